This is an optimization exercise on Yosys and OpenROAD, whose aim is small area, a short achievable clock period and few clock cycles per item, not a production implementation. At most, simulation tests tie the RTL to the original design; equivalence was not proved. Runs are listed by start time; runs that overlapped did not see each other's results, and the first one shown may already differ from the original design. Not every run is shown, and edits may drop behaviour that the tests do not exercise. Function not checked in runs 3 to 6, 15, 18 and 20: the RTL went through the layout flow alone. Power is estimated from default activity; no workload was simulated.

`config.mk`:
```
export PLATFORM = sky130hd
export DESIGN_NAME = clyde_top
export DESIGN_NICKNAME = clyde_top
export VERILOG_FILES = /design/flow/design.v
export SDC_FILE = /design/flow/constraint.sdc
export NUM_CORES = 4
export LEC_CHECK = 0
export CAP_MARGIN = 20
export CORE_MARGIN = 2
export CORE_UTILIZATION = 40
export SLEW_MARGIN = 20
```
`constraint.sdc`:
```
create_clock -name core_clock -period 6.0 [get_ports {clk}]
set_input_delay 1.2000 -clock core_clock [delete_from_list [all_inputs] [get_ports {clk}]]
set_output_delay 1.2000 -clock core_clock [all_outputs]
set_load 0.01 [all_outputs]
```
`design.v`:
```
`timescale 1ns/1ps
`default_nettype none
module clyde_ctrl (
    input  logic clk,
    input  logic arst_n,
    input  logic start,
    output logic busy,
    output logic done,
    output logic cmd_load,
    output logic cmd_sbox,
    output logic cmd_lbox,
    output logic cmd_tk_add
);
    localparam int SB_STEPS       = 4;
    localparam int ROUNDS         = 12;
    localparam int CHUNK_CNT_BITS = 3;
    localparam int ROUND_CNT_BITS = 4;
    logic [CHUNK_CNT_BITS-1:0] chunk_cnt;
    logic [ROUND_CNT_BITS-1:0] round_cnt;
    logic                      lbox_phase;
    logic                      last_round;
    logic                      run_end;
    assign lbox_phase = (chunk_cnt == CHUNK_CNT_BITS'(SB_STEPS));
    assign last_round = (round_cnt == ROUND_CNT_BITS'(ROUNDS - 1));
    assign cmd_load   = start & ~busy;
    assign cmd_sbox   = busy & ~lbox_phase;
    assign cmd_lbox   = busy & lbox_phase;
    assign cmd_tk_add = cmd_lbox & round_cnt[0];
    assign run_end = cmd_lbox & last_round;
    always_ff @(posedge clk or negedge arst_n) begin
        if (!arst_n) begin
            busy      <= 1'b0;
            done      <= 1'b0;
            chunk_cnt <= '0;
            round_cnt <= '0;
        end else begin
            done <= run_end;
            if (cmd_load) begin
                busy      <= 1'b1;
                chunk_cnt <= '0;
                round_cnt <= '0;
            end else if (busy) begin
                if (lbox_phase) begin
                    chunk_cnt <= '0;
                    round_cnt <= last_round ? '0 : round_cnt + 1'b1;
                end else begin
                    chunk_cnt <= chunk_cnt + 1'b1;
                end
                if (run_end) begin
                    busy <= 1'b0;
                end
            end
        end
    end
endmodule
`default_nettype wire
`timescale 1ns/1ps
`default_nettype none
module clyde_sbox_layer (
    input  logic [127:0] state_in,
    output logic [127:0] state_out
);
    localparam int ROW_BITS = 32;
    localparam int SB_COLS  = 8;
    logic [SB_COLS-1:0] x0, x1, x2, x3;
    logic [SB_COLS-1:0] y0, y1, y2, y3;
    assign x0 = state_in[0*ROW_BITS +: SB_COLS];
    assign x1 = state_in[1*ROW_BITS +: SB_COLS];
    assign x2 = state_in[2*ROW_BITS +: SB_COLS];
    assign x3 = state_in[3*ROW_BITS +: SB_COLS];
    assign y1 = (x0 & x1) ^ x2;
    assign y0 = (x3 & x0) ^ x1;
    assign y3 = (y1 & x3) ^ x0;
    assign y2 = (y0 & y1) ^ x3;
    assign state_out[0*ROW_BITS +: ROW_BITS] = {y0, state_in[0*ROW_BITS+SB_COLS +: ROW_BITS-SB_COLS]};
    assign state_out[1*ROW_BITS +: ROW_BITS] = {y1, state_in[1*ROW_BITS+SB_COLS +: ROW_BITS-SB_COLS]};
    assign state_out[2*ROW_BITS +: ROW_BITS] = {y2, state_in[2*ROW_BITS+SB_COLS +: ROW_BITS-SB_COLS]};
    assign state_out[3*ROW_BITS +: ROW_BITS] = {y3, state_in[3*ROW_BITS+SB_COLS +: ROW_BITS-SB_COLS]};
endmodule
`default_nettype wire
`timescale 1ns/1ps
`default_nettype none
module clyde_lbox_layer (
    input  logic [127:0] state_in,
    output logic [127:0] state_out
);
    localparam int LB_ROT_A = 12;
    localparam int LB_ROT_B = 3;
    logic [31:0] r0, r1, r2, r3;
    logic [31:0] x_new0, y_new0, x_new1, y_new1;
    assign r0 = state_in[31:0];
    assign r1 = state_in[63:32];
    assign r2 = state_in[95:64];
    assign r3 = state_in[127:96];
    assign x_new0 = r0 ^ {r1[LB_ROT_A-1:0], r1[31:LB_ROT_A]};
    assign x_new1 = r2 ^ {r3[LB_ROT_A-1:0], r3[31:LB_ROT_A]};
    assign y_new0 = r1 ^ {x_new0[LB_ROT_B-1:0], x_new0[31:LB_ROT_B]};
    assign y_new1 = r3 ^ {x_new1[LB_ROT_B-1:0], x_new1[31:LB_ROT_B]};
    assign state_out = {y_new1, x_new1, y_new0, x_new0};
endmodule
`default_nettype wire
`timescale 1ns/1ps
`default_nettype none
module clyde_tweakey (
    input  logic         clk,
    input  logic         arst_n,
    input  logic [127:0] tweak,
    input  logic [127:0] key,
    input  logic         cmd_load,
    input  logic         cmd_lbox,
    input  logic         cmd_tk_add,
    output logic [127:0] tk_value,
    output logic [3:0]   w_value
);
    localparam logic [3:0] W_INIT = 4'd1;
    logic [127:0] tweak_q;
    logic [127:0] tweak_phi;
    logic [3:0]   w_q;
    assign tweak_phi = {tweak_q[63:0], tweak_q[63:0] ^ tweak_q[127:64]};
    always_ff @(posedge clk) begin
        if (cmd_load) begin
            tweak_q <= tweak;
        end else if (cmd_tk_add) begin
            tweak_q <= tweak_phi;
        end
    end
    always_ff @(posedge clk or negedge arst_n) begin
        if (!arst_n) begin
            w_q <= W_INIT;
        end else if (cmd_load) begin
            w_q <= W_INIT;
        end else if (cmd_lbox) begin
            w_q <= {w_q[2:0], w_q[3] ^ w_q[0]};
        end
    end
    assign tk_value = key ^ tweak_phi;
    assign w_value  = w_q;
endmodule
`default_nettype wire
`timescale 1ns/1ps
`default_nettype none
module clyde_datapath (
    input  logic         clk,
    input  logic         arst_n,
    input  logic [127:0] data_in,
    input  logic [127:0] key,
    input  logic [127:0] tweak,
    input  logic         cmd_load,
    input  logic         cmd_sbox,
    input  logic         cmd_lbox,
    input  logic         cmd_tk_add,
    output logic [127:0] data_out
);
    logic [127:0] state_q;
    logic [127:0] state_d;
    logic [127:0] sbox_out;
    logic [127:0] lbox_out;
    logic [127:0] tk_value;
    logic [3:0]   w_value;
    clyde_sbox_layer u_sbox (
        .state_in  (state_q),
        .state_out (sbox_out)
    );
    clyde_lbox_layer u_lbox (
        .state_in  (state_q),
        .state_out (lbox_out)
    );
    clyde_tweakey u_tweakey (
        .clk        (clk),
        .arst_n     (arst_n),
        .tweak      (tweak),
        .key        (key),
        .cmd_load   (cmd_load),
        .cmd_lbox   (cmd_lbox),
        .cmd_tk_add (cmd_tk_add),
        .tk_value   (tk_value),
        .w_value    (w_value)
    );
    always_comb begin
        state_d = state_q;
        if (cmd_load) begin
            state_d = data_in ^ key ^ tweak;
        end else if (cmd_sbox) begin
            state_d = sbox_out;
        end else if (cmd_lbox) begin
            state_d = lbox_out;
            state_d[0]  = state_d[0]  ^ w_value[0];
            state_d[32] = state_d[32] ^ w_value[1];
            state_d[64] = state_d[64] ^ w_value[2];
            state_d[96] = state_d[96] ^ w_value[3];
            if (cmd_tk_add) begin
                state_d = state_d ^ tk_value;
            end
        end
    end
    always_ff @(posedge clk or negedge arst_n) begin
        if (!arst_n) begin
            state_q <= '0;
        end else begin
            state_q <= state_d;
        end
    end
    assign data_out = state_q;
endmodule
`default_nettype wire
`timescale 1ns/1ps
`default_nettype none
module clyde_top (
    input  logic         clk,
    input  logic         arst_n,
    input  logic         start,
    input  logic [127:0] data_in,
    input  logic [127:0] key,
    input  logic [127:0] tweak,
    output logic [127:0] data_out,
    output logic         busy,
    output logic         done
);
    logic cmd_load;
    logic cmd_sbox;
    logic cmd_lbox;
    logic cmd_tk_add;
    clyde_ctrl u_ctrl (
        .clk        (clk),
        .arst_n     (arst_n),
        .start      (start),
        .busy       (busy),
        .done       (done),
        .cmd_load   (cmd_load),
        .cmd_sbox   (cmd_sbox),
        .cmd_lbox   (cmd_lbox),
        .cmd_tk_add (cmd_tk_add)
    );
    clyde_datapath u_datapath (
        .clk        (clk),
        .arst_n     (arst_n),
        .data_in    (data_in),
        .key        (key),
        .tweak      (tweak),
        .cmd_load   (cmd_load),
        .cmd_sbox   (cmd_sbox),
        .cmd_lbox   (cmd_lbox),
        .cmd_tk_add (cmd_tk_add),
        .data_out   (data_out)
    );
endmodule
`default_nettype wire
```
`run.sh`:
```
#!/bin/bash
# synth_recipe.tcl (not shown) runs the flow's synth.tcl, then flattens the netlist and writes it again
# the make line also repeats each setting of config.mk as NAME=value (left out here)
make -C /OpenROAD-flow-scripts/flow DESIGN_CONFIG=/design/flow/config.mk WORK_HOME=/design/flow/orfs CLKGATE_MAP_FILE= SYNTH_SCRIPT=/design/flow/synth_recipe.tcl finish
```
==> flow_metrics.env, run 1 <==
export IMPL_outcome="timing/DRC/antenna clean"
export IMPL_clkSlewWorstSetupHoldPaths_ns=0.06
export IMPL_cp_start_kind="register"
export IMPL_syn_area_per_cell_um2=9.66
export IMPL_viasPerCell=5.73
export IMPL_fp_dieH_um=234
export IMPL_drtIter0Drc=1878
export IMPL_port_buffer_count=516
export IMPL_slew_headroom_pct=19.3
export IMPL_synth_seq_cells=269
export IMPL_grt_max_degree=194
export IMPL_syn_nets=2571
export IMPL_io_pins=517
export IMPL_post_drt_wl_per_cell_um=27.9
export IMPL_fin_cells=3315
export IMPL_ys_seq_area_share_pct=35.0
export IMPL_overflow=0
export IMPL_synthCells=2181
export IMPL_endpoint_kind="primary output"
export IMPL_synth_warnings=3
export IMPL_hold_path_class="reg -> reg"
export IMPL_ctsHoldBuffers=0
export IMPL_cts_made_buffers=36
export IMPL_hpwl_mm=71.3
export IMPL_clkSinkCount=269
export IMPL_cts_path_max_buffers=3
export IMPL_report_final_slew_viol_count=0
export IMPL_place_gp_congestion=0.944
export IMPL_synth_async_reset_ratio_pct=52.4
export IMPL_hold_path_depth=1
export IMPL_fp_dieW_um=234
export IMPL_synth_cell_type_count=55
export IMPL_rows=84
export IMPL_timing_hold_violations_final=0
export IMPL_p_leak_nw=10.8
export IMPL_synth_edf_count=128
export IMPL_clock_latency_ns=0.56
export IMPL_syn_area_um2=21100
export IMPL_worstPathMaxFanout=57
export IMPL_drc=0
export IMPL_final_core_util_pct=53.0
export IMPL_reg2reg_depth=3
export IMPL_cts_resized=0
export IMPL_core_region_area_um2=52300
export IMPL_cts_setup_buffers=0
export IMPL_fmax_ghz=0.259
export IMPL_setup_viol=0
export IMPL_layout_drive_gt1_share_pct=3.39
export IMPL_root_buffer="clkbuf_16"
export IMPL_drt_wl_total_mm=92.5
export IMPL_placed_cells=3251
export IMPL_area_delta_synth_final_pct=31.5
export IMPL_crit_type="reg -> out"
export IMPL_worst_hold_slack_ns=0.549
export IMPL_ant_nets=0
export IMPL_clock_skew_ns=0.0174
export IMPL_ir_drop_uv=235
export IMPL_start_util_pct=40.3
export IMPL_first_pass_iters=8
export IMPL_drv_cap=0
export IMPL_grt_pass1_vias=18400
export IMPL_htreeDepth=2
export IMPL_final_common_cell="clkdlybuf4s50_1"
export IMPL_critPathRequiredTime_ns=4.80
export IMPL_final_nets=2991
export IMPL_cts_tree="built"
export IMPL_period_share_pct=64.4
export IMPL_fin_area_um2=27700
export IMPL_most_common_layout_cells="clkdlybuf4s50_1 (514), xnor2_1 (426), nand2_1 (323)"
export IMPL_num_vias=19000
export IMPL_power_density_nw_per_um2=502
export IMPL_min_period_ns=3.86
export IMPL_die_area_um2=54500
export IMPL_arrival_ns=2.66
export IMPL_dpl_cell_area_um2=26600
export IMPL_rsz0062_at_grt="no"
export IMPL_setup_tns_ns=0
export IMPL_antenna_found_initial=0
export IMPL_synthFlopType="dfrtp_1"
export IMPL_grtUsageTotal_pct=33.3
export IMPL_n_antenna_cell=0
export IMPL_grt_pass1_wl_mm=130
export IMPL_worstMarginPinSlew_ns=1.20
-- power breakdown --
part | internal, W | switching, W
registers | 0.00259 | 0.00161
logic | 0.00365 | 0.00399
clock network | 0.00117 | 0.000890
total | 0.00741 | 0.00649
-- kinds of logic after synthesis --
group                      after synthesis  synth area share (%)
muxes                                   40                  1.91
adders and majority gates                3                 0.178
DFF                                    269                  35.0
buffers and inverters                  165                  3.41
xor gates and xnor gates               607                  31.9
and+or+nand+nor                        665                  14.1
AOI/OAI and AO/OA                      432                  13.5
-- metrics by stage --
stage                     worst slack [ns]  total power, W
final                                 2.14          0.0139
after global routing                  2.07          0.0144
after global placement                2.74          0.0116
after CTS                             2.15          0.0138
after floorplan                      0.860         0.00799
after detailed placement              2.66          0.0117
-- cell usage after synthesis (23+ instances only) --
cell type / number / share of area (%)
mux2i_1: 39 / 1.9
o21ai_0: 46 / 1.1
clkbuf_1: 79 / 1.4
xnor3_1: 40 / 4.3
xor2_1: 83 / 3.4
xnor2_1: 427 / 18
and3_1: 50 / 1.5
a221oi_1: 42 / 1.7
edfxtp_1: 128 / 18
o211ai_1: 23 / 0.82
a41oi_1: 23 / 0.96
dfrtp_1: 140 / 17
nor3_1: 24 / 0.57
nand2_1: 325 / 5.8
nor2_1: 143 / 2.5
nor2b_1: 49 / 1.5
buf_2: 55 / 1.3
a21oi_1: 155 / 3.7
a21o_1: 23 / 0.82
nand3_1: 27 / 0.64
a211oi_1: 67 / 2.4
xor3_1: 57 / 6.4
-- worst max-delay path: stages (launching register included) --
cell             delay [ns]
dfrtp_4                0.87
buf_4                  0.55
clkdlybuf4s50_1        0.63
-- sequential cells by signal, indices dropped and copies added, names as in the netlist --
| signal | flops |
|---|---|
| u_ctrl.done | 1 |
| u_datapath.u_tweakey.w_q | 4 |
| u_datapath.state_q | 128 |
| u_ctrl.chunk_cnt | 3 |
| u_ctrl.busy | 1 |
| u_ctrl.round_cnt | 4 |
| u_datapath.u_tweakey.tweak_q | 128 |
-- path summary, 6_finish.rpt --
kind / slack (ns) / from / end
setup / recovery: 2.14 / u_ctrl.busy / busy
hold / removal: 0.55 / u_ctrl.round_cnt[1] / u_ctrl.round_cnt[1]
setup reg to reg: 2.76 / u_ctrl.busy / u_datapath.u_tweakey.tweak_q[123]
hold reg to reg: 0.55 / u_ctrl.round_cnt[1] / u_ctrl.round_cnt[1]
max in group asynchronous: 4.15 / arst_n / u_ctrl.busy
min in group asynchronous: 0.63 / arst_n / u_datapath.state_q[19]
-- per-layer routing --
metal  wire [um]  global-route usage [%]  vias to the layer above
met5           0                       0                        -
met4        5210                    16.6                        0
met3        8370                    6.67                      191
met2       40900                    50.6                     1086
met1       38000                    44.9                     9276
li1            -                       -                     8447
-- cell type report --
class                      instances  area, um2
clock buffer                      50       1000
clock inverter                    14       71.3
fill                            4758      24600
inverter                          12       45.0
multi-input combinational       1747      13000
sequential                       269       7380
tap                              688        861
timing repair buffer             535       5320
Testbench counts, summed over its fixed seeds: cycles 15,624, blocks 256.
==> run 2, diff against run 1 <==
==> design.v (replaced) <==
`timescale 1ns/1ps
`default_nettype none
module clyde_ctrl (
    input  logic       clk,
    input  logic       arst_n,
    input  logic       start,
    output logic       busy,
    output logic       done,
    output logic       cmd_load,
    output logic [3:0] w_even,
    output logic [3:0] w_odd
);
    localparam logic [3:0] W_INIT = 4'b0001;
    localparam logic [3:0] W_LAST = 4'b1100;
    logic [3:0] w_q;
    logic       last_step;
    logic [3:0] w_after;
    assign w_even    = w_q;
    assign w_odd     = {w_q[2:0], w_q[3] ^ w_q[0]};
    assign w_after   = {w_odd[2:0], w_odd[3] ^ w_odd[0]};
    assign cmd_load  = start & ~busy;
    assign last_step = (w_q == W_LAST);
    always_ff @(posedge clk) begin
        w_q <= busy ? w_after : W_INIT;
    end
    always_ff @(posedge clk or negedge arst_n) begin
        if (!arst_n) begin
            busy <= 1'b0;
            done <= 1'b0;
        end else begin
            done <= busy & last_step;
            busy <= cmd_load | (busy & ~last_step);
        end
    end
endmodule
`default_nettype wire
`timescale 1ns/1ps
`default_nettype none
module clyde_sbox_layer (
    input  logic [127:0] state_in,
    output logic [127:0] state_out
);
    logic [31:0] x0, x1, x2, x3;
    logic [31:0] y0, y1, y2, y3;
    assign x0 = state_in[31:0];
    assign x1 = state_in[63:32];
    assign x2 = state_in[95:64];
    assign x3 = state_in[127:96];
    assign y1 = (x0 & x1) ^ x2;
    assign y0 = (x3 & x0) ^ x1;
    assign y3 = (y1 & x3) ^ x0;
    assign y2 = (y0 & y1) ^ x3;
    assign state_out = {y3, y2, y1, y0};
endmodule
`default_nettype wire
`timescale 1ns/1ps
`default_nettype none
module clyde_lbox_layer (
    input  logic [127:0] state_in,
    input  logic [3:0]   w_value,
    output logic [127:0] state_out
);
    localparam int LB_ROT_A = 12;
    localparam int LB_ROT_B = 3;
    logic [31:0] r0, r1, r2, r3;
    logic [31:0] x_new0, y_new0, x_new1, y_new1;
    assign r0 = state_in[31:0];
    assign r1 = state_in[63:32];
    assign r2 = state_in[95:64];
    assign r3 = state_in[127:96];
    assign x_new0 = r0 ^ {r1[LB_ROT_A-1:0], r1[31:LB_ROT_A]};
    assign x_new1 = r2 ^ {r3[LB_ROT_A-1:0], r3[31:LB_ROT_A]};
    assign y_new0 = r1 ^ {x_new0[LB_ROT_B-1:0], x_new0[31:LB_ROT_B]};
    assign y_new1 = r3 ^ {x_new1[LB_ROT_B-1:0], x_new1[31:LB_ROT_B]};
    assign state_out = {y_new1[31:1], y_new1[0] ^ w_value[3],
                        x_new1[31:1], x_new1[0] ^ w_value[2],
                        y_new0[31:1], y_new0[0] ^ w_value[1],
                        x_new0[31:1], x_new0[0] ^ w_value[0]};
endmodule
`default_nettype wire
`timescale 1ns/1ps
`default_nettype none
module clyde_tweakey (
    input  logic         clk,
    input  logic         busy,
    input  logic [127:0] tweak,
    input  logic [127:0] key,
    output logic [127:0] tk_value
);
    logic [127:0] tweak_q;
    logic [127:0] tweak_d;
    assign tweak_d = busy ? {tweak_q[63:0], tweak_q[63:0] ^ tweak_q[127:64]} : tweak;
    always_ff @(posedge clk) begin
        tweak_q <= tweak_d;
    end
    assign tk_value = key ^ tweak_d;
endmodule
`default_nettype wire
`timescale 1ns/1ps
`default_nettype none
module clyde_datapath (
    input  logic         clk,
    input  logic [127:0] data_in,
    input  logic [127:0] key,
    input  logic [127:0] tweak,
    input  logic         busy,
    input  logic         cmd_load,
    input  logic [3:0]   w_even,
    input  logic [3:0]   w_odd,
    output logic [127:0] data_out
);
    logic [127:0] state_q;
    logic [127:0] state_d;
    logic [127:0] sbox_a, lbox_a, sbox_b, lbox_b;
    logic [127:0] tk_value;
    clyde_sbox_layer u_sbox_a (.state_in(state_q), .state_out(sbox_a));
    clyde_lbox_layer u_lbox_a (.state_in(sbox_a), .w_value(w_even), .state_out(lbox_a));
    clyde_sbox_layer u_sbox_b (.state_in(lbox_a), .state_out(sbox_b));
    clyde_lbox_layer u_lbox_b (.state_in(sbox_b), .w_value(w_odd), .state_out(lbox_b));
    clyde_tweakey u_tweakey (
        .clk      (clk),
        .busy     (busy),
        .tweak    (tweak),
        .key      (key),
        .tk_value (tk_value)
    );
    always_comb begin
        if (busy)          state_d = lbox_b ^ tk_value;
        else if (cmd_load) state_d = data_in ^ tk_value;
        else               state_d = state_q;
    end
    always_ff @(posedge clk) begin
        state_q <= state_d;
    end
    assign data_out = state_q;
endmodule
`default_nettype wire
`timescale 1ns/1ps
`default_nettype none
module clyde_top (
    input  logic         clk,
    input  logic         arst_n,
    input  logic         start,
    input  logic [127:0] data_in,
    input  logic [127:0] key,
    input  logic [127:0] tweak,
    output logic [127:0] data_out,
    output logic         busy,
    output logic         done
);
    logic       cmd_load;
    logic [3:0] w_even;
    logic [3:0] w_odd;
    clyde_ctrl u_ctrl (
        .clk      (clk),
        .arst_n   (arst_n),
        .start    (start),
        .busy     (busy),
        .done     (done),
        .cmd_load (cmd_load),
        .w_even   (w_even),
        .w_odd    (w_odd)
    );
    clyde_datapath u_datapath (
        .clk      (clk),
        .data_in  (data_in),
        .key      (key),
        .tweak    (tweak),
        .busy     (busy),
        .cmd_load (cmd_load),
        .w_even   (w_even),
        .w_odd    (w_odd),
        .data_out (data_out)
    );
endmodule
`default_nettype wire
==> run 2 against run 1 <==
Net effect:
- global-route usage is 9.2 points lower
- first-iteration DRC count decreased by 49%
- synthesized cell count grew 0.37%
- non-clock buffer count is 10 lower
- hold slack got worse by 0.010 ns
- via count is 6.0% lower
- synthesized area increased by 2.2%
- cell count is 3.2% higher
- die area is 2.2% higher
==> flow_metrics.env, run 2 <==
export IMPL_rr_endpoint="u_datapath.state_q[75]"
export IMPL_synthFlopType="dfxtp_1"
export IMPL_grt_busiest_layer="met2"
export IMPL_report_final_slew_viol_count=0
export IMPL_ys_top_cells_by_count="xnor2_1 (442), nor2_1 (207), xor2_1 (197), a21oi_1 (185), dfxtp_1 (132)"
export IMPL_hold_path_class="reg -> reg"
export IMPL_place_gp_congestion=0.879
export IMPL_clkSlewWorstSetupHoldPaths_ns=0.06
export IMPL_final_nets=3082
export IMPL_synth_edf_count=128
export IMPL_htreeDepth=1
export IMPL_layout_drive_gt1_share_pct=6.70
export IMPL_rsz0062_at_grt="no"
export IMPL_synthMostInstantiatedCell="xnor2_1"
export IMPL_drv_cap=0
export IMPL_place_ws_ns=2.02
export IMPL_port_buffer_count=516
export IMPL_rows=85
export IMPL_drtIter0Drc=961
export IMPL_area_delta_synth_final_pct=32.2
export IMPL_fmax_ghz=0.251
export IMPL_grt_pass1_vias=17800
export IMPL_reg2reg_depth=10
export IMPL_ant_nets=0
export IMPL_ctsHoldBuffers=0
export IMPL_arrival_ns=4.32
export IMPL_grtUsageMet2_pct=42.2
export IMPL_root_buffer="clkbuf_16"
export IMPL_io_pins=517
export IMPL_min_period_ns=3.99
export IMPL_grt_max_degree=144
export IMPL_start_util_pct=40.3
export IMPL_synth_seq_cells=262
export IMPL_r2r_start="u_datapath.state_q[70]"
export IMPL_drt_wl_total_mm=69.7
export IMPL_period_share_pct=66.5
export IMPL_cts_made_buffers=31
export IMPL_hpwl_mm=55.9
export IMPL_regArea_um2=6540
export IMPL_num_vias=17900
export IMPL_met1_usage_pct=30.0
export IMPL_synth_async_reset_ratio_pct=0.763
export IMPL_outcome="timing/DRC/antenna clean"
export IMPL_endpoint_kind="register"
export IMPL_drc=0
export IMPL_antenna_found_initial=9
export IMPL_fin_ws_ns=2.01
export IMPL_worstMarginPinSlew_ns=1.03
export IMPL_timing_hold_violations_final=0
export IMPL_placed_cells=3358
export IMPL_synth_warnings=3
export IMPL_hold_path_end="u_datapath.u_tweakey.tweak_q[80]"
export IMPL_final_common_cell="clkdlybuf4s50_1"
export IMPL_cts_tree="built"
export IMPL_setup_tns_ns=0
export IMPL_worstPathMaxFanout=8
export IMPL_syn_area_um2=21500
export IMPL_viasPerCell=5.22
export IMPL_min_delay_start="u_datapath.u_tweakey.tweak_q[16]"
export IMPL_fp_dieH_um=236
export IMPL_final_core_util_pct=53.2
export IMPL_core_region_area_um2=53500
export IMPL_syn_nets=2576
export IMPL_grt_pass1_wl_mm=104
export IMPL_synth_top_area_share_pct=18.0
export IMPL_syn_area_per_cell_um2=9.84
export IMPL_post_drt_wl_per_cell_um=20.4
export IMPL_clkSinkCount=262
export IMPL_grt_util_met3_pct=4.12
export IMPL_critPathRequiredTime_ns=6.33
export IMPL_setup_viol=0
export IMPL_cts_setup_buffers=0
export IMPL_cts_resized=0
export IMPL_multiInputGateArea_um2=14700
export IMPL_largestRegisters="u_datapath.state_q x128, u_datapath.u_tweakey.tweak_q x128, u_ctrl.w_q x4"
export IMPL_grtUsageTotal_pct=24.1
export IMPL_clock_skew_ns=0.0152
export IMPL_synth_area_leaders="xnor2_1 (18%), edfxtp_1 (18%), dfxtp_1 (12%)"
export IMPL_cp_start_kind="register"
export IMPL_fin_cells=3421
export IMPL_crit_type="reg -> reg"
export IMPL_fp_dieW_um=236
export IMPL_r2r_slack_ns=2.01
export IMPL_synthCells=2189
export IMPL_die_area_um2=55700
export IMPL_first_pass_iters=7
export IMPL_fill_cells=4862
export IMPL_clock_latency_ns=0.60
export IMPL_synth_largest_area_cell="xnor2_1"
export IMPL_hold_path_depth=1
export IMPL_overflow=0
export IMPL_synth_cell_type_count=93
export IMPL_cts_path_max_buffers=3
export IMPL_slew_headroom_pct=31.1
export IMPL_ys_seq_area_share_pct=30.3
export IMPL_most_common_layout_cells="clkdlybuf4s50_1 (516), xnor2_1 (442), nor2_1 (207)"
[run 2: cell count changes after synthesis, moves of 38 or more]
cell	previous run	this run
nor2_1	143	207
mux2i_1	39	77
dfxtp_1	0	132
clkbuf_1	79	31
buf_2	55	2
dfrtp_1	140	2
and3_1	50	11
xor3_1	57	16
mux2_2	1	76
a211oi_1	67	9
nor2b_1	49	11
xor2_1	83	197
nand2_1	325	131
[run 2: kinds of logic (layout without fill, tap and decap cells)]
group / Yosys count / in the layout / synth area share (%)
DFF: 262 / 262 / 30.3
and+or+nand+nor: 521 / 521 / 11.6
muxes: 160 / 160 / 7.92
xor gates and xnor gates: 733 / 733 / 35.5
buffers and inverters: 75 / 604 / 1.40
AOI/OAI and AO/OA: 421 / 421 / 12.4
other: 0 / 7 / 0
adders and majority gates: 17 / 17 / 0.790
[run 2: cell type report]
class | instances | share of cell area [%]
antenna | 7 | 0.0615
clock buffer | 46 | 3.21
clock inverter | 10 | 0.294
inverter | 23 | 0.321
multi-input combinational | 1852 | 51.6
sequential | 262 | 23.0
tap | 696 | 3.06
timing repair buffer | 525 | 18.5
[run 2: per-layer routing]
| layer | routed length [um] | part of all wire [%] |
|---|---|---|
| met5 | 19 | 0.027 |
| met4 | 2450 | 3.5 |
| met3 | 3960 | 5.7 |
| met2 | 33800 | 48 |
| met1 | 29500 | 42 |
[run 2: critical path: stages (launching register included)]
cell,delay (ns)
edfxtp_1,0.50
and4b_1,0.24
a311oi_1,0.77
nand3_1,0.31
and3_1,0.33
o2111a_1,0.26
or4_1,0.60
xor2_1,0.25
nand2_1,0.08
o21ai_1,0.14
xnor3_1,0.25
[run 2: worst max path at each step]
| stage | startpoint | endpoint | cells after the start |
|---|---|---|---|
| finish | u_datapath.state_q[70] | u_datapath.state_q[75] | 10 |
| global route | u_datapath.state_q[102] | u_datapath.state_q[75] | 10 |
| CTS | u_datapath.state_q[102] | u_datapath.state_q[75] | 10 |
| detailed placement | u_datapath.state_q[102] | u_datapath.state_q[75] | 10 |
| global placement | u_datapath.state_q[102] | u_datapath.state_q[75] | 10 |
| floorplan | u_ctrl.busy | u_datapath.state_q[0] | 6 |
[run 2: stage by stage]
| step | hold slack (ns) | area (um2) |
|---|---|---|
| finish | 0.539 | 28500 |
| global route | 0.557 | 28500 |
| CTS | 0.541 | 28500 |
| detailed placement | 0.526 | 27500 |
| global placement | 0.510 | 27500 |
| floorplan | 0.484 | 21500 |
Testbench counts for the RTL of run 2, summed over its fixed seeds: cycles 1,800, blocks 256.
Power of run 2 is not shown: default switching activity piles up to over one toggle a cycle in this logic, so the estimate is an artifact.
==> run 3, diff against run 2 <==
--- a/design.v
+++ b/design.v
@@ -36,21 +36,25 @@
 `default_nettype wire
 `timescale 1ns/1ps
 `default_nettype none
+module clyde_sbox_col (
+    input  logic [3:0] x,
+    output logic [3:0] y
+);
+    assign y[1] = (x[0] & x[1]) ^ x[2];
+    assign y[0] = (x[3] & x[0]) ^ x[1];
+    assign y[3] = (y[1] & x[3]) ^ x[0];
+    assign y[2] = (y[0] & y[1]) ^ x[3];
+endmodule
 module clyde_sbox_layer (
     input  logic [127:0] state_in,
     output logic [127:0] state_out
 );
-    logic [31:0] x0, x1, x2, x3;
-    logic [31:0] y0, y1, y2, y3;
-    assign x0 = state_in[31:0];
-    assign x1 = state_in[63:32];
-    assign x2 = state_in[95:64];
-    assign x3 = state_in[127:96];
-    assign y1 = (x0 & x1) ^ x2;
-    assign y0 = (x3 & x0) ^ x1;
-    assign y3 = (y1 & x3) ^ x0;
-    assign y2 = (y0 & y1) ^ x3;
-    assign state_out = {y3, y2, y1, y0};
+    for (genvar c = 0; c < 32; c++) begin : g_col
+        clyde_sbox_col u_col (
+            .x ({state_in[96+c], state_in[64+c], state_in[32+c], state_in[c]}),
+            .y ({state_out[96+c], state_out[64+c], state_out[32+c], state_out[c]})
+        );
+    end
 endmodule
 `default_nettype wire
 `timescale 1ns/1ps
--- a/config.mk
+++ b/config.mk
@@ -9,3 +9,4 @@
 export CORE_MARGIN = 2
 export CORE_UTILIZATION = 40
 export SLEW_MARGIN = 20
+export SYNTH_HIERARCHICAL = 1
==> run 3 against run 2 <==
Net effect:
- critical path depth up 2
- global-route usage about the same
- register-to-register slack lost 0.03 ns
- core utilization grew 1.1 points
- clock skew is 0.011 ns higher
- critical path type unchanged
- sequential share of layout area increased by 0.96 points
- synthesized cell count fell by 3.3%
==> flow_metrics.env, run 3 <==
export IMPL_outcome="timing/DRC/antenna clean"
export IMPL_first_pass_iters=5
export IMPL_grt_pass1_vias=16900
export IMPL_clkSlewWorstSetupHoldPaths_ns=0.05
export IMPL_syn_area_um2=20400
export IMPL_post_drt_wl_per_cell_um=19.7
export IMPL_path_cells="nand2_1 > mux2i_1 > a21oi_1 > xor2_1 > xor2_1 > or2_1 > a21oi_1 > a311oi_1 > xor2_1 > xor2_1 > mux2i_1 > xnor2_1"
export IMPL_drv_cap=0
export IMPL_fp_dieW_um=230
export IMPL_met3_length_mm=4.22
export IMPL_hold_path_depth=1
export IMPL_wl_met2_mm=31.7
export IMPL_synthMostInstantiatedCell="xor2_1"
export IMPL_reg2reg_depth=12
export IMPL_cts_path_max_buffers=3
export IMPL_ant_nets=0
export IMPL_place_gp_congestion=0.888
export IMPL_wl_met1_mm=27.6
export IMPL_start_util_pct=40.5
export IMPL_cts_setup_buffers=0
export IMPL_synth_seq_cells=262
export IMPL_fin_area_um2=27300
export IMPL_crit_type="reg -> reg"
export IMPL_io_pins=517
export IMPL_synth_area_leaders="edfxtp_1 (19%), xor2_1 (16%), xnor2_1 (15%)"
export IMPL_grtUsageTotal_pct=24.1
export IMPL_fp_dieH_um=230
export IMPL_synth_cell_type_count=27
export IMPL_root_buffer="clkbuf_16"
export IMPL_min_period_ns=4.02
export IMPL_synth_largest_area_cell="edfxtp_1"
export IMPL_rows=82
export IMPL_antenna_found_initial=12
export IMPL_synth_edf_count=128
export IMPL_ys_seq_area_share_pct=32.1
export IMPL_ctsHoldBuffers=0
export IMPL_synth_async_reset_ratio_pct=0.763
export IMPL_cp_start_kind="register"
export IMPL_fmax_ghz=0.249
export IMPL_clock_skew_ns=0.0263
export IMPL_syn_nets=2503
export IMPL_worstPathMaxFanout=8
export IMPL_viasPerCell=5.03
export IMPL_synthFlopType="dfxtp_1"
export IMPL_drc=0
export IMPL_top_layer_used="met5"
export IMPL_cts_resized=0
export IMPL_placed_cells=3267
export IMPL_arrival_ns=4.30
export IMPL_r2r_start="u_datapath.state_q[69]"
export IMPL_synthCells=2116
export IMPL_dpl_cell_area_um2=26100
export IMPL_synth_warnings=9
export IMPL_drtIter0Drc=799
export IMPL_cpMaxStageDelayCell="xor2_1"
export IMPL_setup_tns_ns=0
export IMPL_timing_hold_violations_final=0
export IMPL_num_vias=16800
export IMPL_critPathRequiredTime_ns=6.28
export IMPL_hpwl_mm=52.4
export IMPL_grt_pass1_wl_mm=97.6
export IMPL_crit_path_frequent_cell="xor2_1"
export IMPL_max_stage_delay_ns=0.62
export IMPL_clock_latency_ns=0.55
export IMPL_drt_wl_total_mm=65.8
export IMPL_final_common_cell="clkdlybuf4s50_1"
export IMPL_r2r_slack_ns=1.98
export IMPL_layout_drive_gt1_share_pct=7.15
export IMPL_final_nets=3019
export IMPL_endpoint_kind="register"
export IMPL_clkSinkCount=262
export IMPL_htreeDepth=2
export IMPL_min_delay_start="u_datapath.u_tweakey.tweak_q[43]"
export IMPL_period_share_pct=66.9
export IMPL_fin_cells=3337
export IMPL_hold_path_class="reg -> reg"
export IMPL_port_buffer_count=516
export IMPL_cts_made_buffers=35
export IMPL_slew_headroom_pct=35.1
export IMPL_rsz0062_at_grt="no"
export IMPL_rr_endpoint="u_datapath.state_q[115]"
export IMPL_die_area_um2=52800
export IMPL_core_region_area_um2=50300
export IMPL_largestRegisters="u_datapath.state_q x128, u_datapath.u_tweakey.tweak_q x128, u_ctrl.w_q x4"
export IMPL_report_final_slew_viol_count=0
export IMPL_cts_tree="built"
export IMPL_most_common_layout_cells="clkdlybuf4s50_1 (516), xor2_1 (372), xnor2_1 (340)"
export IMPL_syn_area_per_cell_um2=9.63
export IMPL_setup_viol=0
export IMPL_area_delta_synth_final_pct=34.1
export IMPL_overflow=0
export IMPL_grt_max_degree=122
export IMPL_synth_top_area_share_pct=18.9
export IMPL_hold_path_end="u_datapath.u_tweakey.tweak_q[107]"
export IMPL_worstMarginPinSlew_ns=0.973
export IMPL_ys_top_cells_by_count="xor2_1 (372), xnor2_1 (340), a21oi_1 (256), nand2_1 (193), mux2i_1 (192)"
-- run 3: Yosys stat by module, one instance, submodules excluded, a selection --
module | area [um2] | cells inside | flops+latches | times used
clyde_ctrl | 259 | 23 | 6 | 1
clyde_datapath | 6410 | 400 | 128 | 1
clyde_tweakey | 6110 | 533 | 128 | 1
clyde_sbox_col | 82.6 | 14 | 0 | 64
clyde_lbox_layer | 1160 | 132 | 0 | 2
-- run 3: kinds of logic after synthesis --
logic type	share of synthesized area, %
xor+xnor	30.7
simple gates	8.51
compound gates	11.8
flops	32.1
mux	13.9
buf+inv	2.97
-- run 3: worst max path at each step --
stage / from / endpoint / cells after the start
global route: u_datapath.state_q[71] / u_datapath.state_q[117] / 12
floorplan: start / u_datapath.state_q[0] / 2
detailed placement: u_datapath.state_q[69] / u_datapath.state_q[115] / 12
global placement: u_datapath.state_q[69] / u_datapath.state_q[115] / 12
CTS: u_datapath.state_q[69] / u_datapath.state_q[115] / 12
finish: u_datapath.state_q[69] / u_datapath.state_q[115] / 12
-- run 3: through the flow --
stage          worst slack (ns)  hold slack (ns)  util [%]
6_report                   1.98            0.523      54.4
2_1_floorplan              2.68            0.443         -
3_3_place_gp               2.16            0.505      51.9
5_1_grt                    1.82            0.539      54.4
4_1_cts                    2.09            0.527      54.3
3_5_place_dp               2.12            0.514      51.9
-- run 3: cell type report --
| class | count | area (um2) |
|---|---|---|
| Fill cell | 4503 | 22900 |
| Multi-Input combinational cell | 1748 | 13200 |
| Sequential cell | 262 | 6540 |
| Timing Repair Buffer | 521 | 5240 |
| Clock buffer | 49 | 1030 |
| Tap cell | 672 | 841 |
| Inverter | 64 | 240 |
| Clock inverter | 14 | 176 |
| Antenna cell | 7 | 17.5 |
-- run 3: metal layers --
layer	global-route usage [%]	vias up
met4	8.77	10
met1	29.4	7910
li1	-	8322
met3	5.32	96
met5	0	-
met2	41.4	456
-- run 3: critical path, delay by kind of cell (launching register included) --
kind | cells | cell delay, ns
mux | 2 | 0.20
xor+xnor | 5 | 1.79
flops | 1 | 0.51
simple gates | 2 | 0.31
compound gates | 3 | 0.94
Power of run 3 is left out for the same reason.
==> run 4, diff against run 3 <==
==> flow/run.sh (new file) <==
#!/bin/bash
# Standard layout, with plain buf_1 cells as the port buffers in place of the
# delay buffers buffer_ports picks by default. Every port still gets a buffer.
set -euo pipefail
export BUFFER_PORTS_ARGS="-buffer_cell sky130_fd_sc_hd__buf_1"
bash standard.sh > standard_flow.log 2>&1
==> standard.sh (new file) <==
#!/bin/bash
# synth_recipe.tcl (not shown) runs the flow's synth.tcl, then flattens the netlist and writes it again
# the make line also repeats each setting of config.mk as NAME=value (left out here)
make -C /OpenROAD-flow-scripts/flow DESIGN_CONFIG=/design/flow/config.mk WORK_HOME=/design/flow/orfs CLKGATE_MAP_FILE= SYNTH_SCRIPT=/design/flow/synth_recipe.tcl "${@:-finish}"
removed: run.sh
==> run 4 against run 3 <==
Net effect:
- still clean
- flip-flop and latch count did not move
- maximum frequency rose by 2.2%
- non-clock buffer count did not move
- design area fell by 13%
- via count rose by 0.64%
- die area did not move
- count of clock-buffer cells in the layout did not move
- cell count fell by 0.30%
- register-to-register slack improved by 0.09 ns
- critical path type unchanged
- critical endpoint is now u_datapath.state_q[110]
- largest cell class unchanged
==> flow_metrics.env, run 4 <==
export IMPL_drt_wl_total_mm=62.1
export IMPL_cts_resized=0
export IMPL_synth_edf_count=128
export IMPL_overflow=0
export IMPL_cts_tree="built"
export IMPL_grt_pass1_wl_mm=92.5
export IMPL_post_drt_wl_per_cell_um=18.7
export IMPL_dpl_cell_area_um2=22900
export IMPL_synth_top_area_share_pct=18.9
export IMPL_core_region_area_um2=50300
export IMPL_fin_area_um2=23900
export IMPL_synth_async_reset_ratio_pct=0.763
export IMPL_root_buffer="clkbuf_16"
export IMPL_period_share_pct=65.5
export IMPL_grt_max_degree=136
export IMPL_synth_warnings=9
export IMPL_setup_viol=0
export IMPL_fp_dieH_um=230
export IMPL_regArea_um2=6540
export IMPL_final_core_util_pct=47.5
export IMPL_slew_headroom_pct=32.9
export IMPL_crit_family="XOR/XNOR gates"
export IMPL_ant_nets=0
export IMPL_place_gp_congestion=0.897
export IMPL_fin_cells=3327
export IMPL_worstMarginPinSlew_ns=1.01
export IMPL_cts_made_buffers=31
export IMPL_largestRegisters="u_datapath.state_q x128, u_datapath.u_tweakey.tweak_q x128, u_ctrl.w_q x4"
export IMPL_clkSlewWorstSetupHoldPaths_ns=0.06
export IMPL_hpwl_mm=49.8
export IMPL_fill_cells=4914
export IMPL_max_stage_delay_ns=0.58
export IMPL_cts_path_max_buffers=3
export IMPL_rows=82
export IMPL_grt_pass1_vias=16400
export IMPL_synth_seq_cells=262
export IMPL_ys_top_cells_by_count="xor2_1 (372), xnor2_1 (340), a21oi_1 (256), nand2_1 (193), mux2i_1 (192)"
export IMPL_ys_seq_area_share_pct=32.1
export IMPL_antenna_found_initial=7
export IMPL_drtIter0Drc=910
export IMPL_min_period_ns=3.93
export IMPL_die_area_um2=52800
export IMPL_clock_skew_ns=0.0155
export IMPL_layout_drive_gt1_share_pct=6.75
export IMPL_cp_start_kind="register"
export IMPL_synthCells=2116
export IMPL_area_delta_synth_final_pct=17.1
export IMPL_report_final_slew_viol_count=0
export IMPL_fmax_ghz=0.254
export IMPL_critPathBufInv=0
export IMPL_worstPathMaxFanout=8
export IMPL_placed_cells=3267
export IMPL_crit_path_frequent_cell="xor2_1"
export IMPL_grtUsageTotal_pct=22.4
export IMPL_cts_setup_buffers=0
export IMPL_drv_cap=0
export IMPL_ctsHoldBuffers=0
export IMPL_num_vias=16900
export IMPL_cpMaxStageDelayCell="xor2_1"
export IMPL_first_pass_iters=5
export IMPL_multiInputGateArea_um2=13200
export IMPL_clock_latency_ns=0.57
export IMPL_final_nets=3015
export IMPL_endpoint_kind="register"
export IMPL_most_common_layout_cells="buf_1 (516), xor2_1 (372), xnor2_1 (340)"
export IMPL_syn_area_per_cell_um2=9.63
export IMPL_fp_dieW_um=230
export IMPL_drc=0
export IMPL_outcome="timing/DRC/antenna clean"
export IMPL_synth_area_leaders="edfxtp_1 (19%), xor2_1 (16%), xnor2_1 (15%)"
export IMPL_path_cells="nand2_1 > mux2i_1 > a21oi_1 > xor2_1 > xor2_1 > or2_1 > a21oi_1 > a311oi_1 > xor2_1 > xor2_1 > mux2i_1 > xnor2_1"
export IMPL_io_pins=517
export IMPL_start_util_pct=40.5
export IMPL_arrival_ns=4.23
export IMPL_setup_tns_ns=0
export IMPL_synth_cell_type_count=27
export IMPL_synthMostInstantiatedCell="xor2_1"
export IMPL_clkSinkCount=262
export IMPL_synth_largest_area_cell="edfxtp_1"
export IMPL_synthFlopType="dfxtp_1"
export IMPL_crit_type="reg -> reg"
export IMPL_final_common_cell="buf_1"
export IMPL_viasPerCell=5.08
export IMPL_syn_nets=2503
export IMPL_rsz0062_at_grt="no"
export IMPL_syn_area_um2=20400
export IMPL_hold_path_class="in -> async"
export IMPL_port_buffer_count=516
export IMPL_timing_hold_violations_final=0
export IMPL_htreeDepth=1
export IMPL_critPathRequiredTime_ns=6.30
[run 4: path summary, 6_finish.rpt]
check	startpoint	end	slack, ns	cells after the start
setup / recovery	u_datapath.state_q[64]	u_datapath.state_q[110]	2.07	12
hold / removal	arst_n	u_ctrl.busy	0.43	1
setup reg to reg	u_datapath.state_q[64]	u_datapath.state_q[110]	2.07	12
hold reg to reg	u_datapath.u_tweakey.tweak_q[37]	u_datapath.u_tweakey.tweak_q[101]	0.52	1
max in group asynchronous	arst_n	u_ctrl.busy	5.40	1
min in group core_clock	u_datapath.u_tweakey.tweak_q[37]	u_datapath.u_tweakey.tweak_q[101]	0.52	1
[run 4: per-layer routing]
metal,wire length (um),share of wire [%],GRT usage [%],vias up
met1,26200,42,28.2,7995
li1,-,-,-,8328
met2,30200,49,39.0,473
met5,57,0.092,0,-
met3,3540,5.7,3.75,98
met4,2010,3.2,6.94,8
[run 4: logic make-up after synthesis]
| group | Yosys count | share of synthesized area (%) |
|---|---|---|
| XOR/XNOR | 713 | 30.7 |
| AND/OR/NAND/NOR | 393 | 8.51 |
| AO/OA/AOI/OAI | 385 | 11.8 |
| flip-flops | 262 | 32.1 |
| multiplexers | 257 | 13.9 |
| buffers and inverters | 106 | 2.97 |
[run 4: final cells by class]
cell class | count | share of cell area, %
diodes | 4 | 0.0419
repair buffers | 521 | 8.43
clock buffers | 49 | 3.88
flip-flops and latches | 262 | 27.4
well taps | 672 | 3.52
clock inverters | 7 | 0.262
inverters | 64 | 1.01
multi-input cells | 1748 | 55.5
[run 4: through the flow]
stage / worst slack, ns / hold slack (ns)
2_1_floorplan: 2.68 / 0.443
3_3_place_gp: 2.20 / 0.503
3_5_place_dp: 2.13 / 0.511
4_1_cts: 2.12 / 0.397
5_1_grt: 1.80 / 0.415
6_report: 2.07 / 0.430
[run 4: modules after synthesis, one instance, submodules excluded, a selection]
module,flops+latches,copies in the design,area [um2]
clyde_tweakey,128,1,6110
clyde_ctrl,6,1,259
clyde_lbox_layer,0,2,1160
clyde_sbox_col,0,64,82.6
clyde_datapath,128,1,6410
Power of run 4 is left out for the same reason.
==> run 5, diff against run 4 <==
--- a/config.mk
+++ b/config.mk
@@ -8,5 +8,6 @@
 export CAP_MARGIN = 20
 export CORE_MARGIN = 2
 export CORE_UTILIZATION = 40
+export SETUP_SLACK_MARGIN = 2.4
 export SLEW_MARGIN = 20
 export SYNTH_HIERARCHICAL = 1
==> run 5 against run 4 <==
Net effect:
- setup slack gained 0.35 ns
- register-to-register slack improved by 0.35 ns
- via count is 1.7% higher
- still clean on timing, DRC and antenna
- sequential share of layout area decreased by 1.7 points
- count of clock-buffer cells in the layout is the same
- wire length is 2.8% higher
- highest routed layer unchanged
- non-clock buffer count is 47 higher
- maximum frequency rose by 9.8%
==> flow_metrics.env, run 5 <==
export IMPL_synth_area_leaders="edfxtp_1 (19%), xor2_1 (16%), xnor2_1 (15%)"
export IMPL_start_util_pct=40.5
export IMPL_report_final_slew_viol_count=0
export IMPL_top_layer_used="met5"
export IMPL_crit_path_frequent_cell="xor2_1"
export IMPL_clkSlewWorstSetupHoldPaths_ns=0.06
export IMPL_core_region_area_um2=50300
export IMPL_reg2reg_depth=10
export IMPL_rsz0062_at_grt="yes"
export IMPL_final_core_util_pct=50.7
export IMPL_r2r_start="u_datapath.state_q[53]"
export IMPL_num_vias=17200
export IMPL_synthAdderAreaFrac_pct=0
export IMPL_regArea_um2=6540
export IMPL_fin_cells=3373
export IMPL_dpl_cell_area_um2=22900
export IMPL_place_gp_congestion=0.897
export IMPL_critPathRequiredTime_ns=6.31
export IMPL_synthCells=2116
export IMPL_max_stage_delay_ns=0.57
export IMPL_die_area_um2=52800
export IMPL_first_pass_iters=5
export IMPL_final_nets=3062
export IMPL_root_buffer="clkbuf_16"
export IMPL_largestRegisters="u_datapath.state_q x128, u_datapath.u_tweakey.tweak_q x128, u_ctrl.w_q x4"
export IMPL_grt_pass1_wl_mm=93.3
export IMPL_ys_seq_area_share_pct=32.1
export IMPL_fp_dieW_um=230
export IMPL_layout_drive_gt1_share_pct=15.0
export IMPL_hold_path_class="in -> async"
export IMPL_fin_area_um2=25500
export IMPL_multiInputGateArea_um2=14500
export IMPL_wl_met1_mm=26.5
export IMPL_synth_top_area_share_pct=18.9
export IMPL_synth_cell_type_count=27
export IMPL_hpwl_mm=49.8
export IMPL_cts_tree="built"
export IMPL_crit_family="XOR/XNOR gates"
export IMPL_drtIter0Drc=996
export IMPL_fp_dieH_um=230
export IMPL_ys_top_cells_by_count="xor2_1 (372), xnor2_1 (340), a21oi_1 (256), nand2_1 (193), mux2i_1 (192)"
export IMPL_synth_mux_area_share_pct=13.9
export IMPL_synthMostInstantiatedCell="xor2_1"
export IMPL_clock_latency_ns=0.58
export IMPL_fill_cells=4752
export IMPL_crit_type="reg -> reg"
export IMPL_cts_path_max_buffers=3
export IMPL_critPathLaunch="u_datapath.state_q[53]"
export IMPL_overflow=0
export IMPL_viasPerCell=5.10
export IMPL_rr_endpoint="u_datapath.state_q[119]"
export IMPL_rows=82
export IMPL_syn_area_per_cell_um2=9.63
export IMPL_cp_start_kind="register"
export IMPL_cpMaxStageDelayCell="xnor2_1"
export IMPL_placed_cells=3267
export IMPL_synth_compound_area_share_pct=11.8
export IMPL_worstMarginPinSlew_ns=1.00
export IMPL_area_delta_synth_final_pct=25.0
export IMPL_synth_edf_count=128
export IMPL_synth_async_reset_ratio_pct=0.763
export IMPL_drv_cap=0
export IMPL_clock_skew_ns=0.0204
export IMPL_synth_warnings=9
export IMPL_synthFlopType="dfxtp_1"
export IMPL_synth_seq_cells=262
export IMPL_wl_met2_mm=31.5
export IMPL_synth_comb_area_leader="XOR/XNOR gates"
export IMPL_port_buffer_count=516
export IMPL_synth_xor_area_share_pct=30.7
export IMPL_htreeDepth=1
export IMPL_grt_pass1_vias=16500
export IMPL_io_pins=517
export IMPL_path_cells="nand2_1 > xnor2_1 > xor2_2 > xor2_1 > mux2i_1 > a21oi_1 > xor2_1 > xor2_1 > mux2i_1 > xnor2_1"
export IMPL_antenna_found_initial=7
export IMPL_period_share_pct=59.7
export IMPL_critPathBufInv=0
export IMPL_synthSimpleGateAreaFrac_pct=8.51
export IMPL_syn_nets=2503
export IMPL_arrival_ns=3.89
export IMPL_outcome="timing/DRC/antenna clean"
export IMPL_met3_length_mm=3.70
export IMPL_fmax_ghz=0.279
export IMPL_min_period_ns=3.58
export IMPL_setup_tns_ns=0
export IMPL_slew_headroom_pct=33.4
export IMPL_ant_nets=0
export IMPL_syn_area_um2=20400
export IMPL_most_common_layout_cells="buf_1 (516), xnor2_1 (308), xor2_1 (278)"
export IMPL_grtUsageTotal_pct=22.6
export IMPL_endpoint_kind="register"
export IMPL_grt_max_degree=136
export IMPL_cts_made_buffers=31
export IMPL_post_drt_wl_per_cell_um=18.9
export IMPL_synth_largest_area_cell="edfxtp_1"
export IMPL_drc=0
export IMPL_timing_hold_violations_final=0
export IMPL_clkSinkCount=262
export IMPL_setup_viol=0
export IMPL_final_common_cell="buf_1"
export IMPL_worstPathMaxFanout=7
export IMPL_drt_wl_total_mm=63.8
export IMPL_r2r_slack_ns=2.42
export IMPL_ctsHoldBuffers=0
## run 5: cell counts after synthesis
No cell type changed its count.
## run 5: worst register-to-register path: stages, from the launching register on
cell,delay [ns]
edfxtp_1,0.48
nand2_1,0.10
xnor2_1,0.57
xor2_2,0.41
xor2_1,0.42
mux2i_1,0.14
a21oi_1,0.39
xor2_1,0.36
xor2_1,0.21
mux2i_1,0.11
xnor2_1,0.13
## run 5: cell families after synthesis
family,after synthesis
xor gates and xnor gates,713
and+or+nand+nor,393
AOI/OAI and AO/OA,385
DFF,262
muxes,257
buffers and inverters,106
## run 5: area by class of cell
| cell class | count | share of cell area [%] |
|---|---|---|
| diodes | 3 | 0.0295 |
| clock buffers | 49 | 3.63 |
| clock inverters | 7 | 0.245 |
| inverters | 64 | 0.943 |
| multi-input cells | 1748 | 56.9 |
| flip-flops and latches | 262 | 25.7 |
| well taps | 672 | 3.30 |
| repair buffers | 568 | 9.28 |
## run 5: repair_timing
action | 4_1_cts | 5_1_grt
hold endpoints to repair | 0 | 0
setup endpoints to repair | 45 | 97
gates cloned | 0 | 0
gates resized for setup | 63 | 124
setup buffers | 1 | 46
pin swaps | 4 | 15
## run 5: worst max-delay path by stage
stage	to	slack (ns)	depth (start not counted)
2_1_floorplan	u_datapath.state_q[0]	2.68	2
3_3_place_gp	u_datapath.state_q[107]	2.20	12
3_5_place_dp	u_datapath.state_q[110]	2.13	12
4_1_cts	u_datapath.state_q[111]	2.33	12
5_1_grt	u_datapath.state_q[55]	2.24	10
6_report	u_datapath.state_q[119]	2.42	10
## run 5: through the flow
step | setup slack (ns) | hold slack (ns)
floorplan | 2.68 | 0.443
global placement | 2.20 | 0.503
detailed placement | 2.13 | 0.511
CTS | 2.33 | 0.397
global route | 2.24 | 0.415
finish | 2.42 | 0.431
## run 5: layer usage
metal / track usage, % / vias to the layer above
met5: 0 / -
met2: 39.4 / 511
met4: 6.88 / 8
met3: 3.82 / 108
li1: - / 8311
met1: 28.4 / 8250
## run 5: per-module statistics from Yosys (local to each module, per instance), excerpt
module            cell area (um2)  times used  cells inside  flops+latches
clyde_ctrl                    259           1            23              6
clyde_datapath               6410           1           400            128
clyde_sbox_col               82.6          64            14              0
clyde_lbox_layer             1160           2           132              0
clyde_tweakey                6110           1           533            128
Power of run 5 is left out for the same reason.
==> run 6, diff against run 5 <==
--- a/config.mk
+++ b/config.mk
@@ -8,6 +8,6 @@
 export CAP_MARGIN = 20
 export CORE_MARGIN = 2
 export CORE_UTILIZATION = 40
-export SETUP_SLACK_MARGIN = 2.4
+export SETUP_SLACK_MARGIN = 3.0
 export SLEW_MARGIN = 20
 export SYNTH_HIERARCHICAL = 1
==> run 6 against run 5 <==
Net effect:
- still clean on timing, DRC and antenna
- maximum frequency rose by 7.9%
- die area did not move
- design area rose by 32%
- core utilization rose by 16 points
- register-to-register slack improved by 0.26 ns
- critical path depth rose by 2
- flip-flop and latch count did not move
- synthesized cell count did not move
- wire length rose by 26%
- sequential share of layout area fell by 6.3 points
- global-route usage rose by 3.4 points
- critical path type unchanged
- critical endpoint is now u_datapath.state_q[127]
==> flow_metrics.env, run 6 <==
export IMPL_outcome="timing/DRC/antenna clean"
export IMPL_worstPathMaxFanout=7
export IMPL_worst_hold_slack_ns=0.392
export IMPL_synth_top_area_share_pct=18.9
export IMPL_synthCells=2116
export IMPL_htreeDepth=1
export IMPL_cts_path_max_buffers=3
export IMPL_fin_area_um2=33700
export IMPL_hpwl_mm=49.0
export IMPL_grt_pass1_wl_mm=108
export IMPL_layout_drive_gt1_share_pct=41.6
export IMPL_clkSinkCount=262
export IMPL_syn_nets=2503
export IMPL_synth_comb_area_leader="XOR/XNOR gates"
export IMPL_report_final_slew_viol_count=0
export IMPL_area_delta_synth_final_pct=65.4
export IMPL_core_region_area_um2=50300
export IMPL_ys_top_cells_by_count="xor2_1 (372), xnor2_1 (340), a21oi_1 (256), nand2_1 (193), mux2i_1 (192)"
export IMPL_synth_async_reset_ratio_pct=0.763
export IMPL_fmax_ghz=0.301
export IMPL_cp_start_kind="register"
export IMPL_grtUsageTotal_pct=26.0
export IMPL_fp_dieW_um=230
export IMPL_rsz0062_at_grt="yes"
export IMPL_grt_pass1_vias=19800
export IMPL_synth_edf_count=128
export IMPL_synthMostInstantiatedCell="xor2_1"
export IMPL_post_drt_wl_per_cell_um=20.5
export IMPL_syn_area_per_cell_um2=9.63
export IMPL_die_area_um2=52800
export IMPL_slew_headroom_pct=37.1
export IMPL_place_gp_congestion=0.895
export IMPL_viasPerCell=5.23
export IMPL_synthSimpleGateAreaFrac_pct=8.51
export IMPL_drtIter0Drc=1251
export IMPL_io_pins=517
export IMPL_synth_compound_area_share_pct=11.8
export IMPL_first_pass_iters=5
export IMPL_port_buffer_count=516
export IMPL_fin_ws_ns=2.68
export IMPL_num_vias=20600
export IMPL_overflow=0
export IMPL_hold_path_class="in -> async"
export IMPL_cts_made_buffers=31
export IMPL_setup_tns_ns=0
export IMPL_arrival_ns=3.65
export IMPL_ys_seq_area_share_pct=32.1
export IMPL_clock_skew_ns=0.0237
export IMPL_period_share_pct=55.3
export IMPL_min_period_ns=3.32
export IMPL_syn_area_um2=20400
export IMPL_rows=82
export IMPL_final_nets=3619
export IMPL_synth_area_leaders="edfxtp_1 (19%), xor2_1 (16%), xnor2_1 (15%)"
export IMPL_clkSlewWorstSetupHoldPaths_ns=0.06
export IMPL_ant_nets=0
export IMPL_most_common_layout_cells="buf_4 (561), buf_1 (516), xnor2_1 (220)"
export IMPL_synth_xor_area_share_pct=30.7
export IMPL_ctsHoldBuffers=0
export IMPL_drt_wl_total_mm=80.7
export IMPL_start_util_pct=40.5
export IMPL_drv_cap=0
export IMPL_fp_dieH_um=230
export IMPL_root_buffer="clkbuf_16"
export IMPL_synth_warnings=9
export IMPL_synth_seq_cells=262
export IMPL_endpoint_kind="register"
export IMPL_clock_latency_ns=0.60
export IMPL_critPathRequiredTime_ns=6.33
export IMPL_synthAdderAreaFrac_pct=0
export IMPL_dpl_cell_area_um2=22900
export IMPL_final_common_cell="buf_4"
export IMPL_worstMarginPinSlew_ns=0.944
export IMPL_synth_largest_area_cell="edfxtp_1"
export IMPL_synth_cell_type_count=27
export IMPL_synthFlopType="dfxtp_1"
export IMPL_fill_cells=3588
export IMPL_largestRegisters="u_datapath.state_q x128, u_datapath.u_tweakey.tweak_q x128, u_ctrl.w_q x4"
export IMPL_drc=0
export IMPL_place_ws_ns=2.09
export IMPL_crit_type="reg -> reg"
export IMPL_setup_viol=0
export IMPL_cts_tree="built"
export IMPL_timing_hold_violations_final=0
export IMPL_antenna_found_initial=7
export IMPL_grt_max_degree=117
export IMPL_synth_mux_area_share_pct=13.9
run 6: cell count changes in the layout (fill, tap and decap cells not counted), moves of 66 or more:
cell / previous run / this run
buf_4: 49 / 561
a21oi_1: 218 / 110
a21oi_2: 99 / 192
xnor2_1: 308 / 220
xor2_1: 278 / 204
xnor2_4: 0 / 66
run 6: cells by family after synthesis:
logic type / after synthesis
mux: 257
buf+inv: 106
xor+xnor: 713
compound gates: 385
flops: 262
simple gates: 393
run 6: Yosys stat by module, one instance, submodules excluded, a selection:
module	copies in the design	cells inside	flops+latches	cell area, um2
clyde_sbox_col	64	14	0	82.6
clyde_ctrl	1	23	6	259
clyde_tweakey	1	533	128	6110
clyde_datapath	1	400	128	6410
clyde_lbox_layer	2	132	0	1160
run 6: final cells by class:
class | instances | area [um2] | area share (%)
Clock inverter | 11 | 60.1 | 0.178
Antenna cell | 7 | 17.5 | 0.0520
Clock buffer | 46 | 842 | 2.50
Tap cell | 672 | 841 | 2.49
Multi-Input combinational cell | 1748 | 18400 | 54.7
Timing Repair Buffer | 1125 | 6750 | 20.0
Sequential cell | 262 | 6540 | 19.4
Inverter | 64 | 240 | 0.713
run 6: routing by layer:
metal	share of wire (%)	global-route usage [%]	wire, um
met2	51	47.0	41100
met4	5.5	9.84	4430
met5	0	0	0
met1	37	31.0	30200
met3	6.1	3.89	4900
run 6: path summary, 6_finish.rpt:
kind	from	endpoint	slack, ns	depth (start not counted)
max	u_datapath.state_q[81]	u_datapath.state_q[127]	2.68	12
min	arst_n	u_ctrl.busy	0.39	1
max reg2reg	u_datapath.state_q[81]	u_datapath.state_q[127]	2.68	12
min reg2reg	u_datapath.u_tweakey.tweak_q[55]	u_datapath.u_tweakey.tweak_q[119]	0.52	1
max in group asynchronous	arst_n	u_ctrl.busy	5.47	1
min in group core_clock	u_datapath.u_tweakey.tweak_q[55]	u_datapath.u_tweakey.tweak_q[119]	0.52	1
run 6: timing repair:
| action | 4_1_cts | 5_1_grt |
|---|---|---|
| pin swaps | 192 | 275 |
| endpoints found under the setup margin | 129 | 122 |
| cloned | 0 | 0 |
| gates resized for setup | 484 | 306 |
| setup buffers | 358 | 246 |
run 6: through the flow:
stage,cells,util [%]
final,3935,67.1
after global routing,3935,67.1
after CTS,3682,59.7
after detailed placement,3267,45.5
after global placement,3267,45.5
after floorplan,2116,-
run 6: worst max-delay path, stage by stage, from the launching register on:
cell	delay (ns)
edfxtp_1	0.51
nand2_2	0.14
buf_4	0.12
mux2i_2	0.08
a21oi_4	0.30
xor2_4	0.28
xor2_4	0.27
a21oi_1	0.16
a311oi_2	0.35
xor2_2	0.25
xor2_1	0.26
mux2i_1	0.15
xnor2_1	0.18
Power of run 6 is left out for the same reason.
==> run 7, diff against run 6 <==
--- a/design.v
+++ b/design.v
@@ -36,14 +36,22 @@
 `default_nettype wire
 `timescale 1ns/1ps
 `default_nettype none
+module clyde_andxor (
+    input  logic a,
+    input  logic b,
+    input  logic c,
+    output logic y
+);
+    assign y = (a & b) ^ c;
+endmodule
 module clyde_sbox_col (
     input  logic [3:0] x,
     output logic [3:0] y
 );
-    assign y[1] = (x[0] & x[1]) ^ x[2];
-    assign y[0] = (x[3] & x[0]) ^ x[1];
-    assign y[3] = (y[1] & x[3]) ^ x[0];
-    assign y[2] = (y[0] & y[1]) ^ x[3];
+    clyde_andxor u_y1 (.a(x[0]), .b(x[1]), .c(x[2]), .y(y[1]));
+    clyde_andxor u_y0 (.a(x[3]), .b(x[0]), .c(x[1]), .y(y[0]));
+    clyde_andxor u_y3 (.a(y[1]), .b(x[3]), .c(x[0]), .y(y[3]));
+    clyde_andxor u_y2 (.a(y[0]), .b(y[1]), .c(x[3]), .y(y[2]));
 endmodule
 module clyde_sbox_layer (
     input  logic [127:0] state_in,
--- a/config.mk
+++ b/config.mk
@@ -8,6 +8,6 @@
 export CAP_MARGIN = 20
 export CORE_MARGIN = 2
 export CORE_UTILIZATION = 40
-export SETUP_SLACK_MARGIN = 3.0
+export SETUP_SLACK_MARGIN = 2.4
 export SLEW_MARGIN = 20
 export SYNTH_HIERARCHICAL = 1
==> run 7 against run 6 <==
Net effect:
- still clean
- flip-flop and latch count did not move
- global-route usage shrank 3.2 points
- design area shrank 23%
- register-to-register slack got worse by 0.26 ns
- setup slack worse by 0.26 ns
- hold slack got worse by 0.0065 ns
- highest routed layer is now met5
==> flow_metrics.env, run 7 <==
export IMPL_core_region_area_um2=45300
export IMPL_place_gp_congestion=0.878
export IMPL_drt_wl_total_mm=58.7
export IMPL_fmax_ghz=0.280
export IMPL_synth_area_leaders="xnor2_1 (22%), edfxtp_1 (21%), xor2_1 (18%)"
export IMPL_grt_pass1_wl_mm=82.1
export IMPL_clock_skew_ns=0.0152
export IMPL_grt_max_degree=129
export IMPL_viasPerCell=4.75
export IMPL_final_nets=2773
export IMPL_synthMostInstantiatedCell="xnor2_1"
export IMPL_crit_type="reg -> reg"
export IMPL_timing_hold_violations_final=0
export IMPL_largestRegisters="u_datapath.state_q x128, u_datapath.u_tweakey.tweak_q x128, u_ctrl.w_q x4"
export IMPL_clkSlewWorstSetupHoldPaths_ns=0.06
export IMPL_overflow=0
export IMPL_syn_area_per_cell_um2=10.6
export IMPL_syn_nets=2119
export IMPL_drc=0
export IMPL_syn_area_um2=18300
export IMPL_clkSinkCount=262
export IMPL_synth_seq_cells=262
export IMPL_port_buffer_count=516
export IMPL_setup_viol=0
export IMPL_drv_cap=0
export IMPL_ys_top_cells_by_count="xnor2_1 (468), xor2_1 (372), nand2_1 (257), dfxtp_1 (132)"
export IMPL_drtIter0Drc=822
export IMPL_cts_path_max_buffers=3
export IMPL_fp_dieW_um=218
export IMPL_outcome="timing/DRC/antenna clean"
export IMPL_first_pass_iters=5
export IMPL_arrival_ns=3.91
export IMPL_clock_latency_ns=0.59
export IMPL_rows=78
export IMPL_post_drt_wl_per_cell_um=19.4
export IMPL_ant_nets=0
export IMPL_slew_headroom_pct=36.0
export IMPL_start_util_pct=40.4
export IMPL_worstPathMaxFanout=4
export IMPL_endpoint_kind="register"
export IMPL_rsz0062_at_grt="yes"
export IMPL_cts_made_buffers=31
export IMPL_synth_cell_type_count=22
export IMPL_period_share_pct=59.6
export IMPL_antenna_found_initial=4
export IMPL_hold_path_class="in -> async"
export IMPL_min_period_ns=3.58
export IMPL_synthFlopType="dfxtp_1"
export IMPL_ctsHoldBuffers=0
export IMPL_most_common_layout_cells="buf_1 (516), xnor2_1 (299), xor2_1 (283)"
export IMPL_synth_top_area_share_pct=22.4
export IMPL_report_final_slew_viol_count=0
export IMPL_cp_start_kind="register"
export IMPL_synthCells=1732
export IMPL_layout_drive_gt1_share_pct=24.6
export IMPL_setup_tns_ns=0
export IMPL_critPathRequiredTime_ns=6.33
export IMPL_cts_tree="built"
export IMPL_synth_warnings=9
export IMPL_grt_pass1_vias=14200
export IMPL_synth_largest_area_cell="xnor2_1"
export IMPL_synth_edf_count=128
export IMPL_synth_async_reset_ratio_pct=0.763
export IMPL_die_area_um2=47500
export IMPL_final_common_cell="buf_1"
export IMPL_root_buffer="clkbuf_16"
export IMPL_htreeDepth=1
export IMPL_area_delta_synth_final_pct=42.2
export IMPL_io_pins=517
export IMPL_worstMarginPinSlew_ns=0.959
export IMPL_fp_dieH_um=218
export IMPL_num_vias=14300
export IMPL_ys_seq_area_share_pct=35.7
export IMPL_hpwl_mm=44.7
export IMPL_grtUsageTotal_pct=22.8
==> run 7: changes by cell type after synthesis, sizes merged <==
cell,change
a21oi,-256
a311oi,-64
inv,-64
mux2i,-64
nand2,+64
nand3,-64
or2,-64
xnor2,+128
==> run 7: cells by family (layout without fill, tap and decap cells) <==
group / count (synthesis) / after routing / synth area share, %
simple gates: 329 / 329 / 6.86
mux: 193 / 193 / 12.0
flops: 262 / 262 / 35.7
compound gates: 65 / 65 / 3.11
xor+xnor: 841 / 841 / 40.3
other cells: 0 / 8 / 0
buf+inv: 42 / 721 / 1.99
==> run 7: worst paths after layout <==
kind                                                     end                             start  slack (ns)  cells after the start
hold / removal                                   u_ctrl.busy                            arst_n        0.39                      1
setup reg to reg                     u_datapath.state_q[115]             u_datapath.state_q[5]        2.42                     14
min in group core_clock    u_datapath.u_tweakey.tweak_q[105]  u_datapath.u_tweakey.tweak_q[41]        0.52                      1
hold reg to reg            u_datapath.u_tweakey.tweak_q[105]  u_datapath.u_tweakey.tweak_q[41]        0.52                      1
max in group asynchronous                        u_ctrl.busy                            arst_n        5.47                      1
setup / recovery                     u_datapath.state_q[115]             u_datapath.state_q[5]        2.42                     14
==> run 7: critical path: stages (launching register included) <==
cell	delay [ns]
edfxtp_1	0.44
nand2_1	0.16
xnor2_4	0.27
nand2_1	0.18
xnor2_4	0.27
xor2_2	0.30
xor2_2	0.25
nand2_1	0.12
xnor2_1	0.28
nand2_1	0.11
xnor2_1	0.20
xor2_1	0.29
xor2_1	0.19
mux2i_1	0.11
xnor2_1	0.16
==> run 7: metrics by stage <==
stage               hold WS, ns  cell area, um2  utilization [%]  cells  worst slack [ns]
floorplan                 0.443           18300                -   1732              2.68
global placement          0.503           20700             45.7   2810              1.65
detailed placement        0.514           20700             45.7   2810              1.74
CTS                       0.348           23000             50.9   2887              2.33
global route              0.354           26000             57.4   3013              2.16
finish                    0.386           26000             57.5   3019              2.42
==> run 7: modules after synthesis, one instance, submodules excluded, a selection <==
| module | cells | flip-flops and latches | cell area [um2] | copies in the design |
|---|---|---|---|---|
| clyde_datapath | 400 | 128 | 6410 | 1 |
| clyde_tweakey | 533 | 128 | 6110 | 1 |
| clyde_lbox_layer | 132 | 0 | 1160 | 2 |
| clyde_ctrl | 23 | 6 | 259 | 1 |
| clyde_andxor | 2 | 0 | 12.5 | 256 |
==> run 7: area by class of cell <==
cell class / instances / area (um2)
clock buffer: 41 / 843
tap: 600 / 751
timing repair buffer: 663 / 3150
sequential: 262 / 6540
fill: 3883 / 19300
multi-input combinational: 1428 / 14500
antenna: 8 / 20.0
clock inverter: 17 / 225
==> run 7: layer usage <==
layer / vias to the layer above / track usage, % / routed length (um)
met5: - / 0 / 13
met4: 2 / 6.26 / 1450
met3: 71 / 4.31 / 3590
met2: 460 / 40.8 / 30400
met1: 6948 / 27.8 / 23300
li1: 6859 / - / -
==> run 7: what timing repair did <==
item | CTS | global route
gates resized for setup | 140 | 226
setup buffers | 19 | 124
pin swaps | 8 | 62
setup endpoints to repair | 77 | 68
Testbench counts for the RTL of run 7, summed over its fixed seeds: cycles 1,800, blocks 256.
Power of run 7 is left out for the same reason.
==> run 8, diff against run 7 <==
--- a/config.mk
+++ b/config.mk
@@ -8,6 +8,5 @@
 export CAP_MARGIN = 20
 export CORE_MARGIN = 2
 export CORE_UTILIZATION = 40
-export SETUP_SLACK_MARGIN = 2.4
 export SLEW_MARGIN = 20
 export SYNTH_HIERARCHICAL = 1
==> run 8 against run 7 <==
Net effect:
- still clean on timing, DRC and antenna
- maximum frequency fell by 18%
- flip-flop and latch count unchanged
- first-iteration DRC count decreased by 17%
- setup slack lost 0.77 ns
- wire length fell by 7.0%
- clock skew increased by 0.0011 ns
- non-clock buffer count fell by 143
- largest cell class unchanged
==> flow_metrics.env, run 8 <==
export IMPL_critPathRequiredTime_ns=6.34
export IMPL_clock_skew_ns=0.0164
export IMPL_synthMostInstantiatedCell="xnor2_1"
export IMPL_fp_dieW_um=218
export IMPL_grt_pass1_wl_mm=80.2
export IMPL_outcome="timing/DRC/antenna clean"
export IMPL_slew_headroom_pct=36.3
export IMPL_cts_resized=0
export IMPL_place_gp_congestion=0.878
export IMPL_crit_type="reg -> reg"
export IMPL_cts_path_max_buffers=3
export IMPL_setup_tns_ns=0
export IMPL_period_share_pct=72.4
export IMPL_synthFlopType="dfxtp_1"
export IMPL_report_final_slew_viol_count=0
export IMPL_fp_dieH_um=218
export IMPL_start_util_pct=40.4
export IMPL_ant_nets=0
export IMPL_final_common_cell="buf_1"
export IMPL_synth_seq_cells=262
export IMPL_most_common_layout_cells="buf_1 (516), xnor2_1 (468), xor2_1 (372)"
export IMPL_die_area_um2=47500
export IMPL_num_vias=13600
export IMPL_drt_wl_total_mm=54.6
export IMPL_cts_setup_buffers=0
export IMPL_drtIter0Drc=686
export IMPL_hpwl_mm=44.7
export IMPL_drc=0
export IMPL_hold_path_class="in -> async"
export IMPL_synth_async_reset_ratio_pct=0.763
export IMPL_overflow=0
export IMPL_ys_seq_area_share_pct=35.7
export IMPL_port_buffer_count=516
export IMPL_syn_area_per_cell_um2=10.6
export IMPL_syn_nets=2119
export IMPL_layout_drive_gt1_share_pct=8.07
export IMPL_worstPathMaxFanout=4
export IMPL_post_drt_wl_per_cell_um=19.0
export IMPL_synth_warnings=9
export IMPL_largestRegisters="u_datapath.state_q x128, u_datapath.u_tweakey.tweak_q x128, u_ctrl.w_q x4"
export IMPL_viasPerCell=4.71
export IMPL_root_buffer="clkbuf_16"
export IMPL_worstMarginPinSlew_ns=0.949
export IMPL_grtUsageTotal_pct=22.2
export IMPL_cts_made_buffers=31
export IMPL_grt_max_degree=129
export IMPL_syn_area_um2=18300
export IMPL_drv_cap=0
export IMPL_antenna_found_initial=4
export IMPL_synth_top_area_share_pct=22.4
export IMPL_synth_largest_area_cell="xnor2_1"
export IMPL_io_pins=517
export IMPL_clkSinkCount=262
export IMPL_rows=78
export IMPL_synth_edf_count=128
export IMPL_ctsHoldBuffers=0
export IMPL_first_pass_iters=5
export IMPL_clkSlewWorstSetupHoldPaths_ns=0.06
export IMPL_rsz0062_at_grt="no"
export IMPL_ys_top_cells_by_count="xnor2_1 (468), xor2_1 (372), nand2_1 (257), dfxtp_1 (132)"
export IMPL_clock_latency_ns=0.59
export IMPL_setup_viol=0
export IMPL_area_delta_synth_final_pct=19.0
export IMPL_min_period_ns=4.34
export IMPL_cts_tree="built"
export IMPL_arrival_ns=4.68
export IMPL_synth_cell_type_count=22
export IMPL_synthCells=1732
export IMPL_final_nets=2630
export IMPL_fmax_ghz=0.230
export IMPL_cp_start_kind="register"
export IMPL_grt_pass1_vias=13800
export IMPL_synth_area_leaders="xnor2_1 (22%), edfxtp_1 (21%), xor2_1 (18%)"
export IMPL_core_region_area_um2=45300
export IMPL_timing_hold_violations_final=0
export IMPL_endpoint_kind="register"
export IMPL_htreeDepth=1
-- run 8: cell counts after synthesis --
Identical to the previous run, type by type.
-- run 8: kinds of logic after synthesis --
family | count (synthesis) | share of synthesized area (%)
AO/OA/AOI/OAI | 65 | 3.11
XOR/XNOR | 841 | 40.3
buffers and inverters | 42 | 1.99
flip-flops | 262 | 35.7
multiplexers | 193 | 12.0
AND/OR/NAND/NOR | 329 | 6.86
-- run 8: final timing paths --
kind | end | startpoint | slack (ns) | depth (start not counted)
worst max-delay path | u_datapath.state_q[100] | u_datapath.state_q[19] | 1.66 | 12
worst min-delay path | u_ctrl.busy | arst_n | 0.39 | 1
worst max register to register | u_datapath.state_q[100] | u_datapath.state_q[19] | 1.66 | 12
worst min register to register | u_datapath.u_tweakey.tweak_q[105] | u_datapath.u_tweakey.tweak_q[41] | 0.52 | 1
max in group asynchronous | u_ctrl.busy | arst_n | 5.47 | 1
min in group core_clock | u_datapath.u_tweakey.tweak_q[105] | u_datapath.u_tweakey.tweak_q[41] | 0.52 | 1
-- run 8: per-module statistics from Yosys (local to each module, per instance), excerpt --
module	flip-flops and latches	cell area, um2
clyde_andxor	0	12.5
clyde_lbox_layer	0	1160
clyde_ctrl	6	259
clyde_datapath	128	6410
clyde_tweakey	128	6110
-- run 8: cell type report --
cell class | count | area (um2)
fillers | 4329 | 23500
multi-input cells | 1428 | 11400
flip-flops and latches | 262 | 6540
repair buffers | 520 | 2000
clock buffers | 41 | 843
well taps | 600 | 751
clock inverters | 17 | 225
diodes | 8 | 20.0
-- run 8: critical path: stages, from the launching register on --
cell	delay, ns
edfxtp_1	0.41
nand2_1	0.09
xnor2_1	0.75
nand2_1	0.15
xnor2_1	0.24
xor2_1	0.18
xnor2_1	0.78
nand2_1	0.16
xnor2_1	0.58
xor2_1	0.32
xor2_1	0.18
mux2i_1	0.11
xnor2_1	0.15
-- run 8: stage by stage --
| step | setup slack (ns) | hold slack [ns] | cell area [um2] | util [%] | std cells |
|---|---|---|---|---|---|
| 2_1_floorplan | 2.68 | 0.443 | 18300 | - | 1732 |
| 3_3_place_gp | 1.65 | 0.503 | 20700 | 45.7 | 2810 |
| 3_5_place_dp | 1.74 | 0.514 | 20700 | 45.7 | 2810 |
| 4_1_cts | 1.71 | 0.348 | 21800 | 48.1 | 2868 |
| 5_1_grt | 1.38 | 0.354 | 21800 | 48.1 | 2870 |
| 6_report | 1.66 | 0.389 | 21800 | 48.1 | 2876 |
-- run 8: layer usage --
metal	vias up	global-route usage (%)	routed length, um
met3	55	4.35	3610
li1	6651	-	-
met2	442	39.8	27300
met1	6401	27.2	22400
met5	-	0	13
met4	2	5.60	1230
Power of run 8 is left out for the same reason.
==> run 9, diff against run 8 <==
--- a/config.mk
+++ b/config.mk
@@ -7,6 +7,7 @@
 export LEC_CHECK = 0
 export CAP_MARGIN = 20
 export CORE_MARGIN = 2
-export CORE_UTILIZATION = 40
+export CORE_UTILIZATION = 60
+export SETUP_SLACK_MARGIN = 2.4
 export SLEW_MARGIN = 20
 export SYNTH_HIERARCHICAL = 1
==> run 9 against run 8 <==
Net effect:
- critical path type unchanged
- count of clock-buffer cells in the layout is 3 lower
- sequential share of layout area down 3.2 points
- wire length is 5.3% higher
- cell count decreased by 4.3%
- register-to-register slack improved by 0.60 ns
- synthesized area unchanged
- setup slack improved by 0.60 ns
- first-iteration DRC count up 51%
- still clean
- critical path depth up 2
- synthesized cell count unchanged
==> flow_metrics.env, run 9 <==
export IMPL_worstMarginPinSlew_ns=0.997
export IMPL_period_share_pct=62.4
export IMPL_grtUsageTotal_pct=32.6
export IMPL_core_region_area_um2=29800
export IMPL_layout_drive_gt1_share_pct=20.7
export IMPL_cp_start_kind="register"
export IMPL_htreeDepth=1
export IMPL_slew_headroom_pct=33.6
export IMPL_crit_type="reg -> reg"
export IMPL_num_vias=14600
export IMPL_timing_hold_violations_final=0
export IMPL_clkSlewWorstSetupHoldPaths_ns=0.06
export IMPL_synthFlopType="dfxtp_1"
export IMPL_place_gp_congestion=0.905
export IMPL_endpoint_kind="register"
export IMPL_largestRegisters="u_datapath.state_q x128, u_datapath.u_tweakey.tweak_q x128, u_ctrl.w_q x4"
export IMPL_drtIter0Drc=1035
export IMPL_max_stage_delay_ns=0.46
export IMPL_clock_skew_ns=0.0160
export IMPL_hpwl_mm=43.0
export IMPL_viasPerCell=5.29
export IMPL_overflow=0
export IMPL_fill_cells=1830
export IMPL_regArea_um2=6540
export IMPL_fmax_ghz=0.267
export IMPL_hold_path_class="in -> async"
export IMPL_clock_latency_ns=0.56
export IMPL_synth_top_area_share_pct=22.4
export IMPL_cts_tree="built"
export IMPL_io_pins=517
export IMPL_setup_tns_ns=0
export IMPL_ys_seq_area_share_pct=35.7
export IMPL_synth_warnings=9
export IMPL_rows=63
export IMPL_cts_path_max_buffers=3
export IMPL_drt_wl_total_mm=57.5
export IMPL_syn_area_um2=18300
export IMPL_die_area_um2=31900
export IMPL_cts_made_buffers=30
export IMPL_post_drt_wl_per_cell_um=20.9
export IMPL_critPathRequiredTime_ns=6.30
export IMPL_syn_area_per_cell_um2=10.6
export IMPL_grt_max_degree=111
export IMPL_syn_nets=2119
export IMPL_clkSinkCount=262
export IMPL_synth_async_reset_ratio_pct=0.763
export IMPL_start_util_pct=61.4
export IMPL_synth_seq_cells=262
export IMPL_area_delta_synth_final_pct=33.4
export IMPL_antenna_found_initial=8
export IMPL_final_nets=2716
export IMPL_worstPathMaxFanout=4
export IMPL_outcome="timing/DRC/antenna clean"
export IMPL_synthCells=1732
export IMPL_ys_top_cells_by_count="xnor2_1 (468), xor2_1 (372), nand2_1 (257), dfxtp_1 (132)"
export IMPL_grt_pass1_vias=13900
export IMPL_ant_nets=0
export IMPL_synth_area_leaders="xnor2_1 (22%), edfxtp_1 (21%), xor2_1 (18%)"
export IMPL_most_common_layout_cells="buf_1 (516), xnor2_1 (331), xor2_1 (294)"
export IMPL_synth_largest_area_cell="xnor2_1"
export IMPL_rsz0062_at_grt="yes"
export IMPL_fp_dieW_um=179
export IMPL_final_common_cell="buf_1"
export IMPL_arrival_ns=4.05
export IMPL_multiInputGateArea_um2=13700
export IMPL_synth_edf_count=128
export IMPL_synth_cell_type_count=22
export IMPL_drv_cap=0
export IMPL_first_pass_iters=5
export IMPL_cpMaxStageDelayCell="edfxtp_1"
export IMPL_setup_viol=0
export IMPL_synthMostInstantiatedCell="xnor2_1"
export IMPL_drc=0
export IMPL_crit_path_frequent_cell="xnor2_1"
export IMPL_fp_dieH_um=179
export IMPL_grt_pass1_wl_mm=78.1
export IMPL_path_cells="nand2_1 > xnor2_1 > nand2_1 > xnor2_1 > xor2_2 > xor2_2 > nand2_1 > xnor2_1 > nand2_1 > xnor2_1 > xor2_1 > xor2_1 > mux2i_1 > xnor2_1"
export IMPL_root_buffer="clkbuf_16"
export IMPL_report_final_slew_viol_count=0
export IMPL_port_buffer_count=516
export IMPL_min_period_ns=3.74
==> run 9: cell counts after synthesis <==
No cell type changed its count.
==> run 9: kinds of logic (layout without fill, tap and decap cells) <==
logic type	after synthesis	count (layout)	share of synthesized area [%]
multiplexers	193	193	12.0
other	0	8	0
AND/OR/NAND/NOR	329	329	6.86
flip-flops	262	262	35.7
buffers and inverters	42	663	1.99
AO/OA/AOI/OAI	65	65	3.11
XOR/XNOR	841	841	40.3
==> run 9: repair_timing <==
action,in CTS,in global routing
hold buffers,0,0
setup buffers,4,81
endpoints found under the setup margin,58,74
endpoints found under the hold margin,0,0
gates cloned,0,0
pin swaps,4,39
gates resized for setup,78,197
==> run 9: routing by layer <==
| layer | wire (um) | global-route usage [%] |
|---|---|---|
| met1 | 21300 | 39.5 |
| met3 | 4560 | 5.75 |
| met5 | 13 | 0 |
| met4 | 2100 | 11.6 |
| met2 | 29500 | 57.9 |
==> run 9: per-module statistics from Yosys (local to each module, per instance), excerpt <==
module,cells inside,times used,flops+latches,area [um2]
clyde_datapath,400,1,128,6410
clyde_ctrl,23,1,6,259
clyde_tweakey,533,1,128,6110
clyde_andxor,2,256,0,12.5
clyde_lbox_layer,132,2,0,1160
==> run 9: final timing paths <==
kind / start / end / slack, ns / cells past startpoint
max in group asynchronous: arst_n / u_ctrl.busy / 5.43 / 1
min: arst_n / u_ctrl.done / 0.42 / 1
min in group core_clock: u_datapath.u_tweakey.tweak_q[19] / u_datapath.u_tweakey.tweak_q[83] / 0.52 / 1
min reg2reg: u_datapath.u_tweakey.tweak_q[19] / u_datapath.u_tweakey.tweak_q[83] / 0.52 / 1
max: u_datapath.state_q[119] / u_datapath.state_q[113] / 2.26 / 14
max reg2reg: u_datapath.state_q[119] / u_datapath.state_q[113] / 2.26 / 14
==> run 9: final cells by class <==
type	count	share of cell area, %
Multi-Input combinational cell	1428	56.0
Tap cell	390	2.00
Clock inverter	18	0.805
Clock buffer	38	3.46
Timing Repair Buffer	607	10.9
Sequential cell	262	26.8
Antenna cell	8	0.0820
==> run 9: per-stage QoR <==
stage	hold WS [ns]	setup WS [ns]	instance area (um2)	std cells	utilization [%]
after global placement	0.502	1.84	20400	2602	68.5
after CTS	0.402	2.26	22100	2662	74.2
after global routing	0.420	2.12	24400	2748	81.9
after detailed placement	0.511	1.88	20400	2602	68.5
after floorplan	0.443	2.68	18300	1732	-
final	0.421	2.26	24400	2751	81.9
==> run 9: critical path: cells and delay by family (launching register included) <==
kind / cells / cell delay (ns)
AND/OR/NAND/NOR: 4 / 0.46
XOR/XNOR: 9 / 2.41
flip-flops: 1 / 0.46
multiplexers: 1 / 0.17
Power of run 9 is left out for the same reason.
==> run 10, diff against run 9 <==
--- a/config.mk
+++ b/config.mk
@@ -7,7 +7,8 @@
 export LEC_CHECK = 0
 export CAP_MARGIN = 20
 export CORE_MARGIN = 2
-export CORE_UTILIZATION = 60
+export CORE_UTILIZATION = 70
+export PLACE_DENSITY = 0.8
 export SETUP_SLACK_MARGIN = 2.4
 export SLEW_MARGIN = 20
 export SYNTH_HIERARCHICAL = 1
==> run 10 against run 9 <==
Net effect:
- highest routed layer is now met4
- hold slack gained 0.030 ns
- critical endpoint is now u_datapath.state_q[110]
- first-iteration DRC count grew 71%
- count of clock-buffer cells in the layout grew 2
- non-clock buffer count shrank 9
- synthesized cell count is the same
- core utilization grew 11 points
- sequential share of layout area grew 0.53 points
==> flow_metrics.env, run 10 <==
export IMPL_outcome="timing/DRC/antenna clean"
export IMPL_clock_latency_ns=0.56
export IMPL_synth_cell_type_count=22
export IMPL_syn_area_per_cell_um2=10.6
export IMPL_grtUsageTotal_pct=37.5
export IMPL_endpoint_kind="register"
export IMPL_clkSlewWorstSetupHoldPaths_ns=0.06
export IMPL_place_gp_congestion=0.943
export IMPL_cts_path_max_buffers=3
export IMPL_most_common_layout_cells="buf_1 (516), xnor2_1 (335), xor2_1 (303)"
export IMPL_synth_edf_count=128
export IMPL_antenna_found_initial=6
export IMPL_io_pins=517
export IMPL_synthAdderAreaFrac_pct=0
export IMPL_crit_type="reg -> reg"
export IMPL_synth_async_reset_ratio_pct=0.763
export IMPL_ys_top_cells_by_count="xnor2_1 (468), xor2_1 (372), nand2_1 (257), dfxtp_1 (132)"
export IMPL_overflow=0
export IMPL_clkSinkCount=262
export IMPL_die_area_um2=27400
export IMPL_synthMostInstantiatedCell="xnor2_1"
export IMPL_synth_warnings=9
export IMPL_drtIter0Drc=1775
export IMPL_viasPerCell=5.94
export IMPL_core_region_area_um2=25800
export IMPL_post_drt_wl_per_cell_um=24.7
export IMPL_ctsHoldBuffers=0
export IMPL_synthFlopType="dfxtp_1"
export IMPL_grt_pass1_vias=14700
export IMPL_synth_top_area_share_pct=22.4
export IMPL_synth_xor_area_share_pct=40.3
export IMPL_final_nets=2706
export IMPL_port_buffer_count=516
export IMPL_synth_compound_area_share_pct=3.11
export IMPL_fp_dieW_um=166
export IMPL_setup_tns_ns=0
export IMPL_worstPathMaxFanout=4
export IMPL_rsz0062_at_grt="yes"
export IMPL_cp_start_kind="register"
export IMPL_path_cells="nand2_1 > xnor2_2 > nand2_1 > xnor2_2 > xor2_2 > xor2_1 > nand2_1 > xnor2_1 > nand2_1 > xnor2_1 > xor2_1 > xor2_1 > mux2i_1 > xnor2_1"
export IMPL_rows=59
export IMPL_synthSimpleGateAreaFrac_pct=6.86
export IMPL_htreeDepth=1
export IMPL_final_common_cell="buf_1"
export IMPL_synth_largest_area_cell="xnor2_1"
export IMPL_cts_tree="built"
export IMPL_ant_nets=0
export IMPL_critPathRequiredTime_ns=6.30
export IMPL_cpMaxStageDelayCell="edfxtp_1"
export IMPL_crit_family="XOR/XNOR gates"
export IMPL_synth_comb_area_leader="XOR/XNOR gates"
export IMPL_hpwl_mm=41.7
export IMPL_synth_area_leaders="xnor2_1 (22%), edfxtp_1 (21%), xor2_1 (18%)"
export IMPL_fill_cells=950
export IMPL_num_vias=15900
export IMPL_area_delta_synth_final_pct=30.8
export IMPL_period_share_pct=67.5
export IMPL_arrival_ns=4.36
export IMPL_worstMarginPinSlew_ns=1.06
export IMPL_synth_mux_area_share_pct=12.0
export IMPL_grt_pass1_wl_mm=80.9
export IMPL_ys_seq_area_share_pct=35.7
export IMPL_synth_seq_cells=262
export IMPL_report_final_slew_viol_count=0
export IMPL_fp_dieH_um=166
export IMPL_layout_drive_gt1_share_pct=19.7
export IMPL_synthCells=1732
export IMPL_drc=0
export IMPL_crit_path_frequent_cell="nand2_1"
export IMPL_slew_headroom_pct=29.0
export IMPL_syn_area_um2=18300
export IMPL_grt_max_degree=147
export IMPL_syn_nets=2119
export IMPL_cts_made_buffers=29
export IMPL_min_period_ns=4.05
export IMPL_timing_hold_violations_final=0
export IMPL_largestRegisters="u_datapath.state_q x128, u_datapath.u_tweakey.tweak_q x128, u_ctrl.w_q x4"
export IMPL_clock_skew_ns=0.0275
export IMPL_drv_cap=0
export IMPL_hold_path_class="in -> async"
export IMPL_start_util_pct=70.8
export IMPL_fmax_ghz=0.247
export IMPL_root_buffer="clkbuf_16"
export IMPL_first_pass_iters=5
export IMPL_drt_wl_total_mm=66.1
export IMPL_setup_viol=0
export IMPL_critPathBufInv=0
export IMPL_max_stage_delay_ns=0.45
==> run 10: cell types whose count changed in the layout (fill, tap and decap cells not counted), sizes merged <==
cell and change:
inv +1, buf -9, clkinv -2, bufinv -3, clkbuf +2, clkinvlp -1
diode -2
==> run 10: kinds of logic (layout without fill, tap and decap cells) <==
family	after synthesis	in the layout
simple gates	329	329
compound gates	65	65
other cells	0	6
buf+inv	42	651
mux	193	193
xor+xnor	841	841
flops	262	262
==> run 10: repair_timing <==
| action | in CTS | in global routing |
|---|---|---|
| setup endpoints to repair | 50 | 75 |
| setup buffers | 3 | 73 |
| gates resized for setup | 77 | 176 |
| pin swaps | 4 | 32 |
==> run 10: metal layers <==
metal  track usage, %  wire length [um]  up-vias
met4             18.1              5960        0
met1             44.8             22000     7595
met5                0                 0        -
li1                 -                 -     6742
met3             6.16              6100      394
met2             65.9             32100     1209
==> run 10: per-module statistics from Yosys, one instance, submodules excluded, a selection <==
module	copies in the design	cell area [um2]	flops+latches	cells inside
clyde_datapath	1	6410	128	400
clyde_lbox_layer	2	1160	0	132
clyde_tweakey	1	6110	128	533
clyde_ctrl	1	259	6	23
clyde_andxor	256	12.5	0	2
==> run 10: layout make-up <==
| cell class | count | area, um2 | area share, % |
|---|---|---|---|
| timing repair buffer | 598 | 2560 | 10.7 |
| tap | 335 | 419 | 1.75 |
| antenna | 6 | 15.0 | 0.0627 |
| clock buffer | 40 | 828 | 3.46 |
| multi-input combinational | 1428 | 13500 | 56.3 |
| sequential | 262 | 6540 | 27.3 |
| clock inverter | 13 | 97.6 | 0.408 |
==> run 10: worst paths after layout <==
| check | start | end | slack (ns) | depth (start not counted) |
|---|---|---|---|---|
| worst max-delay path | u_datapath.state_q[0] | u_datapath.state_q[110] | 1.95 | 14 |
| worst min-delay path | arst_n | u_ctrl.done | 0.45 | 1 |
| worst max register to register | u_datapath.state_q[0] | u_datapath.state_q[110] | 1.95 | 14 |
| worst min register to register | u_datapath.u_tweakey.tweak_q[55] | u_datapath.u_tweakey.tweak_q[119] | 0.53 | 1 |
| max in group asynchronous | arst_n | u_ctrl.busy | 5.36 | 1 |
| min in group core_clock | u_datapath.u_tweakey.tweak_q[55] | u_datapath.u_tweakey.tweak_q[119] | 0.53 | 1 |
==> run 10: stage by stage <==
stage | hold slack (ns) | worst slack [ns] | instance area (um2) | std cells | utilization [%]
after floorplan | 0.443 | 2.68 | 18300 | 1732 | -
after global placement | 0.502 | 1.80 | 20400 | 2547 | 78.8
after detailed placement | 0.511 | 1.90 | 20400 | 2547 | 78.8
after CTS | 0.431 | 2.37 | 21900 | 2603 | 84.8
after global routing | 0.457 | 1.81 | 23900 | 2681 | 92.6
final | 0.451 | 1.95 | 23900 | 2682 | 92.7
Power of run 10 is left out for the same reason.
==> run 11, diff against run 10 <==
==> flow/run.sh (replaced) <==
#!/bin/bash
# Standard layout, with plain buf_1 cells as the port buffers in place of the
# delay buffers buffer_ports picks by default (every port still gets a
# buffer), and a clock tree built from mid-size clock buffers without
# dummy loads.
set -euo pipefail
export BUFFER_PORTS_ARGS="-buffer_cell sky130_fd_sc_hd__buf_1"
export CTS_ARGS="-sink_clustering_enable -repair_clock_nets -dont_use_dummy_load -buf_list {sky130_fd_sc_hd__clkbuf_4 sky130_fd_sc_hd__clkbuf_8}"
bash standard.sh > standard_flow.log 2>&1
--- a/config.mk
+++ b/config.mk
@@ -7,8 +7,7 @@
 export LEC_CHECK = 0
 export CAP_MARGIN = 20
 export CORE_MARGIN = 2
-export CORE_UTILIZATION = 70
-export PLACE_DENSITY = 0.8
+export CORE_UTILIZATION = 60
 export SETUP_SLACK_MARGIN = 2.4
 export SLEW_MARGIN = 20
 export SYNTH_HIERARCHICAL = 1
==> run 11 against run 10 <==
Net effect:
- via count shrank 8.4%
- non-clock buffer count grew 14
- first-iteration DRC count decreased by 53%
- clock skew is 0.018 ns higher
- hold slack lost 0.036 ns
- count of clock-buffer cells in the layout rose by 5
- highest routed layer is now met5
==> flow_metrics.env, run 11 <==
export IMPL_core_region_area_um2=29800
export IMPL_cp_start_kind="register"
export IMPL_cts_made_buffers=45
export IMPL_grt_max_degree=111
export IMPL_fin_area_um2=24100
export IMPL_drtIter0Drc=832
export IMPL_setup_tns_ns=0
export IMPL_cts_tree="built"
export IMPL_multiInputGateArea_um2=13700
export IMPL_most_common_layout_cells="buf_1 (516), xnor2_1 (330), xor2_1 (296)"
export IMPL_synth_warnings=9
export IMPL_regArea_um2=6540
export IMPL_synthCells=1732
export IMPL_hpwl_mm=43.0
export IMPL_fin_ws_ns=2.22
export IMPL_synth_largest_area_cell="xnor2_1"
export IMPL_syn_area_per_cell_um2=10.6
export IMPL_first_pass_iters=5
export IMPL_synthMostInstantiatedCell="xnor2_1"
export IMPL_slew_headroom_pct=33.9
export IMPL_synth_area_leaders="xnor2_1 (22%), edfxtp_1 (21%), xor2_1 (18%)"
export IMPL_place_ws_ns=1.88
export IMPL_synth_top_area_share_pct=22.4
export IMPL_ys_top_cells_by_count="xnor2_1 (468), xor2_1 (372), nand2_1 (257), dfxtp_1 (132)"
export IMPL_rows=63
export IMPL_num_vias=14600
export IMPL_port_buffer_count=516
export IMPL_fmax_ghz=0.264
export IMPL_crit_type="reg -> reg"
export IMPL_largestRegisters="u_datapath.state_q x128, u_datapath.u_tweakey.tweak_q x128, u_ctrl.w_q x4"
export IMPL_area_delta_synth_final_pct=31.7
export IMPL_syn_area_um2=18300
export IMPL_critPathRequiredTime_ns=6.29
export IMPL_clock_latency_ns=0.57
export IMPL_start_util_pct=61.4
export IMPL_synth_cell_type_count=22
export IMPL_root_buffer="clkbuf_8"
export IMPL_rsz0062_at_grt="yes"
export IMPL_synth_async_reset_ratio_pct=0.763
export IMPL_outcome="timing/DRC/antenna clean"
export IMPL_viasPerCell=5.32
export IMPL_fin_cells=2747
export IMPL_worstMarginPinSlew_ns=0.991
export IMPL_drv_cap=0
export IMPL_clkSlewWorstSetupHoldPaths_ns=0.06
export IMPL_overflow=0
export IMPL_fp_dieH_um=179
export IMPL_worstPathMaxFanout=4
export IMPL_post_drt_wl_per_cell_um=20.8
export IMPL_dpl_cell_area_um2=20400
export IMPL_arrival_ns=4.07
export IMPL_drc=0
export IMPL_antenna_found_initial=9
export IMPL_synth_seq_cells=262
export IMPL_fill_cells=1883
export IMPL_endpoint_kind="register"
export IMPL_htreeDepth=2
export IMPL_die_area_um2=31900
export IMPL_drt_wl_total_mm=57.2
export IMPL_fp_dieW_um=179
export IMPL_layout_drive_gt1_share_pct=20.9
export IMPL_reg2reg_depth=12
export IMPL_grt_pass1_vias=14100
export IMPL_place_gp_congestion=0.905
export IMPL_grtUsageTotal_pct=32.6
export IMPL_hold_path_class="in -> async"
export IMPL_syn_nets=2119
export IMPL_placed_cells=2602
export IMPL_final_common_cell="buf_1"
export IMPL_min_period_ns=3.78
export IMPL_synth_edf_count=128
export IMPL_clock_skew_ns=0.0459
export IMPL_setup_viol=0
export IMPL_grt_pass1_wl_mm=77.8
export IMPL_ys_seq_area_share_pct=35.7
export IMPL_report_final_slew_viol_count=0
export IMPL_final_nets=2736
export IMPL_clkSinkCount=262
export IMPL_io_pins=517
export IMPL_timing_hold_violations_final=0
export IMPL_period_share_pct=63.0
export IMPL_ant_nets=0
export IMPL_ctsHoldBuffers=0
export IMPL_synthFlopType="dfxtp_1"
export IMPL_cts_path_max_buffers=3
==> run 11: cell types whose count changed in the layout (fill, tap and decap cells not counted), sizes merged <==
cell,delta
diode,+4
clkbuf,+5
bufinv,-1
clkinvlp,-2
inv,-1
buf,+14
clkinv,-9
==> run 11: worst paths after layout <==
check	start	endpoint	slack (ns)
max	u_datapath.state_q[121]	u_datapath.state_q[103]	2.22
max in group asynchronous	arst_n	u_ctrl.busy	5.44
max reg2reg	u_datapath.state_q[121]	u_datapath.state_q[103]	2.22
min in group core_clock	u_datapath.u_tweakey.tweak_q[29]	u_datapath.u_tweakey.tweak_q[93]	0.51
min reg2reg	u_datapath.u_tweakey.tweak_q[29]	u_datapath.u_tweakey.tweak_q[93]	0.51
min	arst_n	u_ctrl.busy	0.42
==> run 11: logic make-up (layout without fill, tap and decap cells) <==
group | count (synthesis) | in the layout | synth area share [%]
xor+xnor | 841 | 841 | 40.3
compound gates | 65 | 65 | 3.11
simple gates | 329 | 329 | 6.86
mux | 193 | 193 | 12.0
flops | 262 | 262 | 35.7
other cells | 0 | 10 | 0
buf+inv | 42 | 657 | 1.99
==> run 11: final cells by class <==
cell class	instances	share of cell area (%)
timing repair buffer	612	11.3
multi-input combinational	1428	56.9
clock buffer	45	2.57
antenna	10	0.104
sequential	262	27.1
tap	390	2.02
==> run 11: per-stage QoR <==
| step | hold WS, ns | utilization [%] |
|---|---|---|
| finish | 0.415 | 80.9 |
| global route | 0.405 | 80.9 |
| CTS | 0.393 | 72.7 |
| detailed placement | 0.511 | 68.5 |
| global placement | 0.502 | 68.5 |
| floorplan | 0.443 | - |
==> run 11: what timing repair did <==
action | CTS | global route
endpoints found under the setup margin | 58 | 69
resized for setup | 73 | 208
setup buffers | 8 | 82
pin swaps | 3 | 43
==> run 11: per-layer routing <==
metal | vias up | part of all wire [%] | global-route usage (%)
met4 | 2 | 4.0 | 12.7
met5 | - | 0.023 | 0
met1 | 7059 | 37 | 39.1
met3 | 125 | 8.1 | 6.84
li1 | 6759 | - | -
met2 | 661 | 51 | 56.9
==> run 11: Yosys stat by module (local to each module, per instance), excerpt <==
| module | cells | times used | area [um2] | flops+latches |
|---|---|---|---|---|
| clyde_tweakey | 533 | 1 | 6110 | 128 |
| clyde_datapath | 400 | 1 | 6410 | 128 |
| clyde_ctrl | 23 | 1 | 259 | 6 |
| clyde_lbox_layer | 132 | 2 | 1160 | 0 |
| clyde_andxor | 2 | 256 | 12.5 | 0 |
==> run 11: critical path, stage by stage, from the launching register on <==
cell	delay, ns
edfxtp_1	0.47
nand2_1	0.15
xnor2_1	0.42
xor2_2	0.32
xor2_1	0.29
nand2_1	0.18
xnor2_4	0.35
nand2_1	0.22
xnor2_4	0.31
xor2_1	0.33
xor2_1	0.19
mux2i_1	0.11
xnor2_1	0.16
Power of run 11 is left out for the same reason.
==> run 12, diff against run 11 <==
--- a/config.mk
+++ b/config.mk
@@ -7,7 +7,7 @@
 export LEC_CHECK = 0
 export CAP_MARGIN = 20
 export CORE_MARGIN = 2
-export CORE_UTILIZATION = 60
-export SETUP_SLACK_MARGIN = 2.4
+export CORE_UTILIZATION = 50
+export SETUP_SLACK_MARGIN = 2.0
 export SLEW_MARGIN = 20
 export SYNTH_HIERARCHICAL = 1
==> run 12 against run 11 <==
Net effect:
- die area is 20% higher
- clock skew hardly changed
- cell count is 0.29% lower
==> flow_metrics.env, run 12 <==
export IMPL_synth_cell_type_count=22
export IMPL_worstMarginPinSlew_ns=0.948
export IMPL_cp_start_kind="register"
export IMPL_rsz0062_at_grt="yes"
export IMPL_grt_max_degree=64
export IMPL_critPathBufInv=0
export IMPL_r2r_start="u_datapath.state_q[21]"
export IMPL_synth_top_area_share_pct=22.4
export IMPL_syn_area_um2=18300
export IMPL_grt_pass1_vias=13900
export IMPL_syn_area_per_cell_um2=10.6
export IMPL_crit_type="reg -> reg"
export IMPL_hold_path_class="in -> async"
export IMPL_drtIter0Drc=661
export IMPL_htreeDepth=2
export IMPL_synthMostInstantiatedCell="xnor2_1"
export IMPL_overflow=0
export IMPL_synthFlopType="dfxtp_1"
export IMPL_most_common_layout_cells="buf_1 (516), xnor2_1 (425), xor2_1 (363)"
export IMPL_antenna_found_initial=4
export IMPL_multiInputGateArea_um2=11800
export IMPL_rows=70
export IMPL_period_share_pct=63.9
export IMPL_final_nets=2655
export IMPL_clock_skew_ns=0.0463
export IMPL_slew_headroom_pct=36.8
export IMPL_num_vias=13500
export IMPL_report_final_slew_viol_count=0
export IMPL_synth_async_reset_ratio_pct=0.763
export IMPL_grt_pass1_wl_mm=80.7
export IMPL_synth_seq_cells=262
export IMPL_fill_cells=3340
export IMPL_cts_tree="built"
export IMPL_worstPathMaxFanout=4
export IMPL_ctsHoldBuffers=0
export IMPL_synth_warnings=9
export IMPL_max_stage_delay_ns=0.40
export IMPL_drv_cap=0
export IMPL_ant_nets=0
export IMPL_cts_made_buffers=50
export IMPL_synth_edf_count=128
export IMPL_cpMaxStageDelayCell="edfxtp_1"
export IMPL_synth_area_leaders="xnor2_1 (22%), edfxtp_1 (21%), xor2_1 (18%)"
export IMPL_synthCells=1732
export IMPL_timing_hold_violations_final=0
export IMPL_rr_endpoint="u_datapath.state_q[99]"
export IMPL_fin_cells=2739
export IMPL_layout_drive_gt1_share_pct=10.7
export IMPL_fmax_ghz=0.261
export IMPL_critPathRequiredTime_ns=6.39
export IMPL_viasPerCell=4.93
export IMPL_die_area_um2=38100
export IMPL_clock_latency_ns=0.64
export IMPL_drc=0
export IMPL_worst_path_stages=14
export IMPL_crit_path_frequent_cell="xnor2_1"
export IMPL_first_pass_iters=5
export IMPL_endpoint_kind="register"
export IMPL_core_region_area_um2=36300
export IMPL_ys_seq_area_share_pct=35.7
export IMPL_post_drt_wl_per_cell_um=20.1
export IMPL_reg2reg_depth=14
export IMPL_crit_family="XOR/XNOR gates"
export IMPL_hpwl_mm=44.6
export IMPL_final_common_cell="buf_1"
export IMPL_start_util_pct=50.3
export IMPL_root_buffer="clkbuf_8"
export IMPL_grtUsageTotal_pct=28.2
export IMPL_outcome="timing/DRC/antenna clean"
export IMPL_port_buffer_count=516
export IMPL_arrival_ns=4.22
export IMPL_area_delta_synth_final_pct=18.3
export IMPL_setup_viol=0
export IMPL_cts_path_max_buffers=3
export IMPL_largestRegisters="u_datapath.state_q x128, u_datapath.u_tweakey.tweak_q x128, u_ctrl.w_q x4"
export IMPL_regArea_um2=6540
export IMPL_worst_hold_slack_ns=0.353
export IMPL_placed_cells=2682
export IMPL_r2r_slack_ns=2.17
export IMPL_place_gp_congestion=0.879
export IMPL_fp_dieH_um=195
export IMPL_clkSinkCount=262
export IMPL_clkSlewWorstSetupHoldPaths_ns=0.06
export IMPL_setup_tns_ns=0
export IMPL_syn_nets=2119
export IMPL_drt_wl_total_mm=55.0
export IMPL_critPathLaunch="u_datapath.state_q[21]"
export IMPL_min_period_ns=3.83
export IMPL_ys_top_cells_by_count="xnor2_1 (468), xor2_1 (372), nand2_1 (257), dfxtp_1 (132)"
export IMPL_io_pins=517
export IMPL_path_cells="nand2_1 > xnor2_1 > nand2_1 > xnor2_1 > xor2_1 > xor2_1 > nand2_1 > xnor2_1 > nand2_1 > xnor2_1 > xor2_1 > xor2_1 > mux2i_1 > xnor2_1"
export IMPL_fp_dieW_um=195
export IMPL_synth_largest_area_cell="xnor2_1"
run 12: layer usage:
metal | share of wire (%) | global-route usage [%] | wire length [um]
met5 | 0 | 0 | 0
met4 | 2.6 | 8.74 | 1430
met3 | 7.5 | 7.32 | 4130
met2 | 49 | 48.9 | 27000
met1 | 41 | 34.3 | 22400
run 12: cell families after synthesis:
logic type | share of synthesized area, %
compound gates | 3.11
xor+xnor | 40.3
buf+inv | 1.99
flops | 35.7
mux | 12.0
simple gates | 6.86
run 12: cell type report:
| cell class | count | share of cell area (%) |
|---|---|---|
| antenna | 5 | 0.0578 |
| clock buffer | 50 | 3.18 |
| multi-input combinational | 1428 | 54.6 |
| sequential | 262 | 30.2 |
| tap | 468 | 2.70 |
| timing repair buffer | 526 | 9.29 |
run 12: worst reg2reg max path, stage by stage (launching register included):
cell and delay (ns):
edfxtp_1 0.40, nand2_1 0.08, xnor2_1 0.39, nand2_1 0.13, xnor2_1 0.35, xor2_1 0.35, xor2_1 0.31, nand2_1 0.11
xnor2_1 0.26, nand2_1 0.10, xnor2_1 0.19, xor2_1 0.35, xor2_1 0.27, mux2i_1 0.13, xnor2_1 0.16
run 12: stage by stage:
step	setup slack (ns)	area, um2	util [%]
after global placement	1.68	20500	56.5
after detailed placement	1.68	20500	56.5
after floorplan	2.68	18300	-
after global routing	1.97	21600	59.5
after CTS	2.01	21300	58.6
final	2.17	21700	59.6
run 12: what timing repair did:
| action | in CTS | in global routing |
|---|---|---|
| pin swaps | 0 | 1 |
| endpoints found under the setup margin | 11 | 30 |
| gates resized for setup | 13 | 41 |
| setup buffers | 0 | 2 |
run 12: Yosys stat by module (local to each module, per instance), a selection:
| module | times used | flops+latches |
|---|---|---|
| clyde_lbox_layer | 2 | 0 |
| clyde_ctrl | 1 | 6 |
| clyde_andxor | 256 | 0 |
| clyde_datapath | 1 | 128 |
| clyde_tweakey | 1 | 128 |
run 12: how the worst max path moves through the flow:
stage                              endpoint  slack, ns
finish               u_datapath.state_q[99]       2.17
global route        u_datapath.state_q[100]       1.97
floorplan             u_datapath.state_q[0]       2.68
detailed placement  u_datapath.state_q[113]       1.68
global placement    u_datapath.state_q[113]       1.68
CTS                 u_datapath.state_q[113]       2.01
Power of run 12 is left out for the same reason.
==> run 13, diff against run 12 <==
--- a/config.mk
+++ b/config.mk
@@ -8,6 +8,6 @@
 export CAP_MARGIN = 20
 export CORE_MARGIN = 2
 export CORE_UTILIZATION = 50
-export SETUP_SLACK_MARGIN = 2.0
+export SETUP_SLACK_MARGIN = 1.5
 export SLEW_MARGIN = 20
 export SYNTH_HIERARCHICAL = 1
==> run 13 against run 12 <==
Net effect:
- still clean on timing, DRC and antenna
- non-clock buffer count shrank 2
- synthesized area is the same
- critical path depth shrank 1
==> flow_metrics.env, run 13 <==
export IMPL_outcome="timing/DRC/antenna clean"
export IMPL_fin_area_um2=21200
export IMPL_ant_nets=0
export IMPL_timing_hold_violations_final=0
export IMPL_final_nets=2653
export IMPL_syn_area_um2=18300
export IMPL_synth_async_reset_ratio_pct=0.763
export IMPL_fp_dieW_um=195
export IMPL_r2r_start="u_datapath.state_q[12]"
export IMPL_clkSinkCount=262
export IMPL_synthMostInstantiatedCell="xnor2_1"
export IMPL_layout_drive_gt1_share_pct=8.48
export IMPL_fmax_ghz=0.236
export IMPL_grt_util_met3_pct=7.29
export IMPL_die_area_um2=38100
export IMPL_met1_usage_pct=34.3
export IMPL_slew_headroom_pct=35.8
export IMPL_setup_tns_ns=0
export IMPL_most_common_layout_cells="buf_1 (516), xnor2_1 (465), xor2_1 (372)"
export IMPL_clock_skew_ns=0.0496
export IMPL_rr_endpoint="u_datapath.state_q[113]"
export IMPL_port_buffer_count=516
export IMPL_period_share_pct=70.6
export IMPL_clock_latency_ns=0.64
export IMPL_grt_pass1_wl_mm=80.6
export IMPL_endpoint_kind="register"
export IMPL_final_core_util_pct=58.5
export IMPL_final_common_cell="buf_1"
export IMPL_synth_seq_cells=262
export IMPL_reg2reg_depth=13
export IMPL_synth_area_leaders="xnor2_1 (22%), edfxtp_1 (21%), xor2_1 (18%)"
export IMPL_io_pins=517
export IMPL_post_drt_wl_per_cell_um=20.0
export IMPL_overflow=0
export IMPL_cts_resized=0
export IMPL_rows=70
export IMPL_drt_wl_total_mm=54.7
export IMPL_setup_viol=0
export IMPL_place_gp_congestion=0.879
export IMPL_synth_cell_type_count=22
export IMPL_root_buffer="clkbuf_8"
export IMPL_crit_type="reg -> reg"
export IMPL_worstPathMaxFanout=4
export IMPL_largestRegisters="u_datapath.state_q x128, u_datapath.u_tweakey.tweak_q x128, u_ctrl.w_q x4"
export IMPL_arrival_ns=4.60
export IMPL_ys_seq_area_share_pct=35.7
export IMPL_htreeDepth=2
export IMPL_syn_nets=2119
export IMPL_synthCells=1732
export IMPL_worst_hold_slack_ns=0.349
export IMPL_fill_cells=3367
export IMPL_viasPerCell=4.92
export IMPL_ctsHoldBuffers=0
export IMPL_synth_warnings=9
export IMPL_clkSlewWorstSetupHoldPaths_ns=0.06
export IMPL_synth_edf_count=128
export IMPL_cts_made_buffers=50
export IMPL_r2r_slack_ns=1.76
export IMPL_rsz0062_at_grt="no"
export IMPL_core_region_area_um2=36300
export IMPL_drtIter0Drc=642
export IMPL_cts_tree="built"
export IMPL_antenna_found_initial=4
export IMPL_grt_max_degree=64
export IMPL_synthFlopType="dfxtp_1"
export IMPL_hpwl_mm=44.6
export IMPL_drc=0
export IMPL_ys_top_cells_by_count="xnor2_1 (468), xor2_1 (372), nand2_1 (257), dfxtp_1 (132)"
export IMPL_num_vias=13500
export IMPL_area_delta_synth_final_pct=16.1
export IMPL_min_period_ns=4.24
export IMPL_start_util_pct=50.3
export IMPL_hold_path_class="in -> async"
export IMPL_cts_path_max_buffers=3
export IMPL_dpl_cell_area_um2=20500
export IMPL_worstMarginPinSlew_ns=0.963
export IMPL_grtUsageMet2_pct=48.8
export IMPL_report_final_slew_viol_count=0
export IMPL_grtUsageTotal_pct=28.2
export IMPL_synth_largest_area_cell="xnor2_1"
export IMPL_synth_top_area_share_pct=22.4
export IMPL_critPathRequiredTime_ns=6.36
export IMPL_fp_dieH_um=195
export IMPL_grt_pass1_vias=13900
export IMPL_cts_setup_buffers=0
export IMPL_first_pass_iters=5
export IMPL_syn_area_per_cell_um2=10.6
export IMPL_grt_busiest_layer="met2"
export IMPL_cp_start_kind="register"
export IMPL_drv_cap=0
[run 13: cell count changes in the layout (fill, tap and decap cells not counted), sizes merged]
cell,previous run,this run
diode,5,6
buf,526,524
[run 13: modules after synthesis (local to each module, per instance), a selection]
module / flip-flops and latches / cells inside / cell area (um2)
clyde_andxor: 0 / 2 / 12.5
clyde_datapath: 128 / 400 / 6410
clyde_ctrl: 6 / 23 / 259
clyde_tweakey: 128 / 533 / 6110
clyde_lbox_layer: 0 / 132 / 1160
[run 13: logic make-up (layout without fill, tap and decap cells)]
family,after synthesis,in the layout,share of synthesized area (%)
simple gates,329,329,6.86
mux,193,193,12.0
other cells,0,6,0
flops,262,262,35.7
compound gates,65,65,3.11
xor+xnor,841,841,40.3
buf+inv,42,574,1.99
[run 13: worst max-delay path by stage]
stage | start | end | cells after the start | slack, ns
after floorplan | start | u_datapath.state_q[0] | 2 | 2.68
after global placement | u_datapath.state_q[12] | u_datapath.state_q[113] | 13 | 1.68
after detailed placement | u_datapath.state_q[12] | u_datapath.state_q[113] | 13 | 1.68
after CTS | u_datapath.state_q[12] | u_datapath.state_q[113] | 13 | 1.65
after global routing | u_datapath.state_q[12] | u_datapath.state_q[113] | 13 | 1.61
final | u_datapath.state_q[12] | u_datapath.state_q[113] | 13 | 1.76
[run 13: area by class of cell]
type,instances,area (um2),area share [%]
multi-input cells,1428,11400,53.8
repair buffers,524,2000,9.40
flip-flops and latches,262,6540,30.8
diodes,6,15.0,0.0707
well taps,468,586,2.76
clock buffers,50,688,3.24
[run 13: stage by stage]
stage / instances / setup slack, ns
detailed placement: 2682 / 1.68
global placement: 2682 / 1.68
floorplan: 1732 / 2.68
global route: 2734 / 1.61
CTS: 2732 / 1.65
finish: 2738 / 1.76
[run 13: critical path, cell delays in order, from the launching register on]
cell	delay [ns]
edfxtp_1	0.45
nand2_1	0.10
xnor2_1	0.51
nand2_1	0.15
xnor2_1	0.43
xnor2_1	0.26
xnor2_1	0.17
xnor2_2	0.41
nand2_1	0.12
xnor2_1	0.47
xor2_1	0.36
xor2_1	0.25
mux2i_1	0.12
xnor2_1	0.15
[run 13: per-layer routing]
metal,share of wire [%],vias up
met5,0,-
met4,2.7,0
met3,7.0,87
met2,49,455
met1,42,6275
li1,-,6663
Power of run 13 is left out for the same reason.
==> run 14, diff against run 13 <==
--- a/config.mk
+++ b/config.mk
@@ -8,6 +8,6 @@
 export CAP_MARGIN = 20
 export CORE_MARGIN = 2
 export CORE_UTILIZATION = 50
-export SETUP_SLACK_MARGIN = 1.5
+export SETUP_SLACK_MARGIN = 2.6
 export SLEW_MARGIN = 20
 export SYNTH_HIERARCHICAL = 1
==> run 14 against run 13 <==
Net effect:
- critical path depth did not move
- still clean on timing, DRC and antenna
- die area did not move
- first-iteration DRC count increased by 52%
- highest routed layer unchanged
- sequential share of layout area fell by 7.6 points
- critical path type unchanged
- synthesized cell count stayed put
==> flow_metrics.env, run 14 <==
export IMPL_outcome="timing/DRC/antenna clean"
export IMPL_fmax_ghz=0.277
export IMPL_drc=0
export IMPL_drv_cap=0
export IMPL_hpwl_mm=44.6
export IMPL_cts_path_max_buffers=3
export IMPL_overflow=0
export IMPL_core_region_area_um2=36300
export IMPL_crit_family="XOR/XNOR gates"
export IMPL_port_buffer_count=516
export IMPL_first_pass_iters=5
export IMPL_synth_seq_cells=262
export IMPL_fp_dieH_um=195
export IMPL_endpoint_kind="register"
export IMPL_largestRegisters="u_datapath.state_q x128, u_datapath.u_tweakey.tweak_q x128, u_ctrl.w_q x4"
export IMPL_clkSlewWorstSetupHoldPaths_ns=0.05
export IMPL_crit_path_frequent_cell="nand2_1"
export IMPL_min_period_ns=3.60
export IMPL_grt_max_degree=64
export IMPL_regArea_um2=6540
export IMPL_cpMaxStageDelayCell="edfxtp_1"
export IMPL_viasPerCell=5.16
export IMPL_placed_cells=2682
export IMPL_worst_hold_slack_ns=0.341
export IMPL_drtIter0Drc=976
export IMPL_grt_pass1_vias=14800
export IMPL_syn_area_um2=18300
export IMPL_cp_start_kind="register"
export IMPL_syn_area_per_cell_um2=10.6
export IMPL_root_buffer="clkbuf_8"
export IMPL_io_pins=517
export IMPL_die_area_um2=38100
export IMPL_cts_tree="built"
export IMPL_synthFlopType="dfxtp_1"
export IMPL_fin_cells=3061
export IMPL_htreeDepth=2
export IMPL_synthMostInstantiatedCell="xnor2_1"
export IMPL_rows=70
export IMPL_crit_type="reg -> reg"
export IMPL_area_delta_synth_final_pct=54.5
export IMPL_cts_made_buffers=50
export IMPL_worstMarginPinSlew_ns=0.985
export IMPL_arrival_ns=4.00
export IMPL_critPathBufInv=1
export IMPL_ys_top_cells_by_count="xnor2_1 (468), xor2_1 (372), nand2_1 (257), dfxtp_1 (132)"
export IMPL_antenna_found_initial=5
export IMPL_ys_seq_area_share_pct=35.7
export IMPL_slew_headroom_pct=34.4
export IMPL_hold_path_class="in -> async"
export IMPL_num_vias=15800
export IMPL_synth_top_area_share_pct=22.4
export IMPL_final_common_cell="buf_1"
export IMPL_period_share_pct=60.1
export IMPL_place_gp_congestion=0.879
export IMPL_report_final_slew_viol_count=0
export IMPL_setup_viol=0
export IMPL_synth_area_leaders="xnor2_1 (22%), edfxtp_1 (21%), xor2_1 (18%)"
export IMPL_layout_drive_gt1_share_pct=35.1
export IMPL_setup_tns_ns=0
export IMPL_start_util_pct=50.3
export IMPL_synth_edf_count=128
export IMPL_path_cells="nand2_1 > xnor2_4 > nand2_1 > xnor2_2 > xor2_4 > xor2_2 > nand2_1 > xnor2_2 > buf_4 > xor2_1 > xor2_1 > mux2i_1 > xnor2_1"
export IMPL_grt_pass1_wl_mm=85.4
export IMPL_final_nets=2977
export IMPL_rsz0062_at_grt="yes"
export IMPL_grtUsageTotal_pct=29.9
export IMPL_timing_hold_violations_final=0
export IMPL_drt_wl_total_mm=67.6
export IMPL_critPathRequiredTime_ns=6.39
export IMPL_clock_skew_ns=0.0622
export IMPL_ant_nets=0
export IMPL_synth_largest_area_cell="xnor2_1"
export IMPL_clkSinkCount=262
export IMPL_fill_cells=2360
export IMPL_synth_async_reset_ratio_pct=0.763
export IMPL_final_core_util_pct=77.8
export IMPL_worstPathMaxFanout=4
export IMPL_synth_cell_type_count=22
export IMPL_synth_warnings=9
export IMPL_syn_nets=2119
export IMPL_most_common_layout_cells="buf_1 (516), buf_4 (312), xor2_1 (239)"
export IMPL_synthCells=1732
export IMPL_post_drt_wl_per_cell_um=22.1
export IMPL_ctsHoldBuffers=0
export IMPL_max_stage_delay_ns=0.44
export IMPL_clock_latency_ns=0.65
export IMPL_fp_dieW_um=195
export IMPL_multiInputGateArea_um2=15800
[run 14: worst register-to-register path: cells and delay by family, from the launching register on]
family | cells | cell delay (ns)
xor gates and xnor gates | 8 | 2.19
buffers and inverters | 1 | 0.16
muxes | 1 | 0.15
DFF | 1 | 0.44
and+or+nand+nor | 3 | 0.45
[run 14: routing by layer]
layer / up-vias / part of all wire, % / routed length [um] / GRT usage, %
li1: 7200 / - / - / -
met1: 7748 / 38 / 25700 / 36.0
met2: 696 / 51 / 34400 / 51.8
met3: 156 / 6.7 / 4540 / 7.67
met4: 0 / 4.4 / 2980 / 10.6
met5: - / 0 / 0 / 0
[run 14: repair_timing]
item	in CTS	in global routing
pin swaps	47	163
setup buffers	83	241
endpoints found under the setup margin	103	89
resized for setup	239	301
[run 14: kinds of logic after synthesis]
group,Yosys count,share of synthesized area [%]
flip-flops,262,35.7
AO/OA/AOI/OAI,65,3.11
multiplexers,193,12.0
XOR/XNOR,841,40.3
AND/OR/NAND/NOR,329,6.86
buffers and inverters,42,1.99
[run 14: worst paths after layout]
check                                                        end                              from  cells past startpoint  slack [ns]
max in group asynchronous                            u_ctrl.done                            arst_n                      1        5.51
worst min-delay path                                 u_ctrl.busy                            arst_n                      1        0.34
worst max register to register            u_datapath.state_q[56]           u_datapath.state_q[126]                     13        2.40
worst max-delay path                      u_datapath.state_q[56]           u_datapath.state_q[126]                     13        2.40
min in group core_clock         u_datapath.u_tweakey.tweak_q[88]  u_datapath.u_tweakey.tweak_q[24]                      1        0.48
worst min register to register  u_datapath.u_tweakey.tweak_q[88]  u_datapath.u_tweakey.tweak_q[24]                      1        0.48
[run 14: Yosys stat by module (local to each module, per instance), excerpt]
module	cells inside	times used	area, um2
clyde_datapath	400	1	6410
clyde_tweakey	533	1	6110
clyde_lbox_layer	132	2	1160
clyde_ctrl	23	1	259
clyde_andxor	2	256	12.5
[run 14: through the flow]
stage	cell area [um2]	setup slack [ns]
6_report	28300	2.40
5_1_grt	28300	2.33
4_1_cts	23900	2.52
3_5_place_dp	20500	1.68
3_3_place_gp	20500	1.68
2_1_floorplan	18300	2.68
[run 14: layout make-up]
| cell class | instances | area share (%) |
|---|---|---|
| timing repair buffer | 848 | 16.5 |
| antenna | 5 | 0.0443 |
| tap | 468 | 2.07 |
| multi-input combinational | 1428 | 55.8 |
| sequential | 262 | 23.1 |
| clock buffer | 50 | 2.43 |
Power of run 14 is left out for the same reason.
==> run 15, diff against run 14 <==
--- a/design.v
+++ b/design.v
@@ -53,15 +53,37 @@
     clyde_andxor u_y3 (.a(y[1]), .b(x[3]), .c(x[0]), .y(y[3]));
     clyde_andxor u_y2 (.a(y[0]), .b(y[1]), .c(x[3]), .y(y[2]));
 endmodule
-module clyde_sbox_layer (
+module clyde_sbox_col_late (
+    input  logic [3:0] x,
+    output logic [3:0] y
+);
+    logic n01;
+    logic m11;
+    clyde_andxor u_y1 (.a(x[0]), .b(x[1]), .c(x[2]), .y(y[1]));
+    clyde_andxor u_y0 (.a(x[3]), .b(x[0]), .c(x[1]), .y(y[0]));
+    clyde_andxor u_y3 (.a(y[1]), .b(x[3]), .c(x[0]), .y(y[3]));
+    assign n01 = ~(x[0] & y[1]);
+    assign m11 = x[1] & y[1];
+    clyde_andxor u_y2 (.a(x[3]), .b(n01), .c(m11), .y(y[2]));
+endmodule
+module clyde_sbox_layer #(
+    parameter bit LATE_X3 = 1'b0
+) (
     input  logic [127:0] state_in,
     output logic [127:0] state_out
 );
     for (genvar c = 0; c < 32; c++) begin : g_col
-        clyde_sbox_col u_col (
-            .x ({state_in[96+c], state_in[64+c], state_in[32+c], state_in[c]}),
-            .y ({state_out[96+c], state_out[64+c], state_out[32+c], state_out[c]})
-        );
+        if (LATE_X3) begin : g_late
+            clyde_sbox_col_late u_col (
+                .x ({state_in[96+c], state_in[64+c], state_in[32+c], state_in[c]}),
+                .y ({state_out[96+c], state_out[64+c], state_out[32+c], state_out[c]})
+            );
+        end else begin : g_std
+            clyde_sbox_col u_col (
+                .x ({state_in[96+c], state_in[64+c], state_in[32+c], state_in[c]}),
+                .y ({state_out[96+c], state_out[64+c], state_out[32+c], state_out[c]})
+            );
+        end
     end
 endmodule
 `default_nettype wire
@@ -127,7 +149,7 @@
     logic [127:0] tk_value;
     clyde_sbox_layer u_sbox_a (.state_in(state_q), .state_out(sbox_a));
     clyde_lbox_layer u_lbox_a (.state_in(sbox_a), .w_value(w_even), .state_out(lbox_a));
-    clyde_sbox_layer u_sbox_b (.state_in(lbox_a), .state_out(sbox_b));
+    clyde_sbox_layer #(.LATE_X3(1'b1)) u_sbox_b (.state_in(lbox_a), .state_out(sbox_b));
     clyde_lbox_layer u_lbox_b (.state_in(sbox_b), .w_value(w_odd), .state_out(lbox_b));
     clyde_tweakey u_tweakey (
         .clk      (clk),
--- a/config.mk
+++ b/config.mk
@@ -8,6 +8,6 @@
 export CAP_MARGIN = 20
 export CORE_MARGIN = 2
 export CORE_UTILIZATION = 50
-export SETUP_SLACK_MARGIN = 2.6
+export SETUP_SLACK_MARGIN = 2.0
 export SLEW_MARGIN = 20
 export SYNTH_HIERARCHICAL = 1
==> run 15 against run 14 <==
Net effect:
- critical path type unchanged
- setup slack got worse by 0.31 ns
- hold slack improved by 0.036 ns
- still clean
- sequential share of layout area rose by 6.7 points
- via count fell by 13%
- count of clock-buffer cells in the layout fell by 3
- first-iteration DRC count fell by 37%
==> flow_metrics.env, run 15 <==
export IMPL_cts_path_max_buffers=3
export IMPL_final_nets=2711
export IMPL_rsz0062_at_grt="yes"
export IMPL_hpwl_mm=44.9
export IMPL_root_buffer="clkbuf_8"
export IMPL_syn_area_um2=18600
export IMPL_core_region_area_um2=36600
export IMPL_ant_nets=0
export IMPL_min_period_ns=3.92
export IMPL_viasPerCell=4.94
export IMPL_fill_cells=3394
export IMPL_overflow=0
export IMPL_worstMarginPinSlew_ns=0.905
export IMPL_clkSinkCount=262
export IMPL_grtUsageTotal_pct=27.8
export IMPL_synth_async_reset_ratio_pct=0.763
export IMPL_ctsHoldBuffers=0
export IMPL_slew_headroom_pct=39.7
export IMPL_grt_pass1_wl_mm=81.1
export IMPL_setup_viol=0
export IMPL_outcome="timing/DRC/antenna clean"
export IMPL_arrival_ns=4.28
export IMPL_antenna_found_initial=3
export IMPL_synth_area_leaders="xnor2_1 (22%), edfxtp_1 (21%), xor2_1 (17%)"
export IMPL_synth_warnings=9
export IMPL_critPathBufInv=0
export IMPL_rows=70
export IMPL_syn_nets=2183
export IMPL_first_pass_iters=5
export IMPL_grt_max_degree=129
export IMPL_wl_met2_mm=27.7
export IMPL_synth_top_area_share_pct=22.0
export IMPL_drt_wl_total_mm=55.6
export IMPL_synthFlopType="dfxtp_1"
export IMPL_cts_tree="built"
export IMPL_cp_start_kind="register"
export IMPL_crit_type="reg -> reg"
export IMPL_post_drt_wl_per_cell_um=19.9
export IMPL_report_final_slew_viol_count=0
export IMPL_critPathRequiredTime_ns=6.37
export IMPL_fin_ws_ns=2.08
export IMPL_io_pins=517
export IMPL_most_common_layout_cells="buf_1 (516), xnor2_1 (428), xor2_1 (358)"
export IMPL_wl_met1_mm=22.9
export IMPL_drtIter0Drc=619
export IMPL_synthCells=1796
export IMPL_cpMaxStageDelayCell="xnor2_1"
export IMPL_drc=0
export IMPL_final_common_cell="buf_1"
export IMPL_layout_drive_gt1_share_pct=10.2
export IMPL_htreeDepth=2
export IMPL_drv_cap=0
export IMPL_endpoint_kind="register"
export IMPL_crit_family="XOR/XNOR gates"
export IMPL_area_delta_synth_final_pct=17.7
export IMPL_regArea_um2=6540
export IMPL_cts_setup_buffers=0
export IMPL_cts_made_buffers=47
export IMPL_ys_seq_area_share_pct=35.1
export IMPL_grt_pass1_vias=14100
export IMPL_setup_tns_ns=0
export IMPL_clock_skew_ns=0.0321
export IMPL_die_area_um2=38800
export IMPL_worstPathMaxFanout=5
export IMPL_period_share_pct=65.3
export IMPL_hold_path_class="in -> async"
export IMPL_max_stage_delay_ns=0.44
export IMPL_synth_seq_cells=262
export IMPL_ys_top_cells_by_count="xnor2_1 (468), xor2_1 (372), nand2_1 (289), dfxtp_1 (132)"
export IMPL_path_cells="nand2_1 > xnor2_1 > xor2_2 > xor2_1 > nand2_1 > xnor2_2 > nand2_1 > xnor2_1 > xor2_1 > xor2_1 > mux2i_1 > xnor2_1"
export IMPL_port_buffer_count=516
export IMPL_syn_area_per_cell_um2=10.4
export IMPL_fp_dieW_um=197
export IMPL_num_vias=13800
export IMPL_met3_length_mm=3.36
export IMPL_largestRegisters="u_datapath.state_q x128, u_datapath.u_tweakey.tweak_q x128, u_ctrl.w_q x4"
export IMPL_place_ws_ns=1.56
export IMPL_multiInputGateArea_um2=12100
export IMPL_synthMostInstantiatedCell="xnor2_1"
export IMPL_clkSlewWorstSetupHoldPaths_ns=0.06
export IMPL_start_util_pct=50.9
export IMPL_fp_dieH_um=197
export IMPL_synth_edf_count=128
export IMPL_synth_cell_type_count=22
export IMPL_timing_hold_violations_final=0
export IMPL_synth_largest_area_cell="xnor2_1"
export IMPL_clock_latency_ns=0.62
export IMPL_fmax_ghz=0.255
export IMPL_top_layer_used="met5"
export IMPL_place_gp_congestion=0.879
## run 15: changes by cell type after synthesis
cell / before / now
nand2_1: 257 / 289
and2_1: 3 / 35
## run 15: kinds of logic after synthesis
family | Yosys count | synth area share [%]
XOR/XNOR | 841 | 39.6
AND/OR/NAND/NOR | 393 | 8.46
flip-flops | 262 | 35.1
multiplexers | 193 | 11.8
AO/OA/AOI/OAI | 65 | 3.06
buffers and inverters | 42 | 1.96
## run 15: layout make-up
type                    instances  area share (%)
repair buffers                521            9.12
flip-flops and latches        262            29.8
well taps                     468            2.67
clock buffers                  47            2.95
diodes                          1          0.0114
multi-input cells            1492            55.4
## run 15: modules after synthesis, one instance, submodules excluded, excerpt
module,times used,flops+latches,cell area (um2)
clyde_ctrl,1,6,259
clyde_datapath,1,128,6410
clyde_sbox_col_late,32,0,10.0
clyde_tweakey,1,128,6110
clyde_andxor,256,0,12.5
clyde_lbox_layer,2,0,1160
## run 15: per-stage QoR
step	hold WS (ns)	cell area, um2	utilization, %	cells
CTS	0.332	21600	59.0	2790
global placement	0.504	20800	56.9	2743
global route	0.364	21900	59.9	2791
floorplan	0.443	18600	-	1796
finish	0.376	21900	59.9	2791
detailed placement	0.511	20800	56.9	2743
## run 15: routing by layer
metal / track usage, % / vias to the layer above
met5: 0 / -
met4: 9.72 / 4
met3: 5.48 / 85
met2: 49.3 / 431
met1: 33.5 / 6470
li1: - / 6803
## run 15: path summary, 6_finish.rpt
path	start	end	slack [ns]	cells past startpoint
worst max-delay path	u_datapath.state_q[125]	u_datapath.state_q[107]	2.08	12
min in group core_clock	u_datapath.u_tweakey.tweak_q[35]	u_datapath.u_tweakey.tweak_q[99]	0.52	1
max in group asynchronous	arst_n	u_ctrl.busy	5.48	1
worst min-delay path	arst_n	u_ctrl.busy	0.38	1
worst max register to register	u_datapath.state_q[125]	u_datapath.state_q[107]	2.08	12
worst min register to register	u_datapath.u_tweakey.tweak_q[35]	u_datapath.u_tweakey.tweak_q[99]	0.52	1
## run 15: repair_timing
item | CTS | global route
endpoints found under the setup margin | 14 | 39
pin swaps | 0 | 0
gates resized for setup | 12 | 43
endpoints found under the hold margin | 0 | 0
Power of run 15 is left out for the same reason.
==> run 16, diff against run 15 <==
--- a/design.v
+++ b/design.v
@@ -53,37 +53,15 @@
     clyde_andxor u_y3 (.a(y[1]), .b(x[3]), .c(x[0]), .y(y[3]));
     clyde_andxor u_y2 (.a(y[0]), .b(y[1]), .c(x[3]), .y(y[2]));
 endmodule
-module clyde_sbox_col_late (
-    input  logic [3:0] x,
-    output logic [3:0] y
-);
-    logic n01;
-    logic m11;
-    clyde_andxor u_y1 (.a(x[0]), .b(x[1]), .c(x[2]), .y(y[1]));
-    clyde_andxor u_y0 (.a(x[3]), .b(x[0]), .c(x[1]), .y(y[0]));
-    clyde_andxor u_y3 (.a(y[1]), .b(x[3]), .c(x[0]), .y(y[3]));
-    assign n01 = ~(x[0] & y[1]);
-    assign m11 = x[1] & y[1];
-    clyde_andxor u_y2 (.a(x[3]), .b(n01), .c(m11), .y(y[2]));
-endmodule
-module clyde_sbox_layer #(
-    parameter bit LATE_X3 = 1'b0
-) (
+module clyde_sbox_layer (
     input  logic [127:0] state_in,
     output logic [127:0] state_out
 );
     for (genvar c = 0; c < 32; c++) begin : g_col
-        if (LATE_X3) begin : g_late
-            clyde_sbox_col_late u_col (
-                .x ({state_in[96+c], state_in[64+c], state_in[32+c], state_in[c]}),
-                .y ({state_out[96+c], state_out[64+c], state_out[32+c], state_out[c]})
-            );
-        end else begin : g_std
-            clyde_sbox_col u_col (
-                .x ({state_in[96+c], state_in[64+c], state_in[32+c], state_in[c]}),
-                .y ({state_out[96+c], state_out[64+c], state_out[32+c], state_out[c]})
-            );
-        end
+        clyde_sbox_col u_col (
+            .x ({state_in[96+c], state_in[64+c], state_in[32+c], state_in[c]}),
+            .y ({state_out[96+c], state_out[64+c], state_out[32+c], state_out[c]})
+        );
     end
 endmodule
 `default_nettype wire
@@ -149,7 +127,7 @@
     logic [127:0] tk_value;
     clyde_sbox_layer u_sbox_a (.state_in(state_q), .state_out(sbox_a));
     clyde_lbox_layer u_lbox_a (.state_in(sbox_a), .w_value(w_even), .state_out(lbox_a));
-    clyde_sbox_layer #(.LATE_X3(1'b1)) u_sbox_b (.state_in(lbox_a), .state_out(sbox_b));
+    clyde_sbox_layer u_sbox_b (.state_in(lbox_a), .state_out(sbox_b));
     clyde_lbox_layer u_lbox_b (.state_in(sbox_b), .w_value(w_odd), .state_out(lbox_b));
     clyde_tweakey u_tweakey (
         .clk      (clk),
--- a/config.mk
+++ b/config.mk
@@ -7,7 +7,7 @@
 export LEC_CHECK = 0
 export CAP_MARGIN = 20
 export CORE_MARGIN = 2
-export CORE_UTILIZATION = 50
+export CORE_UTILIZATION = 55
 export SETUP_SLACK_MARGIN = 2.0
 export SLEW_MARGIN = 20
 export SYNTH_HIERARCHICAL = 1
==> run 16 against run 15 <==
Net effect:
- design area is 1.8% lower
- non-clock buffer count unchanged
- cell count decreased by 3.1%
- die area is 10% lower
- clock skew is 0.012 ns higher
- wire length fell by 2.3%
- critical path depth is the same
- register-to-register slack got worse by 0.09 ns
- maximum frequency decreased by 2.2%
- largest cell class unchanged
==> flow_metrics.env, run 16 <==
export IMPL_rsz0062_at_grt="yes"
export IMPL_most_common_layout_cells="buf_1 (516), xnor2_1 (429), xor2_1 (367)"
export IMPL_synth_async_reset_ratio_pct=0.763
export IMPL_fp_dieW_um=186
export IMPL_reg2reg_depth=12
export IMPL_synthAdderAreaFrac_pct=0
export IMPL_fp_dieH_um=186
export IMPL_htreeDepth=2
export IMPL_die_area_um2=34700
export IMPL_ys_top_cells_by_count="xnor2_1 (468), xor2_1 (372), nand2_1 (257), dfxtp_1 (132)"
export IMPL_synth_largest_area_cell="xnor2_1"
export IMPL_crit_type="reg -> reg"
export IMPL_overflow=0
export IMPL_viasPerCell=5.08
export IMPL_layout_drive_gt1_share_pct=10.1
export IMPL_slew_headroom_pct=38.8
export IMPL_io_pins=517
export IMPL_post_drt_wl_per_cell_um=20.1
export IMPL_grtUsageTotal_pct=30.7
export IMPL_syn_nets=2119
export IMPL_period_share_pct=66.8
export IMPL_clkSlewWorstSetupHoldPaths_ns=0.06
export IMPL_r2r_slack_ns=1.99
export IMPL_num_vias=13700
export IMPL_clock_latency_ns=0.59
export IMPL_min_period_ns=4.01
export IMPL_cts_tree="built"
export IMPL_hpwl_mm=43.7
export IMPL_cts_setup_buffers=0
export IMPL_grt_pass1_vias=14300
export IMPL_clock_skew_ns=0.0442
export IMPL_core_region_area_um2=32600
export IMPL_synth_seq_cells=262
export IMPL_synth_comb_area_leader="XOR/XNOR gates"
export IMPL_rows=66
export IMPL_grt_pass1_wl_mm=82.0
export IMPL_rr_endpoint="u_datapath.state_q[100]"
export IMPL_r2r_start="u_datapath.state_q[2]"
export IMPL_fmax_ghz=0.250
export IMPL_outcome="timing/DRC/antenna clean"
export IMPL_first_pass_iters=5
export IMPL_cts_path_max_buffers=3
export IMPL_synth_cell_type_count=22
export IMPL_worstMarginPinSlew_ns=0.918
export IMPL_final_common_cell="buf_1"
export IMPL_synthCells=1732
export IMPL_synth_xor_area_share_pct=40.3
export IMPL_setup_tns_ns=0
export IMPL_final_nets=2648
export IMPL_worstPathMaxFanout=4
export IMPL_area_delta_synth_final_pct=17.6
export IMPL_start_util_pct=56.1
export IMPL_synth_edf_count=128
export IMPL_arrival_ns=4.32
export IMPL_max_stage_delay_ns=0.48
export IMPL_ctsHoldBuffers=0
export IMPL_drc=0
export IMPL_synthSimpleGateAreaFrac_pct=6.86
export IMPL_antenna_found_initial=4
export IMPL_syn_area_um2=18300
export IMPL_cpMaxStageDelayCell="xor2_1"
export IMPL_critPathLaunch="u_datapath.state_q[2]"
export IMPL_clkSinkCount=262
export IMPL_port_buffer_count=516
export IMPL_drt_wl_total_mm=54.3
export IMPL_root_buffer="clkbuf_8"
export IMPL_synth_compound_area_share_pct=3.11
export IMPL_drtIter0Drc=800
export IMPL_ys_seq_area_share_pct=35.7
export IMPL_cts_made_buffers=48
export IMPL_hold_path_class="in -> async"
export IMPL_critPathRequiredTime_ns=6.31
export IMPL_syn_area_per_cell_um2=10.6
export IMPL_report_final_slew_viol_count=0
export IMPL_crit_path_frequent_cell="xor2_1"
export IMPL_crit_family="XOR/XNOR gates"
export IMPL_largestRegisters="u_datapath.state_q x128, u_datapath.u_tweakey.tweak_q x128, u_ctrl.w_q x4"
export IMPL_place_gp_congestion=0.884
export IMPL_worst_hold_slack_ns=0.398
export IMPL_synthFlopType="dfxtp_1"
export IMPL_endpoint_kind="register"
export IMPL_cp_start_kind="register"
export IMPL_ant_nets=0
export IMPL_setup_viol=0
export IMPL_synth_warnings=9
export IMPL_synth_area_leaders="xnor2_1 (22%), edfxtp_1 (21%), xor2_1 (18%)"
export IMPL_grt_max_degree=139
export IMPL_synth_mux_area_share_pct=12.0
export IMPL_timing_hold_violations_final=0
export IMPL_synth_top_area_share_pct=22.4
export IMPL_synthMostInstantiatedCell="xnor2_1"
export IMPL_drv_cap=0
export IMPL_path_cells="nand2_1 > xnor2_2 > xor2_1 > xor2_1 > nand2_1 > xnor2_2 > nand2_1 > xnor2_2 > xor2_1 > xor2_1 > mux2i_1 > xnor2_1"
export IMPL_critPathBufInv=0
-- run 16: cell families after synthesis --
family,Yosys count
multiplexers,193
AO/OA/AOI/OAI,65
AND/OR/NAND/NOR,329
buffers and inverters,42
flip-flops,262
XOR/XNOR,841
-- run 16: metrics by stage --
stage	std cells	utilization [%]	setup slack, ns	instance area (um2)
after floorplan	1732	-	2.68	18300
after global placement	2653	62.8	1.71	20500
after detailed placement	2653	62.8	1.71	20500
after CTS	2701	65.0	1.90	21200
after global routing	2705	66.0	1.84	21500
final	2705	66.0	1.99	21500
-- run 16: worst max path at each step --
stage                                   end  depth (start not counted)  slack, ns
floorplan             u_datapath.state_q[0]                          2       2.68
global placement    u_datapath.state_q[100]                         12       1.71
detailed placement  u_datapath.state_q[100]                         12       1.71
CTS                 u_datapath.state_q[100]                         12       1.90
global route        u_datapath.state_q[100]                         12       1.84
finish              u_datapath.state_q[100]                         12       1.99
-- run 16: layer usage --
layer  vias to the layer above  track usage [%]  share of wire (%)
li1                       6635                -                  -
met1                      6434             37.7                 40
met2                       559             52.7                 48
met3                       101             7.02                8.0
met4                         0             11.6                3.7
met5                         -                0                  0
-- run 16: cell type report --
class,instances,area [um2]
multi-input cells,1428,11800
fillers,2772,11100
flip-flops and latches,262,6540
repair buffers,521,2000
clock buffers,48,661
well taps,442,553
diodes,4,10.0
-- run 16: Yosys stat by module, one instance, submodules excluded, excerpt --
| module | area [um2] | times used | cells inside |
|---|---|---|---|
| clyde_datapath | 6410 | 1 | 400 |
| clyde_tweakey | 6110 | 1 | 533 |
| clyde_lbox_layer | 1160 | 2 | 132 |
| clyde_ctrl | 259 | 1 | 23 |
| clyde_andxor | 12.5 | 256 | 2 |
-- run 16: repair_timing --
item	in CTS	in global routing
endpoints found under the setup margin	7	30
pin swaps	0	1
gates resized for setup	7	40
cloned	0	0
endpoints found under the hold margin	0	0
Testbench counts for the RTL of run 16, summed over its fixed seeds: cycles 1,800, blocks 256.
Power of run 16 is left out for the same reason.
==> run 17, diff against run 16 <==
--- a/config.mk
+++ b/config.mk
@@ -7,7 +7,7 @@
 export LEC_CHECK = 0
 export CAP_MARGIN = 20
 export CORE_MARGIN = 2
-export CORE_UTILIZATION = 55
+export CORE_UTILIZATION = 45
 export SETUP_SLACK_MARGIN = 2.0
 export SLEW_MARGIN = 20
 export SYNTH_HIERARCHICAL = 1
==> run 17 against run 16 <==
Net effect:
- count of clock-buffer cells in the layout is the same
- wire length grew 2.1%
- die area grew 22%
- synthesized cell count is the same
- maximum frequency grew 5.0%
- design area grew 1.2%
- still clean on timing, DRC and antenna
- register-to-register slack gained 0.19 ns
- synthesized area is the same
- sequential share of layout area shrank 0.35 points
- core utilization shrank 11 points
- critical path depth is the same
- via count shrank 1.7%
==> flow_metrics.env, run 17 <==
export IMPL_root_buffer="clkbuf_8"
export IMPL_fill_cells=3717
export IMPL_syn_area_per_cell_um2=10.6
export IMPL_layout_drive_gt1_share_pct=11.1
export IMPL_place_gp_congestion=0.870
export IMPL_syn_area_um2=18300
export IMPL_cts_path_max_buffers=3
export IMPL_synth_async_reset_ratio_pct=0.763
export IMPL_fp_dieH_um=206
export IMPL_cp_start_kind="register"
export IMPL_synth_area_leaders="xnor2_1 (22%), edfxtp_1 (21%), xor2_1 (18%)"
export IMPL_worstPathMaxFanout=4
export IMPL_crit_family="XOR/XNOR gates"
export IMPL_grt_max_degree=139
export IMPL_first_pass_iters=5
export IMPL_grtUsageTotal_pct=25.2
export IMPL_setup_viol=0
export IMPL_synth_cell_type_count=22
export IMPL_path_cells="nand2_1 > xnor2_1 > nand2_1 > xnor2_1 > xor2_1 > xnor2_1 > nand2_1 > xnor2_1 > xor2_1 > xor2_1 > mux2i_1 > xnor2_1"
export IMPL_fmax_ghz=0.262
export IMPL_report_final_slew_viol_count=0
export IMPL_hold_path_class="in -> async"
export IMPL_rows=73
export IMPL_area_delta_synth_final_pct=19.0
export IMPL_htreeDepth=2
export IMPL_ant_nets=0
export IMPL_synth_warnings=9
export IMPL_start_util_pct=45.8
export IMPL_worst_hold_slack_ns=0.386
export IMPL_port_buffer_count=516
export IMPL_met1_usage_pct=31.0
export IMPL_max_stage_delay_ns=0.60
export IMPL_arrival_ns=4.16
export IMPL_final_common_cell="buf_1"
export IMPL_grt_pass1_vias=13800
export IMPL_crit_type="reg -> reg"
export IMPL_regArea_um2=6540
export IMPL_fin_ws_ns=2.18
export IMPL_cpMaxStageDelayCell="xnor2_1"
export IMPL_fin_cells=2791
export IMPL_setup_tns_ns=0
export IMPL_ys_top_cells_by_count="xnor2_1 (468), xor2_1 (372), nand2_1 (257), dfxtp_1 (132)"
export IMPL_multiInputGateArea_um2=11900
export IMPL_place_ws_ns=1.68
export IMPL_ctsHoldBuffers=0
export IMPL_ys_seq_area_share_pct=35.7
export IMPL_grt_util_met3_pct=6.03
export IMPL_core_region_area_um2=39900
export IMPL_cts_tree="built"
export IMPL_synthFlopType="dfxtp_1"
export IMPL_post_drt_wl_per_cell_um=19.9
export IMPL_syn_nets=2119
export IMPL_rsz0062_at_grt="yes"
export IMPL_synth_seq_cells=262
export IMPL_clkSlewWorstSetupHoldPaths_ns=0.06
export IMPL_synth_largest_area_cell="xnor2_1"
export IMPL_crit_path_frequent_cell="xnor2_1"
export IMPL_clkSinkCount=262
export IMPL_synthCells=1732
export IMPL_critPathBufInv=0
export IMPL_overflow=0
export IMPL_hpwl_mm=44.8
export IMPL_timing_hold_violations_final=0
export IMPL_drc=0
export IMPL_io_pins=517
export IMPL_grt_pass1_wl_mm=79.4
export IMPL_placed_cells=2737
export IMPL_drv_cap=0
export IMPL_critPathRequiredTime_ns=6.34
export IMPL_grt_busiest_layer="met2"
export IMPL_drtIter0Drc=734
export IMPL_grtUsageMet2_pct=42.6
export IMPL_synth_edf_count=128
export IMPL_largestRegisters="u_datapath.state_q x128, u_datapath.u_tweakey.tweak_q x128, u_ctrl.w_q x4"
export IMPL_clock_latency_ns=0.63
export IMPL_most_common_layout_cells="buf_1 (516), xnor2_1 (412), xor2_1 (364)"
export IMPL_cts_made_buffers=48
export IMPL_worstMarginPinSlew_ns=1.00
export IMPL_num_vias=13500
export IMPL_die_area_um2=42300
export IMPL_fp_dieW_um=206
export IMPL_antenna_found_initial=9
export IMPL_synthMostInstantiatedCell="xnor2_1"
export IMPL_clock_skew_ns=0.0459
export IMPL_synth_top_area_share_pct=22.4
export IMPL_viasPerCell=4.84
export IMPL_endpoint_kind="register"
export IMPL_slew_headroom_pct=33.0
export IMPL_min_period_ns=3.82
export IMPL_final_nets=2651
export IMPL_drt_wl_total_mm=55.4
export IMPL_outcome="timing/DRC/antenna clean"
export IMPL_period_share_pct=63.6
==> run 17: cell types whose count changed in the layout (fill, tap and decap cells not counted), sizes merged <==
| cell | delta |
|---|---|
| buf | +3 |
==> run 17: worst paths after layout <==
path                                             startpoint                                 to  slack, ns  cells past startpoint
max                                  u_datapath.state_q[50]            u_datapath.state_q[119]       2.18                     12
min                                                  arst_n                        u_ctrl.busy       0.39                      1
max reg2reg                          u_datapath.state_q[50]            u_datapath.state_q[119]       2.18                     12
min reg2reg                u_datapath.u_tweakey.tweak_q[37]  u_datapath.u_tweakey.tweak_q[101]       0.52                      1
max in group asynchronous                            arst_n                        u_ctrl.busy       5.47                      1
min in group core_clock    u_datapath.u_tweakey.tweak_q[37]  u_datapath.u_tweakey.tweak_q[101]       0.52                      1
==> run 17: final cells by class <==
class	instances	area share, %
sequential	262	30.0
antenna	4	0.0460
timing repair buffer	524	9.23
clock buffer	48	3.03
multi-input combinational	1428	54.7
tap	525	3.02
==> run 17: kinds of logic after synthesis <==
group           count (synthesis)  synth area share (%)
flops                         262                  35.7
compound gates                 65                  3.11
xor+xnor                      841                  40.3
buf+inv                        42                  1.99
mux                           193                  12.0
simple gates                  329                  6.86
==> run 17: timing repair <==
| item | in CTS | in global routing |
|---|---|---|
| setup buffers | 0 | 2 |
| endpoints found under the setup margin | 13 | 44 |
| resized for setup | 7 | 59 |
| pin swaps | 0 | 3 |
==> run 17: worst reg2reg max path, stage by stage (launching register included) <==
cell,delay (ns)
edfxtp_1,0.41
nand2_1,0.09
xnor2_1,0.48
nand2_1,0.14
xnor2_1,0.34
xor2_1,0.17
xnor2_1,0.60
nand2_1,0.14
xnor2_1,0.48
xor2_1,0.26
xor2_1,0.17
mux2i_1,0.11
xnor2_1,0.16
==> run 17: metal layers <==
layer	vias to the layer above	wire length (um)
met5	-	62
met4	10	1740
met3	112	4050
met2	441	26700
met1	6287	22900
li1	6645	-
==> run 17: Yosys stat by module (local to each module, per instance), a selection <==
module            copies in the design  cells inside  flip-flops and latches  area [um2]
clyde_tweakey                        1           533                     128        6110
clyde_ctrl                           1            23                       6         259
clyde_andxor                       256             2                       0        12.5
clyde_datapath                       1           400                     128        6410
clyde_lbox_layer                     2           132                       0        1160
==> run 17: per-stage QoR <==
step	util [%]	instance area (um2)
after detailed placement	51.6	20600
after global placement	51.6	20600
after floorplan	-	18300
after CTS	53.4	21300
after global routing	54.6	21800
final	54.6	21800
Power of run 17 is left out for the same reason.
==> run 18, diff against run 17 <==
--- a/design.v
+++ b/design.v
@@ -5,6 +5,7 @@
     input  logic       arst_n,
     input  logic       start,
     output logic       busy,
+    output logic       idle,
     output logic       done,
     output logic       cmd_load,
     output logic [3:0] w_even,
@@ -18,7 +19,8 @@
     assign w_even    = w_q;
     assign w_odd     = {w_q[2:0], w_q[3] ^ w_q[0]};
     assign w_after   = {w_odd[2:0], w_odd[3] ^ w_odd[0]};
-    assign cmd_load  = start & ~busy;
+    assign idle      = ~busy;
+    assign cmd_load  = start & idle;
     assign last_step = (w_q == W_LAST);
     always_ff @(posedge clk) begin
         w_q <= busy ? w_after : W_INIT;
@@ -95,13 +97,15 @@
 module clyde_tweakey (
     input  logic         clk,
     input  logic         busy,
+    input  logic         idle,
     input  logic [127:0] tweak,
     input  logic [127:0] key,
     output logic [127:0] tk_value
 );
     logic [127:0] tweak_q;
     logic [127:0] tweak_d;
-    assign tweak_d = busy ? {tweak_q[63:0], tweak_q[63:0] ^ tweak_q[127:64]} : tweak;
+    assign tweak_d = ({128{busy}} & {tweak_q[63:0], tweak_q[63:0] ^ tweak_q[127:64]})
+                   | ({128{idle}} & tweak);
     always_ff @(posedge clk) begin
         tweak_q <= tweak_d;
     end
@@ -116,6 +120,7 @@
     input  logic [127:0] key,
     input  logic [127:0] tweak,
     input  logic         busy,
+    input  logic         idle,
     input  logic         cmd_load,
     input  logic [3:0]   w_even,
     input  logic [3:0]   w_odd,
@@ -132,17 +137,16 @@
     clyde_tweakey u_tweakey (
         .clk      (clk),
         .busy     (busy),
+        .idle     (idle),
         .tweak    (tweak),
         .key      (key),
         .tk_value (tk_value)
     );
-    always_comb begin
-        if (busy)          state_d = lbox_b ^ tk_value;
-        else if (cmd_load) state_d = data_in ^ tk_value;
-        else               state_d = state_q;
-    end
+    assign state_d = (({128{busy}} & lbox_b) | ({128{idle}} & data_in)) ^ tk_value;
     always_ff @(posedge clk) begin
-        state_q <= state_d;
+        if (busy | cmd_load) begin
+            state_q <= state_d;
+        end
     end
     assign data_out = state_q;
 endmodule
@@ -161,6 +165,7 @@
     output logic         done
 );
     logic       cmd_load;
+    logic       idle;
     logic [3:0] w_even;
     logic [3:0] w_odd;
     clyde_ctrl u_ctrl (
@@ -168,6 +173,7 @@
         .arst_n   (arst_n),
         .start    (start),
         .busy     (busy),
+        .idle     (idle),
         .done     (done),
         .cmd_load (cmd_load),
         .w_even   (w_even),
@@ -179,6 +185,7 @@
         .key      (key),
         .tweak    (tweak),
         .busy     (busy),
+        .idle     (idle),
         .cmd_load (cmd_load),
         .w_even   (w_even),
         .w_odd    (w_odd),
--- a/config.mk
+++ b/config.mk
@@ -7,7 +7,7 @@
 export LEC_CHECK = 0
 export CAP_MARGIN = 20
 export CORE_MARGIN = 2
-export CORE_UTILIZATION = 45
+export CORE_UTILIZATION = 50
 export SETUP_SLACK_MARGIN = 2.0
 export SLEW_MARGIN = 20
 export SYNTH_HIERARCHICAL = 1
==> run 18 against run 17 <==
Net effect:
- still clean on timing, DRC and antenna
- global-route usage up 6.6 points
- critical path depth unchanged
- synthesized cell count down 2.4%
- flip-flop and latch count unchanged
- register-to-register slack worse by 0.33 ns
==> flow_metrics.env, run 18 <==
export IMPL_outcome="timing/DRC/antenna clean"
export IMPL_hold_path_class="in -> async"
export IMPL_period_share_pct=69.1
export IMPL_start_util_pct=50.4
export IMPL_num_vias=14300
export IMPL_synth_seq_cells=262
export IMPL_most_common_layout_cells="buf_1 (516), xor2_1 (421), xnor2_1 (346)"
export IMPL_regArea_um2=6540
export IMPL_viasPerCell=5.36
export IMPL_antenna_found_initial=5
export IMPL_ys_seq_area_share_pct=36.7
export IMPL_fill_cells=3259
export IMPL_endpoint_kind="register"
export IMPL_reg2reg_depth=12
export IMPL_fp_dieW_um=193
export IMPL_synth_top_area_share_pct=21.6
export IMPL_syn_nets=2078
export IMPL_clkSinkCount=262
export IMPL_cts_made_buffers=48
export IMPL_synth_edf_count=128
export IMPL_timing_hold_violations_final=0
export IMPL_synthMostInstantiatedCell="xor2_1"
export IMPL_final_nets=2596
export IMPL_fp_dieH_um=193
export IMPL_slew_headroom_pct=38.6
export IMPL_setup_viol=0
export IMPL_post_drt_wl_per_cell_um=22.9
export IMPL_final_common_cell="buf_1"
export IMPL_worstMarginPinSlew_ns=0.921
export IMPL_first_pass_iters=5
export IMPL_path_cells="nand2_1 > xnor2_2 > xor2_1 > xor2_1 > nand2_1 > xnor2_2 > nand2_1 > xnor2_1 > xor2_2 > xor2_2 > a22oi_1 > xnor2_1"
export IMPL_min_period_ns=4.15
export IMPL_setup_tns_ns=0
export IMPL_r2r_start="u_datapath.state_q[10]"
export IMPL_cts_tree="built"
export IMPL_area_delta_synth_final_pct=19.0
export IMPL_port_buffer_count=516
export IMPL_rsz0062_at_grt="yes"
export IMPL_drc=0
export IMPL_core_region_area_um2=35300
export IMPL_clkSlewWorstSetupHoldPaths_ns=0.05
export IMPL_grtUsageTotal_pct=31.8
export IMPL_drv_cap=0
export IMPL_max_stage_delay_ns=0.57
export IMPL_layout_drive_gt1_share_pct=12.1
export IMPL_io_pins=517
export IMPL_synth_async_reset_ratio_pct=0.763
export IMPL_critPathLaunch="u_datapath.state_q[10]"
export IMPL_cpMaxStageDelayCell="xnor2_1"
export IMPL_ctsHoldBuffers=0
export IMPL_arrival_ns=4.49
export IMPL_syn_area_per_cell_um2=10.5
export IMPL_synth_area_leaders="edfxtp_1 (22%), xor2_1 (21%), xnor2_1 (20%)"
export IMPL_ant_nets=0
export IMPL_critPathRequiredTime_ns=6.34
export IMPL_multiInputGateArea_um2=11300
export IMPL_synth_warnings=9
export IMPL_drt_wl_total_mm=61.2
export IMPL_largestRegisters="u_datapath.state_q x128, u_datapath.u_tweakey.tweak_q x128, u_ctrl.w_q x4"
export IMPL_synthFlopType="dfxtp_1"
export IMPL_die_area_um2=37100
export IMPL_grt_pass1_vias=14200
export IMPL_report_final_slew_viol_count=0
export IMPL_overflow=0
export IMPL_clock_skew_ns=0.0249
export IMPL_synth_largest_area_cell="edfxtp_1"
export IMPL_worstPathMaxFanout=4
export IMPL_fmax_ghz=0.241
export IMPL_syn_area_um2=17800
export IMPL_r2r_slack_ns=1.85
export IMPL_hpwl_mm=48.3
export IMPL_synth_cell_type_count=22
export IMPL_crit_path_frequent_cell="nand2_1"
export IMPL_rows=69
export IMPL_htreeDepth=2
export IMPL_drtIter0Drc=826
export IMPL_cts_path_max_buffers=3
export IMPL_synthCells=1691
export IMPL_cp_start_kind="register"
export IMPL_place_gp_congestion=0.947
export IMPL_root_buffer="clkbuf_8"
export IMPL_clock_latency_ns=0.62
export IMPL_crit_type="reg -> reg"
export IMPL_grt_max_degree=171
export IMPL_grt_pass1_wl_mm=85.6
export IMPL_ys_top_cells_by_count="xor2_1 (436), xnor2_1 (404), nand2_1 (257), dfxtp_1 (132)"
## run 18: worst paths after layout
path                                                    end
setup / recovery                    u_datapath.state_q[108]
hold / removal                                  u_ctrl.busy
setup reg to reg                    u_datapath.state_q[108]
hold reg to reg            u_datapath.u_tweakey.tweak_q[81]
max in group asynchronous                       u_ctrl.busy
min in group core_clock    u_datapath.u_tweakey.tweak_q[81]
## run 18: area by class of cell
cell class / instances / share of cell area, %
diodes: 5 / 0.0591
well taps: 461 / 2.72
inverters: 1 / 0.0532
clock buffers: 48 / 3.12
repair buffers: 531 / 9.80
flip-flops and latches: 262 / 30.9
multi-input cells: 1365 / 53.4
## run 18: what timing repair did
action / 4_1_cts / 5_1_grt
hold endpoints to repair: 0 / 0
pin swaps: 0 / 2
gates resized for setup: 23 / 58
setup endpoints to repair: 22 / 47
setup buffers: 0 / 8
## run 18: critical path: cells and delay by family (launching register included)
| family | cells | cell delay, ns |
|---|---|---|
| AND/OR/NAND/NOR | 3 | 0.39 |
| flip-flops | 1 | 0.46 |
| AO/OA/AOI/OAI | 1 | 0.15 |
| XOR/XNOR | 8 | 2.88 |
## run 18: metal layers
metal  wire length, um  track usage, %  vias up
met5                19               0        -
met4              2820            15.3        4
met3              4800            6.80      125
met2             31100            56.7      594
met1             22400            35.8     6881
li1                  -               -     6720
## run 18: cells by family (layout without fill, tap and decap cells)
kind of cell | count (synthesis) | in the layout | share of synthesized area, %
xor gates and xnor gates | 841 | 841 | 41.4
and+or+nand+nor | 266 | 266 | 5.72
DFF | 262 | 262 | 36.7
AOI/OAI and AO/OA | 257 | 257 | 12.6
buffers and inverters | 64 | 580 | 3.40
muxes | 1 | 1 | 0.0633
other | 0 | 5 | 0
## run 18: metrics by stage
stage               setup slack [ns]  hold slack, ns  std cells  instance area [um2]  util [%]
floorplan                       2.68           0.481       1691                17800         -
detailed placement              1.50           0.518       2612                19800      56.1
global route                    1.85           0.352       2669                21200      59.9
global placement                1.54           0.512       2612                19800      56.1
CTS                             1.87           0.322       2660                20600      58.4
finish                          1.85           0.370       2673                21200      60.0
## run 18: modules after synthesis, one instance, submodules excluded, a selection
module,area (um2),cells inside,flops+latches
clyde_datapath,6150,413,128
clyde_tweakey,5860,476,128
clyde_lbox_layer,1160,132,0
clyde_ctrl,272,26,6
clyde_andxor,12.5,2,0
Power of run 18 is left out for the same reason.
==> run 19, diff against run 18 <==
==> design.v: back to that of run 7 <==
==> flow/run.sh (replaced) <==
#!/bin/bash
# Standard layout, with plain buf_1 cells as the port buffers in place of the
# delay buffers buffer_ports picks by default (every port still gets a
# buffer), and a clock tree built from mid-size clock buffers without
# dummy loads. Gates off the critical paths are then downsized (power
# recovery), which also trims area.
set -euo pipefail
export BUFFER_PORTS_ARGS="-buffer_cell sky130_fd_sc_hd__buf_1"
export CTS_ARGS="-sink_clustering_enable -repair_clock_nets -dont_use_dummy_load -buf_list {sky130_fd_sc_hd__clkbuf_4 sky130_fd_sc_hd__clkbuf_8}"
export RECOVER_POWER=100
bash standard.sh > standard_flow.log 2>&1
==> run 19 against run 18 <==
Net effect:
- register-to-register slack hardly changed
- non-clock buffer count is 5 lower
- hold slack worse by 0.020 ns
- setup slack worse by 0.041 ns
- synthesized cell count is 2.4% higher
- design area is 0.52% lower
- clock skew is 0.021 ns higher
- critical path depth is 10 lower
- via count is 5.3% lower
==> flow_metrics.env, run 19 <==
export IMPL_first_pass_iters=4
export IMPL_syn_area_um2=18300
export IMPL_synth_compound_area_share_pct=3.11
export IMPL_root_buffer="clkbuf_8"
export IMPL_arrival_ns=2.99
export IMPL_ys_top_cells_by_count="xnor2_1 (468), xor2_1 (372), nand2_1 (257), dfxtp_1 (132)"
export IMPL_synth_top_area_share_pct=22.4
export IMPL_cts_made_buffers=50
export IMPL_reg2reg_depth=14
export IMPL_synth_mux_area_share_pct=12.0
export IMPL_grt_pass1_wl_mm=80.7
export IMPL_synth_area_leaders="xnor2_1 (22%), edfxtp_1 (21%), xor2_1 (18%)"
export IMPL_rows=70
export IMPL_synthMostInstantiatedCell="xnor2_1"
export IMPL_final_common_cell="buf_1"
export IMPL_synthSimpleGateAreaFrac_pct=6.86
export IMPL_min_period_ns=4.19
export IMPL_critPathBufInv=2
export IMPL_setup_tns_ns=0
export IMPL_worstMarginPinSlew_ns=1.43
export IMPL_io_pins=517
export IMPL_drc=0
export IMPL_synth_warnings=9
export IMPL_grt_pass1_vias=13900
export IMPL_drv_cap=0
export IMPL_post_drt_wl_per_cell_um=20.1
export IMPL_drt_wl_total_mm=54.9
export IMPL_hpwl_mm=44.6
export IMPL_hold_path_class="in -> async"
export IMPL_synth_xor_area_share_pct=40.3
export IMPL_start_util_pct=50.3
export IMPL_path_cells="buf_4 > buf_1"
export IMPL_place_gp_congestion=0.879
export IMPL_clkSinkCount=262
export IMPL_grtUsageTotal_pct=28.2
export IMPL_synthAdderAreaFrac_pct=0
export IMPL_rsz0062_at_grt="yes"
export IMPL_overflow=0
export IMPL_layout_drive_gt1_share_pct=4.19
export IMPL_synth_largest_area_cell="xnor2_1"
export IMPL_synth_async_reset_ratio_pct=0.763
export IMPL_syn_area_per_cell_um2=10.6
export IMPL_cp_start_kind="register"
export IMPL_clock_skew_ns=0.0459
export IMPL_grt_max_degree=64
export IMPL_period_share_pct=69.8
export IMPL_synthCells=1732
export IMPL_final_nets=2655
export IMPL_port_buffer_count=516
export IMPL_clock_latency_ns=0.64
export IMPL_crit_family="flip-flops"
export IMPL_cts_tree="built"
export IMPL_most_common_layout_cells="buf_1 (514), xnor2_1 (443), xor2_1 (367)"
export IMPL_slew_headroom_pct=4.36
export IMPL_ant_nets=0
export IMPL_fp_dieH_um=195
export IMPL_area_delta_synth_final_pct=15.1
export IMPL_cpMaxStageDelayCell="dfrtp_1"
export IMPL_worst_path_stages=2
export IMPL_htreeDepth=2
export IMPL_setup_viol=0
export IMPL_clkSlewWorstSetupHoldPaths_ns=0.05
export IMPL_num_vias=13600
export IMPL_drtIter0Drc=656
export IMPL_synth_seq_cells=262
export IMPL_report_final_slew_viol_count=0
export IMPL_outcome="timing/DRC/antenna clean"
export IMPL_cts_path_max_buffers=3
export IMPL_die_area_um2=38100
export IMPL_viasPerCell=4.95
export IMPL_crit_type="reg -> out"
export IMPL_synth_edf_count=128
export IMPL_fill_cells=3490
export IMPL_timing_hold_violations_final=0
export IMPL_max_stage_delay_ns=1.30
export IMPL_synth_comb_area_leader="XOR/XNOR gates"
export IMPL_antenna_found_initial=4
export IMPL_ys_seq_area_share_pct=35.7
export IMPL_largestRegisters="u_datapath.state_q x128, u_datapath.u_tweakey.tweak_q x128, u_ctrl.w_q x4"
export IMPL_fp_dieW_um=195
export IMPL_synthFlopType="dfxtp_1"
export IMPL_syn_nets=2119
export IMPL_core_region_area_um2=36300
export IMPL_synth_cell_type_count=22
export IMPL_worstPathMaxFanout=63
export IMPL_endpoint_kind="primary output"
export IMPL_critPathRequiredTime_ns=4.80
export IMPL_fmax_ghz=0.239
## run 19: cell count changes after synthesis, moves of 5 or more
cell / delta
nor2_1: +63
clkbuf_8: -13
xnor2_1: +64
mux2_4: +50
buf_6: -5
mux2_2: +14
a22oi_1: -128
a21oi_2: +64
xor2_1: -64
a22o_2: -128
mux2i_1: +128
buf_4: +5
buf_2: -8
## run 19: final timing paths
kind                                               endpoint  slack, ns                             start
max                                                    busy       1.81                       u_ctrl.busy
min                                             u_ctrl.busy       0.35                            arst_n
max reg2reg                          u_datapath.state_q[97]       1.86            u_datapath.state_q[19]
min reg2reg                u_datapath.u_tweakey.tweak_q[88]       0.51  u_datapath.u_tweakey.tweak_q[24]
max in group asynchronous                       u_ctrl.done       5.52                            arst_n
min in group core_clock    u_datapath.u_tweakey.tweak_q[88]       0.51  u_datapath.u_tweakey.tweak_q[24]
## run 19: what timing repair did
item | in CTS | in global routing
gates cloned | 0 | 0
setup buffers | 0 | 2
hold buffers | 0 | 0
pin swaps | 0 | 1
resized for setup | 13 | 41
setup endpoints to repair | 11 | 30
## run 19: logic make-up after synthesis
logic type / count (synthesis)
compound gates: 65
xor+xnor: 841
buf+inv: 42
flops: 262
mux: 193
simple gates: 329
## run 19: area by class of cell
cell class	instances	area (um2)	area share, %
multi-input combinational	1428	11200	53.4
sequential	262	6540	31.0
timing repair buffer	526	2000	9.51
clock buffer	50	688	3.27
tap	468	586	2.78
antenna	5	12.5	0.0594
## run 19: metal layers
metal | vias up | track usage, % | share of wire [%]
met3 | 90 | 7.32 | 7.4
met1 | 6341 | 34.3 | 41
met5 | - | 0 | 0
met4 | 0 | 8.74 | 2.6
met2 | 465 | 48.9 | 49
li1 | 6663 | - | -
## run 19: per-module statistics from Yosys, one instance, submodules excluded, excerpt
module,cells,times used,area [um2]
clyde_tweakey,533,1,6110
clyde_lbox_layer,132,2,1160
clyde_andxor,2,256,12.5
clyde_ctrl,23,1,259
clyde_datapath,400,1,6410
## run 19: stage by stage
stage	instances	setup WS, ns	instance area [um2]	hold WS (ns)	utilization, %
floorplan	1732	2.68	18300	0.443	-
global placement	2682	1.68	20500	0.504	56.5
detailed placement	2682	1.68	20500	0.508	56.5
CTS	2732	2.01	21300	0.307	58.6
global route	2736	1.55	21100	0.314	57.9
finish	2739	1.81	21100	0.350	57.9
Testbench counts for the RTL of run 19, summed over its fixed seeds: cycles 1,800, blocks 256.
Power of run 19 is left out for the same reason.
==> run 20, diff against run 19 <==
==> design.v: back to that of run 18 <==
==> run 20 against run 19 <==
Net effect:
- now fails the layout checks on max-capacitance violations, max-slew violations
- via count up 5.8%
- global-route usage up 3.5 points
- synthesized cell count down 2.4%
- synthesized area down 2.7%
- critical path type is now reg -> reg
- clock skew down 0.022 ns
- cell count down 2.4%
- flip-flop and latch count unchanged
- non-clock buffer count up 5
- core utilization up 1.0 points
- critical path depth up 1
==> flow_metrics.env, run 20 <==
export IMPL_final_common_cell="buf_1"
export IMPL_hpwl_mm=48.3
export IMPL_cts_tree="built"
export IMPL_arrival_ns=4.89
export IMPL_clock_skew_ns=0.0240
export IMPL_grtUsageTotal_pct=31.8
export IMPL_slew_headroom_pct=-38.7
export IMPL_fp_dieH_um=193
export IMPL_period_share_pct=77.7
export IMPL_worstMarginPinSlew_ns=2.08
export IMPL_cp_start_kind="register"
export IMPL_setup_viol=0
export IMPL_start_util_pct=50.4
export IMPL_cts_path_max_buffers=3
export IMPL_grt_pass1_wl_mm=85.6
export IMPL_rows=69
export IMPL_syn_area_um2=17800
export IMPL_htreeDepth=2
export IMPL_num_vias=14300
export IMPL_synth_area_leaders="edfxtp_1 (22%), xor2_1 (21%), xnor2_1 (20%)"
export IMPL_port_buffer_count=516
export IMPL_synthMostInstantiatedCell="xor2_1"
export IMPL_grt_pass1_vias=14200
export IMPL_viasPerCell=5.37
export IMPL_worst_path_stages=3
export IMPL_max_stage_delay_ns=1.60
export IMPL_rsz0062_at_grt="yes"
export IMPL_synth_top_area_share_pct=21.6
export IMPL_place_gp_congestion=0.947
export IMPL_area_delta_synth_final_pct=17.0
export IMPL_clkSlewWorstSetupHoldPaths_ns=0.05
export IMPL_fp_dieW_um=193
export IMPL_synth_cell_type_count=22
export IMPL_ctsHoldBuffers=0
export IMPL_overflow=0
export IMPL_worstPathMaxFanout=170
export IMPL_ys_seq_area_share_pct=36.7
export IMPL_drv_cap=2
export IMPL_r2r_slack_ns=1.34
export IMPL_first_pass_iters=5
export IMPL_antenna_found_initial=5
export IMPL_report_final_slew_viol_count=78
export IMPL_fmax_ghz=0.214
export IMPL_timing_hold_violations_final=0
export IMPL_post_drt_wl_per_cell_um=22.9
export IMPL_largestRegisters="u_datapath.state_q x128, u_datapath.u_tweakey.tweak_q x128, u_ctrl.w_q x4"
export IMPL_reg2reg_depth=3
export IMPL_clkSinkCount=262
export IMPL_syn_nets=2078
export IMPL_synth_seq_cells=262
export IMPL_core_region_area_um2=35300
export IMPL_path_cells="buf_12 > or2_1 > buf_4"
export IMPL_drtIter0Drc=849
export IMPL_most_common_layout_cells="buf_1 (508), xor2_1 (427), xnor2_1 (377)"
export IMPL_crit_family="simple AND/OR/NAND/NOR gates"
export IMPL_hold_path_class="in -> async"
export IMPL_io_pins=517
export IMPL_critPathBufInv=2
export IMPL_drt_wl_total_mm=61.1
export IMPL_ys_top_cells_by_count="xor2_1 (436), xnor2_1 (404), nand2_1 (257), dfxtp_1 (132)"
export IMPL_outcome="complete, but fails checks"
export IMPL_synth_largest_area_cell="edfxtp_1"
export IMPL_grt_max_degree=171
export IMPL_endpoint_kind="register"
export IMPL_synthFlopType="dfxtp_1"
export IMPL_crit_type="reg -> reg"
export IMPL_clock_latency_ns=0.62
export IMPL_synth_async_reset_ratio_pct=0.763
export IMPL_final_nets=2596
export IMPL_critPathRequiredTime_ns=6.22
export IMPL_die_area_um2=37100
export IMPL_drc=0
export IMPL_root_buffer="clkbuf_8"
export IMPL_min_period_ns=4.66
export IMPL_violatedChecks="max-capacitance violations, max-slew violations"
export IMPL_cts_made_buffers=48
export IMPL_synthCells=1691
export IMPL_cpMaxStageDelayCell="or2_1"
export IMPL_synth_edf_count=128
export IMPL_syn_area_per_cell_um2=10.5
export IMPL_synth_warnings=9
export IMPL_fill_cells=3321
export IMPL_ant_nets=0
export IMPL_setup_tns_ns=0
export IMPL_layout_drive_gt1_share_pct=10.3
run 20: cell types whose count changed after synthesis, moves of 5 or more:
cell      previous run  this run
a22o_2               0       128
nor2_1              65         2
clkbuf_8             0        13
mux2i_1            128         0
mux2_2              14         0
buf_4               14         9
xnor2_1            468       404
buf_6               19        24
xor2_1             372       436
buf_2                9        17
mux2_4              50         0
a22oi_1              0       128
a21oi_2             64         0
run 20: worst register-to-register path: stages, from the launching register on:
cell and delay, ns:
dfrtp_1 1.21, buf_12 0.59, or2_1 1.63, buf_4 0.79
run 20: final cells by class:
type / instances / area [um2] / area share [%]
Multi-Input combinational cell: 1365 / 11000 / 52.6
Timing Repair Buffer: 531 / 2070 / 9.93
Inverter: 1 / 11.3 / 0.0541
Clock buffer: 48 / 661 / 3.17
Sequential cell: 262 / 6540 / 31.4
Tap cell: 461 / 577 / 2.77
Antenna cell: 5 / 12.5 / 0.0601
run 20: path summary, 6_finish.rpt:
path | end | start
setup / recovery | u_datapath.state_q[108] | u_ctrl.busy
hold / removal | u_ctrl.busy | arst_n
setup reg to reg | u_datapath.state_q[108] | u_ctrl.busy
hold reg to reg | u_datapath.u_tweakey.tweak_q[81] | u_datapath.u_tweakey.tweak_q[17]
max in group asynchronous | u_ctrl.done | arst_n
min in group core_clock | u_datapath.u_tweakey.tweak_q[81] | u_datapath.u_tweakey.tweak_q[17]
run 20: cell families after synthesis:
family,count (synthesis),share of synthesized area [%]
xor gates and xnor gates,841,41.4
and+or+nand+nor,266,5.72
DFF,262,36.7
AOI/OAI and AO/OA,257,12.6
buffers and inverters,64,3.40
muxes,1,0.0633
run 20: per-stage QoR:
| step | utilization [%] | instance area (um2) | hold slack, ns | cells | worst slack [ns] |
|---|---|---|---|---|---|
| after floorplan | - | 17800 | 0.481 | 1691 | 2.68 |
| after global placement | 56.1 | 19800 | 0.512 | 2612 | 1.54 |
| after detailed placement | 56.1 | 19800 | 0.518 | 2612 | 1.50 |
| after CTS | 58.4 | 20600 | 0.322 | 2660 | 1.87 |
| after global routing | 58.9 | 20800 | 0.352 | 2669 | 1.01 |
| final | 59.0 | 20800 | 0.370 | 2673 | 1.34 |
run 20: timing repair:
action                                  CTS  global route
gates cloned                              0             0
endpoints found under the setup margin   22            47
resized for setup                        23            58
pin swaps                                 0             2
setup buffers                             0             8
run 20: per-layer routing:
| layer | part of all wire, % | vias to the layer above | track usage [%] |
|---|---|---|---|
| met5 | 0.047 | - | 0 |
| met4 | 4.6 | 4 | 15.3 |
| met3 | 7.8 | 129 | 6.80 |
| met2 | 51 | 589 | 56.7 |
| met1 | 37 | 6895 | 35.8 |
| li1 | - | 6731 | - |
run 20: modules after synthesis (local to each module, per instance), a selection:
module,copies in the design,cells inside
clyde_andxor,256,2
clyde_tweakey,1,476
clyde_ctrl,1,26
clyde_datapath,1,413
clyde_lbox_layer,2,132
Power of run 20 is left out for the same reason.
==> run 21, diff against run 20 <==
--- a/design.v
+++ b/design.v
@@ -55,15 +55,37 @@
     clyde_andxor u_y3 (.a(y[1]), .b(x[3]), .c(x[0]), .y(y[3]));
     clyde_andxor u_y2 (.a(y[0]), .b(y[1]), .c(x[3]), .y(y[2]));
 endmodule
-module clyde_sbox_layer (
+module clyde_sbox_col_late (
+    input  logic [3:0] x,
+    output logic [3:0] y
+);
+    logic n01;
+    logic m11;
+    clyde_andxor u_y1 (.a(x[0]), .b(x[1]), .c(x[2]), .y(y[1]));
+    clyde_andxor u_y0 (.a(x[3]), .b(x[0]), .c(x[1]), .y(y[0]));
+    clyde_andxor u_y3 (.a(y[1]), .b(x[3]), .c(x[0]), .y(y[3]));
+    assign n01 = ~(x[0] & y[1]);
+    assign m11 = x[1] & y[1];
+    clyde_andxor u_y2 (.a(x[3]), .b(n01), .c(m11), .y(y[2]));
+endmodule
+module clyde_sbox_layer #(
+    parameter bit LATE_X3 = 1'b0
+) (
     input  logic [127:0] state_in,
     output logic [127:0] state_out
 );
     for (genvar c = 0; c < 32; c++) begin : g_col
-        clyde_sbox_col u_col (
-            .x ({state_in[96+c], state_in[64+c], state_in[32+c], state_in[c]}),
-            .y ({state_out[96+c], state_out[64+c], state_out[32+c], state_out[c]})
-        );
+        if (LATE_X3) begin : g_late
+            clyde_sbox_col_late u_col (
+                .x ({state_in[96+c], state_in[64+c], state_in[32+c], state_in[c]}),
+                .y ({state_out[96+c], state_out[64+c], state_out[32+c], state_out[c]})
+            );
+        end else begin : g_std
+            clyde_sbox_col u_col (
+                .x ({state_in[96+c], state_in[64+c], state_in[32+c], state_in[c]}),
+                .y ({state_out[96+c], state_out[64+c], state_out[32+c], state_out[c]})
+            );
+        end
     end
 endmodule
 `default_nettype wire
@@ -92,12 +114,29 @@
                         x_new0[31:1], x_new0[0] ^ w_value[0]};
 endmodule
 `default_nettype wire
+`default_nettype none
+module clyde_lbox_x (
+    input  logic [127:0] state_in,
+    output logic [31:0]  x_new0,
+    output logic [31:0]  x_new1
+);
+    localparam int LB_ROT_A = 12;
+    logic [31:0] r0, r1, r2, r3;
+    assign r0 = state_in[31:0];
+    assign r1 = state_in[63:32];
+    assign r2 = state_in[95:64];
+    assign r3 = state_in[127:96];
+    assign x_new0 = r0 ^ {r1[LB_ROT_A-1:0], r1[31:LB_ROT_A]};
+    assign x_new1 = r2 ^ {r3[LB_ROT_A-1:0], r3[31:LB_ROT_A]};
+endmodule
+`default_nettype wire
 `timescale 1ns/1ps
 `default_nettype none
 module clyde_tweakey (
     input  logic         clk,
     input  logic         busy,
     input  logic         idle,
+    input  logic [3:0]   w_value,
     input  logic [127:0] tweak,
     input  logic [127:0] key,
     output logic [127:0] tk_value
@@ -109,7 +148,8 @@
     always_ff @(posedge clk) begin
         tweak_q <= tweak_d;
     end
-    assign tk_value = key ^ tweak_d;
+    assign tk_value = key ^ tweak_d ^ {{31'd0, busy & w_value[3]}, {31'd0, busy & w_value[2]},
+                                       {31'd0, busy & w_value[1]}, {31'd0, busy & w_value[0]}};
 endmodule
 `default_nettype wire
 `timescale 1ns/1ps
@@ -128,21 +168,34 @@
 );
     logic [127:0] state_q;
     logic [127:0] state_d;
-    logic [127:0] sbox_a, lbox_a, sbox_b, lbox_b;
+    logic [127:0] sbox_a, lbox_a, sbox_b;
+    logic [31:0]  x_new0, x_new1;
+    logic [127:0] sel_d;
+    logic [127:0] part_d;
+    logic [63:0]  y_mix;
     logic [127:0] tk_value;
     clyde_sbox_layer u_sbox_a (.state_in(state_q), .state_out(sbox_a));
     clyde_lbox_layer u_lbox_a (.state_in(sbox_a), .w_value(w_even), .state_out(lbox_a));
-    clyde_sbox_layer u_sbox_b (.state_in(lbox_a), .state_out(sbox_b));
-    clyde_lbox_layer u_lbox_b (.state_in(sbox_b), .w_value(w_odd), .state_out(lbox_b));
+    clyde_sbox_layer #(.LATE_X3(1'b1)) u_sbox_b (.state_in(lbox_a), .state_out(sbox_b));
+    clyde_lbox_x     u_lbox_b (.state_in(sbox_b), .x_new0(x_new0), .x_new1(x_new1));
     clyde_tweakey u_tweakey (
         .clk      (clk),
         .busy     (busy),
         .idle     (idle),
+        .w_value  (w_odd),
         .tweak    (tweak),
         .key      (key),
         .tk_value (tk_value)
     );
-    assign state_d = (({128{busy}} & lbox_b) | ({128{idle}} & data_in)) ^ tk_value;
+    assign sel_d  = {sbox_b[127:96], x_new1, sbox_b[63:32], x_new0};
+    assign part_d = (({128{busy}} & sel_d) | ({128{idle}} & data_in)) ^ tk_value;
+    assign y_mix = {x_new1[2:0], x_new1[31:3], x_new0[2:0], x_new0[31:3]};
+    assign state_d[31:0]   = part_d[31:0];
+    assign state_d[95:64]  = part_d[95:64];
+    for (genvar i = 0; i < 32; i++) begin : g_ymix
+        clyde_andxor u_y0 (.a(busy), .b(y_mix[i]),    .c(part_d[32+i]), .y(state_d[32+i]));
+        clyde_andxor u_y1 (.a(busy), .b(y_mix[32+i]), .c(part_d[96+i]), .y(state_d[96+i]));
+    end
     always_ff @(posedge clk) begin
         if (busy | cmd_load) begin
             state_q <= state_d;
==> flow/run.sh (replaced) <==
#!/bin/bash
# Standard layout, with plain buf_1 cells as the port buffers in place of the
# delay buffers buffer_ports picks by default (every port still gets a
# buffer), and a clock tree built from mid-size clock buffers without
# dummy loads.
set -euo pipefail
export BUFFER_PORTS_ARGS="-buffer_cell sky130_fd_sc_hd__buf_1"
export CTS_ARGS="-sink_clustering_enable -repair_clock_nets -dont_use_dummy_load -buf_list {sky130_fd_sc_hd__clkbuf_4 sky130_fd_sc_hd__clkbuf_8}"
bash standard.sh > standard_flow.log 2>&1
==> run 21 against run 20 <==
Net effect:
- now clean on timing, DRC and antenna
- sequential share of layout area down 0.28 points
- maximum frequency increased by 21%
- critical path type unchanged
- design area up 0.96%
- critical path depth up 8
- setup slack better by 0.81 ns
==> flow_metrics.env, run 21 <==
export IMPL_outcome="timing/DRC/antenna clean"
export IMPL_fin_cells=2799
export IMPL_overflow=0
export IMPL_clock_latency_ns=0.63
export IMPL_ctsHoldBuffers=0
export IMPL_core_region_area_um2=35600
export IMPL_cts_made_buffers=49
export IMPL_cts_path_max_buffers=3
export IMPL_drv_cap=0
export IMPL_grt_pass1_wl_mm=88.3
export IMPL_timing_hold_violations_final=0
export IMPL_fmax_ghz=0.259
export IMPL_first_pass_iters=7
export IMPL_grt_pass1_vias=14700
export IMPL_synth_edf_count=128
export IMPL_final_nets=2723
export IMPL_worstMarginPinSlew_ns=1.02
export IMPL_setup_viol=0
export IMPL_antenna_found_initial=6
export IMPL_clkSinkCount=262
export IMPL_period_share_pct=64.3
export IMPL_fp_dieH_um=194
export IMPL_setup_tns_ns=0
export IMPL_synth_cell_type_count=22
export IMPL_start_util_pct=50.9
export IMPL_root_buffer="clkbuf_8"
export IMPL_max_stage_delay_ns=0.53
export IMPL_largestRegisters="u_datapath.state_q x128, u_datapath.u_tweakey.tweak_q x128, u_ctrl.w_q x4"
export IMPL_ant_nets=0
export IMPL_crit_family="XOR/XNOR gates"
export IMPL_htreeDepth=2
export IMPL_rsz0062_at_grt="yes"
export IMPL_area_delta_synth_final_pct=16.1
export IMPL_critPathRequiredTime_ns=6.35
export IMPL_arrival_ns=4.21
export IMPL_num_vias=14900
export IMPL_syn_area_per_cell_um2=9.92
export IMPL_place_ws_ns=1.90
export IMPL_grt_max_degree=190
export IMPL_hpwl_mm=47.4
export IMPL_worstPathMaxFanout=5
export IMPL_path_cells="nand2_1 > xnor2_1 > xor2_1 > xor2_1 > nand2_1 > xnor2_2 > nand2_1 > xnor2_1 > xor2_1 > a22oi_1 > xnor2_1"
export IMPL_fp_dieW_um=194
export IMPL_drt_wl_total_mm=60.4
export IMPL_synth_warnings=9
export IMPL_placed_cells=2746
export IMPL_post_drt_wl_per_cell_um=21.6
export IMPL_layout_drive_gt1_share_pct=3.26
export IMPL_synth_seq_cells=262
export IMPL_ys_seq_area_share_pct=36.1
export IMPL_synth_async_reset_ratio_pct=0.763
export IMPL_cp_start_kind="register"
export IMPL_place_gp_congestion=0.914
export IMPL_clkSlewWorstSetupHoldPaths_ns=0.06
export IMPL_cts_resized=1
export IMPL_synthMostInstantiatedCell="xnor2_1"
export IMPL_most_common_layout_cells="buf_1 (516), xnor2_1 (451), xor2_1 (377)"
export IMPL_cpMaxStageDelayCell="xor2_1"
export IMPL_syn_area_um2=18100
export IMPL_synth_area_leaders="xnor2_1 (22%), edfxtp_1 (21%), xor2_1 (18%)"
export IMPL_rows=69
export IMPL_cts_setup_buffers=0
export IMPL_r2r_slack_ns=2.14
export IMPL_clock_skew_ns=0.0393
export IMPL_final_common_cell="buf_1"
export IMPL_synthFlopType="dfxtp_1"
export IMPL_port_buffer_count=516
export IMPL_ys_top_cells_by_count="xnor2_1 (462), xor2_1 (378), nand2_1 (357), dfxtp_1 (132)"
export IMPL_cts_tree="built"
export IMPL_fin_ws_ns=2.14
export IMPL_endpoint_kind="register"
export IMPL_slew_headroom_pct=32.0
export IMPL_synth_top_area_share_pct=22.4
export IMPL_syn_nets=2211
export IMPL_die_area_um2=37700
export IMPL_drtIter0Drc=901
export IMPL_crit_type="reg -> reg"
export IMPL_drc=0
export IMPL_grtUsageTotal_pct=30.7
export IMPL_report_final_slew_viol_count=0
export IMPL_min_period_ns=3.86
export IMPL_hold_path_class="in -> async"
export IMPL_synth_largest_area_cell="xnor2_1"
export IMPL_io_pins=517
export IMPL_synthCells=1824
export IMPL_viasPerCell=5.34
export IMPL_critPathBufInv=0
-- run 21: changes by cell type after synthesis --
cell,previous run,this run
a22o_2,128,0
a22o_1,0,126
nand2_1,257,357
xnor2_1,404,462
xor2_1,436,378
and2_1,3,35
buf_2,17,35
clkbuf_8,13,0
a22o_4,0,2
buf_4,9,7
buf_6,24,22
-- run 21: path summary, 6_finish.rpt --
check                                            startpoint                           endpoint  depth (start not counted)
max                                  u_datapath.state_q[63]             u_datapath.state_q[68]                         11
max in group asynchronous                            arst_n                        u_ctrl.busy                          1
min reg2reg                u_datapath.u_tweakey.tweak_q[36]  u_datapath.u_tweakey.tweak_q[100]                          1
max reg2reg                          u_datapath.state_q[63]             u_datapath.state_q[68]                         11
min in group core_clock    u_datapath.u_tweakey.tweak_q[36]  u_datapath.u_tweakey.tweak_q[100]                          1
min                                                  arst_n                        u_ctrl.busy                          1
-- run 21: metrics by stage --
stage	hold slack (ns)	utilization, %	area [um2]
3_5_place_dp	0.533	56.9	20200
2_1_floorplan	0.481	-	18100
6_report	0.356	59.1	21000
5_1_grt	0.333	59.1	21000
4_1_cts	0.326	58.8	20900
3_3_place_gp	0.523	56.9	20200
-- run 21: kinds of logic (layout without fill, tap and decap cells) --
kind of cell,count (synthesis),in the layout,share of synthesized area (%)
and+or+nand+nor,398,398,8.81
other,0,4,0
muxes,1,1,0.0622
buffers and inverters,65,575,2.65
xor gates and xnor gates,841,841,40.7
DFF,262,262,36.1
AOI/OAI and AO/OA,257,257,11.6
-- run 21: worst register-to-register path, delay by kind of cell (launching register included) --
kind	cells	cell delay (ns)
compound gates	1	0.15
xor+xnor	7	2.65
flops	1	0.45
simple gates	3	0.36
-- run 21: layout make-up --
class,count,area [um2]
Clock buffer,49,674
Multi-Input combinational cell,1497,11200
Inverter,1,11.3
Fill cell,3280,14500
Tap cell,461,577
Sequential cell,262,6540
Timing Repair Buffer,525,2030
Antenna cell,4,10.0
-- run 21: per-module statistics from Yosys, one instance, submodules excluded, a selection --
module,cells inside,times used
clyde_sbox_col_late,2,32
clyde_andxor,2,320
clyde_lbox_layer,132,1
clyde_ctrl,26,1
clyde_lbox_x,64,1
clyde_tweakey,485,1
clyde_datapath,413,1
-- run 21: metal layers --
metal	part of all wire [%]	vias up	track usage [%]
met2	48	610	52.0
met4	2.6	4	10.0
li1	-	7110	-
met5	0.045	-	0
met3	7.8	83	6.56
met1	41	7135	38.9
Testbench counts for the RTL of run 21, summed over its fixed seeds: cycles 1,800, blocks 256.
Power of run 21 is left out for the same reason.
==> run 22, diff against run 21 <==
--- a/design.v
+++ b/design.v
@@ -55,37 +55,15 @@
     clyde_andxor u_y3 (.a(y[1]), .b(x[3]), .c(x[0]), .y(y[3]));
     clyde_andxor u_y2 (.a(y[0]), .b(y[1]), .c(x[3]), .y(y[2]));
 endmodule
-module clyde_sbox_col_late (
-    input  logic [3:0] x,
-    output logic [3:0] y
-);
-    logic n01;
-    logic m11;
-    clyde_andxor u_y1 (.a(x[0]), .b(x[1]), .c(x[2]), .y(y[1]));
-    clyde_andxor u_y0 (.a(x[3]), .b(x[0]), .c(x[1]), .y(y[0]));
-    clyde_andxor u_y3 (.a(y[1]), .b(x[3]), .c(x[0]), .y(y[3]));
-    assign n01 = ~(x[0] & y[1]);
-    assign m11 = x[1] & y[1];
-    clyde_andxor u_y2 (.a(x[3]), .b(n01), .c(m11), .y(y[2]));
-endmodule
-module clyde_sbox_layer #(
-    parameter bit LATE_X3 = 1'b0
-) (
+module clyde_sbox_layer (
     input  logic [127:0] state_in,
     output logic [127:0] state_out
 );
     for (genvar c = 0; c < 32; c++) begin : g_col
-        if (LATE_X3) begin : g_late
-            clyde_sbox_col_late u_col (
-                .x ({state_in[96+c], state_in[64+c], state_in[32+c], state_in[c]}),
-                .y ({state_out[96+c], state_out[64+c], state_out[32+c], state_out[c]})
-            );
-        end else begin : g_std
-            clyde_sbox_col u_col (
-                .x ({state_in[96+c], state_in[64+c], state_in[32+c], state_in[c]}),
-                .y ({state_out[96+c], state_out[64+c], state_out[32+c], state_out[c]})
-            );
-        end
+        clyde_sbox_col u_col (
+            .x ({state_in[96+c], state_in[64+c], state_in[32+c], state_in[c]}),
+            .y ({state_out[96+c], state_out[64+c], state_out[32+c], state_out[c]})
+        );
     end
 endmodule
 `default_nettype wire
@@ -176,7 +154,7 @@
     logic [127:0] tk_value;
     clyde_sbox_layer u_sbox_a (.state_in(state_q), .state_out(sbox_a));
     clyde_lbox_layer u_lbox_a (.state_in(sbox_a), .w_value(w_even), .state_out(lbox_a));
-    clyde_sbox_layer #(.LATE_X3(1'b1)) u_sbox_b (.state_in(lbox_a), .state_out(sbox_b));
+    clyde_sbox_layer u_sbox_b (.state_in(lbox_a), .state_out(sbox_b));
     clyde_lbox_x     u_lbox_b (.state_in(sbox_b), .x_new0(x_new0), .x_new1(x_new1));
     clyde_tweakey u_tweakey (
         .clk      (clk),
==> run 22 against run 21 <==
Net effect:
- still clean on timing, DRC and antenna
- critical path depth unchanged
- count of clock-buffer cells in the layout decreased by 1
- non-clock buffer count shrank 2
- via count fell by 3.3%
- design area fell by 1.6%
- wire length shrank 1.5%
- first-iteration DRC count grew 7.2%
- die area down 1.7%
- setup slack gained 0.071 ns
- largest cell class unchanged
==> flow_metrics.env, run 22 <==
export IMPL_start_util_pct=50.4
export IMPL_synth_top_area_share_pct=22.8
export IMPL_fill_cells=3294
export IMPL_slew_headroom_pct=49.2
export IMPL_synthCells=1760
export IMPL_layout_drive_gt1_share_pct=3.26
export IMPL_endpoint_kind="register"
export IMPL_report_final_slew_viol_count=0
export IMPL_area_delta_synth_final_pct=16.3
export IMPL_fin_area_um2=20700
export IMPL_setup_viol=0
export IMPL_final_common_cell="buf_1"
export IMPL_period_share_pct=63.1
export IMPL_critPathRequiredTime_ns=6.33
export IMPL_synthFlopType="dfxtp_1"
export IMPL_synth_comb_area_leader="XOR/XNOR gates"
export IMPL_grt_pass1_wl_mm=85.1
export IMPL_synthSimpleGateAreaFrac_pct=7.16
export IMPL_place_gp_congestion=0.920
export IMPL_min_period_ns=3.79
export IMPL_final_nets=2656
export IMPL_viasPerCell=5.29
export IMPL_die_area_um2=37100
export IMPL_syn_area_per_cell_um2=10.1
export IMPL_clkSinkCount=262
export IMPL_cts_setup_buffers=0
export IMPL_synth_mux_area_share_pct=0.0633
export IMPL_timing_hold_violations_final=0
export IMPL_worst_hold_slack_ns=0.397
export IMPL_synth_xor_area_share_pct=41.5
export IMPL_clock_latency_ns=0.63
export IMPL_fin_cells=2734
export IMPL_ys_seq_area_share_pct=36.8
export IMPL_ys_top_cells_by_count="xnor2_1 (462), xor2_1 (378), nand2_1 (325), dfxtp_1 (132)"
export IMPL_drv_cap=0
export IMPL_grt_max_degree=163
export IMPL_hold_path_class="in -> async"
export IMPL_synth_seq_cells=262
export IMPL_htreeDepth=2
export IMPL_syn_area_um2=17800
export IMPL_dpl_cell_area_um2=19900
export IMPL_grt_pass1_vias=14200
export IMPL_syn_nets=2147
export IMPL_placed_cells=2680
export IMPL_antenna_found_initial=5
export IMPL_cts_resized=0
export IMPL_crit_type="reg -> reg"
export IMPL_port_buffer_count=516
export IMPL_synth_edf_count=128
export IMPL_most_common_layout_cells="buf_1 (516), xnor2_1 (449), xor2_1 (378)"
export IMPL_clkSlewWorstSetupHoldPaths_ns=0.06
export IMPL_io_pins=517
export IMPL_rsz0062_at_grt="no"
export IMPL_drc=0
export IMPL_cts_path_max_buffers=3
export IMPL_rows=69
export IMPL_arrival_ns=4.12
export IMPL_synthAdderAreaFrac_pct=0
export IMPL_ctsHoldBuffers=0
export IMPL_fp_dieW_um=193
export IMPL_r2r_slack_ns=2.21
export IMPL_hpwl_mm=46.9
export IMPL_worstPathMaxFanout=4
export IMPL_setup_tns_ns=0
export IMPL_synth_async_reset_ratio_pct=0.763
export IMPL_root_buffer="clkbuf_8"
export IMPL_synth_cell_type_count=22
export IMPL_cts_made_buffers=48
export IMPL_synthMostInstantiatedCell="xnor2_1"
export IMPL_grtUsageTotal_pct=31.1
export IMPL_cp_start_kind="register"
export IMPL_outcome="timing/DRC/antenna clean"
export IMPL_synth_largest_area_cell="xnor2_1"
export IMPL_overflow=0
export IMPL_worstMarginPinSlew_ns=0.762
export IMPL_cts_tree="built"
export IMPL_drt_wl_total_mm=59.5
export IMPL_synth_warnings=9
export IMPL_fp_dieH_um=193
export IMPL_first_pass_iters=5
export IMPL_num_vias=14500
export IMPL_synth_area_leaders="xnor2_1 (23%), edfxtp_1 (22%), xor2_1 (19%)"
export IMPL_core_region_area_um2=35300
export IMPL_ant_nets=0
export IMPL_synth_compound_area_share_pct=11.9
export IMPL_drtIter0Drc=966
export IMPL_clock_skew_ns=0.0505
export IMPL_largestRegisters="u_datapath.state_q x128, u_datapath.u_tweakey.tweak_q x128, u_ctrl.w_q x4"
export IMPL_fmax_ghz=0.264
export IMPL_post_drt_wl_per_cell_um=21.8
run 22: cell types whose count changed after synthesis:
cell,previous run,this run
and2_1,35,3
nand2_1,357,325
run 22: Yosys stat by module (local to each module, per instance), a selection:
| module | cell area, um2 | times used | cells inside |
|---|---|---|---|
| clyde_andxor | 12.5 | 320 | 2 |
| clyde_tweakey | 5640 | 1 | 485 |
| clyde_lbox_x | 561 | 1 | 64 |
| clyde_ctrl | 272 | 1 | 26 |
| clyde_lbox_layer | 1160 | 1 | 132 |
| clyde_datapath | 6150 | 1 | 413 |
run 22: logic make-up (layout without fill, tap and decap cells):
family,Yosys count,in the layout
multiplexers,1,1
XOR/XNOR,841,841
flip-flops,262,262
buffers and inverters,65,572
AO/OA/AOI/OAI,257,257
AND/OR/NAND/NOR,334,334
other,0,6
run 22: final cells by class:
cell class                      instances  area (um2)  share of cell area [%]
Antenna cell                            6        15.0                  0.0726
Clock buffer                           48         661                    3.19
Inverter                                1        11.3                  0.0544
Multi-Input combinational cell       1433       10900                    52.5
Sequential cell                       262        6540                    31.6
Tap cell                              461         577                    2.79
Timing Repair Buffer                  523        2010                    9.74
run 22: per-stage QoR:
stage	setup WS (ns)	util (%)
2_1_floorplan	2.09	-
4_1_cts	2.15	58.3
5_1_grt	2.01	58.6
3_3_place_gp	2.17	56.4
3_5_place_dp	2.15	56.4
6_report	2.21	58.6
run 22: worst max-delay path: stages, from the launching register on:
cell and delay (ns):
edfxtp_1 0.42, nand2_1 0.09, xnor2_1 0.37, xor2_1 0.51, xor2_1 0.33, nand2_1 0.13
xnor2_1 0.54, nand2_1 0.15, xnor2_1 0.41, xor2_1 0.23, a22oi_1 0.15, xnor2_1 0.18
run 22: per-layer routing:
| metal | vias to the layer above | wire length (um) | share of wire (%) | track usage, % |
|---|---|---|---|---|
| met5 | - | 0 | 0 | 0 |
| met4 | 0 | 1750 | 2.9 | 11.1 |
| met3 | 83 | 5170 | 8.7 | 8.33 |
| met2 | 568 | 27800 | 47 | 50.9 |
| met1 | 6883 | 24800 | 42 | 39.5 |
| li1 | 6919 | - | - | - |
run 22: worst paths after layout:
kind                                                        from                                to  cells past startpoint
worst max register to register           u_datapath.state_q[112]            u_datapath.state_q[65]                     11
min in group core_clock         u_datapath.u_tweakey.tweak_q[35]  u_datapath.u_tweakey.tweak_q[99]                      1
worst max-delay path                     u_datapath.state_q[112]            u_datapath.state_q[65]                     11
max in group asynchronous                                 arst_n                       u_ctrl.busy                      1
worst min register to register  u_datapath.u_tweakey.tweak_q[35]  u_datapath.u_tweakey.tweak_q[99]                      1
worst min-delay path                                      arst_n                       u_ctrl.busy                      1
Testbench counts for the RTL of run 22, summed over its fixed seeds: cycles 1,800, blocks 256.
Power of run 22 is left out for the same reason.
==> run 23, diff against run 22 <==
--- a/config.mk
+++ b/config.mk
@@ -8,6 +8,6 @@
 export CAP_MARGIN = 20
 export CORE_MARGIN = 2
 export CORE_UTILIZATION = 50
-export SETUP_SLACK_MARGIN = 2.0
+export SETUP_SLACK_MARGIN = 2.3
 export SLEW_MARGIN = 20
 export SYNTH_HIERARCHICAL = 1
==> run 23 against run 22 <==
Net effect:
- synthesized area unchanged
- die area unchanged
- non-clock buffer count up 5
==> flow_metrics.env, run 23 <==
export IMPL_layout_drive_gt1_share_pct=6.21
export IMPL_post_drt_wl_per_cell_um=21.8
export IMPL_largestRegisters="u_datapath.state_q x128, u_datapath.u_tweakey.tweak_q x128, u_ctrl.w_q x4"
export IMPL_reg2reg_depth=13
export IMPL_synth_top_area_share_pct=22.8
export IMPL_path_cells="nand2_1 > xnor2_4 > nand2_1 > xnor2_2 > xor2_1 > xor2_1 > nand2_1 > xnor2_1 > nand2_1 > xnor2_1 > xor2_1 > a22oi_1 > xnor2_1"
export IMPL_cp_start_kind="register"
export IMPL_synth_area_leaders="xnor2_1 (23%), edfxtp_1 (22%), xor2_1 (19%)"
export IMPL_grt_pass1_vias=14200
export IMPL_rows=69
export IMPL_cpMaxStageDelayCell="edfxtp_1"
export IMPL_rr_endpoint="u_datapath.state_q[90]"
export IMPL_synthCells=1760
export IMPL_ys_top_cells_by_count="xnor2_1 (462), xor2_1 (378), nand2_1 (325), dfxtp_1 (132)"
export IMPL_synth_xor_area_share_pct=41.5
export IMPL_fp_dieW_um=193
export IMPL_num_vias=14500
export IMPL_synth_seq_cells=262
export IMPL_cts_made_buffers=48
export IMPL_synthSimpleGateAreaFrac_pct=7.16
export IMPL_grt_max_degree=173
export IMPL_hpwl_mm=47.1
export IMPL_synth_largest_area_cell="xnor2_1"
export IMPL_die_area_um2=37100
export IMPL_r2r_slack_ns=2.37
export IMPL_slew_headroom_pct=41.3
export IMPL_synth_compound_area_share_pct=11.9
export IMPL_place_gp_congestion=0.919
export IMPL_synthAdderAreaFrac_pct=0
export IMPL_ctsHoldBuffers=0
export IMPL_fp_dieH_um=193
export IMPL_drtIter0Drc=840
export IMPL_crit_type="reg -> reg"
export IMPL_most_common_layout_cells="buf_1 (516), xnor2_1 (400), xor2_1 (365)"
export IMPL_synth_async_reset_ratio_pct=0.763
export IMPL_cts_path_max_buffers=3
export IMPL_fmax_ghz=0.275
export IMPL_clkSlewWorstSetupHoldPaths_ns=0.06
export IMPL_ant_nets=0
export IMPL_synth_warnings=9
export IMPL_setup_viol=0
export IMPL_arrival_ns=3.99
export IMPL_area_delta_synth_final_pct=19.7
export IMPL_drt_wl_total_mm=59.8
export IMPL_worstMarginPinSlew_ns=0.880
export IMPL_grtUsageTotal_pct=31.1
export IMPL_fill_cells=3209
export IMPL_synth_comb_area_leader="XOR/XNOR gates"
export IMPL_clkSinkCount=262
export IMPL_drv_cap=0
export IMPL_viasPerCell=5.30
export IMPL_critPathRequiredTime_ns=6.36
export IMPL_syn_area_per_cell_um2=10.1
export IMPL_cts_tree="built"
export IMPL_report_final_slew_viol_count=0
export IMPL_first_pass_iters=5
export IMPL_drc=0
export IMPL_port_buffer_count=516
export IMPL_io_pins=517
export IMPL_start_util_pct=50.4
export IMPL_overflow=0
export IMPL_endpoint_kind="register"
export IMPL_timing_hold_violations_final=0
export IMPL_clock_skew_ns=0.0443
export IMPL_critPathLaunch="u_datapath.state_q[9]"
export IMPL_final_common_cell="buf_1"
export IMPL_crit_family="XOR/XNOR gates"
export IMPL_hold_path_class="in -> async"
export IMPL_worstPathMaxFanout=4
export IMPL_ys_seq_area_share_pct=36.8
export IMPL_synthFlopType="dfxtp_1"
export IMPL_syn_area_um2=17800
export IMPL_synth_mux_area_share_pct=0.0633
export IMPL_synth_edf_count=128
export IMPL_grt_pass1_wl_mm=84.9
export IMPL_final_core_util_pct=60.3
export IMPL_setup_tns_ns=0
export IMPL_period_share_pct=60.6
export IMPL_rsz0062_at_grt="yes"
export IMPL_outcome="timing/DRC/antenna clean"
export IMPL_critPathBufInv=0
export IMPL_r2r_start="u_datapath.state_q[9]"
export IMPL_antenna_found_initial=5
export IMPL_syn_nets=2147
export IMPL_min_period_ns=3.63
export IMPL_clock_latency_ns=0.63
export IMPL_htreeDepth=2
export IMPL_root_buffer="clkbuf_8"
export IMPL_synth_cell_type_count=22
export IMPL_final_nets=2661
export IMPL_synthMostInstantiatedCell="xnor2_1"
export IMPL_crit_path_frequent_cell="nand2_1"
export IMPL_core_region_area_um2=35300
export IMPL_max_stage_delay_ns=0.45
-- run 23: cell types whose count changed in the layout (fill, tap and decap cells not counted) --
| cell | change |
|---|---|
| diode_2 | -2 |
| xnor2_1 | -49 |
| xnor2_2 | +41 |
| xor2_1 | -13 |
| buf_4 | +4 |
| buf_12 | +1 |
| xor2_2 | +13 |
| xnor2_4 | +8 |
-- run 23: area by class of cell --
class	instances	area [um2]	area share, %
Timing Repair Buffer	528	2060	9.70
Antenna cell	4	10.0	0.0470
Sequential cell	262	6540	30.7
Tap cell	461	577	2.71
Inverter	1	11.3	0.0529
Clock buffer	48	661	3.10
Multi-Input combinational cell	1433	11400	53.7
-- run 23: per-layer routing --
metal,GRT usage [%],share of wire (%),vias up
met1,39.4,41,6937
met5,0,0.064,-
met2,52.2,48,567
met3,6.86,8.6,95
met4,10.8,2.8,6
li1,-,-,6911
-- run 23: timing repair --
item | 4_1_cts | 5_1_grt
setup buffers | 0 | 3
pin swaps | 0 | 1
endpoints found under the setup margin | 29 | 63
resized for setup | 16 | 67
-- run 23: through the flow --
stage               setup slack (ns)  instances  area (um2)  hold slack, ns
floorplan                       2.73       1760       17800           0.481
global placement                2.00       2681       19900           0.523
detailed placement              2.00       2681       19900           0.532
CTS                             2.25       2729       20700           0.312
global route                    2.19       2735       21300           0.348
finish                          2.37       2737       21300           0.364
-- run 23: how the worst max path moves through the flow --
stage	to	slack, ns	cells past startpoint
2_1_floorplan	u_datapath.state_q[0]	2.73	3
4_1_cts	u_datapath.state_q[90]	2.25	13
5_1_grt	u_datapath.state_q[120]	2.19	13
6_report	u_datapath.state_q[90]	2.37	13
3_5_place_dp	u_datapath.state_q[90]	2.00	13
3_3_place_gp	u_datapath.state_q[90]	2.00	13
-- run 23: logic make-up after synthesis --
group,after synthesis
mux,1
compound gates,257
buf+inv,65
xor+xnor,841
simple gates,334
flops,262
-- run 23: modules after synthesis, one instance, submodules excluded, a selection --
module            area, um2  cells  copies in the design  flops+latches
clyde_andxor           12.5      2                   320              0
clyde_ctrl              272     26                     1              6
clyde_datapath         6150    413                     1            128
clyde_lbox_layer       1160    132                     1              0
clyde_lbox_x            561     64                     1              0
clyde_tweakey          5640    485                     1            128
Power of run 23 is left out for the same reason.
==> run 24, diff against run 23 <==
--- a/design.v
+++ b/design.v
@@ -55,15 +55,37 @@
     clyde_andxor u_y3 (.a(y[1]), .b(x[3]), .c(x[0]), .y(y[3]));
     clyde_andxor u_y2 (.a(y[0]), .b(y[1]), .c(x[3]), .y(y[2]));
 endmodule
-module clyde_sbox_layer (
+module clyde_sbox_col_late (
+    input  logic [3:0] x,
+    output logic [3:0] y
+);
+    logic n01;
+    logic m11;
+    clyde_andxor u_y1 (.a(x[0]), .b(x[1]), .c(x[2]), .y(y[1]));
+    clyde_andxor u_y0 (.a(x[3]), .b(x[0]), .c(x[1]), .y(y[0]));
+    clyde_andxor u_y3 (.a(y[1]), .b(x[3]), .c(x[0]), .y(y[3]));
+    assign n01 = ~(x[0] & y[1]);
+    assign m11 = x[1] & y[1];
+    clyde_andxor u_y2 (.a(x[3]), .b(n01), .c(m11), .y(y[2]));
+endmodule
+module clyde_sbox_layer #(
+    parameter bit LATE_X3 = 1'b0
+) (
     input  logic [127:0] state_in,
     output logic [127:0] state_out
 );
     for (genvar c = 0; c < 32; c++) begin : g_col
-        clyde_sbox_col u_col (
-            .x ({state_in[96+c], state_in[64+c], state_in[32+c], state_in[c]}),
-            .y ({state_out[96+c], state_out[64+c], state_out[32+c], state_out[c]})
-        );
+        if (LATE_X3) begin : g_late
+            clyde_sbox_col_late u_col (
+                .x ({state_in[96+c], state_in[64+c], state_in[32+c], state_in[c]}),
+                .y ({state_out[96+c], state_out[64+c], state_out[32+c], state_out[c]})
+            );
+        end else begin : g_std
+            clyde_sbox_col u_col (
+                .x ({state_in[96+c], state_in[64+c], state_in[32+c], state_in[c]}),
+                .y ({state_out[96+c], state_out[64+c], state_out[32+c], state_out[c]})
+            );
+        end
     end
 endmodule
 `default_nettype wire
@@ -154,7 +176,7 @@
     logic [127:0] tk_value;
     clyde_sbox_layer u_sbox_a (.state_in(state_q), .state_out(sbox_a));
     clyde_lbox_layer u_lbox_a (.state_in(sbox_a), .w_value(w_even), .state_out(lbox_a));
-    clyde_sbox_layer u_sbox_b (.state_in(lbox_a), .state_out(sbox_b));
+    clyde_sbox_layer #(.LATE_X3(1'b1)) u_sbox_b (.state_in(lbox_a), .state_out(sbox_b));
     clyde_lbox_x     u_lbox_b (.state_in(sbox_b), .x_new0(x_new0), .x_new1(x_new1));
     clyde_tweakey u_tweakey (
         .clk      (clk),
==> run 24 against run 23 <==
Net effect:
- maximum frequency is 2.4% higher
- wire length is 0.59% lower
- hold slack better by 0.00099 ns
- clock skew is 0.018 ns lower
- synthesized cell count is 3.6% higher
- critical path depth is 2 lower
- setup slack better by 0.084 ns
- flip-flop and latch count stayed put
- design area is 0.73% higher
- highest routed layer unchanged
==> flow_metrics.env, run 24 <==
export IMPL_grt_busiest_layer="met2"
export IMPL_cts_path_max_buffers=3
export IMPL_syn_area_um2=18100
export IMPL_drtIter0Drc=954
export IMPL_cts_setup_buffers=0
export IMPL_grt_pass1_vias=14800
export IMPL_ant_nets=0
export IMPL_grt_max_degree=160
export IMPL_critPathLaunch="u_datapath.state_q[25]"
export IMPL_largestRegisters="u_datapath.state_q x128, u_datapath.u_tweakey.tweak_q x128, u_ctrl.w_q x4"
export IMPL_antenna_found_initial=3
export IMPL_timing_hold_violations_final=0
export IMPL_setup_tns_ns=0
export IMPL_fmax_ghz=0.282
export IMPL_synth_area_leaders="xnor2_1 (22%), edfxtp_1 (21%), xor2_1 (18%)"
export IMPL_rsz0062_at_grt="yes"
export IMPL_synthFlopType="dfxtp_1"
export IMPL_cts_made_buffers=48
export IMPL_outcome="timing/DRC/antenna clean"
export IMPL_cp_start_kind="register"
export IMPL_worstPathMaxFanout=4
export IMPL_setup_viol=0
export IMPL_grt_pass1_wl_mm=87.4
export IMPL_grt_util_met3_pct=6.84
export IMPL_drt_wl_total_mm=59.4
export IMPL_period_share_pct=59.2
export IMPL_ctsHoldBuffers=0
export IMPL_synth_edf_count=128
export IMPL_root_buffer="clkbuf_8"
export IMPL_fill_cells=3235
export IMPL_drv_cap=0
export IMPL_rows=69
export IMPL_crit_type="reg -> reg"
export IMPL_die_area_um2=37700
export IMPL_final_common_cell="buf_1"
export IMPL_area_delta_synth_final_pct=18.4
export IMPL_met1_usage_pct=38.9
export IMPL_clkSlewWorstSetupHoldPaths_ns=0.06
export IMPL_clock_latency_ns=0.62
export IMPL_overflow=0
export IMPL_most_common_layout_cells="buf_1 (516), xnor2_1 (410), xor2_1 (362)"
export IMPL_slew_headroom_pct=26.1
export IMPL_synthCells=1824
export IMPL_start_util_pct=50.9
export IMPL_post_drt_wl_per_cell_um=21.3
export IMPL_grtUsageTotal_pct=30.4
export IMPL_report_final_slew_viol_count=0
export IMPL_arrival_ns=3.91
export IMPL_cpMaxStageDelayCell="edfxtp_1"
export IMPL_ys_top_cells_by_count="xnor2_1 (462), xor2_1 (378), nand2_1 (357), dfxtp_1 (132)"
export IMPL_fp_dieH_um=194
export IMPL_endpoint_kind="register"
export IMPL_drc=0
export IMPL_synth_cell_type_count=22
export IMPL_grtUsageMet2_pct=51.0
export IMPL_r2r_start="u_datapath.state_q[25]"
export IMPL_worstMarginPinSlew_ns=1.11
export IMPL_port_buffer_count=516
export IMPL_io_pins=517
export IMPL_num_vias=14900
export IMPL_syn_area_per_cell_um2=9.92
export IMPL_core_region_area_um2=35600
export IMPL_synth_seq_cells=262
export IMPL_hpwl_mm=46.2
export IMPL_critPathRequiredTime_ns=6.36
export IMPL_synth_async_reset_ratio_pct=0.763
export IMPL_place_gp_congestion=0.952
export IMPL_path_cells="nand2_1 > xnor2_2 > nand2_1 > xnor2_1 > xor2_1 > xor2_1 > nand2_1 > xnor2_1 > xor2_2 > a22oi_1 > xnor2_1"
export IMPL_fp_dieW_um=194
export IMPL_min_period_ns=3.55
export IMPL_ys_seq_area_share_pct=36.1
export IMPL_max_stage_delay_ns=0.44
export IMPL_clock_skew_ns=0.0259
export IMPL_synth_top_area_share_pct=22.4
export IMPL_clkSinkCount=262
export IMPL_synth_largest_area_cell="xnor2_1"
export IMPL_syn_nets=2211
export IMPL_htreeDepth=2
export IMPL_layout_drive_gt1_share_pct=5.66
export IMPL_viasPerCell=5.33
export IMPL_synthMostInstantiatedCell="xnor2_1"
export IMPL_first_pass_iters=5
export IMPL_synth_warnings=9
export IMPL_hold_path_class="in -> async"
export IMPL_cts_tree="built"
export IMPL_final_nets=2723
run 24: changes by cell type after synthesis:
cell	previous run	this run
and2_1	3	35
nand2_1	325	357
run 24: repair_timing:
item,4_1_cts,5_1_grt
setup endpoints to repair,28,61
resized for setup,16,54
pin swaps,0,0
run 24: path summary, 6_finish.rpt:
| path | endpoint | slack (ns) | cells after the start |
|---|---|---|---|
| worst max-delay path | u_datapath.state_q[10] | 2.45 | 11 |
| worst min-delay path | u_ctrl.busy | 0.37 | 1 |
| worst max register to register | u_datapath.state_q[10] | 2.45 | 11 |
| worst min register to register | u_datapath.u_tweakey.tweak_q[87] | 0.54 | 1 |
| max in group asynchronous | u_ctrl.busy | 5.48 | 1 |
| min in group core_clock | u_datapath.u_tweakey.tweak_q[87] | 0.54 | 1 |
run 24: layer usage:
layer	vias to the layer above	wire [um]
met1	7131	24600
li1	7096	-
met3	99	4670
met2	575	28500
met4	2	1690
met5	-	10
run 24: through the flow:
step                      util, %  cell area, um2  setup slack (ns)  instances  hold slack, ns
final                        60.3           21400              2.45       2797           0.365
after CTS                    59.1           21000              2.21       2795           0.320
after global placement       56.9           20200              1.89       2747           0.522
after floorplan                 -           18100              2.73       1824           0.481
after global routing         60.3           21400              2.27       2796           0.343
after detailed placement     56.9           20200              1.90       2747           0.533
run 24: modules after synthesis (local to each module, per instance), a selection:
module	flops+latches	cell area [um2]	cells	copies in the design
clyde_lbox_x	0	561	64	1
clyde_tweakey	128	5640	485	1
clyde_andxor	0	12.5	2	320
clyde_datapath	128	6150	413	1
clyde_sbox_col_late	0	10.0	2	32
clyde_ctrl	6	272	26	1
clyde_lbox_layer	0	1160	132	1
run 24: final cells by class:
| type | count | area [um2] | area share (%) |
|---|---|---|---|
| Antenna cell | 2 | 5.00 | 0.0233 |
| Clock buffer | 48 | 661 | 3.08 |
| Inverter | 1 | 11.3 | 0.0525 |
| Multi-Input combinational cell | 1497 | 11600 | 54.2 |
| Sequential cell | 262 | 6540 | 30.5 |
| Tap cell | 461 | 577 | 2.69 |
| Timing Repair Buffer | 526 | 2020 | 9.44 |
run 24: worst max-delay path: cells and delay by family, from the launching register on:
family	cells	cell delay, ns
XOR/XNOR	7	2.34
flip-flops	1	0.44
AND/OR/NAND/NOR	3	0.34
AO/OA/AOI/OAI	1	0.17
run 24: kinds of logic (layout without fill, tap and decap cells):
family | count (synthesis) | count (layout) | synth area share [%]
AO/OA/AOI/OAI | 257 | 257 | 11.6
AND/OR/NAND/NOR | 398 | 398 | 8.81
multiplexers | 1 | 1 | 0.0622
XOR/XNOR | 841 | 841 | 40.7
flip-flops | 262 | 262 | 36.1
buffers and inverters | 65 | 575 | 2.65
other | 0 | 2 | 0
Testbench counts for the RTL of run 24, summed over its fixed seeds: cycles 1,800, blocks 256.
Power of run 24 is left out for the same reason.
==> run 25, diff against run 24 <==
--- a/design.v
+++ b/design.v
@@ -55,37 +55,15 @@
     clyde_andxor u_y3 (.a(y[1]), .b(x[3]), .c(x[0]), .y(y[3]));
     clyde_andxor u_y2 (.a(y[0]), .b(y[1]), .c(x[3]), .y(y[2]));
 endmodule
-module clyde_sbox_col_late (
-    input  logic [3:0] x,
-    output logic [3:0] y
-);
-    logic n01;
-    logic m11;
-    clyde_andxor u_y1 (.a(x[0]), .b(x[1]), .c(x[2]), .y(y[1]));
-    clyde_andxor u_y0 (.a(x[3]), .b(x[0]), .c(x[1]), .y(y[0]));
-    clyde_andxor u_y3 (.a(y[1]), .b(x[3]), .c(x[0]), .y(y[3]));
-    assign n01 = ~(x[0] & y[1]);
-    assign m11 = x[1] & y[1];
-    clyde_andxor u_y2 (.a(x[3]), .b(n01), .c(m11), .y(y[2]));
-endmodule
-module clyde_sbox_layer #(
-    parameter bit LATE_X3 = 1'b0
-) (
+module clyde_sbox_layer (
     input  logic [127:0] state_in,
     output logic [127:0] state_out
 );
     for (genvar c = 0; c < 32; c++) begin : g_col
-        if (LATE_X3) begin : g_late
-            clyde_sbox_col_late u_col (
-                .x ({state_in[96+c], state_in[64+c], state_in[32+c], state_in[c]}),
-                .y ({state_out[96+c], state_out[64+c], state_out[32+c], state_out[c]})
-            );
-        end else begin : g_std
-            clyde_sbox_col u_col (
-                .x ({state_in[96+c], state_in[64+c], state_in[32+c], state_in[c]}),
-                .y ({state_out[96+c], state_out[64+c], state_out[32+c], state_out[c]})
-            );
-        end
+        clyde_sbox_col u_col (
+            .x ({state_in[96+c], state_in[64+c], state_in[32+c], state_in[c]}),
+            .y ({state_out[96+c], state_out[64+c], state_out[32+c], state_out[c]})
+        );
     end
 endmodule
 `default_nettype wire
@@ -176,7 +154,7 @@
     logic [127:0] tk_value;
     clyde_sbox_layer u_sbox_a (.state_in(state_q), .state_out(sbox_a));
     clyde_lbox_layer u_lbox_a (.state_in(sbox_a), .w_value(w_even), .state_out(lbox_a));
-    clyde_sbox_layer #(.LATE_X3(1'b1)) u_sbox_b (.state_in(lbox_a), .state_out(sbox_b));
+    clyde_sbox_layer u_sbox_b (.state_in(lbox_a), .state_out(sbox_b));
     clyde_lbox_x     u_lbox_b (.state_in(sbox_b), .x_new0(x_new0), .x_new1(x_new1));
     clyde_tweakey u_tweakey (
         .clk      (clk),
--- a/config.mk
+++ b/config.mk
@@ -8,6 +8,6 @@
 export CAP_MARGIN = 20
 export CORE_MARGIN = 2
 export CORE_UTILIZATION = 50
-export SETUP_SLACK_MARGIN = 2.3
+export SETUP_SLACK_MARGIN = 2.5
 export SLEW_MARGIN = 20
 export SYNTH_HIERARCHICAL = 1
==> run 25 against run 24 <==
Net effect:
- synthesized area decreased by 1.8%
- synthesized cell count decreased by 3.5%
- count of clock-buffer cells in the layout unchanged
- design area increased by 5.8%
- largest cell class unchanged
==> flow_metrics.env, run 25 <==
export IMPL_crit_type="reg -> reg"
export IMPL_layout_drive_gt1_share_pct=12.2
export IMPL_wl_met1_mm=24.9
export IMPL_cp_start_kind="register"
export IMPL_grt_max_degree=173
export IMPL_core_region_area_um2=35300
export IMPL_clkSinkCount=262
export IMPL_synth_top_area_share_pct=22.8
export IMPL_overflow=0
export IMPL_worstMarginPinSlew_ns=0.890
export IMPL_synth_async_reset_ratio_pct=0.763
export IMPL_clock_skew_ns=0.0407
export IMPL_synth_area_leaders="xnor2_1 (23%), edfxtp_1 (22%), xor2_1 (19%)"
export IMPL_period_share_pct=57.6
export IMPL_synthFlopType="dfxtp_1"
export IMPL_top_layer_used="met5"
export IMPL_die_area_um2=37100
export IMPL_synth_largest_area_cell="xnor2_1"
export IMPL_drt_wl_total_mm=61.1
export IMPL_arrival_ns=3.79
export IMPL_fill_cells=3018
export IMPL_clock_latency_ns=0.62
export IMPL_fp_dieW_um=193
export IMPL_multiInputGateArea_um2=12500
export IMPL_root_buffer="clkbuf_8"
export IMPL_outcome="timing/DRC/antenna clean"
export IMPL_antenna_found_initial=5
export IMPL_min_period_ns=3.45
export IMPL_met3_length_mm=4.98
export IMPL_endpoint_kind="register"
export IMPL_report_final_slew_viol_count=0
export IMPL_synthMostInstantiatedCell="xnor2_1"
export IMPL_timing_hold_violations_final=0
export IMPL_hold_path_class="in -> async"
export IMPL_io_pins=517
export IMPL_htreeDepth=2
export IMPL_worstPathMaxFanout=4
export IMPL_post_drt_wl_per_cell_um=22.0
export IMPL_start_util_pct=50.4
export IMPL_drv_cap=0
export IMPL_wl_met2_mm=29.3
export IMPL_syn_nets=2147
export IMPL_final_nets=2700
export IMPL_cts_made_buffers=48
export IMPL_slew_headroom_pct=40.6
export IMPL_rsz0062_at_grt="yes"
export IMPL_synthCells=1760
export IMPL_ys_top_cells_by_count="xnor2_1 (462), xor2_1 (378), nand2_1 (325), dfxtp_1 (132)"
export IMPL_regArea_um2=6540
export IMPL_viasPerCell=5.33
export IMPL_drtIter0Drc=800
export IMPL_area_delta_synth_final_pct=27.6
export IMPL_most_common_layout_cells="buf_1 (516), xnor2_1 (349), nand2_1 (324)"
export IMPL_setup_viol=0
export IMPL_fp_dieH_um=193
export IMPL_syn_area_um2=17800
export IMPL_fmax_ghz=0.289
export IMPL_clkSlewWorstSetupHoldPaths_ns=0.06
export IMPL_synth_cell_type_count=22
export IMPL_num_vias=14800
export IMPL_critPathRequiredTime_ns=6.34
export IMPL_ys_seq_area_share_pct=36.8
export IMPL_grtUsageTotal_pct=31.2
export IMPL_ant_nets=0
export IMPL_ctsHoldBuffers=0
export IMPL_setup_tns_ns=0
export IMPL_cts_path_max_buffers=3
export IMPL_first_pass_iters=5
export IMPL_port_buffer_count=516
export IMPL_synth_warnings=9
export IMPL_final_common_cell="buf_1"
export IMPL_synth_seq_cells=262
export IMPL_syn_area_per_cell_um2=10.1
export IMPL_largestRegisters="u_datapath.state_q x128, u_datapath.u_tweakey.tweak_q x128, u_ctrl.w_q x4"
export IMPL_grt_pass1_wl_mm=85.0
export IMPL_hpwl_mm=47.1
export IMPL_cts_tree="built"
export IMPL_drc=0
export IMPL_rows=69
export IMPL_synth_edf_count=128
export IMPL_grt_pass1_vias=14200
export IMPL_final_core_util_pct=64.3
export IMPL_place_gp_congestion=0.919
[run 25: layout make-up]
cell class / count / share of cell area, %
multi-input combinational: 1433 / 55.1
tap: 461 / 2.54
clock buffer: 48 / 2.91
timing repair buffer: 567 / 10.5
antenna: 4 / 0.0441
inverter: 1 / 0.0496
sequential: 262 / 28.8
[run 25: stage by stage]
| step | instance area [um2] | cells | setup WS [ns] | hold WS (ns) |
|---|---|---|---|---|
| after floorplan | 17800 | 1760 | 2.73 | 0.481 |
| after global placement | 19900 | 2681 | 2.00 | 0.523 |
| after detailed placement | 19900 | 2681 | 2.00 | 0.532 |
| after CTS | 21100 | 2730 | 2.45 | 0.312 |
| after global routing | 22700 | 2774 | 2.36 | 0.348 |
| final | 22700 | 2776 | 2.55 | 0.370 |
[run 25: per-module statistics from Yosys (local to each module, per instance), a selection]
module | flops+latches | cells | cell area, um2 | times used
clyde_andxor | 0 | 2 | 12.5 | 320
clyde_ctrl | 6 | 26 | 272 | 1
clyde_datapath | 128 | 413 | 6150 | 1
clyde_lbox_layer | 0 | 132 | 1160 | 1
clyde_lbox_x | 0 | 64 | 561 | 1
clyde_tweakey | 128 | 485 | 5640 | 1
[run 25: worst paths after layout]
check	from	to	slack, ns	cells after the start
worst max-delay path	u_datapath.state_q[6]	u_datapath.state_q[75]	2.55	12
worst min-delay path	arst_n	u_ctrl.busy	0.37	1
worst max register to register	u_datapath.state_q[6]	u_datapath.state_q[75]	2.55	12
worst min register to register	u_datapath.u_tweakey.tweak_q[5]	u_datapath.u_tweakey.tweak_q[69]	0.54	1
max in group asynchronous	arst_n	u_ctrl.busy	5.49	1
min in group core_clock	u_datapath.u_tweakey.tweak_q[5]	u_datapath.u_tweakey.tweak_q[69]	0.54	1
[run 25: cell families (layout without fill, tap and decap cells)]
| family | Yosys count | in the layout | share of synthesized area (%) |
|---|---|---|---|
| flops | 262 | 262 | 36.8 |
| buf+inv | 65 | 616 | 2.69 |
| xor+xnor | 841 | 841 | 41.5 |
| simple gates | 334 | 334 | 7.16 |
| other cells | 0 | 4 | 0 |
| mux | 1 | 1 | 0.0633 |
| compound gates | 257 | 257 | 11.9 |
[run 25: worst max-delay path: stages (launching register included)]
cell and delay (ns):
edfxtp_1 0.48, nand2_1 0.19, xnor2_4 0.28, xor2_1 0.38, xor2_1 0.29, nand2_1 0.10
xnor2_1 0.38, nand2_1 0.12, xnor2_1 0.37, xor2_1 0.20, buf_4 0.15, a22oi_1 0.09
xnor2_1 0.17
[run 25: routing by layer]
layer / track usage, % / vias to the layer above
met5: 0 / -
met1: 39.5 / 7141
li1: - / 6936
met4: 10.8 / 6
met3: 7.20 / 110
met2: 52.2 / 593
[run 25: what timing repair did]
item                                    CTS  global route
pin swaps                                 0            20
endpoints found under the setup margin   66            67
gates resized for setup                  63           151
setup buffers                             1            41
Testbench counts for the RTL of run 25, summed over its fixed seeds: cycles 1,800, blocks 256.
Power of run 25 is left out for the same reason.
==> run 26, diff against run 25 <==
--- a/design.v
+++ b/design.v
@@ -55,15 +55,37 @@
     clyde_andxor u_y3 (.a(y[1]), .b(x[3]), .c(x[0]), .y(y[3]));
     clyde_andxor u_y2 (.a(y[0]), .b(y[1]), .c(x[3]), .y(y[2]));
 endmodule
-module clyde_sbox_layer (
+module clyde_sbox_col_late (
+    input  logic [3:0] x,
+    output logic [3:0] y
+);
+    logic n01;
+    logic m11;
+    clyde_andxor u_y1 (.a(x[0]), .b(x[1]), .c(x[2]), .y(y[1]));
+    clyde_andxor u_y0 (.a(x[3]), .b(x[0]), .c(x[1]), .y(y[0]));
+    clyde_andxor u_y3 (.a(y[1]), .b(x[3]), .c(x[0]), .y(y[3]));
+    assign n01 = ~(x[0] & y[1]);
+    assign m11 = x[1] & y[1];
+    clyde_andxor u_y2 (.a(x[3]), .b(n01), .c(m11), .y(y[2]));
+endmodule
+module clyde_sbox_layer #(
+    parameter bit LATE_X3 = 1'b0
+) (
     input  logic [127:0] state_in,
     output logic [127:0] state_out
 );
     for (genvar c = 0; c < 32; c++) begin : g_col
-        clyde_sbox_col u_col (
-            .x ({state_in[96+c], state_in[64+c], state_in[32+c], state_in[c]}),
-            .y ({state_out[96+c], state_out[64+c], state_out[32+c], state_out[c]})
-        );
+        if (LATE_X3) begin : g_late
+            clyde_sbox_col_late u_col (
+                .x ({state_in[96+c], state_in[64+c], state_in[32+c], state_in[c]}),
+                .y ({state_out[96+c], state_out[64+c], state_out[32+c], state_out[c]})
+            );
+        end else begin : g_std
+            clyde_sbox_col u_col (
+                .x ({state_in[96+c], state_in[64+c], state_in[32+c], state_in[c]}),
+                .y ({state_out[96+c], state_out[64+c], state_out[32+c], state_out[c]})
+            );
+        end
     end
 endmodule
 `default_nettype wire
@@ -154,7 +176,7 @@
     logic [127:0] tk_value;
     clyde_sbox_layer u_sbox_a (.state_in(state_q), .state_out(sbox_a));
     clyde_lbox_layer u_lbox_a (.state_in(sbox_a), .w_value(w_even), .state_out(lbox_a));
-    clyde_sbox_layer u_sbox_b (.state_in(lbox_a), .state_out(sbox_b));
+    clyde_sbox_layer #(.LATE_X3(1'b1)) u_sbox_b (.state_in(lbox_a), .state_out(sbox_b));
     clyde_lbox_x     u_lbox_b (.state_in(sbox_b), .x_new0(x_new0), .x_new1(x_new1));
     clyde_tweakey u_tweakey (
         .clk      (clk),
==> run 26 against run 25 <==
Net effect:
- via count up 1.1%
- critical path depth fell by 1
- maximum frequency increased by 0.97%
- first-iteration DRC count grew 23%
- sequential share of layout area is 0.63 points higher
- count of clock-buffer cells in the layout is the same
- flip-flop and latch count unchanged
- critical endpoint is now u_datapath.state_q[81]
- highest routed layer unchanged
==> flow_metrics.env, run 26 <==
export IMPL_ant_nets=0
export IMPL_synth_async_reset_ratio_pct=0.763
export IMPL_fill_cells=3133
export IMPL_root_buffer="clkbuf_8"
export IMPL_report_final_slew_viol_count=0
export IMPL_synth_largest_area_cell="xnor2_1"
export IMPL_critPathRequiredTime_ns=6.36
export IMPL_final_common_cell="buf_1"
export IMPL_ctsHoldBuffers=0
export IMPL_place_gp_congestion=0.952
export IMPL_clock_latency_ns=0.62
export IMPL_core_region_area_um2=35600
export IMPL_synth_top_area_share_pct=22.4
export IMPL_outcome="timing/DRC/antenna clean"
export IMPL_drv_cap=0
export IMPL_setup_tns_ns=0
export IMPL_drt_wl_total_mm=60.2
export IMPL_synth_area_leaders="xnor2_1 (22%), edfxtp_1 (21%), xor2_1 (18%)"
export IMPL_drtIter0Drc=987
export IMPL_path_cells="nand2_1 > xnor2_2 > nand2_1 > xnor2_2 > xor2_1 > xnor2_1 > nand2_1 > xnor2_1 > xor2_1 > a22oi_1 > xnor2_1"
export IMPL_setup_viol=0
export IMPL_synth_seq_cells=262
export IMPL_cts_path_max_buffers=3
export IMPL_cts_made_buffers=48
export IMPL_period_share_pct=57.0
export IMPL_final_nets=2724
export IMPL_max_stage_delay_ns=0.44
export IMPL_overflow=0
export IMPL_rsz0062_at_grt="yes"
export IMPL_fp_dieW_um=194
export IMPL_timing_hold_violations_final=0
export IMPL_cpMaxStageDelayCell="edfxtp_1"
export IMPL_grt_pass1_wl_mm=87.9
export IMPL_synth_warnings=9
export IMPL_synth_edf_count=128
export IMPL_final_core_util_pct=62.4
export IMPL_crit_type="reg -> reg"
export IMPL_rows=69
export IMPL_endpoint_kind="register"
export IMPL_die_area_um2=37700
export IMPL_arrival_ns=3.78
export IMPL_worstPathMaxFanout=5
export IMPL_num_vias=15000
export IMPL_largestRegisters="u_datapath.state_q x128, u_datapath.u_tweakey.tweak_q x128, u_ctrl.w_q x4"
export IMPL_layout_drive_gt1_share_pct=8.52
export IMPL_min_period_ns=3.42
export IMPL_area_delta_synth_final_pct=22.7
export IMPL_syn_area_per_cell_um2=9.92
export IMPL_first_pass_iters=5
export IMPL_ys_seq_area_share_pct=36.1
export IMPL_clock_skew_ns=0.0281
export IMPL_fp_dieH_um=194
export IMPL_fin_ws_ns=2.58
export IMPL_grtUsageTotal_pct=30.6
export IMPL_fmax_ghz=0.292
export IMPL_grt_max_degree=160
export IMPL_most_common_layout_cells="buf_1 (516), xnor2_1 (370), nand2_1 (357)"
export IMPL_ys_top_cells_by_count="xnor2_1 (462), xor2_1 (378), nand2_1 (357), dfxtp_1 (132)"
export IMPL_clkSinkCount=262
export IMPL_place_ws_ns=1.90
export IMPL_clkSlewWorstSetupHoldPaths_ns=0.06
export IMPL_port_buffer_count=516
export IMPL_synthFlopType="dfxtp_1"
export IMPL_cts_tree="built"
export IMPL_synthCells=1824
export IMPL_post_drt_wl_per_cell_um=21.5
export IMPL_syn_nets=2211
export IMPL_grt_pass1_vias=14800
export IMPL_hpwl_mm=46.2
export IMPL_slew_headroom_pct=32.6
export IMPL_synthMostInstantiatedCell="xnor2_1"
export IMPL_drc=0
export IMPL_syn_area_um2=18100
export IMPL_htreeDepth=2
export IMPL_antenna_found_initial=3
export IMPL_synth_cell_type_count=22
export IMPL_viasPerCell=5.35
export IMPL_hold_path_class="in -> async"
export IMPL_worstMarginPinSlew_ns=1.01
export IMPL_cp_start_kind="register"
export IMPL_start_util_pct=50.9
export IMPL_io_pins=517
==> run 26: cell count changes after synthesis, sizes merged <==
cell / previous run / this run
and2: 3 / 35
nand2: 325 / 357
==> run 26: per-stage QoR <==
step | hold slack (ns) | std cells | area (um2)
4_1_cts | 0.320 | 2795 | 21300
2_1_floorplan | 0.481 | 1824 | 18100
3_3_place_gp | 0.522 | 2747 | 20200
6_report | 0.363 | 2797 | 22200
3_5_place_dp | 0.533 | 2747 | 20200
5_1_grt | 0.341 | 2797 | 22200
==> run 26: kinds of logic after synthesis <==
logic type / count (synthesis) / share of synthesized area, %
AO/OA/AOI/OAI: 257 / 11.6
XOR/XNOR: 841 / 40.7
buffers and inverters: 65 / 2.65
flip-flops: 262 / 36.1
multiplexers: 1 / 0.0622
AND/OR/NAND/NOR: 398 / 8.81
==> run 26: area by class of cell <==
type / instances / area [um2] / area share, %
multi-input cells: 1497 / 12400 / 55.7
flip-flops and latches: 262 / 6540 / 29.5
clock buffers: 48 / 661 / 2.98
well taps: 461 / 577 / 2.60
repair buffers: 527 / 2040 / 9.17
inverters: 1 / 11.3 / 0.0507
diodes: 1 / 2.50 / 0.0113
==> run 26: final timing paths <==
check / cells past startpoint / from / endpoint / slack, ns
max in group asynchronous: 1 / arst_n / u_ctrl.busy / 5.48
hold / removal: 1 / arst_n / u_ctrl.busy / 0.36
hold reg to reg: 1 / u_datapath.u_tweakey.tweak_q[23] / u_datapath.u_tweakey.tweak_q[87] / 0.54
setup / recovery: 11 / u_datapath.state_q[9] / u_datapath.state_q[81] / 2.58
setup reg to reg: 11 / u_datapath.state_q[9] / u_datapath.state_q[81] / 2.58
min in group core_clock: 1 / u_datapath.u_tweakey.tweak_q[23] / u_datapath.u_tweakey.tweak_q[87] / 0.54
==> run 26: Yosys stat by module (local to each module, per instance), a selection <==
module,cells inside,cell area (um2),times used
clyde_datapath,413,6150,1
clyde_sbox_col_late,2,10.0,32
clyde_andxor,2,12.5,320
clyde_lbox_x,64,561,1
clyde_ctrl,26,272,1
clyde_lbox_layer,132,1160,1
clyde_tweakey,485,5640,1
==> run 26: repair_timing <==
item | in CTS | in global routing
setup endpoints to repair | 61 | 73
gates resized for setup | 56 | 104
pin swaps | 0 | 7
setup buffers | 0 | 1
==> run 26: worst max-delay path, delay by kind of cell, from the launching register on <==
family	cells	cell delay (ns)
compound gates	1	0.14
xor+xnor	7	2.15
flops	1	0.44
simple gates	3	0.43
==> run 26: metal layers <==
layer	global-route usage (%)	routed length, um
met2	51.1	29100
met4	9.74	1870
met5	0	24
met3	7.24	5000
met1	39.0	24200
Testbench counts for the RTL of run 26, summed over its fixed seeds: cycles 1,800, blocks 256.
Power of run 26 is left out for the same reason.
==> run 27, diff against run 26 <==
--- a/config.mk
+++ b/config.mk
@@ -8,6 +8,6 @@
 export CAP_MARGIN = 20
 export CORE_MARGIN = 2
 export CORE_UTILIZATION = 50
-export SETUP_SLACK_MARGIN = 2.5
+export SETUP_SLACK_MARGIN = 2.7
 export SLEW_MARGIN = 20
 export SYNTH_HIERARCHICAL = 1
==> run 27 against run 26 <==
Net effect:
- clock skew decreased by 0.011 ns
- critical path type unchanged
- wire length up 4.6%
- still clean on timing, DRC and antenna
- synthesized area unchanged
- synthesized cell count is the same
- setup slack better by 0.12 ns
- flip-flop and latch count unchanged
- non-clock buffer count up 84
- core utilization is 5.7 points higher
- cell count grew 3.0%
==> flow_metrics.env, run 27 <==
export IMPL_placed_cells=2747
export IMPL_antenna_found_initial=4
export IMPL_ys_seq_area_share_pct=36.1
export IMPL_path_cells="nand2_1 > xnor2_2 > xor2_4 > xor2_1 > nand2_1 > xnor2_2 > nand2_1 > xnor2_2 > xor2_1 > a22oi_1 > xnor2_1"
export IMPL_root_buffer="clkbuf_8"
export IMPL_cp_start_kind="register"
export IMPL_port_buffer_count=516
export IMPL_largestRegisters="u_datapath.state_q x128, u_datapath.u_tweakey.tweak_q x128, u_ctrl.w_q x4"
export IMPL_final_core_util_pct=68.2
export IMPL_clkSlewWorstSetupHoldPaths_ns=0.06
export IMPL_grt_pass1_vias=15000
export IMPL_place_ws_ns=1.90
export IMPL_regArea_um2=6540
export IMPL_report_final_slew_viol_count=0
export IMPL_grtUsageTotal_pct=30.9
export IMPL_first_pass_iters=6
export IMPL_num_vias=15500
export IMPL_area_delta_synth_final_pct=33.9
export IMPL_cpMaxStageDelayCell="edfxtp_1"
export IMPL_post_drt_wl_per_cell_um=21.9
export IMPL_fin_cells=2881
export IMPL_synth_area_leaders="xnor2_1 (22%), edfxtp_1 (21%), xor2_1 (18%)"
export IMPL_drc=0
export IMPL_synth_top_area_share_pct=22.4
export IMPL_rows=69
export IMPL_critPathRequiredTime_ns=6.37
export IMPL_place_gp_congestion=0.952
export IMPL_clkSinkCount=262
export IMPL_syn_nets=2211
export IMPL_worstPathMaxFanout=5
export IMPL_die_area_um2=37700
export IMPL_rsz0062_at_grt="yes"
export IMPL_htreeDepth=2
export IMPL_synthFlopType="dfxtp_1"
export IMPL_synth_largest_area_cell="xnor2_1"
export IMPL_drtIter0Drc=1095
export IMPL_crit_type="reg -> reg"
export IMPL_setup_viol=0
export IMPL_synth_async_reset_ratio_pct=0.763
export IMPL_synthMostInstantiatedCell="xnor2_1"
export IMPL_syn_area_per_cell_um2=9.92
export IMPL_ant_nets=0
export IMPL_slew_headroom_pct=41.3
export IMPL_worstMarginPinSlew_ns=0.881
export IMPL_drt_wl_total_mm=63.0
export IMPL_setup_tns_ns=0
export IMPL_arrival_ns=3.67
export IMPL_hold_path_class="in -> async"
export IMPL_viasPerCell=5.39
export IMPL_most_common_layout_cells="buf_1 (516), nand2_1 (357), xnor2_1 (318)"
export IMPL_endpoint_kind="register"
export IMPL_synth_edf_count=128
export IMPL_grt_pass1_wl_mm=88.8
export IMPL_min_period_ns=3.30
export IMPL_ys_top_cells_by_count="xnor2_1 (462), xor2_1 (378), nand2_1 (357), dfxtp_1 (132)"
export IMPL_layout_drive_gt1_share_pct=15.5
export IMPL_drv_cap=0
export IMPL_final_nets=2808
export IMPL_syn_area_um2=18100
export IMPL_fill_cells=2843
export IMPL_synth_seq_cells=262
export IMPL_hpwl_mm=46.2
export IMPL_cts_path_max_buffers=3
export IMPL_grt_max_degree=160
export IMPL_start_util_pct=50.9
export IMPL_outcome="timing/DRC/antenna clean"
export IMPL_period_share_pct=55.0
export IMPL_synthCells=1824
export IMPL_core_region_area_um2=35600
export IMPL_overflow=0
export IMPL_io_pins=517
export IMPL_cts_tree="built"
export IMPL_clock_skew_ns=0.0172
export IMPL_synth_warnings=9
export IMPL_cts_made_buffers=48
export IMPL_clock_latency_ns=0.62
export IMPL_fp_dieW_um=194
export IMPL_multiInputGateArea_um2=13700
export IMPL_synth_cell_type_count=22
export IMPL_fmax_ghz=0.303
export IMPL_timing_hold_violations_final=0
export IMPL_final_common_cell="buf_1"
export IMPL_fin_ws_ns=2.70
export IMPL_max_stage_delay_ns=0.43
export IMPL_fp_dieH_um=194
## run 27: cell counts after synthesis
No cell type changed its count.
## run 27: cell type report
| type | instances | share of cell area, % |
|---|---|---|
| inverter | 1 | 0.0671 |
| clock buffer | 48 | 2.73 |
| timing repair buffer | 611 | 11.4 |
| sequential | 262 | 27.0 |
| multi-input combinational | 1497 | 56.4 |
| antenna | 1 | 0.0103 |
| tap | 461 | 2.38 |
## run 27: cells by family after synthesis
logic type,count (synthesis),synth area share [%]
muxes,1,0.0622
xor gates and xnor gates,841,40.7
DFF,262,36.1
AOI/OAI and AO/OA,257,11.6
and+or+nand+nor,398,8.81
buffers and inverters,65,2.65
## run 27: layer usage
| layer | routed length [um] | global-route usage (%) | up-vias |
|---|---|---|---|
| met1 | 25100 | 39.5 | 7526 |
| li1 | - | - | 7215 |
| met5 | 38 | 0 | - |
| met4 | 1820 | 9.85 | 6 |
| met2 | 31000 | 52.2 | 675 |
| met3 | 5020 | 6.75 | 110 |
## run 27: critical path: cells and delay by family, from the launching register on
| family | cells | cell delay [ns] |
|---|---|---|
| XOR/XNOR | 7 | 2.07 |
| AO/OA/AOI/OAI | 1 | 0.13 |
| flip-flops | 1 | 0.43 |
| AND/OR/NAND/NOR | 3 | 0.41 |
## run 27: final timing paths
kind / start / end / slack [ns] / cells after the start
worst max-delay path: u_datapath.state_q[10] / u_datapath.state_q[91] / 2.70 / 11
worst min-delay path: arst_n / u_ctrl.busy / 0.36 / 1
worst max register to register: u_datapath.state_q[10] / u_datapath.state_q[91] / 2.70 / 11
worst min register to register: u_datapath.u_tweakey.tweak_q[23] / u_datapath.u_tweakey.tweak_q[87] / 0.54 / 1
max in group asynchronous: arst_n / u_ctrl.busy / 5.49 / 1
min in group core_clock: u_datapath.u_tweakey.tweak_q[23] / u_datapath.u_tweakey.tweak_q[87] / 0.54 / 1
## run 27: modules after synthesis (local to each module, per instance), a selection
module,cell area (um2),flip-flops and latches
clyde_ctrl,272,6
clyde_tweakey,5640,128
clyde_andxor,12.5,0
clyde_lbox_x,561,0
clyde_sbox_col_late,10.0,0
clyde_datapath,6150,128
clyde_lbox_layer,1160,0
## run 27: what timing repair did
item | CTS | global route
endpoints found under the setup margin | 84 | 103
endpoints found under the hold margin | 0 | 0
hold buffers | 0 | 0
setup buffers | 3 | 82
pin swaps | 11 | 43
resized for setup | 140 | 169
## run 27: per-stage QoR
step / hold slack, ns / area (um2)
after floorplan: 0.481 / 18100
final: 0.357 / 24200
after CTS: 0.320 / 22000
after global placement: 0.522 / 20200
after detailed placement: 0.533 / 20200
after global routing: 0.341 / 24200
Power of run 27 is left out for the same reason.
==> run 28, diff against run 27 <==
==> flow/run.sh (replaced) <==
#!/bin/bash
# Standard layout, with plain buf_1 cells as the port buffers in place of the
# delay buffers buffer_ports picks by default (every port still gets a
# buffer), and a clock tree built from clkbuf_4 cells without
# dummy loads.
set -euo pipefail
export BUFFER_PORTS_ARGS="-buffer_cell sky130_fd_sc_hd__buf_1"
export CTS_ARGS="-sink_clustering_enable -repair_clock_nets -dont_use_dummy_load -buf_list {sky130_fd_sc_hd__clkbuf_4}"
bash standard.sh > standard_flow.log 2>&1
--- a/config.mk
+++ b/config.mk
@@ -8,6 +8,6 @@
 export CAP_MARGIN = 20
 export CORE_MARGIN = 2
 export CORE_UTILIZATION = 50
-export SETUP_SLACK_MARGIN = 2.7
+export SETUP_SLACK_MARGIN = 2.5
 export SLEW_MARGIN = 20
 export SYNTH_HIERARCHICAL = 1
==> run 28 against run 27 <==
Net effect:
- register-to-register slack got worse by 0.13 ns
- via count shrank 2.7%
- die area did not move
- flip-flop and latch count unchanged
- non-clock buffer count is 84 lower
- sequential share of layout area up 2.6 points
- count of clock-buffer cells in the layout grew 30
- cell count decreased by 1.6%
- synthesized cell count is the same
==> flow_metrics.env, run 28 <==
export IMPL_outcome="timing/DRC/antenna clean"
export IMPL_post_drt_wl_per_cell_um=21.2
export IMPL_synth_cell_type_count=22
export IMPL_antenna_found_initial=9
export IMPL_io_pins=517
export IMPL_endpoint_kind="register"
export IMPL_cts_tree="built"
export IMPL_cts_made_buffers=78
export IMPL_setup_tns_ns=0
export IMPL_cts_path_max_buffers=3
export IMPL_port_buffer_count=516
export IMPL_clock_skew_ns=0.0711
export IMPL_synth_async_reset_ratio_pct=0.763
export IMPL_final_common_cell="buf_1"
export IMPL_synth_seq_cells=262
export IMPL_synthCells=1824
export IMPL_fp_dieH_um=194
export IMPL_regArea_um2=6540
export IMPL_critPathLaunch="u_datapath.state_q[51]"
export IMPL_r2r_start="u_datapath.state_q[51]"
export IMPL_period_share_pct=57.2
export IMPL_hold_path_class="in -> async"
export IMPL_crit_type="reg -> reg"
export IMPL_syn_area_um2=18100
export IMPL_dpl_cell_area_um2=20200
export IMPL_most_common_layout_cells="buf_1 (516), xnor2_1 (366), nand2_1 (357)"
export IMPL_clkSlewWorstSetupHoldPaths_ns=0.07
export IMPL_synth_edf_count=128
export IMPL_drv_cap=0
export IMPL_critPathRequiredTime_ns=6.43
export IMPL_rsz0062_at_grt="yes"
export IMPL_report_final_slew_viol_count=0
export IMPL_synth_top_area_share_pct=22.4
export IMPL_arrival_ns=3.86
export IMPL_first_pass_iters=5
export IMPL_fmax_ghz=0.292
export IMPL_overflow=0
export IMPL_clkSinkCount=262
export IMPL_ant_nets=0
export IMPL_layout_drive_gt1_share_pct=9.81
export IMPL_ctsHoldBuffers=0
export IMPL_fin_area_um2=22100
export IMPL_ys_top_cells_by_count="xnor2_1 (462), xor2_1 (378), nand2_1 (357), dfxtp_1 (132)"
export IMPL_syn_area_per_cell_um2=9.92
export IMPL_synthMostInstantiatedCell="xnor2_1"
export IMPL_setup_viol=0
export IMPL_multiInputGateArea_um2=12400
export IMPL_drt_wl_total_mm=60.2
export IMPL_synth_largest_area_cell="xnor2_1"
export IMPL_area_delta_synth_final_pct=22.2
export IMPL_root_buffer="clkbuf_4"
export IMPL_worstMarginPinSlew_ns=1.11
export IMPL_viasPerCell=5.33
export IMPL_hpwl_mm=46.2
export IMPL_htreeDepth=3
export IMPL_synthFlopType="dfxtp_1"
export IMPL_grt_max_degree=160
export IMPL_syn_nets=2211
export IMPL_num_vias=15100
export IMPL_fp_dieW_um=194
export IMPL_slew_headroom_pct=26.2
export IMPL_synth_area_leaders="xnor2_1 (22%), edfxtp_1 (21%), xor2_1 (18%)"
export IMPL_final_nets=2754
export IMPL_clock_latency_ns=0.75
export IMPL_ys_seq_area_share_pct=36.1
export IMPL_drc=0
export IMPL_worstPathMaxFanout=4
export IMPL_largestRegisters="u_datapath.state_q x128, u_datapath.u_tweakey.tweak_q x128, u_ctrl.w_q x4"
export IMPL_rows=69
export IMPL_grtUsageTotal_pct=30.6
export IMPL_grt_pass1_wl_mm=87.6
export IMPL_synth_warnings=9
export IMPL_die_area_um2=37700
export IMPL_min_period_ns=3.43
export IMPL_place_gp_congestion=0.952
export IMPL_fill_cells=3162
export IMPL_reg2reg_depth=11
export IMPL_core_region_area_um2=35600
export IMPL_drtIter0Drc=966
export IMPL_start_util_pct=50.9
export IMPL_fin_cells=2834
export IMPL_placed_cells=2747
export IMPL_cp_start_kind="register"
export IMPL_grt_pass1_vias=15000
export IMPL_timing_hold_violations_final=0
## run 28: cell type report
type	count	area share, %
Multi-Input combinational cell	1497	55.8
Antenna cell	8	0.0905
Timing Repair Buffer	527	9.22
Sequential cell	262	29.6
Clock buffer	78	2.65
Tap cell	461	2.61
Inverter	1	0.0509
## run 28: metal layers
metal | track usage [%] | share of wire (%) | up-vias
li1 | - | - | 7172
met1 | 38.6 | 41 | 7209
met2 | 49.9 | 48 | 628
met3 | 7.83 | 8.3 | 102
met4 | 12.6 | 3.0 | 4
met5 | 0 | 0.035 | -
## run 28: cells by family after synthesis
kind of cell           count (synthesis)  synth area share [%]
AO/OA/AOI/OAI                        257                  11.6
flip-flops                           262                  36.1
XOR/XNOR                             841                  40.7
AND/OR/NAND/NOR                      398                  8.81
multiplexers                           1                0.0622
buffers and inverters                 65                  2.65
## run 28: modules after synthesis (local to each module, per instance), a selection
module               area, um2  flops+latches  copies in the design  cells inside
clyde_datapath            6150            128                     1           413
clyde_lbox_layer          1160              0                     1           132
clyde_andxor              12.5              0                   320             2
clyde_ctrl                 272              6                     1            26
clyde_sbox_col_late       10.0              0                    32             2
clyde_tweakey             5640            128                     1           485
clyde_lbox_x               561              0                     1            64
## run 28: final timing paths
check | slack [ns] | endpoint
worst max-delay path | 2.57 | u_datapath.state_q[88]
worst min-delay path | 0.24 | u_ctrl.busy
worst max register to register | 2.57 | u_datapath.state_q[88]
worst min register to register | 0.54 | u_datapath.u_tweakey.tweak_q[79]
max in group asynchronous | 5.60 | u_ctrl.busy
min in group core_clock | 0.54 | u_datapath.u_tweakey.tweak_q[79]
## run 28: what timing repair did
| action | 4_1_cts | 5_1_grt |
|---|---|---|
| setup buffers | 0 | 1 |
| pin swaps | 0 | 5 |
| hold endpoints to repair | 0 | 0 |
| resized for setup | 55 | 105 |
| gates cloned | 0 | 0 |
| setup endpoints to repair | 61 | 74 |
## run 28: through the flow
step,hold slack (ns),worst slack [ns],utilization (%)
floorplan,0.481,2.73,-
global placement,0.522,1.89,56.9
detailed placement,0.533,1.90,56.9
CTS,0.171,2.47,59.7
global route,0.208,2.43,62.2
finish,0.244,2.57,62.2
## run 28: worst max-delay path: stages (launching register included)
cell and delay (ns):
edfxtp_1 0.43, nand2_1 0.16, xnor2_4 0.33, nand2_1 0.16, xnor2_2 0.35, xor2_1 0.39, xor2_1 0.30, nand2_1 0.11
xnor2_1 0.38, xor2_1 0.24, a22oi_1 0.12, xnor2_1 0.17
Power of run 28 is left out for the same reason.
==> run 29, diff against run 28 <==
--- a/config.mk
+++ b/config.mk
@@ -7,7 +7,7 @@
 export LEC_CHECK = 0
 export CAP_MARGIN = 20
 export CORE_MARGIN = 2
-export CORE_UTILIZATION = 50
+export CORE_UTILIZATION = 45
 export SETUP_SLACK_MARGIN = 2.5
 export SLEW_MARGIN = 20
 export SYNTH_HIERARCHICAL = 1
==> run 29 against run 28 <==
Net effect:
- setup slack worse by 0.014 ns
- synthesized cell count unchanged
- die area up 11%
==> flow_metrics.env, run 29 <==
export IMPL_outcome="timing/DRC/antenna clean"
export IMPL_report_final_slew_viol_count=0
export IMPL_slew_headroom_pct=38.4
export IMPL_cts_tree="built"
export IMPL_hpwl_mm=45.4
export IMPL_die_area_um2=41800
export IMPL_synth_compound_area_share_pct=11.6
export IMPL_place_gp_congestion=0.878
export IMPL_overflow=0
export IMPL_viasPerCell=5.21
export IMPL_core_region_area_um2=39700
export IMPL_final_common_cell="buf_1"
export IMPL_clock_skew_ns=0.0825
export IMPL_synth_seq_cells=262
export IMPL_synth_largest_area_cell="xnor2_1"
export IMPL_ys_top_cells_by_count="xnor2_1 (462), xor2_1 (378), nand2_1 (357), dfxtp_1 (132)"
export IMPL_cts_made_buffers=76
export IMPL_largestRegisters="u_datapath.state_q x128, u_datapath.u_tweakey.tweak_q x128, u_ctrl.w_q x4"
export IMPL_grt_max_degree=172
export IMPL_htreeDepth=3
export IMPL_clkSlewWorstSetupHoldPaths_ns=0.05
export IMPL_cts_path_max_buffers=3
export IMPL_ant_nets=0
export IMPL_timing_hold_violations_final=0
export IMPL_drc=0
export IMPL_grt_pass1_vias=15000
export IMPL_synthAdderAreaFrac_pct=0
export IMPL_worstMarginPinSlew_ns=0.924
export IMPL_critPathRequiredTime_ns=6.51
export IMPL_synthSimpleGateAreaFrac_pct=8.81
export IMPL_final_nets=2749
export IMPL_grtUsageTotal_pct=27.1
export IMPL_synthMostInstantiatedCell="xnor2_1"
export IMPL_syn_area_per_cell_um2=9.92
export IMPL_rsz0062_at_grt="yes"
export IMPL_synth_area_leaders="xnor2_1 (22%), edfxtp_1 (21%), xor2_1 (18%)"
export IMPL_cp_start_kind="register"
export IMPL_synth_mux_area_share_pct=0.0622
export IMPL_clock_latency_ns=0.78
export IMPL_synth_async_reset_ratio_pct=0.763
export IMPL_ys_seq_area_share_pct=36.1
export IMPL_grt_pass1_wl_mm=85.6
export IMPL_fin_cells=2893
export IMPL_synthCells=1824
export IMPL_first_pass_iters=5
export IMPL_synth_cell_type_count=22
export IMPL_arrival_ns=3.95
export IMPL_hold_path_class="in -> async"
export IMPL_setup_tns_ns=0
export IMPL_placed_cells=2807
export IMPL_fmax_ghz=0.290
export IMPL_period_share_pct=57.4
export IMPL_fin_ws_ns=2.56
export IMPL_synthFlopType="dfxtp_1"
export IMPL_post_drt_wl_per_cell_um=20.3
export IMPL_clkSinkCount=262
export IMPL_root_buffer="clkbuf_4"
export IMPL_syn_area_um2=18100
export IMPL_worstPathMaxFanout=5
export IMPL_most_common_layout_cells="buf_1 (516), xnor2_1 (368), nand2_1 (357)"
export IMPL_antenna_found_initial=8
export IMPL_synth_edf_count=128
export IMPL_drtIter0Drc=963
export IMPL_rows=73
export IMPL_layout_drive_gt1_share_pct=9.53
export IMPL_drt_wl_total_mm=58.9
export IMPL_synth_warnings=9
export IMPL_syn_nets=2211
export IMPL_endpoint_kind="register"
export IMPL_io_pins=517
export IMPL_synth_xor_area_share_pct=40.7
export IMPL_port_buffer_count=516
export IMPL_area_delta_synth_final_pct=22.6
export IMPL_min_period_ns=3.44
export IMPL_fp_dieH_um=205
export IMPL_start_util_pct=45.6
export IMPL_fill_cells=3662
export IMPL_synth_top_area_share_pct=22.4
export IMPL_num_vias=15100
export IMPL_synth_comb_area_leader="XOR/XNOR gates"
export IMPL_drv_cap=0
export IMPL_fp_dieW_um=205
export IMPL_place_ws_ns=1.85
export IMPL_ctsHoldBuffers=0
export IMPL_crit_type="reg -> reg"
export IMPL_setup_viol=0
run 29: what timing repair did:
item / 4_1_cts / 5_1_grt
setup endpoints to repair: 62 / 74
resized for setup: 66 / 92
setup buffers: 0 / 2
hold endpoints to repair: 0 / 0
pin swaps: 0 / 6
run 29: kinds of logic after synthesis:
logic type,Yosys count
buf+inv,65
simple gates,398
flops,262
compound gates,257
xor+xnor,841
mux,1
run 29: metal layers:
| metal | track usage, % | wire, um | share of wire [%] | vias up |
|---|---|---|---|---|
| li1 | - | - | - | 7167 |
| met5 | 0 | 0 | 0 | - |
| met4 | 8.85 | 1270 | 2.2 | 0 |
| met2 | 46.1 | 29100 | 49 | 552 |
| met3 | 6.57 | 4250 | 7.2 | 79 |
| met1 | 33.6 | 24300 | 41 | 7261 |
run 29: final timing paths:
path	depth (start not counted)	slack (ns)	from	end
min in group core_clock	1	0.50	u_datapath.u_tweakey.tweak_q[47]	u_datapath.u_tweakey.tweak_q[111]
hold / removal	1	0.27	arst_n	u_ctrl.done
hold reg to reg	1	0.50	u_datapath.u_tweakey.tweak_q[47]	u_datapath.u_tweakey.tweak_q[111]
max in group asynchronous	1	5.56	arst_n	u_ctrl.busy
setup / recovery	11	2.56	u_datapath.state_q[51]	u_datapath.state_q[91]
setup reg to reg	11	2.56	u_datapath.state_q[51]	u_datapath.state_q[91]
run 29: cell type report:
type                            instances  area [um2]  area share [%]
Sequential cell                       262        6540            29.5
Multi-Input combinational cell       1497       12400            55.7
Timing Repair Buffer                  524        2030            9.17
Antenna cell                            8        20.0          0.0902
Inverter                                1        11.3          0.0507
Tap cell                              525         657            2.96
Clock buffer                           76         571            2.57
run 29: through the flow:
stage          util [%]  area [um2]  hold slack (ns)
4_1_cts            53.8       21400            0.197
2_1_floorplan         -       18100            0.481
3_3_place_gp       51.1       20300            0.521
5_1_grt            55.8       22200            0.191
6_report           55.9       22200            0.271
3_5_place_dp       51.1       20300            0.534
run 29: Yosys stat by module (local to each module, per instance), a selection:
module / times used / cell area, um2
clyde_ctrl: 1 / 272
clyde_lbox_x: 1 / 561
clyde_lbox_layer: 1 / 1160
clyde_datapath: 1 / 6150
clyde_sbox_col_late: 32 / 10.0
clyde_andxor: 320 / 12.5
clyde_tweakey: 1 / 5640
run 29: worst max-delay path, stage by stage (launching register included):
cell and delay [ns]:
edfxtp_1 0.45, nand2_1 0.17, xnor2_4 0.34, nand2_1 0.15, xnor2_2 0.40, xor2_2 0.21
xnor2_2 0.36, nand2_1 0.11, xnor2_1 0.35, xor2_1 0.36, a22oi_1 0.16, xnor2_1 0.17
Power of run 29 is left out for the same reason.
==> run 30, diff against run 29 <==
--- a/config.mk
+++ b/config.mk
@@ -7,7 +7,8 @@
 export LEC_CHECK = 0
 export CAP_MARGIN = 20
 export CORE_MARGIN = 2
-export CORE_UTILIZATION = 45
+export CORE_UTILIZATION = 50
+export GPL_ROUTABILITY_DRIVEN = 0
 export SETUP_SLACK_MARGIN = 2.5
 export SLEW_MARGIN = 20
 export SYNTH_HIERARCHICAL = 1
==> run 30 against run 29 <==
Net effect:
- non-clock buffer count is 3 higher
- clock skew is 0.011 ns lower
- register-to-register slack hardly changed
- count of clock-buffer cells in the layout is 2 higher
- global-route usage is 3.5 points higher
- wire length is 2.3% higher
- via count is 0.37% higher
- core utilization is 6.3 points higher
- maximum frequency is 0.42% higher
- design area is 0.30% lower
- flip-flop and latch count stayed put
- synthesized cell count stayed put
- critical endpoint is now u_datapath.state_q[88]
- largest cell class unchanged
- highest routed layer is now met5
==> flow_metrics.env, run 30 <==
export IMPL_multiInputGateArea_um2=12400
export IMPL_ant_nets=0
export IMPL_die_area_um2=37700
export IMPL_rr_endpoint="u_datapath.state_q[88]"
export IMPL_setup_tns_ns=0
export IMPL_synth_cell_type_count=22
export IMPL_syn_nets=2211
export IMPL_post_drt_wl_per_cell_um=21.2
export IMPL_synthCells=1824
export IMPL_num_vias=15100
export IMPL_final_common_cell="buf_1"
export IMPL_crit_family="XOR/XNOR gates"
export IMPL_drv_cap=0
export IMPL_arrival_ns=3.86
export IMPL_clkSlewWorstSetupHoldPaths_ns=0.07
export IMPL_layout_drive_gt1_share_pct=9.81
export IMPL_htreeDepth=3
export IMPL_grtUsageTotal_pct=30.6
export IMPL_r2r_slack_ns=2.57
export IMPL_endpoint_kind="register"
export IMPL_syn_area_um2=18100
export IMPL_clkSinkCount=262
export IMPL_io_pins=517
export IMPL_synthFlopType="dfxtp_1"
export IMPL_hold_path_class="in -> async"
export IMPL_regArea_um2=6540
export IMPL_cp_start_kind="register"
export IMPL_drtIter0Drc=966
export IMPL_ys_seq_area_share_pct=36.1
export IMPL_synthMostInstantiatedCell="xnor2_1"
export IMPL_rows=69
export IMPL_clock_skew_ns=0.0711
export IMPL_fill_cells=3162
export IMPL_core_region_area_um2=35600
export IMPL_grt_pass1_vias=15000
export IMPL_fmax_ghz=0.292
export IMPL_final_nets=2754
export IMPL_drt_wl_total_mm=60.2
export IMPL_slew_headroom_pct=26.2
export IMPL_max_stage_delay_ns=0.43
export IMPL_timing_hold_violations_final=0
export IMPL_largestRegisters="u_datapath.state_q x128, u_datapath.u_tweakey.tweak_q x128, u_ctrl.w_q x4"
export IMPL_drc=0
export IMPL_antenna_found_initial=9
export IMPL_critPathBufInv=0
export IMPL_ctsHoldBuffers=0
export IMPL_syn_area_per_cell_um2=9.92
export IMPL_path_cells="nand2_1 > xnor2_4 > nand2_1 > xnor2_2 > xor2_1 > xor2_1 > nand2_1 > xnor2_1 > xor2_1 > a22oi_1 > xnor2_1"
export IMPL_area_delta_synth_final_pct=22.2
export IMPL_synth_top_area_share_pct=22.4
export IMPL_period_share_pct=57.2
export IMPL_start_util_pct=50.9
export IMPL_report_final_slew_viol_count=0
export IMPL_ys_top_cells_by_count="xnor2_1 (462), xor2_1 (378), nand2_1 (357), dfxtp_1 (132)"
export IMPL_min_period_ns=3.43
export IMPL_critPathLaunch="u_datapath.state_q[51]"
export IMPL_first_pass_iters=5
export IMPL_viasPerCell=5.33
export IMPL_most_common_layout_cells="buf_1 (516), xnor2_1 (366), nand2_1 (357)"
export IMPL_fp_dieW_um=194
export IMPL_placed_cells=2747
export IMPL_r2r_start="u_datapath.state_q[51]"
export IMPL_port_buffer_count=516
export IMPL_grt_max_degree=160
export IMPL_grt_pass1_wl_mm=87.6
export IMPL_clock_latency_ns=0.75
export IMPL_cts_made_buffers=78
export IMPL_fin_cells=2834
export IMPL_worstMarginPinSlew_ns=1.11
export IMPL_rsz0062_at_grt="yes"
export IMPL_synth_seq_cells=262
export IMPL_outcome="timing/DRC/antenna clean"
export IMPL_overflow=0
export IMPL_synth_warnings=9
export IMPL_reg2reg_depth=11
export IMPL_cts_tree="built"
export IMPL_synth_edf_count=128
export IMPL_fp_dieH_um=194
export IMPL_root_buffer="clkbuf_4"
export IMPL_synth_area_leaders="xnor2_1 (22%), edfxtp_1 (21%), xor2_1 (18%)"
export IMPL_crit_type="reg -> reg"
export IMPL_critPathRequiredTime_ns=6.43
export IMPL_hpwl_mm=46.2
export IMPL_cts_path_max_buffers=3
export IMPL_synth_async_reset_ratio_pct=0.763
export IMPL_worstPathMaxFanout=4
export IMPL_cpMaxStageDelayCell="edfxtp_1"
export IMPL_setup_viol=0
export IMPL_synth_largest_area_cell="xnor2_1"
## run 30: cell types whose count changed in the layout (fill, tap and decap cells not counted), moves of 2 or more
cell      before  now
clkbuf_4      76   78
buf_4          5    9
xnor2_2       75   79
xnor2_1      368  366
xnor2_4       19   17
buf_12         3    1
## run 30: per-module statistics from Yosys, one instance, submodules excluded, excerpt
module	cells	copies in the design
clyde_andxor	2	320
clyde_ctrl	26	1
clyde_datapath	413	1
clyde_lbox_layer	132	1
clyde_lbox_x	64	1
clyde_sbox_col_late	2	32
clyde_tweakey	485	1
## run 30: how the worst max path moves through the flow
stage,to,slack (ns),cells after the start
after global placement,u_datapath.state_q[90],1.89,10
after floorplan,u_datapath.state_q[0],2.73,3
after global routing,u_datapath.state_q[90],2.43,11
after detailed placement,u_datapath.state_q[90],1.90,11
after CTS,u_datapath.state_q[90],2.47,11
final,u_datapath.state_q[88],2.57,11
## run 30: per-stage QoR
step / utilization, % / setup WS, ns / cell area [um2] / hold slack, ns
final: 62.2 / 2.57 / 22100 / 0.244
after floorplan: - / 2.73 / 18100 / 0.481
after CTS: 59.7 / 2.47 / 21200 / 0.171
after detailed placement: 56.9 / 1.90 / 20200 / 0.533
after global placement: 56.9 / 1.89 / 20200 / 0.522
after global routing: 62.2 / 2.43 / 22100 / 0.208
## run 30: routing by layer
layer  up-vias  wire length [um]  share of wire (%)  track usage [%]
met5         -                21              0.035                0
met4         4              1790                3.0             12.6
met3       102              4990                8.3             7.83
met2       628             28900                 48             49.9
met1      7209             24500                 41             38.6
li1       7172                 -                  -                -
## run 30: what timing repair did
item / in CTS / in global routing
gates resized for setup: 55 / 105
pin swaps: 0 / 5
endpoints found under the setup margin: 61 / 74
gates cloned: 0 / 0
setup buffers: 0 / 1
## run 30: final cells by class
class                   count  area share, %
diodes                      8         0.0905
clock buffers              78           2.65
inverters                   1         0.0509
multi-input cells        1497           55.8
flip-flops and latches    262           29.6
well taps                 461           2.61
repair buffers            527           9.22
## run 30: cell families (layout without fill, tap and decap cells)
logic type / after synthesis / after routing / share of synthesized area, %
buffers and inverters: 65 / 606 / 2.65
DFF: 262 / 262 / 36.1
xor gates and xnor gates: 841 / 841 / 40.7
other: 0 / 8 / 0
and+or+nand+nor: 398 / 398 / 8.81
muxes: 1 / 1 / 0.0622
AOI/OAI and AO/OA: 257 / 257 / 11.6
Power of run 30 is left out for the same reason.
==> run 31, diff against run 30 <==
--- a/config.mk
+++ b/config.mk
@@ -8,7 +8,7 @@
 export CAP_MARGIN = 20
 export CORE_MARGIN = 2
 export CORE_UTILIZATION = 50
-export GPL_ROUTABILITY_DRIVEN = 0
+export PLACE_DENSITY = 0.8
 export SETUP_SLACK_MARGIN = 2.5
 export SLEW_MARGIN = 20
 export SYNTH_HIERARCHICAL = 1
==> run 31 against run 30 <==
Net effect:
- critical path depth unchanged
- design area up 0.67%
- critical path type unchanged
- maximum frequency down 4.0%
- via count up 4.1%
- global-route usage down 0.10 points
- synthesized area unchanged
- hold slack worse by 0.0020 ns
- non-clock buffer count up 4
- highest routed layer unchanged
- critical endpoint is now u_datapath.state_q[71]
- still clean on timing, DRC and antenna
- flip-flop and latch count unchanged
- wire length up 1.1%
- largest cell class unchanged
==> flow_metrics.env, run 31 <==
export IMPL_outcome="timing/DRC/antenna clean"
export IMPL_crit_type="reg -> reg"
export IMPL_crit_family="XOR/XNOR gates"
export IMPL_cts_path_max_buffers=3
export IMPL_clock_latency_ns=0.77
export IMPL_ys_seq_area_share_pct=36.1
export IMPL_start_util_pct=50.9
export IMPL_place_gp_congestion=0.979
export IMPL_grtUsageTotal_pct=30.5
export IMPL_grt_pass1_wl_mm=88.4
export IMPL_clkSinkCount=262
export IMPL_fp_dieH_um=194
export IMPL_first_pass_iters=6
export IMPL_hold_path_class="in -> async"
export IMPL_drtIter0Drc=1210
export IMPL_synth_seq_cells=262
export IMPL_synthCells=1824
export IMPL_post_drt_wl_per_cell_um=21.5
export IMPL_clock_skew_ns=0.0569
export IMPL_report_final_slew_viol_count=0
export IMPL_synth_largest_area_cell="xnor2_1"
export IMPL_setup_tns_ns=0
export IMPL_worst_hold_slack_ns=0.242
export IMPL_path_cells="nand2_1 > xnor2_4 > nand2_1 > xnor2_1 > xor2_2 > xor2_1 > nand2_1 > xnor2_2 > xor2_1 > a22oi_1 > xnor2_1"
export IMPL_io_pins=517
export IMPL_synthFlopType="dfxtp_1"
export IMPL_num_vias=15700
export IMPL_largestRegisters="u_datapath.state_q x128, u_datapath.u_tweakey.tweak_q x128, u_ctrl.w_q x4"
export IMPL_slew_headroom_pct=34.7
export IMPL_critPathBufInv=0
export IMPL_rows=69
export IMPL_syn_area_um2=18100
export IMPL_synth_top_area_share_pct=22.4
export IMPL_cts_tree="built"
export IMPL_overflow=0
export IMPL_critPathRequiredTime_ns=6.49
export IMPL_grt_pass1_vias=15600
export IMPL_timing_hold_violations_final=0
export IMPL_crit_path_frequent_cell="nand2_1"
export IMPL_cts_made_buffers=75
export IMPL_final_nets=2755
export IMPL_syn_area_per_cell_um2=9.92
export IMPL_die_area_um2=37700
export IMPL_port_buffer_count=516
export IMPL_grt_max_degree=159
export IMPL_arrival_ns=4.06
export IMPL_worst_path_stages=11
export IMPL_drc=0
export IMPL_period_share_pct=59.6
export IMPL_cpMaxStageDelayCell="edfxtp_1"
export IMPL_endpoint_kind="register"
export IMPL_synthMostInstantiatedCell="xnor2_1"
export IMPL_layout_drive_gt1_share_pct=10.1
export IMPL_fmax_ghz=0.280
export IMPL_synth_cell_type_count=22
export IMPL_most_common_layout_cells="buf_1 (516), xnor2_1 (367), nand2_1 (357)"
export IMPL_worstPathMaxFanout=4
export IMPL_syn_nets=2211
export IMPL_root_buffer="clkbuf_4"
export IMPL_ant_nets=0
export IMPL_drv_cap=0
export IMPL_reg2reg_depth=11
export IMPL_synth_async_reset_ratio_pct=0.763
export IMPL_hpwl_mm=45.8
export IMPL_area_delta_synth_final_pct=23.1
export IMPL_synth_area_leaders="xnor2_1 (22%), edfxtp_1 (21%), xor2_1 (18%)"
export IMPL_clkSlewWorstSetupHoldPaths_ns=0.06
export IMPL_rsz0062_at_grt="yes"
export IMPL_synth_edf_count=128
export IMPL_synth_warnings=9
export IMPL_viasPerCell=5.55
export IMPL_setup_viol=0
export IMPL_min_period_ns=3.57
export IMPL_htreeDepth=3
export IMPL_max_stage_delay_ns=0.44
export IMPL_final_common_cell="buf_1"
export IMPL_drt_wl_total_mm=60.9
export IMPL_core_region_area_um2=35600
export IMPL_worstMarginPinSlew_ns=0.980
export IMPL_antenna_found_initial=6
export IMPL_cp_start_kind="register"
export IMPL_ys_top_cells_by_count="xnor2_1 (462), xor2_1 (378), nand2_1 (357), dfxtp_1 (132)"
export IMPL_fp_dieW_um=194
[run 31: area by class of cell]
cell class                 instances  area [um2]
fill                            2905       13300
multi-input combinational       1497       12500
sequential                       262        6540
timing repair buffer             531        2090
tap                              461         577
clock buffer                      75         563
antenna                            5        12.5
inverter                           1        11.3
[run 31: metal layers]
metal | global-route usage, % | up-vias | wire [um]
met5 | 0 | - | 23
met3 | 7.10 | 143 | 5640
met1 | 38.2 | 7566 | 23300
met2 | 51.4 | 848 | 29900
met4 | 11.0 | 4 | 1990
li1 | - | 7168 | -
[run 31: worst register-to-register path, delay by kind of cell (launching register included)]
family | cells | cell delay (ns)
xor+xnor | 7 | 2.26
compound gates | 1 | 0.15
flops | 1 | 0.44
simple gates | 3 | 0.44
[run 31: worst paths after layout]
| path | startpoint | end | slack, ns |
|---|---|---|---|
| min reg2reg | u_datapath.u_tweakey.tweak_q[56] | u_datapath.u_tweakey.tweak_q[120] | 0.52 |
| min in group core_clock | u_datapath.u_tweakey.tweak_q[56] | u_datapath.u_tweakey.tweak_q[120] | 0.52 |
| max in group asynchronous | arst_n | u_ctrl.busy | 5.58 |
| min | arst_n | u_ctrl.done | 0.24 |
| max | u_datapath.state_q[2] | u_datapath.state_q[71] | 2.43 |
| max reg2reg | u_datapath.state_q[2] | u_datapath.state_q[71] | 2.43 |
[run 31: through the flow]
| stage | setup slack (ns) | instance area [um2] | utilization [%] | cells |
|---|---|---|---|---|
| floorplan | 2.73 | 18100 | - | 1824 |
| global placement | 2.07 | 20200 | 56.9 | 2744 |
| detailed placement | 2.01 | 20200 | 56.9 | 2744 |
| CTS | 2.43 | 21200 | 59.7 | 2820 |
| global route | 2.33 | 22300 | 62.6 | 2831 |
| finish | 2.43 | 22300 | 62.6 | 2832 |
[run 31: repair_timing]
item / in CTS / in global routing
setup buffers: 1 / 7
pin swaps: 0 / 11
resized for setup: 55 / 118
gates cloned: 0 / 0
setup endpoints to repair: 69 / 77
hold buffers: 0 / 0
[run 31: Yosys stat by module (local to each module, per instance), a selection]
module | flops+latches | area, um2
clyde_tweakey | 128 | 5640
clyde_lbox_layer | 0 | 1160
clyde_sbox_col_late | 0 | 10.0
clyde_lbox_x | 0 | 561
clyde_andxor | 0 | 12.5
clyde_datapath | 128 | 6150
clyde_ctrl | 6 | 272
[run 31: kinds of logic after synthesis]
family	Yosys count	synth area share, %
XOR/XNOR	841	40.7
multiplexers	1	0.0622
buffers and inverters	65	2.65
flip-flops	262	36.1
AND/OR/NAND/NOR	398	8.81
AO/OA/AOI/OAI	257	11.6
Power of run 31 is left out for the same reason.
==> run 32, diff against run 31 <==
--- a/config.mk
+++ b/config.mk
@@ -8,7 +8,7 @@
 export CAP_MARGIN = 20
 export CORE_MARGIN = 2
 export CORE_UTILIZATION = 50
-export PLACE_DENSITY = 0.8
+export PLACE_DENSITY = 0.75
 export SETUP_SLACK_MARGIN = 2.5
 export SLEW_MARGIN = 20
 export SYNTH_HIERARCHICAL = 1
==> run 32 against run 31 <==
Net effect:
- flip-flop and latch count did not move
- wire length decreased by 1.1%
- setup slack better by 0.12 ns
- non-clock buffer count grew 3
- die area did not move
- via count fell by 1.3%
==> flow_metrics.env, run 32 <==
export IMPL_period_share_pct=57.5
export IMPL_r2r_slack_ns=2.55
export IMPL_synth_warnings=9
export IMPL_path_cells="nand2_1 > xnor2_4 > nand2_1 > xnor2_2 > xor2_2 > xor2_1 > nand2_1 > xnor2_2 > xor2_1 > a22oi_1 > xnor2_1"
export IMPL_root_buffer="clkbuf_4"
export IMPL_synthFlopType="dfxtp_1"
export IMPL_cts_tree="built"
export IMPL_syn_area_um2=18100
export IMPL_layout_drive_gt1_share_pct=10.0
export IMPL_viasPerCell=5.48
export IMPL_critPathLaunch="u_datapath.state_q[2]"
export IMPL_synthCells=1824
export IMPL_cp_start_kind="register"
export IMPL_synth_area_leaders="xnor2_1 (22%), edfxtp_1 (21%), xor2_1 (18%)"
export IMPL_dpl_cell_area_um2=20200
export IMPL_synth_async_reset_ratio_pct=0.763
export IMPL_cts_made_buffers=75
export IMPL_synth_edf_count=128
export IMPL_fin_area_um2=22200
export IMPL_setup_tns_ns=0
export IMPL_grt_pass1_wl_mm=87.0
export IMPL_fmax_ghz=0.290
export IMPL_drc=0
export IMPL_ant_nets=0
export IMPL_rr_endpoint="u_datapath.state_q[71]"
export IMPL_ys_seq_area_share_pct=36.1
export IMPL_port_buffer_count=516
export IMPL_clkSinkCount=262
export IMPL_worst_path_stages=11
export IMPL_core_region_area_um2=35600
export IMPL_timing_hold_violations_final=0
export IMPL_grt_pass1_vias=15200
export IMPL_post_drt_wl_per_cell_um=21.2
export IMPL_overflow=0
export IMPL_rsz0062_at_grt="yes"
export IMPL_final_nets=2758
export IMPL_fp_dieW_um=194
export IMPL_clkSlewWorstSetupHoldPaths_ns=0.06
export IMPL_fp_dieH_um=194
export IMPL_reg2reg_depth=11
export IMPL_cpMaxStageDelayCell="edfxtp_1"
export IMPL_drt_wl_total_mm=60.2
export IMPL_r2r_start="u_datapath.state_q[2]"
export IMPL_first_pass_iters=5
export IMPL_slew_headroom_pct=23.5
export IMPL_worstMarginPinSlew_ns=1.15
export IMPL_synthMostInstantiatedCell="xnor2_1"
export IMPL_report_final_slew_viol_count=0
export IMPL_crit_family="XOR/XNOR gates"
export IMPL_hold_path_class="in -> async"
export IMPL_largestRegisters="u_datapath.state_q x128, u_datapath.u_tweakey.tweak_q x128, u_ctrl.w_q x4"
export IMPL_ys_top_cells_by_count="xnor2_1 (462), xor2_1 (378), nand2_1 (357), dfxtp_1 (132)"
export IMPL_htreeDepth=3
export IMPL_arrival_ns=3.93
export IMPL_start_util_pct=50.9
export IMPL_worstPathMaxFanout=4
export IMPL_most_common_layout_cells="buf_1 (516), xnor2_1 (364), nand2_1 (357)"
export IMPL_critPathBufInv=0
export IMPL_endpoint_kind="register"
export IMPL_final_common_cell="buf_1"
export IMPL_grtUsageTotal_pct=30.0
export IMPL_antenna_found_initial=3
export IMPL_synth_cell_type_count=22
export IMPL_crit_type="reg -> reg"
export IMPL_setup_viol=0
export IMPL_synth_top_area_share_pct=22.4
export IMPL_cts_path_max_buffers=3
export IMPL_drtIter0Drc=1003
export IMPL_outcome="timing/DRC/antenna clean"
export IMPL_hpwl_mm=45.2
export IMPL_critPathRequiredTime_ns=6.47
export IMPL_grt_max_degree=166
export IMPL_place_gp_congestion=0.933
export IMPL_syn_area_per_cell_um2=9.92
export IMPL_drv_cap=0
export IMPL_synth_largest_area_cell="xnor2_1"
export IMPL_clock_skew_ns=0.0366
export IMPL_area_delta_synth_final_pct=22.8
export IMPL_syn_nets=2211
export IMPL_io_pins=517
export IMPL_die_area_um2=37700
export IMPL_ctsHoldBuffers=0
export IMPL_min_period_ns=3.45
export IMPL_max_stage_delay_ns=0.45
export IMPL_crit_path_frequent_cell="nand2_1"
export IMPL_synth_seq_cells=262
export IMPL_num_vias=15500
export IMPL_clock_latency_ns=0.75
export IMPL_endpoint="u_datapath.state_q[71]"
export IMPL_rows=69
[run 32: cell counts after synthesis]
No cell type changed its count.
[run 32: how the worst min path moves through the flow]
| stage | slack (ns) | to | from | cells after the start |
|---|---|---|---|---|
| after global placement | 0.52 | u_datapath.u_tweakey.tweak_q[85] | u_datapath.u_tweakey.tweak_q[21] | 1 |
| after detailed placement | 0.53 | u_datapath.u_tweakey.tweak_q[113] | u_datapath.u_tweakey.tweak_q[49] | 1 |
| after global routing | 0.20 | u_ctrl.done | arst_n | 1 |
| after CTS | 0.19 | u_ctrl.busy | arst_n | 1 |
| after floorplan | 0.48 | u_ctrl.w_q[3] | u_ctrl.w_q[1] | 1 |
| final | 0.26 | u_ctrl.busy | arst_n | 1 |
[run 32: repair_timing]
action,in CTS,in global routing
endpoints found under the setup margin,66,79
gates resized for setup,59,106
setup buffers,0,13
pin swaps,1,12
[run 32: final cells by class]
cell class              instances  area (um2)
clock buffers                  75         563
repair buffers                534        2110
multi-input cells            1497       12400
fillers                      2989       13300
flip-flops and latches        262        6540
diodes                          3        7.51
well taps                     461         577
inverters                       1        11.3
[run 32: modules after synthesis, one instance, submodules excluded, a selection]
module / copies in the design / cells inside / flops+latches / area, um2
clyde_datapath: 1 / 413 / 128 / 6150
clyde_tweakey: 1 / 485 / 128 / 5640
clyde_lbox_layer: 1 / 132 / 0 / 1160
clyde_lbox_x: 1 / 64 / 0 / 561
clyde_ctrl: 1 / 26 / 6 / 272
clyde_andxor: 320 / 2 / 0 / 12.5
clyde_sbox_col_late: 32 / 2 / 0 / 10.0
[run 32: metal layers]
metal | global-route usage, % | share of wire [%]
met1 | 37.2 | 39
met2 | 51.7 | 50
met3 | 6.58 | 8.1
met4 | 9.96 | 3.0
met5 | 0 | 0
[run 32: stage by stage]
stage / setup slack, ns / hold slack [ns] / util [%] / std cells
after CTS: 2.42 / 0.187 / 59.7 / 2817
final: 2.55 / 0.259 / 62.5 / 2833
after detailed placement: 2.02 / 0.535 / 56.9 / 2742
after global placement: 1.96 / 0.523 / 56.9 / 2742
after global routing: 2.41 / 0.199 / 62.5 / 2833
after floorplan: 2.73 / 0.481 / - / 1824
[run 32: kinds of logic after synthesis]
family,count (synthesis),share of synthesized area [%]
AND/OR/NAND/NOR,398,8.81
XOR/XNOR,841,40.7
flip-flops,262,36.1
AO/OA/AOI/OAI,257,11.6
buffers and inverters,65,2.65
multiplexers,1,0.0622
Power of run 32 is left out for the same reason.
==> run 33, diff against run 32 <==
--- a/config.mk
+++ b/config.mk
@@ -8,7 +8,7 @@
 export CAP_MARGIN = 20
 export CORE_MARGIN = 2
 export CORE_UTILIZATION = 50
-export PLACE_DENSITY = 0.75
+export PLACE_DENSITY = 0.7
 export SETUP_SLACK_MARGIN = 2.5
 export SLEW_MARGIN = 20
 export SYNTH_HIERARCHICAL = 1
==> run 33 against run 32 <==
Net effect:
- maximum frequency up 1.6%
- wire length down 1.2%
- global-route usage rose by 0.15 points
- die area is the same
- critical endpoint is now u_datapath.state_q[87]
==> flow_metrics.env, run 33 <==
export IMPL_drc=0
export IMPL_slew_headroom_pct=39.1
export IMPL_synthFlopType="dfxtp_1"
export IMPL_viasPerCell=5.38
export IMPL_ys_top_cells_by_count="xnor2_1 (462), xor2_1 (378), nand2_1 (357), dfxtp_1 (132)"
export IMPL_largestRegisters="u_datapath.state_q x128, u_datapath.u_tweakey.tweak_q x128, u_ctrl.w_q x4"
export IMPL_reg2reg_depth=11
export IMPL_synth_seq_cells=262
export IMPL_start_util_pct=50.9
export IMPL_arrival_ns=3.83
export IMPL_synth_largest_area_cell="xnor2_1"
export IMPL_num_vias=15200
export IMPL_fin_area_um2=22000
export IMPL_layout_drive_gt1_share_pct=9.48
export IMPL_drt_wl_total_mm=59.5
export IMPL_endpoint_kind="register"
export IMPL_cpMaxStageDelayCell="edfxtp_1"
export IMPL_final_common_cell="buf_1"
export IMPL_clock_skew_ns=0.0836
export IMPL_synth_cell_type_count=22
export IMPL_fp_dieH_um=194
export IMPL_grt_pass1_wl_mm=87.0
export IMPL_period_share_pct=56.7
export IMPL_critPathBufInv=0
export IMPL_grt_max_degree=182
export IMPL_min_period_ns=3.40
export IMPL_cts_tree="built"
export IMPL_antenna_found_initial=8
export IMPL_fill_cells=3056
export IMPL_fin_cells=2831
export IMPL_overflow=0
export IMPL_synth_top_area_share_pct=22.4
export IMPL_synth_async_reset_ratio_pct=0.763
export IMPL_grtUsageTotal_pct=30.1
export IMPL_rsz0062_at_grt="yes"
export IMPL_fp_dieW_um=194
export IMPL_clkSinkCount=262
export IMPL_port_buffer_count=516
export IMPL_setup_tns_ns=0
export IMPL_syn_area_um2=18100
export IMPL_rr_endpoint="u_datapath.state_q[87]"
export IMPL_rows=69
export IMPL_place_gp_congestion=0.941
export IMPL_hold_path_class="in -> async"
export IMPL_crit_family="XOR/XNOR gates"
export IMPL_area_delta_synth_final_pct=21.6
export IMPL_synth_area_leaders="xnor2_1 (22%), edfxtp_1 (21%), xor2_1 (18%)"
export IMPL_fmax_ghz=0.294
export IMPL_setup_viol=0
export IMPL_cts_made_buffers=78
export IMPL_final_nets=2753
export IMPL_critPathRequiredTime_ns=6.43
export IMPL_io_pins=517
export IMPL_regArea_um2=6540
export IMPL_hpwl_mm=46.2
export IMPL_timing_hold_violations_final=0
export IMPL_ant_nets=0
export IMPL_crit_type="reg -> reg"
export IMPL_core_region_area_um2=35600
export IMPL_dpl_cell_area_um2=20200
export IMPL_outcome="timing/DRC/antenna clean"
export IMPL_cp_start_kind="register"
export IMPL_max_stage_delay_ns=0.49
export IMPL_root_buffer="clkbuf_4"
export IMPL_drtIter0Drc=1053
export IMPL_placed_cells=2745
export IMPL_crit_path_frequent_cell="nand2_1"
export IMPL_worstMarginPinSlew_ns=0.914
export IMPL_first_pass_iters=5
export IMPL_synthCells=1824
export IMPL_syn_nets=2211
export IMPL_post_drt_wl_per_cell_um=21.0
export IMPL_ys_seq_area_share_pct=36.1
export IMPL_htreeDepth=3
export IMPL_cts_path_max_buffers=3
export IMPL_multiInputGateArea_um2=12300
export IMPL_synth_edf_count=128
export IMPL_synthMostInstantiatedCell="xnor2_1"
export IMPL_ctsHoldBuffers=0
export IMPL_path_cells="nand2_1 > xnor2_4 > xor2_4 > xor2_1 > nand2_1 > xnor2_4 > nand2_1 > xnor2_1 > xor2_1 > a22oi_1 > xnor2_1"
export IMPL_r2r_start="u_datapath.state_q[18]"
export IMPL_synth_warnings=9
export IMPL_syn_area_per_cell_um2=9.92
export IMPL_most_common_layout_cells="buf_1 (516), xnor2_1 (374), nand2_1 (357)"
export IMPL_worstPathMaxFanout=5
export IMPL_final_core_util_pct=61.9
export IMPL_clkSlewWorstSetupHoldPaths_ns=0.06
export IMPL_clock_latency_ns=0.75
export IMPL_die_area_um2=37700
export IMPL_r2r_slack_ns=2.60
export IMPL_report_final_slew_viol_count=0
export IMPL_drv_cap=0
export IMPL_grt_pass1_vias=15200
-- run 33: per-stage QoR --
| step | hold slack, ns | setup WS [ns] |
|---|---|---|
| 5_1_grt | 0.249 | 2.39 |
| 2_1_floorplan | 0.481 | 2.73 |
| 3_3_place_gp | 0.523 | 2.09 |
| 3_5_place_dp | 0.534 | 2.08 |
| 6_report | 0.312 | 2.60 |
| 4_1_cts | 0.241 | 2.50 |
-- run 33: metal layers --
| layer | global-route usage [%] | routed length [um] | vias to the layer above |
|---|---|---|---|
| li1 | - | - | 7158 |
| met1 | 37.9 | 23800 | 7306 |
| met2 | 50.2 | 28900 | 654 |
| met3 | 7.41 | 5020 | 105 |
| met4 | 11.1 | 1820 | 4 |
| met5 | 0 | 29 | - |
-- run 33: final cells by class --
class | instances | area share [%]
diodes | 6 | 0.0682
clock buffers | 78 | 2.66
inverters | 1 | 0.0512
multi-input cells | 1497 | 55.7
flip-flops and latches | 262 | 29.7
well taps | 461 | 2.62
repair buffers | 526 | 9.20
-- run 33: modules after synthesis (local to each module, per instance), excerpt --
module / cell area, um2 / flip-flops and latches / cells / times used
clyde_andxor: 12.5 / 0 / 2 / 320
clyde_lbox_layer: 1160 / 0 / 132 / 1
clyde_datapath: 6150 / 128 / 413 / 1
clyde_ctrl: 272 / 6 / 26 / 1
clyde_lbox_x: 561 / 0 / 64 / 1
clyde_sbox_col_late: 10.0 / 0 / 2 / 32
clyde_tweakey: 5640 / 128 / 485 / 1
-- run 33: repair_timing --
| item | CTS | global route |
|---|---|---|
| setup endpoints to repair | 58 | 79 |
| setup buffers | 0 | 2 |
| resized for setup | 49 | 98 |
| pin swaps | 0 | 10 |
-- run 33: cell families after synthesis --
logic type | share of synthesized area (%)
compound gates | 11.6
simple gates | 8.81
buf+inv | 2.65
xor+xnor | 40.7
flops | 36.1
mux | 0.0622
-- run 33: how the worst max path moves through the flow --
stage,from,end,slack [ns],cells after the start
final,u_datapath.state_q[18],u_datapath.state_q[87],2.60,11
after detailed placement,u_datapath.state_q[21],u_datapath.state_q[90],2.08,11
after global routing,u_datapath.state_q[28],u_datapath.state_q[13],2.39,11
after CTS,u_datapath.state_q[25],u_datapath.state_q[10],2.50,11
after global placement,u_datapath.state_q[24],u_datapath.state_q[93],2.09,11
after floorplan,u_ctrl.busy,u_datapath.state_q[0],2.73,3
Power of run 33 is left out for the same reason.

-- afterwards: timing with drivers on the ports --
The flow's constraints put no driver on any port. The routed layouts listed below were extracted and timed again, unchanged, in two steps. Step 1, drivers: a clkbuf_16 drives clk and a buf_2 each remaining input, both assumed. Step 2 moves the port delays by t, midway between the first and last clock arrival at a register: inputs arrive t later, outputs are due t later. That takes back most of the time a late clock gives input paths. Three values: no drivers, after step 1, after step 2; two values: the first two.
run	shift t [ns]	slack for setup (ns)	clock arrival spread, ns	slew at the worst register clock pin (ns)	cell pins on the clock port's net
run 1	0.617	2.136 / 2.072 / 2.628	0.020 / 0.020	0.07 / 0.07	1
run 2	0.645	2.010 / 2.010 / 2.010	0.015 / 0.015	0.07 / 0.07	1
run 3	0.593	1.983 / 1.983 / 1.983	0.027 / 0.027	0.06 / 0.06	1
run 4	0.618	2.069 / 2.069 / 2.069	0.016 / 0.016	0.06 / 0.06	1
run 5	0.621	2.419 / 2.419 / 2.419	0.021 / 0.021	0.06 / 0.06	1
run 6	0.645	2.682 / 2.682 / 2.682	0.024 / 0.024	0.07 / 0.07	1
run 7	0.637	2.423 / 2.423 / 2.423	0.016 / 0.016	0.07 / 0.07	1
run 8	0.633	1.656 / 1.656 / 1.656	0.016 / 0.017	0.07 / 0.07	1
run 9	0.605	2.256 / 2.256 / 2.256	0.016 / 0.017	0.07 / 0.07	1
run 10	0.604	1.948 / 1.948 / 1.948	0.028 / 0.028	0.07 / 0.07	1
run 11	0.591	2.217 / 2.217 / 2.217	0.046 / 0.047	0.07 / 0.07	1
run 12	0.663	2.166 / 2.166 / 2.166	0.047 / 0.047	0.06 / 0.06	1
run 13	0.668	1.762 / 1.762 / 1.762	0.050 / 0.051	0.06 / 0.06	1
run 14	0.669	2.395 / 2.395 / 2.395	0.063 / 0.062	0.06 / 0.06	1
run 15	0.659	2.083 / 2.083 / 2.083	0.032 / 0.032	0.06 / 0.06	1
run 16	0.619	1.994 / 1.994 / 1.994	0.044 / 0.044	0.06 / 0.06	1
run 17	0.658	2.183 / 2.183 / 2.183	0.046 / 0.046	0.07 / 0.07	1
run 18	0.657	1.853 / 1.853 / 1.853	0.025 / 0.025	0.07 / 0.07	1
run 19	0.664	1.812 / 1.763 / 1.857	0.047 / 0.047	0.06 / 0.06	1
run 20	0.655	1.336 / 1.336 / 1.336	0.024 / 0.024	0.07 / 0.07	1
run 21	0.652	2.144 / 2.144 / 2.144	0.043 / 0.042	0.06 / 0.06	1
run 22	0.657	2.215 / 2.215 / 2.215	0.051 / 0.051	0.06 / 0.06	1
run 23	0.650	2.366 / 2.366 / 2.366	0.050 / 0.050	0.06 / 0.06	1
run 24	0.659	2.449 / 2.435 / 2.449	0.028 / 0.029	0.06 / 0.06	1
run 25	0.651	2.546 / 2.546 / 2.546	0.045 / 0.045	0.06 / 0.06	1
run 26	0.660	2.579 / 2.579 / 2.579	0.029 / 0.030	0.06 / 0.06	1
run 27	0.665	2.702 / 2.702 / 2.702	0.018 / 0.018	0.07 / 0.07	1
run 28	0.760	2.570 / 2.546 / 2.570	0.071 / 0.071	0.07 / 0.07	1
run 29	0.781	2.556 / 2.556 / 2.556	0.082 / 0.083	0.07 / 0.07	1
run 30	0.760	2.570 / 2.546 / 2.570	0.071 / 0.071	0.07 / 0.07	1
run 31	0.790	2.426 / 2.426 / 2.426	0.061 / 0.061	0.07 / 0.07	1
run 32	0.778	2.547 / 2.547 / 2.547	0.040 / 0.040	0.07 / 0.07	1
run 33	0.756	2.600 / 2.600 / 2.600	0.084 / 0.083	0.07 / 0.07	1
